From an optimization exercise on the open Yosys and OpenROAD flow, aimed at small area, a short achievable clock period and few clock cycles; shortcuts taken in it are not production practice.
At most, simulation tests tie the RTL to the original design; equivalence was not proved.
Runs are listed by start time; runs that overlapped did not see each other's results, and the first one shown may already differ from the original design.
Some runs may be left out. An edit can pass the tests and still lose a function that they never use.
No functional check of the RTL was part of runs 16, 17 and 27 to 30.
No activity file was given, so power comes from the tool's default toggle rates.

## design/flow/run.sh

```bash
#!/bin/bash
# synth_recipe.tcl (not shown) runs the flow's synth.tcl, then flattens the netlist and writes it again
# the make line also repeats each setting of config.mk as NAME=value (left out here)
make -C /OpenROAD-flow-scripts/flow DESIGN_CONFIG=/design/flow/config.mk WORK_HOME=/design/flow/orfs CLKGATE_MAP_FILE= SYNTH_SCRIPT=/design/flow/synth_recipe.tcl finish
```

## design/flow/config.mk

```make
export PLATFORM = sky130hd
export DESIGN_NAME = box_smoothing_3x3_edge_mean
export DESIGN_NICKNAME = box_smoothing_3x3_edge_mean
export VERILOG_FILES = /design/flow/design.v
export SDC_FILE = /design/flow/constraint.sdc
export NUM_CORES = 4
export LEC_CHECK = 0
export CAP_MARGIN = 20
export CORE_MARGIN = 2
export CORE_UTILIZATION = 40
export SLEW_MARGIN = 20
```

## design/flow/constraint.sdc

```tcl
create_clock -name core_clock -period 6.5 [get_ports {clk}]
set_input_delay 1.3000 -clock core_clock [delete_from_list [all_inputs] [get_ports {clk}]]
set_output_delay 1.3000 -clock core_clock [all_outputs]
set_load 0.01 [all_outputs]
```

## design/flow/design.v

```verilog
package bsm_pkg;
  localparam int PIX_W    = 8;    
  localparam int POS_W    = 4;    
  localparam int SIZE_W   = 5;    
  localparam int MIN_SIDE = 2;
  localparam int CS_W     = 10;   
  localparam int SUM_W    = 12;   
  localparam int CNT_W    = 4;    
  localparam int DIVD_W   = SUM_W + 1;    
  localparam int DIVS_W   = CNT_W + 1;    
  localparam int REC_W    = 18;   
  localparam int REC_SHIFT = 20;  
  localparam int NUM_BUFS = 3;    
  localparam int ROT_W    = 2;
  typedef struct packed {
    logic load;          
    logic advance;       
    logic shift;         
    logic edge_clr;      
    logic edge_set;      
    logic div_start;     
    logic out_load;      
    logic scan_next;     
    logic flush_start;   
  } cmd_t;
  typedef struct packed {
    logic row_zero;
    logic scol_zero;
    logic scol_last;
    logic last_pixel;
    logic flush;
    logic edge_mode;
    logic div_busy;
  } status_t;
endpackage
module bsm_ram #(
  parameter int WIDTH = 8,
  parameter int DEPTH = 16
) (
  input  logic                     clk,
  input  logic                     we,
  input  logic [$clog2(DEPTH)-1:0] waddr,
  input  logic [WIDTH-1:0]         wdata,
  input  logic [$clog2(DEPTH)-1:0] raddr,
  output logic [WIDTH-1:0]         rdata
);
  logic [WIDTH-1:0] mem [DEPTH];
  always_ff @(posedge clk) begin
    if (we) begin
      mem[waddr] <= wdata;
    end
    rdata <= mem[raddr];
  end
endmodule
import bsm_pkg::*;
module bsm_div
(
  input  logic              clk,
  input  logic              rst,
  input  logic              start,
  input  logic [DIVD_W-1:0] dividend,
  input  logic [DIVS_W-1:0] divisor,
  output logic              busy,
  output logic [DIVD_W-1:0] quotient
);
  localparam int PROD_W = DIVD_W + REC_W;
  localparam int REC_8  = ((1 << REC_SHIFT) + 7) / 8;
  localparam int REC_12 = ((1 << REC_SHIFT) + 11) / 12;
  localparam int REC_18 = ((1 << REC_SHIFT) + 17) / 18;
  logic [DIVD_W-1:0] dvd;
  logic [REC_W-1:0]  recip;
  logic [PROD_W-1:0] product;
  assign product = PROD_W'(dvd) * PROD_W'(recip);
  always_ff @(posedge clk) begin
    if (rst) begin
      busy <= 1'b0;
    end else begin
      busy <= start;
    end
  end
  always_ff @(posedge clk) begin
    if (start) begin
      dvd <= dividend;
      case (divisor)
        DIVS_W'(8):  recip <= REC_W'(REC_8);
        DIVS_W'(12): recip <= REC_W'(REC_12);
        default:     recip <= REC_W'(REC_18);
      endcase
    end
    if (busy) begin
      quotient <= DIVD_W'(product >> REC_SHIFT);
    end
  end
endmodule
import bsm_pkg::*;
module bsm_dp
#(
  parameter int MAX_SIDE = 16
) (
  input  logic              clk,
  input  logic              rst,
  input  logic              cfg_write,
  input  logic [SIZE_W-1:0] image_size,
  input  logic [PIX_W-1:0]  pixel,
  input  bsm_pkg::cmd_t              cmd,
  output bsm_pkg::status_t           status,
  output logic [PIX_W-1:0]  smoothed,
  output logic [POS_W-1:0]  out_row,
  output logic [POS_W-1:0]  out_col,
  output logic              last_of_run,
  output logic              frame_done
);
  localparam int CW         = $clog2(MAX_SIDE);
  localparam int RESET_SIDE = (MAX_SIDE < 16) ? MAX_SIDE : 16;
  logic [CW-1:0]    side_m1;
  logic [CW-1:0]    row;
  logic [CW-1:0]    col;
  logic [CW-1:0]    scol;
  logic [ROT_W-1:0] rot;
  logic             flush;
  logic             edge_sel;
  logic [CS_W-1:0]  w0, w1, w2;
  logic [31:0]       nm1_w;
  logic [PIX_W-1:0]  ram_q [NUM_BUFS];
  logic [PIX_W-1:0]  older, recent, current;
  logic              use_older;
  logic              three_cols;
  logic [CS_W-1:0]   colsum;
  logic [SUM_W-1:0]  box_sum;
  logic [CNT_W-1:0]  cnt;
  logic [DIVD_W-1:0] dividend;
  logic [DIVD_W-1:0] quotient;
  logic              div_busy;
  logic              last_pixel;
  logic              scol_last;
  always_comb begin
    if (image_size < SIZE_W'(MIN_SIDE)) begin
      nm1_w = 32'd1;
    end else if (32'(image_size) > MAX_SIDE) begin
      nm1_w = 32'(MAX_SIDE - 1);
    end else begin
      nm1_w = 32'(image_size) - 32'd1;
    end
  end
  for (genvar k = 0; k < NUM_BUFS; k++) begin : g_buf
    bsm_ram #(
      .WIDTH(PIX_W),
      .DEPTH(MAX_SIDE)
    ) u_ram (
      .clk  (clk),
      .we   (cmd.load && (rot == ROT_W'(k))),
      .waddr(col),
      .wdata(pixel),
      .raddr(scol),
      .rdata(ram_q[k])
    );
  end
  always_comb begin
    case (rot)
      ROT_W'(0): begin
        current = ram_q[0]; older = ram_q[1]; recent = ram_q[2];
      end
      ROT_W'(1): begin
        current = ram_q[1]; older = ram_q[2]; recent = ram_q[0];
      end
      default: begin
        current = ram_q[2]; older = ram_q[0]; recent = ram_q[1];
      end
    endcase
  end
  assign use_older  = !flush && (row > CW'(1));
  assign colsum     = CS_W'(use_older ? older : '0) + CS_W'(recent) + CS_W'(current);
  assign three_cols = !edge_sel && (scol > CW'(1));
  assign box_sum    = SUM_W'(w0) + SUM_W'(w1) + SUM_W'(three_cols ? w2 : '0);
  assign dividend   = DIVD_W'({box_sum, 1'b0}) + DIVD_W'(cnt);
  assign last_pixel = (row == side_m1) && (col == side_m1);
  assign scol_last  = (scol == side_m1);
  always_comb begin
    case ({use_older, three_cols})
      2'b00:   cnt = CNT_W'(4);
      2'b01:   cnt = CNT_W'(6);
      2'b10:   cnt = CNT_W'(6);
      default: cnt = CNT_W'(9);
    endcase
  end
  bsm_div u_div (
    .clk     (clk),
    .rst     (rst),
    .start   (cmd.div_start),
    .dividend(dividend),
    .divisor ({cnt, 1'b0}),
    .busy    (div_busy),
    .quotient(quotient)
  );
  always_ff @(posedge clk) begin
    if (rst) begin
      side_m1  <= CW'(RESET_SIDE - 1);
      row      <= '0;
      col      <= '0;
      scol     <= '0;
      rot      <= '0;
      flush    <= 1'b0;
      edge_sel <= 1'b0;
    end else begin
      if (cmd.load) begin
        scol <= col;
      end
      if (cmd.flush_start) begin
        flush <= 1'b1;
        scol  <= '0;
      end
      if (cmd.scan_next) begin
        scol <= scol + CW'(1);
      end
      if (cmd.edge_clr) begin
        edge_sel <= 1'b0;
      end
      if (cmd.edge_set) begin
        edge_sel <= 1'b1;
      end
      if (cmd.advance) begin
        flush <= 1'b0;
        if (col == side_m1) begin
          col <= '0;
          rot <= (rot == ROT_W'(NUM_BUFS - 1)) ? '0 : rot + ROT_W'(1);
          row <= (row == side_m1) ? '0 : row + CW'(1);
        end else begin
          col <= col + CW'(1);
        end
      end
      if (cfg_write) begin
        side_m1 <= nm1_w[CW-1:0];
        row     <= '0;
        col     <= '0;
      end
    end
  end
  always_ff @(posedge clk) begin
    if (cmd.shift) begin
      w2 <= w1;
      w1 <= w0;
      w0 <= colsum;
    end
    if (cmd.out_load) begin
      smoothed    <= quotient[PIX_W-1:0];
      out_row     <= POS_W'(flush ? side_m1 : row - CW'(1));
      out_col     <= POS_W'(edge_sel ? scol : scol - CW'(1));
      last_of_run <= edge_sel ? (flush || !last_pixel) : (!flush && !scol_last);
      frame_done  <= flush && edge_sel;
    end
  end
  assign status.row_zero   = (row == '0);
  assign status.scol_zero  = (scol == '0);
  assign status.scol_last  = scol_last;
  assign status.last_pixel = last_pixel;
  assign status.flush      = flush;
  assign status.edge_mode  = edge_sel;
  assign status.div_busy   = div_busy;
endmodule
import bsm_pkg::*;
module bsm_ctrl
(
  input  logic    clk,
  input  logic    rst,
  input  logic    in_valid,
  output logic    in_stall,
  output logic    out_valid,
  input  logic    out_stall,
  input  bsm_pkg::status_t status,
  output bsm_pkg::cmd_t    cmd
);
  typedef enum logic [2:0] {
    S_IDLE,
    S_READ,
    S_SUM,
    S_START,
    S_WAIT,
    S_OUT,
    S_NEXT
  } state_t;
  state_t state, state_next;
  logic   out_valid_next;
  assign in_stall = (state != S_IDLE);
  always_comb begin
    cmd            = '0;
    state_next     = state;
    out_valid_next = out_valid;
    case (state)
      S_IDLE: begin
        if (in_valid) begin
          cmd.load = 1'b1;
          if (status.row_zero) begin
            cmd.advance = 1'b1;
          end else begin
            state_next = S_READ;
          end
        end
      end
      S_READ: begin
        state_next = S_SUM;
      end
      S_SUM: begin
        cmd.shift    = 1'b1;
        cmd.edge_clr = 1'b1;
        state_next   = status.scol_zero ? S_NEXT : S_START;
      end
      S_START: begin
        cmd.div_start = 1'b1;
        state_next    = S_WAIT;
      end
      S_WAIT: begin
        if (!status.div_busy) begin
          cmd.out_load   = 1'b1;
          out_valid_next = 1'b1;
          state_next     = S_OUT;
        end
      end
      S_OUT: begin
        if (!out_stall) begin
          out_valid_next = 1'b0;
          if (!status.edge_mode && status.scol_last) begin
            cmd.edge_set = 1'b1;
            state_next   = S_START;
          end else begin
            state_next = S_NEXT;
          end
        end
      end
      S_NEXT: begin
        if (status.flush) begin
          if (status.scol_last) begin
            cmd.advance = 1'b1;
            state_next  = S_IDLE;
          end else begin
            cmd.scan_next = 1'b1;
            state_next    = S_READ;
          end
        end else if (status.last_pixel) begin
          cmd.flush_start = 1'b1;
          state_next      = S_READ;
        end else begin
          cmd.advance = 1'b1;
          state_next  = S_IDLE;
        end
      end
      default: begin
        state_next = S_IDLE;
      end
    endcase
  end
  always_ff @(posedge clk) begin
    if (rst) begin
      state     <= S_IDLE;
      out_valid <= 1'b0;
    end else begin
      state     <= state_next;
      out_valid <= out_valid_next;
    end
  end
endmodule
import bsm_pkg::*;
module box_smoothing_3x3_edge_mean
#(
  parameter int MAX_SIDE = 16
) (
  input  logic              clk,
  input  logic              rst,
  input  logic              cfg_write,
  input  logic [SIZE_W-1:0] image_size,
  input  logic              in_valid,
  output logic              in_stall,
  input  logic [PIX_W-1:0]  pixel,
  output logic              out_valid,
  input  logic              out_stall,
  output logic [PIX_W-1:0]  smoothed,
  output logic [POS_W-1:0]  out_row,
  output logic [POS_W-1:0]  out_col,
  output logic              last_of_run,
  output logic              frame_done
);
  bsm_pkg::cmd_t    cmd;
  bsm_pkg::status_t status;
  bsm_ctrl u_ctrl (
    .clk      (clk),
    .rst      (rst),
    .in_valid (in_valid),
    .in_stall (in_stall),
    .out_valid(out_valid),
    .out_stall(out_stall),
    .status   (status),
    .cmd      (cmd)
  );
  bsm_dp #(
    .MAX_SIDE(MAX_SIDE)
  ) u_dp (
    .clk        (clk),
    .rst        (rst),
    .cfg_write  (cfg_write),
    .image_size (image_size),
    .pixel      (pixel),
    .cmd        (cmd),
    .status     (status),
    .smoothed   (smoothed),
    .out_row    (out_row),
    .out_col    (out_col),
    .last_of_run(last_of_run),
    .frame_done (frame_done)
  );
endmodule
```

==> load_flow_metrics.sql, run 1 <==
INSERT INTO impl_metrics (metric_group, metric, value, unit) VALUES
('outcome', 'result_of_the_run', 'complete, no violations', ''),
('synthesis', 'yosys.area_share.simple', '0.0610', ''),
('die', 'die_w', '260', 'um'),
('critical_path', 'worst-setup-path-type', 'reg2reg', ''),
('global_route', 'combined_global_route_utilization_of_all_metal_layers', '0.172', ''),
('detailed_routing', 'drtPass1Iterations', '4', ''),
('die', 'start_util', '0.405', ''),
('die', 'row_count', '93', ''),
('clocking', 'cell_at_the_root_of_the_clock_tree', 'clkbuf_16', ''),
('synthesis', 'synth_cells', '1765', ''),
('finish', 'drive_above_1_share', '0.135', ''),
('power_and_ir_drop', 'leakage', '10.5', 'nW'),
('synthesis', 'synth_edf_count', '456', ''),
('global_route', 'grt_first_pass_wirelength', '88.3', 'mm'),
('finish', 'antenna_cells', '0', ''),
('sta', 'maxClockFrequency', '0.175', 'GHz'),
('clocking', 'cts_max_path_buffers', '3', ''),
('critical_path', 'worstSetupEndpointType', 'flop', ''),
('synthesis', 'yosysSeqAreaShare', '0.561', ''),
('place', 'io_buffer_count', '37', ''),
('flow_run', 'cap_violations', '0', ''),
('detailed_routing', 'first_drt_iteration_drcs', '1002', ''),
('clocking', 'numClockSinks', '505', ''),
('critical_path', 'r2r.worst_path.cells', '20', ''),
('synthesis', 'ys_dominant_reg_cell', 'edfxtp_1', ''),
('global_route', 'grt_max_degree', '84', ''),
('synthesis', 'syn-mean-instance-area', '14.8', 'um2'),
('synthesis', 'yosys_warnings', '5', ''),
('detailed_routing', 'drtAntennaViolNets', '0', ''),
('place', 'replace_congestion', '0.884', ''),
('synthesis', 'synth_fa_ha_area_frac', '0.156', ''),
('clocking', 'worstSkewPairLatency', '0.60', 'ns'),
('synthesis', 'synthMuxAreaShare', '0.116', ''),
('clocking', 'postCtsSetupRepairBufs', '0', ''),
('synthesis', 'synthArstFlopShare', '0', ''),
('clocking', 'cts_hold_repair.buffers', '0', ''),
('die', 'ioPinCount', '38', ''),
('synthesis', 'main_combinational_cell_family_by_area_after_synthesis', 'adder cells', ''),
('sta', 'finalSetupViolations', '0', ''),
('finish', 'post_layout_nonfiller_instances', '2704', ''),
('finish', 'area_delta_synth_final', '11.4', '%'),
('power_and_ir_drop', 'power.density', '341', 'nW/um2'),
('sta', 'min_period', '5.70', 'ns'),
('synthesis', 'net_count_of_the_mapped_netlist', '2033', ''),
('hold_path', 'hold_class', 'reg2reg', ''),
('detailed_routing', 'avgViaCountPerCell', '5.17', ''),
('sta', 'max-slew-margin-rel', '0.274', ''),
('finish', 'final_area', '29100', 'um2'),
('sta', 'unrepaired_setup_endpoints_after_global_routing', 'false', ''),
('die', 'die_area', '67500', 'um2'),
('detailed_routing', 'detailroute.via_count', '13972', ''),
('synthesis', 'synth_cell_type_count', '73', ''),
('sta', 'timing.hold.ws', '0.417', 'ns'),
('synthesis', 'synth.top_cell.area_share', '0.523', ''),
('sta', 'setup_tns', '0', 'ns'),
('global_route', 'grt_pass1_vias', '14773', ''),
('synthesis', 'most_instantiated_library_cell_after_synthesis', 'edfxtp_1', ''),
('critical_path', 'worst-endpoint-required', '6.85', 'ns'),
('synthesis', 'synth-seq-cells', '505', ''),
('place', 'dpl-instance-area', '27400', 'um2'),
('clocking', 'h-tree-depth', '2', ''),
('finish', 'fin_nets', '2073', ''),
('power_and_ir_drop', 'irDropWorstVdd', '0.264', 'mV'),
('power_and_ir_drop', 'post-layout-total-power', '9.95', 'mW'),
('sta', 'hold_viol_final', '0', ''),
('detailed_routing', 'wl', '56.8', 'mm'),
('critical_path', 'r2r_slack', '0.80', 'ns'),
('synthesis', 'yosys.area.top_type', 'edfxtp_1', ''),
('clocking', 'path_clk_slew', '0.06', 'ns'),
('synthesis', 'synth.cell_area', '26200', 'um2'),
('synthesis', 'synthesized_area_fraction_occupied_by_ao_oa_aoi_and_oai_cells', '0.0402', '');
metrics by stage:
| step | setup WS [ns] | util |
|---|---|---|
| after floorplan | 1.21 | - |
| after global placement | 0.880 | 0.425 |
| after detailed placement | 0.804 | 0.425 |
| after CTS | 0.785 | 0.451 |
| after global routing | 0.495 | 0.451 |
| final | 0.797 | 0.451 |
worst max-delay path: stages (launching register included):
cell and delay, ns:
edfxtp_1 0.63, nand2_1 0.21, inv_1 0.15, fa_1 0.48
inv_1 0.11, fa_1 0.43, fa_1 0.57, inv_1 0.06
fa_1 0.47, inv_1 0.05, fa_1 0.52, inv_1 0.04
ha_1 0.33, o21ai_0 0.18, nor2_1 0.06, a211oi_1 0.28
nor4_1 0.08, buf_4 0.16, o22a_1 0.23, mux2i_1 0.14
a221o_1 0.26
placed cells by master (no fill, tap or decap), drive strengths merged, types with 14 or more instances in the layout:
master and n:
buf 17, ha 123, o21ai 38, clkdlybuf4s50 30, nor2 117, nor3 18, mux4 120, fa 127
inv 242, nand3 14, a21oi 55, and2 43, clkinv 22, mux2i 30, nand2 77, dfxtp 49
clkbuf 66, xor2 25, xnor2 40, edfxtp 456
cells by family (layout without fill, tap and decap cells):
| group | count (synthesis) | in the layout |
|---|---|---|
| AOI/OAI and AO/OA | 162 | 162 |
| xor gates and xnor gates | 65 | 65 |
| adders and majority gates | 250 | 250 |
| buffers and inverters | 302 | 386 |
| DFF | 505 | 505 |
| muxes | 152 | 152 |
| and+or+nand+nor | 329 | 329 |
registers in the layout, indices dropped and copies added, names as in the netlist:
| register | count |
|---|---|
| u_dp.edge_sel | 1 |
| u_dp.g_buf.u_ram.mem | 384 |
| u_ctrl.state | 3 |
| u_dp.u_div.busy | 1 |
| u_dp.w0 | 10 |
| u_ctrl.out_valid | 1 |
| u_dp.scol | 4 |
| u_dp.smoothed | 8 |
| u_dp.col | 4 |
| u_dp.g_buf.u_ram.rdata | 24 |
| u_dp.out_col | 4 |
| u_dp.frame_done | 1 |
| u_dp.row | 4 |
| u_dp.w2 | 10 |
| u_dp.u_div.dvd | 12 |
| u_dp.w1 | 10 |
| u_dp.side_m1 | 4 |
| u_dp.out_row | 4 |
| u_dp.u_div.recip | 4 |
| u_dp.u_div.quotient | 8 |
| u_dp.last_of_run | 1 |
| u_dp.rot | 2 |
| u_dp.flush | 1 |
area by class of cell:
type,count,area [um2],share of cell area
sequential,505,14700,0.504
multi-input combinational,958,10400,0.355
clock buffer,66,1400,0.0482
tap,855,1070,0.0367
inverter,241,905,0.0310
timing repair buffer,47,423,0.0145
clock inverter,32,303,0.0104
metal layers:
metal,track usage,vias to the layer above,share of wire
met1,0.227,7214,0.44
met3,0.0204,85,0.029
met5,0,-,0
met4,0.0444,0,0.022
met2,0.301,241,0.51
li1,-,6432,-
report_power, final:
| group | switching, mW | internal, mW |
|---|---|---|
| clock | 1.27 | 1.70 |
| combinational | 1.70 | 1.38 |
| sequential | 0.116 | 3.79 |
path summary, 6_finish.rpt:
path                                                to              startpoint
worst max-delay path            u_dp.u_div.quotient[7]    u_dp.u_div.recip[15]
worst min-delay path                  u_dp.smoothed[5]  u_dp.u_div.quotient[5]
worst max register to register  u_dp.u_div.quotient[7]    u_dp.u_div.recip[15]
worst min register to register        u_dp.smoothed[5]  u_dp.u_div.quotient[5]
Testbench counts, summed over its fixed seeds: cycles 81,136.
==> run 2: changes to the inputs <==
==> design/flow/design.v (replaced) <==
package bsm_pkg;
  localparam int PIX_W  = 8;    
  localparam int POS_W  = 4;    
  localparam int SIZE_W = 5;    
  localparam int CS_W   = 10;   
  localparam int SUM_W  = 12;   
endpackage
module bsm_ram #(
  parameter int WIDTH = 8
) (
  input  logic             clk,
  input  logic             wr,
  input  logic [WIDTH-1:0] wdata,
  input  logic [3:0]       seg,
  output logic [WIDTH-1:0] tail
);
  logic [WIDTH-1:0] head;
  logic [WIDTH-1:0] s1;
  logic [WIDTH-1:0] s2 [2];
  logic [WIDTH-1:0] s4 [4];
  logic [WIDTH-1:0] s7 [7];
  logic [WIDTH-1:0] m1, m2, m3, m4;
  assign m1 = seg[0] ? s1    : head;
  assign m2 = seg[1] ? s2[1] : m1;
  assign m3 = seg[2] ? s4[3] : m2;
  assign m4 = seg[3] ? s7[6] : m3;
  always_ff @(posedge clk) begin
    head  <= wr ? wdata : tail;
    s1    <= head;
    s2[0] <= m1;
    s2[1] <= s2[0];
    s4[0] <= m2;
    for (int i = 1; i < 4; i++) s4[i] <= s4[i-1];
    s7[0] <= m3;
    for (int i = 1; i < 7; i++) s7[i] <= s7[i-1];
    tail  <= m4;
  end
endmodule
import bsm_pkg::*;
module bsm_div
(
  input  logic              clk,
  input  logic              rst,
  input  logic              adv,
  input  logic              sv,
  input  logic [SUM_W-1:0]  s,
  input  logic              rows3,
  input  logic              cols3,
  output logic              dv,
  output logic [PIX_W-1:0]  q
);
  logic [12:0] pt;
  logic [7:0]  q4;
  logic        n9, n6;
  logic [20:0] prod;
  logic [13:0] t9;
  logic [14:0] t6;
  assign prod = 21'(s) * 21'd455;
  assign t9   = 14'(pt) + 14'd17;
  assign t6   = 15'(pt) + 15'({pt, 1'b0}) + 15'd40;
  assign q    = n9 ? t9[12:5] : (n6 ? t6[13:6] : q4);
  always_ff @(posedge clk) begin
    if (adv) begin
      pt <= prod[19:7];
      q4 <= 8'((14'(s) + 14'd2) >> 2);
      n9 <= rows3 && cols3;
      n6 <= rows3 != cols3;
    end
    if (rst) begin
      dv <= 1'b0;
    end else if (adv) begin
      dv <= sv;
    end
  end
endmodule
import bsm_pkg::*;
module bsm_dp
(
  input  logic              clk,
  input  logic              rst,
  input  logic              adv,
  input  logic              ev,
  input  logic              ev_fl,
  input  logic              mask_b,
  input  logic              rows3,
  input  logic              c0,
  input  logic              c1,
  input  logic              cl,
  input  logic [PIX_W-1:0]  pix,
  input  logic [PIX_W-1:0]  up1,
  input  logic [PIX_W-1:0]  up2,
  output logic              sv,       
  output logic [SUM_W-1:0]  s,
  output logic              s_rows3,
  output logic              s_cols3
);
  logic [CS_W-1:0] cs, w0, w1, w2;
  logic            jv, jc1, jcl, jrows3, ep;
  assign cs = CS_W'(ev_fl ? '0 : pix) + CS_W'(up1) + CS_W'(mask_b ? '0 : up2);
  always_ff @(posedge clk) begin
    if (adv && ev) begin
      if (c0) begin
        w2 <= cs;
      end else if (c1) begin
        w0 <= cs;
        w1 <= w2;
      end else begin
        w0 <= cs;
        w1 <= w0;
        w2 <= w1;
      end
    end
    if (adv) begin
      jc1    <= c1;
      jcl    <= cl;
      jrows3 <= rows3;
      s      <= SUM_W'(w0) + SUM_W'(w1) + SUM_W'((jv && !jc1) ? w2 : '0);
      s_cols3 <= jv && !jc1;
      if (jv) begin
        s_rows3 <= jrows3;
      end
    end
    if (rst) begin
      jv <= 1'b0;
      ep <= 1'b0;
      sv <= 1'b0;
    end else if (adv) begin
      jv <= ev && !c0;
      ep <= jv && jcl;
      sv <= jv || ep;
    end
  end
endmodule
import bsm_pkg::*;
module bsm_ctrl
(
  input  logic              clk,
  input  logic              rst,
  input  logic              cfg_write,
  input  logic [SIZE_W-1:0] image_size,
  input  logic              in_valid,
  output logic              in_stall,
  input  logic [PIX_W-1:0]  pixel,
  input  logic              adv,        
  input  logic              adv_next,   
  output logic [3:0]        side_m1,
  output logic [3:0]        seg,
  output logic [PIX_W-1:0]  pix_q,
  output logic              wr,         
  output logic              ev,         
  output logic              ev_fl,      
  output logic              mask_b,     
  output logic              rows3,      
  output logic              c0,         
  output logic              c1,         
  output logic              cl          
);
  logic [SIZE_W-1:0] sz_raw;
  logic              pv;
  logic [3:0]        row, col, hd, fcol;
  logic              flushing;
  logic              acc, pv_n, aligned, flush_ok, last_w, fl_done;
  logic [3:0]        row_n, col_n, hd_n, fcol_n;
  logic              flushing_n, aligned_n, flush_ok_n;
  logic              row0, col0, col_last, row_last, hd_last, rephase;
  assign row0     = (row == 4'd0);
  assign col0     = (col == 4'd0);
  assign col_last = (col == side_m1);
  assign row_last = (row == side_m1);
  assign hd_last  = (hd == side_m1);
  assign rephase  = row0 && col0 && !flushing;
  assign aligned  = (hd == col) || rephase;
  assign flush_ok = !flushing || row0;
  assign wr       = pv && adv && aligned && flush_ok;
  assign ev_fl    = flushing && adv && (hd == fcol);
  assign ev       = (wr && !row0) || ev_fl;
  assign mask_b   = !ev_fl && (row == 4'd1);
  assign rows3    = !ev_fl && (row > 4'd1);
  assign c0       = (hd == 4'd0);
  assign c1       = (hd == 4'd1);
  assign cl       = hd_last;
  assign last_w   = wr && row_last && col_last;
  assign fl_done  = ev_fl && (fcol == side_m1);
  assign acc  = in_valid && !in_stall;
  assign pv_n = acc || (pv && !wr);
  always_comb begin
    row_n = row;
    col_n = col;
    if (wr) begin
      if (col_last) begin
        col_n = 4'd0;
        row_n = row_last ? 4'd0 : row + 4'd1;
      end else begin
        col_n = col + 4'd1;
      end
    end
    if (cfg_write) begin
      row_n = 4'd0;
      col_n = 4'd0;
    end
    if (wr && rephase) begin
      hd_n = 4'd1;
    end else begin
      hd_n = hd_last ? 4'd0 : hd + 4'd1;
    end
    flushing_n = flushing;
    fcol_n     = fcol;
    if (ev_fl) begin
      fcol_n = fcol + 4'd1;
    end
    if (fl_done) begin
      flushing_n = 1'b0;
    end
    if (last_w) begin
      flushing_n = 1'b1;
      fcol_n     = 4'd0;
    end
  end
  assign aligned_n  = (hd_n == col_n) || ((row_n == 4'd0) && (col_n == 4'd0) && !flushing_n);
  assign flush_ok_n = !flushing_n || (row_n == 4'd0);
  always_ff @(posedge clk) begin
    if (acc) begin
      pix_q <= pixel;
    end
    seg[3] <= (side_m1 >= 4'd8);
    seg[2:0] <= (side_m1 >= 4'd8) ? 3'(side_m1 - 4'd8) : 3'(side_m1 - 4'd1);
    if (rst) begin
      sz_raw   <= SIZE_W'(16);
      side_m1  <= 4'd15;
      pv       <= 1'b0;
      row      <= 4'd0;
      col      <= 4'd0;
      hd       <= 4'd0;
      fcol     <= 4'd0;
      flushing <= 1'b0;
      in_stall <= 1'b0;
    end else begin
      if (cfg_write) begin
        sz_raw <= image_size;
      end
      if (sz_raw[4]) begin
        side_m1 <= 4'd15;
      end else if (sz_raw[3:1] == 3'd0) begin
        side_m1 <= 4'd1;
      end else begin
        side_m1 <= sz_raw[3:0] - 4'd1;
      end
      pv       <= pv_n;
      row      <= row_n;
      col      <= col_n;
      hd       <= hd_n;
      fcol     <= fcol_n;
      flushing <= flushing_n;
      in_stall <= pv_n && !(adv_next && aligned_n && flush_ok_n);
    end
  end
endmodule
import bsm_pkg::*;
module box_smoothing_3x3_edge_mean
#(
  parameter int MAX_SIDE = 16
) (
  input  logic              clk,
  input  logic              rst,
  input  logic              cfg_write,
  input  logic [SIZE_W-1:0] image_size,
  input  logic              in_valid,
  output logic              in_stall,
  input  logic [PIX_W-1:0]  pixel,
  output logic              out_valid,
  input  logic              out_stall,
  output logic [PIX_W-1:0]  smoothed,
  output logic [POS_W-1:0]  out_row,
  output logic [POS_W-1:0]  out_col,
  output logic              last_of_run,
  output logic              frame_done
);
  logic             adv, adv_next, skid_v, skid_v_n;
  logic [PIX_W-1:0] skid_q;
  logic [3:0]       side_m1, seg;
  logic [PIX_W-1:0] pix_q, up1, up2;
  logic             wr, ev, ev_fl, mask_b, rows3, c0, c1, cl;
  logic             sv, s_rows3, s_cols3, dv;
  logic [SUM_W-1:0] s;
  logic [PIX_W-1:0] q;
  logic             out_free, inc, xfer;
  logic [3:0]       nrow, ncol;
  assign adv      = !skid_v;
  assign inc      = dv && adv;
  assign out_free = !out_valid || !out_stall;
  assign xfer     = out_valid && !out_stall;
  assign skid_v_n = skid_v ? !out_free : (inc && !out_free);
  assign adv_next = !skid_v_n;
  bsm_ctrl u_ctrl (
    .clk       (clk),
    .rst       (rst),
    .cfg_write (cfg_write),
    .image_size(image_size),
    .in_valid  (in_valid),
    .in_stall  (in_stall),
    .pixel     (pixel),
    .adv       (adv),
    .adv_next  (adv_next),
    .side_m1   (side_m1),
    .seg       (seg),
    .pix_q     (pix_q),
    .wr        (wr),
    .ev        (ev),
    .ev_fl     (ev_fl),
    .mask_b    (mask_b),
    .rows3     (rows3),
    .c0        (c0),
    .c1        (c1),
    .cl        (cl)
  );
  bsm_ram #(.WIDTH(PIX_W)) u_up1 (
    .clk  (clk),
    .wr   (wr),
    .wdata(pix_q),
    .seg  (seg),
    .tail (up1)
  );
  bsm_ram #(.WIDTH(PIX_W)) u_up2 (
    .clk  (clk),
    .wr   (wr),
    .wdata(up1),
    .seg  (seg),
    .tail (up2)
  );
  bsm_dp u_dp (
    .clk    (clk),
    .rst    (rst),
    .adv    (adv),
    .ev     (ev),
    .ev_fl  (ev_fl),
    .mask_b (mask_b),
    .rows3  (rows3),
    .c0     (c0),
    .c1     (c1),
    .cl     (cl),
    .pix    (pix_q),
    .up1    (up1),
    .up2    (up2),
    .sv     (sv),
    .s      (s),
    .s_rows3(s_rows3),
    .s_cols3(s_cols3)
  );
  bsm_div u_div (
    .clk  (clk),
    .rst  (rst),
    .adv  (adv),
    .sv   (sv),
    .s    (s),
    .rows3(s_rows3),
    .cols3(s_cols3),
    .dv   (dv),
    .q    (q)
  );
  always_comb begin
    if (out_col == side_m1) begin
      ncol = 4'd0;
      nrow = (out_row == side_m1) ? 4'd0 : out_row + 4'd1;
    end else begin
      ncol = out_col + 4'd1;
      nrow = out_row;
    end
  end
  always_ff @(posedge clk) begin
    if (adv) begin
      skid_q <= q;
    end
    if (out_free) begin
      smoothed <= skid_v ? skid_q : q;
    end
    if (rst) begin
      skid_v      <= 1'b0;
      out_valid   <= 1'b0;
      out_row     <= 4'd0;
      out_col     <= 4'd0;
      last_of_run <= 1'b1;
      frame_done  <= 1'b0;
    end else begin
      skid_v <= skid_v_n;
      if (out_free) begin
        out_valid <= skid_v || inc;
      end
      if (cfg_write) begin
        out_row     <= 4'd0;
        out_col     <= 4'd0;
        last_of_run <= !(image_size <= SIZE_W'(2));
        frame_done  <= 1'b0;
      end else if (xfer) begin
        out_row     <= nrow;
        out_col     <= ncol;
        frame_done  <= (nrow == side_m1) && (ncol == side_m1);
        if (ncol == side_m1) begin
          last_of_run <= (nrow != side_m1 - 4'd1);
        end else if (ncol == side_m1 - 4'd1) begin
          last_of_run <= 1'b0;
        end else begin
          last_of_run <= (nrow != side_m1);
        end
      end
    end
  end
endmodule
==> run 2 against run 1 <==
Compared with the run above:
- still clean on timing, DRC and antenna
- global-route usage down 3.1 points
- synthesized area shrank 38%
- critical path depth is 2 lower
- count of clock-buffer cells in the layout shrank 8
- design area decreased by 37%
- clock power shrank 22%
- flip-flop and latch count fell by 107
- register-to-register slack improved by 0.84 ns
- critical path type unchanged
- largest cell class unchanged
==> load_flow_metrics.sql, run 2 <==
INSERT INTO impl_metrics (metric_group, metric, value, unit) VALUES
('power_and_ir_drop', 'post-layout-total-power', '6.17', 'mW'),
('critical_path', 'critical_path.startpoint_type', 'flop', ''),
('clocking', 'cts_max_path_buffers', '3', ''),
('global_route', 'grt_max_degree', '45', ''),
('global_route', 'combined_global_route_utilization_of_all_metal_layers', '0.141', ''),
('critical_path', 'longest_individual_stage_delay_on_the_worst_path', '0.54', 'ns'),
('finish', 'drive_above_1_share', '0.136', ''),
('synthesis', 'most_instantiated_library_cell_after_synthesis', 'dfxtp_1', ''),
('finish', 'fin_nets', '1563', ''),
('critical_path', 'worstSetupEndpointType', 'flop', ''),
('clocking', 'numClockSinks', '398', ''),
('synthesis', 'synth_cells', '1350', ''),
('synthesis', 'yosys_warnings', '8', ''),
('synthesis', 'synth_cell_type_count', '78', ''),
('detailed_routing', 'drtAntennaViolNets', '0', ''),
('critical_path', 'endpoint_of_the_most_critical_register_to_register_path', 'u_div.pt[12]', ''),
('power_and_ir_drop', 'share_comb_of_total_power', '0.101', ''),
('die', 'die_area', '42200', 'um2'),
('detailed_routing', 'wl', '28.4', 'mm'),
('power_and_ir_drop', 'netSwitchingFraction', '0.234', ''),
('finish', 'most-common-layout-cells', 'dfxtp_1, ha_1, inv_1', ''),
('clocking', 'cell_at_the_root_of_the_clock_tree', 'clkbuf_16', ''),
('sta', 'unrepaired_setup_endpoints_after_global_routing', 'false', ''),
('detailed_routing', 'detailroute.via_count', '9327', ''),
('clocking', 'cts_hold_repair.buffers', '0', ''),
('global_route', 'grt_antenna_before_repair', '0', ''),
('detailed_routing', 'avgViaCountPerCell', '4.78', ''),
('detailed_routing', 'drtPass1Iterations', '4', ''),
('sta', 'worst_clock_skew', '0.0158', 'ns'),
('global_route', 'grt_overflow', '0', ''),
('die', 'core-area', '39900', 'um2'),
('detailed_routing', 'dr_drc_count', '0', ''),
('synthesis', 'synthArstFlopShare', '0', ''),
('flow_run', 'cap_violations', '0', ''),
('sta', 'min_period', '4.86', 'ns'),
('synthesis', 'net_count_of_the_mapped_netlist', '1520', ''),
('clocking', 'worstSkewPairLatency', '0.56', 'ns'),
('place', 'dp.final_hpwl', '19.8', 'mm'),
('clocking', 'number_of_buffers_added_by_the_clock_tree_synthesis_step', '41', ''),
('critical_path', 'critical_path.reg2reg.startpoint', 'u_dp.s[3]', ''),
('critical_path', 'r2r.worst_path.cells', '18', ''),
('finish', 'antenna_cells', '0', ''),
('clocking', 'cts_resized', '0', ''),
('critical_path', 'cp-endpoint', 'u_div.pt[12]', ''),
('synthesis', 'synth.top_cell.area_share', '0.385', ''),
('global_route', 'grt_pass1_vias', '9438', ''),
('die', 'start_util', '0.406', ''),
('detailed_routing', 'first_drt_iteration_drcs', '348', ''),
('power_and_ir_drop', 'power_frac_clock', '0.376', ''),
('critical_path', 'slowest_stage', 'fa_1', ''),
('synthesis', 'yosysSeqAreaShare', '0.544', ''),
('finish', 'area_delta_synth_final', '13.9', '%'),
('sta', 'finalSetupViolations', '0', ''),
('outcome', 'result_of_the_run', 'complete, no violations', ''),
('power_and_ir_drop', 'leakage', '7.67', 'nW'),
('clocking', 'path_clk_slew', '0.06', 'ns'),
('sta', 'final_max_slew_viol_count', '0', ''),
('global_route', 'grt_first_pass_wirelength', '47.4', 'mm'),
('critical_path', 'cp_max_fo', '6', ''),
('synthesis', 'synth_edf_count', '86', ''),
('synthesis', 'synth-seq-cells', '398', ''),
('clocking', 'h-tree-depth', '2', ''),
('power_and_ir_drop', 'power.density', '334', 'nW/um2'),
('critical_path', 'worst_ep_arrival_time', '5.16', 'ns'),
('synthesis', 'ys_top_cells_by_area', 'dfxtp_1, edfxtp_1, ha_1, mux2_2, fa_1', ''),
('synthesis', 'synth.cells.most_frequent', 'dfxtp_1, ha_1, inv_1, mux2_2, edfxtp_1', ''),
('place', 'io_buffer_count', '37', ''),
('clocking', 'postCtsSetupRepairBufs', '0', ''),
('die', 'die_w', '205', 'um'),
('sta', 'worstMarginPinSlew', '1.01', 'ns'),
('synthesis', 'syn-mean-instance-area', '12.0', 'um2'),
('sta', 'setup_tns', '0', 'ns'),
('place', 'replace_congestion', '0.816', ''),
('finish', 'final_common_cell', 'dfxtp_1', ''),
('critical_path', 'startpoint', 'u_dp.s[3]', ''),
('finish', 'reg.largest.list', 'u_up1.s7 x56, u_up2.s7 x56', ''),
('die', 'row_count', '73', ''),
('sta', 'hold_viol_final', '0', ''),
('sta', 'max-slew-margin-rel', '0.323', ''),
('critical_path', 'cp_cell_sequence', 'inv_1 -> fa_1 -> inv_1 -> ha_1 -> inv_1 -> fa_1 -> fa_1 -> inv_1 -> ha_1 -> and3_1 -> a21oi_1 -> o31ai_1 -> o41ai_2 -> o21ai_1 -> o21a_1 -> o21a_1 -> nor2_1 -> xnor2_1', ''),
('critical_path', 'worst-setup-path-type', 'reg2reg', ''),
('power_and_ir_drop', 'sequentialPowerShare', '0.523', ''),
('power_and_ir_drop', 'cell_internal_pwr', '4.73', 'mW'),
('power_and_ir_drop', 'irDropWorstVdd', '0.256', 'mV'),
('die', 'ioPinCount', '38', ''),
('synthesis', 'ys_dominant_reg_cell', 'dfxtp_1', ''),
('synthesis', 'synth.cell_area', '16200', 'um2'),
('clocking', 'cts_tree', 'built', ''),
('sta', 'final_cycle_share', '0.748', ''),
('power_and_ir_drop', 'power.net_switching', '1.44', 'mW'),
('detailed_routing', 'post_drt_wl_per_cell', '14.6', 'um'),
('synthesis', 'yosys.area.top_type', 'dfxtp_1', ''),
('critical_path', 'worst_path_most_repeated_cell', 'inv_1', ''),
('die', 'die_h', '205', 'um'),
('critical_path', 'r2r_slack', '1.64', 'ns'),
('sta', 'maxClockFrequency', '0.206', 'GHz'),
('hold_path', 'timing.hold.worst.start', 'u_up2.s2[0][3]', ''),
('hold_path', 'hold_class', 'reg2reg', ''),
('critical_path', 'worst-endpoint-required', '6.80', 'ns');
## run 2: cell families after synthesis
family,count (synthesis),synth area share
and+or+nand+nor,259,0.0810
AOI/OAI and AO/OA,163,0.0669
adders and majority gates,152,0.133
DFF,398,0.544
muxes,110,0.0755
buffers and inverters,157,0.0388
xor gates and xnor gates,111,0.0599
## run 2: how the worst min path moves through the flow
stage                endpoint  cells after the start
6_report       u_up2.s2[1][3]                      0
5_1_grt        u_up1.s2[1][2]                      0
4_1_cts        u_up1.s2[1][2]                      0
3_5_place_dp   u_up1.s7[1][6]                      0
3_3_place_gp   u_up2.s7[6][4]                      0
2_1_floorplan  u_up1.s2[1][0]                      0
## run 2: critical path: cells and delay by family (launching register included)
| family | cells | cell delay [ns] |
|---|---|---|
| adder cells (fa/ha/maj) | 5 | 2.18 |
| AO/OA/AOI/OAI | 6 | 1.25 |
| XOR/XNOR | 1 | 0.09 |
| AND/OR/NAND/NOR | 2 | 0.33 |
| flip-flops | 1 | 0.50 |
| buffers and inverters | 4 | 0.24 |
## run 2: power groups by stage
stage | Sequential (mW) | Clock (mW) | Combinational, mW
after floorplan | 3.20 | 0 | 0.508
after global placement | 3.26 | 0 | 0.610
after detailed placement | 3.28 | 0 | 0.624
after CTS | 3.23 | 2.40 | 0.633
after global routing | 3.28 | 2.49 | 0.711
final | 3.22 | 2.32 | 0.623
## run 2: area by class of cell
type	instances	area, um2
clock inverters	17	178
clock buffers	58	1180
inverters	113	424
flip-flops and latches	398	8830
well taps	525	657
fillers	3605	21400
multi-input cells	795	6780
repair buffers	44	423
## run 2: through the flow
stage / worst slack, ns / std cells / util / hold slack (ns) / cell area [um2]
detailed placement: 1.65 / 1875 / 0.429 / 0.312 / 17100
global placement: 1.77 / 1875 / 0.429 / 0.310 / 17100
global route: 1.31 / 1950 / 0.463 / 0.326 / 18500
CTS: 1.61 / 1950 / 0.463 / 0.323 / 18500
floorplan: 1.59 / 1350 / - / 0.310 / 16200
finish: 1.64 / 1950 / 0.463 / 0.318 / 18500
## run 2: routing by layer
layer | global-route usage | share of wire
met5 | 0 | 0
met4 | 0.0555 | 0.024
met3 | 0.0241 | 0.032
met2 | 0.237 | 0.48
met1 | 0.181 | 0.47
Testbench counts for the RTL of run 2, summed over its fixed seeds: cycles 10,895.
==> run 3: changes to the inputs <==
--- a/design/flow/config.mk
+++ b/design/flow/config.mk
@@ -8,4 +8,5 @@
 export CAP_MARGIN = 20
 export CORE_MARGIN = 2
 export CORE_UTILIZATION = 40
+export SETUP_SLACK_MARGIN = 4.0
 export SLEW_MARGIN = 20
==> run 3 against run 2 <==
Compared with the run above:
- still clean
- count of clock-buffer cells in the layout is 1 lower
- worst hold slack better by 0.0026 ns
- die area unchanged
- sequential share of layout area shrank 4.1 points
- wire length grew 9.7%
- final cell count grew 5.8%
- fmax increased by 12%
- combinational power increased by 46%
- largest cell class unchanged
- largest power group unchanged
- highest routed layer unchanged
==> load_flow_metrics.sql, run 3 <==
INSERT INTO impl_metrics (metric_group, metric, value, unit) VALUES
('flow_run', 'cap_violations', '0', ''),
('critical_path', 'worst_ep_arrival_time', '4.61', 'ns'),
('power_and_ir_drop', 'irDropWorstVdd', '0.290', 'mV'),
('detailed_routing', 'detailroute.via_count', '9859', ''),
('global_route', 'grt_overflow', '0', ''),
('synthesis', 'synth_fa_ha_area_frac', '0.133', ''),
('hold_path', 'timing.hold.worst_path_depth', '0', ''),
('finish', 'drive_above_1_share', '0.301', ''),
('sta', 'final_cycle_share', '0.667', ''),
('critical_path', 'worst-endpoint-required', '6.77', 'ns'),
('detailed_routing', 'dr_drc_count', '0', ''),
('place', 'replace_congestion', '0.819', ''),
('sta', 'worst_clock_skew', '0.0255', 'ns'),
('synthesis', 'synth_cell_type_count', '78', ''),
('synthesis', 'synth_cells', '1350', ''),
('synthesis', 'net_count_of_the_mapped_netlist', '1520', ''),
('die', 'die_area', '42200', 'um2'),
('synthesis', 'most_instantiated_library_cell_after_synthesis', 'dfxtp_1', ''),
('hold_path', 'timing.hold.worst.start', 'u_up2.s7[4][1]', ''),
('critical_path', 'critical_path.reg2reg.startpoint', 'u_dp.s[9]', ''),
('clocking', 'h-tree-depth', '2', ''),
('clocking', 'cts_hold_repair.buffers', '0', ''),
('synthesis', 'synthXorXnorAreaFrac', '0.0599', ''),
('clocking', 'cell_at_the_root_of_the_clock_tree', 'clkbuf_16', ''),
('detailed_routing', 'avgViaCountPerCell', '4.78', ''),
('critical_path', 'critical_path.startpoint_type', 'flop', ''),
('critical_path', 'worstSetupEndpointType', 'flop', ''),
('sta', 'finalSetupViolations', '0', ''),
('synthesis', 'synth-seq-cells', '398', ''),
('power_and_ir_drop', 'post-layout-total-power', '6.42', 'mW'),
('synthesis', 'yosys.area.top_type', 'dfxtp_1', ''),
('sta', 'setup_tns', '0', 'ns'),
('clocking', 'numClockSinks', '398', ''),
('synthesis', 'synthArstFlopShare', '0', ''),
('power_and_ir_drop', 'leakage', '8.49', 'nW'),
('detailed_routing', 'drtAntennaViolNets', '0', ''),
('finish', 'fillerInstances', '3401', ''),
('detailed_routing', 'post_drt_wl_per_cell', '15.1', 'um'),
('clocking', 'cts_tree', 'built', ''),
('synthesis', 'ys_top_cells_by_area', 'dfxtp_1, edfxtp_1, ha_1, mux2_2, fa_1', ''),
('sta', 'unrepaired_setup_endpoints_after_global_routing', 'true', ''),
('place', 'placedCellCount', '1875', ''),
('finish', 'multiInputGateArea', '7590', 'um2'),
('power_and_ir_drop', 'power.density', '316', 'nW/um2'),
('critical_path', 'worst-setup-path-type', 'reg2reg', ''),
('sta', 'min_period', '4.34', 'ns'),
('global_route', 'grt_first_pass_wirelength', '51.3', 'mm'),
('critical_path', 'r2r.worst_path.cells', '16', ''),
('sta', 'final_max_slew_viol_count', '0', ''),
('synthesis', 'ys_dominant_reg_cell', 'dfxtp_1', ''),
('clocking', 'cts_max_path_buffers', '3', ''),
('synthesis', 'yosys.area_share.simple', '0.0810', ''),
('finish', 'fin_nets', '1680', ''),
('outcome', 'result_of_the_run', 'complete, no violations', ''),
('global_route', 'grt_antenna_before_repair', '0', ''),
('detailed_routing', 'drtPass1Iterations', '4', ''),
('synthesis', 'syn-mean-instance-area', '12.0', 'um2'),
('finish', 'final_common_cell', 'dfxtp_1', ''),
('finish', 'most-common-layout-cells', 'dfxtp_1, buf_4, inv_1', ''),
('place', 'io_buffer_count', '37', ''),
('global_route', 'combined_global_route_utilization_of_all_metal_layers', '0.152', ''),
('global_route', 'grt_max_degree', '26', ''),
('finish', 'antenna_cells', '0', ''),
('sta', 'maxClockFrequency', '0.231', 'GHz'),
('critical_path', 'cp_max_fo', '5', ''),
('die', 'die_w', '205', 'um'),
('finish', 'layout.core_utilization', '0.510', ''),
('clocking', 'path_clk_slew', '0.06', 'ns'),
('finish', 'reg.largest.list', 'u_up1.s7 x56, u_up2.s7 x56', ''),
('synthesis', 'yosysSeqAreaShare', '0.544', ''),
('place', 'dp.final_hpwl', '20.3', 'mm'),
('detailed_routing', 'first_drt_iteration_drcs', '388', ''),
('die', 'ioPinCount', '38', ''),
('synthesis', 'main_combinational_cell_family_by_area_after_synthesis', 'adder cells', ''),
('finish', 'area_delta_synth_final', '25.5', '%'),
('sta', 'worstMarginPinSlew', '0.971', 'ns'),
('synthesis', 'synthesized_area_fraction_occupied_by_ao_oa_aoi_and_oai_cells', '0.0669', ''),
('synthesis', 'synth.cell_area', '16200', 'um2'),
('sta', 'max-slew-margin-rel', '0.352', ''),
('finish', 'area.sequential', '8900', 'um2'),
('die', 'start_util', '0.406', ''),
('sta', 'hold_viol_final', '0', ''),
('synthesis', 'synth.cells.most_frequent', 'dfxtp_1, ha_1, inv_1, mux2_2, edfxtp_1', ''),
('critical_path', 'startpoint', 'u_dp.s[9]', ''),
('finish', 'post_layout_nonfiller_instances', '2064', ''),
('die', 'row_count', '73', ''),
('synthesis', 'synth_edf_count', '86', ''),
('synthesis', 'synthMuxAreaShare', '0.0755', ''),
('synthesis', 'synth.top_cell.area_share', '0.385', ''),
('synthesis', 'yosys_warnings', '8', ''),
('die', 'die_h', '205', 'um'),
('die', 'core-area', '39900', 'um2'),
('global_route', 'grt_pass1_vias', '10060', ''),
('detailed_routing', 'wl', '31.2', 'mm'),
('clocking', 'worstSkewPairLatency', '0.55', 'ns'),
('clocking', 'number_of_buffers_added_by_the_clock_tree_synthesis_step', '40', ''),
('hold_path', 'hold_class', 'reg2reg', '');
run 3: cell counts after synthesis:
No cell type changed its count.
run 3: what timing repair did:
action / in CTS / in global routing
pin swaps: 69 / 57
setup buffers: 72 / 43
setup endpoints to repair: 106 / 77
gates resized for setup: 155 / 81
gates cloned: 3 / 0
run 3: final timing paths:
| check | slack, ns | to |
|---|---|---|
| setup / recovery | 2.16 | u_div.pt[12] |
| hold / removal | 0.32 | u_up2.s7[5][1] |
| setup reg to reg | 2.16 | u_div.pt[12] |
| hold reg to reg | 0.32 | u_up2.s7[5][1] |
run 3: cell families (layout without fill, tap and decap cells):
logic type | count (synthesis) | in the layout
flops | 398 | 398
compound gates | 163 | 164
xor+xnor | 111 | 111
buf+inv | 157 | 345
simple gates | 259 | 259
fa+ha+maj | 152 | 152
mux | 110 | 110
run 3: metal layers:
layer | vias up | global-route usage | wire length, um
met5 | - | 0 | 0
met1 | 4753 | 0.203 | 14800
met2 | 131 | 0.254 | 14600
met4 | 0 | 0.0424 | 657
met3 | 56 | 0.0271 | 1140
li1 | 4919 | - | -
run 3: final cells by class:
class	count	area share
clock inverter	14	0.00830
inverter	113	0.0223
tap	525	0.0323
sequential	398	0.437
multi-input combinational	796	0.373
clock buffer	57	0.0574
timing repair inverter	1	0.000799
timing repair buffer	160	0.0684
run 3: power breakdown:
part / leakage [nW] / internal [mW] / switching (mW)
logic: 4.36 / 0.507 / 0.405
registers: 3.47 / 3.06 / 0.153
clock network: 0.658 / 1.35 / 0.949
total: 8.49 / 4.92 / 1.51
run 3: critical path, stage by stage, from the launching register on:
cell,delay [ns]
edfxtp_1,0.50
fa_1,0.53
ha_4,0.30
inv_2,0.04
fa_1,0.46
fa_1,0.56
inv_2,0.05
ha_4,0.20
and3_4,0.18
a21oi_4,0.12
o31ai_4,0.10
o41ai_4,0.37
o21ai_2,0.10
o21a_1,0.20
o21a_1,0.18
nor2_1,0.11
xnor2_1,0.08
run 3: stage by stage:
stage               worst slack (ns)  instance area [um2]  hold slack [ns]
floorplan                       2.15                16500            0.310
global placement                1.93                17300            0.310
detailed placement              1.88                17300            0.312
CTS                             2.05                19700            0.324
global route                    1.98                20300            0.323
finish                          2.16                20300            0.321
==> run 4: changes to the inputs <==
--- a/design/flow/design.v
+++ b/design/flow/design.v
@@ -49,22 +49,23 @@
   output logic              dv,
   output logic [PIX_W-1:0]  q
 );
-  logic [12:0] pt;
-  logic [7:0]  q4;
-  logic        n9, n6;
-  logic [20:0] prod;
-  logic [13:0] t9;
-  logic [14:0] t6;
-  assign prod = 21'(s) * 21'd455;
-  assign t9   = 14'(pt) + 14'd17;
-  assign t6   = 15'(pt) + 15'({pt, 1'b0}) + 15'd40;
-  assign q    = n9 ? t9[12:5] : (n6 ? t6[13:6] : q4);
+  logic        n9, n6, n4, u9;
+  logic [18:0] t1, t2, t3, ua;
+  logic [12:0] u;
+  logic [19:0] m;
+  assign n9 = rows3 && cols3;
+  assign n6 = rows3 != cols3;
+  assign n4 = !rows3 && !cols3;
+  assign t1 = n4 ? {1'b0, s, 6'd0} : {2'b0, s, 5'd0};
+  assign t2 = n9 ? -{5'd0, s, 2'd0} : (n6 ? {4'd0, s, 3'd0} : -{7'd0, s});
+  assign t3 = n6 ? {6'd0, s, 1'b0} : 19'd0;
+  assign ua = t1 + t2 + t3;
+  assign m = {1'b0, u, 6'd0} + 20'(u) + (u9 ? 20'd1088 : 20'd1280);
+  assign q = m[18:11];
   always_ff @(posedge clk) begin
     if (adv) begin
-      pt <= prod[19:7];
-      q4 <= 8'((14'(s) + 14'd2) >> 2);
-      n9 <= rows3 && cols3;
-      n6 <= rows3 != cols3;
+      u  <= ua[15:3];
+      u9 <= n9;
     end
     if (rst) begin
       dv <= 1'b0;
@@ -80,7 +81,7 @@
   input  logic              rst,
   input  logic              adv,
   input  logic              ev,
-  input  logic              ev_fl,
+  input  logic              flush,
   input  logic              mask_b,
   input  logic              rows3,
   input  logic              c0,
@@ -96,7 +97,7 @@
 );
   logic [CS_W-1:0] cs, w0, w1, w2;
   logic            jv, jc1, jcl, jrows3, ep;
-  assign cs = CS_W'(ev_fl ? '0 : pix) + CS_W'(up1) + CS_W'(mask_b ? '0 : up2);
+  assign cs = CS_W'(flush ? '0 : pix) + CS_W'(up1) + CS_W'(mask_b ? '0 : up2);
   always_ff @(posedge clk) begin
     if (adv && ev) begin
       if (c0) begin
@@ -149,6 +150,7 @@
   output logic              wr,         
   output logic              ev,         
   output logic              ev_fl,      
+  output logic              flushing,   
   output logic              mask_b,     
   output logic              rows3,      
   output logic              c0,         
@@ -158,10 +160,9 @@
   logic [SIZE_W-1:0] sz_raw;
   logic              pv;
   logic [3:0]        row, col, hd, fcol;
-  logic              flushing;
   logic              acc, pv_n, aligned, flush_ok, last_w, fl_done;
   logic [3:0]        row_n, col_n, hd_n, fcol_n;
-  logic              flushing_n, aligned_n, flush_ok_n;
+  logic              flushing_n, ok_next;
   logic              row0, col0, col_last, row_last, hd_last, rephase;
   assign row0     = (row == 4'd0);
   assign col0     = (col == 4'd0);
@@ -174,8 +175,8 @@
   assign wr       = pv && adv && aligned && flush_ok;
   assign ev_fl    = flushing && adv && (hd == fcol);
   assign ev       = (wr && !row0) || ev_fl;
-  assign mask_b   = !ev_fl && (row == 4'd1);
-  assign rows3    = !ev_fl && (row > 4'd1);
+  assign mask_b   = !flushing && (row == 4'd1);
+  assign rows3    = !flushing && (row > 4'd1);
   assign c0       = (hd == 4'd0);
   assign c1       = (hd == 4'd1);
   assign cl       = hd_last;
@@ -216,8 +217,7 @@
       fcol_n     = 4'd0;
     end
   end
-  assign aligned_n  = (hd_n == col_n) || ((row_n == 4'd0) && (col_n == 4'd0) && !flushing_n);
-  assign flush_ok_n = !flushing_n || (row_n == 4'd0);
+  assign ok_next = acc && (wr || (!pv && rephase));
   always_ff @(posedge clk) begin
     if (acc) begin
       pix_q <= pixel;
@@ -251,7 +251,7 @@
       hd       <= hd_n;
       fcol     <= fcol_n;
       flushing <= flushing_n;
-      in_stall <= pv_n && !(adv_next && aligned_n && flush_ok_n);
+      in_stall <= pv_n && !(adv_next && ok_next);
     end
   end
 endmodule
@@ -279,7 +279,7 @@
   logic [PIX_W-1:0] skid_q;
   logic [3:0]       side_m1, seg;
   logic [PIX_W-1:0] pix_q, up1, up2;
-  logic             wr, ev, ev_fl, mask_b, rows3, c0, c1, cl;
+  logic             wr, ev, ev_fl, flush, mask_b, rows3, c0, c1, cl;
   logic             sv, s_rows3, s_cols3, dv;
   logic [SUM_W-1:0] s;
   logic [PIX_W-1:0] q;
@@ -307,6 +307,7 @@
     .wr        (wr),
     .ev        (ev),
     .ev_fl     (ev_fl),
+    .flushing  (flush),
     .mask_b    (mask_b),
     .rows3     (rows3),
     .c0        (c0),
@@ -332,7 +333,7 @@
     .rst    (rst),
     .adv    (adv),
     .ev     (ev),
-    .ev_fl  (ev_fl),
+    .flush  (flush),
     .mask_b (mask_b),
     .rows3  (rows3),
     .c0     (c0),
--- a/design/flow/config.mk
+++ b/design/flow/config.mk
@@ -8,5 +8,4 @@
 export CAP_MARGIN = 20
 export CORE_MARGIN = 2
 export CORE_UTILIZATION = 40
-export SETUP_SLACK_MARGIN = 4.0
 export SLEW_MARGIN = 20
==> run 4 against run 3 <==
Compared with the run above:
- wire length is 21% lower
- final cell count is 13% lower
- worst setup slack better by 0.081 ns
- first-iteration DRC count is 28% lower
- critical endpoint is now u_div.u[12]
- largest cell class unchanged
- highest routed layer unchanged
==> load_flow_metrics.sql, run 4 <==
INSERT INTO impl_metrics (metric_group, metric, value, unit) VALUES
('outcome', 'result_of_the_run', 'complete, no violations', ''),
('critical_path', 'critical_path.startpoint_type', 'flop', ''),
('sta', 'min_period', '4.26', 'ns'),
('critical_path', 'cp_cell_sequence', 'inv_1 -> ha_1 -> inv_1 -> nor4_1 -> xor2_1 -> o21ai_1 -> o21ai_1 -> fa_1 -> inv_1 -> ha_1 -> a21oi_1 -> o21ai_1 -> a211oi_1 -> o31ai_1 -> a21oi_1 -> xnor2_1', ''),
('finish', 'final_common_cell', 'dfxtp_1', ''),
('finish', 'post_layout_nonfiller_instances', '1796', ''),
('place', 'placedCellCount', '1722', ''),
('critical_path', 'critical_path.reg2reg.startpoint', 'u_dp.s[0]', ''),
('synthesis', 'yosysSeqAreaShare', '0.581', ''),
('power_and_ir_drop', 'post-layout-total-power', '6.40', 'mW'),
('synthesis', 'synth.cells.most_frequent', 'dfxtp_1, nor2_1, inv_1, edfxtp_1, nand2_1', ''),
('synthesis', 'synth_cells', '1249', ''),
('sta', 'final_cycle_share', '0.655', ''),
('finish', 'layout.core_utilization', '0.469', ''),
('sta', 'setup_tns', '0', 'ns'),
('finish', 'drive_above_1_share', '0.112', ''),
('synthesis', 'ys_dominant_reg_cell', 'dfxtp_1', ''),
('global_route', 'grt_antenna_before_repair', '0', ''),
('detailed_routing', 'detailroute.via_count', '8385', ''),
('synthesis', 'most_instantiated_library_cell_after_synthesis', 'dfxtp_1', ''),
('critical_path', 'endpoint_of_the_most_critical_register_to_register_path', 'u_div.u[12]', ''),
('global_route', 'combined_global_route_utilization_of_all_metal_layers', '0.132', ''),
('sta', 'unrepaired_setup_endpoints_after_global_routing', 'false', ''),
('finish', 'antenna_cells', '0', ''),
('power_and_ir_drop', 'power.density', '374', 'nW/um2'),
('critical_path', 'r2r.worst_path.cells', '16', ''),
('finish', 'reg.largest.list', 'u_up1.s7 x56, u_up2.s7 x56', ''),
('global_route', 'highest_utilization_routing_layer_at_the_global_route_stage', 'met2', ''),
('synthesis', 'net_count_of_the_mapped_netlist', '1360', ''),
('global_route', 'grt_first_pass_wirelength', '41.6', 'mm'),
('global_route', 'grt_overflow', '0', ''),
('detailed_routing', 'drtPass1Iterations', '4', ''),
('detailed_routing', 'first_drt_iteration_drcs', '279', ''),
('clocking', 'worstSkewPairLatency', '0.55', 'ns'),
('finish', 'area_delta_synth_final', '16.2', '%'),
('critical_path', 'worstSetupEndpointType', 'flop', ''),
('clocking', 'number_of_buffers_added_by_the_clock_tree_synthesis_step', '40', ''),
('place', 'io_buffer_count', '37', ''),
('critical_path', 'worst-endpoint-required', '6.77', 'ns'),
('synthesis', 'synth.cell_area', '14700', 'um2'),
('global_route', 'grt_pass1_vias', '8379', ''),
('power_and_ir_drop', 'cell_internal_pwr', '4.94', 'mW'),
('sta', 'final_max_slew_viol_count', '0', ''),
('die', 'die_area', '38400', 'um2'),
('critical_path', 'worst_ep_arrival_time', '4.53', 'ns'),
('sta', 'hold_viol_final', '0', ''),
('critical_path', 'cp_max_fo', '9', ''),
('sta', 'worst_clock_skew', '0.0251', 'ns'),
('die', 'die_h', '196', 'um'),
('sta', 'worstMarginPinSlew', '1.08', 'ns'),
('hold_path', 'hold_class', 'reg2reg', ''),
('sta', 'finalSetupViolations', '0', ''),
('power_and_ir_drop', 'sequentialPowerShare', '0.510', ''),
('global_route', 'met3_usage', '0.0253', ''),
('clocking', 'numClockSinks', '389', ''),
('die', 'row_count', '70', ''),
('hold_path', 'timing.hold.worst.start', 'u_up1.s7[1][3]', ''),
('clocking', 'cts_hold_repair.buffers', '0', ''),
('power_and_ir_drop', 'power.net_switching', '1.47', 'mW'),
('synthesis', 'yosys.area.top_type', 'dfxtp_1', ''),
('flow_run', 'cap_violations', '0', ''),
('global_route', 'globalRouteMet1Util', '0.181', ''),
('synthesis', 'yosys_warnings', '8', ''),
('synthesis', 'synthArstFlopShare', '0', ''),
('die', 'die_w', '196', 'um'),
('die', 'start_util', '0.404', ''),
('synthesis', 'synth-seq-cells', '389', ''),
('power_and_ir_drop', 'irDropWorstVdd', '0.358', 'mV'),
('detailed_routing', 'dr_drc_count', '0', ''),
('clocking', 'cell_at_the_root_of_the_clock_tree', 'clkbuf_16', ''),
('power_and_ir_drop', 'share_comb_of_total_power', '0.110', ''),
('finish', 'fin_nets', '1407', ''),
('clocking', 'postCtsSetupRepairBufs', '0', ''),
('detailed_routing', 'post_drt_wl_per_cell', '13.8', 'um'),
('synthesis', 'synth_cell_type_count', '60', ''),
('critical_path', 'slowest_stage', 'nor4_1', ''),
('power_and_ir_drop', 'netSwitchingFraction', '0.229', ''),
('critical_path', 'longest_individual_stage_delay_on_the_worst_path', '0.58', 'ns'),
('critical_path', 'worst-setup-path-type', 'reg2reg', ''),
('critical_path', 'r2r_slack', '2.24', 'ns'),
('synthesis', 'synth.top_cell.area_share', '0.424', ''),
('synthesis', 'ys_top_cells_by_area', 'dfxtp_1, edfxtp_1, ha_1, mux2_2, xnor2_1', ''),
('clocking', 'cts_max_path_buffers', '3', ''),
('sta', 'max-slew-margin-rel', '0.281', ''),
('global_route', 'grt_max_degree', '35', ''),
('global_route', 'grt_use_met2', '0.210', ''),
('clocking', 'cts_tree', 'built', ''),
('hold_path', 'timing.hold.worst_path_depth', '0', ''),
('detailed_routing', 'wl', '24.7', 'mm'),
('place', 'replace_congestion', '0.804', ''),
('die', 'core-area', '36400', 'um2'),
('detailed_routing', 'drtAntennaViolNets', '0', ''),
('finish', 'most-common-layout-cells', 'dfxtp_1, nor2_1, inv_1', ''),
('synthesis', 'synth_edf_count', '77', ''),
('power_and_ir_drop', 'leakage', '7.05', 'nW'),
('place', 'dp.final_hpwl', '16.7', 'mm'),
('clocking', 'cts_resized', '0', ''),
('hold_path', 'min_delay_worst_endpoint', 'u_up1.s7[2][3]', ''),
('sta', 'maxClockFrequency', '0.235', 'GHz'),
('clocking', 'h-tree-depth', '2', ''),
('detailed_routing', 'avgViaCountPerCell', '4.67', ''),
('power_and_ir_drop', 'power_frac_clock', '0.380', ''),
('synthesis', 'syn-mean-instance-area', '11.8', 'um2'),
('clocking', 'path_clk_slew', '0.06', 'ns'),
('die', 'ioPinCount', '38', '');
## run 4: cell types whose count changed in the layout (fill, tap and decap cells not counted), sizes merged, moves of 14 or more
cell | previous run | this run
buf | 122 | 9
clkdlybuf4s50 | 15 | 37
fa | 35 | 21
ha | 117 | 72
inv | 116 | 85
nand2 | 51 | 77
nand3 | 24 | 10
nor2 | 73 | 92
## run 4: how the worst max path moves through the flow
stage / from / endpoint / slack, ns / cells past startpoint
2_1_floorplan: u_dp.s[0] / u_div.u[12] / 2.73 / 17
3_5_place_dp: u_dp.s[0] / u_div.u[12] / 2.28 / 16
6_report: u_dp.s[0] / u_div.u[12] / 2.24 / 16
4_1_cts: u_dp.s[0] / u_div.u[12] / 2.26 / 16
5_1_grt: u_dp.s_rows3 / u_div.u[12] / 1.81 / 17
3_3_place_gp: u_dp.s_rows3 / u_div.u[12] / 2.33 / 17
## run 4: stage by stage
stage               hold slack [ns]  instance area [um2]  worst slack, ns
floorplan                     0.310                14700             2.73
global route                  0.329                17100             1.81
detailed placement            0.312                15600             2.28
global placement              0.310                15600             2.33
CTS                           0.324                17100             2.26
finish                        0.316                17100             2.24
## run 4: layout make-up
class | count | area, um2
Fill cell | 3260 | 19300
Sequential cell | 389 | 8560
Multi-Input combinational cell | 736 | 5730
Clock buffer | 63 | 1310
Tap cell | 468 | 586
Timing Repair Buffer | 46 | 438
Inverter | 83 | 312
Clock inverter | 11 | 163
## run 4: power groups by stage
stage | clock network, mW | logic [mW] | registers (mW)
final | 2.43 | 0.701 | 3.27
after floorplan | 0 | 0.550 | 3.25
after detailed placement | 0 | 0.701 | 3.32
after global placement | 0 | 0.689 | 3.30
after global routing | 2.59 | 0.798 | 3.33
after CTS | 2.50 | 0.713 | 3.28
## run 4: critical path: cells and delay by family (launching register included)
family	cells	cell delay [ns]
and+or+nand+nor	1	0.58
xor gates and xnor gates	2	0.27
DFF	1	0.51
adders and majority gates	3	1.08
buffers and inverters	3	0.24
AOI/OAI and AO/OA	7	1.32
## run 4: cells by family after synthesis
family / synth area share
other: 0.000255
flip-flops: 0.581
adder cells (fa/ha/maj): 0.0897
multiplexers: 0.0834
buffers and inverters: 0.0317
AO/OA/AOI/OAI: 0.0687
AND/OR/NAND/NOR: 0.0848
XOR/XNOR: 0.0601
## run 4: routing by layer
| metal | share of wire | vias up |
|---|---|---|
| li1 | - | 4354 |
| met1 | 0.51 | 3871 |
| met2 | 0.43 | 109 |
| met3 | 0.034 | 51 |
| met4 | 0.026 | 0 |
| met5 | 0 | - |
Testbench counts for the RTL of run 4, summed over its fixed seeds: cycles 10,895.
==> run 5: changes to the inputs <==
--- a/design/flow/config.mk
+++ b/design/flow/config.mk
@@ -8,4 +8,5 @@
 export CAP_MARGIN = 20
 export CORE_MARGIN = 2
 export CORE_UTILIZATION = 40
+export SETUP_SLACK_MARGIN = 3.8
 export SLEW_MARGIN = 20
==> run 5 against run 4 <==
Compared with the run above:
- design area is 8.4% higher
- largest cell class unchanged
- highest routed layer unchanged
- core utilization grew 3.9 points
- via count increased by 7.3%
- sequential power about the same
- first-iteration DRC count grew 10%
==> load_flow_metrics.sql, run 5 <==
INSERT INTO impl_metrics (metric_group, metric, value, unit) VALUES
('synthesis', 'net_count_of_the_mapped_netlist', '1360', ''),
('outcome', 'result_of_the_run', 'complete, no violations', ''),
('synthesis', 'synth-seq-cells', '389', ''),
('global_route', 'combined_global_route_utilization_of_all_metal_layers', '0.144', ''),
('place', 'dpl-instance-area', '15900', 'um2'),
('sta', 'final_cycle_share', '0.516', ''),
('critical_path', 'cp-endpoint', 'u_div.u[11]', ''),
('global_route', 'grt_pass1_vias', '9163', ''),
('clocking', 'numClockSinks', '389', ''),
('sta', 'timing.final.ws_setup', '3.15', 'ns'),
('critical_path', 'critical_path.reg2reg.startpoint', 'u_dp.s[0]', ''),
('synthesis', 'yosys.area_share.simple', '0.0848', ''),
('power_and_ir_drop', 'leakage', '7.71', 'nW'),
('synthesis', 'most_instantiated_library_cell_after_synthesis', 'dfxtp_1', ''),
('power_and_ir_drop', 'power.density', '348', 'nW/um2'),
('sta', 'maxClockFrequency', '0.298', 'GHz'),
('detailed_routing', 'dr_drc_count', '0', ''),
('critical_path', 'critical_path_depth', '17', ''),
('critical_path', 'r2r_slack', '3.15', 'ns'),
('critical_path', 'worst_path_buf_inv', '5', ''),
('synthesis', 'ys_top_cells_by_area', 'dfxtp_1, edfxtp_1, ha_1, mux2_2, xnor2_1', ''),
('synthesis', 'syn-mean-instance-area', '11.8', 'um2'),
('critical_path', 'worst_ep_arrival_time', '3.62', 'ns'),
('critical_path', 'worst-endpoint-required', '6.77', 'ns'),
('finish', 'post_layout_nonfiller_instances', '1889', ''),
('synthesis', 'yosys.area.top_type', 'dfxtp_1', ''),
('critical_path', 'critical_path.startpoint_type', 'flop', ''),
('synthesis', 'synthMuxAreaShare', '0.0834', ''),
('clocking', 'worstSkewPairLatency', '0.54', 'ns'),
('sta', 'setup_tns', '0', 'ns'),
('sta', 'max-slew-margin-rel', '0.323', ''),
('synthesis', 'synth.cells.most_frequent', 'dfxtp_1, nor2_1, inv_1, edfxtp_1, nand2_1', ''),
('flow_run', 'cap_violations', '0', ''),
('die', 'die_w', '196', 'um'),
('place', 'replace_congestion', '0.782', ''),
('synthesis', 'synthArstFlopShare', '0', ''),
('critical_path', 'startpoint', 'u_dp.s[0]', ''),
('detailed_routing', 'drtPass1Iterations', '5', ''),
('sta', 'unrepaired_setup_endpoints_after_global_routing', 'true', ''),
('synthesis', 'synth_edf_count', '77', ''),
('finish', 'layout.core_utilization', '0.509', ''),
('critical_path', 'worstSetupEndpointType', 'flop', ''),
('synthesis', 'synth_cell_type_count', '60', ''),
('detailed_routing', 'detailroute.via_count', '8997', ''),
('clocking', 'cts_tree', 'built', ''),
('synthesis', 'ys_dominant_reg_cell', 'dfxtp_1', ''),
('detailed_routing', 'avgViaCountPerCell', '4.76', ''),
('finish', 'most-common-layout-cells', 'dfxtp_1, buf_4, nor2_1', ''),
('sta', 'min_period', '3.35', 'ns'),
('die', 'start_util', '0.404', ''),
('sta', 'finalSetupViolations', '0', ''),
('finish', 'drive_above_1_share', '0.273', ''),
('sta', 'worstMarginPinSlew', '1.01', 'ns'),
('synthesis', 'synthXorXnorAreaFrac', '0.0601', ''),
('die', 'die_area', '38400', 'um2'),
('clocking', 'cts_max_path_buffers', '3', ''),
('sta', 'worst_clock_skew', '0.0217', 'ns'),
('critical_path', 'path_delay_family', 'adder cells', ''),
('synthesis', 'synthesized_area_fraction_occupied_by_ao_oa_aoi_and_oai_cells', '0.0687', ''),
('die', 'ioPinCount', '38', ''),
('synthesis', 'synth_cells', '1249', ''),
('die', 'die_h', '196', 'um'),
('synthesis', 'yosysSeqAreaShare', '0.581', ''),
('finish', 'reg.largest.list', 'u_up1.s7 x56, u_up2.s7 x56', ''),
('place', 'dp.final_hpwl', '17.6', 'mm'),
('synthesis', 'synth.top_cell.area_share', '0.424', ''),
('detailed_routing', 'wl', '27.3', 'mm'),
('finish', 'fin_nets', '1501', ''),
('finish', 'antenna_cells', '0', ''),
('critical_path', 'cp_cell_sequence', 'inv_2 -> ha_4 -> inv_4 -> nor4_4 -> buf_4 -> xor2_2 -> o21ai_1 -> o21ai_1 -> fa_1 -> inv_2 -> ha_4 -> buf_4 -> nor2_1 -> a21oi_2 -> a41o_1 -> o41ai_2 -> xnor2_1', ''),
('finish', 'final_area', '18500', 'um2'),
('finish', 'final_common_cell', 'dfxtp_1', ''),
('synthesis', 'synth_fa_ha_area_frac', '0.0897', ''),
('clocking', 'number_of_buffers_added_by_the_clock_tree_synthesis_step', '39', ''),
('place', 'detailedPlace.worstSlack', '2.55', 'ns'),
('clocking', 'cell_at_the_root_of_the_clock_tree', 'clkbuf_16', ''),
('critical_path', 'slowest_stage', 'edfxtp_1', ''),
('synthesis', 'yosys_warnings', '8', ''),
('clocking', 'h-tree-depth', '2', ''),
('synthesis', 'synth.cell_area', '14700', 'um2'),
('critical_path', 'worst-setup-path-type', 'reg2reg', ''),
('global_route', 'grt_first_pass_wirelength', '45.5', 'mm'),
('critical_path', 'longest_individual_stage_delay_on_the_worst_path', '0.46', 'ns'),
('critical_path', 'endpoint_of_the_most_critical_register_to_register_path', 'u_div.u[11]', ''),
('clocking', 'cts_hold_repair.buffers', '0', ''),
('critical_path', 'cp_max_fo', '3', ''),
('hold_path', 'hold_class', 'reg2reg', ''),
('die', 'core-area', '36400', 'um2'),
('detailed_routing', 'drtAntennaViolNets', '0', ''),
('place', 'io_buffer_count', '37', ''),
('power_and_ir_drop', 'irDropWorstVdd', '0.272', 'mV'),
('global_route', 'grt_antenna_before_repair', '0', ''),
('synthesis', 'main_combinational_cell_family_by_area_after_synthesis', 'adder cells', ''),
('global_route', 'grt_max_degree', '32', ''),
('sta', 'hold_viol_final', '0', ''),
('finish', 'area_delta_synth_final', '25.9', '%'),
('place', 'placedCellCount', '1718', ''),
('detailed_routing', 'post_drt_wl_per_cell', '14.5', 'um'),
('die', 'row_count', '70', ''),
('sta', 'final_max_slew_viol_count', '0', ''),
('critical_path', 'r2r.worst_path.cells', '17', ''),
('clocking', 'path_clk_slew', '0.06', 'ns'),
('global_route', 'grt_overflow', '0', ''),
('detailed_routing', 'first_drt_iteration_drcs', '307', '');
-- run 5: changes by cell type in the layout (fill, tap and decap cells not counted), sizes merged, moves of 2 or more --
cell / delta
clkinv: +4
dlygate4sd2: +16
buf: +93
clkbuf: -3
dlymetal6s2s: +4
bufinv: -2
clkdlybuf4s50: -20
-- run 5: cell type report --
type                            instances  area [um2]
Clock buffer                           60        1200
Clock inverter                         12         115
Fill cell                            3194       17900
Inverter                               83         320
Multi-Input combinational cell        737        6540
Sequential cell                       389        8600
Tap cell                              468         586
Timing Repair Buffer                  139        1180
Timing Repair inverter                  1        5.00
-- run 5: worst min-delay path by stage --
stage                    from  cells after the start             end  slack (ns)
6_report       u_up1.s2[0][4]                      0  u_up1.s2[1][4]        0.32
5_1_grt        u_up1.s7[4][2]                      0  u_up1.s7[5][2]        0.32
4_1_cts        u_up2.s2[0][2]                      0  u_up2.s2[1][2]        0.32
3_5_place_dp   u_up2.s7[0][2]                      0  u_up2.s7[1][2]        0.31
3_3_place_gp   u_up2.s2[0][5]                      0  u_up2.s2[1][5]        0.31
2_1_floorplan  u_up1.s2[0][0]                      0  u_up1.s2[1][0]        0.31
-- run 5: layer usage --
metal,global-route usage,part of all wire,vias up
li1,-,-,4535
met1,0.195,0.48,4297
met2,0.239,0.47,132
met3,0.0242,0.035,33
met4,0.0410,0.018,0
met5,0,0,-
-- run 5: kinds of logic (layout without fill, tap and decap cells) --
| logic type | Yosys count | after routing |
|---|---|---|
| xor gates and xnor gates | 101 | 101 |
| buffers and inverters | 124 | 295 |
| adders and majority gates | 93 | 93 |
| muxes | 111 | 111 |
| AOI/OAI and AO/OA | 162 | 162 |
| other | 1 | 1 |
| and+or+nand+nor | 268 | 269 |
| DFF | 389 | 389 |
-- run 5: where the power goes --
| group | total, mW | internal, mW | switching, mW |
|---|---|---|---|
| Clock | 2.20 | 1.29 | 0.914 |
| Combinational | 0.985 | 0.547 | 0.438 |
| Sequential | 3.27 | 3.10 | 0.173 |
-- run 5: stage by stage --
step           power, mW  hold slack [ns]
4_1_cts             6.46            0.321
3_5_place_dp        4.06            0.312
2_1_floorplan       3.82            0.310
5_1_grt             6.79            0.324
3_3_place_gp        4.03            0.310
6_report            6.46            0.320
-- run 5: what timing repair did --
action                                  4_1_cts  5_1_grt
setup buffers                                64       33
cloned                                        2        0
pin swaps                                    86       88
endpoints found under the setup margin      128       85
resized for setup                           102       63
==> run 6: changes to the inputs <==
--- a/design/flow/design.v
+++ b/design/flow/design.v
@@ -49,28 +49,33 @@
   output logic              dv,
   output logic [PIX_W-1:0]  q
 );
-  logic        n9, n6, n4, u9;
-  logic [18:0] t1, t2, t3, ua;
-  logic [12:0] u;
+  logic        xv, x9, y9;
+  logic [13:0] x;
+  logic [16:0] x7;
+  logic [13:0] y;
   logic [19:0] m;
-  assign n9 = rows3 && cols3;
-  assign n6 = rows3 != cols3;
-  assign n4 = !rows3 && !cols3;
-  assign t1 = n4 ? {1'b0, s, 6'd0} : {2'b0, s, 5'd0};
-  assign t2 = n9 ? -{5'd0, s, 2'd0} : (n6 ? {4'd0, s, 3'd0} : -{7'd0, s});
-  assign t3 = n6 ? {6'd0, s, 1'b0} : 19'd0;
-  assign ua = t1 + t2 + t3;
-  assign m = {1'b0, u, 6'd0} + 20'(u) + (u9 ? 20'd1088 : 20'd1280);
-  assign q = m[18:11];
+  assign x7 = {x, 3'd0} - 17'(x);
+  assign m  = {y, 6'd0} + 20'(y) + (y9 ? 20'd1088 : 20'd1280);
+  assign q  = m[18:11];
   always_ff @(posedge clk) begin
     if (adv) begin
-      u  <= ua[15:3];
-      u9 <= n9;
+      if (rows3 && cols3) begin
+        x <= {s, 2'd0};
+      end else if (rows3 != cols3) begin
+        x <= {s, 2'd0} + 14'({s, 1'b0});
+      end else begin
+        x <= {s[10:0], 3'd0} + 14'(s);
+      end
+      x9 <= rows3 && cols3;
+      y  <= x7[16:3];
+      y9 <= x9;
     end
     if (rst) begin
+      xv <= 1'b0;
       dv <= 1'b0;
     end else if (adv) begin
-      dv <= sv;
+      xv <= sv;
+      dv <= xv;
     end
   end
 endmodule
@@ -95,40 +100,53 @@
   output logic              s_rows3,
   output logic              s_cols3
 );
-  logic [CS_W-1:0] cs, w0, w1, w2;
-  logic            jv, jc1, jcl, jrows3, ep;
-  assign cs = CS_W'(flush ? '0 : pix) + CS_W'(up1) + CS_W'(mask_b ? '0 : up2);
+  logic [PIX_W:0]    pa;
+  logic [PIX_W-1:0]  be;
+  logic              e_ev, e_c0, e_c1, e_cl, e_rows3;
+  logic [CS_W-1:0]   cs, w0, w1, w2;
+  logic [CS_W:0]     pair;
+  logic              jv, jc1, jcl, jrows3, ep;
+  assign cs = CS_W'(pa) + CS_W'(be);
   always_ff @(posedge clk) begin
-    if (adv && ev) begin
-      if (c0) begin
-        w2 <= cs;
-      end else if (c1) begin
-        w0 <= cs;
-        w1 <= w2;
-      end else begin
-        w0 <= cs;
-        w1 <= w0;
-        w2 <= w1;
-      end
-    end
     if (adv) begin
-      jc1    <= c1;
-      jcl    <= cl;
-      jrows3 <= rows3;
-      s      <= SUM_W'(w0) + SUM_W'(w1) + SUM_W'((jv && !jc1) ? w2 : '0);
+      pa      <= (PIX_W+1)'(flush ? '0 : pix) + (PIX_W+1)'(up1);
+      be      <= mask_b ? '0 : up2;
+      e_c0    <= c0;
+      e_c1    <= c1;
+      e_cl    <= cl;
+      e_rows3 <= rows3;
+      if (e_ev) begin
+        if (e_c0) begin
+          w2 <= cs;
+        end else if (e_c1) begin
+          w0 <= cs;
+          w1 <= w2;
+        end else begin
+          w0 <= cs;
+          w1 <= w0;
+          w2 <= w1;
+        end
+      end
+      pair   <= e_c1 ? (CS_W+1)'(w2) : (CS_W+1)'(w0) + (CS_W+1)'(w1);
+      jc1    <= e_c1;
+      jcl    <= e_cl;
+      jrows3 <= e_rows3;
+      s       <= SUM_W'(w0) + (ep ? SUM_W'(w1) : SUM_W'(pair));
       s_cols3 <= jv && !jc1;
       if (jv) begin
         s_rows3 <= jrows3;
       end
     end
     if (rst) begin
-      jv <= 1'b0;
-      ep <= 1'b0;
-      sv <= 1'b0;
+      e_ev <= 1'b0;
+      jv   <= 1'b0;
+      ep   <= 1'b0;
+      sv   <= 1'b0;
     end else if (adv) begin
-      jv <= ev && !c0;
-      ep <= jv && jcl;
-      sv <= jv || ep;
+      e_ev <= ev;
+      jv   <= e_ev && !e_c0;
+      ep   <= jv && jcl;
+      sv   <= jv || ep;
     end
   end
 endmodule
--- a/design/flow/config.mk
+++ b/design/flow/config.mk
@@ -8,5 +8,5 @@
 export CAP_MARGIN = 20
 export CORE_MARGIN = 2
 export CORE_UTILIZATION = 40
-export SETUP_SLACK_MARGIN = 3.8
+export SETUP_SLACK_MARGIN = 3.9
 export SLEW_MARGIN = 20
==> run 6 against run 5 <==
Compared with the run above:
- count of clock-buffer cells in the layout grew 6
- via count grew 9.0%
- total power rose by 29%
- register-to-register slack better by 0.52 ns
- critical path type unchanged
- largest cell class unchanged
==> load_flow_metrics.sql, run 6 <==
INSERT INTO impl_metrics (metric_group, metric, value, unit) VALUES
('clocking', 'h-tree-depth', '2', ''),
('synthesis', 'synthArstFlopShare', '0', ''),
('detailed_routing', 'drtAntennaViolNets', '0', ''),
('detailed_routing', 'detailroute.via_count', '9803', ''),
('place', 'replace_congestion', '0.755', ''),
('detailed_routing', 'avgViaCountPerCell', '4.81', ''),
('power_and_ir_drop', 'power.density', '413', 'nW/um2'),
('place', 'detailedPlace.worstSlack', '3.12', 'ns'),
('hold_path', 'hold_class', 'reg2reg', ''),
('synthesis', 'synth_cell_type_count', '61', ''),
('clocking', 'cts_hold_repair.buffers', '0', ''),
('synthesis', 'yosysSeqAreaShare', '0.599', ''),
('detailed_routing', 'drtPass1Iterations', '5', ''),
('synthesis', 'synth.cell_area', '16800', 'um2'),
('finish', 'fin_nets', '1583', ''),
('global_route', 'grt_first_pass_wirelength', '47.9', 'mm'),
('finish', 'drive_above_1_share', '0.226', ''),
('sta', 'timing.final.ws_setup', '3.66', 'ns'),
('critical_path', 'worstSetupEndpointType', 'flop', ''),
('sta', 'final_max_slew_viol_count', '0', ''),
('power_and_ir_drop', 'cell_internal_pwr', '6.05', 'mW'),
('critical_path', 'cp_max_fo', '2', ''),
('finish', 'most-common-layout-cells', 'dfxtp_1, edfxtp_1, mux2_2', ''),
('synthesis', 'syn-mean-instance-area', '12.4', 'um2'),
('sta', 'setup_tns', '0', 'ns'),
('sta', 'worstMarginPinSlew', '1.03', 'ns'),
('critical_path', 'worst-endpoint-required', '6.80', 'ns'),
('power_and_ir_drop', 'leakage', '8.31', 'nW'),
('clocking', 'worstSkewPairLatency', '0.57', 'ns'),
('synthesis', 'synth.top_cell.area_share', '0.375', ''),
('die', 'row_count', '75', ''),
('power_and_ir_drop', 'post-layout-total-power', '8.33', 'mW'),
('synthesis', 'synth_cells', '1356', ''),
('power_and_ir_drop', 'sequentialPowerShare', '0.446', ''),
('power_and_ir_drop', 'netSwitchingFraction', '0.273', ''),
('critical_path', 'critical_path.startpoint_type', 'flop', ''),
('clocking', 'numClockSinks', '439', ''),
('sta', 'min_period', '2.84', 'ns'),
('finish', 'final_area', '20100', 'um2'),
('sta', 'hold_viol_final', '0', ''),
('finish', 'reg.largest.list', 'u_up1.s7 x56, u_up2.s7 x56', ''),
('power_and_ir_drop', 'share_comb_of_total_power', '0.243', ''),
('synthesis', 'yosys.area.top_type', 'dfxtp_1', ''),
('outcome', 'result_of_the_run', 'complete, no violations', ''),
('synthesis', 'net_count_of_the_mapped_netlist', '1476', ''),
('synthesis', 'yosys_warnings', '8', ''),
('sta', 'unrepaired_setup_endpoints_after_global_routing', 'true', ''),
('detailed_routing', 'first_drt_iteration_drcs', '392', ''),
('clocking', 'cts_max_path_buffers', '3', ''),
('die', 'die_w', '209', 'um'),
('global_route', 'combined_global_route_utilization_of_all_metal_layers', '0.134', ''),
('sta', 'final_cycle_share', '0.436', ''),
('flow_run', 'cap_violations', '0', ''),
('synthesis', 'synth-seq-cells', '439', ''),
('sta', 'max-slew-margin-rel', '0.313', ''),
('place', 'dpl-instance-area', '17700', 'um2'),
('place', 'io_buffer_count', '37', ''),
('sta', 'finalSetupViolations', '0', ''),
('sta', 'worst_clock_skew', '0.0303', 'ns'),
('synthesis', 'most_instantiated_library_cell_after_synthesis', 'dfxtp_1', ''),
('critical_path', 'worst-setup-path-type', 'reg2reg', ''),
('die', 'core-area', '41700', 'um2'),
('finish', 'area_delta_synth_final', '20.1', '%'),
('detailed_routing', 'dr_drc_count', '0', ''),
('die', 'start_util', '0.402', ''),
('die', 'ioPinCount', '38', ''),
('synthesis', 'ys_top_cells_by_area', 'dfxtp_1, edfxtp_1, ha_1, mux2_2, xnor2_1', ''),
('die', 'die_h', '209', 'um'),
('clocking', 'path_clk_slew', '0.06', 'ns'),
('synthesis', 'ys_dominant_reg_cell', 'dfxtp_1', ''),
('finish', 'final_common_cell', 'dfxtp_1', ''),
('detailed_routing', 'wl', '29.7', 'mm'),
('synthesis', 'synth_edf_count', '125', ''),
('clocking', 'number_of_buffers_added_by_the_clock_tree_synthesis_step', '44', ''),
('finish', 'antenna_cells', '0', ''),
('clocking', 'cell_at_the_root_of_the_clock_tree', 'clkbuf_16', ''),
('global_route', 'grt_overflow', '0', ''),
('power_and_ir_drop', 'power_frac_clock', '0.311', ''),
('global_route', 'grt_antenna_before_repair', '0', ''),
('global_route', 'grt_max_degree', '81', ''),
('detailed_routing', 'post_drt_wl_per_cell', '14.6', 'um'),
('sta', 'maxClockFrequency', '0.352', 'GHz'),
('die', 'die_area', '43600', 'um2'),
('critical_path', 'worst_ep_arrival_time', '3.13', 'ns'),
('place', 'dp.final_hpwl', '19.1', 'mm'),
('global_route', 'grt_pass1_vias', '9527', ''),
('power_and_ir_drop', 'power.net_switching', '2.28', 'mW'),
('power_and_ir_drop', 'irDropWorstVdd', '0.263', 'mV'),
('clocking', 'cts_tree', 'built', ''),
('synthesis', 'synth.cells.most_frequent', 'dfxtp_1, edfxtp_1, mux2_2, ha_1, nor2_1', '');
run 6: cell count changes after synthesis, sizes merged, moves of 12 or more:
| cell | before | now |
|---|---|---|
| edfxtp | 77 | 125 |
| nand2 | 77 | 53 |
| ha | 72 | 95 |
| a21oi | 49 | 67 |
| fa | 21 | 7 |
| and2 | 16 | 3 |
| xor2 | 34 | 47 |
| nor2b | 12 | 24 |
run 6: power by group through the flow:
stage	sequential, mW	combinational, mW	clock (mW)
global route	3.77	2.25	2.77
global placement	3.77	1.59	0
floorplan	3.68	1.30	0
CTS	3.73	1.78	2.66
finish	3.72	2.03	2.59
detailed placement	3.79	1.63	0
run 6: what timing repair did:
item / CTS / global route
endpoints found under the hold margin: 0 / 0
endpoints found under the setup margin: 58 / 43
resized for setup: 75 / 57
setup buffers: 31 / 32
pin swaps: 14 / 42
run 6: stage by stage:
| step | std cells | utilization | hold WS (ns) |
|---|---|---|---|
| floorplan | 1356 | - | 0.310 |
| global placement | 1893 | 0.425 | 0.310 |
| detailed placement | 1893 | 0.425 | 0.312 |
| CTS | 2004 | 0.470 | 0.322 |
| global route | 2036 | 0.483 | 0.328 |
| finish | 2036 | 0.483 | 0.318 |
run 6: worst paths after layout:
path / cells past startpoint / from / slack, ns / to
worst max-delay path: 11 / u_dp.s[1] / 3.66 / u_div.x[10]
worst min-delay path: 0 / u_up2.s7[3][7] / 0.32 / u_up2.s7[4][7]
worst max register to register: 11 / u_dp.s[1] / 3.66 / u_div.x[10]
worst min register to register: 0 / u_up2.s7[3][7] / 0.32 / u_up2.s7[4][7]
run 6: worst max-delay path, cell delays in order, from the launching register on:
cell	delay (ns)
edfxtp_1	0.40
buf_4	0.16
buf_4	0.13
ha_1	0.27
a21o_1	0.18
a21oi_2	0.17
o21bai_2	0.11
a2111oi_4	0.39
nor2_1	0.11
xor2_1	0.15
mux2_2	0.26
mux2_2	0.25
run 6: cell type report:
type	count	area, um2
clock buffers	66	1320
well taps	539	674
repair buffers	106	898
flip-flops and latches	439	10100
multi-input cells	794	6660
fillers	3697	21500
inverters	78	297
clock inverters	14	210
run 6: logic make-up after synthesis:
group | synth area share
mux | 0.0789
flops | 0.599
simple gates | 0.0717
buf+inv | 0.0296
fa+ha+maj | 0.0792
xor+xnor | 0.0661
compound gates | 0.0757
run 6: metal layers:
metal  up-vias  share of wire  track usage
met4         0          0.024       0.0463
met2       130           0.48        0.232
li1       4935              -            -
met5         -              0            0
met3        56          0.035       0.0248
met1      4682           0.46        0.169
Testbench counts for the RTL of run 6, summed over its fixed seeds: cycles 10,975.
==> run 7: changes to the inputs <==
--- a/design/flow/config.mk
+++ b/design/flow/config.mk
@@ -8,5 +8,5 @@
 export CAP_MARGIN = 20
 export CORE_MARGIN = 2
 export CORE_UTILIZATION = 40
-export SETUP_SLACK_MARGIN = 3.9
+export SETUP_SLACK_MARGIN = 4.2
 export SLEW_MARGIN = 20
==> run 7 against run 6 <==
Compared with the run above:
- sequential share of layout area down 1.6 points
- flip-flop and latch count unchanged
- worst setup slack worse by 0.018 ns
- synthesized cell count unchanged
- largest power group unchanged
- wire length up 3.4%
- design area up 3.4%
==> load_flow_metrics.sql, run 7 <==
INSERT INTO impl_metrics (metric_group, metric, value, unit) VALUES
('global_route', 'grt_antenna_before_repair', '0', ''),
('sta', 'finalSetupViolations', '0', ''),
('die', 'die_w', '209', 'um'),
('outcome', 'result_of_the_run', 'complete, no violations', ''),
('clocking', 'cts_max_path_buffers', '3', ''),
('sta', 'worst_clock_skew', '0.0197', 'ns'),
('critical_path', 'worst_ep_arrival_time', '3.15', 'ns'),
('synthesis', 'synth_cells', '1356', ''),
('sta', 'timing.final.ws_setup', '3.65', 'ns'),
('finish', 'post_layout_nonfiller_instances', '2084', ''),
('power_and_ir_drop', 'share_comb_of_total_power', '0.263', ''),
('synthesis', 'synth.top_cell.area_share', '0.375', ''),
('detailed_routing', 'dr_drc_count', '0', ''),
('die', 'row_count', '75', ''),
('finish', 'fillerInstances', '3646', ''),
('finish', 'drive_above_1_share', '0.300', ''),
('global_route', 'grt_pass1_vias', '10001', ''),
('power_and_ir_drop', 'leakage', '8.61', 'nW'),
('detailed_routing', 'detailroute.via_count', '10046', ''),
('critical_path', 'r2r.worst_path.cells', '11', ''),
('power_and_ir_drop', 'cell_internal_pwr', '6.13', 'mW'),
('synthesis', 'yosys_warnings', '8', ''),
('power_and_ir_drop', 'netSwitchingFraction', '0.279', ''),
('synthesis', 'net_count_of_the_mapped_netlist', '1476', ''),
('synthesis', 'synth_edf_count', '125', ''),
('sta', 'timing.hold.ws', '0.313', 'ns'),
('power_and_ir_drop', 'power.density', '408', 'nW/um2'),
('finish', 'area_delta_synth_final', '24.2', '%'),
('detailed_routing', 'post_drt_wl_per_cell', '14.7', 'um'),
('hold_path', 'timing.hold.worst.start', 'u_up2.s7[2][1]', ''),
('finish', 'final_common_cell', 'dfxtp_1', ''),
('flow_run', 'cap_violations', '0', ''),
('hold_path', 'hold_class', 'reg2reg', ''),
('place', 'placedCellCount', '1895', ''),
('die', 'start_util', '0.402', ''),
('clocking', 'h-tree-depth', '2', ''),
('synthesis', 'most_instantiated_library_cell_after_synthesis', 'dfxtp_1', ''),
('power_and_ir_drop', 'power.net_switching', '2.37', 'mW'),
('finish', 'layout.core_utilization', '0.500', ''),
('finish', 'reg.largest.list', 'u_up1.s7 x56, u_up2.s7 x56', ''),
('critical_path', 'worst-endpoint-required', '6.79', 'ns'),
('hold_path', 'timing.hold.worst_path_depth', '0', ''),
('sta', 'setup_tns', '0', 'ns'),
('power_and_ir_drop', 'power_frac_clock', '0.301', ''),
('sta', 'max-slew-margin-rel', '0.325', ''),
('clocking', 'cts_hold_repair.buffers', '0', ''),
('synthesis', 'ys_top_cells_by_area', 'dfxtp_1, edfxtp_1, ha_1, mux2_2, xnor2_1', ''),
('critical_path', 'critical_path.startpoint_type', 'flop', ''),
('finish', 'most-common-layout-cells', 'dfxtp_1, edfxtp_1, mux2_2', ''),
('hold_path', 'min_delay_worst_endpoint', 'u_up2.s7[3][1]', ''),
('power_and_ir_drop', 'irDropWorstVdd', '0.309', 'mV'),
('critical_path', 'worst-setup-path-type', 'reg2reg', ''),
('finish', 'fin_nets', '1630', ''),
('clocking', 'number_of_buffers_added_by_the_clock_tree_synthesis_step', '43', ''),
('critical_path', 'critical_path.reg2reg.startpoint', 'u_dp.s[0]', ''),
('die', 'die_area', '43600', 'um2'),
('synthesis', 'syn-mean-instance-area', '12.4', 'um2'),
('place', 'dp.final_hpwl', '19.0', 'mm'),
('place', 'detailedPlace.worstSlack', '3.12', 'ns'),
('synthesis', 'synth-seq-cells', '439', ''),
('clocking', 'cell_at_the_root_of_the_clock_tree', 'clkbuf_16', ''),
('sta', 'final_max_slew_viol_count', '0', ''),
('detailed_routing', 'drtAntennaViolNets', '0', ''),
('die', 'die_h', '209', 'um'),
('global_route', 'grt_max_degree', '66', ''),
('global_route', 'grt_first_pass_wirelength', '49.5', 'mm'),
('detailed_routing', 'avgViaCountPerCell', '4.82', ''),
('global_route', 'grt_overflow', '0', ''),
('clocking', 'numClockSinks', '439', ''),
('sta', 'hold_viol_final', '0', ''),
('detailed_routing', 'wl', '30.7', 'mm'),
('power_and_ir_drop', 'sequentialPowerShare', '0.435', ''),
('synthesis', 'ys_dominant_reg_cell', 'dfxtp_1', ''),
('die', 'core-area', '41700', 'um2'),
('clocking', 'worstSkewPairLatency', '0.56', 'ns'),
('synthesis', 'synth_cell_type_count', '61', ''),
('critical_path', 'r2r_slack', '3.65', 'ns'),
('finish', 'antenna_cells', '0', ''),
('synthesis', 'synth.cell_area', '16800', 'um2'),
('sta', 'unrepaired_setup_endpoints_after_global_routing', 'true', ''),
('synthesis', 'yosysSeqAreaShare', '0.599', ''),
('sta', 'min_period', '2.85', 'ns'),
('clocking', 'path_clk_slew', '0.06', 'ns'),
('die', 'ioPinCount', '38', ''),
('critical_path', 'cp_max_fo', '2', ''),
('detailed_routing', 'first_drt_iteration_drcs', '451', ''),
('global_route', 'combined_global_route_utilization_of_all_metal_layers', '0.138', ''),
('place', 'io_buffer_count', '37', ''),
('sta', 'worstMarginPinSlew', '1.01', 'ns'),
('place', 'replace_congestion', '0.766', ''),
('synthesis', 'synthArstFlopShare', '0', ''),
('detailed_routing', 'drtPass1Iterations', '5', ''),
('sta', 'maxClockFrequency', '0.350', 'GHz'),
('synthesis', 'synth.cells.most_frequent', 'dfxtp_1, edfxtp_1, mux2_2, ha_1, nor2_1', ''),
('critical_path', 'endpoint_of_the_most_critical_register_to_register_path', 'u_div.x[12]', ''),
('critical_path', 'worstSetupEndpointType', 'flop', ''),
('sta', 'final_cycle_share', '0.439', ''),
('synthesis', 'yosys.area.top_type', 'dfxtp_1', ''),
('clocking', 'cts_tree', 'built', '');
==> run 7: timing repair <==
action / in CTS / in global routing
gates cloned: 1 / 0
gates resized for setup: 184 / 64
pin swaps: 65 / 79
endpoints found under the setup margin: 126 / 116
setup buffers: 68 / 40
==> run 7: stage by stage <==
step                      total power [mW]  area [um2]
after floorplan                       5.06       17000
after CTS                             8.43       20200
after global routing                  8.98       20800
after detailed placement              5.51       17900
after global placement                5.45       17900
final                                 8.50       20800
==> run 7: metal layers <==
metal | global-route usage | share of wire | wire length [um] | vias to the layer above
met5 | 0 | 0 | 0 | -
met4 | 0.0421 | 0.019 | 589 | 0
met3 | 0.0240 | 0.033 | 1020 | 45
met2 | 0.239 | 0.49 | 14900 | 127
met1 | 0.177 | 0.46 | 14100 | 4835
li1 | - | - | - | 5039
==> run 7: critical path: stages, from the launching register on <==
cell       delay (ns)
edfxtp_1         0.42
ha_2             0.23
fa_2             0.41
a21o_1           0.18
a21oi_2          0.16
o21bai_2         0.10
a2111oi_2        0.35
buf_4            0.18
o31ai_2          0.07
xnor2_1          0.16
mux2i_1          0.09
mux2_2           0.26
==> run 7: worst max path at each step <==
stage / startpoint / to / slack (ns) / cells after the start
global placement: rst / u_ctrl.col[2] / 3.15 / 4
CTS: u_dp.s[0] / u_div.x[10] / 3.58 / 10
detailed placement: rst / u_ctrl.col[1] / 3.12 / 4
finish: u_dp.s[0] / u_div.x[12] / 3.65 / 11
floorplan: u_dp.s[1] / u_div.x[10] / 3.71 / 10
global route: u_dp.s[0] / u_div.x[10] / 3.54 / 10
==> run 7: power groups by stage <==
stage | registers, mW | clock network (mW) | logic, mW
2_1_floorplan | 3.68 | 0 | 1.38
3_3_place_gp | 3.76 | 0 | 1.69
3_5_place_dp | 3.78 | 0 | 1.73
4_1_cts | 3.71 | 2.64 | 2.07
5_1_grt | 3.76 | 2.74 | 2.49
6_report | 3.70 | 2.56 | 2.24
==> run 7: final cells by class <==
cell class	instances	area (um2)	area share
multi-input combinational	795	6970	0.334
clock inverter	27	318	0.0153
tap	539	674	0.0324
sequential	439	10100	0.485
clock buffer	53	1170	0.0564
timing repair buffer	153	1300	0.0625
inverter	78	297	0.0142
==> run 7: cells by family (layout without fill, tap and decap cells) <==
logic type	after synthesis	after routing	share of synthesized area
DFF	439	439	0.599
adders and majority gates	102	102	0.0792
AOI/OAI and AO/OA	202	202	0.0757
and+or+nand+nor	247	248	0.0717
buffers and inverters	123	311	0.0296
xor gates and xnor gates	124	124	0.0661
muxes	119	119	0.0789
==> run 8: changes to the inputs <==
--- a/design/flow/design.v
+++ b/design/flow/design.v
@@ -12,7 +12,8 @@
   input  logic             wr,
   input  logic [WIDTH-1:0] wdata,
   input  logic [3:0]       seg,
-  output logic [WIDTH-1:0] tail
+  output logic [WIDTH-1:0] tail,
+  output logic [WIDTH-1:0] tail_next    
 );
   logic [WIDTH-1:0] head;
   logic [WIDTH-1:0] s1;
@@ -24,6 +25,7 @@
   assign m2 = seg[1] ? s2[1] : m1;
   assign m3 = seg[2] ? s4[3] : m2;
   assign m4 = seg[3] ? s7[6] : m3;
+  assign tail_next = m4;
   always_ff @(posedge clk) begin
     head  <= wr ? wdata : tail;
     s1    <= head;
@@ -50,22 +52,18 @@
   output logic [PIX_W-1:0]  q
 );
   logic        xv, x9, y9;
-  logic [13:0] x;
+  logic [13:0] x, xa, xb;
   logic [16:0] x7;
   logic [13:0] y;
   logic [19:0] m;
+  assign xa = (!rows3 && !cols3) ? {s[10:0], 3'd0} : {s, 2'd0};
+  assign xb = (rows3 && cols3) ? 14'd0 : ((rows3 != cols3) ? 14'({s, 1'b0}) : 14'(s));
   assign x7 = {x, 3'd0} - 17'(x);
   assign m  = {y, 6'd0} + 20'(y) + (y9 ? 20'd1088 : 20'd1280);
   assign q  = m[18:11];
   always_ff @(posedge clk) begin
     if (adv) begin
-      if (rows3 && cols3) begin
-        x <= {s, 2'd0};
-      end else if (rows3 != cols3) begin
-        x <= {s, 2'd0} + 14'({s, 1'b0});
-      end else begin
-        x <= {s[10:0], 3'd0} + 14'(s);
-      end
+      x  <= xa + xb;
       x9 <= rows3 && cols3;
       y  <= x7[16:3];
       y9 <= x9;
@@ -94,31 +92,25 @@
   input  logic              cl,
   input  logic [PIX_W-1:0]  pix,
   input  logic [PIX_W-1:0]  up1,
-  input  logic [PIX_W-1:0]  up2,
+  input  logic [PIX_W-1:0]  up1_next,
+  input  logic [PIX_W-1:0]  up2_next,
   output logic              sv,       
   output logic [SUM_W-1:0]  s,
   output logic              s_rows3,
   output logic              s_cols3
 );
-  logic [PIX_W:0]    pa;
-  logic [PIX_W-1:0]  be;
-  logic              e_ev, e_c0, e_c1, e_cl, e_rows3;
+  logic [PIX_W:0]    ab;
   logic [CS_W-1:0]   cs, w0, w1, w2;
   logic [CS_W:0]     pair;
   logic              jv, jc1, jcl, jrows3, ep;
-  assign cs = CS_W'(pa) + CS_W'(be);
+  assign cs = CS_W'(flush ? '0 : pix) + (mask_b ? CS_W'(up1) : CS_W'(ab));
   always_ff @(posedge clk) begin
+    ab <= (PIX_W+1)'(up1_next) + (PIX_W+1)'(up2_next);
     if (adv) begin
-      pa      <= (PIX_W+1)'(flush ? '0 : pix) + (PIX_W+1)'(up1);
-      be      <= mask_b ? '0 : up2;
-      e_c0    <= c0;
-      e_c1    <= c1;
-      e_cl    <= cl;
-      e_rows3 <= rows3;
-      if (e_ev) begin
-        if (e_c0) begin
+      if (ev) begin
+        if (c0) begin
           w2 <= cs;
-        end else if (e_c1) begin
+        end else if (c1) begin
           w0 <= cs;
           w1 <= w2;
         end else begin
@@ -127,10 +119,10 @@
           w2 <= w1;
         end
       end
-      pair   <= e_c1 ? (CS_W+1)'(w2) : (CS_W+1)'(w0) + (CS_W+1)'(w1);
-      jc1    <= e_c1;
-      jcl    <= e_cl;
-      jrows3 <= e_rows3;
+      pair   <= c1 ? (CS_W+1)'(w2) : (CS_W+1)'(w0) + (CS_W+1)'(w1);
+      jc1    <= c1;
+      jcl    <= cl;
+      jrows3 <= rows3;
       s       <= SUM_W'(w0) + (ep ? SUM_W'(w1) : SUM_W'(pair));
       s_cols3 <= jv && !jc1;
       if (jv) begin
@@ -138,15 +130,13 @@
       end
     end
     if (rst) begin
-      e_ev <= 1'b0;
-      jv   <= 1'b0;
-      ep   <= 1'b0;
-      sv   <= 1'b0;
+      jv <= 1'b0;
+      ep <= 1'b0;
+      sv <= 1'b0;
     end else if (adv) begin
-      e_ev <= ev;
-      jv   <= e_ev && !e_c0;
-      ep   <= jv && jcl;
-      sv   <= jv || ep;
+      jv <= ev && !c0;
+      ep <= jv && jcl;
+      sv <= jv || ep;
     end
   end
 endmodule
@@ -175,9 +165,9 @@
   output logic              c1,         
   output logic              cl          
 );
-  logic [SIZE_W-1:0] sz_raw;
   logic              pv;
   logic [3:0]        row, col, hd, fcol;
+  logic              r1, rg1;    
   logic              acc, pv_n, aligned, flush_ok, last_w, fl_done;
   logic [3:0]        row_n, col_n, hd_n, fcol_n;
   logic              flushing_n, ok_next;
@@ -193,13 +183,13 @@
   assign wr       = pv && adv && aligned && flush_ok;
   assign ev_fl    = flushing && adv && (hd == fcol);
   assign ev       = (wr && !row0) || ev_fl;
-  assign mask_b   = !flushing && (row == 4'd1);
-  assign rows3    = !flushing && (row > 4'd1);
+  assign mask_b   = !flushing && r1;
+  assign rows3    = !flushing && rg1;
   assign c0       = (hd == 4'd0);
   assign c1       = (hd == 4'd1);
   assign cl       = hd_last;
   assign last_w   = wr && row_last && col_last;
-  assign fl_done  = ev_fl && (fcol == side_m1);
+  assign fl_done  = ev_fl && hd_last;
   assign acc  = in_valid && !in_stall;
   assign pv_n = acc || (pv && !wr);
   always_comb begin
@@ -243,10 +233,11 @@
     seg[3] <= (side_m1 >= 4'd8);
     seg[2:0] <= (side_m1 >= 4'd8) ? 3'(side_m1 - 4'd8) : 3'(side_m1 - 4'd1);
     if (rst) begin
-      sz_raw   <= SIZE_W'(16);
       side_m1  <= 4'd15;
       pv       <= 1'b0;
       row      <= 4'd0;
+      r1       <= 1'b0;
+      rg1      <= 1'b0;
       col      <= 4'd0;
       hd       <= 4'd0;
       fcol     <= 4'd0;
@@ -254,17 +245,18 @@
       in_stall <= 1'b0;
     end else begin
       if (cfg_write) begin
-        sz_raw <= image_size;
-      end
-      if (sz_raw[4]) begin
-        side_m1 <= 4'd15;
-      end else if (sz_raw[3:1] == 3'd0) begin
-        side_m1 <= 4'd1;
-      end else begin
-        side_m1 <= sz_raw[3:0] - 4'd1;
+        if (image_size[4]) begin
+          side_m1 <= 4'd15;
+        end else if (image_size[3:1] == 3'd0) begin
+          side_m1 <= 4'd1;
+        end else begin
+          side_m1 <= image_size[3:0] - 4'd1;
+        end
       end
       pv       <= pv_n;
       row      <= row_n;
+      r1       <= (row_n == 4'd1);
+      rg1      <= (row_n > 4'd1);
       col      <= col_n;
       hd       <= hd_n;
       fcol     <= fcol_n;
@@ -296,7 +288,7 @@
   logic             adv, adv_next, skid_v, skid_v_n;
   logic [PIX_W-1:0] skid_q;
   logic [3:0]       side_m1, seg;
-  logic [PIX_W-1:0] pix_q, up1, up2;
+  logic [PIX_W-1:0] pix_q, up1, up2, up1_next, up2_next;
   logic             wr, ev, ev_fl, flush, mask_b, rows3, c0, c1, cl;
   logic             sv, s_rows3, s_cols3, dv;
   logic [SUM_W-1:0] s;
@@ -337,14 +329,16 @@
     .wr   (wr),
     .wdata(pix_q),
     .seg  (seg),
-    .tail (up1)
+    .tail (up1),
+    .tail_next(up1_next)
   );
   bsm_ram #(.WIDTH(PIX_W)) u_up2 (
     .clk  (clk),
     .wr   (wr),
     .wdata(up1),
     .seg  (seg),
-    .tail (up2)
+    .tail (up2),
+    .tail_next(up2_next)
   );
   bsm_dp u_dp (
     .clk    (clk),
@@ -359,7 +353,8 @@
     .cl     (cl),
     .pix    (pix_q),
     .up1    (up1),
-    .up2    (up2),
+    .up1_next(up1_next),
+    .up2_next(up2_next),
     .sv     (sv),
     .s      (s),
     .s_rows3(s_rows3),
--- a/design/flow/config.mk
+++ b/design/flow/config.mk
@@ -8,5 +8,5 @@
 export CAP_MARGIN = 20
 export CORE_MARGIN = 2
 export CORE_UTILIZATION = 40
-export SETUP_SLACK_MARGIN = 4.2
+export SETUP_SLACK_MARGIN = 3.9
 export SLEW_MARGIN = 20
==> run 8 against run 7 <==
Compared with the run above:
- critical path type unchanged
- final cell count is 2.1% lower
- worst hold slack better by 0.0012 ns
- sequential share of layout area is 0.32 points lower
- non-clock buffer count is 19 lower
- die area is 4.8% lower
- first-iteration DRC count is 6.9% lower
- flip-flop and latch count is 16 lower
- synthesized area is 4.9% lower
- worst setup slack worse by 0.28 ns
- combinational power is 6% higher
- design area is 4.7% lower
==> load_flow_metrics.sql, run 8 <==
INSERT INTO impl_metrics (metric_group, metric, value, unit) VALUES
('outcome', 'result_of_the_run', 'complete, no violations', ''),
('clocking', 'path_clk_slew', '0.07', 'ns'),
('power_and_ir_drop', 'power.density', '436', 'nW/um2'),
('detailed_routing', 'wl', '30.7', 'mm'),
('global_route', 'grt_pass1_vias', '9642', ''),
('critical_path', 'slowest_stage', 'dfxtp_4', ''),
('critical_path', 'worst_path_most_repeated_cell', 'buf_4', ''),
('synthesis', 'synth.cells.most_frequent', 'dfxtp_1, nand2_1, edfxtp_1, mux2_2', ''),
('detailed_routing', 'first_drt_iteration_drcs', '420', ''),
('place', 'dpl-instance-area', '17000', 'um2'),
('die', 'die_w', '204', 'um'),
('critical_path', 'worstSetupEndpointType', 'flop', ''),
('sta', 'hold_viol_final', '0', ''),
('synthesis', 'synth.top_cell.area_share', '0.400', ''),
('synthesis', 'syn-mean-instance-area', '11.9', 'um2'),
('sta', 'worst_clock_skew', '0.0208', 'ns'),
('clocking', 'worstSkewPairLatency', '0.56', 'ns'),
('sta', 'unrepaired_setup_endpoints_after_global_routing', 'true', ''),
('sta', 'final_cycle_share', '0.483', ''),
('global_route', 'grt_overflow', '0', ''),
('power_and_ir_drop', 'leakage', '8.24', 'nW'),
('power_and_ir_drop', 'irDropWorstVdd', '0.266', 'mV'),
('critical_path', 'worst_ep_arrival_time', '3.59', 'ns'),
('sta', 'worstMarginPinSlew', '0.773', 'ns'),
('global_route', 'grt_use_met2', '0.248', ''),
('die', 'ioPinCount', '38', ''),
('synthesis', 'ys_dominant_reg_cell', 'dfxtp_1', ''),
('sta', 'min_period', '3.14', 'ns'),
('sta', 'max-slew-margin-rel', '0.485', ''),
('sta', 'setup_tns', '0', 'ns'),
('clocking', 'h-tree-depth', '2', ''),
('flow_run', 'cap_violations', '0', ''),
('global_route', 'combined_global_route_utilization_of_all_metal_layers', '0.147', ''),
('synthesis', 'synthArstFlopShare', '0', ''),
('finish', 'reg.largest.list', 'u_up1.s7 x56, u_up2.s7 x56', ''),
('global_route', 'grt_max_degree', '60', ''),
('global_route', 'globalRouteMet1Util', '0.191', ''),
('die', 'start_util', '0.403', ''),
('finish', 'drive_above_1_share', '0.265', ''),
('clocking', 'cts_max_path_buffers', '3', ''),
('finish', 'final_common_cell', 'dfxtp_1', ''),
('place', 'io_buffer_count', '37', ''),
('clocking', 'cell_at_the_root_of_the_clock_tree', 'clkbuf_16', ''),
('detailed_routing', 'dr_drc_count', '0', ''),
('finish', 'antenna_cells', '0', ''),
('synthesis', 'synth-seq-cells', '423', ''),
('detailed_routing', 'detailroute.via_count', '9725', ''),
('synthesis', 'synth_cell_type_count', '62', ''),
('global_route', 'met3_usage', '0.0275', ''),
('synthesis', 'ys_top_cells_by_area', 'dfxtp_1, edfxtp_1, mux2_2, ha_1, xnor2_1', ''),
('detailed_routing', 'drtPass1Iterations', '7', ''),
('detailed_routing', 'drtAntennaViolNets', '0', ''),
('synthesis', 'synth.cell_area', '15900', 'um2'),
('clocking', 'cts_tree', 'built', ''),
('synthesis', 'net_count_of_the_mapped_netlist', '1451', ''),
('global_route', 'highest_utilization_routing_layer_at_the_global_route_stage', 'met2', ''),
('sta', 'finalSetupViolations', '0', ''),
('place', 'replace_congestion', '0.780', ''),
('synthesis', 'yosys_warnings', '8', ''),
('synthesis', 'most_instantiated_library_cell_after_synthesis', 'dfxtp_1', ''),
('critical_path', 'critical_path.startpoint_type', 'flop', ''),
('global_route', 'grt_first_pass_wirelength', '49.2', 'mm'),
('hold_path', 'hold_class', 'reg2reg', ''),
('sta', 'timing.final.ws_setup', '3.36', 'ns'),
('clocking', 'numClockSinks', '423', ''),
('detailed_routing', 'avgViaCountPerCell', '4.77', ''),
('finish', 'final_area', '19800', 'um2'),
('synthesis', 'synth_edf_count', '104', ''),
('sta', 'maxClockFrequency', '0.319', 'GHz'),
('critical_path', 'cp_cell_sequence', 'buf_12 -> buf_4 -> buf_8 -> mux2_4 -> mux2_4 -> mux2_4 -> mux2_4 -> ha_4 -> inv_1 -> nor2_1 -> nor2_2 -> buf_4 -> buf_4 -> buf_4 -> buf_4 -> xnor2_1', ''),
('synthesis', 'yosysSeqAreaShare', '0.596', ''),
('place', 'dp.final_hpwl', '19.2', 'mm'),
('synthesis', 'yosys.area.top_type', 'dfxtp_1', ''),
('global_route', 'grt_antenna_before_repair', '0', ''),
('detailed_routing', 'post_drt_wl_per_cell', '15.0', 'um'),
('critical_path', 'worst-setup-path-type', 'reg2reg', ''),
('critical_path', 'path_delay_family', 'multiplexers', ''),
('sta', 'final_max_slew_viol_count', '0', ''),
('finish', 'fin_nets', '1593', ''),
('finish', 'area_delta_synth_final', '24.5', '%'),
('critical_path', 'cp_max_fo', '7', ''),
('die', 'die_h', '204', 'um'),
('die', 'core-area', '39500', 'um2'),
('synthesis', 'synth_cells', '1339', ''),
('critical_path', 'worst-endpoint-required', '6.95', 'ns'),
('die', 'die_area', '41500', 'um2'),
('critical_path', 'longest_individual_stage_delay_on_the_worst_path', '0.36', 'ns'),
('finish', 'most-common-layout-cells', 'dfxtp_1, nand2_1, edfxtp_1', ''),
('clocking', 'number_of_buffers_added_by_the_clock_tree_synthesis_step', '43', ''),
('critical_path', 'worst_path_buf_inv', '8', ''),
('die', 'row_count', '73', ''),
('place', 'detailedPlace.worstSlack', '3.01', 'ns');
==> run 8: cell families after synthesis <==
logic type      synth area share
simple gates              0.0963
flops                      0.596
mux                       0.0820
buf+inv                   0.0233
compound gates            0.0685
fa+ha+maj                 0.0766
xor+xnor                  0.0571
==> run 8: metrics by stage <==
stage                     cells   util  power [mW]  hold WS [ns]
after floorplan            1339      -        5.30         0.310
after global placement     1869  0.430        5.79         0.310
after detailed placement   1869  0.430        5.84         0.312
after CTS                  2013  0.488        8.51         0.317
after global routing       2040  0.502        9.16         0.319
final                      2040  0.502        8.66         0.315
==> run 8: layer usage <==
layer	up-vias	wire, um
li1	4907	-
met1	4632	14200
met2	134	14800
met3	52	1020
met4	0	657
met5	-	0
==> run 8: power by group <==
| part | total, mW | internal [mW] | switching, mW | leakage (nW) |
|---|---|---|---|---|
| sequential | 3.89 | 3.62 | 0.270 | 3.71 |
| combinational | 2.37 | 1.17 | 1.20 | 3.84 |
| clock | 2.40 | 1.38 | 1.02 | 0.690 |
==> run 8: worst paths after layout <==
check	from	slack, ns	endpoint	cells past startpoint
hold reg to reg	u_up1.s7[2][2]	0.31	u_up1.s7[3][2]	0
hold / removal	u_up1.s7[2][2]	0.31	u_up1.s7[3][2]	0
setup / recovery	u_ctrl.seg[0]	3.36	u_dp.ab[4]	16
setup reg to reg	u_ctrl.seg[0]	3.36	u_dp.ab[4]	16
==> run 8: cell type report <==
| cell class | count | area [um2] |
|---|---|---|
| fill | 3443 | 19700 |
| sequential | 423 | 9560 |
| multi-input combinational | 821 | 6840 |
| clock buffer | 64 | 1280 |
| timing repair buffer | 134 | 1160 |
| tap | 525 | 657 |
| inverter | 56 | 221 |
| clock inverter | 15 | 124 |
| timing repair inverter | 2 | 10.0 |
==> run 8: repair_timing <==
action | 4_1_cts | 5_1_grt
cloned | 1 | 1
hold endpoints to repair | 0 | 0
setup endpoints to repair | 102 | 62
hold buffers | 0 | 0
resized for setup | 120 | 75
setup buffers | 64 | 26
pin swaps | 43 | 64
Testbench counts for the RTL of run 8, summed over its fixed seeds: cycles 10,935.
==> run 9: changes to the inputs <==
--- a/design/flow/config.mk
+++ b/design/flow/config.mk
@@ -5,6 +5,7 @@
 export SDC_FILE = /design/flow/constraint.sdc
 export NUM_CORES = 4
 export LEC_CHECK = 0
+export ABC_CLOCK_PERIOD_IN_PS = 2600
 export CAP_MARGIN = 20
 export CORE_MARGIN = 2
 export CORE_UTILIZATION = 40
==> run 9 against run 8 <==
Compared with the run above:
- synthesized cell count unchanged
- critical path depth unchanged
- first-iteration DRC count unchanged
- critical path type unchanged
- critical endpoint unchanged
- largest cell class unchanged
==> load_flow_metrics.sql, run 9 <==
INSERT INTO impl_metrics (metric_group, metric, value, unit) VALUES
('finish', 'area.sequential', '9560', 'um2'),
('power_and_ir_drop', 'post-layout-total-power', '8.66', 'mW'),
('finish', 'fillerInstances', '3443', ''),
('sta', 'finalSetupViolations', '0', ''),
('place', 'io_buffer_count', '37', ''),
('critical_path', 'worstSetupEndpointType', 'flop', ''),
('synthesis', 'net_count_of_the_mapped_netlist', '1451', ''),
('detailed_routing', 'post_drt_wl_per_cell', '15.0', 'um'),
('place', 'dp.final_hpwl', '19.2', 'mm'),
('place', 'dpl-instance-area', '17000', 'um2'),
('sta', 'maxClockFrequency', '0.319', 'GHz'),
('die', 'core-area', '39500', 'um2'),
('global_route', 'combined_global_route_utilization_of_all_metal_layers', '0.147', ''),
('die', 'ioPinCount', '38', ''),
('synthesis', 'synth.cells.most_frequent', 'dfxtp_1, nand2_1, edfxtp_1, mux2_2', ''),
('die', 'row_count', '73', ''),
('clocking', 'cell_at_the_root_of_the_clock_tree', 'clkbuf_16', ''),
('power_and_ir_drop', 'netSwitchingFraction', '0.288', ''),
('synthesis', 'synth_cells', '1339', ''),
('clocking', 'numClockSinks', '423', ''),
('detailed_routing', 'wl', '30.7', 'mm'),
('power_and_ir_drop', 'power.net_switching', '2.49', 'mW'),
('global_route', 'highest_utilization_routing_layer_at_the_global_route_stage', 'met2', ''),
('global_route', 'met3_usage', '0.0275', ''),
('finish', 'area_delta_synth_final', '24.5', '%'),
('power_and_ir_drop', 'share_comb_of_total_power', '0.274', ''),
('critical_path', 'worst_ep_arrival_time', '3.59', 'ns'),
('clocking', 'cts_max_path_buffers', '3', ''),
('clocking', 'worstSkewPairLatency', '0.56', 'ns'),
('sta', 'final_max_slew_viol_count', '0', ''),
('detailed_routing', 'first_drt_iteration_drcs', '420', ''),
('clocking', 'number_of_buffers_added_by_the_clock_tree_synthesis_step', '43', ''),
('finish', 'fin_nets', '1593', ''),
('die', 'start_util', '0.403', ''),
('sta', 'unrepaired_setup_endpoints_after_global_routing', 'true', ''),
('power_and_ir_drop', 'power_frac_clock', '0.277', ''),
('finish', 'reg.largest.list', 'u_up1.s7 x56, u_up2.s7 x56', ''),
('finish', 'post_layout_nonfiller_instances', '2040', ''),
('place', 'replace_congestion', '0.780', ''),
('synthesis', 'yosysSeqAreaShare', '0.596', ''),
('detailed_routing', 'detailroute.via_count', '9725', ''),
('clocking', 'cts_hold_repair.buffers', '0', ''),
('finish', 'final_common_cell', 'dfxtp_1', ''),
('outcome', 'result_of_the_run', 'complete, no violations', ''),
('sta', 'worst_clock_skew', '0.0208', 'ns'),
('synthesis', 'ys_dominant_reg_cell', 'dfxtp_1', ''),
('die', 'die_area', '41500', 'um2'),
('detailed_routing', 'dr_drc_count', '0', ''),
('place', 'placedCellCount', '1869', ''),
('sta', 'hold_viol_final', '0', ''),
('hold_path', 'hold_class', 'reg2reg', ''),
('synthesis', 'synth.top_cell.area_share', '0.400', ''),
('finish', 'antenna_cells', '0', ''),
('synthesis', 'synthArstFlopShare', '0', ''),
('synthesis', 'synth-seq-cells', '423', ''),
('sta', 'timing.final.ws_setup', '3.36', 'ns'),
('die', 'die_h', '204', 'um'),
('global_route', 'globalRouteMet1Util', '0.191', ''),
('sta', 'timing.hold.ws', '0.315', 'ns'),
('sta', 'worstMarginPinSlew', '0.773', 'ns'),
('critical_path', 'critical_path.startpoint_type', 'flop', ''),
('finish', 'most-common-layout-cells', 'dfxtp_1, nand2_1, edfxtp_1', ''),
('power_and_ir_drop', 'power.density', '436', 'nW/um2'),
('power_and_ir_drop', 'sequentialPowerShare', '0.449', ''),
('finish', 'multiInputGateArea', '6840', 'um2'),
('place', 'detailedPlace.worstSlack', '3.01', 'ns'),
('clocking', 'path_clk_slew', '0.07', 'ns'),
('finish', 'layout.core_utilization', '0.502', ''),
('power_and_ir_drop', 'irDropWorstVdd', '0.266', 'mV'),
('critical_path', 'cp_max_fo', '7', ''),
('synthesis', 'most_instantiated_library_cell_after_synthesis', 'dfxtp_1', ''),
('die', 'die_w', '204', 'um'),
('global_route', 'grt_max_degree', '60', ''),
('sta', 'min_period', '3.14', 'ns'),
('synthesis', 'synth.cell_area', '15900', 'um2'),
('sta', 'max-slew-margin-rel', '0.485', ''),
('detailed_routing', 'drtAntennaViolNets', '0', ''),
('clocking', 'cts_tree', 'built', ''),
('global_route', 'grt_overflow', '0', ''),
('synthesis', 'yosys_warnings', '8', ''),
('critical_path', 'worst-setup-path-type', 'reg2reg', ''),
('detailed_routing', 'drtPass1Iterations', '7', ''),
('power_and_ir_drop', 'cell_internal_pwr', '6.17', 'mW'),
('global_route', 'grt_first_pass_wirelength', '49.2', 'mm'),
('global_route', 'grt_antenna_before_repair', '0', ''),
('flow_run', 'cap_violations', '0', ''),
('synthesis', 'synth_cell_type_count', '62', ''),
('critical_path', 'worst-endpoint-required', '6.95', 'ns'),
('global_route', 'grt_use_met2', '0.248', ''),
('synthesis', 'ys_top_cells_by_area', 'dfxtp_1, edfxtp_1, mux2_2, ha_1, xnor2_1', ''),
('sta', 'final_cycle_share', '0.483', ''),
('synthesis', 'synth_edf_count', '104', ''),
('synthesis', 'yosys.area.top_type', 'dfxtp_1', ''),
('finish', 'final_area', '19800', 'um2'),
('detailed_routing', 'avgViaCountPerCell', '4.77', ''),
('synthesis', 'syn-mean-instance-area', '11.9', 'um2'),
('finish', 'drive_above_1_share', '0.265', ''),
('sta', 'setup_tns', '0', 'ns'),
('clocking', 'h-tree-depth', '2', ''),
('power_and_ir_drop', 'leakage', '8.24', 'nW'),
('global_route', 'grt_pass1_vias', '9642', '');
## run 9: cell families after synthesis
logic type                 synth area share
AOI/OAI and AO/OA                    0.0685
xor gates and xnor gates             0.0571
adders and majority gates            0.0766
buffers and inverters                0.0233
DFF                                   0.596
muxes                                0.0820
and+or+nand+nor                      0.0963
## run 9: cell type report
cell class                      count  share of cell area
Clock buffer                       64              0.0644
Timing Repair inverter              2            0.000504
Timing Repair Buffer              134              0.0584
Tap cell                          525              0.0331
Sequential cell                   423               0.482
Clock inverter                     15             0.00624
Inverter                           56              0.0112
Multi-Input combinational cell    821               0.345
## run 9: layer usage
| layer | up-vias | part of all wire |
|---|---|---|
| met5 | - | 0 |
| met4 | 0 | 0.021 |
| met3 | 52 | 0.033 |
| met2 | 134 | 0.48 |
| met1 | 4632 | 0.46 |
| li1 | 4907 | - |
## run 9: timing repair
item,in CTS,in global routing
pin swaps,43,64
gates resized for setup,120,75
endpoints found under the setup margin,102,62
setup buffers,64,26
cloned,1,1
## run 9: power groups by stage
stage / registers [mW] / logic, mW / clock network (mW)
after CTS: 3.89 / 2.16 / 2.46
after detailed placement: 3.93 / 1.91 / 0
after global routing: 3.97 / 2.63 / 2.56
after floorplan: 3.84 / 1.46 / 0
after global placement: 3.93 / 1.86 / 0
final: 3.89 / 2.37 / 2.40
## run 9: critical path, stage by stage (launching register included)
cell and delay, ns:
dfxtp_4 0.36, buf_12 0.13, buf_4 0.13, buf_8 0.13, mux2_4 0.30, mux2_4 0.28, mux2_4 0.27, mux2_4 0.29
ha_4 0.27, inv_1 0.04, nor2_1 0.15, nor2_2 0.07, buf_4 0.13, buf_4 0.12, buf_4 0.12, buf_4 0.12
xnor2_1 0.11
## run 9: worst paths after layout
kind                  startpoint        endpoint  slack [ns]  cells after the start
setup / recovery   u_ctrl.seg[0]      u_dp.ab[4]        3.36                     16
hold / removal    u_up1.s7[2][2]  u_up1.s7[3][2]        0.31                      0
setup reg to reg   u_ctrl.seg[0]      u_dp.ab[4]        3.36                     16
hold reg to reg   u_up1.s7[2][2]  u_up1.s7[3][2]        0.31                      0
==> run 10: changes to the inputs <==
--- a/design/flow/design.v
+++ b/design/flow/design.v
@@ -12,30 +12,33 @@
   input  logic             wr,
   input  logic [WIDTH-1:0] wdata,
   input  logic [3:0]       seg,
+  input  logic             s2,
   output logic [WIDTH-1:0] tail,
-  output logic [WIDTH-1:0] tail_next    
+  output logic [WIDTH-1:0] tail_next
 );
   logic [WIDTH-1:0] head;
   logic [WIDTH-1:0] s1;
-  logic [WIDTH-1:0] s2 [2];
-  logic [WIDTH-1:0] s4 [4];
-  logic [WIDTH-1:0] s7 [7];
+  logic [WIDTH-1:0] sg2 [2];
+  logic [WIDTH-1:0] sg4 [4];
+  logic [WIDTH-1:0] sg6 [6];
+  logic [WIDTH-1:0] t0;
   logic [WIDTH-1:0] m1, m2, m3, m4;
-  assign m1 = seg[0] ? s1    : head;
-  assign m2 = seg[1] ? s2[1] : m1;
-  assign m3 = seg[2] ? s4[3] : m2;
-  assign m4 = seg[3] ? s7[6] : m3;
-  assign tail_next = m4;
+  assign m1 = seg[0] ? s1     : head;
+  assign m2 = seg[1] ? sg2[1] : m1;
+  assign m3 = seg[2] ? sg4[3] : m2;
+  assign m4 = seg[3] ? sg6[5] : m3;
+  assign tail_next = s2 ? head : t0;
   always_ff @(posedge clk) begin
-    head  <= wr ? wdata : tail;
-    s1    <= head;
-    s2[0] <= m1;
-    s2[1] <= s2[0];
-    s4[0] <= m2;
-    for (int i = 1; i < 4; i++) s4[i] <= s4[i-1];
-    s7[0] <= m3;
-    for (int i = 1; i < 7; i++) s7[i] <= s7[i-1];
-    tail  <= m4;
+    head   <= wr ? wdata : tail;
+    s1     <= head;
+    sg2[0] <= m1;
+    sg2[1] <= sg2[0];
+    sg4[0] <= m2;
+    for (int i = 1; i < 4; i++) sg4[i] <= sg4[i-1];
+    sg6[0] <= m3;
+    for (int i = 1; i < 6; i++) sg6[i] <= sg6[i-1];
+    t0     <= m4;
+    tail   <= tail_next;
   end
 endmodule
 import bsm_pkg::*;
@@ -46,8 +49,9 @@
   input  logic              adv,
   input  logic              sv,
   input  logic [SUM_W-1:0]  s,
-  input  logic              rows3,
-  input  logic              cols3,
+  input  logic              n9,       
+  input  logic              n6,
+  input  logic              n4,
   output logic              dv,
   output logic [PIX_W-1:0]  q
 );
@@ -56,15 +60,15 @@
   logic [16:0] x7;
   logic [13:0] y;
   logic [19:0] m;
-  assign xa = (!rows3 && !cols3) ? {s[10:0], 3'd0} : {s, 2'd0};
-  assign xb = (rows3 && cols3) ? 14'd0 : ((rows3 != cols3) ? 14'({s, 1'b0}) : 14'(s));
+  assign xa = n4 ? {s[10:0], 3'd0} : {s, 2'd0};
+  assign xb = (n6 ? 14'({s, 1'b0}) : 14'd0) | (n4 ? 14'(s) : 14'd0);
   assign x7 = {x, 3'd0} - 17'(x);
   assign m  = {y, 6'd0} + 20'(y) + (y9 ? 20'd1088 : 20'd1280);
   assign q  = m[18:11];
   always_ff @(posedge clk) begin
     if (adv) begin
       x  <= xa + xb;
-      x9 <= rows3 && cols3;
+      x9 <= n9;
       y  <= x7[16:3];
       y9 <= x9;
     end
@@ -96,13 +100,16 @@
   input  logic [PIX_W-1:0]  up2_next,
   output logic              sv,       
   output logic [SUM_W-1:0]  s,
-  output logic              s_rows3,
-  output logic              s_cols3
+  output logic              s_n9,     
+  output logic              s_n6,
+  output logic              s_n4
 );
   logic [PIX_W:0]    ab;
   logic [CS_W-1:0]   cs, w0, w1, w2;
   logic [CS_W:0]     pair;
-  logic              jv, jc1, jcl, jrows3, ep;
+  logic              jv, jc1, jcl, jrows3, ep, hr3, r3, c3;
+  assign r3 = jv ? jrows3 : hr3;
+  assign c3 = jv && !jc1;
   assign cs = CS_W'(flush ? '0 : pix) + (mask_b ? CS_W'(up1) : CS_W'(ab));
   always_ff @(posedge clk) begin
     ab <= (PIX_W+1)'(up1_next) + (PIX_W+1)'(up2_next);
@@ -110,13 +117,9 @@
       if (ev) begin
         if (c0) begin
           w2 <= cs;
-        end else if (c1) begin
-          w0 <= cs;
-          w1 <= w2;
         end else begin
           w0 <= cs;
-          w1 <= w0;
-          w2 <= w1;
+          w1 <= c1 ? w2 : w0;
         end
       end
       pair   <= c1 ? (CS_W+1)'(w2) : (CS_W+1)'(w0) + (CS_W+1)'(w1);
@@ -124,10 +127,12 @@
       jcl    <= cl;
       jrows3 <= rows3;
       s       <= SUM_W'(w0) + (ep ? SUM_W'(w1) : SUM_W'(pair));
-      s_cols3 <= jv && !jc1;
       if (jv) begin
-        s_rows3 <= jrows3;
+        hr3 <= jrows3;
       end
+      s_n9 <= r3 && c3;
+      s_n6 <= r3 != c3;
+      s_n4 <= !r3 && !c3;
     end
     if (rst) begin
       jv <= 1'b0;
@@ -154,6 +159,7 @@
   input  logic              adv_next,   
   output logic [3:0]        side_m1,
   output logic [3:0]        seg,
+  output logic              s2,
   output logic [PIX_W-1:0]  pix_q,
   output logic              wr,         
   output logic              ev,         
@@ -230,8 +236,9 @@
     if (acc) begin
       pix_q <= pixel;
     end
+    s2     <= (side_m1 == 4'd1);
     seg[3] <= (side_m1 >= 4'd8);
-    seg[2:0] <= (side_m1 >= 4'd8) ? 3'(side_m1 - 4'd8) : 3'(side_m1 - 4'd1);
+    seg[2:0] <= (side_m1 >= 4'd8) ? 3'(side_m1 - 4'd8) : 3'(side_m1 - 4'd2);
     if (rst) begin
       side_m1  <= 4'd15;
       pv       <= 1'b0;
@@ -288,9 +295,10 @@
   logic             adv, adv_next, skid_v, skid_v_n;
   logic [PIX_W-1:0] skid_q;
   logic [3:0]       side_m1, seg;
+  logic             s2;
   logic [PIX_W-1:0] pix_q, up1, up2, up1_next, up2_next;
   logic             wr, ev, ev_fl, flush, mask_b, rows3, c0, c1, cl;
-  logic             sv, s_rows3, s_cols3, dv;
+  logic             sv, s_n9, s_n6, s_n4, dv;
   logic [SUM_W-1:0] s;
   logic [PIX_W-1:0] q;
   logic             out_free, inc, xfer;
@@ -313,6 +321,7 @@
     .adv_next  (adv_next),
     .side_m1   (side_m1),
     .seg       (seg),
+    .s2        (s2),
     .pix_q     (pix_q),
     .wr        (wr),
     .ev        (ev),
@@ -329,6 +338,7 @@
     .wr   (wr),
     .wdata(pix_q),
     .seg  (seg),
+    .s2   (s2),
     .tail (up1),
     .tail_next(up1_next)
   );
@@ -337,6 +347,7 @@
     .wr   (wr),
     .wdata(up1),
     .seg  (seg),
+    .s2   (s2),
     .tail (up2),
     .tail_next(up2_next)
   );
@@ -357,8 +368,9 @@
     .up2_next(up2_next),
     .sv     (sv),
     .s      (s),
-    .s_rows3(s_rows3),
-    .s_cols3(s_cols3)
+    .s_n9   (s_n9),
+    .s_n6   (s_n6),
+    .s_n4   (s_n4)
   );
   bsm_div u_div (
     .clk  (clk),
@@ -366,8 +378,9 @@
     .adv  (adv),
     .sv   (sv),
     .s    (s),
-    .rows3(s_rows3),
-    .cols3(s_cols3),
+    .n9   (s_n9),
+    .n6   (s_n6),
+    .n4   (s_n4),
     .dv   (dv),
     .q    (q)
   );
--- a/design/flow/config.mk
+++ b/design/flow/config.mk
@@ -5,7 +5,6 @@
 export SDC_FILE = /design/flow/constraint.sdc
 export NUM_CORES = 4
 export LEC_CHECK = 0
-export ABC_CLOCK_PERIOD_IN_PS = 2600
 export CAP_MARGIN = 20
 export CORE_MARGIN = 2
 export CORE_UTILIZATION = 40
==> run 10 against run 9 <==
Compared with the run above:
- still clean
- count of clock-buffer cells in the layout fell by 5
- worst hold slack improved by 0.0028 ns
- clock skew rose by 0.0031 ns
- design area decreased by 1.2%
- critical endpoint is now u_dp.s[10]
==> load_flow_metrics.sql, run 10 <==
INSERT INTO impl_metrics (metric_group, metric, value, unit) VALUES
('power_and_ir_drop', 'netSwitchingFraction', '0.273', ''),
('power_and_ir_drop', 'sequentialPowerShare', '0.459', ''),
('power_and_ir_drop', 'power_frac_clock', '0.303', ''),
('critical_path', 'r2r_slack', '3.85', 'ns'),
('critical_path', 'worst-endpoint-required', '6.91', 'ns'),
('synthesis', 'synth-seq-cells', '426', ''),
('clocking', 'number_of_buffers_added_by_the_clock_tree_synthesis_step', '42', ''),
('hold_path', 'timing.hold.worst_path_depth', '0', ''),
('power_and_ir_drop', 'share_comb_of_total_power', '0.238', ''),
('detailed_routing', 'drtPass1Iterations', '4', ''),
('die', 'die_area', '42300', 'um2'),
('synthesis', 'most_instantiated_library_cell_after_synthesis', 'dfxtp_1', ''),
('finish', 'reg.largest.list', 'u_up1.sg6 x48, u_up2.sg6 x48', ''),
('sta', 'final_cycle_share', '0.408', ''),
('power_and_ir_drop', 'post-layout-total-power', '8.33', 'mW'),
('sta', 'setup_tns', '0', 'ns'),
('synthesis', 'yosys.area.top_type', 'dfxtp_1', ''),
('synthesis', 'synth_edf_count', '106', ''),
('finish', 'area_delta_synth_final', '20.6', '%'),
('critical_path', 'critical_path.startpoint_type', 'flop', ''),
('sta', 'final_max_slew_viol_count', '0', ''),
('sta', 'timing.final.ws_setup', '3.85', 'ns'),
('global_route', 'combined_global_route_utilization_of_all_metal_layers', '0.140', ''),
('finish', 'drive_above_1_share', '0.251', ''),
('detailed_routing', 'first_drt_iteration_drcs', '397', ''),
('finish', 'fillerInstances', '3490', ''),
('clocking', 'h-tree-depth', '2', ''),
('critical_path', 'worstSetupEndpointType', 'flop', ''),
('synthesis', 'ys_dominant_reg_cell', 'dfxtp_1', ''),
('detailed_routing', 'detailroute.via_count', '9663', ''),
('synthesis', 'synth.top_cell.area_share', '0.394', ''),
('critical_path', 'worst-setup-path-type', 'reg2reg', ''),
('critical_path', 'cp_max_fo', '3', ''),
('clocking', 'worstSkewPairLatency', '0.56', 'ns'),
('sta', 'maxClockFrequency', '0.377', 'GHz'),
('finish', 'antenna_cells', '0', ''),
('power_and_ir_drop', 'leakage', '8.09', 'nW'),
('synthesis', 'net_count_of_the_mapped_netlist', '1455', ''),
('die', 'core-area', '39900', 'um2'),
('synthesis', 'synth_cell_type_count', '72', ''),
('finish', 'fin_nets', '1561', ''),
('power_and_ir_drop', 'irDropWorstVdd', '0.286', 'mV'),
('clocking', 'cts_tree', 'built', ''),
('power_and_ir_drop', 'power.density', '425', 'nW/um2'),
('critical_path', 'critical_path.reg2reg.startpoint', 'u_dp.w1[0]', ''),
('sta', 'finalSetupViolations', '0', ''),
('finish', 'most-common-layout-cells', 'dfxtp_1, mux2_2, edfxtp_1', ''),
('sta', 'min_period', '2.65', 'ns'),
('clocking', 'numClockSinks', '426', ''),
('power_and_ir_drop', 'power.net_switching', '2.27', 'mW'),
('clocking', 'cts_hold_repair.buffers', '0', ''),
('flow_run', 'cap_violations', '0', ''),
('die', 'die_h', '206', 'um'),
('global_route', 'grt_first_pass_wirelength', '47.9', 'mm'),
('place', 'dp.final_hpwl', '18.8', 'mm'),
('critical_path', 'r2r.worst_path.cells', '10', ''),
('detailed_routing', 'post_drt_wl_per_cell', '14.8', 'um'),
('synthesis', 'synthArstFlopShare', '0', ''),
('clocking', 'path_clk_slew', '0.06', 'ns'),
('detailed_routing', 'dr_drc_count', '0', ''),
('sta', 'hold_viol_final', '0', ''),
('sta', 'max-slew-margin-rel', '0.377', ''),
('detailed_routing', 'avgViaCountPerCell', '4.82', ''),
('synthesis', 'yosys_warnings', '8', ''),
('global_route', 'grt_overflow', '0', ''),
('die', 'die_w', '206', 'um'),
('synthesis', 'ys_top_cells_by_area', 'dfxtp_1, edfxtp_1, mux2_2, ha_1, xnor2_1', ''),
('sta', 'worst_clock_skew', '0.0239', 'ns'),
('critical_path', 'startpoint', 'u_dp.w1[0]', ''),
('die', 'ioPinCount', '38', ''),
('clocking', 'cell_at_the_root_of_the_clock_tree', 'clkbuf_16', ''),
('synthesis', 'synth_cells', '1341', ''),
('finish', 'final_common_cell', 'dfxtp_1', ''),
('critical_path', 'endpoint_of_the_most_critical_register_to_register_path', 'u_dp.s[10]', ''),
('synthesis', 'synth.cells.most_frequent', 'dfxtp_1, mux2_2, edfxtp_1, nand2_1, ha_1', ''),
('outcome', 'result_of_the_run', 'complete, no violations', ''),
('die', 'start_util', '0.407', ''),
('synthesis', 'synth.cell_area', '16300', 'um2'),
('place', 'replace_congestion', '0.780', ''),
('synthesis', 'syn-mean-instance-area', '12.1', 'um2'),
('global_route', 'grt_pass1_vias', '9697', ''),
('critical_path', 'cp-endpoint', 'u_dp.s[10]', ''),
('detailed_routing', 'drtAntennaViolNets', '0', ''),
('synthesis', 'yosysSeqAreaShare', '0.590', ''),
('sta', 'worstMarginPinSlew', '0.933', 'ns'),
('hold_path', 'hold_class', 'reg2reg', ''),
('die', 'row_count', '73', ''),
('sta', 'unrepaired_setup_endpoints_after_global_routing', 'true', ''),
('clocking', 'cts_max_path_buffers', '3', ''),
('detailed_routing', 'wl', '29.6', 'mm'),
('power_and_ir_drop', 'cell_internal_pwr', '6.06', 'mW'),
('place', 'detailedPlace.worstSlack', '3.20', 'ns'),
('place', 'io_buffer_count', '37', ''),
('global_route', 'grt_antenna_before_repair', '0', ''),
('global_route', 'grt_max_degree', '69', ''),
('critical_path', 'worst_ep_arrival_time', '3.06', 'ns');
## run 10: power by group through the flow
stage	sequential, mW	combinational (mW)	clock, mW
after CTS	3.83	1.86	2.59
final	3.82	1.98	2.52
after global routing	3.90	2.24	2.69
after global placement	3.87	1.67	0
after floorplan	3.78	1.35	0
after detailed placement	3.89	1.71	0
## run 10: logic make-up after synthesis
logic type | count (synthesis) | synth area share
muxes | 123 | 0.0845
DFF | 426 | 0.590
xor gates and xnor gates | 101 | 0.0553
buffers and inverters | 111 | 0.0271
AOI/OAI and AO/OA | 184 | 0.0750
adders and majority gates | 96 | 0.0766
and+or+nand+nor | 300 | 0.0919
## run 10: layer usage
metal,share of wire,global-route usage
met5,0,0
met4,0.018,0.0429
met3,0.030,0.0244
met2,0.48,0.235
met1,0.48,0.184
## run 10: how the worst min path moves through the flow
| stage | start | end | slack (ns) |
|---|---|---|---|
| after floorplan | u_up1.sg2[0][0] | u_up1.sg2[1][0] | 0.31 |
| after global placement | u_up1.sg6[3][1] | u_up1.sg6[4][1] | 0.31 |
| after detailed placement | u_up1.sg6[2][4] | u_up1.sg6[3][4] | 0.31 |
| after CTS | u_up1.sg6[4][1] | u_up1.sg6[5][1] | 0.32 |
| after global routing | u_up2.sg4[1][6] | u_up2.sg4[2][6] | 0.32 |
| final | u_up2.sg6[0][6] | u_up2.sg6[1][6] | 0.32 |
## run 10: critical path: stages, from the launching register on
cell,delay [ns]
edfxtp_1,0.44
mux2_4,0.30
ha_4,0.17
fa_2,0.40
a21o_1,0.18
a21oi_2,0.16
o21bai_1,0.09
a21oi_2,0.20
o21ai_2,0.11
a2111o_1,0.37
nand3_1,0.07
## run 10: what timing repair did
item                                    4_1_cts  5_1_grt
endpoints found under the setup margin       89       77
pin swaps                                    21       37
endpoints found under the hold margin         0        0
cloned                                        1        0
gates resized for setup                      80       65
setup buffers                                30       39
## run 10: final cells by class
cell class	count	area [um2]	area share
clock buffer	59	1240	0.0631
clock inverter	18	236	0.0121
inverter	62	238	0.0121
multi-input combinational	805	6680	0.340
sequential	426	9640	0.492
tap	525	657	0.0335
timing repair buffer	110	927	0.0473
## run 10: through the flow
| step | utilization | hold slack (ns) | cells | cell area, um2 |
|---|---|---|---|---|
| 6_report | 0.491 | 0.317 | 2005 | 19600 |
| 5_1_grt | 0.491 | 0.322 | 2005 | 19600 |
| 4_1_cts | 0.478 | 0.321 | 1966 | 19100 |
| 3_5_place_dp | 0.431 | 0.312 | 1858 | 17200 |
| 3_3_place_gp | 0.431 | 0.310 | 1858 | 17200 |
| 2_1_floorplan | - | 0.310 | 1341 | 16400 |
Testbench counts for the RTL of run 10, summed over its fixed seeds: cycles 10,935.
==> run 11: changes to the inputs <==
--- a/design/flow/config.mk
+++ b/design/flow/config.mk
@@ -8,5 +8,5 @@
 export CAP_MARGIN = 20
 export CORE_MARGIN = 2
 export CORE_UTILIZATION = 40
-export SETUP_SLACK_MARGIN = 3.9
+export SETUP_SLACK_MARGIN = 4.0
 export SLEW_MARGIN = 20
==> run 11 against run 10 <==
Compared with the run above:
- global-route usage grew 0.27 points
- design area is 2.0% higher
- largest cell class unchanged
- fmax rose by 1.6%
==> load_flow_metrics.sql, run 11 <==
INSERT INTO impl_metrics (metric_group, metric, value, unit) VALUES
('clocking', 'cts_max_path_buffers', '3', ''),
('global_route', 'grt_antenna_before_repair', '0', ''),
('synthesis', 'most_instantiated_library_cell_after_synthesis', 'dfxtp_1', ''),
('sta', 'max-slew-margin-rel', '0.376', ''),
('finish', 'drive_above_1_share', '0.282', ''),
('synthesis', 'yosys_warnings', '8', ''),
('detailed_routing', 'wl', '30.3', 'mm'),
('sta', 'finalSetupViolations', '0', ''),
('critical_path', 'slowest_stage', 'or4b_4', ''),
('place', 'detailedPlace.worstSlack', '3.37', 'ns'),
('sta', 'unrepaired_setup_endpoints_after_global_routing', 'true', ''),
('power_and_ir_drop', 'irDropWorstVdd', '0.315', 'mV'),
('critical_path', 'critical_path.reg2reg.startpoint', 'u_dp.s_n4', ''),
('detailed_routing', 'dr_drc_count', '0', ''),
('sta', 'worstMarginPinSlew', '0.935', 'ns'),
('global_route', 'combined_global_route_utilization_of_all_metal_layers', '0.143', ''),
('sta', 'final_cycle_share', '0.401', ''),
('sta', 'maxClockFrequency', '0.383', 'GHz'),
('detailed_routing', 'post_drt_wl_per_cell', '14.9', 'um'),
('synthesis', 'yosys.area.top_type', 'dfxtp_1', ''),
('die', 'core-area', '39900', 'um2'),
('finish', 'reg.largest.list', 'u_up1.sg6 x48, u_up2.sg6 x48', ''),
('power_and_ir_drop', 'cell_internal_pwr', '6.12', 'mW'),
('detailed_routing', 'drtAntennaViolNets', '0', ''),
('finish', 'final_area', '20000', 'um2'),
('place', 'dpl-instance-area', '17200', 'um2'),
('detailed_routing', 'drtPass1Iterations', '4', ''),
('clocking', 'path_clk_slew', '0.06', 'ns'),
('global_route', 'grt_pass1_vias', '9852', ''),
('global_route', 'grt_first_pass_wirelength', '48.7', 'mm'),
('finish', 'layout.core_utilization', '0.501', ''),
('synthesis', 'synth.top_cell.area_share', '0.394', ''),
('critical_path', 'worst-setup-path-type', 'reg2reg', ''),
('outcome', 'result_of_the_run', 'complete, no violations', ''),
('critical_path', 'longest_individual_stage_delay_on_the_worst_path', '0.48', 'ns'),
('die', 'start_util', '0.407', ''),
('synthesis', 'syn-mean-instance-area', '12.1', 'um2'),
('synthesis', 'yosysSeqAreaShare', '0.590', ''),
('hold_path', 'timing.hold.worst.start', 'u_up1.sg2[0][6]', ''),
('die', 'row_count', '73', ''),
('sta', 'worst_clock_skew', '0.0239', 'ns'),
('clocking', 'worstSkewPairLatency', '0.56', 'ns'),
('place', 'replace_congestion', '0.798', ''),
('critical_path', 'critical_path.startpoint_type', 'flop', ''),
('critical_path', 'startpoint', 'u_dp.s_n4', ''),
('detailed_routing', 'first_drt_iteration_drcs', '468', ''),
('detailed_routing', 'avgViaCountPerCell', '4.85', ''),
('synthesis', 'net_count_of_the_mapped_netlist', '1455', ''),
('detailed_routing', 'detailroute.via_count', '9844', ''),
('critical_path', 'worst_ep_arrival_time', '2.99', 'ns'),
('critical_path', 'path_delay_family', 'compound AO/OA/AOI/OAI gates', ''),
('global_route', 'grt_max_degree', '69', ''),
('synthesis', 'synth_edf_count', '106', ''),
('synthesis', 'ys_dominant_reg_cell', 'dfxtp_1', ''),
('finish', 'fin_nets', '1587', ''),
('critical_path', 'worst-endpoint-required', '6.88', 'ns'),
('finish', 'most-common-layout-cells', 'dfxtp_1, mux2_2, edfxtp_1', ''),
('finish', 'antenna_cells', '0', ''),
('clocking', 'number_of_buffers_added_by_the_clock_tree_synthesis_step', '42', ''),
('synthesis', 'ys_top_cells_by_area', 'dfxtp_1, edfxtp_1, mux2_2, ha_1, xnor2_1', ''),
('clocking', 'numClockSinks', '426', ''),
('finish', 'area_delta_synth_final', '23.0', '%'),
('synthesis', 'synth-seq-cells', '426', ''),
('critical_path', 'worst_path_buf_inv', '2', ''),
('die', 'die_w', '206', 'um'),
('clocking', 'cell_at_the_root_of_the_clock_tree', 'clkbuf_16', ''),
('sta', 'hold_viol_final', '0', ''),
('finish', 'final_common_cell', 'dfxtp_1', ''),
('synthesis', 'synth.cells.most_frequent', 'dfxtp_1, mux2_2, edfxtp_1, nand2_1, ha_1', ''),
('clocking', 'h-tree-depth', '2', ''),
('sta', 'timing.final.ws_setup', '3.89', 'ns'),
('power_and_ir_drop', 'leakage', '8.23', 'nW'),
('synthesis', 'synth_cell_type_count', '72', ''),
('place', 'dp.final_hpwl', '19.0', 'mm'),
('sta', 'setup_tns', '0', 'ns'),
('power_and_ir_drop', 'sequentialPowerShare', '0.453', ''),
('place', 'io_buffer_count', '37', ''),
('power_and_ir_drop', 'post-layout-total-power', '8.45', 'mW'),
('die', 'die_h', '206', 'um'),
('synthesis', 'synth_cells', '1341', ''),
('critical_path', 'cp_max_fo', '7', ''),
('power_and_ir_drop', 'share_comb_of_total_power', '0.257', ''),
('synthesis', 'synth.cell_area', '16300', 'um2'),
('clocking', 'cts_tree', 'built', ''),
('hold_path', 'hold_class', 'reg2reg', ''),
('power_and_ir_drop', 'netSwitchingFraction', '0.276', ''),
('die', 'die_area', '42300', 'um2'),
('power_and_ir_drop', 'power.density', '422', 'nW/um2'),
('critical_path', 'cp_cell_sequence', 'buf_12 -> buf_8 -> a22o_4 -> ha_4 -> a21o_1 -> a21oi_2 -> o21bai_1 -> a21oi_2 -> o21a_1 -> or4b_4 -> o2111ai_2', ''),
('die', 'ioPinCount', '38', ''),
('critical_path', 'worstSetupEndpointType', 'flop', ''),
('global_route', 'grt_overflow', '0', ''),
('critical_path', 'worst_path_most_repeated_cell', 'a21oi_2', ''),
('flow_run', 'cap_violations', '0', ''),
('sta', 'final_max_slew_viol_count', '0', ''),
('synthesis', 'synthArstFlopShare', '0', ''),
('power_and_ir_drop', 'power_frac_clock', '0.290', ''),
('sta', 'min_period', '2.61', 'ns'),
('power_and_ir_drop', 'power.net_switching', '2.33', 'mW');
-- run 11: area by class of cell --
type | count | area, um2
clock buffer | 63 | 1260
clock inverter | 14 | 176
fill | 3467 | 19900
inverter | 62 | 259
multi-input combinational | 805 | 6820
sequential | 426 | 9660
tap | 525 | 657
timing repair buffer | 136 | 1170
-- run 11: kinds of logic after synthesis --
kind of cell / share of synthesized area
AOI/OAI and AO/OA: 0.0750
xor gates and xnor gates: 0.0553
adders and majority gates: 0.0766
buffers and inverters: 0.0271
DFF: 0.590
muxes: 0.0845
and+or+nand+nor: 0.0919
-- run 11: power groups by stage --
stage                     Clock (mW)  Combinational, mW  Sequential, mW
after CTS                       2.51               1.95            3.84
final                           2.45               2.17            3.83
after floorplan                    0               1.37            3.78
after global routing            2.62               2.42            3.91
after global placement             0               1.68            3.87
after detailed placement           0               1.72            3.89
-- run 11: worst paths after layout --
kind,depth (start not counted),endpoint,slack (ns)
worst min register to register,0,u_up1.sg2[1][6],0.32
worst max register to register,11,u_div.x[12],3.89
worst max-delay path,11,u_div.x[12],3.89
worst min-delay path,0,u_up1.sg2[1][6],0.32
-- run 11: what timing repair did --
item | in CTS | in global routing
hold buffers | 0 | 0
resized for setup | 123 | 88
setup endpoints to repair | 132 | 81
pin swaps | 43 | 62
endpoints found under the hold margin | 0 | 0
gates cloned | 1 | 0
setup buffers | 61 | 35
-- run 11: worst register-to-register path: stages (launching register included) --
cell and delay [ns]:
edfxtp_1 0.42, buf_12 0.16, buf_8 0.13, a22o_4 0.25
ha_4 0.27, a21o_1 0.12, a21oi_2 0.06, o21bai_1 0.17
a21oi_2 0.08, o21a_1 0.21, or4b_4 0.48, o2111ai_2 0.09
-- run 11: through the flow --
stage | hold slack (ns) | instances
4_1_cts | 0.327 | 1996
3_3_place_gp | 0.310 | 1857
6_report | 0.322 | 2031
2_1_floorplan | 0.310 | 1341
5_1_grt | 0.328 | 2031
3_5_place_dp | 0.312 | 1857
-- run 11: routing by layer --
metal / track usage / up-vias / part of all wire
li1: - / 4949 / -
met1: 0.183 / 4732 / 0.47
met2: 0.244 / 107 / 0.48
met3: 0.0253 / 56 / 0.029
met4: 0.0450 / 0 / 0.022
met5: 0 / - / 0
==> run 12: changes to the inputs <==
--- a/design/flow/config.mk
+++ b/design/flow/config.mk
@@ -8,5 +8,7 @@
 export CAP_MARGIN = 20
 export CORE_MARGIN = 2
 export CORE_UTILIZATION = 40
-export SETUP_SLACK_MARGIN = 4.0
+export CTS_BUF_LIST = sky130_fd_sc_hd__clkbuf_8
+export CTS_CLUSTER_SIZE = 25
+export SETUP_SLACK_MARGIN = 3.9
 export SLEW_MARGIN = 20
==> run 12 against run 11 <==
Compared with the run above:
- combinational power fell by about 10%
- sequential power hardly changed
- worst setup slack worse by 0.0014 ns
- count of clock-buffer cells in the layout rose by 18
- synthesized cell count did not move
- global-route usage shrank 0.13 points
- clock skew is 0.0018 ns lower
- largest power group unchanged
- sequential share of layout area up 1.3 points
- register-to-register slack hardly changed
- synthesized area unchanged
- non-clock buffer count fell by 27
- total power is 4.7% lower
==> load_flow_metrics.sql, run 12 <==
INSERT INTO impl_metrics (metric_group, metric, value, unit) VALUES
('sta', 'timing.hold.ws', '0.304', 'ns'),
('global_route', 'grt_antenna_before_repair', '0', ''),
('global_route', 'met3_usage', '0.0325', ''),
('sta', 'setup_tns', '0', 'ns'),
('detailed_routing', 'drtPass1Iterations', '5', ''),
('critical_path', 'worst_ep_arrival_time', '3.04', 'ns'),
('critical_path', 'worst-setup-path-type', 'reg2reg', ''),
('critical_path', 'worstSetupEndpointType', 'flop', ''),
('synthesis', 'synth_cells', '1341', ''),
('sta', 'finalSetupViolations', '0', ''),
('global_route', 'grt_overflow', '0', ''),
('clocking', 'worstSkewPairLatency', '0.61', 'ns'),
('sta', 'max-slew-margin-rel', '0.360', ''),
('synthesis', 'synth_edf_count', '106', ''),
('synthesis', 'synth.cells.most_frequent', 'dfxtp_1, mux2_2, edfxtp_1, nand2_1, ha_1', ''),
('critical_path', 'cp_max_fo', '6', ''),
('die', 'start_util', '0.407', ''),
('die', 'die_h', '206', 'um'),
('critical_path', 'critical_path.startpoint_type', 'flop', ''),
('sta', 'final_max_slew_viol_count', '0', ''),
('clocking', 'cts_max_path_buffers', '3', ''),
('finish', 'most-common-layout-cells', 'dfxtp_1, mux2_2, edfxtp_1', ''),
('synthesis', 'most_instantiated_library_cell_after_synthesis', 'dfxtp_1', ''),
('power_and_ir_drop', 'power.density', '414', 'nW/um2'),
('detailed_routing', 'drtAntennaViolNets', '0', ''),
('place', 'replace_congestion', '0.780', ''),
('finish', 'multiInputGateArea', '6630', 'um2'),
('sta', 'final_cycle_share', '0.401', ''),
('outcome', 'result_of_the_run', 'complete, no violations', ''),
('synthesis', 'syn-mean-instance-area', '12.1', 'um2'),
('synthesis', 'yosysSeqAreaShare', '0.590', ''),
('die', 'core-area', '39900', 'um2'),
('flow_run', 'cap_violations', '0', ''),
('die', 'ioPinCount', '38', ''),
('place', 'io_buffer_count', '37', ''),
('global_route', 'grt_first_pass_wirelength', '48.1', 'mm'),
('clocking', 'h-tree-depth', '3', ''),
('synthesis', 'ys_dominant_reg_cell', 'dfxtp_1', ''),
('synthesis', 'synth.top_cell.area_share', '0.394', ''),
('clocking', 'cell_at_the_root_of_the_clock_tree', 'clkbuf_8', ''),
('finish', 'area_delta_synth_final', '19.6', '%'),
('critical_path', 'worst-endpoint-required', '6.93', 'ns'),
('detailed_routing', 'avgViaCountPerCell', '4.80', ''),
('synthesis', 'yosys.area.top_type', 'dfxtp_1', ''),
('detailed_routing', 'post_drt_wl_per_cell', '14.4', 'um'),
('synthesis', 'net_count_of_the_mapped_netlist', '1455', ''),
('die', 'die_area', '42300', 'um2'),
('finish', 'layout.core_utilization', '0.487', ''),
('clocking', 'path_clk_slew', '0.07', 'ns'),
('detailed_routing', 'first_drt_iteration_drcs', '471', ''),
('clocking', 'number_of_buffers_added_by_the_clock_tree_synthesis_step', '68', ''),
('detailed_routing', 'detailroute.via_count', '9825', ''),
('sta', 'unrepaired_setup_endpoints_after_global_routing', 'true', ''),
('die', 'row_count', '73', ''),
('sta', 'worstMarginPinSlew', '0.959', 'ns'),
('synthesis', 'synthArstFlopShare', '0', ''),
('global_route', 'globalRouteMet1Util', '0.182', ''),
('synthesis', 'synth_cell_type_count', '72', ''),
('detailed_routing', 'wl', '29.5', 'mm'),
('global_route', 'grt_use_met2', '0.231', ''),
('global_route', 'highest_utilization_routing_layer_at_the_global_route_stage', 'met2', ''),
('global_route', 'combined_global_route_utilization_of_all_metal_layers', '0.141', ''),
('finish', 'area.sequential', '9640', 'um2'),
('die', 'die_w', '206', 'um'),
('sta', 'maxClockFrequency', '0.383', 'GHz'),
('synthesis', 'ys_top_cells_by_area', 'dfxtp_1, edfxtp_1, mux2_2, ha_1, xnor2_1', ''),
('finish', 'fin_nets', '1586', ''),
('sta', 'worst_clock_skew', '0.0221', 'ns'),
('power_and_ir_drop', 'leakage', '8.14', 'nW'),
('synthesis', 'synth-seq-cells', '426', ''),
('finish', 'fillerInstances', '3535', ''),
('finish', 'antenna_cells', '0', ''),
('global_route', 'grt_max_degree', '69', ''),
('detailed_routing', 'dr_drc_count', '0', ''),
('hold_path', 'hold_class', 'reg2reg', ''),
('synthesis', 'yosys_warnings', '8', ''),
('clocking', 'cts_tree', 'built', ''),
('sta', 'min_period', '2.61', 'ns'),
('finish', 'final_common_cell', 'dfxtp_1', ''),
('global_route', 'grt_pass1_vias', '9855', ''),
('finish', 'reg.largest.list', 'u_up1.sg6 x48, u_up2.sg6 x48', ''),
('synthesis', 'synth.cell_area', '16300', 'um2'),
('power_and_ir_drop', 'irDropWorstVdd', '0.261', 'mV'),
('clocking', 'numClockSinks', '426', ''),
('sta', 'hold_viol_final', '0', ''),
('finish', 'drive_above_1_share', '0.259', ''),
('place', 'dp.final_hpwl', '18.8', 'mm');
==> run 12: cell counts after synthesis <==
No cell type changed its count.
==> run 12: path summary, 6_finish.rpt <==
check                       start              end  slack [ns]  depth (start not counted)
setup reg to reg       u_div.y[2]      smoothed[7]        3.89                          9
hold / removal    u_up2.sg2[0][3]  u_up2.sg2[1][3]        0.30                          0
setup / recovery       u_div.y[2]      smoothed[7]        3.89                          9
hold reg to reg   u_up2.sg2[0][3]  u_up2.sg2[1][3]        0.30                          0
==> run 12: layout make-up <==
type	instances	area share
sequential	426	0.495
multi-input combinational	805	0.341
clock buffer	81	0.0573
timing repair buffer	109	0.0466
tap	525	0.0338
clock inverter	41	0.0140
inverter	62	0.0123
==> run 12: power by group <==
group	switching, mW	total, mW	internal (mW)
Sequential	0.258	3.83	3.57
Combinational	0.976	1.95	0.976
Clock	1.04	2.27	1.23
==> run 12: what timing repair did <==
action | CTS | global route
setup endpoints to repair | 90 | 64
pin swaps | 16 | 31
resized for setup | 88 | 59
cloned | 0 | 1
setup buffers | 26 | 42
hold buffers | 0 | 0
==> run 12: critical path: stages (launching register included) <==
cell and delay (ns):
edfxtp_1 0.41, fa_1 0.49, ha_1 0.29, nand2_1 0.05
o21bai_1 0.15, a21oi_2 0.09, o21ai_2 0.22, a31oi_4 0.15
or4_1 0.41, a31oi_1 0.20
==> run 12: stage by stage <==
stage | setup slack [ns] | instances | area [um2] | total power, mW
floorplan | 3.89 | 1341 | 16400 | 5.13
global placement | 3.27 | 1858 | 17200 | 5.53
detailed placement | 3.20 | 1858 | 17200 | 5.59
CTS | 3.79 | 2006 | 18900 | 8.01
global route | 3.71 | 2049 | 19500 | 8.58
finish | 3.89 | 2049 | 19500 | 8.05
==> run 12: cell families after synthesis <==
kind of cell             Yosys count  synth area share
buffers and inverters            111            0.0271
XOR/XNOR                         101            0.0553
multiplexers                     123            0.0845
AND/OR/NAND/NOR                  300            0.0919
AO/OA/AOI/OAI                    184            0.0750
adder cells (fa/ha/maj)           96            0.0766
flip-flops                       426             0.590
==> run 12: layer usage <==
layer / vias up / wire length [um]
met2: 153 / 13900
met1: 4634 / 13800
met3: 66 / 1110
met4: 0 / 769
li1: 4972 / -
met5: - / 0
==> run 13: changes to the inputs <==
--- a/design/flow/config.mk
+++ b/design/flow/config.mk
@@ -7,8 +7,7 @@
 export LEC_CHECK = 0
 export CAP_MARGIN = 20
 export CORE_MARGIN = 2
-export CORE_UTILIZATION = 40
-export CTS_BUF_LIST = sky130_fd_sc_hd__clkbuf_8
-export CTS_CLUSTER_SIZE = 25
+export CORE_UTILIZATION = 65
+export PLACE_DENSITY = 0.75
 export SETUP_SLACK_MARGIN = 3.9
 export SLEW_MARGIN = 20
==> run 13 against run 12 <==
Compared with the run above:
- sequential power about the same
- flip-flop and latch count stayed put
- first-iteration DRC count is 3.6% higher
- clock power up 8.8%
- synthesized cell count stayed put
- design area decreased by 1.3%
- global-route usage is 9.8 points higher
- register-to-register slack about the same
- core utilization rose by 30 points
- critical path type unchanged
- critical endpoint is now u_div.x[12]
==> load_flow_metrics.sql, run 13 <==
INSERT INTO impl_metrics (metric_group, metric, value, unit) VALUES
('global_route', 'grt_first_pass_wirelength', '50.2', 'mm'),
('hold_path', 'timing.hold.worst_path_depth', '0', ''),
('synthesis', 'yosysSeqAreaShare', '0.590', ''),
('critical_path', 'r2r_slack', '3.89', 'ns'),
('finish', 'fillerInstances', '1471', ''),
('synthesis', 'synth_cells', '1341', ''),
('synthesis', 'synth_edf_count', '106', ''),
('sta', 'max-slew-margin-rel', '0.352', ''),
('clocking', 'cts_tree', 'built', ''),
('die', 'die_area', '26300', 'um2'),
('clocking', 'cts_max_path_buffers', '3', ''),
('finish', 'most-common-layout-cells', 'dfxtp_1, mux2_2, edfxtp_1', ''),
('clocking', 'cell_at_the_root_of_the_clock_tree', 'clkbuf_16', ''),
('place', 'io_buffer_count', '37', ''),
('hold_path', 'timing.hold.worst.start', 'u_up1.sg4[1][4]', ''),
('critical_path', 'worstSetupEndpointType', 'flop', ''),
('synthesis', 'yosys.area.top_type', 'dfxtp_1', ''),
('synthesis', 'synth.cells.most_frequent', 'dfxtp_1, mux2_2, edfxtp_1, nand2_1, ha_1', ''),
('hold_path', 'hold_class', 'reg2reg', ''),
('clocking', 'numClockSinks', '426', ''),
('critical_path', 'critical_path.reg2reg.startpoint', 'u_dp.s_n4', ''),
('sta', 'final_max_slew_viol_count', '0', ''),
('critical_path', 'critical_path.startpoint_type', 'flop', ''),
('sta', 'final_cycle_share', '0.401', ''),
('finish', 'drive_above_1_share', '0.240', ''),
('die', 'die_h', '162', 'um'),
('global_route', 'grt_pass1_vias', '9993', ''),
('finish', 'antenna_cells', '0', ''),
('detailed_routing', 'detailroute.via_count', '9853', ''),
('die', 'die_w', '162', 'um'),
('power_and_ir_drop', 'leakage', '8.01', 'nW'),
('sta', 'min_period', '2.61', 'ns'),
('die', 'core-area', '24500', 'um2'),
('sta', 'maxClockFrequency', '0.383', 'GHz'),
('detailed_routing', 'avgViaCountPerCell', '5.51', ''),
('synthesis', 'ys_top_cells_by_area', 'dfxtp_1, edfxtp_1, mux2_2, ha_1, xnor2_1', ''),
('critical_path', 'cp_max_fo', '11', ''),
('synthesis', 'ys_dominant_reg_cell', 'dfxtp_1', ''),
('synthesis', 'synth.top_cell.area_share', '0.394', ''),
('detailed_routing', 'post_drt_wl_per_cell', '17.5', 'um'),
('die', 'start_util', '0.665', ''),
('outcome', 'result_of_the_run', 'complete, no violations', ''),
('sta', 'finalSetupViolations', '0', ''),
('detailed_routing', 'first_drt_iteration_drcs', '488', ''),
('sta', 'worst_clock_skew', '0.0221', 'ns'),
('finish', 'reg.largest.list', 'u_up1.sg6 x48, u_up2.sg6 x48', ''),
('die', 'ioPinCount', '38', ''),
('global_route', 'grt_antenna_before_repair', '0', ''),
('synthesis', 'synth-seq-cells', '426', ''),
('clocking', 'path_clk_slew', '0.06', 'ns'),
('synthesis', 'most_instantiated_library_cell_after_synthesis', 'dfxtp_1', ''),
('finish', 'area_delta_synth_final', '18.0', '%'),
('detailed_routing', 'drtPass1Iterations', '5', ''),
('detailed_routing', 'wl', '31.3', 'mm'),
('power_and_ir_drop', 'irDropWorstVdd', '0.359', 'mV'),
('critical_path', 'worst-endpoint-required', '6.77', 'ns'),
('place', 'dp.final_hpwl', '19.1', 'mm'),
('critical_path', 'r2r.worst_path.cells', '11', ''),
('global_route', 'combined_global_route_utilization_of_all_metal_layers', '0.239', ''),
('power_and_ir_drop', 'power.density', '437', 'nW/um2'),
('place', 'replace_congestion', '0.829', ''),
('clocking', 'h-tree-depth', '2', ''),
('global_route', 'grt_overflow', '0', ''),
('flow_run', 'cap_violations', '0', ''),
('sta', 'hold_viol_final', '0', ''),
('clocking', 'worstSkewPairLatency', '0.55', 'ns'),
('synthesis', 'yosys_warnings', '8', ''),
('die', 'row_count', '57', ''),
('synthesis', 'net_count_of_the_mapped_netlist', '1455', ''),
('sta', 'unrepaired_setup_endpoints_after_global_routing', 'true', ''),
('finish', 'fin_nets', '1547', ''),
('global_route', 'grt_max_degree', '69', ''),
('critical_path', 'worst_ep_arrival_time', '2.88', 'ns'),
('finish', 'layout.core_utilization', '0.785', ''),
('synthesis', 'synth.cell_area', '16300', 'um2'),
('synthesis', 'synth_cell_type_count', '72', ''),
('clocking', 'number_of_buffers_added_by_the_clock_tree_synthesis_step', '41', ''),
('hold_path', 'min_delay_worst_endpoint', 'u_up1.sg4[2][4]', ''),
('finish', 'final_common_cell', 'dfxtp_1', ''),
('detailed_routing', 'drtAntennaViolNets', '0', ''),
('sta', 'worstMarginPinSlew', '0.971', 'ns'),
('detailed_routing', 'dr_drc_count', '0', ''),
('sta', 'setup_tns', '0', 'ns'),
('critical_path', 'endpoint_of_the_most_critical_register_to_register_path', 'u_div.x[12]', ''),
('synthesis', 'synthArstFlopShare', '0', ''),
('synthesis', 'syn-mean-instance-area', '12.1', 'um2'),
('critical_path', 'worst-setup-path-type', 'reg2reg', '');
==> run 13: cell families (layout without fill, tap and decap cells) <==
group           count (synthesis)  in the layout  share of synthesized area
compound gates                184            185                     0.0750
simple gates                  300            300                     0.0919
flops                         426            426                      0.590
mux                           123            123                     0.0845
buf+inv                       111            234                     0.0271
fa+ha+maj                      96             96                     0.0766
xor+xnor                      101            101                     0.0553
==> run 13: what timing repair did <==
item / 4_1_cts / 5_1_grt
endpoints found under the setup margin: 121 / 74
cloned: 1 / 0
setup buffers: 26 / 31
pin swaps: 24 / 37
gates resized for setup: 76 / 51
hold buffers: 0 / 0
==> run 13: cell type report <==
| class | instances | area [um2] | share of cell area |
|---|---|---|---|
| multi-input combinational | 805 | 6630 | 0.345 |
| tap | 324 | 405 | 0.0211 |
| clock inverter | 24 | 272 | 0.0141 |
| clock buffer | 51 | 1190 | 0.0619 |
| inverter | 62 | 245 | 0.0128 |
| sequential | 426 | 9650 | 0.502 |
| timing repair buffer | 97 | 812 | 0.0423 |
==> run 13: how the worst max path moves through the flow <==
stage                                 start           to  slack [ns]  depth (start not counted)
after global routing             u_div.y[8]  smoothed[7]        3.75                          9
after CTS                         u_dp.s_n4  u_div.x[12]        3.88                         11
after floorplan                   u_dp.s_n4  u_div.x[12]        3.89                         12
after global placement    u_ctrl.side_m1[0]   frame_done        3.42                          7
after detailed placement    u_ctrl.flushing   u_dp.w0[8]        3.36                         12
final                             u_dp.s_n4  u_div.x[12]        3.89                         11
==> run 13: metrics by stage <==
step / hold WS (ns) / area (um2) / std cells / setup WS, ns / power [mW]
2_1_floorplan: 0.310 / 16400 / 1341 / 3.89 / 5.13
3_3_place_gp: 0.310 / 16900 / 1656 / 3.42 / 5.54
3_5_place_dp: 0.312 / 16900 / 1656 / 3.36 / 5.64
4_1_cts: 0.328 / 18800 / 1758 / 3.88 / 8.28
5_1_grt: 0.332 / 19200 / 1789 / 3.75 / 8.82
6_report: 0.325 / 19200 / 1789 / 3.89 / 8.40
==> run 13: report_power, final <==
part | internal [mW] | switching [mW]
sequential | 3.57 | 0.291
combinational | 1.00 | 1.06
clock | 1.44 | 1.03
==> run 13: critical path, stage by stage, from the launching register on <==
cell	delay, ns
edfxtp_1	0.41
buf_12	0.17
a22o_1	0.21
ha_2	0.20
fa_2	0.35
a21o_1	0.20
a21oi_2	0.16
o21bai_1	0.10
a21oi_2	0.14
o21a_1	0.19
or4b_4	0.13
o2111ai_1	0.09
==> run 13: metal layers <==
metal	vias to the layer above	wire, um	GRT usage
met2	155	16200	0.441
met5	-	0	0
met4	0	742	0.0728
li1	4859	-	-
met3	62	1030	0.0347
met1	4777	13300	0.290
==> run 14: changes to the inputs <==
--- a/design/flow/design.v
+++ b/design/flow/design.v
@@ -12,7 +12,6 @@
   input  logic             wr,
   input  logic [WIDTH-1:0] wdata,
   input  logic [3:0]       seg,
-  input  logic             s2,
   output logic [WIDTH-1:0] tail,
   output logic [WIDTH-1:0] tail_next
 );
@@ -27,7 +26,7 @@
   assign m2 = seg[1] ? sg2[1] : m1;
   assign m3 = seg[2] ? sg4[3] : m2;
   assign m4 = seg[3] ? sg6[5] : m3;
-  assign tail_next = s2 ? head : t0;
+  assign tail_next = t0;
   always_ff @(posedge clk) begin
     head   <= wr ? wdata : tail;
     s1     <= head;
@@ -159,7 +158,6 @@
   input  logic              adv_next,   
   output logic [3:0]        side_m1,
   output logic [3:0]        seg,
-  output logic              s2,
   output logic [PIX_W-1:0]  pix_q,
   output logic              wr,         
   output logic              ev,         
@@ -174,15 +172,17 @@
   logic              pv;
   logic [3:0]        row, col, hd, fcol;
   logic              r1, rg1;    
+  logic              s2;         
   logic              acc, pv_n, aligned, flush_ok, last_w, fl_done;
   logic [3:0]        row_n, col_n, hd_n, fcol_n;
   logic              flushing_n, ok_next;
-  logic              row0, col0, col_last, row_last, hd_last, rephase;
+  logic              row0, col0, col_last, row_last, hd_last, hd_wrap, rephase;
   assign row0     = (row == 4'd0);
   assign col0     = (col == 4'd0);
   assign col_last = (col == side_m1);
   assign row_last = (row == side_m1);
   assign hd_last  = (hd == side_m1);
+  assign hd_wrap  = s2 ? (hd == 4'd2) : hd_last;
   assign rephase  = row0 && col0 && !flushing;
   assign aligned  = (hd == col) || rephase;
   assign flush_ok = !flushing || row0;
@@ -216,7 +216,7 @@
     if (wr && rephase) begin
       hd_n = 4'd1;
     end else begin
-      hd_n = hd_last ? 4'd0 : hd + 4'd1;
+      hd_n = hd_wrap ? 4'd0 : hd + 4'd1;
     end
     flushing_n = flushing;
     fcol_n     = fcol;
@@ -231,14 +231,15 @@
       fcol_n     = 4'd0;
     end
   end
-  assign ok_next = acc && (wr || (!pv && rephase));
+  assign ok_next = acc && ((wr && !(s2 && col_last)) || (!pv && rephase));
   always_ff @(posedge clk) begin
     if (acc) begin
       pix_q <= pixel;
     end
     s2     <= (side_m1 == 4'd1);
     seg[3] <= (side_m1 >= 4'd8);
-    seg[2:0] <= (side_m1 >= 4'd8) ? 3'(side_m1 - 4'd8) : 3'(side_m1 - 4'd2);
+    seg[2:0] <= (side_m1 >= 4'd8) ? 3'(side_m1 - 4'd8) :
+                (side_m1 == 4'd1) ? 3'd0 : 3'(side_m1 - 4'd2);
     if (rst) begin
       side_m1  <= 4'd15;
       pv       <= 1'b0;
@@ -295,7 +296,6 @@
   logic             adv, adv_next, skid_v, skid_v_n;
   logic [PIX_W-1:0] skid_q;
   logic [3:0]       side_m1, seg;
-  logic             s2;
   logic [PIX_W-1:0] pix_q, up1, up2, up1_next, up2_next;
   logic             wr, ev, ev_fl, flush, mask_b, rows3, c0, c1, cl;
   logic             sv, s_n9, s_n6, s_n4, dv;
@@ -321,7 +321,6 @@
     .adv_next  (adv_next),
     .side_m1   (side_m1),
     .seg       (seg),
-    .s2        (s2),
     .pix_q     (pix_q),
     .wr        (wr),
     .ev        (ev),
@@ -338,7 +337,6 @@
     .wr   (wr),
     .wdata(pix_q),
     .seg  (seg),
-    .s2   (s2),
     .tail (up1),
     .tail_next(up1_next)
   );
@@ -347,7 +345,6 @@
     .wr   (wr),
     .wdata(up1),
     .seg  (seg),
-    .s2   (s2),
     .tail (up2),
     .tail_next(up2_next)
   );
--- a/design/flow/config.mk
+++ b/design/flow/config.mk
@@ -8,6 +8,8 @@
 export CAP_MARGIN = 20
 export CORE_MARGIN = 2
 export CORE_UTILIZATION = 65
+export CTS_CLUSTER_DIAMETER = 60
+export CTS_CLUSTER_SIZE = 30
 export PLACE_DENSITY = 0.75
 export SETUP_SLACK_MARGIN = 3.9
 export SLEW_MARGIN = 20
==> run 14 against run 13 <==
Compared with the run above:
- still clean
- count of clock-buffer cells in the layout down 20
- synthesized cell count down 1.6%
- final cell count down 3.2%
- worst hold slack about the same
- critical path depth unchanged
- register-to-register slack worse by 0.18 ns
- critical path type unchanged
==> load_flow_metrics.sql, run 14 <==
INSERT INTO impl_metrics (metric_group, metric, value, unit) VALUES
('detailed_routing', 'dr_drc_count', '0', ''),
('place', 'dp.final_hpwl', '18.0', 'mm'),
('power_and_ir_drop', 'irDropWorstVdd', '0.370', 'mV'),
('synthesis', 'ys_dominant_reg_cell', 'dfxtp_1', ''),
('synthesis', 'syn-mean-instance-area', '12.2', 'um2'),
('place', 'dpl-instance-area', '16800', 'um2'),
('sta', 'min_period', '2.79', 'ns'),
('global_route', 'grt_max_degree', '64', ''),
('global_route', 'combined_global_route_utilization_of_all_metal_layers', '0.218', ''),
('synthesis', 'synth_cell_type_count', '70', ''),
('clocking', 'numClockSinks', '426', ''),
('clocking', 'cts_max_path_buffers', '3', ''),
('synthesis', 'synth.top_cell.area_share', '0.398', ''),
('detailed_routing', 'post_drt_wl_per_cell', '17.0', 'um'),
('sta', 'timing.final.ws_setup', '3.71', 'ns'),
('finish', 'final_area', '18700', 'um2'),
('flow_run', 'cap_violations', '0', ''),
('synthesis', 'synth.cells.most_frequent', 'dfxtp_1, edfxtp_1, mux2_2, ha_1, nor2_1', ''),
('detailed_routing', 'drtAntennaViolNets', '0', ''),
('die', 'die_w', '161', 'um'),
('sta', 'timing.hold.ws', '0.325', 'ns'),
('synthesis', 'synth_cells', '1320', ''),
('sta', 'maxClockFrequency', '0.359', 'GHz'),
('global_route', 'grt_pass1_vias', '9573', ''),
('synthesis', 'net_count_of_the_mapped_netlist', '1435', ''),
('die', 'start_util', '0.662', ''),
('power_and_ir_drop', 'leakage', '7.69', 'nW'),
('power_and_ir_drop', 'power.density', '456', 'nW/um2'),
('finish', 'fillerInstances', '1532', ''),
('critical_path', 'worst_ep_arrival_time', '3.08', 'ns'),
('critical_path', 'worst-setup-path-type', 'reg2reg', ''),
('synthesis', 'yosysSeqAreaShare', '0.596', ''),
('place', 'io_buffer_count', '37', ''),
('sta', 'hold_viol_final', '0', ''),
('sta', 'final_cycle_share', '0.429', ''),
('clocking', 'h-tree-depth', '1', ''),
('synthesis', 'most_instantiated_library_cell_after_synthesis', 'dfxtp_1', ''),
('sta', 'max-slew-margin-rel', '0.327', ''),
('synthesis', 'synth_edf_count', '106', ''),
('clocking', 'cell_at_the_root_of_the_clock_tree', 'clkbuf_16', ''),
('finish', 'reg.largest.list', 'u_up1.sg6 x48, u_up2.sg6 x48', ''),
('finish', 'fin_nets', '1503', ''),
('detailed_routing', 'avgViaCountPerCell', '5.52', ''),
('finish', 'final_common_cell', 'dfxtp_1', ''),
('hold_path', 'hold_class', 'reg2reg', ''),
('sta', 'setup_tns', '0', 'ns'),
('synthesis', 'yosys.area.top_type', 'dfxtp_1', ''),
('critical_path', 'worst-endpoint-required', '6.79', 'ns'),
('critical_path', 'critical_path.startpoint_type', 'flop', ''),
('die', 'die_h', '161', 'um'),
('clocking', 'cts_hold_repair.buffers', '0', ''),
('sta', 'finalSetupViolations', '0', ''),
('detailed_routing', 'drtPass1Iterations', '5', ''),
('global_route', 'grt_overflow', '0', ''),
('die', 'ioPinCount', '38', ''),
('finish', 'layout.core_utilization', '0.770', ''),
('sta', 'final_max_slew_viol_count', '0', ''),
('critical_path', 'worstSetupEndpointType', 'flop', ''),
('die', 'die_area', '26000', 'um2'),
('finish', 'area_delta_synth_final', '16.3', '%'),
('outcome', 'result_of_the_run', 'complete, no violations', ''),
('finish', 'drive_above_1_share', '0.210', ''),
('critical_path', 'cp_max_fo', '4', ''),
('detailed_routing', 'detailroute.via_count', '9559', ''),
('synthesis', 'ys_top_cells_by_area', 'dfxtp_1, edfxtp_1, ha_1, mux2_2, xnor2_1', ''),
('clocking', 'worstSkewPairLatency', '0.56', 'ns'),
('clocking', 'path_clk_slew', '0.10', 'ns'),
('die', 'core-area', '24300', 'um2'),
('finish', 'antenna_cells', '0', ''),
('finish', 'area.sequential', '9640', 'um2'),
('synthesis', 'synthArstFlopShare', '0', ''),
('synthesis', 'yosys_warnings', '8', ''),
('detailed_routing', 'first_drt_iteration_drcs', '473', ''),
('clocking', 'cts_tree', 'built', ''),
('sta', 'worst_clock_skew', '0.0233', 'ns'),
('synthesis', 'synth-seq-cells', '426', ''),
('detailed_routing', 'wl', '29.5', 'mm'),
('sta', 'unrepaired_setup_endpoints_after_global_routing', 'true', ''),
('finish', 'most-common-layout-cells', 'dfxtp_1, edfxtp_1, mux2_2', ''),
('synthesis', 'synth.cell_area', '16100', 'um2'),
('finish', 'multiInputGateArea', '6580', 'um2'),
('die', 'row_count', '57', ''),
('place', 'detailedPlace.worstSlack', '3.12', 'ns'),
('place', 'replace_congestion', '0.820', ''),
('sta', 'worstMarginPinSlew', '1.01', 'ns'),
('clocking', 'number_of_buffers_added_by_the_clock_tree_synthesis_step', '26', ''),
('global_route', 'grt_antenna_before_repair', '0', ''),
('global_route', 'grt_first_pass_wirelength', '46.2', 'mm');
## run 14: layout make-up
type / count / area share
inverter: 61 / 0.0126
tap: 324 / 0.0217
clock buffer: 31 / 0.0380
timing repair buffer: 82 / 0.0423
multi-input combinational: 791 / 0.351
clock inverter: 17 / 0.0189
sequential: 426 / 0.515
## run 14: worst paths after layout
check | start | to | slack [ns] | cells after the start
setup / recovery | u_div.y9 | smoothed[7] | 3.71 | 11
hold / removal | u_up2.sg6[0][7] | u_up2.sg6[1][7] | 0.33 | 0
setup reg to reg | u_div.y9 | smoothed[7] | 3.71 | 11
hold reg to reg | u_up2.sg6[0][7] | u_up2.sg6[1][7] | 0.33 | 0
## run 14: logic make-up after synthesis
family,count (synthesis),synth area share
DFF,426,0.596
and+or+nand+nor,287,0.0894
AOI/OAI and AO/OA,191,0.0770
muxes,117,0.0811
buffers and inverters,105,0.0259
xor gates and xnor gates,97,0.0528
adders and majority gates,97,0.0782
## run 14: what timing repair did
action | 4_1_cts | 5_1_grt
pin swaps | 22 | 37
gates resized for setup | 88 | 65
gates cloned | 1 | 3
endpoints found under the setup margin | 121 | 121
setup buffers | 17 | 23
## run 14: routing by layer
layer / share of wire / vias up / GRT usage
met4: 0.024 / 0 / 0.0564
met2: 0.51 / 162 / 0.398
met1: 0.44 / 4587 / 0.275
met5: 0 / - / 0
met3: 0.035 / 64 / 0.0257
li1: - / 4746 / -
## run 14: critical path: stages, from the launching register on
cell,delay (ns)
edfxtp_1,0.46
inv_2,0.10
fa_2,0.44
ha_4,0.29
nand2_4,0.05
o21ai_4,0.17
a2111oi_4,0.11
buf_4,0.16
o31ai_4,0.34
nand3_1,0.15
xor2_1,0.16
o21ai_1,0.10
## run 14: through the flow
stage | std cells | power (mW)
6_report | 1732 | 8.54
3_3_place_gp | 1640 | 6.02
4_1_cts | 1706 | 8.35
2_1_floorplan | 1320 | 5.57
3_5_place_dp | 1640 | 6.12
5_1_grt | 1732 | 8.99
## run 14: where the power goes
group / internal, mW / switching [mW] / total [mW]
combinational: 1.20 / 1.24 / 2.44
sequential: 3.79 / 0.346 / 4.13
clock: 0.929 / 1.03 / 1.96
total: 5.92 / 2.62 / 8.54
Testbench counts for the RTL of run 14, summed over its fixed seeds: cycles 10,935.
==> run 15: changes to the inputs <==
--- a/design/flow/config.mk
+++ b/design/flow/config.mk
@@ -8,8 +8,8 @@
 export CAP_MARGIN = 20
 export CORE_MARGIN = 2
 export CORE_UTILIZATION = 65
-export CTS_CLUSTER_DIAMETER = 60
-export CTS_CLUSTER_SIZE = 30
+export CTS_CLUSTER_DIAMETER = 100
+export CTS_CLUSTER_SIZE = 24
 export PLACE_DENSITY = 0.75
 export SETUP_SLACK_MARGIN = 3.9
 export SLEW_MARGIN = 20
==> run 15 against run 14 <==
Compared with the run above:
- still clean
- wire length decreased by 3.2%
- fmax increased by 5.4%
- worst setup slack improved by 0.14 ns
- synthesized cell count unchanged
- flip-flop and latch count unchanged
- die area unchanged
- design area decreased by 2.2%
- sequential share of layout area increased by 1.1 points
- critical endpoint is now u_div.x[13]
- largest cell class unchanged
==> load_flow_metrics.sql, run 15 <==
INSERT INTO impl_metrics (metric_group, metric, value, unit) VALUES
('finish', 'area_delta_synth_final', '13.7', '%'),
('clocking', 'cts_tree', 'built', ''),
('sta', 'maxClockFrequency', '0.378', 'GHz'),
('detailed_routing', 'drtAntennaViolNets', '0', ''),
('sta', 'min_period', '2.64', 'ns'),
('finish', 'fin_nets', '1500', ''),
('hold_path', 'hold_class', 'reg2reg', ''),
('critical_path', 'worst_ep_arrival_time', '2.92', 'ns'),
('synthesis', 'ys_dominant_reg_cell', 'dfxtp_1', ''),
('die', 'row_count', '57', ''),
('synthesis', 'synth_edf_count', '106', ''),
('critical_path', 'worst-endpoint-required', '6.77', 'ns'),
('power_and_ir_drop', 'power.density', '434', 'nW/um2'),
('clocking', 'cell_at_the_root_of_the_clock_tree', 'clkbuf_16', ''),
('global_route', 'grt_first_pass_wirelength', '45.4', 'mm'),
('synthesis', 'synth.cell_area', '16100', 'um2'),
('die', 'die_h', '161', 'um'),
('die', 'die_area', '26000', 'um2'),
('global_route', 'grt_max_degree', '64', ''),
('clocking', 'cts_max_path_buffers', '3', ''),
('sta', 'worstMarginPinSlew', '1.00', 'ns'),
('synthesis', 'syn-mean-instance-area', '12.2', 'um2'),
('finish', 'antenna_cells', '0', ''),
('clocking', 'h-tree-depth', '1', ''),
('synthesis', 'ys_top_cells_by_area', 'dfxtp_1, edfxtp_1, ha_1, mux2_2, xnor2_1', ''),
('clocking', 'numClockSinks', '426', ''),
('synthesis', 'synth_cells', '1320', ''),
('synthesis', 'synth.top_cell.area_share', '0.398', ''),
('critical_path', 'slowest_stage', 'edfxtp_1', ''),
('critical_path', 'r2r.worst_path.cells', '10', ''),
('power_and_ir_drop', 'leakage', '7.52', 'nW'),
('sta', 'final_max_slew_viol_count', '0', ''),
('sta', 'max-slew-margin-rel', '0.332', ''),
('detailed_routing', 'avgViaCountPerCell', '5.46', ''),
('global_route', 'grt_overflow', '0', ''),
('sta', 'setup_tns', '0', 'ns'),
('detailed_routing', 'dr_drc_count', '0', ''),
('detailed_routing', 'first_drt_iteration_drcs', '415', ''),
('synthesis', 'synthArstFlopShare', '0', ''),
('critical_path', 'critical_path.startpoint_type', 'flop', ''),
('hold_path', 'timing.hold.worst_path_depth', '0', ''),
('critical_path', 'endpoint_of_the_most_critical_register_to_register_path', 'u_div.x[13]', ''),
('clocking', 'number_of_buffers_added_by_the_clock_tree_synthesis_step', '21', ''),
('critical_path', 'cp_cell_sequence', 'buf_4 -> mux2_4 -> ha_1 -> a21o_1 -> a21oi_2 -> nor2b_1 -> nor4_2 -> o31ai_2 -> o41ai_2 -> xor2_1', ''),
('die', 'die_w', '161', 'um'),
('place', 'io_buffer_count', '37', ''),
('finish', 'final_common_cell', 'dfxtp_1', ''),
('critical_path', 'worstSetupEndpointType', 'flop', ''),
('global_route', 'grt_pass1_vias', '9422', ''),
('synthesis', 'most_instantiated_library_cell_after_synthesis', 'dfxtp_1', ''),
('die', 'start_util', '0.662', ''),
('clocking', 'path_clk_slew', '0.10', 'ns'),
('sta', 'finalSetupViolations', '0', ''),
('critical_path', 'r2r_slack', '3.86', 'ns'),
('sta', 'unrepaired_setup_endpoints_after_global_routing', 'true', ''),
('place', 'detailedPlace.worstSlack', '3.12', 'ns'),
('synthesis', 'synth_cell_type_count', '70', ''),
('synthesis', 'yosysSeqAreaShare', '0.596', ''),
('detailed_routing', 'wl', '28.6', 'mm'),
('finish', 'drive_above_1_share', '0.209', ''),
('synthesis', 'yosys_warnings', '8', ''),
('critical_path', 'worst-setup-path-type', 'reg2reg', ''),
('clocking', 'cts_hold_repair.buffers', '0', ''),
('place', 'dp.final_hpwl', '18.0', 'mm'),
('sta', 'final_cycle_share', '0.407', ''),
('hold_path', 'min_delay_worst_endpoint', 'u_up2.sg4[2][1]', ''),
('die', 'ioPinCount', '38', ''),
('critical_path', 'longest_individual_stage_delay_on_the_worst_path', '0.43', 'ns'),
('synthesis', 'net_count_of_the_mapped_netlist', '1435', ''),
('critical_path', 'critical_path.reg2reg.startpoint', 'u_dp.s_n4', ''),
('finish', 'most-common-layout-cells', 'dfxtp_1, edfxtp_1, mux2_2', ''),
('clocking', 'worstSkewPairLatency', '0.54', 'ns'),
('critical_path', 'cp_max_fo', '8', ''),
('flow_run', 'cap_violations', '0', ''),
('outcome', 'result_of_the_run', 'complete, no violations', ''),
('finish', 'reg.largest.list', 'u_up1.sg6 x48, u_up2.sg6 x48', ''),
('die', 'core-area', '24300', 'um2'),
('sta', 'worst_clock_skew', '0.0271', 'ns'),
('synthesis', 'synth.cells.most_frequent', 'dfxtp_1, edfxtp_1, mux2_2, ha_1, nor2_1', ''),
('sta', 'hold_viol_final', '0', ''),
('detailed_routing', 'detailroute.via_count', '9385', ''),
('power_and_ir_drop', 'irDropWorstVdd', '0.339', 'mV'),
('global_route', 'grt_antenna_before_repair', '0', ''),
('sta', 'timing.final.ws_setup', '3.86', 'ns'),
('place', 'replace_congestion', '0.820', ''),
('synthesis', 'synth-seq-cells', '426', ''),
('global_route', 'combined_global_route_utilization_of_all_metal_layers', '0.214', ''),
('hold_path', 'timing.hold.worst.start', 'u_up2.sg4[1][1]', ''),
('detailed_routing', 'drtPass1Iterations', '4', ''),
('detailed_routing', 'post_drt_wl_per_cell', '16.6', 'um'),
('synthesis', 'yosys.area.top_type', 'dfxtp_1', '');
-- run 15: cell counts after synthesis --
Identical to the previous run, type by type.
-- run 15: repair_timing --
| action | CTS | global route |
|---|---|---|
| setup buffers | 18 | 23 |
| endpoints found under the setup margin | 122 | 101 |
| gates resized for setup | 82 | 91 |
| cloned | 2 | 3 |
| pin swaps | 21 | 37 |
-- run 15: kinds of logic (layout without fill, tap and decap cells) --
family	after synthesis	in the layout	share of synthesized area
compound gates	191	192	0.0770
mux	117	117	0.0811
fa+ha+maj	97	97	0.0782
xor+xnor	97	97	0.0528
flops	426	426	0.596
simple gates	287	287	0.0894
buf+inv	105	178	0.0259
-- run 15: how the worst max path moves through the flow --
| stage | start | to | slack (ns) | cells after the start |
|---|---|---|---|---|
| finish | u_dp.s_n4 | u_div.x[13] | 3.86 | 10 |
| detailed placement | u_ctrl.flushing | u_dp.w0[8] | 3.12 | 11 |
| CTS | u_ctrl.hd[1] | u_dp.pair[9] | 3.81 | 7 |
| global route | u_ctrl.row[0] | u_ctrl.r1 | 3.74 | 8 |
| global placement | u_ctrl.flushing | u_dp.w0[8] | 3.30 | 11 |
| floorplan | u_dp.s_n4 | u_div.x[13] | 3.82 | 11 |
-- run 15: final cells by class --
| type | instances | area (um2) |
|---|---|---|
| fill | 1631 | 6020 |
| timing repair inverter | 1 | 5.00 |
| clock inverter | 2 | 17.5 |
| multi-input combinational | 790 | 6630 |
| tap | 324 | 405 |
| clock buffer | 30 | 559 |
| inverter | 61 | 239 |
| timing repair buffer | 84 | 807 |
| sequential | 426 | 9640 |
-- run 15: stage by stage --
step / cell area (um2) / cells / hold slack, ns / power (mW) / util
4_1_cts: 17700 / 1692 / 0.320 / 7.70 / 0.729
6_report: 18300 / 1718 / 0.317 / 7.94 / 0.753
5_1_grt: 18300 / 1718 / 0.323 / 8.41 / 0.753
3_5_place_dp: 16800 / 1640 / 0.312 / 6.12 / 0.689
2_1_floorplan: 16200 / 1320 / 0.310 / 5.57 / -
3_3_place_gp: 16800 / 1640 / 0.310 / 6.02 / 0.689
-- run 15: routing by layer --
metal | GRT usage | vias up | routed length, um
met2 | 0.389 | 127 | 14300
li1 | - | 4725 | -
met5 | 0 | - | 0
met1 | 0.275 | 4500 | 12700
met3 | 0.0254 | 33 | 1190
met4 | 0.0467 | 0 | 447
-- run 15: critical path: cells and delay by family, from the launching register on --
kind,cells,cell delay (ns)
compound gates,4,0.72
flops,1,0.43
simple gates,2,0.33
mux,1,0.32
fa+ha+maj,1,0.27
buf+inv,1,0.20
xor+xnor,1,0.11
-- run 15: report_power, final --
group / leakage, nW / internal (mW) / switching [mW]
combinational: 3.50 / 1.24 / 1.19
sequential: 3.75 / 3.79 / 0.345
clock: 0.278 / 0.606 / 0.779
==> run 16: changes to the inputs <==
--- a/design/flow/design.v
+++ b/design/flow/design.v
@@ -172,19 +172,18 @@
   logic              pv;
   logic [3:0]        row, col, hd, fcol;
   logic              r1, rg1;    
+  logic              row0, col0, eq;   
   logic              s2;         
   logic              acc, pv_n, aligned, flush_ok, last_w, fl_done;
   logic [3:0]        row_n, col_n, hd_n, fcol_n;
   logic              flushing_n, ok_next;
-  logic              row0, col0, col_last, row_last, hd_last, hd_wrap, rephase;
-  assign row0     = (row == 4'd0);
-  assign col0     = (col == 4'd0);
+  logic              col_last, row_last, hd_last, hd_wrap, rephase;
   assign col_last = (col == side_m1);
   assign row_last = (row == side_m1);
   assign hd_last  = (hd == side_m1);
   assign hd_wrap  = s2 ? (hd == 4'd2) : hd_last;
   assign rephase  = row0 && col0 && !flushing;
-  assign aligned  = (hd == col) || rephase;
+  assign aligned  = eq || rephase;
   assign flush_ok = !flushing || row0;
   assign wr       = pv && adv && aligned && flush_ok;
   assign ev_fl    = flushing && adv && (hd == fcol);
@@ -244,6 +243,9 @@
       side_m1  <= 4'd15;
       pv       <= 1'b0;
       row      <= 4'd0;
+      row0     <= 1'b1;
+      col0     <= 1'b1;
+      eq       <= 1'b1;
       r1       <= 1'b0;
       rg1      <= 1'b0;
       col      <= 4'd0;
@@ -263,6 +265,9 @@
       end
       pv       <= pv_n;
       row      <= row_n;
+      row0     <= (row_n == 4'd0);
+      col0     <= (col_n == 4'd0);
+      eq       <= (hd_n == col_n);
       r1       <= (row_n == 4'd1);
       rg1      <= (row_n > 4'd1);
       col      <= col_n;
--- a/design/flow/config.mk
+++ b/design/flow/config.mk
@@ -8,8 +8,8 @@
 export CAP_MARGIN = 20
 export CORE_MARGIN = 2
 export CORE_UTILIZATION = 65
-export CTS_CLUSTER_DIAMETER = 100
-export CTS_CLUSTER_SIZE = 24
+export CTS_BUF_LIST = sky130_fd_sc_hd__clkbuf_8
+export CTS_CLUSTER_SIZE = 25
 export PLACE_DENSITY = 0.75
 export SETUP_SLACK_MARGIN = 3.9
 export SLEW_MARGIN = 20
==> run 16 against run 15 <==
Compared with the run above:
- design area is 2.8% higher
- synthesized area hardly changed
- fmax is 5.9% lower
- clock skew is 0.0074 ns higher
- clock power is 68% higher
- count of clock-buffer cells in the layout is 49 higher
- largest power group unchanged
==> load_flow_metrics.sql, run 16 <==
INSERT INTO impl_metrics (metric_group, metric, value, unit) VALUES
('sta', 'final_cycle_share', '0.432', ''),
('detailed_routing', 'detailroute.via_count', '9552', ''),
('synthesis', 'yosysSeqAreaShare', '0.599', ''),
('finish', 'reg.largest.list', 'u_up1.sg6 x48, u_up2.sg6 x48', ''),
('finish', 'fin_nets', '1531', ''),
('synthesis', 'yosys.area.top_type', 'dfxtp_1', ''),
('detailed_routing', 'avgViaCountPerCell', '5.32', ''),
('sta', 'max-slew-margin-rel', '0.404', ''),
('synthesis', 'ys_dominant_reg_cell', 'dfxtp_1', ''),
('critical_path', 'worstSetupEndpointType', 'flop', ''),
('flow_run', 'cap_violations', '0', ''),
('synthesis', 'syn-mean-instance-area', '12.3', 'um2'),
('synthesis', 'synth.top_cell.area_share', '0.401', ''),
('synthesis', 'yosys_warnings', '8', ''),
('die', 'start_util', '0.662', ''),
('die', 'ioPinCount', '38', ''),
('die', 'die_w', '161', 'um'),
('synthesis', 'synth_edf_count', '106', ''),
('critical_path', 'worst-setup-path-type', 'reg2reg', ''),
('sta', 'worstMarginPinSlew', '0.892', 'ns'),
('clocking', 'cts_hold_repair.buffers', '0', ''),
('synthesis', 'ys_top_cells_by_area', 'dfxtp_1, edfxtp_1, mux2_2, ha_1, xnor2_1', ''),
('synthesis', 'net_count_of_the_mapped_netlist', '1421', ''),
('finish', 'antenna_cells', '0', ''),
('critical_path', 'longest_individual_stage_delay_on_the_worst_path', '0.50', 'ns'),
('detailed_routing', 'first_drt_iteration_drcs', '450', ''),
('critical_path', 'worst-endpoint-required', '6.82', 'ns'),
('critical_path', 'cp_max_fo', '7', ''),
('global_route', 'combined_global_route_utilization_of_all_metal_layers', '0.219', ''),
('sta', 'finalSetupViolations', '0', ''),
('synthesis', 'most_instantiated_library_cell_after_synthesis', 'dfxtp_1', ''),
('detailed_routing', 'post_drt_wl_per_cell', '15.6', 'um'),
('place', 'io_buffer_count', '37', ''),
('place', 'replace_congestion', '0.841', ''),
('synthesis', 'synth_cell_type_count', '67', ''),
('detailed_routing', 'dr_drc_count', '0', ''),
('synthesis', 'synthArstFlopShare', '0', ''),
('sta', 'final_max_slew_viol_count', '0', ''),
('sta', 'worst_clock_skew', '0.0345', 'ns'),
('place', 'dp.final_hpwl', '18.0', 'mm'),
('clocking', 'number_of_buffers_added_by_the_clock_tree_synthesis_step', '66', ''),
('die', 'die_area', '26100', 'um2'),
('synthesis', 'synth.cell_area', '16100', 'um2'),
('detailed_routing', 'drtPass1Iterations', '5', ''),
('global_route', 'highest_utilization_routing_layer_at_the_global_route_stage', 'met2', ''),
('die', 'row_count', '57', ''),
('hold_path', 'hold_class', 'reg2reg', ''),
('clocking', 'numClockSinks', '429', ''),
('finish', 'drive_above_1_share', '0.229', ''),
('critical_path', 'critical_path.startpoint_type', 'flop', ''),
('global_route', 'grt_overflow', '0', ''),
('clocking', 'path_clk_slew', '0.06', 'ns'),
('critical_path', 'worst_path_most_repeated_cell', 'a21oi_2', ''),
('finish', 'area_delta_synth_final', '16.8', '%'),
('synthesis', 'synth-seq-cells', '429', ''),
('power_and_ir_drop', 'leakage', '8.05', 'nW'),
('sta', 'unrepaired_setup_endpoints_after_global_routing', 'true', ''),
('sta', 'hold_viol_final', '0', ''),
('power_and_ir_drop', 'irDropWorstVdd', '0.353', 'mV'),
('global_route', 'grt_first_pass_wirelength', '46.5', 'mm'),
('clocking', 'h-tree-depth', '3', ''),
('clocking', 'cts_tree', 'built', ''),
('critical_path', 'slowest_stage', 'edfxtp_1', ''),
('clocking', 'cts_max_path_buffers', '3', ''),
('global_route', 'grt_antenna_before_repair', '0', ''),
('clocking', 'cell_at_the_root_of_the_clock_tree', 'clkbuf_8', ''),
('die', 'die_h', '161', 'um'),
('finish', 'final_common_cell', 'dfxtp_1', ''),
('outcome', 'result_of_the_run', 'complete, no violations', ''),
('global_route', 'met3_usage', '0.0442', ''),
('critical_path', 'cp_cell_sequence', 'buf_6 -> mux2_4 -> ha_4 -> a21o_1 -> a21oi_2 -> o21bai_1 -> a21oi_2 -> o21bai_1 -> a21oi_2 -> buf_4 -> nor4b_4 -> or3_1', ''),
('finish', 'most-common-layout-cells', 'dfxtp_1, edfxtp_1, mux2_2', ''),
('place', 'detailedPlace.worstSlack', '3.19', 'ns'),
('die', 'core-area', '24300', 'um2'),
('detailed_routing', 'drtAntennaViolNets', '0', ''),
('global_route', 'globalRouteMet1Util', '0.271', ''),
('synthesis', 'synth_cells', '1308', ''),
('global_route', 'grt_use_met2', '0.383', ''),
('sta', 'setup_tns', '0', 'ns'),
('critical_path', 'path_delay_family', 'compound AO/OA/AOI/OAI gates', ''),
('detailed_routing', 'wl', '27.9', 'mm'),
('critical_path', 'worst_ep_arrival_time', '3.13', 'ns'),
('global_route', 'grt_pass1_vias', '9834', ''),
('clocking', 'worstSkewPairLatency', '0.59', 'ns'),
('critical_path', 'worst_path_buf_inv', '2', ''),
('sta', 'maxClockFrequency', '0.356', 'GHz'),
('synthesis', 'synth.cells.most_frequent', 'dfxtp_1, mux2_2, edfxtp_1, ha_1, nand2_1', ''),
('power_and_ir_drop', 'power.density', '434', 'nW/um2'),
('sta', 'timing.final.ws_setup', '3.69', 'ns'),
('global_route', 'grt_max_degree', '62', ''),
('sta', 'min_period', '2.81', 'ns');
==> run 16: cell count changes after synthesis, moves of 6 or more <==
| cell | delta |
|---|---|
| mux2_1 | -10 |
| o21bai_1 | +13 |
| o21ai_0 | -15 |
| mux2_2 | +11 |
| inv_1 | +6 |
| xnor2_1 | +6 |
| nand2b_1 | -9 |
| nand2_1 | +6 |
| nor2_1 | -12 |
==> run 16: kinds of logic (layout without fill, tap and decap cells) <==
group / Yosys count / count (layout) / synth area share
xor gates and xnor gates: 103 / 103 / 0.0560
AOI/OAI and AO/OA: 187 / 187 / 0.0759
muxes: 117 / 117 / 0.0811
adders and majority gates: 95 / 95 / 0.0766
DFF: 429 / 429 / 0.599
buffers and inverters: 107 / 269 / 0.0281
and+or+nand+nor: 270 / 270 / 0.0834
==> run 16: what timing repair did <==
item | 4_1_cts | 5_1_grt
pin swaps | 31 | 36
resized for setup | 62 | 45
cloned | 0 | 1
setup endpoints to repair | 63 | 44
setup buffers | 25 | 17
==> run 16: through the flow <==
stage / std cells / util / hold WS, ns / power (mW) / cell area [um2]
after global routing: 1794 / 0.774 / 0.308 / 8.67 / 18800
after CTS: 1776 / 0.761 / 0.305 / 8.08 / 18500
after floorplan: 1308 / - / 0.310 / 5.15 / 16200
final: 1794 / 0.774 / 0.301 / 8.17 / 18800
after global placement: 1631 / 0.690 / 0.310 / 5.51 / 16800
after detailed placement: 1631 / 0.690 / 0.312 / 5.59 / 16800
==> run 16: worst paths after layout <==
kind	startpoint	endpoint	slack [ns]	cells past startpoint
worst max register to register	u_dp.s_n4	u_div.x[12]	3.69	12
worst min-delay path	u_up2.sg2[0][1]	u_up2.sg2[1][1]	0.30	0
worst min register to register	u_up2.sg2[0][1]	u_up2.sg2[1][1]	0.30	0
worst max-delay path	u_dp.s_n4	u_div.x[12]	3.69	12
==> run 16: area by class of cell <==
class,instances,area (um2)
Sequential cell,429,9690
Multi-Input combinational cell,772,6340
Fill cell,1606,5500
Clock buffer,79,1090
Timing Repair Buffer,81,694
Tap cell,324,405
Clock inverter,41,343
Inverter,67,259
Timing Repair inverter,1,5.00
==> run 16: metal layers <==
layer  share of wire  routed length, um  vias to the layer above
met1            0.44              12200                     4503
met5               0                  0                        -
met4           0.021                598                        0
li1                -                  -                     4805
met3           0.044               1230                       60
met2            0.50              13900                      184
==> run 16: power breakdown <==
part           internal [mW]  switching (mW)
Clock                   1.32            1.02
Sequential              3.57           0.284
Combinational           1.01           0.971
Total                   5.90            2.28
==> run 17: changes to the inputs <==
--- a/design/flow/config.mk
+++ b/design/flow/config.mk
@@ -8,8 +8,8 @@
 export CAP_MARGIN = 20
 export CORE_MARGIN = 2
 export CORE_UTILIZATION = 65
-export CTS_BUF_LIST = sky130_fd_sc_hd__clkbuf_8
-export CTS_CLUSTER_SIZE = 25
+export CTS_CLUSTER_DIAMETER = 100
+export CTS_CLUSTER_SIZE = 24
 export PLACE_DENSITY = 0.75
 export SETUP_SLACK_MARGIN = 3.9
 export SLEW_MARGIN = 20
==> run 17 against run 16 <==
Compared with the run above:
- still clean on timing, DRC and antenna
- sequential share of layout area up 2.2 points
- worst setup slack worse by 0.0012 ns
- final cell count down 4.7%
- clock skew down 0.015 ns
- first-iteration DRC count down 3.6%
- design area down 4.1%
- register-to-register slack about the same
- fmax about the same
- die area unchanged
- core utilization down 3.2 points
- critical path type unchanged
- critical endpoint unchanged
==> load_flow_metrics.sql, run 17 <==
INSERT INTO impl_metrics (metric_group, metric, value, unit) VALUES
('outcome', 'result_of_the_run', 'complete, no violations', ''),
('sta', 'finalSetupViolations', '0', ''),
('sta', 'setup_tns', '0', 'ns'),
('die', 'core-area', '24300', 'um2'),
('place', 'io_buffer_count', '37', ''),
('sta', 'worstMarginPinSlew', '0.894', 'ns'),
('die', 'die_area', '26100', 'um2'),
('flow_run', 'cap_violations', '0', ''),
('detailed_routing', 'detailroute.via_count', '9237', ''),
('die', 'ioPinCount', '38', ''),
('clocking', 'cell_at_the_root_of_the_clock_tree', 'clkbuf_16', ''),
('power_and_ir_drop', 'leakage', '7.53', 'nW'),
('detailed_routing', 'avgViaCountPerCell', '5.40', ''),
('finish', 'fin_nets', '1492', ''),
('detailed_routing', 'first_drt_iteration_drcs', '434', ''),
('sta', 'unrepaired_setup_endpoints_after_global_routing', 'true', ''),
('sta', 'final_max_slew_viol_count', '0', ''),
('synthesis', 'yosys_warnings', '8', ''),
('die', 'row_count', '57', ''),
('critical_path', 'slowest_stage', 'edfxtp_1', ''),
('global_route', 'grt_pass1_vias', '9185', ''),
('critical_path', 'worstSetupEndpointType', 'flop', ''),
('finish', 'area_delta_synth_final', '12.0', '%'),
('critical_path', 'worst-setup-path-type', 'reg2reg', ''),
('synthesis', 'synth_edf_count', '106', ''),
('power_and_ir_drop', 'power.density', '401', 'nW/um2'),
('clocking', 'numClockSinks', '429', ''),
('detailed_routing', 'post_drt_wl_per_cell', '15.7', 'um'),
('finish', 'antenna_cells', '0', ''),
('synthesis', 'most_instantiated_library_cell_after_synthesis', 'dfxtp_1', ''),
('die', 'start_util', '0.662', ''),
('synthesis', 'ys_dominant_reg_cell', 'dfxtp_1', ''),
('place', 'placedCellCount', '1631', ''),
('synthesis', 'synth-seq-cells', '429', ''),
('global_route', 'combined_global_route_utilization_of_all_metal_layers', '0.207', ''),
('clocking', 'cts_hold_repair.buffers', '0', ''),
('sta', 'worst_clock_skew', '0.0197', 'ns'),
('synthesis', 'yosysSeqAreaShare', '0.599', ''),
('synthesis', 'yosys.area.top_type', 'dfxtp_1', ''),
('clocking', 'h-tree-depth', '1', ''),
('clocking', 'worstSkewPairLatency', '0.53', 'ns'),
('critical_path', 'worst-endpoint-required', '6.79', 'ns'),
('detailed_routing', 'wl', '26.9', 'mm'),
('sta', 'final_cycle_share', '0.432', ''),
('finish', 'final_common_cell', 'dfxtp_1', ''),
('finish', 'most-common-layout-cells', 'dfxtp_1, edfxtp_1, mux2_2', ''),
('detailed_routing', 'drtPass1Iterations', '5', ''),
('critical_path', 'path_delay_family', 'compound AO/OA/AOI/OAI gates', ''),
('place', 'detailedPlace.worstSlack', '3.19', 'ns'),
('global_route', 'grt_overflow', '0', ''),
('synthesis', 'syn-mean-instance-area', '12.3', 'um2'),
('place', 'dpl-instance-area', '16800', 'um2'),
('place', 'replace_congestion', '0.841', ''),
('critical_path', 'r2r_slack', '3.69', 'ns'),
('finish', 'post_layout_nonfiller_instances', '1710', ''),
('critical_path', 'worst_path_buf_inv', '2', ''),
('sta', 'max-slew-margin-rel', '0.403', ''),
('critical_path', 'cp_cell_sequence', 'buf_6 -> mux2_4 -> ha_4 -> a21o_1 -> a21oi_2 -> o21bai_1 -> a21oi_2 -> o21bai_1 -> a21oi_2 -> buf_4 -> nor4b_4 -> or3_1', ''),
('hold_path', 'hold_class', 'reg2reg', ''),
('global_route', 'grt_antenna_before_repair', '0', ''),
('synthesis', 'ys_top_cells_by_area', 'dfxtp_1, edfxtp_1, mux2_2, ha_1, xnor2_1', ''),
('power_and_ir_drop', 'irDropWorstVdd', '0.320', 'mV'),
('finish', 'drive_above_1_share', '0.198', ''),
('synthesis', 'net_count_of_the_mapped_netlist', '1421', ''),
('synthesis', 'synth_cells', '1308', ''),
('die', 'die_h', '161', 'um'),
('critical_path', 'longest_individual_stage_delay_on_the_worst_path', '0.52', 'ns'),
('synthesis', 'synthArstFlopShare', '0', ''),
('clocking', 'number_of_buffers_added_by_the_clock_tree_synthesis_step', '21', ''),
('sta', 'timing.final.ws_setup', '3.69', 'ns'),
('place', 'dp.final_hpwl', '18.0', 'mm'),
('detailed_routing', 'drtAntennaViolNets', '0', ''),
('sta', 'min_period', '2.81', 'ns'),
('synthesis', 'synth_cell_type_count', '67', ''),
('clocking', 'cts_max_path_buffers', '3', ''),
('detailed_routing', 'dr_drc_count', '0', ''),
('finish', 'reg.largest.list', 'u_up1.sg6 x48, u_up2.sg6 x48', ''),
('synthesis', 'synth.cell_area', '16100', 'um2'),
('critical_path', 'critical_path.startpoint_type', 'flop', ''),
('critical_path', 'cp_max_fo', '7', ''),
('synthesis', 'synth.cells.most_frequent', 'dfxtp_1, mux2_2, edfxtp_1, ha_1, nand2_1', ''),
('global_route', 'grt_max_degree', '62', ''),
('sta', 'hold_viol_final', '0', ''),
('critical_path', 'worst_ep_arrival_time', '3.10', 'ns'),
('finish', 'fillerInstances', '1696', ''),
('synthesis', 'synth.top_cell.area_share', '0.401', ''),
('finish', 'final_area', '18000', 'um2'),
('clocking', 'cts_tree', 'built', ''),
('die', 'die_w', '161', 'um'),
('sta', 'maxClockFrequency', '0.356', 'GHz'),
('global_route', 'grt_first_pass_wirelength', '44.5', 'mm'),
('critical_path', 'worst_path_most_repeated_cell', 'a21oi_2', ''),
('clocking', 'path_clk_slew', '0.09', 'ns');
run 17: path summary, 6_finish.rpt:
| check | startpoint | endpoint | cells past startpoint |
|---|---|---|---|
| setup / recovery | u_dp.s_n4 | u_div.x[12] | 12 |
| hold / removal | u_up2.sg6[4][3] | u_up2.sg6[5][3] | 0 |
| setup reg to reg | u_dp.s_n4 | u_div.x[12] | 12 |
| hold reg to reg | u_up2.sg6[4][3] | u_up2.sg6[5][3] | 0 |
run 17: final cells by class:
type                            count  area [um2]  share of cell area
Sequential cell                   429        9690               0.537
Multi-Input combinational cell    772        6380               0.354
Timing Repair Buffer               87         746              0.0413
Clock buffer                       29         556              0.0308
Tap cell                          324         405              0.0225
Inverter                           67         259              0.0144
Clock inverter                      1        5.00            0.000277
Timing Repair inverter              1        5.00            0.000277
run 17: logic make-up (layout without fill, tap and decap cells):
family	Yosys count	after routing	share of synthesized area
buffers and inverters	107	185	0.0281
and+or+nand+nor	270	270	0.0834
AOI/OAI and AO/OA	187	187	0.0759
muxes	117	117	0.0811
xor gates and xnor gates	103	103	0.0560
DFF	429	429	0.599
adders and majority gates	95	95	0.0766
run 17: stage by stage:
stage               hold slack [ns]  total power [mW]   util
global placement              0.310              5.51  0.690
detailed placement            0.312              5.59  0.690
finish                        0.323              7.24  0.742
CTS                           0.325              7.13  0.729
global route                  0.330              7.69  0.742
floorplan                     0.310              5.15      -
run 17: power breakdown:
group,internal (mW),switching [mW]
clock network,0.600,0.777
logic,1.04,0.985
registers,3.56,0.276
run 17: timing repair:
action	in CTS	in global routing
gates resized for setup	72	44
gates cloned	0	1
setup buffers	32	16
pin swaps	40	33
endpoints found under the setup margin	65	39
run 17: metal layers:
metal	global-route usage	routed length [um]	up-vias
met5	0	0	-
met2	0.366	13300	139
li1	-	-	4674
met3	0.0277	972	32
met1	0.273	12300	4392
met4	0.0467	399	0
==> run 18: changes to the inputs <==
--- a/design/flow/design.v
+++ b/design/flow/design.v
@@ -172,18 +172,19 @@
   logic              pv;
   logic [3:0]        row, col, hd, fcol;
   logic              r1, rg1;    
-  logic              row0, col0, eq;   
   logic              s2;         
   logic              acc, pv_n, aligned, flush_ok, last_w, fl_done;
   logic [3:0]        row_n, col_n, hd_n, fcol_n;
   logic              flushing_n, ok_next;
-  logic              col_last, row_last, hd_last, hd_wrap, rephase;
+  logic              row0, col0, col_last, row_last, hd_last, hd_wrap, rephase;
+  assign row0     = (row == 4'd0);
+  assign col0     = (col == 4'd0);
   assign col_last = (col == side_m1);
   assign row_last = (row == side_m1);
   assign hd_last  = (hd == side_m1);
   assign hd_wrap  = s2 ? (hd == 4'd2) : hd_last;
   assign rephase  = row0 && col0 && !flushing;
-  assign aligned  = eq || rephase;
+  assign aligned  = (hd == col) || rephase;
   assign flush_ok = !flushing || row0;
   assign wr       = pv && adv && aligned && flush_ok;
   assign ev_fl    = flushing && adv && (hd == fcol);
@@ -243,9 +244,6 @@
       side_m1  <= 4'd15;
       pv       <= 1'b0;
       row      <= 4'd0;
-      row0     <= 1'b1;
-      col0     <= 1'b1;
-      eq       <= 1'b1;
       r1       <= 1'b0;
       rg1      <= 1'b0;
       col      <= 4'd0;
@@ -265,9 +263,6 @@
       end
       pv       <= pv_n;
       row      <= row_n;
-      row0     <= (row_n == 4'd0);
-      col0     <= (col_n == 4'd0);
-      eq       <= (hd_n == col_n);
       r1       <= (row_n == 4'd1);
       rg1      <= (row_n > 4'd1);
       col      <= col_n;
--- a/design/flow/config.mk
+++ b/design/flow/config.mk
@@ -8,8 +8,8 @@
 export CAP_MARGIN = 20
 export CORE_MARGIN = 2
 export CORE_UTILIZATION = 65
-export CTS_CLUSTER_DIAMETER = 100
-export CTS_CLUSTER_SIZE = 24
+export CTS_BUF_LIST = sky130_fd_sc_hd__clkbuf_8
+export CTS_CLUSTER_SIZE = 25
 export PLACE_DENSITY = 0.75
 export SETUP_SLACK_MARGIN = 3.9
 export SLEW_MARGIN = 20
==> run 18 against run 17 <==
Compared with the run above:
- non-clock buffer count decreased by 5
- final cell count increased by 4.6%
- total power increased by 17%
- highest routed layer unchanged
- largest power group unchanged
- die area about the same
- synthesized area about the same
==> load_flow_metrics.sql, run 18 <==
INSERT INTO impl_metrics (metric_group, metric, value, unit) VALUES
('synthesis', 'most_instantiated_library_cell_after_synthesis', 'dfxtp_1', ''),
('clocking', 'worstSkewPairLatency', '0.61', 'ns'),
('global_route', 'grt_first_pass_wirelength', '45.7', 'mm'),
('synthesis', 'synth_edf_count', '106', ''),
('global_route', 'met3_usage', '0.0344', ''),
('critical_path', 'worst_path_buf_inv', '1', ''),
('clocking', 'number_of_buffers_added_by_the_clock_tree_synthesis_step', '61', ''),
('finish', 'fin_nets', '1538', ''),
('detailed_routing', 'drtPass1Iterations', '4', ''),
('critical_path', 'critical_path.startpoint_type', 'flop', ''),
('power_and_ir_drop', 'power.density', '451', 'nW/um2'),
('die', 'die_w', '161', 'um'),
('critical_path', 'worst-endpoint-required', '6.84', 'ns'),
('clocking', 'path_clk_slew', '0.06', 'ns'),
('hold_path', 'hold_class', 'reg2reg', ''),
('power_and_ir_drop', 'leakage', '7.83', 'nW'),
('detailed_routing', 'dr_drc_count', '0', ''),
('detailed_routing', 'detailroute.via_count', '9702', ''),
('sta', 'hold_viol_final', '0', ''),
('die', 'row_count', '57', ''),
('sta', 'finalSetupViolations', '0', ''),
('global_route', 'grt_max_degree', '64', ''),
('flow_run', 'cap_violations', '0', ''),
('sta', 'max-slew-margin-rel', '0.327', ''),
('critical_path', 'worst-setup-path-type', 'reg2reg', ''),
('place', 'io_buffer_count', '37', ''),
('power_and_ir_drop', 'irDropWorstVdd', '0.384', 'mV'),
('finish', 'drive_above_1_share', '0.223', ''),
('sta', 'maxClockFrequency', '0.388', 'GHz'),
('global_route', 'globalRouteMet1Util', '0.271', ''),
('clocking', 'cts_hold_repair.buffers', '0', ''),
('sta', 'unrepaired_setup_endpoints_after_global_routing', 'true', ''),
('die', 'start_util', '0.662', ''),
('synthesis', 'synth.top_cell.area_share', '0.398', ''),
('finish', 'reg.largest.list', 'u_up1.sg6 x48, u_up2.sg6 x48', ''),
('critical_path', 'longest_individual_stage_delay_on_the_worst_path', '0.45', 'ns'),
('clocking', 'h-tree-depth', '2', ''),
('synthesis', 'net_count_of_the_mapped_netlist', '1435', ''),
('critical_path', 'cp_max_fo', '2', ''),
('sta', 'final_max_slew_viol_count', '0', ''),
('clocking', 'cts_max_path_buffers', '3', ''),
('finish', 'antenna_cells', '0', ''),
('global_route', 'grt_pass1_vias', '9741', ''),
('outcome', 'result_of_the_run', 'complete, no violations', ''),
('synthesis', 'ys_top_cells_by_area', 'dfxtp_1, edfxtp_1, ha_1, mux2_2, xnor2_1', ''),
('detailed_routing', 'wl', '28.5', 'mm'),
('synthesis', 'syn-mean-instance-area', '12.2', 'um2'),
('clocking', 'cell_at_the_root_of_the_clock_tree', 'clkbuf_8', ''),
('global_route', 'grt_antenna_before_repair', '0', ''),
('sta', 'final_cycle_share', '0.397', ''),
('detailed_routing', 'drtAntennaViolNets', '0', ''),
('sta', 'min_period', '2.58', 'ns'),
('finish', 'final_common_cell', 'dfxtp_1', ''),
('sta', 'timing.hold.ws', '0.318', 'ns'),
('detailed_routing', 'post_drt_wl_per_cell', '15.9', 'um'),
('sta', 'worst_clock_skew', '0.0183', 'ns'),
('die', 'core-area', '24300', 'um2'),
('critical_path', 'slowest_stage', 'fa_2', ''),
('critical_path', 'path_delay_family', 'compound AO/OA/AOI/OAI gates', ''),
('synthesis', 'synthArstFlopShare', '0', ''),
('die', 'die_h', '161', 'um'),
('place', 'dpl-instance-area', '16800', 'um2'),
('synthesis', 'synth_cell_type_count', '70', ''),
('global_route', 'highest_utilization_routing_layer_at_the_global_route_stage', 'met2', ''),
('global_route', 'grt_use_met2', '0.383', ''),
('die', 'die_area', '26000', 'um2'),
('finish', 'final_area', '18700', 'um2'),
('synthesis', 'synth.cell_area', '16100', 'um2'),
('synthesis', 'yosys_warnings', '8', ''),
('synthesis', 'yosysSeqAreaShare', '0.596', ''),
('synthesis', 'synth-seq-cells', '426', ''),
('place', 'dp.final_hpwl', '18.0', 'mm'),
('clocking', 'numClockSinks', '426', ''),
('synthesis', 'synth.cells.most_frequent', 'dfxtp_1, edfxtp_1, mux2_2, ha_1, nor2_1', ''),
('finish', 'area_delta_synth_final', '16.4', '%'),
('place', 'replace_congestion', '0.820', ''),
('finish', 'most-common-layout-cells', 'dfxtp_1, edfxtp_1, mux2_2', ''),
('critical_path', 'worst_ep_arrival_time', '2.92', 'ns'),
('global_route', 'combined_global_route_utilization_of_all_metal_layers', '0.216', ''),
('detailed_routing', 'avgViaCountPerCell', '5.42', ''),
('critical_path', 'cp_cell_sequence', 'inv_2 -> fa_2 -> ha_4 -> nor2_4 -> o21ai_4 -> a2111oi_4 -> nor2_1 -> a21o_1 -> a211oi_2 -> o31ai_1', ''),
('global_route', 'grt_overflow', '0', ''),
('synthesis', 'yosys.area.top_type', 'dfxtp_1', ''),
('synthesis', 'synth_cells', '1320', ''),
('clocking', 'cts_tree', 'built', ''),
('sta', 'worstMarginPinSlew', '1.01', 'ns'),
('critical_path', 'worstSetupEndpointType', 'flop', ''),
('detailed_routing', 'first_drt_iteration_drcs', '406', ''),
('synthesis', 'ys_dominant_reg_cell', 'dfxtp_1', ''),
('die', 'ioPinCount', '38', ''),
('sta', 'setup_tns', '0', 'ns');
## run 18: cell count changes in the layout (fill, tap and decap cells not counted), moves of 10 or more
cell / previous run / this run
mux2_1: 0 / 10
o21ai_0: 32 / 42
clkbuf_8: 0 / 72
clkbuf_16: 21 / 0
nor2_1: 62 / 73
inv_1: 64 / 81
nand2b_1: 6 / 16
dlygate4sd2_1: 22 / 7
o21bai_1: 19 / 6
clkdlybuf4s15_1: 0 / 11
## run 18: repair_timing
| item | CTS | global route |
|---|---|---|
| pin swaps | 25 | 29 |
| endpoints found under the setup margin | 119 | 103 |
| resized for setup | 84 | 71 |
| setup buffers | 19 | 23 |
| hold endpoints to repair | 0 | 0 |
| gates cloned | 1 | 1 |
## run 18: kinds of logic after synthesis
group,share of synthesized area
xor gates and xnor gates,0.0528
buffers and inverters,0.0259
AOI/OAI and AO/OA,0.0770
adders and majority gates,0.0782
muxes,0.0811
DFF,0.596
and+or+nand+nor,0.0894
## run 18: final cells by class
type	count	area, um2
inverters	61	239
repair buffers	82	746
fillers	1551	5590
flip-flops and latches	426	9640
well taps	324	405
clock buffers	72	991
clock inverters	33	205
multi-input cells	791	6500
## run 18: metal layers
metal  up-vias  part of all wire
met5         -                 0
met2       164              0.50
met3        67             0.036
met4         0             0.025
li1       4832                 -
met1      4639              0.44
## run 18: through the flow
step            util  setup slack, ns  std cells  power [mW]
6_report       0.770             3.92       1789        8.45
3_3_place_gp   0.689             3.30       1640        6.02
3_5_place_dp   0.689             3.12       1640        6.12
4_1_cts        0.753             3.70       1765        8.36
2_1_floorplan      -             3.82       1320        5.57
5_1_grt        0.770             3.80       1789        8.96
## run 18: worst reg2reg max path, cell delays in order, from the launching register on
cell and delay, ns:
edfxtp_1 0.44, inv_2 0.09, fa_2 0.45, ha_4 0.18, nor2_4 0.10, o21ai_4 0.08, a2111oi_4 0.34, nor2_1 0.11
a21o_1 0.21, a211oi_2 0.20, o31ai_1 0.12
## run 18: worst paths after layout
kind | start | end | slack, ns | depth (start not counted)
max reg2reg | u_div.y9 | smoothed[4] | 3.92 | 10
min | u_up2.sg6[1][5] | u_up2.sg6[2][5] | 0.32 | 0
max | u_div.y9 | smoothed[4] | 3.92 | 10
min reg2reg | u_up2.sg6[1][5] | u_up2.sg6[2][5] | 0.32 | 0
## run 18: power breakdown
group	switching (mW)	internal (mW)	total, mW
Sequential	0.335	3.79	4.13
Clock	0.939	1.08	2.02
Combinational	1.14	1.16	2.31
Testbench counts for the RTL of run 18, summed over its fixed seeds: cycles 10,935.
==> run 19: changes to the inputs <==
--- a/design/flow/config.mk
+++ b/design/flow/config.mk
@@ -13,3 +13,4 @@
 export PLACE_DENSITY = 0.75
 export SETUP_SLACK_MARGIN = 3.9
 export SLEW_MARGIN = 20
+export TNS_END_PERCENT = 5
==> run 19 against run 18 <==
Compared with the run above:
- clock power grew 11%
- core utilization shrank 1.1 points
- sequential share of layout area grew 0.60 points
- synthesized area is the same
- critical path type is now reg2out
==> load_flow_metrics.sql, run 19 <==
INSERT INTO impl_metrics (metric_group, metric, value, unit) VALUES
('outcome', 'result_of_the_run', 'complete, no violations', ''),
('power_and_ir_drop', 'irDropWorstVdd', '0.364', 'mV'),
('synthesis', 'synth.cells.most_frequent', 'dfxtp_1, edfxtp_1, mux2_2, ha_1, nor2_1', ''),
('power_and_ir_drop', 'cell_internal_pwr', '6.09', 'mW'),
('critical_path', 'r2r.worst_path.cells', '10', ''),
('detailed_routing', 'drtAntennaViolNets', '0', ''),
('sta', 'maxClockFrequency', '0.355', 'GHz'),
('synthesis', 'net_count_of_the_mapped_netlist', '1435', ''),
('finish', 'most-common-layout-cells', 'dfxtp_1, edfxtp_1, mux2_2', ''),
('finish', 'antenna_cells', '0', ''),
('synthesis', 'synth-seq-cells', '426', ''),
('power_and_ir_drop', 'netSwitchingFraction', '0.287', ''),
('detailed_routing', 'post_drt_wl_per_cell', '16.0', 'um'),
('clocking', 'number_of_buffers_added_by_the_clock_tree_synthesis_step', '66', ''),
('detailed_routing', 'first_drt_iteration_drcs', '515', ''),
('detailed_routing', 'dr_drc_count', '0', ''),
('sta', 'final_max_slew_viol_count', '0', ''),
('finish', 'final_common_cell', 'dfxtp_1', ''),
('clocking', 'cts_hold_repair.buffers', '0', ''),
('critical_path', 'cp_max_fo', '10', ''),
('die', 'die_area', '26000', 'um2'),
('global_route', 'grt_pass1_vias', '9813', ''),
('place', 'dp.final_hpwl', '18.4', 'mm'),
('critical_path', 'slowest_stage', 'clkdlybuf4s50_1', ''),
('synthesis', 'synth_cell_type_count', '70', ''),
('synthesis', 'most_instantiated_library_cell_after_synthesis', 'dfxtp_1', ''),
('sta', 'hold_viol_final', '0', ''),
('synthesis', 'ys_dominant_reg_cell', 'dfxtp_1', ''),
('place', 'detailedPlace.worstSlack', '3.16', 'ns'),
('sta', 'timing.final.ws_setup', '3.68', 'ns'),
('die', 'core-area', '24300', 'um2'),
('detailed_routing', 'drtPass1Iterations', '5', ''),
('synthesis', 'yosysSeqAreaShare', '0.596', ''),
('synthesis', 'syn-mean-instance-area', '12.2', 'um2'),
('clocking', 'path_clk_slew', '0.06', 'ns'),
('clocking', 'cts_max_path_buffers', '3', ''),
('synthesis', 'yosys_warnings', '8', ''),
('detailed_routing', 'wl', '28.5', 'mm'),
('power_and_ir_drop', 'power.net_switching', '2.46', 'mW'),
('die', 'die_w', '161', 'um'),
('sta', 'timing.hold.ws', '0.320', 'ns'),
('critical_path', 'worst-setup-path-type', 'reg2out', ''),
('synthesis', 'synth_edf_count', '106', ''),
('finish', 'fin_nets', '1516', ''),
('power_and_ir_drop', 'power.density', '463', 'nW/um2'),
('place', 'placedCellCount', '1639', ''),
('die', 'die_h', '161', 'um'),
('synthesis', 'ys_top_cells_by_area', 'dfxtp_1, edfxtp_1, ha_1, mux2_2, xnor2_1', ''),
('finish', 'post_layout_nonfiller_instances', '1776', ''),
('critical_path', 'worstSetupEndpointType', 'output pin', ''),
('die', 'row_count', '57', ''),
('global_route', 'grt_first_pass_wirelength', '46.5', 'mm'),
('hold_path', 'timing.hold.worst_path_depth', '0', ''),
('die', 'start_util', '0.662', ''),
('synthesis', 'synth.cell_area', '16100', 'um2'),
('finish', 'reg.largest.list', 'u_up1.sg6 x48, u_up2.sg6 x48', ''),
('sta', 'setup_tns', '0', 'ns'),
('power_and_ir_drop', 'post-layout-total-power', '8.55', 'mW'),
('critical_path', 'critical_path_depth', '1', ''),
('critical_path', 'worst-endpoint-required', '5.20', 'ns'),
('sta', 'min_period', '2.82', 'ns'),
('synthesis', 'yosys.area.top_type', 'dfxtp_1', ''),
('sta', 'unrepaired_setup_endpoints_after_global_routing', 'true', ''),
('clocking', 'cell_at_the_root_of_the_clock_tree', 'clkbuf_8', ''),
('finish', 'drive_above_1_share', '0.187', ''),
('flow_run', 'cap_violations', '0', ''),
('critical_path', 'critical_path.startpoint_type', 'flop', ''),
('clocking', 'numClockSinks', '426', ''),
('place', 'io_buffer_count', '37', ''),
('sta', 'worst_clock_skew', '0.0343', 'ns'),
('critical_path', 'longest_individual_stage_delay_on_the_worst_path', '0.55', 'ns'),
('synthesis', 'synthArstFlopShare', '0', ''),
('critical_path', 'cp_cell_sequence', 'clkdlybuf4s50_1', ''),
('place', 'replace_congestion', '0.841', ''),
('power_and_ir_drop', 'sequentialPowerShare', '0.485', ''),
('sta', 'max-slew-margin-rel', '0.280', ''),
('critical_path', 'worst_path_buf_inv', '1', ''),
('clocking', 'h-tree-depth', '3', ''),
('global_route', 'grt_overflow', '0', ''),
('critical_path', 'path_delay_family', 'buffers and inverters', ''),
('sta', 'worstMarginPinSlew', '1.08', 'ns'),
('clocking', 'cts_tree', 'built', ''),
('finish', 'area_delta_synth_final', '14.8', '%'),
('critical_path', 'worst_ep_arrival_time', '1.52', 'ns'),
('power_and_ir_drop', 'power_frac_clock', '0.262', ''),
('global_route', 'grt_max_degree', '65', ''),
('power_and_ir_drop', 'share_comb_of_total_power', '0.253', ''),
('synthesis', 'synth_cells', '1320', ''),
('hold_path', 'hold_class', 'reg2reg', ''),
('sta', 'final_cycle_share', '0.433', ''),
('sta', 'finalSetupViolations', '0', ''),
('global_route', 'combined_global_route_utilization_of_all_metal_layers', '0.220', ''),
('detailed_routing', 'avgViaCountPerCell', '5.39', ''),
('die', 'ioPinCount', '38', ''),
('clocking', 'worstSkewPairLatency', '0.58', 'ns'),
('power_and_ir_drop', 'leakage', '7.68', 'nW'),
('global_route', 'grt_antenna_before_repair', '0', ''),
('detailed_routing', 'detailroute.via_count', '9579', ''),
('synthesis', 'synth.top_cell.area_share', '0.398', '');
-- run 19: cell count changes in the layout (fill, tap and decap cells not counted), sizes merged, moves of 2 or more --
cell           previous run  this run
bufinv                    2         4
inv                      87        82
dlygate4sd2               7         1
dlymetal6s2s              2         0
clkinv                    2        14
clkbuf                   73        76
buf                      45        19
clkdlybuf4s50            15        36
clkdlybuf4s15            12         0
-- run 19: layout make-up --
class,instances,area [um2]
repair buffers,56,526
clock inverters,43,327
well taps,324,405
fillers,1608,5850
multi-input cells,790,6310
flip-flops and latches,426,9620
clock buffers,76,1050
inverters,61,236
-- run 19: power groups by stage --
stage          combinational, mW  sequential (mW)  clock (mW)
2_1_floorplan               1.50             4.05           0
3_3_place_gp                1.86             4.16           0
3_5_place_dp                1.91             4.20           0
4_1_cts                     2.01             4.15        2.30
5_1_grt                     2.41             4.24        2.42
6_report                    2.16             4.15        2.24
-- run 19: path summary, 6_finish.rpt --
check                                      from              end  slack, ns
worst max-delay path                 out_col[0]       out_col[0]       3.68
worst min-delay path            u_up2.sg4[0][5]  u_up2.sg4[1][5]       0.32
worst min register to register  u_up2.sg4[0][5]  u_up2.sg4[1][5]       0.32
worst max register to register         u_div.y9      smoothed[4]       3.72
-- run 19: repair_timing --
item	4_1_cts	5_1_grt
gates resized for setup	28	41
setup buffers	10	7
gates cloned	0	1
pin swaps	4	12
setup endpoints to repair	126	126
-- run 19: logic make-up after synthesis --
| logic type | after synthesis | synth area share |
|---|---|---|
| DFF | 426 | 0.596 |
| and+or+nand+nor | 287 | 0.0894 |
| AOI/OAI and AO/OA | 191 | 0.0770 |
| muxes | 117 | 0.0811 |
| buffers and inverters | 105 | 0.0259 |
| xor gates and xnor gates | 97 | 0.0528 |
| adders and majority gates | 97 | 0.0782 |
-- run 19: routing by layer --
metal	up-vias	track usage	share of wire
met5	-	0	0
met4	0	0.0783	0.020
met3	58	0.0485	0.044
met2	172	0.378	0.49
met1	4552	0.275	0.44
li1	4797	-	-
-- run 19: through the flow --
step	util	instance area, um2
CTS	0.750	18200
detailed placement	0.688	16700
floorplan	-	16100
finish	0.760	18500
global placement	0.688	16700
global route	0.760	18500
==> run 20: changes to the inputs <==
--- a/design/flow/config.mk
+++ b/design/flow/config.mk
@@ -5,12 +5,11 @@
 export SDC_FILE = /design/flow/constraint.sdc
 export NUM_CORES = 4
 export LEC_CHECK = 0
-export CAP_MARGIN = 20
+export CAP_MARGIN = 0
 export CORE_MARGIN = 2
 export CORE_UTILIZATION = 65
 export CTS_BUF_LIST = sky130_fd_sc_hd__clkbuf_8
 export CTS_CLUSTER_SIZE = 25
 export PLACE_DENSITY = 0.75
 export SETUP_SLACK_MARGIN = 3.9
-export SLEW_MARGIN = 20
-export TNS_END_PERCENT = 5
+export SLEW_MARGIN = 0
==> run 20 against run 19 <==
Compared with the run above:
- die area unchanged
- core utilization rose by 0.97 points
- first-iteration DRC count down 30%
- count of clock-buffer cells in the layout fell by 4
- via count rose by 0.74%
- fmax grew 9.3%
==> load_flow_metrics.sql, run 20 <==
INSERT INTO impl_metrics (metric_group, metric, value, unit) VALUES
('clocking', 'cell_at_the_root_of_the_clock_tree', 'clkbuf_8', ''),
('clocking', 'h-tree-depth', '2', ''),
('detailed_routing', 'post_drt_wl_per_cell', '15.8', 'um'),
('global_route', 'grt_first_pass_wirelength', '45.7', 'mm'),
('critical_path', 'worst_path_buf_inv', '1', ''),
('die', 'row_count', '57', ''),
('critical_path', 'worstSetupEndpointType', 'flop', ''),
('die', 'die_area', '26000', 'um2'),
('critical_path', 'r2r_slack', '3.92', 'ns'),
('detailed_routing', 'first_drt_iteration_drcs', '361', ''),
('synthesis', 'yosys.area.top_type', 'dfxtp_1', ''),
('outcome', 'result_of_the_run', 'complete, no violations', ''),
('finish', 'area_delta_synth_final', '16.2', '%'),
('detailed_routing', 'drtAntennaViolNets', '0', ''),
('detailed_routing', 'dr_drc_count', '0', ''),
('flow_run', 'cap_violations', '0', ''),
('critical_path', 'cp_cell_sequence', 'inv_2 -> fa_2 -> ha_4 -> nor2_4 -> o21ai_4 -> a2111oi_4 -> nor2_1 -> a21o_1 -> a211oi_2 -> o31ai_1', ''),
('finish', 'most-common-layout-cells', 'dfxtp_1, edfxtp_1, mux2_2', ''),
('critical_path', 'r2r.worst_path.cells', '10', ''),
('power_and_ir_drop', 'post-layout-total-power', '8.45', 'mW'),
('sta', 'finalSetupViolations', '0', ''),
('global_route', 'grt_max_degree', '64', ''),
('hold_path', 'timing.hold.worst.start', 'u_up2.sg6[1][1]', ''),
('place', 'placedCellCount', '1640', ''),
('sta', 'setup_tns', '0', 'ns'),
('synthesis', 'synth_cell_type_count', '70', ''),
('synthesis', 'yosysSeqAreaShare', '0.596', ''),
('global_route', 'combined_global_route_utilization_of_all_metal_layers', '0.216', ''),
('sta', 'maxClockFrequency', '0.388', 'GHz'),
('finish', 'drive_above_1_share', '0.221', ''),
('sta', 'unrepaired_setup_endpoints_after_global_routing', 'true', ''),
('detailed_routing', 'detailroute.via_count', '9650', ''),
('finish', 'post_layout_nonfiller_instances', '1788', ''),
('global_route', 'grt_pass1_vias', '9741', ''),
('clocking', 'numClockSinks', '426', ''),
('synthesis', 'yosys_warnings', '8', ''),
('synthesis', 'ys_dominant_reg_cell', 'dfxtp_1', ''),
('finish', 'final_common_cell', 'dfxtp_1', ''),
('critical_path', 'critical_path.startpoint_type', 'flop', ''),
('sta', 'min_period', '2.58', 'ns'),
('detailed_routing', 'avgViaCountPerCell', '5.40', ''),
('critical_path', 'cp_max_fo', '2', ''),
('clocking', 'path_clk_slew', '0.06', 'ns'),
('synthesis', 'synth.cell_area', '16100', 'um2'),
('power_and_ir_drop', 'irDropWorstVdd', '0.382', 'mV'),
('synthesis', 'net_count_of_the_mapped_netlist', '1435', ''),
('clocking', 'cts_tree', 'built', ''),
('sta', 'worst_clock_skew', '0.0168', 'ns'),
('synthesis', 'synth.cells.most_frequent', 'dfxtp_1, edfxtp_1, mux2_2, ha_1, nor2_1', ''),
('finish', 'fillerInstances', '1554', ''),
('hold_path', 'timing.hold.worst_path_depth', '0', ''),
('critical_path', 'path_delay_family', 'compound AO/OA/AOI/OAI gates', ''),
('clocking', 'cts_max_path_buffers', '3', ''),
('hold_path', 'min_delay_worst_endpoint', 'u_up2.sg6[2][1]', ''),
('die', 'core-area', '24300', 'um2'),
('critical_path', 'slowest_stage', 'fa_2', ''),
('detailed_routing', 'drtPass1Iterations', '5', ''),
('power_and_ir_drop', 'leakage', '7.83', 'nW'),
('global_route', 'grt_overflow', '0', ''),
('power_and_ir_drop', 'power.density', '452', 'nW/um2'),
('die', 'start_util', '0.662', ''),
('synthesis', 'ys_top_cells_by_area', 'dfxtp_1, edfxtp_1, ha_1, mux2_2, xnor2_1', ''),
('clocking', 'number_of_buffers_added_by_the_clock_tree_synthesis_step', '61', ''),
('finish', 'antenna_cells', '0', ''),
('clocking', 'worstSkewPairLatency', '0.61', 'ns'),
('synthesis', 'synthArstFlopShare', '0', ''),
('die', 'die_w', '161', 'um'),
('critical_path', 'worst-setup-path-type', 'reg2reg', ''),
('die', 'ioPinCount', '38', ''),
('finish', 'reg.largest.list', 'u_up1.sg6 x48, u_up2.sg6 x48', ''),
('global_route', 'grt_antenna_before_repair', '0', ''),
('die', 'die_h', '161', 'um'),
('critical_path', 'worst_ep_arrival_time', '2.92', 'ns'),
('sta', 'worstMarginPinSlew', '1.00', 'ns'),
('sta', 'hold_viol_final', '0', ''),
('synthesis', 'synth_cells', '1320', ''),
('synthesis', 'most_instantiated_library_cell_after_synthesis', 'dfxtp_1', ''),
('synthesis', 'synth-seq-cells', '426', ''),
('synthesis', 'synth.top_cell.area_share', '0.398', ''),
('sta', 'max-slew-margin-rel', '0.331', ''),
('place', 'io_buffer_count', '37', ''),
('detailed_routing', 'wl', '28.3', 'mm'),
('place', 'dp.final_hpwl', '18.0', 'mm'),
('critical_path', 'endpoint_of_the_most_critical_register_to_register_path', 'smoothed[4]', ''),
('sta', 'final_cycle_share', '0.397', ''),
('hold_path', 'hold_class', 'reg2reg', ''),
('synthesis', 'syn-mean-instance-area', '12.2', 'um2'),
('critical_path', 'critical_path.reg2reg.startpoint', 'u_div.y9', ''),
('critical_path', 'worst-endpoint-required', '6.84', 'ns'),
('sta', 'final_max_slew_viol_count', '0', ''),
('critical_path', 'longest_individual_stage_delay_on_the_worst_path', '0.45', 'ns'),
('finish', 'fin_nets', '1537', ''),
('synthesis', 'synth_edf_count', '106', ''),
('place', 'replace_congestion', '0.820', '');
## run 20: kinds of logic after synthesis
| group | after synthesis | synth area share |
|---|---|---|
| DFF | 426 | 0.596 |
| and+or+nand+nor | 287 | 0.0894 |
| AOI/OAI and AO/OA | 191 | 0.0770 |
| muxes | 117 | 0.0811 |
| buffers and inverters | 105 | 0.0259 |
| xor gates and xnor gates | 97 | 0.0528 |
| adders and majority gates | 97 | 0.0782 |
## run 20: how the worst max path moves through the flow
stage | startpoint | to | cells past startpoint
after floorplan | u_dp.s_n4 | u_div.x[13] | 11
after global placement | u_ctrl.flushing | u_dp.w0[8] | 11
after detailed placement | u_ctrl.flushing | u_dp.w0[8] | 11
after CTS | skid_v | u_dp.w1[9] | 7
after global routing | u_div.y9 | smoothed[4] | 10
final | u_div.y9 | smoothed[4] | 10
## run 20: per-stage QoR
step                      hold slack, ns  instance area, um2   util  setup slack (ns)
final                              0.320               18700  0.769              3.92
after global routing               0.324               18700  0.769              3.80
after CTS                          0.322               18300  0.753              3.70
after detailed placement           0.312               16800  0.689              3.12
after global placement             0.310               16800  0.689              3.30
after floorplan                    0.310               16200      -              3.82
## run 20: worst reg2reg max path, delay by kind of cell (launching register included)
kind                       cells  cell delay, ns
adders and majority gates      2            0.63
DFF                            1            0.44
AOI/OAI and AO/OA              5            0.95
and+or+nand+nor                2            0.21
buffers and inverters          1            0.09
## run 20: timing repair
action / 4_1_cts / 5_1_grt
cloned: 1 / 1
setup endpoints to repair: 119 / 102
setup buffers: 19 / 22
gates resized for setup: 84 / 67
pin swaps: 25 / 28
hold buffers: 0 / 0
## run 20: final cells by class
cell class / instances / area, um2 / area share
Clock buffer: 72 / 991 / 0.0530
Clock inverter: 33 / 205 / 0.0110
Inverter: 61 / 239 / 0.0128
Multi-Input combinational cell: 791 / 6490 / 0.347
Sequential cell: 426 / 9640 / 0.515
Tap cell: 324 / 405 / 0.0217
Timing Repair Buffer: 81 / 737 / 0.0394
## run 20: metal layers
layer / routed length (um) / global-route usage / vias to the layer above / share of wire
li1: - / - / 4823 / -
met1: 12400 / 0.271 / 4597 / 0.44
met3: 1030 / 0.0344 / 62 / 0.036
met4: 683 / 0.0690 / 0 / 0.024
met2: 14200 / 0.383 / 168 / 0.50
met5: 0 / 0 / - / 0
## run 20: power by group
| part | switching [mW] | internal (mW) |
|---|---|---|
| clock | 0.939 | 1.08 |
| sequential | 0.335 | 3.79 |
| combinational | 1.14 | 1.16 |
==> run 21: changes to the inputs <==
--- a/design/flow/config.mk
+++ b/design/flow/config.mk
@@ -5,11 +5,11 @@
 export SDC_FILE = /design/flow/constraint.sdc
 export NUM_CORES = 4
 export LEC_CHECK = 0
-export CAP_MARGIN = 0
+export CAP_MARGIN = 20
 export CORE_MARGIN = 2
 export CORE_UTILIZATION = 65
 export CTS_BUF_LIST = sky130_fd_sc_hd__clkbuf_8
 export CTS_CLUSTER_SIZE = 25
 export PLACE_DENSITY = 0.75
-export SETUP_SLACK_MARGIN = 3.9
-export SLEW_MARGIN = 0
+export SETUP_SLACK_MARGIN = 4.0
+export SLEW_MARGIN = 20
==> run 21 against run 20 <==
Compared with the run above:
- register-to-register slack lost 0.096 ns
- via count increased by 3.9%
- count of clock-buffer cells in the layout increased by 9
- design area grew 3.7%
- non-clock buffer count grew 30
- combinational power rose by 6%
- fmax fell by 3.6%
- synthesized area unchanged
- die area is the same
- wire length up 9.6%
- sequential power is essentially flat
- largest power group unchanged
- highest routed layer unchanged
==> load_flow_metrics.sql, run 21 <==
INSERT INTO impl_metrics (metric_group, metric, value, unit) VALUES
('outcome', 'result_of_the_run', 'complete, no violations', ''),
('power_and_ir_drop', 'leakage', '8.15', 'nW'),
('critical_path', 'cp-endpoint', 'smoothed[4]', ''),
('global_route', 'grt_antenna_before_repair', '0', ''),
('clocking', 'cts_hold_repair.buffers', '0', ''),
('detailed_routing', 'dr_drc_count', '0', ''),
('sta', 'hold_viol_final', '0', ''),
('die', 'die_w', '161', 'um'),
('critical_path', 'worst_path_buf_inv', '1', ''),
('die', 'core-area', '24300', 'um2'),
('critical_path', 'slowest_stage', 'fa_1', ''),
('synthesis', 'synth.top_cell.area_share', '0.398', ''),
('synthesis', 'main_combinational_cell_family_by_area_after_synthesis', 'simple AND/OR/NAND/NOR gates', ''),
('power_and_ir_drop', 'power.density', '459', 'nW/um2'),
('synthesis', 'synthXorXnorAreaFrac', '0.0528', ''),
('synthesis', 'net_count_of_the_mapped_netlist', '1435', ''),
('detailed_routing', 'first_drt_iteration_drcs', '573', ''),
('synthesis', 'synth_edf_count', '106', ''),
('global_route', 'grt_max_degree', '64', ''),
('synthesis', 'yosys_warnings', '8', ''),
('critical_path', 'cp_max_fo', '2', ''),
('critical_path', 'r2r.worst_path.cells', '10', ''),
('die', 'die_area', '26000', 'um2'),
('die', 'ioPinCount', '38', ''),
('clocking', 'cts_max_path_buffers', '3', ''),
('finish', 'drive_above_1_share', '0.279', ''),
('synthesis', 'synth_fa_ha_area_frac', '0.0782', ''),
('synthesis', 'yosys.area_share.simple', '0.0894', ''),
('finish', 'final_common_cell', 'dfxtp_1', ''),
('synthesis', 'synthesized_area_fraction_occupied_by_ao_oa_aoi_and_oai_cells', '0.0770', ''),
('die', 'die_h', '161', 'um'),
('clocking', 'worstSkewPairLatency', '0.60', 'ns'),
('sta', 'worstMarginPinSlew', '1.10', 'ns'),
('place', 'placedCellCount', '1640', ''),
('critical_path', 'worst-setup-path-type', 'reg2reg', ''),
('flow_run', 'cap_violations', '0', ''),
('sta', 'final_cycle_share', '0.411', ''),
('place', 'io_buffer_count', '37', ''),
('die', 'row_count', '57', ''),
('synthesis', 'synth_cell_type_count', '70', ''),
('critical_path', 'r2r_slack', '3.83', 'ns'),
('finish', 'layout.core_utilization', '0.798', ''),
('synthesis', 'synth.cell_area', '16100', 'um2'),
('die', 'start_util', '0.662', ''),
('clocking', 'numClockSinks', '426', ''),
('sta', 'maxClockFrequency', '0.374', 'GHz'),
('sta', 'finalSetupViolations', '0', ''),
('sta', 'max-slew-margin-rel', '0.266', ''),
('place', 'dp.final_hpwl', '18.4', 'mm'),
('finish', 'area_delta_synth_final', '20.6', '%'),
('global_route', 'grt_first_pass_wirelength', '48.9', 'mm'),
('place', 'replace_congestion', '0.817', ''),
('clocking', 'h-tree-depth', '3', ''),
('critical_path', 'longest_individual_stage_delay_on_the_worst_path', '0.54', 'ns'),
('critical_path', 'path_delay_family', 'compound AO/OA/AOI/OAI gates', ''),
('synthesis', 'synthArstFlopShare', '0', ''),
('critical_path', 'critical_path.reg2reg.startpoint', 'u_div.y9', ''),
('finish', 'fin_nets', '1573', ''),
('detailed_routing', 'avgViaCountPerCell', '5.47', ''),
('hold_path', 'hold_class', 'reg2reg', ''),
('critical_path', 'cp_cell_sequence', 'inv_2 -> fa_1 -> ha_1 -> nand2_1 -> o21ai_2 -> a2111oi_4 -> nor2_2 -> a21o_1 -> a211oi_2 -> o31ai_2', ''),
('synthesis', 'most_instantiated_library_cell_after_synthesis', 'dfxtp_1', ''),
('sta', 'timing.hold.ws', '0.312', 'ns'),
('synthesis', 'synth_cells', '1320', ''),
('clocking', 'path_clk_slew', '0.07', 'ns'),
('clocking', 'number_of_buffers_added_by_the_clock_tree_synthesis_step', '66', ''),
('sta', 'worst_clock_skew', '0.0358', 'ns'),
('finish', 'reg.largest.list', 'u_up1.sg6 x48, u_up2.sg6 x48', ''),
('sta', 'min_period', '2.67', 'ns'),
('global_route', 'grt_pass1_vias', '9976', ''),
('critical_path', 'startpoint', 'u_div.y9', ''),
('critical_path', 'critical_path.startpoint_type', 'flop', ''),
('synthesis', 'synthMuxAreaShare', '0.0811', ''),
('synthesis', 'yosysSeqAreaShare', '0.596', ''),
('detailed_routing', 'drtAntennaViolNets', '0', ''),
('global_route', 'combined_global_route_utilization_of_all_metal_layers', '0.234', ''),
('synthesis', 'ys_dominant_reg_cell', 'dfxtp_1', ''),
('critical_path', 'endpoint_of_the_most_critical_register_to_register_path', 'smoothed[4]', ''),
('finish', 'antenna_cells', '0', ''),
('critical_path', 'worstSetupEndpointType', 'flop', ''),
('synthesis', 'yosys.area.top_type', 'dfxtp_1', ''),
('sta', 'final_max_slew_viol_count', '0', ''),
('sta', 'unrepaired_setup_endpoints_after_global_routing', 'true', ''),
('detailed_routing', 'wl', '31.0', 'mm'),
('critical_path', 'worst-endpoint-required', '6.82', 'ns'),
('critical_path', 'worst_ep_arrival_time', '2.99', 'ns'),
('power_and_ir_drop', 'irDropWorstVdd', '0.434', 'mV'),
('synthesis', 'syn-mean-instance-area', '12.2', 'um2'),
('detailed_routing', 'drtPass1Iterations', '5', ''),
('clocking', 'cell_at_the_root_of_the_clock_tree', 'clkbuf_8', ''),
('synthesis', 'synth-seq-cells', '426', ''),
('clocking', 'cts_tree', 'built', ''),
('critical_path', 'critical_path_depth', '10', ''),
('finish', 'fillerInstances', '1401', ''),
('global_route', 'grt_overflow', '0', ''),
('detailed_routing', 'detailroute.via_count', '10029', ''),
('synthesis', 'ys_top_cells_by_area', 'dfxtp_1, edfxtp_1, ha_1, mux2_2, xnor2_1', ''),
('finish', 'most-common-layout-cells', 'dfxtp_1, edfxtp_1, mux2_2', ''),
('finish', 'post_layout_nonfiller_instances', '1834', ''),
('detailed_routing', 'post_drt_wl_per_cell', '16.9', 'um'),
('sta', 'setup_tns', '0', 'ns'),
('synthesis', 'synth.cells.most_frequent', 'dfxtp_1, edfxtp_1, mux2_2, ha_1, nor2_1', '');
run 21: cell counts after synthesis:
Identical to the previous run, type by type.
run 21: worst register-to-register path, delay by kind of cell, from the launching register on:
family	cells	cell delay [ns]
AOI/OAI and AO/OA	5	1.07
adders and majority gates	2	0.76
buffers and inverters	1	0.06
DFF	1	0.39
and+or+nand+nor	2	0.14
run 21: through the flow:
stage | cell area (um2) | total power [mW] | worst slack [ns]
after floorplan | 16300 | 5.61 | 3.87
after global placement | 16800 | 6.08 | 3.32
after detailed placement | 16800 | 6.18 | 3.21
after CTS | 18900 | 8.73 | 3.82
after global routing | 19400 | 9.40 | 3.70
final | 19400 | 8.90 | 3.83
run 21: cell families (layout without fill, tap and decap cells):
family / count (synthesis) / after routing
buffers and inverters: 105 / 292
DFF: 426 / 426
adders and majority gates: 97 / 97
xor gates and xnor gates: 97 / 97
muxes: 117 / 117
AOI/OAI and AO/OA: 191 / 194
and+or+nand+nor: 287 / 287
run 21: cell type report:
cell class,count,area [um2],share of cell area
flip-flops and latches,426,9650,0.497
multi-input cells,792,6690,0.345
clock buffers,81,1110,0.0574
repair buffers,111,1000,0.0517
well taps,324,405,0.0209
clock inverters,39,312,0.0161
inverters,61,235,0.0121
run 21: routing by layer:
layer | up-vias | wire [um] | track usage
met3 | 62 | 1310 | 0.0403
met4 | 0 | 646 | 0.0852
met2 | 215 | 15200 | 0.403
met5 | - | 0 | 0
met1 | 4837 | 13800 | 0.299
li1 | 4915 | - | -
run 21: timing repair:
action | in CTS | in global routing
endpoints found under the setup margin | 131 | 106
pin swaps | 28 | 53
endpoints found under the hold margin | 0 | 0
setup buffers | 45 | 24
gates cloned | 3 | 2
gates resized for setup | 131 | 87
run 21: how the worst min path moves through the flow:
stage,endpoint,cells after the start,startpoint
after floorplan,u_up1.sg2[1][0],0,u_up1.sg2[0][0]
after global placement,u_up2.sg4[3][7],0,u_up2.sg4[2][7]
after detailed placement,u_up1.sg6[1][7],0,u_up1.sg6[0][7]
after CTS,u_up2.sg4[3][7],0,u_up2.sg4[2][7]
after global routing,u_up2.sg4[1][2],0,u_up2.sg4[0][2]
final,u_up2.sg4[3][7],0,u_up2.sg4[2][7]
run 21: report_power, final:
| group | switching [mW] | internal (mW) | total [mW] |
|---|---|---|---|
| Sequential | 0.356 | 3.79 | 4.15 |
| Clock | 1.04 | 1.27 | 2.31 |
| Combinational | 1.22 | 1.22 | 2.44 |
| Total | 2.61 | 6.29 | 8.90 |
==> run 22: changes to the inputs <==
==> design/flow/config.mk (replaced) <==
export PLATFORM = sky130hd
export DESIGN_NAME = box_smoothing_3x3_edge_mean
export DESIGN_NICKNAME = box_smoothing_3x3_edge_mean
export VERILOG_FILES = /design/flow/design.v
export SDC_FILE = /design/flow/constraint.sdc
export NUM_CORES = 4
export LEC_CHECK = 0
export CAP_MARGIN = 0
export CORE_MARGIN = 2
export CORE_UTILIZATION = 75
export CTS_BUF_LIST = sky130_fd_sc_hd__clkbuf_8
export CTS_CLUSTER_SIZE = 25
export PLACE_DENSITY = 0.88
export SETUP_SLACK_MARGIN = 3.9
export SLEW_MARGIN = 0
==> run 22 against run 21 <==
Compared with the run above:
- design area fell by 3.4%
- register-to-register slack got worse by 0.03 ns
- flip-flop and latch count did not move
- via count rose by 3.4%
- synthesized area did not move
- first-iteration DRC count rose by 12%
- count of clock-buffer cells in the layout fell by 10
- synthesized cell count did not move
- worst hold slack got worse by 0.0077 ns
- clock skew rose by 0.00068 ns
- sequential share of layout area rose by 1.7 points
- sequential power rose by 1%
==> load_flow_metrics.sql, run 22 <==
INSERT INTO impl_metrics (metric_group, metric, value, unit) VALUES
('synthesis', 'synth-seq-cells', '426', ''),
('critical_path', 'longest_individual_stage_delay_on_the_worst_path', '0.52', 'ns'),
('power_and_ir_drop', 'irDropWorstVdd', '0.422', 'mV'),
('synthesis', 'yosys.area.top_type', 'dfxtp_1', ''),
('global_route', 'grt_overflow', '0', ''),
('detailed_routing', 'wl', '34.9', 'mm'),
('sta', 'min_period', '2.71', 'ns'),
('global_route', 'grt_antenna_before_repair', '0', ''),
('finish', 'area_delta_synth_final', '16.5', '%'),
('critical_path', 'critical_path.reg2reg.startpoint', 'u_div.y[10]', ''),
('detailed_routing', 'post_drt_wl_per_cell', '20.0', 'um'),
('outcome', 'result_of_the_run', 'complete, no violations', ''),
('synthesis', 'synth.cells.most_frequent', 'dfxtp_1, edfxtp_1, mux2_2, ha_1, nor2_1', ''),
('critical_path', 'cp_max_fo', '4', ''),
('synthesis', 'yosysSeqAreaShare', '0.596', ''),
('sta', 'worst_clock_skew', '0.0365', 'ns'),
('synthesis', 'net_count_of_the_mapped_netlist', '1435', ''),
('sta', 'max-slew-margin-rel', '0.265', ''),
('synthesis', 'most_instantiated_library_cell_after_synthesis', 'dfxtp_1', ''),
('synthesis', 'yosys_warnings', '8', ''),
('sta', 'hold_viol_final', '0', ''),
('clocking', 'cts_max_path_buffers', '3', ''),
('clocking', 'cts_tree', 'built', ''),
('finish', 'antenna_cells', '0', ''),
('synthesis', 'synth_cell_type_count', '70', ''),
('clocking', 'worstSkewPairLatency', '0.61', 'ns'),
('die', 'die_w', '151', 'um'),
('detailed_routing', 'drtPass1Iterations', '6', ''),
('place', 'dp.final_hpwl', '19.1', 'mm'),
('power_and_ir_drop', 'leakage', '7.87', 'nW'),
('detailed_routing', 'first_drt_iteration_drcs', '639', ''),
('detailed_routing', 'dr_drc_count', '0', ''),
('die', 'die_area', '22700', 'um2'),
('synthesis', 'synthXorXnorAreaFrac', '0.0528', ''),
('clocking', 'number_of_buffers_added_by_the_clock_tree_synthesis_step', '60', ''),
('critical_path', 'worst-endpoint-required', '6.82', 'ns'),
('critical_path', 'worst-setup-path-type', 'reg2reg', ''),
('die', 'core-area', '21000', 'um2'),
('synthesis', 'yosys.area_share.simple', '0.0894', ''),
('finish', 'area.sequential', '9630', 'um2'),
('synthesis', 'synth.top_cell.area_share', '0.398', ''),
('synthesis', 'synth.cell_area', '16100', 'um2'),
('hold_path', 'hold_class', 'reg2reg', ''),
('finish', 'multiInputGateArea', '6570', 'um2'),
('sta', 'final_max_slew_viol_count', '0', ''),
('synthesis', 'ys_dominant_reg_cell', 'dfxtp_1', ''),
('sta', 'finalSetupViolations', '0', ''),
('global_route', 'grt_first_pass_wirelength', '51.5', 'mm'),
('hold_path', 'min_delay_worst_endpoint', 'u_up1.sg6[2][6]', ''),
('critical_path', 'critical_path.startpoint_type', 'flop', ''),
('global_route', 'combined_global_route_utilization_of_all_metal_layers', '0.291', ''),
('place', 'replace_congestion', '0.845', ''),
('synthesis', 'synthesized_area_fraction_occupied_by_ao_oa_aoi_and_oai_cells', '0.0770', ''),
('critical_path', 'worstSetupEndpointType', 'flop', ''),
('clocking', 'h-tree-depth', '2', ''),
('die', 'start_util', '0.766', ''),
('sta', 'worstMarginPinSlew', '1.10', 'ns'),
('sta', 'final_cycle_share', '0.416', ''),
('power_and_ir_drop', 'post-layout-total-power', '8.79', 'mW'),
('clocking', 'numClockSinks', '426', ''),
('synthesis', 'synthMuxAreaShare', '0.0811', ''),
('synthesis', 'synth_fa_ha_area_frac', '0.0782', ''),
('place', 'io_buffer_count', '37', ''),
('critical_path', 'cp_cell_sequence', 'inv_1 -> ha_1 -> inv_1 -> ha_1 -> o21a_1 -> a2111oi_4 -> buf_4 -> o31ai_4 -> nand3_1 -> xor2_1 -> o21ai_1', ''),
('synthesis', 'synthArstFlopShare', '0', ''),
('flow_run', 'cap_violations', '0', ''),
('global_route', 'grt_max_degree', '63', ''),
('finish', 'most-common-layout-cells', 'dfxtp_1, edfxtp_1, mux2_2', ''),
('critical_path', 'worst_ep_arrival_time', '3.02', 'ns'),
('synthesis', 'synth_edf_count', '106', ''),
('finish', 'drive_above_1_share', '0.222', ''),
('critical_path', 'endpoint_of_the_most_critical_register_to_register_path', 'smoothed[7]', ''),
('sta', 'setup_tns', '0', 'ns'),
('power_and_ir_drop', 'power.density', '469', 'nW/um2'),
('die', 'die_h', '151', 'um'),
('finish', 'reg.largest.list', 'u_up1.sg6 x48, u_up2.sg6 x48', ''),
('finish', 'fillerInstances', '880', ''),
('hold_path', 'timing.hold.worst_path_depth', '0', ''),
('critical_path', 'r2r.worst_path.cells', '11', ''),
('global_route', 'grt_pass1_vias', '10459', ''),
('detailed_routing', 'drtAntennaViolNets', '0', ''),
('clocking', 'path_clk_slew', '0.07', 'ns'),
('sta', 'maxClockFrequency', '0.370', 'GHz'),
('synthesis', 'ys_top_cells_by_area', 'dfxtp_1, edfxtp_1, ha_1, mux2_2, xnor2_1', ''),
('die', 'row_count', '53', ''),
('die', 'ioPinCount', '38', ''),
('finish', 'final_common_cell', 'dfxtp_1', ''),
('clocking', 'cell_at_the_root_of_the_clock_tree', 'clkbuf_8', ''),
('detailed_routing', 'detailroute.via_count', '10368', ''),
('synthesis', 'synth_cells', '1320', ''),
('hold_path', 'timing.hold.worst.start', 'u_up1.sg6[1][6]', ''),
('critical_path', 'r2r_slack', '3.79', 'ns'),
('detailed_routing', 'avgViaCountPerCell', '5.93', ''),
('finish', 'fin_nets', '1539', ''),
('sta', 'unrepaired_setup_endpoints_after_global_routing', 'true', ''),
('critical_path', 'slowest_stage', 'edfxtp_1', ''),
('synthesis', 'main_combinational_cell_family_by_area_after_synthesis', 'simple AND/OR/NAND/NOR gates', ''),
('synthesis', 'syn-mean-instance-area', '12.2', 'um2');
run 22: changes by cell type in the layout (fill, tap and decap cells not counted), sizes merged:
| cell | before | now |
|---|---|---|
| clkbuf | 87 | 71 |
| inv | 81 | 88 |
| clkdlybuf4s15 | 11 | 8 |
| clkdlybuf4s50 | 15 | 16 |
| o21ai | 56 | 54 |
| dlymetal6s2s | 2 | 1 |
| dlygate4sd2 | 0 | 12 |
| clkinv | 13 | 7 |
| buf | 77 | 47 |
run 22: repair_timing:
action / 4_1_cts / 5_1_grt
hold buffers: 0 / 0
cloned: 1 / 1
gates resized for setup: 91 / 60
setup endpoints to repair: 95 / 96
pin swaps: 25 / 29
setup buffers: 28 / 17
run 22: worst max path at each step:
stage                    startpoint              end  slack, ns  depth (start not counted)
floorplan                 u_dp.s_n4      u_div.x[13]       3.82                         11
global placement    u_ctrl.flushing       u_dp.w0[8]       3.35                         11
detailed placement         in_valid  u_ctrl.in_stall       3.22                          4
CTS                      u_div.x[0]      u_div.y[11]       3.89                          8
global route            u_div.y[10]      smoothed[7]       3.61                         11
finish                  u_div.y[10]      smoothed[7]       3.79                         11
run 22: critical path: cells and delay by family, from the launching register on:
family / cells / cell delay, ns
and+or+nand+nor: 1 / 0.11
AOI/OAI and AO/OA: 4 / 0.69
xor gates and xnor gates: 1 / 0.21
adders and majority gates: 2 / 0.59
DFF: 1 / 0.52
buffers and inverters: 3 / 0.33
run 22: through the flow:
stage	instances	setup slack, ns	area [um2]	hold WS, ns	utilization
after detailed placement	1590	3.22	16700	0.312	0.794
after global placement	1590	3.35	16700	0.310	0.794
after CTS	1729	3.89	18400	0.308	0.874
after floorplan	1320	3.82	16200	0.310	-
after global routing	1747	3.61	18800	0.323	0.892
final	1747	3.79	18800	0.304	0.892
run 22: cell families (layout without fill, tap and decap cells):
kind of cell,count (synthesis),count (layout)
flip-flops,426,426
AND/OR/NAND/NOR,287,287
buffers and inverters,105,256
multiplexers,117,117
XOR/XNOR,97,97
AO/OA/AOI/OAI,191,192
adder cells (fa/ha/maj),97,97
run 22: routing by layer:
layer  routed length (um)  vias to the layer above  track usage
met3                 1620                      118       0.0452
li1                     -                     4829            -
met1                13500                     5052        0.328
met5                    0                        -            0
met4                 1450                        0        0.125
met2                18400                      369        0.545
run 22: final cells by class:
type / instances / share of cell area
Timing Repair Buffer: 84 / 0.0392
Sequential cell: 426 / 0.514
Clock buffer: 71 / 0.0521
Clock inverter: 39 / 0.0131
Timing Repair inverter: 1 / 0.000267
Inverter: 61 / 0.0129
Multi-Input combinational cell: 790 / 0.350
Tap cell: 275 / 0.0184
run 22: power by group:
part / switching (mW) / leakage (nW) / internal, mW / total, mW
clock: 0.975 / 0.737 / 1.11 / 2.09
sequential: 0.413 / 3.74 / 3.80 / 4.21
combinational: 1.30 / 3.39 / 1.20 / 2.50
total: 2.68 / 7.87 / 6.11 / 8.79
==> run 23: changes to the inputs <==
--- a/design/flow/config.mk
+++ b/design/flow/config.mk
@@ -5,11 +5,12 @@
 export SDC_FILE = /design/flow/constraint.sdc
 export NUM_CORES = 4
 export LEC_CHECK = 0
+export ABC_AREA = 1
 export CAP_MARGIN = 0
 export CORE_MARGIN = 2
-export CORE_UTILIZATION = 75
+export CORE_UTILIZATION = 65
 export CTS_BUF_LIST = sky130_fd_sc_hd__clkbuf_8
 export CTS_CLUSTER_SIZE = 25
-export PLACE_DENSITY = 0.88
+export PLACE_DENSITY = 0.75
 export SETUP_SLACK_MARGIN = 3.9
 export SLEW_MARGIN = 0
==> run 23 against run 22 <==
Compared with the run above:
- total power decreased by 6.3%
- clock power up 4%
- worst hold slack better by 0.0052 ns
- global-route usage shrank 5.1 points
- non-clock buffer count down 27
- register-to-register slack better by 0.28 ns
- via count rose by 7.4%
- critical path type is now reg2out
- critical endpoint is now out_row[2]
- largest power group unchanged
==> load_flow_metrics.sql, run 23 <==
INSERT INTO impl_metrics (metric_group, metric, value, unit) VALUES
('outcome', 'result_of_the_run', 'complete, no violations', ''),
('finish', 'drive_above_1_share', '0.108', ''),
('synthesis', 'net_count_of_the_mapped_netlist', '1786', ''),
('clocking', 'cts_tree', 'built', ''),
('synthesis', 'synth.top_cell.area_share', '0.394', ''),
('critical_path', 'critical_path.startpoint_type', 'flop', ''),
('synthesis', 'synth.cells.most_frequent', 'nand2_1, dfxtp_1, inv_1, nor2_1, edfxtp_1', ''),
('sta', 'maxClockFrequency', '0.390', 'GHz'),
('synthesis', 'yosys_warnings', '8', ''),
('sta', 'max-slew-margin-rel', '0.266', ''),
('detailed_routing', 'post_drt_wl_per_cell', '14.5', 'um'),
('critical_path', 'worst_ep_arrival_time', '1.26', 'ns'),
('sta', 'timing.final.ws_setup', '3.94', 'ns'),
('global_route', 'grt_overflow', '0', ''),
('die', 'die_w', '162', 'um'),
('finish', 'antenna_cells', '0', ''),
('hold_path', 'hold_class', 'reg2reg', ''),
('critical_path', 'longest_individual_stage_delay_on_the_worst_path', '0.40', 'ns'),
('synthesis', 'synthXorXnorAreaFrac', '0.0361', ''),
('synthesis', 'synth.cell_area', '16300', 'um2'),
('finish', 'area_delta_synth_final', '13.4', '%'),
('die', 'row_count', '57', ''),
('place', 'replace_congestion', '0.866', ''),
('global_route', 'grt_pass1_vias', '10986', ''),
('synthesis', 'synth_edf_count', '106', ''),
('sta', 'unrepaired_setup_endpoints_after_global_routing', 'true', ''),
('synthesis', 'yosys.area_share.simple', '0.150', ''),
('synthesis', 'synth_fa_ha_area_frac', '0.0774', ''),
('detailed_routing', 'wl', '30.9', 'mm'),
('global_route', 'combined_global_route_utilization_of_all_metal_layers', '0.240', ''),
('clocking', 'cell_at_the_root_of_the_clock_tree', 'clkbuf_8', ''),
('finish', 'most-common-layout-cells', 'nand2_1, dfxtp_1, inv_1', ''),
('sta', 'timing.hold.ws', '0.310', 'ns'),
('finish', 'area.sequential', '9620', 'um2'),
('finish', 'fin_nets', '1872', ''),
('synthesis', 'synthesized_area_fraction_occupied_by_ao_oa_aoi_and_oai_cells', '0.0837', ''),
('sta', 'worstMarginPinSlew', '1.10', 'ns'),
('power_and_ir_drop', 'irDropWorstVdd', '0.302', 'mV'),
('place', 'dpl-instance-area', '16900', 'um2'),
('clocking', 'h-tree-depth', '3', ''),
('clocking', 'worstSkewPairLatency', '0.60', 'ns'),
('synthesis', 'ys_top_cells_by_area', 'dfxtp_1, edfxtp_1, nand2_1, ha_1, inv_1', ''),
('die', 'die_area', '26300', 'um2'),
('synthesis', 'synth_cell_type_count', '50', ''),
('sta', 'worst_clock_skew', '0.0371', 'ns'),
('critical_path', 'slowest_stage', 'dfxtp_2', ''),
('detailed_routing', 'detailroute.via_count', '11139', ''),
('synthesis', 'synthArstFlopShare', '0', ''),
('power_and_ir_drop', 'leakage', '8.50', 'nW'),
('critical_path', 'worst-setup-path-type', 'reg2out', ''),
('sta', 'final_max_slew_viol_count', '0', ''),
('critical_path', 'worstSetupEndpointType', 'output pin', ''),
('synthesis', 'synthMuxAreaShare', '0.0111', ''),
('detailed_routing', 'avgViaCountPerCell', '5.24', ''),
('critical_path', 'cp_max_fo', '7', ''),
('detailed_routing', 'first_drt_iteration_drcs', '847', ''),
('synthesis', 'yosys.area.top_type', 'dfxtp_1', ''),
('detailed_routing', 'dr_drc_count', '0', ''),
('finish', 'fillerInstances', '1716', ''),
('clocking', 'path_clk_slew', '0.06', 'ns'),
('finish', 'reg.largest.list', 'u_up1.sg6 x48, u_up2.sg6 x48', ''),
('detailed_routing', 'drtPass1Iterations', '7', ''),
('synthesis', 'synth_cells', '1671', ''),
('finish', 'multiInputGateArea', '5910', 'um2'),
('die', 'die_h', '162', 'um'),
('sta', 'hold_viol_final', '0', ''),
('finish', 'final_common_cell', 'nand2_1', ''),
('power_and_ir_drop', 'power.density', '447', 'nW/um2'),
('place', 'placedCellCount', '1996', ''),
('synthesis', 'synth-seq-cells', '426', ''),
('global_route', 'grt_antenna_before_repair', '0', ''),
('sta', 'setup_tns', '0', 'ns'),
('die', 'start_util', '0.665', ''),
('die', 'ioPinCount', '38', ''),
('critical_path', 'worst-endpoint-required', '5.20', 'ns'),
('sta', 'finalSetupViolations', '0', ''),
('sta', 'final_cycle_share', '0.395', ''),
('synthesis', 'ys_dominant_reg_cell', 'dfxtp_1', ''),
('finish', 'post_layout_nonfiller_instances', '2127', ''),
('clocking', 'numClockSinks', '426', ''),
('clocking', 'number_of_buffers_added_by_the_clock_tree_synthesis_step', '66', ''),
('power_and_ir_drop', 'post-layout-total-power', '8.24', 'mW'),
('global_route', 'grt_max_degree', '72', ''),
('sta', 'min_period', '2.56', 'ns'),
('die', 'core-area', '24500', 'um2'),
('detailed_routing', 'drtAntennaViolNets', '0', ''),
('clocking', 'cts_max_path_buffers', '3', ''),
('finish', 'layout.core_utilization', '0.753', ''),
('place', 'detailedPlace.worstSlack', '3.08', 'ns'),
('place', 'dp.final_hpwl', '20.9', 'mm'),
('global_route', 'grt_first_pass_wirelength', '51.5', 'mm'),
('synthesis', 'main_combinational_cell_family_by_area_after_synthesis', 'simple AND/OR/NAND/NOR gates', ''),
('finish', 'final_area', '18400', 'um2'),
('flow_run', 'cap_violations', '0', ''),
('critical_path', 'worst_path_buf_inv', '1', ''),
('synthesis', 'syn-mean-instance-area', '9.73', 'um2'),
('critical_path', 'path_delay_family', 'flip-flops', ''),
('synthesis', 'most_instantiated_library_cell_after_synthesis', 'nand2_1', ''),
('critical_path', 'cp_cell_sequence', 'dlygate4sd2_1', ''),
('synthesis', 'yosysSeqAreaShare', '0.590', ''),
('place', 'io_buffer_count', '37', '');
[run 23: cell type report]
type                            count  share of cell area
Inverter                          174              0.0363
Sequential cell                   426               0.522
Clock inverter                     32              0.0107
Multi-Input combinational cell   1032               0.321
Tap cell                          324              0.0220
Clock buffer                       82              0.0612
Timing Repair Buffer               57              0.0271
[run 23: routing by layer]
| metal | part of all wire | vias up | global-route usage | wire (um) |
|---|---|---|---|---|
| li1 | - | 5636 | - | - |
| met1 | 0.44 | 5220 | 0.302 | 13500 |
| met2 | 0.51 | 240 | 0.423 | 15600 |
| met3 | 0.045 | 43 | 0.0488 | 1380 |
| met4 | 0.014 | 0 | 0.0684 | 434 |
| met5 | 0 | - | 0 | 0 |
[run 23: cells by family after synthesis]
family | Yosys count
compound gates | 243
fa+ha+maj | 97
flops | 426
buf+inv | 213
xor+xnor | 67
mux | 16
simple gates | 609
[run 23: final timing paths]
| path | start | endpoint | slack, ns | cells past startpoint |
|---|---|---|---|---|
| setup / recovery | out_row[2] | out_row[2] | 3.94 | 1 |
| hold / removal | u_up2.sg6[4][4] | u_up2.sg6[5][4] | 0.31 | 0 |
| setup reg to reg | u_div.y[8] | smoothed[7] | 4.07 | 11 |
| hold reg to reg | u_up2.sg6[4][4] | u_up2.sg6[5][4] | 0.31 | 0 |
[run 23: what timing repair did]
| action | in CTS | in global routing |
|---|---|---|
| pin swaps | 1 | 5 |
| gates resized for setup | 43 | 31 |
| endpoints found under the setup margin | 62 | 55 |
| hold buffers | 0 | 0 |
| setup buffers | 6 | 11 |
[run 23: report_power, final]
group          internal, mW  switching [mW]
logic                 0.846            1.29
registers              3.66           0.276
clock network          1.16            1.01
total                  5.66            2.58
==> run 24: changes to the inputs <==
--- a/design/flow/config.mk
+++ b/design/flow/config.mk
@@ -12,5 +12,5 @@
 export CTS_BUF_LIST = sky130_fd_sc_hd__clkbuf_8
 export CTS_CLUSTER_SIZE = 25
 export PLACE_DENSITY = 0.75
-export SETUP_SLACK_MARGIN = 3.9
+export SETUP_SLACK_MARGIN = 4.0
 export SLEW_MARGIN = 0
==> run 24 against run 23 <==
Compared with the run above:
- clock skew increased by 0.00055 ns
- fmax increased by 4.1%
- critical path depth unchanged
- sequential power about the same
- wire length increased by 2.2%
- worst hold slack improved by 0.00072 ns
- count of clock-buffer cells in the layout decreased by 1
- global-route usage decreased by 0.083 points
- worst setup slack improved by 0.10 ns
- sequential share of layout area decreased by 0.67 points
- core utilization increased by 1.1 points
- via count increased by 1.6%
==> load_flow_metrics.sql, run 24 <==
INSERT INTO impl_metrics (metric_group, metric, value, unit) VALUES
('die', 'core-area', '24500', 'um2'),
('synthesis', 'yosys.area.top_type', 'dfxtp_1', ''),
('detailed_routing', 'avgViaCountPerCell', '5.27', ''),
('synthesis', 'synthMuxAreaShare', '0.0111', ''),
('clocking', 'cell_at_the_root_of_the_clock_tree', 'clkbuf_8', ''),
('synthesis', 'ys_dominant_reg_cell', 'dfxtp_1', ''),
('synthesis', 'synth.cell_area', '16300', 'um2'),
('global_route', 'grt_max_degree', '72', ''),
('critical_path', 'worst-setup-path-type', 'reg2out', ''),
('critical_path', 'slowest_stage', 'dfxtp_1', ''),
('hold_path', 'timing.hold.worst_path_depth', '0', ''),
('sta', 'worstMarginPinSlew', '1.04', 'ns'),
('sta', 'worst_clock_skew', '0.0376', 'ns'),
('critical_path', 'cp_cell_sequence', 'clkdlybuf4s15_2', ''),
('detailed_routing', 'first_drt_iteration_drcs', '931', ''),
('critical_path', 'worst_ep_arrival_time', '1.16', 'ns'),
('sta', 'max-slew-margin-rel', '0.308', ''),
('finish', 'reg.largest.list', 'u_up1.sg6 x48, u_up2.sg6 x48', ''),
('synthesis', 'synth_cells', '1671', ''),
('detailed_routing', 'dr_drc_count', '0', ''),
('detailed_routing', 'drtAntennaViolNets', '0', ''),
('finish', 'most-common-layout-cells', 'nand2_1, dfxtp_1, inv_1', ''),
('place', 'replace_congestion', '0.865', ''),
('sta', 'hold_viol_final', '0', ''),
('critical_path', 'longest_individual_stage_delay_on_the_worst_path', '0.34', 'ns'),
('critical_path', 'cp-endpoint', 'in_stall', ''),
('clocking', 'worstSkewPairLatency', '0.59', 'ns'),
('critical_path', 'critical_path_depth', '1', ''),
('power_and_ir_drop', 'power.density', '447', 'nW/um2'),
('finish', 'fillerInstances', '1655', ''),
('critical_path', 'path_delay_family', 'flip-flops', ''),
('finish', 'antenna_cells', '0', ''),
('critical_path', 'worst-endpoint-required', '5.20', 'ns'),
('power_and_ir_drop', 'leakage', '8.57', 'nW'),
('synthesis', 'synth_cell_type_count', '50', ''),
('clocking', 'cts_tree', 'built', ''),
('synthesis', 'synth.cells.most_frequent', 'nand2_1, dfxtp_1, inv_1, nor2_1, edfxtp_1', ''),
('sta', 'final_cycle_share', '0.379', ''),
('finish', 'fin_nets', '1893', ''),
('critical_path', 'worstSetupEndpointType', 'output pin', ''),
('synthesis', 'yosysSeqAreaShare', '0.590', ''),
('sta', 'unrepaired_setup_endpoints_after_global_routing', 'true', ''),
('clocking', 'cts_max_path_buffers', '3', ''),
('global_route', 'grt_pass1_vias', '10979', ''),
('die', 'die_w', '162', 'um'),
('die', 'die_area', '26300', 'um2'),
('synthesis', 'ys_top_cells_by_area', 'dfxtp_1, edfxtp_1, nand2_1, ha_1, inv_1', ''),
('synthesis', 'main_combinational_cell_family_by_area_after_synthesis', 'simple AND/OR/NAND/NOR gates', ''),
('die', 'start_util', '0.665', ''),
('global_route', 'grt_overflow', '0', ''),
('sta', 'min_period', '2.46', 'ns'),
('synthesis', 'synth-seq-cells', '426', ''),
('synthesis', 'net_count_of_the_mapped_netlist', '1786', ''),
('synthesis', 'syn-mean-instance-area', '9.73', 'um2'),
('sta', 'final_max_slew_viol_count', '0', ''),
('synthesis', 'yosys.area_share.simple', '0.150', ''),
('synthesis', 'synth.top_cell.area_share', '0.394', ''),
('critical_path', 'critical_path.reg2reg.startpoint', 'u_ctrl.flushing', ''),
('clocking', 'numClockSinks', '426', ''),
('sta', 'maxClockFrequency', '0.406', 'GHz'),
('global_route', 'grt_antenna_before_repair', '0', ''),
('synthesis', 'synthArstFlopShare', '0', ''),
('clocking', 'path_clk_slew', '0.06', 'ns'),
('sta', 'timing.final.ws_setup', '4.04', 'ns'),
('finish', 'area_delta_synth_final', '15.0', '%'),
('synthesis', 'most_instantiated_library_cell_after_synthesis', 'nand2_1', ''),
('critical_path', 'startpoint', 'u_ctrl.in_stall', ''),
('clocking', 'number_of_buffers_added_by_the_clock_tree_synthesis_step', '67', ''),
('hold_path', 'hold_class', 'reg2reg', ''),
('sta', 'setup_tns', '0', 'ns'),
('die', 'row_count', '57', ''),
('die', 'ioPinCount', '38', ''),
('synthesis', 'yosys_warnings', '8', ''),
('detailed_routing', 'drtPass1Iterations', '5', ''),
('critical_path', 'endpoint_of_the_most_critical_register_to_register_path', 'u_dp.w2[8]', ''),
('synthesis', 'synth_fa_ha_area_frac', '0.0774', ''),
('place', 'dp.final_hpwl', '20.8', 'mm'),
('outcome', 'result_of_the_run', 'complete, no violations', ''),
('finish', 'final_common_cell', 'nand2_1', ''),
('clocking', 'cts_hold_repair.buffers', '0', ''),
('critical_path', 'r2r_slack', '4.04', 'ns'),
('die', 'die_h', '162', 'um'),
('power_and_ir_drop', 'irDropWorstVdd', '0.325', 'mV'),
('synthesis', 'synth_edf_count', '106', ''),
('power_and_ir_drop', 'post-layout-total-power', '8.35', 'mW'),
('critical_path', 'r2r.worst_path.cells', '15', ''),
('synthesis', 'synthXorXnorAreaFrac', '0.0361', ''),
('synthesis', 'synthesized_area_fraction_occupied_by_ao_oa_aoi_and_oai_cells', '0.0837', ''),
('clocking', 'h-tree-depth', '3', ''),
('critical_path', 'cp_max_fo', '2', ''),
('sta', 'timing.hold.ws', '0.310', 'ns'),
('global_route', 'combined_global_route_utilization_of_all_metal_layers', '0.240', ''),
('sta', 'finalSetupViolations', '0', ''),
('flow_run', 'cap_violations', '0', ''),
('global_route', 'grt_first_pass_wirelength', '51.1', 'mm'),
('place', 'io_buffer_count', '37', ''),
('detailed_routing', 'post_drt_wl_per_cell', '14.7', 'um'),
('critical_path', 'worst_path_buf_inv', '1', ''),
('detailed_routing', 'detailroute.via_count', '11320', ''),
('finish', 'drive_above_1_share', '0.141', ''),
('critical_path', 'critical_path.startpoint_type', 'flop', ''),
('detailed_routing', 'wl', '31.6', 'mm'),
('place', 'detailedPlace.worstSlack', '3.09', 'ns');
-- run 24: cell counts after synthesis --
Identical to the previous run, type by type.
-- run 24: logic make-up after synthesis --
group | after synthesis
and+or+nand+nor | 609
DFF | 426
AOI/OAI and AO/OA | 243
buffers and inverters | 213
adders and majority gates | 97
xor gates and xnor gates | 67
muxes | 16
-- run 24: power by group --
part / leakage, nW / total, mW / internal, mW / switching, mW
registers: 3.77 / 3.93 / 3.65 / 0.274
logic: 4.06 / 2.21 / 0.889 / 1.32
clock network: 0.743 / 2.22 / 1.19 / 1.03
-- run 24: worst min-delay path by stage --
| stage | startpoint | endpoint | slack [ns] |
|---|---|---|---|
| final | u_up1.sg2[0][7] | u_up1.sg2[1][7] | 0.31 |
| after global routing | u_up1.sg2[0][7] | u_up1.sg2[1][7] | 0.32 |
| after CTS | u_up1.sg4[0][2] | u_up1.sg4[1][2] | 0.32 |
| after detailed placement | u_up1.sg4[1][2] | u_up1.sg4[2][2] | 0.31 |
| after global placement | u_up1.sg4[1][4] | u_up1.sg4[2][4] | 0.31 |
| after floorplan | u_up1.sg2[0][0] | u_up1.sg2[1][0] | 0.31 |
-- run 24: final cells by class --
type,count,area [um2],area share
inverters,174,669,0.0358
multi-input cells,1032,6010,0.321
repair inverters,1,7.51,0.000402
flip-flops and latches,426,9630,0.515
clock inverters,36,230,0.0123
repair buffers,76,626,0.0335
clock buffers,81,1110,0.0596
well taps,324,405,0.0217
-- run 24: what timing repair did --
item                                    4_1_cts  5_1_grt
setup buffers                                 9       26
pin swaps                                     1       24
gates cloned                                  0        2
gates resized for setup                      92       60
endpoints found under the setup margin       97       76
-- run 24: per-stage QoR --
stage / cells / area (um2) / utilization
6_report: 2150 / 18700 / 0.764
5_1_grt: 2150 / 18700 / 0.764
4_1_cts: 2122 / 18400 / 0.751
3_5_place_dp: 1996 / 16900 / 0.690
3_3_place_gp: 1996 / 16900 / 0.690
2_1_floorplan: 1671 / 16300 / -
-- run 24: metal layers --
metal	global-route usage	part of all wire
met1	0.292	0.43
met2	0.425	0.51
met3	0.0462	0.045
met4	0.0853	0.021
met5	0	0
==> run 25: changes to the inputs <==
--- a/design/flow/config.mk
+++ b/design/flow/config.mk
@@ -9,8 +9,8 @@
 export CAP_MARGIN = 0
 export CORE_MARGIN = 2
 export CORE_UTILIZATION = 65
-export CTS_BUF_LIST = sky130_fd_sc_hd__clkbuf_8
-export CTS_CLUSTER_SIZE = 25
+export CTS_CLUSTER_DIAMETER = 100
+export CTS_CLUSTER_SIZE = 24
 export PLACE_DENSITY = 0.75
-export SETUP_SLACK_MARGIN = 4.0
+export SETUP_SLACK_MARGIN = 3.9
 export SLEW_MARGIN = 0
==> run 25 against run 24 <==
Compared with the run above:
- largest power group unchanged
- synthesized area did not move
- critical endpoint is now out_col[0]
- total power fell by 11%
- critical path type unchanged
- highest routed layer unchanged
- largest cell class unchanged
- clock power fell by 38%
- clock skew fell by 0.012 ns
==> load_flow_metrics.sql, run 25 <==
INSERT INTO impl_metrics (metric_group, metric, value, unit) VALUES
('finish', 'most-common-layout-cells', 'nand2_1, dfxtp_1, inv_1', ''),
('synthesis', 'ys_dominant_reg_cell', 'dfxtp_1', ''),
('critical_path', 'longest_individual_stage_delay_on_the_worst_path', '0.42', 'ns'),
('detailed_routing', 'drtPass1Iterations', '6', ''),
('detailed_routing', 'wl', '29.9', 'mm'),
('place', 'dpl-instance-area', '16900', 'um2'),
('synthesis', 'synth.top_cell.area_share', '0.394', ''),
('global_route', 'grt_antenna_before_repair', '0', ''),
('power_and_ir_drop', 'irDropWorstVdd', '0.314', 'mV'),
('place', 'placedCellCount', '1996', ''),
('die', 'row_count', '57', ''),
('sta', 'min_period', '2.56', 'ns'),
('detailed_routing', 'detailroute.via_count', '10781', ''),
('finish', 'fillerInstances', '1809', ''),
('clocking', 'path_clk_slew', '0.10', 'ns'),
('synthesis', 'synth_cell_type_count', '50', ''),
('clocking', 'h-tree-depth', '1', ''),
('place', 'detailedPlace.worstSlack', '3.08', 'ns'),
('hold_path', 'timing.hold.worst_path_depth', '0', ''),
('power_and_ir_drop', 'power.density', '420', 'nW/um2'),
('clocking', 'cts_tree', 'built', ''),
('finish', 'final_common_cell', 'nand2_1', ''),
('sta', 'worst_clock_skew', '0.0257', 'ns'),
('critical_path', 'critical_path_depth', '1', ''),
('sta', 'setup_tns', '0', 'ns'),
('sta', 'maxClockFrequency', '0.390', 'GHz'),
('hold_path', 'hold_class', 'reg2reg', ''),
('power_and_ir_drop', 'power.net_switching', '2.33', 'mW'),
('global_route', 'combined_global_route_utilization_of_all_metal_layers', '0.227', ''),
('critical_path', 'cp_max_fo', '8', ''),
('sta', 'final_cycle_share', '0.394', ''),
('finish', 'final_area', '17700', 'um2'),
('finish', 'fin_nets', '1824', ''),
('place', 'dp.final_hpwl', '20.9', 'mm'),
('clocking', 'number_of_buffers_added_by_the_clock_tree_synthesis_step', '21', ''),
('critical_path', 'r2r.worst_path.cells', '15', ''),
('synthesis', 'net_count_of_the_mapped_netlist', '1786', ''),
('power_and_ir_drop', 'netSwitchingFraction', '0.314', ''),
('synthesis', 'yosysSeqAreaShare', '0.590', ''),
('finish', 'drive_above_1_share', '0.0693', ''),
('synthesis', 'synth.cells.most_frequent', 'nand2_1, dfxtp_1, inv_1, nor2_1, edfxtp_1', ''),
('global_route', 'grt_pass1_vias', '10485', ''),
('synthesis', 'ys_top_cells_by_area', 'dfxtp_1, edfxtp_1, nand2_1, ha_1, inv_1', ''),
('power_and_ir_drop', 'cell_internal_pwr', '5.09', 'mW'),
('detailed_routing', 'post_drt_wl_per_cell', '14.7', 'um'),
('sta', 'unrepaired_setup_endpoints_after_global_routing', 'false', ''),
('clocking', 'cts_max_path_buffers', '3', ''),
('die', 'die_h', '162', 'um'),
('critical_path', 'worst_ep_arrival_time', '1.26', 'ns'),
('sta', 'hold_viol_final', '0', ''),
('sta', 'timing.final.ws_setup', '3.94', 'ns'),
('place', 'io_buffer_count', '37', ''),
('synthesis', 'most_instantiated_library_cell_after_synthesis', 'nand2_1', ''),
('synthesis', 'synth-seq-cells', '426', ''),
('critical_path', 'worstSetupEndpointType', 'output pin', ''),
('detailed_routing', 'drtAntennaViolNets', '0', ''),
('die', 'die_area', '26300', 'um2'),
('finish', 'area_delta_synth_final', '8.61', '%'),
('sta', 'max-slew-margin-rel', '0.277', ''),
('detailed_routing', 'first_drt_iteration_drcs', '755', ''),
('finish', 'reg.largest.list', 'u_up1.sg6 x48, u_up2.sg6 x48', ''),
('critical_path', 'slowest_stage', 'dfxtp_2', ''),
('detailed_routing', 'dr_drc_count', '0', ''),
('sta', 'final_max_slew_viol_count', '0', ''),
('global_route', 'grt_overflow', '0', ''),
('synthesis', 'synthArstFlopShare', '0', ''),
('global_route', 'grt_max_degree', '72', ''),
('critical_path', 'worst-setup-path-type', 'reg2out', ''),
('power_and_ir_drop', 'leakage', '8.01', 'nW'),
('die', 'ioPinCount', '38', ''),
('outcome', 'result_of_the_run', 'complete, no violations', ''),
('power_and_ir_drop', 'share_comb_of_total_power', '0.286', ''),
('sta', 'worstMarginPinSlew', '1.08', 'ns'),
('die', 'die_w', '162', 'um'),
('power_and_ir_drop', 'power_frac_clock', '0.186', ''),
('critical_path', 'worst-endpoint-required', '5.20', 'ns'),
('finish', 'post_layout_nonfiller_instances', '2041', ''),
('die', 'core-area', '24500', 'um2'),
('synthesis', 'synth_cells', '1671', ''),
('flow_run', 'cap_violations', '0', ''),
('synthesis', 'yosys_warnings', '8', ''),
('clocking', 'numClockSinks', '426', ''),
('critical_path', 'cp_cell_sequence', 'dlygate4sd2_1', ''),
('critical_path', 'critical_path.startpoint_type', 'flop', ''),
('global_route', 'grt_first_pass_wirelength', '49.3', 'mm'),
('clocking', 'cell_at_the_root_of_the_clock_tree', 'clkbuf_16', ''),
('synthesis', 'yosys.area.top_type', 'dfxtp_1', ''),
('synthesis', 'synth_edf_count', '106', ''),
('finish', 'antenna_cells', '0', ''),
('clocking', 'worstSkewPairLatency', '0.54', 'ns'),
('place', 'replace_congestion', '0.866', ''),
('sta', 'finalSetupViolations', '0', ''),
('power_and_ir_drop', 'sequentialPowerShare', '0.528', ''),
('synthesis', 'syn-mean-instance-area', '9.73', 'um2'),
('synthesis', 'synth.cell_area', '16300', 'um2'),
('power_and_ir_drop', 'post-layout-total-power', '7.42', 'mW'),
('die', 'start_util', '0.665', ''),
('detailed_routing', 'avgViaCountPerCell', '5.28', ''),
('critical_path', 'worst_path_buf_inv', '1', ''),
('critical_path', 'path_delay_family', 'flip-flops', '');
run 25: changes by cell type in the layout (fill, tap and decap cells not counted), moves of 7 or more:
cell / change
clkbuf_8: -81
clkbuf_16: +21
buf_4: -20
dlygate4sd2_1: +20
inv_1: -14
clkbuf_1: +9
clkdlybuf4s15_2: -9
clkinv_2: -8
nand2_1: +7
run 25: power groups by stage:
| stage | clock, mW | combinational [mW] | sequential (mW) |
|---|---|---|---|
| floorplan | 0 | 1.55 | 3.88 |
| global placement | 0 | 1.98 | 3.95 |
| detailed placement | 0 | 2.04 | 3.99 |
| CTS | 1.41 | 2.07 | 3.93 |
| global route | 1.49 | 2.41 | 3.99 |
| finish | 1.38 | 2.12 | 3.92 |
run 25: final timing paths:
check / startpoint / endpoint / slack, ns
max: out_col[0] / out_col[0] / 3.94
min: u_up2.sg6[3][5] / u_up2.sg6[4][5] / 0.32
min reg2reg: u_up2.sg6[3][5] / u_up2.sg6[4][5] / 0.32
max reg2reg: u_ctrl.flushing / u_dp.w0[8] / 4.05
run 25: kinds of logic after synthesis:
kind of cell,count (synthesis),synth area share
flip-flops,426,0.590
multiplexers,16,0.0111
AO/OA/AOI/OAI,243,0.0837
buffers and inverters,213,0.0513
AND/OR/NAND/NOR,609,0.150
adder cells (fa/ha/maj),97,0.0774
XOR/XNOR,67,0.0361
run 25: repair_timing:
item / in CTS / in global routing
pin swaps: 1 / 3
hold buffers: 0 / 0
setup endpoints to repair: 69 / 60
resized for setup: 45 / 30
setup buffers: 6 / 8
run 25: cell type report:
class | count | area (um2) | share of cell area
inverters | 174 | 669 | 0.0379
clock inverters | 1 | 8.76 | 0.000496
well taps | 324 | 405 | 0.0230
multi-input cells | 1032 | 5920 | 0.335
repair buffers | 54 | 470 | 0.0266
clock buffers | 30 | 559 | 0.0317
flip-flops and latches | 426 | 9620 | 0.545
run 25: through the flow:
| stage | utilization | hold WS, ns |
|---|---|---|
| floorplan | - | 0.310 |
| global placement | 0.690 | 0.310 |
| detailed placement | 0.690 | 0.312 |
| CTS | 0.716 | 0.323 |
| global route | 0.722 | 0.332 |
| finish | 0.722 | 0.322 |
run 25: routing by layer:
metal	global-route usage	share of wire	routed length, um	up-vias
met5	0	0	0	-
met1	0.297	0.45	13500	5063
met2	0.410	0.50	15000	163
met4	0.0543	0.018	539	0
li1	-	-	-	5508
met3	0.0232	0.031	934	47
==> run 26: changes to the inputs <==
--- a/design/flow/config.mk
+++ b/design/flow/config.mk
@@ -12,5 +12,5 @@
 export CTS_CLUSTER_DIAMETER = 100
 export CTS_CLUSTER_SIZE = 24
 export PLACE_DENSITY = 0.75
-export SETUP_SLACK_MARGIN = 3.9
+export SETUP_SLACK_MARGIN = 4.0
 export SLEW_MARGIN = 0
==> run 26 against run 25 <==
Compared with the run above:
- still clean on timing, DRC and antenna
- clock skew decreased by 0.0060 ns
- first-iteration DRC count increased by 7.5%
- total power increased by 1.9%
- combinational power increased by 5%
- count of clock-buffer cells in the layout decreased by 2
- via count increased by 1.2%
- critical path depth unchanged
- core utilization increased by 1.3 points
- wire length increased by 1.7%
- design area increased by 1.8%
- critical path type unchanged
- largest power group unchanged
- highest routed layer unchanged
==> load_flow_metrics.sql, run 26 <==
INSERT INTO impl_metrics (metric_group, metric, value, unit) VALUES
('hold_path', 'hold_class', 'reg2reg', ''),
('synthesis', 'synthMuxAreaShare', '0.0111', ''),
('finish', 'antenna_cells', '0', ''),
('sta', 'worstMarginPinSlew', '1.05', 'ns'),
('synthesis', 'synth.cells.most_frequent', 'nand2_1, dfxtp_1, inv_1, nor2_1, edfxtp_1', ''),
('synthesis', 'yosys_warnings', '8', ''),
('global_route', 'combined_global_route_utilization_of_all_metal_layers', '0.226', ''),
('detailed_routing', 'detailroute.via_count', '10908', ''),
('clocking', 'worstSkewPairLatency', '0.53', 'ns'),
('clocking', 'number_of_buffers_added_by_the_clock_tree_synthesis_step', '21', ''),
('place', 'replace_congestion', '0.865', ''),
('synthesis', 'ys_top_cells_by_area', 'dfxtp_1, edfxtp_1, nand2_1, ha_1, inv_1', ''),
('detailed_routing', 'drtAntennaViolNets', '0', ''),
('synthesis', 'synthXorXnorAreaFrac', '0.0361', ''),
('finish', 'drive_above_1_share', '0.0996', ''),
('synthesis', 'most_instantiated_library_cell_after_synthesis', 'nand2_1', ''),
('clocking', 'path_clk_slew', '0.10', 'ns'),
('sta', 'final_cycle_share', '0.379', ''),
('sta', 'worst_clock_skew', '0.0197', 'ns'),
('critical_path', 'path_delay_family', 'flip-flops', ''),
('sta', 'timing.final.ws_setup', '4.04', 'ns'),
('clocking', 'cts_hold_repair.buffers', '0', ''),
('critical_path', 'worstSetupEndpointType', 'output pin', ''),
('finish', 'area_delta_synth_final', '10.6', '%'),
('detailed_routing', 'wl', '30.4', 'mm'),
('hold_path', 'timing.hold.worst_path_depth', '0', ''),
('power_and_ir_drop', 'cell_internal_pwr', '5.19', 'mW'),
('power_and_ir_drop', 'power_frac_clock', '0.187', ''),
('outcome', 'result_of_the_run', 'complete, no violations', ''),
('detailed_routing', 'first_drt_iteration_drcs', '812', ''),
('synthesis', 'synthesized_area_fraction_occupied_by_ao_oa_aoi_and_oai_cells', '0.0837', ''),
('synthesis', 'net_count_of_the_mapped_netlist', '1786', ''),
('detailed_routing', 'post_drt_wl_per_cell', '14.8', 'um'),
('place', 'placedCellCount', '1996', ''),
('synthesis', 'syn-mean-instance-area', '9.73', 'um2'),
('sta', 'timing.hold.ws', '0.319', 'ns'),
('place', 'detailedPlace.worstSlack', '3.09', 'ns'),
('power_and_ir_drop', 'irDropWorstVdd', '0.339', 'mV'),
('synthesis', 'synth.top_cell.area_share', '0.394', ''),
('sta', 'final_max_slew_viol_count', '0', ''),
('sta', 'max-slew-margin-rel', '0.299', ''),
('global_route', 'grt_max_degree', '72', ''),
('clocking', 'h-tree-depth', '1', ''),
('critical_path', 'longest_individual_stage_delay_on_the_worst_path', '0.40', 'ns'),
('die', 'die_w', '162', 'um'),
('clocking', 'cts_tree', 'built', ''),
('critical_path', 'cp_max_fo', '7', ''),
('global_route', 'grt_antenna_before_repair', '0', ''),
('finish', 'post_layout_nonfiller_instances', '2061', ''),
('critical_path', 'r2r_slack', '4.04', 'ns'),
('finish', 'fin_nets', '1845', ''),
('synthesis', 'synth_cells', '1671', ''),
('critical_path', 'critical_path.reg2reg.startpoint', 'u_div.y[8]', ''),
('clocking', 'numClockSinks', '426', ''),
('finish', 'fillerInstances', '1747', ''),
('clocking', 'cell_at_the_root_of_the_clock_tree', 'clkbuf_16', ''),
('global_route', 'grt_first_pass_wirelength', '48.7', 'mm'),
('global_route', 'grt_pass1_vias', '10262', ''),
('power_and_ir_drop', 'sequentialPowerShare', '0.518', ''),
('critical_path', 'critical_path.startpoint_type', 'flop', ''),
('finish', 'final_common_cell', 'nand2_1', ''),
('critical_path', 'r2r.worst_path.cells', '11', ''),
('die', 'row_count', '57', ''),
('synthesis', 'synth_fa_ha_area_frac', '0.0774', ''),
('clocking', 'cts_max_path_buffers', '3', ''),
('synthesis', 'yosys.area_share.simple', '0.150', ''),
('detailed_routing', 'drtPass1Iterations', '7', ''),
('power_and_ir_drop', 'power.net_switching', '2.37', 'mW'),
('die', 'die_h', '162', 'um'),
('sta', 'min_period', '2.46', 'ns'),
('place', 'io_buffer_count', '37', ''),
('synthesis', 'yosys.area.top_type', 'dfxtp_1', ''),
('critical_path', 'cp_cell_sequence', 'clkdlybuf4s15_2', ''),
('finish', 'final_area', '18000', 'um2'),
('place', 'dpl-instance-area', '16900', 'um2'),
('critical_path', 'slowest_stage', 'dfxtp_4', ''),
('die', 'die_area', '26300', 'um2'),
('synthesis', 'synth_cell_type_count', '50', ''),
('critical_path', 'worst_ep_arrival_time', '1.16', 'ns'),
('hold_path', 'min_delay_worst_endpoint', 'u_up2.sg4[3][5]', ''),
('critical_path', 'worst-endpoint-required', '5.20', 'ns'),
('power_and_ir_drop', 'power.density', '421', 'nW/um2'),
('power_and_ir_drop', 'share_comb_of_total_power', '0.295', ''),
('synthesis', 'synth_edf_count', '106', ''),
('detailed_routing', 'avgViaCountPerCell', '5.29', ''),
('synthesis', 'synthArstFlopShare', '0', ''),
('critical_path', 'worst-setup-path-type', 'reg2out', ''),
('die', 'ioPinCount', '38', ''),
('power_and_ir_drop', 'leakage', '8.10', 'nW'),
('global_route', 'grt_overflow', '0', ''),
('synthesis', 'synth.cell_area', '16300', 'um2'),
('synthesis', 'synth-seq-cells', '426', ''),
('critical_path', 'worst_path_buf_inv', '1', ''),
('sta', 'hold_viol_final', '0', ''),
('synthesis', 'yosysSeqAreaShare', '0.590', ''),
('power_and_ir_drop', 'netSwitchingFraction', '0.313', ''),
('finish', 'reg.largest.list', 'u_up1.sg6 x48, u_up2.sg6 x48', ''),
('critical_path', 'endpoint_of_the_most_critical_register_to_register_path', 'smoothed[7]', ''),
('sta', 'maxClockFrequency', '0.406', 'GHz'),
('hold_path', 'timing.hold.worst.start', 'u_up2.sg4[2][5]', ''),
('sta', 'unrepaired_setup_endpoints_after_global_routing', 'true', ''),
('finish', 'most-common-layout-cells', 'nand2_1, dfxtp_1, inv_1', ''),
('sta', 'setup_tns', '0', 'ns'),
('synthesis', 'ys_dominant_reg_cell', 'dfxtp_1', ''),
('detailed_routing', 'dr_drc_count', '0', ''),
('flow_run', 'cap_violations', '0', ''),
('place', 'dp.final_hpwl', '20.8', 'mm'),
('die', 'start_util', '0.665', ''),
('sta', 'finalSetupViolations', '0', ''),
('synthesis', 'main_combinational_cell_family_by_area_after_synthesis', 'simple AND/OR/NAND/NOR gates', ''),
('die', 'core-area', '24500', 'um2');
[run 26: cell types whose count changed in the layout (fill, tap and decap cells not counted), moves of 3 or more]
cell	delta
nand2_1	-8
nand3_2	+4
clkdlybuf4s15_1	+13
o21ai_0	-8
o21ai_2	+4
a21oi_1	-3
nand3_1	-4
o21ai_1	+4
dlygate4sd2_1	-18
buf_4	+17
clkdlybuf4s15_2	+3
nand2_2	+8
nor2_1	-3
[run 26: cell type report]
cell class                 count  area [um2]  share of cell area
clock inverter                 2        33.8             0.00188
timing repair buffer          73         631              0.0351
clock buffer                  28         552              0.0307
inverter                     174         672              0.0374
sequential                   426        9630               0.536
timing repair inverter         1        7.51            0.000418
tap                          324         405              0.0226
multi-input combinational   1033        6050               0.336
[run 26: worst max path at each step]
stage	depth (start not counted)	slack (ns)	startpoint	endpoint
after global routing	15	3.87	u_ctrl.side_m1[3]	last_of_run
after CTS	1	3.99	u_ctrl.in_stall	in_stall
after floorplan	15	4.02	u_dp.s_n4	u_div.x[10]
after global placement	5	3.11	rst	u_ctrl.col[3]
final	1	4.04	out_col[1]	out_col[1]
after detailed placement	5	3.09	rst	u_ctrl.col[3]
[run 26: what timing repair did]
action	in CTS	in global routing
setup buffers	6	27
endpoints found under the setup margin	100	80
resized for setup	72	68
endpoints found under the hold margin	0	0
cloned	0	2
pin swaps	0	22
[run 26: power by group through the flow]
stage	Clock, mW	Sequential (mW)	Combinational [mW]
floorplan	0	3.88	1.55
global route	1.53	3.99	2.52
global placement	0	3.95	1.97
detailed placement	0	3.99	2.04
CTS	1.44	3.93	2.08
finish	1.41	3.92	2.23
[run 26: kinds of logic (layout without fill, tap and decap cells)]
kind of cell,Yosys count,count (layout)
AO/OA/AOI/OAI,243,243
XOR/XNOR,67,67
adder cells (fa/ha/maj),97,97
buffers and inverters,213,278
flip-flops,426,426
multiplexers,16,16
AND/OR/NAND/NOR,609,610
[run 26: layer usage]
layer	up-vias	global-route usage	share of wire
met5	-	0	0
met1	5137	0.292	0.44
met4	0	0.0430	0.015
li1	5543	-	-
met3	35	0.0263	0.038
met2	193	0.413	0.51
[run 26: per-stage QoR]
step / total power, mW / utilization
3_3_place_gp: 5.93 / 0.690
2_1_floorplan: 5.43 / -
4_1_cts: 7.45 / 0.719
3_5_place_dp: 6.02 / 0.690
6_report: 7.56 / 0.735
5_1_grt: 8.04 / 0.735
==> run 27: changes to the inputs <==
--- a/design/flow/design.v
+++ b/design/flow/design.v
@@ -172,19 +172,18 @@
   logic              pv;
   logic [3:0]        row, col, hd, fcol;
   logic              r1, rg1;    
+  logic              row0, col0, eq;   
   logic              s2;         
   logic              acc, pv_n, aligned, flush_ok, last_w, fl_done;
   logic [3:0]        row_n, col_n, hd_n, fcol_n;
   logic              flushing_n, ok_next;
-  logic              row0, col0, col_last, row_last, hd_last, hd_wrap, rephase;
-  assign row0     = (row == 4'd0);
-  assign col0     = (col == 4'd0);
+  logic              col_last, row_last, hd_last, hd_wrap, rephase;
   assign col_last = (col == side_m1);
   assign row_last = (row == side_m1);
   assign hd_last  = (hd == side_m1);
   assign hd_wrap  = s2 ? (hd == 4'd2) : hd_last;
   assign rephase  = row0 && col0 && !flushing;
-  assign aligned  = (hd == col) || rephase;
+  assign aligned  = eq || rephase;
   assign flush_ok = !flushing || row0;
   assign wr       = pv && adv && aligned && flush_ok;
   assign ev_fl    = flushing && adv && (hd == fcol);
@@ -244,6 +243,9 @@
       side_m1  <= 4'd15;
       pv       <= 1'b0;
       row      <= 4'd0;
+      row0     <= 1'b1;
+      col0     <= 1'b1;
+      eq       <= 1'b1;
       r1       <= 1'b0;
       rg1      <= 1'b0;
       col      <= 4'd0;
@@ -263,6 +265,9 @@
       end
       pv       <= pv_n;
       row      <= row_n;
+      row0     <= (row_n == 4'd0);
+      col0     <= (col_n == 4'd0);
+      eq       <= (hd_n == col_n);
       r1       <= (row_n == 4'd1);
       rg1      <= (row_n > 4'd1);
       col      <= col_n;
--- a/design/flow/config.mk
+++ b/design/flow/config.mk
@@ -12,5 +12,5 @@
 export CTS_CLUSTER_DIAMETER = 100
 export CTS_CLUSTER_SIZE = 24
 export PLACE_DENSITY = 0.75
-export SETUP_SLACK_MARGIN = 4.0
+export SETUP_SLACK_MARGIN = 3.9
 export SLEW_MARGIN = 0
==> run 27 against run 26 <==
Compared with the run above:
- wire length up 1.2%
- still clean
- final cell count down 0.68%
- clock power about the same
- critical endpoint is now out_row[1]
==> load_flow_metrics.sql, run 27 <==
INSERT INTO impl_metrics (metric_group, metric, value, unit) VALUES
('power_and_ir_drop', 'share_comb_of_total_power', '0.280', ''),
('sta', 'maxClockFrequency', '0.395', 'GHz'),
('sta', 'final_cycle_share', '0.389', ''),
('sta', 'timing.hold.ws', '0.319', 'ns'),
('synthesis', 'synthArstFlopShare', '0', ''),
('clocking', 'cts_max_path_buffers', '3', ''),
('clocking', 'number_of_buffers_added_by_the_clock_tree_synthesis_step', '21', ''),
('sta', 'max-slew-margin-rel', '0.272', ''),
('synthesis', 'synth_cell_type_count', '47', ''),
('critical_path', 'worst_path_buf_inv', '1', ''),
('flow_run', 'cap_violations', '0', ''),
('hold_path', 'timing.hold.worst.start', 'u_up2.sg6[4][7]', ''),
('synthesis', 'net_count_of_the_mapped_netlist', '1783', ''),
('critical_path', 'worst-endpoint-required', '5.20', 'ns'),
('critical_path', 'cp_cell_sequence', 'dlygate4sd2_1', ''),
('global_route', 'grt_overflow', '0', ''),
('finish', 'drive_above_1_share', '0.0839', ''),
('clocking', 'numClockSinks', '429', ''),
('synthesis', 'yosysSeqAreaShare', '0.589', ''),
('die', 'die_h', '163', 'um'),
('finish', 'antenna_cells', '0', ''),
('critical_path', 'slowest_stage', 'dfxtp_2', ''),
('place', 'io_buffer_count', '37', ''),
('detailed_routing', 'wl', '30.8', 'mm'),
('sta', 'min_period', '2.53', 'ns'),
('critical_path', 'cp_max_fo', '7', ''),
('global_route', 'combined_global_route_utilization_of_all_metal_layers', '0.231', ''),
('sta', 'unrepaired_setup_endpoints_after_global_routing', 'true', ''),
('synthesis', 'yosys_warnings', '8', ''),
('place', 'detailedPlace.worstSlack', '3.14', 'ns'),
('synthesis', 'syn-mean-instance-area', '9.81', 'um2'),
('die', 'start_util', '0.657', ''),
('synthesis', 'synth-seq-cells', '429', ''),
('sta', 'worst_clock_skew', '0.0207', 'ns'),
('sta', 'worstMarginPinSlew', '1.09', 'ns'),
('synthesis', 'synth.cells.most_frequent', 'nand2_1, dfxtp_1, inv_1, nor2_1, edfxtp_1', ''),
('finish', 'final_area', '17900', 'um2'),
('critical_path', 'worstSetupEndpointType', 'output pin', ''),
('finish', 'area_delta_synth_final', '9.31', '%'),
('power_and_ir_drop', 'cell_internal_pwr', '5.12', 'mW'),
('global_route', 'grt_antenna_before_repair', '0', ''),
('finish', 'final_common_cell', 'nand2_1', ''),
('global_route', 'grt_first_pass_wirelength', '49.8', 'mm'),
('synthesis', 'yosys.area.top_type', 'dfxtp_1', ''),
('die', 'die_w', '163', 'um'),
('die', 'core-area', '25000', 'um2'),
('critical_path', 'critical_path.reg2reg.startpoint', 'u_dp.s_n4', ''),
('synthesis', 'synth_cells', '1670', ''),
('place', 'replace_congestion', '0.867', ''),
('power_and_ir_drop', 'power.density', '413', 'nW/um2'),
('power_and_ir_drop', 'power.net_switching', '2.28', 'mW'),
('detailed_routing', 'post_drt_wl_per_cell', '15.0', 'um'),
('clocking', 'cell_at_the_root_of_the_clock_tree', 'clkbuf_16', ''),
('critical_path', 'worst_ep_arrival_time', '1.23', 'ns'),
('hold_path', 'timing.hold.worst_path_depth', '0', ''),
('hold_path', 'hold_class', 'reg2reg', ''),
('sta', 'hold_viol_final', '0', ''),
('synthesis', 'ys_top_cells_by_area', 'dfxtp_1, edfxtp_1, nand2_1, ha_1, inv_1', ''),
('clocking', 'cts_hold_repair.buffers', '0', ''),
('power_and_ir_drop', 'power_frac_clock', '0.192', ''),
('sta', 'final_max_slew_viol_count', '0', ''),
('finish', 'most-common-layout-cells', 'nand2_1, dfxtp_1, inv_1', ''),
('synthesis', 'synth.top_cell.area_share', '0.395', ''),
('die', 'die_area', '26500', 'um2'),
('sta', 'finalSetupViolations', '0', ''),
('critical_path', 'r2r_slack', '3.98', 'ns'),
('outcome', 'result_of_the_run', 'complete, no violations', ''),
('detailed_routing', 'first_drt_iteration_drcs', '840', ''),
('critical_path', 'worst-setup-path-type', 'reg2out', ''),
('critical_path', 'path_delay_family', 'flip-flops', ''),
('place', 'dpl-instance-area', '17000', 'um2'),
('critical_path', 'endpoint_of_the_most_critical_register_to_register_path', 'u_div.x[13]', ''),
('synthesis', 'ys_dominant_reg_cell', 'dfxtp_1', ''),
('finish', 'layout.core_utilization', '0.718', ''),
('critical_path', 'critical_path.startpoint_type', 'flop', ''),
('clocking', 'cts_tree', 'built', ''),
('hold_path', 'min_delay_worst_endpoint', 'u_up2.sg6[5][7]', ''),
('global_route', 'grt_pass1_vias', '10475', ''),
('critical_path', 'r2r.worst_path.cells', '13', ''),
('synthesis', 'synth_edf_count', '106', ''),
('synthesis', 'synth.cell_area', '16400', 'um2'),
('detailed_routing', 'drtPass1Iterations', '6', ''),
('detailed_routing', 'dr_drc_count', '0', ''),
('power_and_ir_drop', 'irDropWorstVdd', '0.414', 'mV'),
('power_and_ir_drop', 'netSwitchingFraction', '0.308', ''),
('clocking', 'path_clk_slew', '0.10', 'ns'),
('critical_path', 'longest_individual_stage_delay_on_the_worst_path', '0.41', 'ns'),
('detailed_routing', 'avgViaCountPerCell', '5.32', ''),
('synthesis', 'most_instantiated_library_cell_after_synthesis', 'nand2_1', ''),
('die', 'row_count', '58', ''),
('detailed_routing', 'detailroute.via_count', '10884', ''),
('die', 'ioPinCount', '38', ''),
('finish', 'fin_nets', '1823', ''),
('place', 'dp.final_hpwl', '21.1', 'mm'),
('finish', 'reg.largest.list', 'u_up1.sg6 x48, u_up2.sg6 x48', ''),
('sta', 'timing.final.ws_setup', '3.97', 'ns'),
('power_and_ir_drop', 'sequentialPowerShare', '0.529', ''),
('global_route', 'grt_max_degree', '70', ''),
('power_and_ir_drop', 'leakage', '8.11', 'nW'),
('clocking', 'worstSkewPairLatency', '0.53', 'ns'),
('detailed_routing', 'drtAntennaViolNets', '0', ''),
('sta', 'setup_tns', '0', 'ns'),
('clocking', 'h-tree-depth', '1', '');
-- run 27: cell types whose count changed after synthesis, sizes merged, moves of 3 or more --
cell / change
nand3: +11
xor2: +9
nand2: -7
inv: -5
xnor2: +4
a21o: +3
a21oi: -3
dfxtp: +3
nor2: -3
o21ai: +3
-- run 27: cells by family after synthesis --
group / after synthesis / synth area share
simple gates: 604 / 0.150
flops: 429 / 0.589
compound gates: 237 / 0.0805
buf+inv: 209 / 0.0517
fa+ha+maj: 95 / 0.0753
xor+xnor: 80 / 0.0427
mux: 16 / 0.0110
-- run 27: cell type report --
| class | count | area, um2 |
|---|---|---|
| flip-flops and latches | 429 | 9680 |
| fillers | 1821 | 7050 |
| multi-input cells | 1032 | 6050 |
| inverters | 170 | 657 |
| clock buffers | 29 | 556 |
| repair buffers | 53 | 504 |
| well taps | 330 | 413 |
| clock inverters | 1 | 30.0 |
| repair inverters | 3 | 22.5 |
-- run 27: worst max path at each step --
stage                          from                end  slack (ns)  cells past startpoint
floorplan           u_ctrl.flushing         u_dp.w0[8]        3.94                     15
global placement                rst  u_ctrl.side_m1[0]        3.17                      5
detailed placement              rst  u_ctrl.side_m1[0]        3.14                      5
CTS                       u_dp.s_n4        u_div.x[12]        3.90                     12
global route              u_dp.s_n4        u_div.x[13]        3.84                     13
finish                   out_row[1]         out_row[1]        3.97                      1
-- run 27: layer usage --
| metal | GRT usage | part of all wire | up-vias |
|---|---|---|---|
| met5 | 0 | 0 | - |
| met4 | 0.0692 | 0.030 | 0 |
| met3 | 0.0255 | 0.036 | 74 |
| met2 | 0.412 | 0.50 | 231 |
| met1 | 0.296 | 0.44 | 5070 |
| li1 | - | - | 5509 |
-- run 27: metrics by stage --
step / std cells / total power, mW
6_report: 2047 / 7.40
5_1_grt: 2047 / 7.87
4_1_cts: 2033 / 7.30
3_5_place_dp: 1999 / 5.89
3_3_place_gp: 1999 / 5.79
2_1_floorplan: 1670 / 5.31
-- run 27: power by group through the flow --
stage	Sequential, mW	Combinational [mW]	Clock [mW]
2_1_floorplan	3.87	1.43	0
3_3_place_gp	3.94	1.85	0
3_5_place_dp	3.98	1.91	0
4_1_cts	3.92	1.94	1.44
5_1_grt	3.98	2.35	1.54
6_report	3.91	2.07	1.42
-- run 27: repair_timing --
| action | CTS | global route |
|---|---|---|
| endpoints found under the hold margin | 0 | 0 |
| setup buffers | 4 | 10 |
| endpoints found under the setup margin | 98 | 71 |
| cloned | 0 | 4 |
| gates resized for setup | 52 | 58 |
| pin swaps | 1 | 21 |
==> run 28: changes to the inputs <==
--- a/design/flow/design.v
+++ b/design/flow/design.v
@@ -55,20 +55,22 @@
   output logic [PIX_W-1:0]  q
 );
   logic        xv, x9, y9;
-  logic [13:0] x, xa, xb;
-  logic [16:0] x7;
-  logic [13:0] y;
-  logic [19:0] m;
+  logic [13:0] xa, xb, xs;
+  logic [11:0] x;
+  logic [14:0] x7;
+  logic [11:0] y;
+  logic [17:0] m;
   assign xa = n4 ? {s[10:0], 3'd0} : {s, 2'd0};
   assign xb = (n6 ? 14'({s, 1'b0}) : 14'd0) | (n4 ? 14'(s) : 14'd0);
-  assign x7 = {x, 3'd0} - 17'(x);
-  assign m  = {y, 6'd0} + 20'(y) + (y9 ? 20'd1088 : 20'd1280);
-  assign q  = m[18:11];
+  assign xs = xa + xb;
+  assign x7 = {x, 3'd0} - 15'(x);
+  assign m  = {y, 6'd0} + 18'(y) + (y9 ? 18'd568 : 18'd682);
+  assign q  = m[17:10];
   always_ff @(posedge clk) begin
     if (adv) begin
-      x  <= xa + xb;
+      x  <= xs[13:2];
       x9 <= n9;
-      y  <= x7[16:3];
+      y  <= x7[13:2];
       y9 <= x9;
     end
     if (rst) begin
@@ -172,18 +174,19 @@
   logic              pv;
   logic [3:0]        row, col, hd, fcol;
   logic              r1, rg1;    
-  logic              row0, col0, eq;   
   logic              s2;         
   logic              acc, pv_n, aligned, flush_ok, last_w, fl_done;
   logic [3:0]        row_n, col_n, hd_n, fcol_n;
   logic              flushing_n, ok_next;
-  logic              col_last, row_last, hd_last, hd_wrap, rephase;
+  logic              row0, col0, col_last, row_last, hd_last, hd_wrap, rephase;
+  assign row0     = (row == 4'd0);
+  assign col0     = (col == 4'd0);
   assign col_last = (col == side_m1);
   assign row_last = (row == side_m1);
   assign hd_last  = (hd == side_m1);
   assign hd_wrap  = s2 ? (hd == 4'd2) : hd_last;
   assign rephase  = row0 && col0 && !flushing;
-  assign aligned  = eq || rephase;
+  assign aligned  = (hd == col) || rephase;
   assign flush_ok = !flushing || row0;
   assign wr       = pv && adv && aligned && flush_ok;
   assign ev_fl    = flushing && adv && (hd == fcol);
@@ -243,9 +246,6 @@
       side_m1  <= 4'd15;
       pv       <= 1'b0;
       row      <= 4'd0;
-      row0     <= 1'b1;
-      col0     <= 1'b1;
-      eq       <= 1'b1;
       r1       <= 1'b0;
       rg1      <= 1'b0;
       col      <= 4'd0;
@@ -265,9 +265,6 @@
       end
       pv       <= pv_n;
       row      <= row_n;
-      row0     <= (row_n == 4'd0);
-      col0     <= (col_n == 4'd0);
-      eq       <= (hd_n == col_n);
       r1       <= (row_n == 4'd1);
       rg1      <= (row_n > 4'd1);
       col      <= col_n;
==> run 28 against run 27 <==
Compared with the run above:
- critical path type unchanged
- still clean
- critical path depth is the same
- count of clock-buffer cells in the layout is the same
- highest routed layer unchanged
- clock skew shrank 0.0018 ns
- synthesized area shrank 1.6%
- via count shrank 3.1%
==> load_flow_metrics.sql, run 28 <==
INSERT INTO impl_metrics (metric_group, metric, value, unit) VALUES
('synthesis', 'synth.cells.most_frequent', 'nand2_1, dfxtp_1, inv_1, edfxtp_1, o21ai_0', ''),
('synthesis', 'synthArstFlopShare', '0', ''),
('flow_run', 'cap_violations', '0', ''),
('global_route', 'grt_antenna_before_repair', '0', ''),
('finish', 'final_common_cell', 'nand2_1', ''),
('sta', 'maxClockFrequency', '0.399', 'GHz'),
('synthesis', 'yosys.area.top_type', 'dfxtp_1', ''),
('synthesis', 'syn-mean-instance-area', '9.81', 'um2'),
('critical_path', 'worst_path_buf_inv', '1', ''),
('sta', 'final_cycle_share', '0.385', ''),
('die', 'ioPinCount', '38', ''),
('place', 'dp.final_hpwl', '20.3', 'mm'),
('synthesis', 'ys_dominant_reg_cell', 'dfxtp_1', ''),
('detailed_routing', 'detailroute.via_count', '10547', ''),
('synthesis', 'synth_cells', '1644', ''),
('clocking', 'numClockSinks', '422', ''),
('sta', 'worst_clock_skew', '0.0189', 'ns'),
('synthesis', 'synthMuxAreaShare', '0.0112', ''),
('critical_path', 'worst_ep_arrival_time', '1.20', 'ns'),
('global_route', 'combined_global_route_utilization_of_all_metal_layers', '0.222', ''),
('detailed_routing', 'avgViaCountPerCell', '5.22', ''),
('finish', 'area_delta_synth_final', '9.22', '%'),
('sta', 'min_period', '2.50', 'ns'),
('detailed_routing', 'post_drt_wl_per_cell', '14.4', 'um'),
('detailed_routing', 'drtPass1Iterations', '5', ''),
('sta', 'hold_viol_final', '0', ''),
('synthesis', 'synth.cell_area', '16100', 'um2'),
('detailed_routing', 'first_drt_iteration_drcs', '569', ''),
('critical_path', 'slowest_stage', 'dfxtp_2', ''),
('clocking', 'cts_max_path_buffers', '3', ''),
('sta', 'final_max_slew_viol_count', '0', ''),
('outcome', 'result_of_the_run', 'complete, no violations', ''),
('sta', 'max-slew-margin-rel', '0.263', ''),
('global_route', 'grt_overflow', '0', ''),
('synthesis', 'synth_fa_ha_area_frac', '0.0788', ''),
('critical_path', 'cp_max_fo', '7', ''),
('global_route', 'grt_first_pass_wirelength', '47.9', 'mm'),
('finish', 'drive_above_1_share', '0.0813', ''),
('die', 'row_count', '57', ''),
('power_and_ir_drop', 'leakage', '8.03', 'nW'),
('sta', 'unrepaired_setup_endpoints_after_global_routing', 'false', ''),
('finish', 'reg.largest.list', 'u_up1.sg6 x48, u_up2.sg6 x48', ''),
('critical_path', 'longest_individual_stage_delay_on_the_worst_path', '0.40', 'ns'),
('clocking', 'h-tree-depth', '1', ''),
('synthesis', 'synthXorXnorAreaFrac', '0.0407', ''),
('place', 'placedCellCount', '1966', ''),
('finish', 'fin_nets', '1807', ''),
('critical_path', 'critical_path.startpoint_type', 'flop', ''),
('synthesis', 'net_count_of_the_mapped_netlist', '1760', ''),
('synthesis', 'synthesized_area_fraction_occupied_by_ao_oa_aoi_and_oai_cells', '0.0822', ''),
('critical_path', 'path_delay_family', 'flip-flops', ''),
('global_route', 'grt_max_degree', '70', ''),
('finish', 'antenna_cells', '0', ''),
('finish', 'fillerInstances', '1792', ''),
('synthesis', 'synth.top_cell.area_share', '0.397', ''),
('die', 'die_area', '26100', 'um2'),
('synthesis', 'synth_edf_count', '102', ''),
('synthesis', 'synth-seq-cells', '422', ''),
('die', 'die_h', '162', 'um'),
('die', 'die_w', '162', 'um'),
('clocking', 'worstSkewPairLatency', '0.52', 'ns'),
('place', 'detailedPlace.worstSlack', '3.07', 'ns'),
('critical_path', 'cp_cell_sequence', 'dlygate4sd2_1', ''),
('place', 'replace_congestion', '0.874', ''),
('power_and_ir_drop', 'power.density', '458', 'nW/um2'),
('sta', 'setup_tns', '0', 'ns'),
('die', 'start_util', '0.663', ''),
('global_route', 'grt_pass1_vias', '10184', ''),
('synthesis', 'yosys_warnings', '8', ''),
('clocking', 'number_of_buffers_added_by_the_clock_tree_synthesis_step', '21', ''),
('sta', 'worstMarginPinSlew', '1.10', 'ns'),
('clocking', 'cell_at_the_root_of_the_clock_tree', 'clkbuf_16', ''),
('critical_path', 'worst-setup-path-type', 'reg2out', ''),
('detailed_routing', 'dr_drc_count', '0', ''),
('critical_path', 'worst-endpoint-required', '5.20', 'ns'),
('sta', 'finalSetupViolations', '0', ''),
('synthesis', 'most_instantiated_library_cell_after_synthesis', 'nand2_1', ''),
('die', 'core-area', '24300', 'um2'),
('detailed_routing', 'wl', '29.1', 'mm'),
('critical_path', 'worstSetupEndpointType', 'output pin', ''),
('hold_path', 'hold_class', 'reg2reg', ''),
('detailed_routing', 'drtAntennaViolNets', '0', ''),
('clocking', 'path_clk_slew', '0.09', 'ns'),
('finish', 'post_layout_nonfiller_instances', '2022', ''),
('power_and_ir_drop', 'irDropWorstVdd', '0.397', 'mV'),
('synthesis', 'synth_cell_type_count', '51', ''),
('finish', 'most-common-layout-cells', 'nand2_1, dfxtp_1, inv_1', ''),
('synthesis', 'yosys.area_share.simple', '0.148', ''),
('synthesis', 'yosysSeqAreaShare', '0.587', ''),
('clocking', 'cts_tree', 'built', ''),
('place', 'io_buffer_count', '37', ''),
('synthesis', 'ys_top_cells_by_area', 'dfxtp_1, edfxtp_1, nand2_1, ha_1, inv_1', ''),
('finish', 'layout.core_utilization', '0.724', ''),
('sta', 'timing.final.ws_setup', '4.00', 'ns'),
('synthesis', 'main_combinational_cell_family_by_area_after_synthesis', 'simple AND/OR/NAND/NOR gates', '');
## run 28: worst paths after layout
| path | start | endpoint | slack, ns | depth (start not counted) |
|---|---|---|---|---|
| hold / removal | u_up2.sg6[1][0] | u_up2.sg6[2][0] | 0.32 | 0 |
| setup / recovery | out_row[1] | out_row[1] | 4.00 | 1 |
| hold reg to reg | u_up2.sg6[1][0] | u_up2.sg6[2][0] | 0.32 | 0 |
| setup reg to reg | u_ctrl.flushing | u_dp.w0[7] | 4.02 | 13 |
## run 28: where the power goes
group / internal, mW / leakage (nW) / switching [mW] / total [mW]
Clock: 0.603 / 0.274 / 0.760 / 1.36
Combinational: 1.03 / 4.03 / 1.49 / 2.52
Sequential: 3.84 / 3.72 / 0.344 / 4.18
## run 28: logic make-up (layout without fill, tap and decap cells)
group / after synthesis / count (layout)
AO/OA/AOI/OAI: 240 / 240
XOR/XNOR: 75 / 75
adder cells (fa/ha/maj): 98 / 98
buffers and inverters: 209 / 263
flip-flops: 422 / 422
multiplexers: 16 / 16
AND/OR/NAND/NOR: 584 / 584
## run 28: final cells by class
cell class              instances  area (um2)  area share
flip-flops and latches        422        9500       0.539
multi-input cells            1013        5940       0.337
inverters                     169         654      0.0372
clock buffers                  29         556      0.0315
repair buffers                 63         536      0.0304
well taps                     324         405      0.0230
clock inverters                 1        11.3    0.000639
repair inverters                1        7.51    0.000426
## run 28: metal layers
layer	global-route usage	wire length, um	vias to the layer above
li1	-	-	5446
met1	0.292	13200	4897
met2	0.393	14400	156
met3	0.0277	937	48
met4	0.0519	504	0
met5	0	0	-
## run 28: timing repair
action | CTS | global route
gates cloned | 0 | 1
setup buffers | 6 | 19
setup endpoints to repair | 56 | 71
hold buffers | 0 | 0
gates resized for setup | 45 | 39
pin swaps | 0 | 12
## run 28: per-stage QoR
stage / hold WS (ns) / power [mW] / cell area [um2]
CTS: 0.320 / 8.01 / 17400
floorplan: 0.310 / 5.95 / 16100
global placement: 0.310 / 6.52 / 16700
finish: 0.319 / 8.07 / 17600
detailed placement: 0.312 / 6.63 / 16700
global route: 0.326 / 8.63 / 17600
==> run 29: changes to the inputs <==
--- a/design/flow/config.mk
+++ b/design/flow/config.mk
@@ -12,5 +12,5 @@
 export CTS_CLUSTER_DIAMETER = 100
 export CTS_CLUSTER_SIZE = 24
 export PLACE_DENSITY = 0.75
-export SETUP_SLACK_MARGIN = 3.9
+export SETUP_SLACK_MARGIN = 4.0
 export SLEW_MARGIN = 0
==> run 29 against run 28 <==
Compared with the run above:
- still clean on timing, DRC and antenna
- synthesized cell count stayed put
- final cell count is 0.15% higher
- fmax is 1.4% higher
- sequential power hardly changed
- first-iteration DRC count is 16% higher
- wire length is 4.4% higher
- count of clock-buffer cells in the layout stayed put
- flip-flop and latch count stayed put
- largest power group unchanged
==> load_flow_metrics.sql, run 29 <==
INSERT INTO impl_metrics (metric_group, metric, value, unit) VALUES
('die', 'die_area', '26100', 'um2'),
('power_and_ir_drop', 'cell_internal_pwr', '5.58', 'mW'),
('critical_path', 'startpoint', 'u_ctrl.in_stall', ''),
('synthesis', 'synth.top_cell.area_share', '0.397', ''),
('detailed_routing', 'drtPass1Iterations', '5', ''),
('sta', 'final_cycle_share', '0.380', ''),
('sta', 'finalSetupViolations', '0', ''),
('outcome', 'result_of_the_run', 'complete, no violations', ''),
('detailed_routing', 'wl', '30.4', 'mm'),
('critical_path', 'cp_cell_sequence', 'clkdlybuf4s15_1', ''),
('critical_path', 'worst-setup-path-type', 'reg2out', ''),
('hold_path', 'hold_class', 'reg2reg', ''),
('clocking', 'cts_max_path_buffers', '3', ''),
('critical_path', 'worst-endpoint-required', '5.20', 'ns'),
('die', 'start_util', '0.663', ''),
('global_route', 'grt_antenna_before_repair', '0', ''),
('die', 'die_w', '162', 'um'),
('global_route', 'grt_pass1_vias', '10426', ''),
('hold_path', 'timing.hold.worst.start', 'u_up1.sg6[4][7]', ''),
('power_and_ir_drop', 'power.density', '466', 'nW/um2'),
('die', 'row_count', '57', ''),
('sta', 'min_period', '2.47', 'ns'),
('finish', 'drive_above_1_share', '0.0982', ''),
('clocking', 'cell_at_the_root_of_the_clock_tree', 'clkbuf_16', ''),
('synthesis', 'synth_edf_count', '102', ''),
('clocking', 'numClockSinks', '422', ''),
('global_route', 'grt_max_degree', '70', ''),
('finish', 'final_common_cell', 'nand2_1', ''),
('die', 'core-area', '24300', 'um2'),
('finish', 'multiInputGateArea', '6050', 'um2'),
('finish', 'fin_nets', '1809', ''),
('detailed_routing', 'met3RoutedLength', '962', 'um'),
('place', 'dpl-instance-area', '16700', 'um2'),
('sta', 'worstMarginPinSlew', '1.05', 'ns'),
('die', 'die_h', '162', 'um'),
('detailed_routing', 'detailroute.via_count', '10744', ''),
('finish', 'area.sequential', '9510', 'um2'),
('critical_path', 'worst_ep_arrival_time', '1.17', 'ns'),
('power_and_ir_drop', 'sequentialPowerShare', '0.507', ''),
('synthesis', 'synth_cell_type_count', '51', ''),
('synthesis', 'yosysSeqAreaShare', '0.587', ''),
('detailed_routing', 'post_drt_wl_per_cell', '15.0', 'um'),
('synthesis', 'synth_cells', '1644', ''),
('finish', 'antenna_cells', '0', ''),
('critical_path', 'worst_path_buf_inv', '1', ''),
('place', 'io_buffer_count', '37', ''),
('power_and_ir_drop', 'netSwitchingFraction', '0.326', ''),
('detailed_routing', 'dr.max_layer_used', 'met4', ''),
('detailed_routing', 'drtAntennaViolNets', '0', ''),
('detailed_routing', 'first_drt_iteration_drcs', '658', ''),
('finish', 'area_delta_synth_final', '10.2', '%'),
('finish', 'most-common-layout-cells', 'nand2_1, dfxtp_1, inv_1', ''),
('finish', 'fillerInstances', '1759', ''),
('synthesis', 'syn-mean-instance-area', '9.81', 'um2'),
('clocking', 'number_of_buffers_added_by_the_clock_tree_synthesis_step', '21', ''),
('clocking', 'cts_hold_repair.buffers', '0', ''),
('die', 'ioPinCount', '38', ''),
('critical_path', 'critical_path.startpoint_type', 'flop', ''),
('clocking', 'path_clk_slew', '0.10', 'ns'),
('global_route', 'combined_global_route_utilization_of_all_metal_layers', '0.229', ''),
('sta', 'max-slew-margin-rel', '0.298', ''),
('place', 'dp.final_hpwl', '21.1', 'mm'),
('synthesis', 'synth.cells.most_frequent', 'nand2_1, dfxtp_1, inv_1, edfxtp_1, o21ai_0', ''),
('place', 'replace_congestion', '0.878', ''),
('synthesis', 'yosys.area.top_type', 'dfxtp_1', ''),
('sta', 'maxClockFrequency', '0.405', 'GHz'),
('clocking', 'worstSkewPairLatency', '0.52', 'ns'),
('power_and_ir_drop', 'share_comb_of_total_power', '0.324', ''),
('detailed_routing', 'dr_drc_count', '0', ''),
('detailed_routing', 'avgViaCountPerCell', '5.31', ''),
('finish', 'final_area', '17800', 'um2'),
('global_route', 'grt_overflow', '0', ''),
('synthesis', 'ys_top_cells_by_area', 'dfxtp_1, edfxtp_1, nand2_1, ha_1, inv_1', ''),
('sta', 'worst_clock_skew', '0.0144', 'ns'),
('global_route', 'grt_first_pass_wirelength', '49.1', 'mm'),
('critical_path', 'worstSetupEndpointType', 'output pin', ''),
('sta', 'hold_viol_final', '0', ''),
('synthesis', 'most_instantiated_library_cell_after_synthesis', 'nand2_1', ''),
('power_and_ir_drop', 'leakage', '8.04', 'nW'),
('flow_run', 'cap_violations', '0', ''),
('detailed_routing', 'routed-wl-met2', '15.5', 'mm'),
('power_and_ir_drop', 'power.net_switching', '2.70', 'mW'),
('synthesis', 'ys_dominant_reg_cell', 'dfxtp_1', ''),
('sta', 'unrepaired_setup_endpoints_after_global_routing', 'true', ''),
('critical_path', 'cp_max_fo', '2', ''),
('finish', 'reg.largest.list', 'u_up1.sg6 x48, u_up2.sg6 x48', ''),
('critical_path', 'critical_path.reg2reg.startpoint', 'u_dp.s_n4', ''),
('power_and_ir_drop', 'power_frac_clock', '0.169', ''),
('synthesis', 'synthArstFlopShare', '0', ''),
('synthesis', 'synth.cell_area', '16100', 'um2'),
('detailed_routing', 'met1_length', '13.3', 'mm'),
('clocking', 'cts_tree', 'built', ''),
('synthesis', 'synth-seq-cells', '422', ''),
('clocking', 'h-tree-depth', '1', ''),
('power_and_ir_drop', 'irDropWorstVdd', '0.437', 'mV'),
('sta', 'setup_tns', '0', 'ns'),
('critical_path', 'longest_individual_stage_delay_on_the_worst_path', '0.37', 'ns'),
('critical_path', 'slowest_stage', 'dfxtp_1', ''),
('synthesis', 'net_count_of_the_mapped_netlist', '1760', ''),
('synthesis', 'yosys_warnings', '8', ''),
('critical_path', 'path_delay_family', 'flip-flops', ''),
('sta', 'final_max_slew_viol_count', '0', '');
[run 29: cell counts after synthesis]
Identical to the previous run, type by type.
[run 29: area by class of cell]
class / instances / share of cell area
Multi-Input combinational cell: 1014 / 0.341
Clock inverter: 2 / 0.00218
Clock buffer: 29 / 0.0313
Sequential cell: 422 / 0.535
Inverter: 169 / 0.0370
Timing Repair inverter: 2 / 0.000704
Timing Repair Buffer: 63 / 0.0307
Tap cell: 324 / 0.0228
[run 29: kinds of logic (layout without fill, tap and decap cells)]
group	after synthesis	count (layout)	synth area share
XOR/XNOR	75	75	0.0407
multiplexers	16	16	0.0112
AND/OR/NAND/NOR	584	585	0.148
buffers and inverters	209	265	0.0518
AO/OA/AOI/OAI	240	240	0.0822
adder cells (fa/ha/maj)	98	98	0.0788
flip-flops	422	422	0.587
[run 29: power by group through the flow]
stage / Combinational [mW] / Sequential [mW] / Clock (mW)
floorplan: 1.83 / 4.12 / 0
global placement: 2.29 / 4.22 / 0
detailed placement: 2.39 / 4.28 / 0
CTS: 2.46 / 4.21 / 1.43
global route: 3.03 / 4.29 / 1.53
finish: 2.68 / 4.20 / 1.40
[run 29: repair_timing]
action                                 in CTS  in global routing
pin swaps                                   0                 24
endpoints found under the hold margin       0                  0
cloned                                      0                  3
resized for setup                          67                 76
setup endpoints to repair                  94                 99
setup buffers                              11                 14
[run 29: final timing paths]
kind	to	slack [ns]	depth (start not counted)
worst max register to register	u_div.x[11]	4.05	13
worst min register to register	u_up1.sg6[5][7]	0.32	0
worst max-delay path	in_stall	4.03	1
worst min-delay path	u_up1.sg6[5][7]	0.32	0
[run 29: metrics by stage]
stage               worst slack, ns   util  total power, mW  hold slack [ns]  instances
floorplan                      4.03      -             5.95            0.310       1644
global placement               3.19  0.688             6.52            0.310       1966
detailed placement             3.13  0.688             6.67            0.312       1966
CTS                            3.99  0.718             8.11            0.322       2008
global route                   3.91  0.731             8.85            0.329       2025
finish                         4.03  0.731             8.29            0.321       2025
[run 29: metal layers]
| layer | global-route usage | up-vias |
|---|---|---|
| li1 | - | 5454 |
| met1 | 0.292 | 5070 |
| met2 | 0.419 | 175 |
| met3 | 0.0252 | 45 |
| met4 | 0.0548 | 0 |
| met5 | 0 | - |
==> run 30: changes to the inputs <==
--- a/design/flow/config.mk
+++ b/design/flow/config.mk
@@ -12,5 +12,5 @@
 export CTS_CLUSTER_DIAMETER = 100
 export CTS_CLUSTER_SIZE = 24
 export PLACE_DENSITY = 0.75
-export SETUP_SLACK_MARGIN = 4.0
+export SETUP_SLACK_MARGIN = 4.1
 export SLEW_MARGIN = 0
==> run 30 against run 29 <==
Compared with the run above:
- still clean
- synthesized cell count unchanged
- count of clock-buffer cells in the layout up 1
- core utilization is 0.78 points higher
- design area rose by 1.1%
- global-route usage is 0.45 points higher
- wire length grew 2.5%
- combinational power is 7.8% higher
- register-to-register slack got worse by 0.02 ns
- synthesized area did not move
- final cell count increased by 0.84%
- flip-flop and latch count stayed put
- critical path type is now reg2reg
- critical endpoint is now smoothed[4]
- largest power group unchanged
- highest routed layer unchanged
==> load_flow_metrics.sql, run 30 <==
INSERT INTO impl_metrics (metric_group, metric, value, unit) VALUES
('outcome', 'result_of_the_run', 'complete, no violations', ''),
('synthesis', 'synth_cell_type_count', '51', ''),
('synthesis', 'synth_fa_ha_area_frac', '0.0788', ''),
('detailed_routing', 'wl', '31.1', 'mm'),
('clocking', 'numClockSinks', '422', ''),
('critical_path', 'worst_ep_arrival_time', '2.86', 'ns'),
('finish', 'final_area', '18000', 'um2'),
('synthesis', 'yosys.area.top_type', 'dfxtp_1', ''),
('die', 'die_h', '162', 'um'),
('global_route', 'combined_global_route_utilization_of_all_metal_layers', '0.234', ''),
('critical_path', 'cp_max_fo', '3', ''),
('detailed_routing', 'first_drt_iteration_drcs', '612', ''),
('clocking', 'path_clk_slew', '0.10', 'ns'),
('finish', 'reg.largest.list', 'u_up1.sg6 x48, u_up2.sg6 x48', ''),
('detailed_routing', 'drtPass1Iterations', '5', ''),
('detailed_routing', 'drtAntennaViolNets', '0', ''),
('synthesis', 'synth_cells', '1644', ''),
('global_route', 'grt_max_degree', '70', ''),
('sta', 'worstMarginPinSlew', '1.05', 'ns'),
('synthesis', 'synthMuxAreaShare', '0.0112', ''),
('critical_path', 'worst-setup-path-type', 'reg2reg', ''),
('die', 'row_count', '57', ''),
('finish', 'area_delta_synth_final', '11.4', '%'),
('clocking', 'cts_tree', 'built', ''),
('synthesis', 'ys_dominant_reg_cell', 'dfxtp_1', ''),
('place', 'dp.final_hpwl', '20.5', 'mm'),
('synthesis', 'yosys.area_share.simple', '0.148', ''),
('synthesis', 'synth.cells.most_frequent', 'nand2_1, dfxtp_1, inv_1, edfxtp_1, o21ai_0', ''),
('synthesis', 'synth-seq-cells', '422', ''),
('synthesis', 'most_instantiated_library_cell_after_synthesis', 'nand2_1', ''),
('power_and_ir_drop', 'leakage', '8.12', 'nW'),
('die', 'die_area', '26100', 'um2'),
('global_route', 'grt_first_pass_wirelength', '50.1', 'mm'),
('detailed_routing', 'dr_drc_count', '0', ''),
('clocking', 'worstSkewPairLatency', '0.53', 'ns'),
('finish', 'antenna_cells', '0', ''),
('sta', 'hold_viol_final', '0', ''),
('die', 'core-area', '24300', 'um2'),
('place', 'io_buffer_count', '37', ''),
('power_and_ir_drop', 'irDropWorstVdd', '0.393', 'mV'),
('place', 'placedCellCount', '1966', ''),
('die', 'ioPinCount', '38', ''),
('synthesis', 'yosysSeqAreaShare', '0.587', ''),
('sta', 'min_period', '2.47', 'ns'),
('hold_path', 'timing.hold.worst.start', 'u_up1.sg6[4][7]', ''),
('finish', 'most-common-layout-cells', 'nand2_1, dfxtp_1, inv_1', ''),
('critical_path', 'critical_path.startpoint_type', 'flop', ''),
('clocking', 'cts_max_path_buffers', '3', ''),
('die', 'start_util', '0.663', ''),
('global_route', 'grt_pass1_vias', '10712', ''),
('critical_path', 'worst-endpoint-required', '6.89', 'ns'),
('finish', 'final_common_cell', 'nand2_1', ''),
('die', 'die_w', '162', 'um'),
('finish', 'post_layout_nonfiller_instances', '2042', ''),
('clocking', 'cts_hold_repair.buffers', '0', ''),
('synthesis', 'synthesized_area_fraction_occupied_by_ao_oa_aoi_and_oai_cells', '0.0822', ''),
('sta', 'final_cycle_share', '0.380', ''),
('critical_path', 'r2r_slack', '4.03', 'ns'),
('finish', 'fin_nets', '1826', ''),
('place', 'dpl-instance-area', '16700', 'um2'),
('critical_path', 'startpoint', 'u_div.y9', ''),
('critical_path', 'critical_path.reg2reg.startpoint', 'u_div.y9', ''),
('sta', 'setup_tns', '0', 'ns'),
('power_and_ir_drop', 'post-layout-total-power', '8.47', 'mW'),
('synthesis', 'ys_top_cells_by_area', 'dfxtp_1, edfxtp_1, nand2_1, ha_1, inv_1', ''),
('synthesis', 'syn-mean-instance-area', '9.81', 'um2'),
('synthesis', 'net_count_of_the_mapped_netlist', '1760', ''),
('critical_path', 'worstSetupEndpointType', 'flop', ''),
('synthesis', 'main_combinational_cell_family_by_area_after_synthesis', 'simple AND/OR/NAND/NOR gates', ''),
('sta', 'unrepaired_setup_endpoints_after_global_routing', 'true', ''),
('synthesis', 'synth.top_cell.area_share', '0.397', ''),
('sta', 'timing.hold.ws', '0.312', 'ns'),
('global_route', 'grt_overflow', '0', ''),
('place', 'replace_congestion', '0.872', ''),
('synthesis', 'synthArstFlopShare', '0', ''),
('sta', 'max-slew-margin-rel', '0.299', ''),
('synthesis', 'synthXorXnorAreaFrac', '0.0407', ''),
('sta', 'finalSetupViolations', '0', ''),
('detailed_routing', 'detailroute.via_count', '10724', ''),
('detailed_routing', 'post_drt_wl_per_cell', '15.2', 'um'),
('synthesis', 'yosys_warnings', '8', ''),
('clocking', 'number_of_buffers_added_by_the_clock_tree_synthesis_step', '21', ''),
('synthesis', 'synth.cell_area', '16100', 'um2'),
('finish', 'drive_above_1_share', '0.132', ''),
('global_route', 'grt_antenna_before_repair', '0', ''),
('power_and_ir_drop', 'power.density', '471', 'nW/um2'),
('clocking', 'cell_at_the_root_of_the_clock_tree', 'clkbuf_16', ''),
('synthesis', 'synth_edf_count', '102', ''),
('detailed_routing', 'avgViaCountPerCell', '5.25', ''),
('sta', 'worst_clock_skew', '0.0186', 'ns'),
('clocking', 'h-tree-depth', '1', ''),
('hold_path', 'hold_class', 'reg2reg', ''),
('flow_run', 'cap_violations', '0', ''),
('sta', 'final_max_slew_viol_count', '0', ''),
('sta', 'maxClockFrequency', '0.405', 'GHz');
run 30: final timing paths:
check,depth (start not counted),to
worst min-delay path,0,u_up1.sg6[5][7]
worst max-delay path,14,smoothed[4]
worst max register to register,14,smoothed[4]
worst min register to register,0,u_up1.sg6[5][7]
run 30: logic make-up after synthesis:
group,after synthesis
xor+xnor,75
simple gates,584
buf+inv,209
compound gates,240
mux,16
flops,422
fa+ha+maj,98
run 30: critical path, stage by stage (launching register included):
cell and delay, ns:
edfxtp_1 0.41, inv_2 0.07, fa_1 0.53, ha_4 0.32, nand2_4 0.05, nor3b_2 0.15
nand2_1 0.08, nand2_2 0.09, nand2_1 0.07, nand2_2 0.07, nand2_1 0.07, nand2_1 0.10
xor2_1 0.17, nand2_1 0.06, nand2_1 0.11
run 30: through the flow:
stage,utilization,setup slack (ns)
after floorplan,-,4.10
after global placement,0.688,3.19
after detailed placement,0.688,3.16
after CTS,0.720,3.98
after global routing,0.739,3.88
final,0.739,4.03
run 30: final cells by class:
class	count	area, um2
well taps	324	405
fillers	1723	6350
repair inverters	2	15.0
inverters	169	657
clock inverters	1	11.3
multi-input cells	1014	6190
repair buffers	80	613
clock buffers	30	559
flip-flops and latches	422	9510
run 30: repair_timing:
| action | in CTS | in global routing |
|---|---|---|
| setup endpoints to repair | 114 | 80 |
| gates resized for setup | 134 | 94 |
| cloned | 0 | 4 |
| pin swaps | 10 | 40 |
| setup buffers | 21 | 20 |
run 30: power breakdown:
group | internal, mW | total [mW] | switching [mW]
registers | 3.84 | 4.20 | 0.361
clock network | 0.606 | 1.38 | 0.771
logic | 1.20 | 2.89 | 1.69
run 30: routing by layer:
metal	vias to the layer above	wire length, um	track usage
met5	-	0	0
met4	0	717	0.0649
met3	62	964	0.0244
met2	171	15900	0.426
met1	5007	13600	0.296
li1	5484	-	-
==> run 31: changes to the inputs <==
--- a/design/flow/design.v
+++ b/design/flow/design.v
@@ -106,7 +106,7 @@
   output logic              s_n4
 );
   logic [PIX_W:0]    ab;
-  logic [CS_W-1:0]   cs, w0, w1, w2;
+  logic [CS_W-1:0]   cs, w0, w1;
   logic [CS_W:0]     pair;
   logic              jv, jc1, jcl, jrows3, ep, hr3, r3, c3;
   assign r3 = jv ? jrows3 : hr3;
@@ -116,18 +116,14 @@
     ab <= (PIX_W+1)'(up1_next) + (PIX_W+1)'(up2_next);
     if (adv) begin
       if (ev) begin
-        if (c0) begin
-          w2 <= cs;
-        end else begin
-          w0 <= cs;
-          w1 <= c1 ? w2 : w0;
-        end
+        w0 <= cs;
+        w1 <= w0;
       end
-      pair   <= c1 ? (CS_W+1)'(w2) : (CS_W+1)'(w0) + (CS_W+1)'(w1);
+      pair   <= (ev && c1) ? (CS_W+1)'(w0) : (CS_W+1)'(w0) + (CS_W+1)'(w1);
       jc1    <= c1;
       jcl    <= cl;
       jrows3 <= rows3;
-      s       <= SUM_W'(w0) + (ep ? SUM_W'(w1) : SUM_W'(pair));
+      s       <= SUM_W'(ep ? '0 : w0) + SUM_W'(pair);
       if (jv) begin
         hr3 <= jrows3;
       end
--- a/design/flow/config.mk
+++ b/design/flow/config.mk
@@ -12,5 +12,5 @@
 export CTS_CLUSTER_DIAMETER = 100
 export CTS_CLUSTER_SIZE = 24
 export PLACE_DENSITY = 0.75
-export SETUP_SLACK_MARGIN = 4.1
+export SETUP_SLACK_MARGIN = 3.9
 export SLEW_MARGIN = 0
==> run 31 against run 30 <==
Compared with the run above:
- largest power group unchanged
- core utilization down 1.6 points
- critical path type is now reg2out
- synthesized area down 3.1%
- largest cell class unchanged
- highest routed layer unchanged
- total power down 16%
- synthesized cell count down 3.1%
- combinational power down 38%
==> load_flow_metrics.sql, run 31 <==
INSERT INTO impl_metrics (metric_group, metric, value, unit) VALUES
('power_and_ir_drop', 'share_comb_of_total_power', '0.255', ''),
('finish', 'fin_nets', '1745', ''),
('die', 'core-area', '23500', 'um2'),
('critical_path', 'r2r.worst_path.cells', '15', ''),
('critical_path', 'slowest_stage', 'dfxtp_2', ''),
('detailed_routing', 'routed-wl-met2', '14.9', 'mm'),
('sta', 'timing.hold.ws', '0.323', 'ns'),
('synthesis', 'synth.cells.most_frequent', 'nand2_1, dfxtp_1, inv_1, nor2_1', ''),
('hold_path', 'timing.hold.worst.start', 'u_up2.sg4[0][4]', ''),
('outcome', 'result_of_the_run', 'complete, no violations', ''),
('clocking', 'cell_at_the_root_of_the_clock_tree', 'clkbuf_16', ''),
('die', 'start_util', '0.664', ''),
('detailed_routing', 'drtPass1Iterations', '6', ''),
('synthesis', 'yosysSeqAreaShare', '0.586', ''),
('power_and_ir_drop', 'irDropWorstVdd', '0.349', 'mV'),
('global_route', 'grt_overflow', '0', ''),
('clocking', 'numClockSinks', '412', ''),
('critical_path', 'endpoint_of_the_most_critical_register_to_register_path', 'u_dp.w0[8]', ''),
('power_and_ir_drop', 'leakage', '7.79', 'nW'),
('clocking', 'number_of_buffers_added_by_the_clock_tree_synthesis_step', '21', ''),
('sta', 'worstMarginPinSlew', '1.08', 'ns'),
('die', 'die_area', '25300', 'um2'),
('finish', 'post_layout_nonfiller_instances', '1956', '');
[run 31: how the worst max path moves through the flow]
stage,startpoint,endpoint,cells past startpoint
CTS,u_ctrl.flushing,u_dp.w0[8],14
finish,out_col[1],out_col[1],1
global route,u_ctrl.flushing,u_dp.w0[8],15
floorplan,u_ctrl.flushing,u_dp.w0[8],15
detailed placement,rst,u_ctrl.col[3],4
global placement,rst,u_ctrl.col[3],4
[run 31: cell families (layout without fill, tap and decap cells)]
| group | count (synthesis) | in the layout |
|---|---|---|
| compound gates | 225 | 226 |
| flops | 412 | 412 |
| mux | 16 | 16 |
| buf+inv | 204 | 247 |
| xor+xnor | 76 | 76 |
| simple gates | 562 | 562 |
| fa+ha+maj | 98 | 98 |
[run 31: metrics by stage]
stage	cell area, um2	worst slack, ns	total power, mW
2_1_floorplan	15600	3.95	5.13
3_3_place_gp	16200	3.14	5.58
3_5_place_dp	16200	3.09	5.68
4_1_cts	16900	3.67	7.06
5_1_grt	17000	3.80	7.51
6_report	17000	3.96	7.08
[run 31: layout make-up]
cell class	instances	area (um2)
inverters	168	636
multi-input cells	978	5760
clock buffers	30	569
repair buffers	48	437
flip-flops and latches	412	9190
clock inverters	1	20.0
fillers	1757	6530
well taps	319	399
[run 31: per-layer routing]
metal | vias to the layer above | GRT usage
li1 | 5244 | -
met2 | 163 | 0.416
met1 | 4832 | 0.282
met4 | 0 | 0.0562
met5 | - | 0
met3 | 38 | 0.0247
[run 31: power groups by stage]
stage	clock, mW	combinational [mW]	sequential (mW)
2_1_floorplan	0	1.30	3.83
6_report	1.39	1.80	3.89
3_3_place_gp	0	1.66	3.92
4_1_cts	1.40	1.75	3.90
5_1_grt	1.50	2.04	3.97
3_5_place_dp	0	1.72	3.95
[run 31: timing repair]
action | 4_1_cts | 5_1_grt
endpoints found under the hold margin | 0 | 0
pin swaps | 1 | 6
gates resized for setup | 41 | 33
cloned | 1 | 0
setup endpoints to repair | 62 | 36
setup buffers | 5 | 5
Testbench counts for the RTL of run 31, summed over its fixed seeds: cycles 10,935.

## afterwards: timing with drivers on the ports
Ports are ideal in the flow. The routed layouts listed here were re-timed in OpenROAD. Step 1 sets driving cells, clkbuf_16 on the clock port and buf_2 on the other inputs (assumed; they add their load-dependent delay and slew). Step 2 also shifts input and output timing later by t, the mid clock arrival at the registers, as if the neighbouring blocks saw the same clock. Slacks: ideal ports / drivers / drivers and shift; pairs: ideal ports / drivers.
| run | t (ns) | slack for setup (ns) | latest minus earliest clock arrival (ns) | worst register clock-pin slew, ns |
|---|---|---|---|---|
| run 1 | 0.651 | 0.797 / 0.797 / 0.797 | 0.016 / 0.017 | 0.07 / 0.07 |
| run 2 | 0.611 | 1.637 / 1.637 / 1.637 | 0.016 / 0.017 | 0.07 / 0.07 |
| run 3 | 0.589 | 2.164 / 2.164 / 2.164 | 0.029 / 0.029 | 0.07 / 0.07 |
| run 4 | 0.583 | 2.245 / 2.245 / 2.245 | 0.026 / 0.026 | 0.07 / 0.07 |
| run 5 | 0.575 | 3.147 / 3.147 / 3.147 | 0.023 / 0.023 | 0.07 / 0.07 |
| run 6 | 0.606 | 3.663 / 3.663 / 3.485 | 0.032 / 0.032 | 0.06 / 0.06 |
| run 7 | 0.601 | 3.645 / 3.645 / 3.577 | 0.022 / 0.021 | 0.07 / 0.07 |
| run 8 | 0.595 | 3.361 / 3.361 / 3.361 | 0.025 / 0.025 | 0.07 / 0.07 |
| run 9 | 0.595 | 3.361 / 3.361 / 3.361 | 0.025 / 0.025 | 0.07 / 0.07 |
| run 10 | 0.598 | 3.850 / 3.850 / 3.460 | 0.024 / 0.024 | 0.07 / 0.07 |
| run 11 | 0.599 | 3.892 / 3.892 / 3.567 | 0.024 / 0.025 | 0.06 / 0.06 |
| run 12 | 0.647 | 3.891 / 3.891 / 3.440 | 0.027 / 0.027 | 0.07 / 0.07 |
| run 13 | 0.587 | 3.892 / 3.892 / 3.409 | 0.024 / 0.025 | 0.07 / 0.07 |
| run 14 | 0.595 | 3.714 / 3.714 / 3.529 | 0.032 / 0.032 | 0.11 / 0.11 |
| run 15 | 0.574 | 3.857 / 3.857 / 3.531 | 0.027 / 0.027 | 0.10 / 0.10 |
| run 16 | 0.620 | 3.692 / 3.692 / 3.452 | 0.036 / 0.036 | 0.07 / 0.07 |
| run 17 | 0.569 | 3.690 / 3.690 / 3.500 | 0.023 / 0.022 | 0.10 / 0.10 |
| run 18 | 0.644 | 3.921 / 3.905 / 3.506 | 0.020 / 0.020 | 0.07 / 0.07 |
| run 19 | 0.607 | 3.684 / 3.641 / 3.266 | 0.035 / 0.035 | 0.06 / 0.06 |
| run 20 | 0.643 | 3.922 / 3.905 / 3.508 | 0.018 / 0.019 | 0.07 / 0.07 |
| run 21 | 0.625 | 3.826 / 3.826 / 3.559 | 0.036 / 0.036 | 0.07 / 0.07 |
| run 22 | 0.637 | 3.794 / 3.794 / 3.432 | 0.038 / 0.039 | 0.07 / 0.07 |
| run 23 | 0.620 | 3.935 / 3.893 / 3.466 | 0.038 / 0.038 | 0.07 / 0.07 |
| run 24 | 0.621 | 4.037 / 3.991 / 3.443 | 0.038 / 0.038 | 0.07 / 0.07 |
| run 25 | 0.572 | 3.937 / 3.889 / 3.526 | 0.030 / 0.030 | 0.10 / 0.10 |
| run 26 | 0.566 | 4.035 / 3.986 / 3.514 | 0.019 / 0.020 | 0.10 / 0.10 |
| run 27 | 0.566 | 3.969 / 3.920 / 3.468 | 0.022 / 0.023 | 0.10 / 0.10 |
| run 28 | 0.556 | 3.995 / 3.949 / 3.515 | 0.023 / 0.022 | 0.10 / 0.10 |
| run 29 | 0.565 | 4.029 / 3.980 / 3.605 | 0.019 / 0.020 | 0.10 / 0.10 |
| run 30 | 0.566 | 4.033 / 4.033 / 3.696 | 0.021 / 0.021 | 0.10 / 0.10 |
| run 31 | 0.562 | 3.959 / 3.911 / 3.678 | 0.027 / 0.027 | 0.10 / 0.10 |
After both steps every run listed still meets setup and hold. The setup slack of run 24, which loses most, moves by -0.046 ns with the drivers and by -0.594 ns with both steps.
